This design comes from an exercise in tuning for small area, a short achievable clock period and few clock cycles per item on the open sky130 flow, not from production work. RTL that was checked went through simulation tests only; none was proved equivalent to the original. Order is by start time. A run may have started before the one above it ended, and the first run may already hold edits. The series may have gaps, and a smaller design here may also do less where the tests do not look. Function not checked in runs 2, 3, 9, 12, 14, 15 and 17: the RTL went through the layout flow alone.

==> design/flow/design.v <==
`default_nettype none
package sparse_pkg;
    localparam int WORD_W  = 16;               
    localparam int INDEX_W = 6;                
    localparam int ADDR_W  = 2 + INDEX_W;      
    localparam int ACC_W   = 2 * WORD_W + 1;   
    localparam int LANES   = 2;                
    localparam int MAX_DIM = 8;                
    localparam int DIM_W   = 4;                
    typedef enum logic [1:0] {
        BANK_A0,
        BANK_A1,
        BANK_B0,
        BANK_B1
    } bank_e;
    typedef logic [LANES-1:0]  lane_mask_t;
    typedef logic [WORD_W-1:0] word_t;
    typedef logic [ACC_W-1:0]  acc_t;
    typedef enum logic [1:0] {
        WALK_IDLE,
        WALK_ISSUE,    
        WALK_WAIT,     
        WALK_DONE
    } walk_state_e;
    typedef enum logic [1:0] {
        FETCH_IDLE,
        FETCH_READ_A,
        FETCH_READ_B,
        FETCH_CLOSE    
    } fetch_state_e;
endpackage
`default_nettype wire
`timescale 1ns/100ps
`default_nettype none
module pair_walker #(
    parameter int MAX_ROWS = sparse_pkg::MAX_DIM,
    parameter int MAX_COLS = sparse_pkg::MAX_DIM
) (
    input  logic                                  clk,
    input  logic                                  rst,
    input  logic                                  start,
    input  logic [sparse_pkg::DIM_W-1:0]          num_rows,
    input  logic [sparse_pkg::DIM_W-1:0]          num_cols,
    input  logic [sparse_pkg::LANES*MAX_ROWS-1:0] bitmap_a,
    input  logic [sparse_pkg::LANES*MAX_COLS-1:0] bitmap_b,
    input  logic                                  fetch_busy,
    input  logic                                  pair_done,
    output logic                                  walk_busy,
    output logic                                  done,
    output logic                                  pair_issue,
    output sparse_pkg::lane_mask_t                pair_mask,
    output logic [sparse_pkg::INDEX_W-1:0]        pair_a_index0,
    output logic [sparse_pkg::INDEX_W-1:0]        pair_a_index1,
    output logic [sparse_pkg::INDEX_W-1:0]        pair_b_index0,
    output logic [sparse_pkg::INDEX_W-1:0]        pair_b_index1,
    output logic [sparse_pkg::DIM_W-1:0]          pair_row,
    output logic [sparse_pkg::DIM_W-1:0]          pair_col
);
    localparam int CNT_W = 2 * sparse_pkg::DIM_W;
    sparse_pkg::walk_state_e        state;
    logic [sparse_pkg::DIM_W-1:0]   rows_r;
    logic [sparse_pkg::DIM_W-1:0]   cols_r;
    logic [sparse_pkg::DIM_W-1:0]   row;
    logic [sparse_pkg::DIM_W-1:0]   col;
    logic [CNT_W-1:0]   total;
    logic [CNT_W-1:0]   res_cnt;    
    logic [sparse_pkg::INDEX_W-1:0] a_ptr [sparse_pkg::LANES];
    logic [sparse_pkg::INDEX_W-1:0] b_ptr [sparse_pkg::LANES];
    sparse_pkg::lane_mask_t         a_bits;
    sparse_pkg::lane_mask_t         b_bits;
    logic               last_col;
    logic               last_row;
    assign a_bits   = bitmap_a[row*sparse_pkg::LANES +: sparse_pkg::LANES];   
    assign b_bits   = bitmap_b[col*sparse_pkg::LANES +: sparse_pkg::LANES];
    assign last_col = (col == cols_r - 1'b1);
    assign last_row = (row == rows_r - 1'b1);
    assign pair_issue    = (state == sparse_pkg::WALK_ISSUE) && !fetch_busy;
    assign pair_mask     = a_bits & b_bits;
    assign pair_a_index0 = a_ptr[0];
    assign pair_a_index1 = a_ptr[1];
    assign pair_b_index0 = b_ptr[0];
    assign pair_b_index1 = b_ptr[1];
    assign pair_row      = row;
    assign pair_col      = col;
    assign walk_busy = (state != sparse_pkg::WALK_IDLE);
    assign done      = (state == sparse_pkg::WALK_DONE);
    always_ff @(posedge clk or negedge rst) begin
        if (!rst) begin
            state   <= sparse_pkg::WALK_IDLE;
            rows_r  <= '0;
            cols_r  <= '0;
            row     <= '0;
            col     <= '0;
            total   <= '0;
            res_cnt <= '0;
            for (int l = 0; l < sparse_pkg::LANES; l++) begin
                a_ptr[l] <= '0;
                b_ptr[l] <= '0;
            end
        end else begin
            if (pair_done) begin
                res_cnt <= res_cnt + 1'b1;
            end
            case (state)
                sparse_pkg::WALK_IDLE: begin
                    if (start) begin
                        rows_r  <= num_rows;
                        cols_r  <= num_cols;
                        total   <= num_rows * num_cols;
                        res_cnt <= '0;
                        row     <= '0;
                        col     <= '0;
                        for (int l = 0; l < sparse_pkg::LANES; l++) begin
                            a_ptr[l] <= '0;
                            b_ptr[l] <= '0;
                        end
                        state <= (num_rows == '0 || num_cols == '0) ? sparse_pkg::WALK_DONE : sparse_pkg::WALK_ISSUE;
                    end
                end
                sparse_pkg::WALK_ISSUE: begin
                    if (pair_issue) begin
                        if (last_col) begin
                            col <= '0;
                            row <= row + 1'b1;
                            for (int l = 0; l < sparse_pkg::LANES; l++) begin
                                a_ptr[l] <= a_ptr[l] + a_bits[l];   
                                b_ptr[l] <= '0;                     
                            end
                            if (last_row) begin
                                state <= sparse_pkg::WALK_WAIT;
                            end
                        end else begin
                            col <= col + 1'b1;
                            for (int l = 0; l < sparse_pkg::LANES; l++) begin
                                b_ptr[l] <= b_ptr[l] + b_bits[l];
                            end
                        end
                    end
                end
                sparse_pkg::WALK_WAIT: begin
                    if (pair_done && res_cnt == total - 1'b1) begin
                        state <= sparse_pkg::WALK_DONE;
                    end
                end
                default: state <= sparse_pkg::WALK_IDLE;   
            endcase
        end
    end
endmodule
`default_nettype wire
`timescale 1ns/100ps
`default_nettype none
module operand_fetch (
    input  logic      clk,
    input  logic      rst,
    output logic                           fetch_busy,
    input  logic                           pair_issue,   
    input  sparse_pkg::lane_mask_t         pair_mask,    
    input  logic [sparse_pkg::INDEX_W-1:0] pair_a_index0,
    input  logic [sparse_pkg::INDEX_W-1:0] pair_a_index1,
    input  logic [sparse_pkg::INDEX_W-1:0] pair_b_index0,
    input  logic [sparse_pkg::INDEX_W-1:0] pair_b_index1,
    input  logic [sparse_pkg::DIM_W-1:0]   pair_row,
    input  logic [sparse_pkg::DIM_W-1:0]   pair_col,
    output logic                           ram_req,
    output logic [sparse_pkg::ADDR_W-1:0]  ram_addr,
    input  logic                           ram_gnt,
    input  sparse_pkg::word_t              ram_rdata,
    input  logic                           ram_rvalid,
    output logic                           op_beat,
    output logic                           op_used,
    output sparse_pkg::word_t              op_a_val,
    output sparse_pkg::word_t              op_b_val,
    output logic                           op_last,
    output logic [sparse_pkg::DIM_W-1:0]   op_row,
    output logic [sparse_pkg::DIM_W-1:0]   op_col
);
    sparse_pkg::fetch_state_e       state;
    sparse_pkg::lane_mask_t         lanes;    
    sparse_pkg::lane_mask_t         rest;
    logic               lane;     
    logic [sparse_pkg::INDEX_W-1:0] a_idx [sparse_pkg::LANES];
    logic [sparse_pkg::INDEX_W-1:0] b_idx [sparse_pkg::LANES];
    logic [sparse_pkg::DIM_W-1:0]   row_r;
    logic [sparse_pkg::DIM_W-1:0]   col_r;
    sparse_pkg::word_t              a_hold;
    sparse_pkg::bank_e              bank;
    logic [sparse_pkg::INDEX_W-1:0] idx;
    logic               take;
    logic               close_beat;
    assign fetch_busy = (state != sparse_pkg::FETCH_IDLE);
    assign take       = (state == sparse_pkg::FETCH_IDLE) && pair_issue;
    assign close_beat = (state == sparse_pkg::FETCH_CLOSE) && (lanes == '0 || ram_rvalid);
    always_comb begin
        rest       = lanes;
        rest[lane] = 1'b0;
    end
    always_comb begin
        if (state == sparse_pkg::FETCH_READ_B) begin
            bank = lane ? sparse_pkg::BANK_B1 : sparse_pkg::BANK_B0;
            idx  = b_idx[lane];
        end else begin
            bank = lane ? sparse_pkg::BANK_A1 : sparse_pkg::BANK_A0;
            idx  = a_idx[lane];
        end
    end
    assign ram_req  = (state == sparse_pkg::FETCH_READ_A) || (state == sparse_pkg::FETCH_READ_B);
    assign ram_addr = {bank, idx};
    always_ff @(posedge clk or negedge rst) begin
        if (!rst) begin
            state   <= sparse_pkg::FETCH_IDLE;
            lanes   <= '0;
            lane    <= 1'b0;
            op_beat <= 1'b0;
        end else begin
            op_beat <= close_beat;
            case (state)
                sparse_pkg::FETCH_IDLE: begin
                    if (take) begin
                        lanes <= pair_mask;
                        lane  <= ~pair_mask[0];   
                        state <= (pair_mask == '0) ? sparse_pkg::FETCH_CLOSE : sparse_pkg::FETCH_READ_A;
                    end
                end
                sparse_pkg::FETCH_READ_A: begin
                    if (ram_gnt) begin
                        state <= sparse_pkg::FETCH_READ_B;
                    end
                end
                sparse_pkg::FETCH_READ_B: begin
                    if (ram_gnt) begin
                        state <= sparse_pkg::FETCH_CLOSE;
                    end
                end
                default: begin
                    if (close_beat) begin
                        lanes <= rest;
                        lane  <= ~rest[0];
                        state <= (rest == '0) ? sparse_pkg::FETCH_IDLE : sparse_pkg::FETCH_READ_A;
                    end
                end
            endcase
        end
    end
    always_ff @(posedge clk) begin
        if (take) begin
            a_idx[0] <= pair_a_index0;
            a_idx[1] <= pair_a_index1;
            b_idx[0] <= pair_b_index0;
            b_idx[1] <= pair_b_index1;
            row_r    <= pair_row;
            col_r    <= pair_col;
        end
        if (state == sparse_pkg::FETCH_READ_B && ram_rvalid) begin
            a_hold <= ram_rdata;   
        end
        if (close_beat) begin
            op_used  <= (lanes != '0);
            op_a_val <= a_hold;
            op_b_val <= ram_rdata;
            op_last  <= (rest == '0);
            op_row   <= row_r;
            op_col   <= col_r;
        end
    end
endmodule
`default_nettype wire
`timescale 1ns/100ps
`default_nettype none
module value_store (
    input  logic                           clk,
    input  logic                           rst,
    input  logic                           load_en,
    input  sparse_pkg::bank_e              load_bank,
    input  logic [sparse_pkg::INDEX_W-1:0] load_index,
    input  sparse_pkg::word_t              load_data,
    input  logic                           ram_req,     
    input  logic [sparse_pkg::ADDR_W-1:0]  ram_addr,
    output logic                           ram_gnt,
    output sparse_pkg::word_t              ram_rdata,
    output logic                           ram_rvalid   
);
    localparam int DEPTH = 1 << sparse_pkg::ADDR_W;   
    sparse_pkg::word_t mem [DEPTH];
    assign ram_gnt = ram_req && !load_en;
    always_ff @(posedge clk) begin
        if (load_en) begin
            mem[{load_bank, load_index}] <= load_data;
        end else if (ram_gnt) begin
            ram_rdata <= mem[ram_addr];
        end
    end
    always_ff @(posedge clk or negedge rst) begin
        if (!rst) begin
            ram_rvalid <= 1'b0;
        end else begin
            ram_rvalid <= ram_gnt;
        end
    end
endmodule
`default_nettype wire
`timescale 1ns/100ps
`default_nettype none
module dot_accumulate (
    input  logic                         clk,
    input  logic                         rst,
    output logic                         result_valid,
    output logic [sparse_pkg::DIM_W-1:0] result_row,
    output logic [sparse_pkg::DIM_W-1:0] result_col,
    output sparse_pkg::acc_t             result_value,
    output logic                         pair_done,
    input  logic                         op_beat,
    input  logic                         op_used,   
    input  sparse_pkg::word_t            op_a_val,
    input  sparse_pkg::word_t            op_b_val,
    input  logic                         op_last,
    input  logic [sparse_pkg::DIM_W-1:0] op_row,
    input  logic [sparse_pkg::DIM_W-1:0] op_col
);
    logic [2*sparse_pkg::WORD_W-1:0] product;
    sparse_pkg::acc_t                sum;
    sparse_pkg::acc_t                next_sum;
    assign product  = op_a_val * op_b_val;   
    assign next_sum = op_used ? sum + sparse_pkg::acc_t'(product) : sum;
    assign pair_done = result_valid;   
    always_ff @(posedge clk or negedge rst) begin
        if (!rst) begin
            sum          <= '0;
            result_valid <= 1'b0;
        end else begin
            result_valid <= op_beat && op_last;
            if (op_beat) begin
                sum <= op_last ? '0 : next_sum;   
            end
        end
    end
    always_ff @(posedge clk) begin
        if (op_beat && op_last) begin
            result_value <= next_sum;
            result_row   <= op_row;
            result_col   <= op_col;
        end
    end
endmodule
`default_nettype wire
`timescale 1ns/100ps
`default_nettype none
module sparse_dot_top #(
    parameter int MAX_ROWS = sparse_pkg::MAX_DIM,
    parameter int MAX_COLS = sparse_pkg::MAX_DIM
) (
    input  logic                                  clk,
    input  logic                                  rst,
    input  logic                                  load_en,
    input  sparse_pkg::bank_e                     load_bank,
    input  logic [sparse_pkg::INDEX_W-1:0]        load_index,
    input  sparse_pkg::word_t                     load_data,
    input  logic                                  start,
    input  logic [sparse_pkg::DIM_W-1:0]          num_rows,
    input  logic [sparse_pkg::DIM_W-1:0]          num_cols,
    input  logic [sparse_pkg::LANES*MAX_ROWS-1:0] bitmap_a,
    input  logic [sparse_pkg::LANES*MAX_COLS-1:0] bitmap_b,
    output logic                                  busy,
    output logic                                  done,
    output logic                                  result_valid,
    output logic [sparse_pkg::DIM_W-1:0]          result_row,
    output logic [sparse_pkg::DIM_W-1:0]          result_col,
    output sparse_pkg::acc_t                      result_value
);
    logic                           fetch_busy;
    logic                           pair_done;
    logic                           pair_issue;
    sparse_pkg::lane_mask_t         pair_mask;
    logic [sparse_pkg::INDEX_W-1:0] pair_a_index0;
    logic [sparse_pkg::INDEX_W-1:0] pair_a_index1;
    logic [sparse_pkg::INDEX_W-1:0] pair_b_index0;
    logic [sparse_pkg::INDEX_W-1:0] pair_b_index1;
    logic [sparse_pkg::DIM_W-1:0]   pair_row;
    logic [sparse_pkg::DIM_W-1:0]   pair_col;
    logic                           ram_req;
    logic [sparse_pkg::ADDR_W-1:0]  ram_addr;
    logic                           ram_gnt;
    sparse_pkg::word_t              ram_rdata;
    logic                           ram_rvalid;
    logic                           op_beat;
    logic                           op_used;
    sparse_pkg::word_t              op_a_val;
    sparse_pkg::word_t              op_b_val;
    logic                           op_last;
    logic [sparse_pkg::DIM_W-1:0]   op_row;
    logic [sparse_pkg::DIM_W-1:0]   op_col;
    pair_walker #(
        .MAX_ROWS (MAX_ROWS),
        .MAX_COLS (MAX_COLS)
    ) i_pair_walker (
        .clk           (clk),
        .rst           (rst),
        .start         (start),
        .num_rows      (num_rows),
        .num_cols      (num_cols),
        .bitmap_a      (bitmap_a),
        .bitmap_b      (bitmap_b),
        .fetch_busy    (fetch_busy),
        .pair_done     (pair_done),
        .walk_busy     (busy),
        .done          (done),
        .pair_issue    (pair_issue),
        .pair_mask     (pair_mask),
        .pair_a_index0 (pair_a_index0),
        .pair_a_index1 (pair_a_index1),
        .pair_b_index0 (pair_b_index0),
        .pair_b_index1 (pair_b_index1),
        .pair_row      (pair_row),
        .pair_col      (pair_col)
    );
    operand_fetch i_operand_fetch (
        .clk           (clk),
        .rst           (rst),
        .fetch_busy    (fetch_busy),
        .pair_issue    (pair_issue),
        .pair_mask     (pair_mask),
        .pair_a_index0 (pair_a_index0),
        .pair_a_index1 (pair_a_index1),
        .pair_b_index0 (pair_b_index0),
        .pair_b_index1 (pair_b_index1),
        .pair_row      (pair_row),
        .pair_col      (pair_col),
        .ram_req       (ram_req),
        .ram_addr      (ram_addr),
        .ram_gnt       (ram_gnt),
        .ram_rdata     (ram_rdata),
        .ram_rvalid    (ram_rvalid),
        .op_beat       (op_beat),
        .op_used       (op_used),
        .op_a_val      (op_a_val),
        .op_b_val      (op_b_val),
        .op_last       (op_last),
        .op_row        (op_row),
        .op_col        (op_col)
    );
    value_store i_value_store (
        .clk        (clk),
        .rst        (rst),
        .load_en    (load_en),
        .load_bank  (load_bank),
        .load_index (load_index),
        .load_data  (load_data),
        .ram_req    (ram_req),
        .ram_addr   (ram_addr),
        .ram_gnt    (ram_gnt),
        .ram_rdata  (ram_rdata),
        .ram_rvalid (ram_rvalid)
    );
    dot_accumulate i_dot_accumulate (
        .clk          (clk),
        .rst          (rst),
        .result_valid (result_valid),
        .result_row   (result_row),
        .result_col   (result_col),
        .result_value (result_value),
        .pair_done    (pair_done),
        .op_beat      (op_beat),
        .op_used      (op_used),
        .op_a_val     (op_a_val),
        .op_b_val     (op_b_val),
        .op_last      (op_last),
        .op_row       (op_row),
        .op_col       (op_col)
    );
endmodule
`default_nettype wire
==> design/flow/run.sh <==
#!/bin/bash
# synth_recipe.tcl (not shown) runs the flow's synth.tcl, then flattens the netlist and writes it again
# the make line also repeats each setting of config.mk as NAME=value (left out here)
make -C /OpenROAD-flow-scripts/flow DESIGN_CONFIG=/design/flow/config.mk WORK_HOME=/design/flow/orfs CLKGATE_MAP_FILE= SYNTH_SCRIPT=/design/flow/synth_recipe.tcl finish
==> design/flow/config.mk <==
export PLATFORM = sky130hd
export DESIGN_NAME = sparse_dot_top
export DESIGN_NICKNAME = sparse_dot_top
export VERILOG_FILES = /design/flow/design.v
export SDC_FILE = /design/flow/constraint.sdc
export NUM_CORES = 4
export LEC_CHECK = 0
export CAP_MARGIN = 20
export CORE_MARGIN = 2
export CORE_UTILIZATION = 40
export SLEW_MARGIN = 20
==> design/flow/constraint.sdc <==
create_clock -name core_clock -period 10.0 [get_ports {clk}]
set_input_delay 2.0000 -clock core_clock [delete_from_list [all_inputs] [get_ports {clk}]]
set_output_delay 2.0000 -clock core_clock [all_outputs]
set_load 0.01 [all_outputs]
==> reports/metrics.yaml, run 1 <==
dr.pass1.iters: 6
clock.fmax_mhz: 138.0
synth_area_leaders: "edfxtp_1 71%, mux4_2 5.9%, mux2i_1 3.6%, nand2_1 3.0%, fa_1 2.6%"
post_synth_num_cell_types: 72
grt_pass1_wl_mm: 752.7
grt_max_degree: 145
syn_to_final_growth_pct: 12.95
rsz0062_at_grt: "false"
grt_overflow: 0
netlist.area_leader.share: 0.7094
synth_area_mm2: 0.1796
slew_headroom: 0.1019
synth_cells: 11070
end_kind: "flip-flop"
cap_violations: 0
slowest_stage: "edfxtp_1"
cts-root-buf: "clkbuf_16"
tns_ns: 0
place_area_mm2: 0.1890
hold_viol_final: 0
synth_largest_area_cell: "edfxtp_1"
ys_warn_count: 8
cp_data_required_time_ns: 10.72
timing.hold.ws_ns: 0.4162
numCtsBuffers: 433
wl_per_cell_um: 29.97
numPortBuffers: 111
hold_buffers: 0
start_kind: "flip-flop"
async_flop_share: 0.02280
clockBufferDepth: 4
crit_arrival_ns: 7.96
cts_tree: "done"
fin_crit_sh: 0.7248
htree_levels: 5
fin_skew_ns: 0.05724
hpwl_mm: 319.8
ys_seq_area_frac: 0.7232
clk_pin_slew_ns: 0.06
dieArea_mm2: 0.4544
grt.total_usage: 0.2291
cp_max_fo: 16
fin_crit_ns: 7.248
slowest_delay_ns: 0.71
num_vias: 103600
clock_sinks: 4342
routed_via_density: 5.844
syn_avg_cell_area_um2: 16.23
synth_edf_count: 4243
start_util: 0.4008
ctsResizeCount: 0
max_slew.worst_pin.slew_ns: 1.333
layout_common_cells: "4,243 x edfxtp_1, 1,451 x nand2_1, 636 x mux2i_1, 482 x a21oi_1, 469 x mux4_2"
cts_setup_buffers: 0
post-route-drc-count: 0
drive_gt1_frac: 0.1384
min_path_type: "reg2reg"
gp_congestion: 0.8652
rows: 246
ant_nets: 0
drv_slew: 0
worstSetupPathType: "reg2reg"
status: "timing/DRC/antenna clean"
clk_latency_ns: 1.02
ys_seq_elements: 4342
cp_cell_sequence: "and2_1, fa_1, inv_1, fa_1, fa_1, fa_1, inv_1, fa_1, inv_1, fa_1, inv_1, ha_1, and4_1, o2111a_1, o31a_1, o21ai_0, a211oi_1, o21ai_0, o21ai_0, xnor2_1, mux2_2"
finalWirelength_mm: 531.2
final_area_mm2: 0.2029
cp_top_family: "adder cells"
antenna_found_initial: 34
drt-initial-drc-count: 13570
die_w_um: 674.1
nNetsFinal: 11830
setup_viol: 0
final_common_cell: "edfxtp_1"
die_height_um: 674.1
ios: 112
grt_pass1_vias: 101000
cp_common_cell: "fa_1"
synthFlopType: "edfxtp_1"
critPathBufInv: 4
core_mm2: 0.4482
[synth_stat cells, types with 164 or more instances]
master and count:
mux2i_1 637, nand3_1 346, inv_1 372, o221ai_1 195, edfxtp_1 4243, o21ai_0 194
mux4_2 472, fa_1 230, nor2_1 452, a21oi_1 483, nand2_1 1452, o22ai_1 164
clkbuf_1 339
[layout make-up]
class | instances | area (um2)
Multi-Input combinational cell | 5698 | 45480
Inverter | 373 | 1400
Tap cell | 5952 | 7447
Clock inverter | 267 | 2382
Fill cell | 38510 | 245300
Timing Repair Buffer | 542 | 4862
Clock buffer | 528 | 11350
Antenna cell | 22 | 55.05
Sequential cell | 4342 | 129900
[registers in the layout (all words and copies together), names as in the netlist, 8 cells and up]
register / cells
i_dot_accumulate.sum: 33
i_dot_accumulate.result_value: 33
i_pair_walker.total: 8
i_value_store.ram_rdata: 16
i_pair_walker.a_ptr: 12
i_operand_fetch.a_hold: 16
i_operand_fetch.a_idx: 12
i_operand_fetch.b_idx: 12
i_operand_fetch.op_b_val: 16
i_pair_walker.res_cnt: 8
i_pair_walker.b_ptr: 12
i_operand_fetch.op_a_val: 16
i_value_store.mem: 4096
[routing by layer]
metal  vias to the layer above  track usage  routed length [um]
li1                      43140            -                   -
met1                     54200       0.3173              211400
met2                      5424       0.3668              250900
met3                       813      0.04050               50370
met4                         8      0.07781               18430
met5                         -            0                  41
[stage by stage]
step	instances	setup slack [ns]	utilization
final	17720	2.752	0.4527
after global placement	16900	2.714	0.4216
after detailed placement	16900	2.718	0.4217
after floorplan	11070	3.597	-
after global routing	17700	2.368	0.4526
after CTS	17700	2.706	0.4524
[worst register-to-register path, delay by kind of cell (launching register included)]
| family | cells | cell delay, ns |
|---|---|---|
| and+or+nand+nor | 2 | 0.60 |
| AOI/OAI and AO/OA | 6 | 1.72 |
| DFF | 1 | 0.71 |
| muxes | 1 | 0.27 |
| adders and majority gates | 7 | 3.36 |
| xor gates and xnor gates | 1 | 0.12 |
| buffers and inverters | 4 | 0.19 |
[worst paths after layout]
path                                              from                           endpoint  slack (ns)  depth (start not counted)
max in group asynchronous                          rst             i_pair_walker.total[6]        7.71                          2
min in group asynchronous                          rst           i_dot_accumulate.sum[17]        0.92                          1
max                        i_operand_fetch.op_a_val[7]  i_dot_accumulate.result_value[30]        2.75                         21
min                          i_operand_fetch.op_col[1]     i_dot_accumulate.result_col[1]        0.42                          0
max reg2reg                i_operand_fetch.op_a_val[7]  i_dot_accumulate.result_value[30]        2.75                         21
min reg2reg                  i_operand_fetch.op_col[1]     i_dot_accumulate.result_col[1]        0.42                          0
[cell families (layout without fill, tap and decap cells)]
logic type,after synthesis,count (layout),synth area share
flip-flops,4342,4342,0.7232
AO/OA/AOI/OAI,1440,1440,0.05194
AND/OR/NAND/NOR,2692,2692,0.06428
XOR/XNOR,68,68,0.003316
other,0,22,0
buffers and inverters,1026,1710,0.02600
multiplexers,1129,1129,0.09594
adder cells (fa/ha/maj),369,369,0.03532
Testbench counts, summed over its fixed seeds: cycles 34,982, items 9,944.
Power of run 1 is not shown: the default activity estimate is doubtful for this run.
==> run 2: changes to the inputs <==
==> design/flow/design.v (replaced) <==
`default_nettype none
package sparse_pkg;
    localparam int WORD_W  = 16;               
    localparam int INDEX_W = 6;                
    localparam int ADDR_W  = 2 + INDEX_W;      
    localparam int ACC_W   = 2 * WORD_W + 1;   
    localparam int LANES   = 2;                
    localparam int MAX_DIM = 8;                
    localparam int DIM_W   = 4;                
    typedef enum logic [1:0] {
        BANK_A0,
        BANK_A1,
        BANK_B0,
        BANK_B1
    } bank_e;
    typedef logic [LANES-1:0]  lane_mask_t;
    typedef logic [WORD_W-1:0] word_t;
    typedef logic [ACC_W-1:0]  acc_t;
    typedef enum logic [1:0] {
        WALK_IDLE,
        WALK_ISSUE,    
        WALK_WAIT,     
        WALK_DONE
    } walk_state_e;
    typedef enum logic [1:0] {
        FETCH_IDLE,
        FETCH_READ_A,
        FETCH_READ_B,
        FETCH_CLOSE    
    } fetch_state_e;
endpackage
`default_nettype wire
`timescale 1ns/100ps
`default_nettype none
module pair_walker (
    input  logic        clk,
    input  logic        rst,
    input  logic        start,
    input  logic [3:0]  num_rows,
    input  logic [3:0]  num_cols,
    input  logic [15:0] bitmap_a,
    input  logic [15:0] bitmap_b,
    input  logic [15:0] bma_r,       
    input  logic [15:0] bmb_r,
    output logic        issue,       
    output logic        issue_last,  
    output logic [2:0]  row,
    output logic [2:0]  col,
    output logic [2:0]  ka0,
    output logic [2:0]  ka1,
    output logic [2:0]  kb0,
    output logic [2:0]  kb1
);
    logic       run;
    logic       empty;
    logic       last_col;
    logic       last_row;
    logic [1:0] a_bits;
    logic [1:0] b_bits;
    assign empty    = (num_rows == 4'd0) || (num_cols == 4'd0);
    assign issue    = run || (start && !empty);
    assign last_col = ({1'b0, col} == num_cols - 4'd1);
    assign last_row = ({1'b0, row} == num_rows - 4'd1);
    assign issue_last = last_col && last_row;
    assign a_bits = run ? bma_r[{row, 1'b0} +: 2] : bitmap_a[1:0];
    assign b_bits = run ? bmb_r[{col, 1'b0} +: 2] : bitmap_b[1:0];
    always_ff @(posedge clk or negedge rst) begin
        if (!rst) begin
            run <= 1'b0;
            row <= '0;
            col <= '0;
            ka0 <= '0;
            ka1 <= '0;
            kb0 <= '0;
            kb1 <= '0;
        end else if (issue) begin
            if (last_col) begin
                col <= '0;
                kb0 <= '0;
                kb1 <= '0;
                if (last_row) begin
                    run <= 1'b0;
                    row <= '0;
                    ka0 <= '0;
                    ka1 <= '0;
                end else begin
                    run <= 1'b1;
                    row <= row + 3'd1;
                    ka0 <= ka0 + {2'b0, a_bits[0]};
                    ka1 <= ka1 + {2'b0, a_bits[1]};
                end
            end else begin
                run <= 1'b1;
                col <= col + 3'd1;
                kb0 <= kb0 + {2'b0, b_bits[0]};
                kb1 <= kb1 + {2'b0, b_bits[1]};
            end
        end
    end
endmodule
`default_nettype wire
`timescale 1ns/100ps
`default_nettype none
module operand_fetch (
    input  logic              clk,
    input  logic              rst,
    input  logic              issue,
    input  logic              issue_last,
    input  logic [2:0]        row,
    input  logic [2:0]        col,
    input  sparse_pkg::word_t a0_val,
    input  sparse_pkg::word_t a1_val,
    input  sparse_pkg::word_t b0_val,
    input  sparse_pkg::word_t b1_val,
    output logic              op_valid,
    output logic              op_last,
    output logic [2:0]        op_row,
    output logic [2:0]        op_col,
    output sparse_pkg::word_t op_a0,
    output sparse_pkg::word_t op_a1,
    output sparse_pkg::word_t op_b0,
    output sparse_pkg::word_t op_b1
);
    always_ff @(posedge clk or negedge rst) begin
        if (!rst) begin
            op_valid <= 1'b0;
        end else begin
            op_valid <= issue;
        end
    end
    always_ff @(posedge clk) begin
        op_last <= issue_last;
        op_row  <= row;
        op_col  <= col;
        op_a0   <= a0_val;
        op_a1   <= a1_val;
        op_b0   <= b0_val;
        op_b1   <= b1_val;
    end
endmodule
`default_nettype wire
`timescale 1ns/100ps
`default_nettype none
module value_store (
    input  logic                           clk,
    input  logic                           load_en,
    input  sparse_pkg::bank_e              load_bank,
    input  logic [sparse_pkg::INDEX_W-1:0] load_index,
    input  sparse_pkg::word_t              load_data,
    input  logic [2:0]                     a0_idx,
    input  logic [2:0]                     a1_idx,
    input  logic [2:0]                     b0_idx,
    input  logic [2:0]                     b1_idx,
    output sparse_pkg::word_t              a0_val,
    output sparse_pkg::word_t              a1_val,
    output sparse_pkg::word_t              b0_val,
    output sparse_pkg::word_t              b1_val
);
    sparse_pkg::word_t mem [4][8];
    always_ff @(posedge clk) begin
        for (int b = 0; b < 4; b++) begin
            for (int i = 0; i < 8; i++) begin
                if (load_en && load_bank == b && load_index == i) begin
                    mem[b][i] <= load_data;
                end
            end
        end
    end
    assign a0_val = mem[0][a0_idx];
    assign a1_val = mem[1][a1_idx];
    assign b0_val = mem[2][b0_idx];
    assign b1_val = mem[3][b1_idx];
endmodule
`default_nettype wire
`default_nettype none
module mul_cs (
    input  wire [15:0] a,
    input  wire [15:0] b,
    output wire [32:0] s,
    output wire [32:0] c
);
    wire [15:0] pp [16];
    genvar gi;
    for (gi = 0; gi < 16; gi++) begin : g_pp
        assign pp[gi] = b & {16{a[gi]}};
    end
    wire t1;
    wire t2;
    wire t3;
    wire t4;
    wire t5;
    wire t6;
    wire t7;
    wire t8;
    wire t9;
    wire t10;
    wire t11;
    wire t12;
    wire t13;
    wire t14;
    wire t15;
    wire t16;
    wire t17;
    wire t18;
    wire t19;
    wire t20;
    wire t21;
    wire t22;
    wire t23;
    wire t24;
    wire t25;
    wire t26;
    wire t27;
    wire t28;
    wire t29;
    wire t30;
    wire t31;
    wire t32;
    wire t33;
    wire t34;
    wire t35;
    wire t36;
    wire t37;
    wire t38;
    wire t39;
    wire t40;
    wire t41;
    wire t42;
    wire t43;
    wire t44;
    wire t45;
    wire t46;
    wire t47;
    wire t48;
    wire t49;
    wire t50;
    wire t51;
    wire t52;
    wire t53;
    wire t54;
    wire t55;
    wire t56;
    wire t57;
    wire t58;
    wire t59;
    wire t60;
    wire t61;
    wire t62;
    wire t63;
    wire t64;
    wire t65;
    wire t66;
    wire t67;
    wire t68;
    wire t69;
    wire t70;
    wire t71;
    wire t72;
    wire t73;
    wire t74;
    wire t75;
    wire t76;
    wire t77;
    wire t78;
    wire t79;
    wire t80;
    wire t81;
    wire t82;
    wire t83;
    wire t84;
    wire t85;
    wire t86;
    wire t87;
    wire t88;
    wire t89;
    wire t90;
    wire t91;
    wire t92;
    wire t93;
    wire t94;
    wire t95;
    wire t96;
    wire t97;
    wire t98;
    wire t99;
    wire t100;
    wire t101;
    wire t102;
    wire t103;
    wire t104;
    wire t105;
    wire t106;
    wire t107;
    wire t108;
    wire t109;
    wire t110;
    wire t111;
    wire t112;
    wire t113;
    wire t114;
    wire t115;
    wire t116;
    wire t117;
    wire t118;
    wire t119;
    wire t120;
    wire t121;
    wire t122;
    wire t123;
    wire t124;
    wire t125;
    wire t126;
    wire t127;
    wire t128;
    wire t129;
    wire t130;
    wire t131;
    wire t132;
    wire t133;
    wire t134;
    wire t135;
    wire t136;
    wire t137;
    wire t138;
    wire t139;
    wire t140;
    wire t141;
    wire t142;
    wire t143;
    wire t144;
    wire t145;
    wire t146;
    wire t147;
    wire t148;
    wire t149;
    wire t150;
    wire t151;
    wire t152;
    wire t153;
    wire t154;
    wire t155;
    wire t156;
    wire t157;
    wire t158;
    wire t159;
    wire t160;
    wire t161;
    wire t162;
    wire t163;
    wire t164;
    wire t165;
    wire t166;
    wire t167;
    wire t168;
    wire t169;
    wire t170;
    wire t171;
    wire t172;
    wire t173;
    wire t174;
    wire t175;
    wire t176;
    wire t177;
    wire t178;
    wire t179;
    wire t180;
    wire t181;
    wire t182;
    wire t183;
    wire t184;
    wire t185;
    wire t186;
    wire t187;
    wire t188;
    wire t189;
    wire t190;
    wire t191;
    wire t192;
    wire t193;
    wire t194;
    wire t195;
    wire t196;
    wire t197;
    wire t198;
    wire t199;
    wire t200;
    wire t201;
    wire t202;
    wire t203;
    wire t204;
    wire t205;
    wire t206;
    wire t207;
    wire t208;
    wire t209;
    wire t210;
    wire t211;
    wire t212;
    wire t213;
    wire t214;
    wire t215;
    wire t216;
    wire t217;
    wire t218;
    wire t219;
    wire t220;
    wire t221;
    wire t222;
    wire t223;
    wire t224;
    wire t225;
    wire t226;
    wire t227;
    wire t228;
    wire t229;
    wire t230;
    wire t231;
    wire t232;
    wire t233;
    wire t234;
    wire t235;
    wire t236;
    wire t237;
    wire t238;
    wire t239;
    wire t240;
    wire t241;
    wire t242;
    wire t243;
    wire t244;
    wire t245;
    wire t246;
    wire t247;
    wire t248;
    wire t249;
    wire t250;
    wire t251;
    wire t252;
    wire t253;
    wire t254;
    wire t255;
    wire t256;
    wire t257;
    wire t258;
    wire t259;
    wire t260;
    wire t261;
    wire t262;
    wire t263;
    wire t264;
    wire t265;
    wire t266;
    wire t267;
    wire t268;
    wire t269;
    wire t270;
    wire t271;
    wire t272;
    wire t273;
    wire t274;
    wire t275;
    wire t276;
    wire t277;
    wire t278;
    wire t279;
    wire t280;
    wire t281;
    wire t282;
    wire t283;
    wire t284;
    wire t285;
    wire t286;
    wire t287;
    wire t288;
    wire t289;
    wire t290;
    wire t291;
    wire t292;
    wire t293;
    wire t294;
    wire t295;
    wire t296;
    wire t297;
    wire t298;
    wire t299;
    wire t300;
    wire t301;
    wire t302;
    wire t303;
    wire t304;
    wire t305;
    wire t306;
    wire t307;
    wire t308;
    wire t309;
    wire t310;
    wire t311;
    wire t312;
    wire t313;
    wire t314;
    wire t315;
    wire t316;
    wire t317;
    wire t318;
    wire t319;
    wire t320;
    wire t321;
    wire t322;
    wire t323;
    wire t324;
    wire t325;
    wire t326;
    wire t327;
    wire t328;
    wire t329;
    wire t330;
    wire t331;
    wire t332;
    wire t333;
    wire t334;
    wire t335;
    wire t336;
    wire t337;
    wire t338;
    wire t339;
    wire t340;
    wire t341;
    wire t342;
    wire t343;
    wire t344;
    wire t345;
    wire t346;
    wire t347;
    wire t348;
    wire t349;
    wire t350;
    wire t351;
    wire t352;
    wire t353;
    wire t354;
    wire t355;
    wire t356;
    wire t357;
    wire t358;
    wire t359;
    wire t360;
    wire t361;
    wire t362;
    wire t363;
    wire t364;
    wire t365;
    wire t366;
    wire t367;
    wire t368;
    wire t369;
    wire t370;
    wire t371;
    wire t372;
    wire t373;
    wire t374;
    wire t375;
    wire t376;
    wire t377;
    wire t378;
    wire t379;
    wire t380;
    wire t381;
    wire t382;
    wire t383;
    wire t384;
    wire t385;
    wire t386;
    wire t387;
    wire t388;
    wire t389;
    wire t390;
    wire t391;
    wire t392;
    wire t393;
    wire t394;
    wire t395;
    wire t396;
    wire t397;
    wire t398;
    wire t399;
    wire t400;
    wire t401;
    wire t402;
    wire t403;
    wire t404;
    wire t405;
    wire t406;
    wire t407;
    wire t408;
    wire t409;
    wire t410;
    wire t411;
    wire t412;
    wire t413;
    wire t414;
    wire t415;
    wire t416;
    wire t417;
    wire t418;
    wire t419;
    wire t420;
    assign t1 = pp[0][13] ^ pp[1][12];
    assign t2 = pp[0][13] & pp[1][12];
    assign t3 = pp[0][14] ^ pp[1][13] ^ pp[2][12];
    assign t4 = (pp[0][14] & pp[1][13]) | (pp[0][14] & pp[2][12]) | (pp[1][13] & pp[2][12]);
    assign t5 = pp[3][11] ^ pp[4][10];
    assign t6 = pp[3][11] & pp[4][10];
    assign t7 = pp[0][15] ^ pp[1][14] ^ pp[2][13];
    assign t8 = (pp[0][15] & pp[1][14]) | (pp[0][15] & pp[2][13]) | (pp[1][14] & pp[2][13]);
    assign t9 = pp[3][12] ^ pp[4][11] ^ pp[5][10];
    assign t10 = (pp[3][12] & pp[4][11]) | (pp[3][12] & pp[5][10]) | (pp[4][11] & pp[5][10]);
    assign t11 = pp[6][9] ^ pp[7][8];
    assign t12 = pp[6][9] & pp[7][8];
    assign t13 = pp[1][15] ^ pp[2][14] ^ pp[3][13];
    assign t14 = (pp[1][15] & pp[2][14]) | (pp[1][15] & pp[3][13]) | (pp[2][14] & pp[3][13]);
    assign t15 = pp[4][12] ^ pp[5][11] ^ pp[6][10];
    assign t16 = (pp[4][12] & pp[5][11]) | (pp[4][12] & pp[6][10]) | (pp[5][11] & pp[6][10]);
    assign t17 = pp[7][9] ^ pp[8][8];
    assign t18 = pp[7][9] & pp[8][8];
    assign t19 = pp[2][15] ^ pp[3][14] ^ pp[4][13];
    assign t20 = (pp[2][15] & pp[3][14]) | (pp[2][15] & pp[4][13]) | (pp[3][14] & pp[4][13]);
    assign t21 = pp[5][12] ^ pp[6][11] ^ pp[7][10];
    assign t22 = (pp[5][12] & pp[6][11]) | (pp[5][12] & pp[7][10]) | (pp[6][11] & pp[7][10]);
    assign t23 = pp[3][15] ^ pp[4][14] ^ pp[5][13];
    assign t24 = (pp[3][15] & pp[4][14]) | (pp[3][15] & pp[5][13]) | (pp[4][14] & pp[5][13]);
    assign t25 = pp[0][9] ^ pp[1][8];
    assign t26 = pp[0][9] & pp[1][8];
    assign t27 = pp[0][10] ^ pp[1][9] ^ pp[2][8];
    assign t28 = (pp[0][10] & pp[1][9]) | (pp[0][10] & pp[2][8]) | (pp[1][9] & pp[2][8]);
    assign t29 = pp[3][7] ^ pp[4][6];
    assign t30 = pp[3][7] & pp[4][6];
    assign t31 = pp[0][11] ^ pp[1][10] ^ pp[2][9];
    assign t32 = (pp[0][11] & pp[1][10]) | (pp[0][11] & pp[2][9]) | (pp[1][10] & pp[2][9]);
    assign t33 = pp[3][8] ^ pp[4][7] ^ pp[5][6];
    assign t34 = (pp[3][8] & pp[4][7]) | (pp[3][8] & pp[5][6]) | (pp[4][7] & pp[5][6]);
    assign t35 = pp[6][5] ^ pp[7][4];
    assign t36 = pp[6][5] & pp[7][4];
    assign t37 = pp[0][12] ^ pp[1][11] ^ pp[2][10];
    assign t38 = (pp[0][12] & pp[1][11]) | (pp[0][12] & pp[2][10]) | (pp[1][11] & pp[2][10]);
    assign t39 = pp[3][9] ^ pp[4][8] ^ pp[5][7];
    assign t40 = (pp[3][9] & pp[4][8]) | (pp[3][9] & pp[5][7]) | (pp[4][8] & pp[5][7]);
    assign t41 = pp[6][6] ^ pp[7][5] ^ pp[8][4];
    assign t42 = (pp[6][6] & pp[7][5]) | (pp[6][6] & pp[8][4]) | (pp[7][5] & pp[8][4]);
    assign t43 = pp[9][3] ^ pp[10][2];
    assign t44 = pp[9][3] & pp[10][2];
    assign t45 = t1 ^ pp[2][11] ^ pp[3][10];
    assign t46 = (t1 & pp[2][11]) | (t1 & pp[3][10]) | (pp[2][11] & pp[3][10]);
    assign t47 = pp[4][9] ^ pp[5][8] ^ pp[6][7];
    assign t48 = (pp[4][9] & pp[5][8]) | (pp[4][9] & pp[6][7]) | (pp[5][8] & pp[6][7]);
    assign t49 = pp[7][6] ^ pp[8][5] ^ pp[9][4];
    assign t50 = (pp[7][6] & pp[8][5]) | (pp[7][6] & pp[9][4]) | (pp[8][5] & pp[9][4]);
    assign t51 = pp[10][3] ^ pp[11][2] ^ pp[12][1];
    assign t52 = (pp[10][3] & pp[11][2]) | (pp[10][3] & pp[12][1]) | (pp[11][2] & pp[12][1]);
    assign t53 = t2 ^ t3 ^ t5;
    assign t54 = (t2 & t3) | (t2 & t5) | (t3 & t5);
    assign t55 = pp[5][9] ^ pp[6][8] ^ pp[7][7];
    assign t56 = (pp[5][9] & pp[6][8]) | (pp[5][9] & pp[7][7]) | (pp[6][8] & pp[7][7]);
    assign t57 = pp[8][6] ^ pp[9][5] ^ pp[10][4];
    assign t58 = (pp[8][6] & pp[9][5]) | (pp[8][6] & pp[10][4]) | (pp[9][5] & pp[10][4]);
    assign t59 = pp[11][3] ^ pp[12][2] ^ pp[13][1];
    assign t60 = (pp[11][3] & pp[12][2]) | (pp[11][3] & pp[13][1]) | (pp[12][2] & pp[13][1]);
    assign t61 = t4 ^ t6 ^ t7;
    assign t62 = (t4 & t6) | (t4 & t7) | (t6 & t7);
    assign t63 = t9 ^ t11 ^ pp[8][7];
    assign t64 = (t9 & t11) | (t9 & pp[8][7]) | (t11 & pp[8][7]);
    assign t65 = pp[9][6] ^ pp[10][5] ^ pp[11][4];
    assign t66 = (pp[9][6] & pp[10][5]) | (pp[9][6] & pp[11][4]) | (pp[10][5] & pp[11][4]);
    assign t67 = pp[12][3] ^ pp[13][2] ^ pp[14][1];
    assign t68 = (pp[12][3] & pp[13][2]) | (pp[12][3] & pp[14][1]) | (pp[13][2] & pp[14][1]);
    assign t69 = t8 ^ t10 ^ t12;
    assign t70 = (t8 & t10) | (t8 & t12) | (t10 & t12);
    assign t71 = t13 ^ t15 ^ t17;
    assign t72 = (t13 & t15) | (t13 & t17) | (t15 & t17);
    assign t73 = pp[9][7] ^ pp[10][6] ^ pp[11][5];
    assign t74 = (pp[9][7] & pp[10][6]) | (pp[9][7] & pp[11][5]) | (pp[10][6] & pp[11][5]);
    assign t75 = pp[12][4] ^ pp[13][3] ^ pp[14][2];
    assign t76 = (pp[12][4] & pp[13][3]) | (pp[12][4] & pp[14][2]) | (pp[13][3] & pp[14][2]);
    assign t77 = t14 ^ t16 ^ t18;
    assign t78 = (t14 & t16) | (t14 & t18) | (t16 & t18);
    assign t79 = t19 ^ t21 ^ pp[8][9];
    assign t80 = (t19 & t21) | (t19 & pp[8][9]) | (t21 & pp[8][9]);
    assign t81 = pp[9][8] ^ pp[10][7] ^ pp[11][6];
    assign t82 = (pp[9][8] & pp[10][7]) | (pp[9][8] & pp[11][6]) | (pp[10][7] & pp[11][6]);
    assign t83 = pp[12][5] ^ pp[13][4] ^ pp[14][3];
    assign t84 = (pp[12][5] & pp[13][4]) | (pp[12][5] & pp[14][3]) | (pp[13][4] & pp[14][3]);
    assign t85 = t20 ^ t22 ^ t23;
    assign t86 = (t20 & t22) | (t20 & t23) | (t22 & t23);
    assign t87 = pp[6][12] ^ pp[7][11] ^ pp[8][10];
    assign t88 = (pp[6][12] & pp[7][11]) | (pp[6][12] & pp[8][10]) | (pp[7][11] & pp[8][10]);
    assign t89 = pp[9][9] ^ pp[10][8] ^ pp[11][7];
    assign t90 = (pp[9][9] & pp[10][8]) | (pp[9][9] & pp[11][7]) | (pp[10][8] & pp[11][7]);
    assign t91 = pp[12][6] ^ pp[13][5] ^ pp[14][4];
    assign t92 = (pp[12][6] & pp[13][5]) | (pp[12][6] & pp[14][4]) | (pp[13][5] & pp[14][4]);
    assign t93 = t24 ^ pp[4][15] ^ pp[5][14];
    assign t94 = (t24 & pp[4][15]) | (t24 & pp[5][14]) | (pp[4][15] & pp[5][14]);
    assign t95 = pp[6][13] ^ pp[7][12] ^ pp[8][11];
    assign t96 = (pp[6][13] & pp[7][12]) | (pp[6][13] & pp[8][11]) | (pp[7][12] & pp[8][11]);
    assign t97 = pp[9][10] ^ pp[10][9] ^ pp[11][8];
    assign t98 = (pp[9][10] & pp[10][9]) | (pp[9][10] & pp[11][8]) | (pp[10][9] & pp[11][8]);
    assign t99 = pp[12][7] ^ pp[13][6] ^ pp[14][5];
    assign t100 = (pp[12][7] & pp[13][6]) | (pp[12][7] & pp[14][5]) | (pp[13][6] & pp[14][5]);
    assign t101 = pp[5][15] ^ pp[6][14] ^ pp[7][13];
    assign t102 = (pp[5][15] & pp[6][14]) | (pp[5][15] & pp[7][13]) | (pp[6][14] & pp[7][13]);
    assign t103 = pp[8][12] ^ pp[9][11] ^ pp[10][10];
    assign t104 = (pp[8][12] & pp[9][11]) | (pp[8][12] & pp[10][10]) | (pp[9][11] & pp[10][10]);
    assign t105 = pp[11][9] ^ pp[12][8] ^ pp[13][7];
    assign t106 = (pp[11][9] & pp[12][8]) | (pp[11][9] & pp[13][7]) | (pp[12][8] & pp[13][7]);
    assign t107 = pp[6][15] ^ pp[7][14] ^ pp[8][13];
    assign t108 = (pp[6][15] & pp[7][14]) | (pp[6][15] & pp[8][13]) | (pp[7][14] & pp[8][13]);
    assign t109 = pp[9][12] ^ pp[10][11] ^ pp[11][10];
    assign t110 = (pp[9][12] & pp[10][11]) | (pp[9][12] & pp[11][10]) | (pp[10][11] & pp[11][10]);
    assign t111 = pp[7][15] ^ pp[8][14] ^ pp[9][13];
    assign t112 = (pp[7][15] & pp[8][14]) | (pp[7][15] & pp[9][13]) | (pp[8][14] & pp[9][13]);
    assign t113 = pp[0][6] ^ pp[1][5];
    assign t114 = pp[0][6] & pp[1][5];
    assign t115 = pp[0][7] ^ pp[1][6] ^ pp[2][5];
    assign t116 = (pp[0][7] & pp[1][6]) | (pp[0][7] & pp[2][5]) | (pp[1][6] & pp[2][5]);
    assign t117 = pp[3][4] ^ pp[4][3];
    assign t118 = pp[3][4] & pp[4][3];
    assign t119 = pp[0][8] ^ pp[1][7] ^ pp[2][6];
    assign t120 = (pp[0][8] & pp[1][7]) | (pp[0][8] & pp[2][6]) | (pp[1][7] & pp[2][6]);
    assign t121 = pp[3][5] ^ pp[4][4] ^ pp[5][3];
    assign t122 = (pp[3][5] & pp[4][4]) | (pp[3][5] & pp[5][3]) | (pp[4][4] & pp[5][3]);
    assign t123 = pp[6][2] ^ pp[7][1];
    assign t124 = pp[6][2] & pp[7][1];
    assign t125 = t25 ^ pp[2][7] ^ pp[3][6];
    assign t126 = (t25 & pp[2][7]) | (t25 & pp[3][6]) | (pp[2][7] & pp[3][6]);
    assign t127 = pp[4][5] ^ pp[5][4] ^ pp[6][3];
    assign t128 = (pp[4][5] & pp[5][4]) | (pp[4][5] & pp[6][3]) | (pp[5][4] & pp[6][3]);
    assign t129 = pp[7][2] ^ pp[8][1] ^ pp[9][0];
    assign t130 = (pp[7][2] & pp[8][1]) | (pp[7][2] & pp[9][0]) | (pp[8][1] & pp[9][0]);
    assign t131 = t26 ^ t27 ^ t29;
    assign t132 = (t26 & t27) | (t26 & t29) | (t27 & t29);
    assign t133 = pp[5][5] ^ pp[6][4] ^ pp[7][3];
    assign t134 = (pp[5][5] & pp[6][4]) | (pp[5][5] & pp[7][3]) | (pp[6][4] & pp[7][3]);
    assign t135 = pp[8][2] ^ pp[9][1] ^ pp[10][0];
    assign t136 = (pp[8][2] & pp[9][1]) | (pp[8][2] & pp[10][0]) | (pp[9][1] & pp[10][0]);
    assign t137 = t28 ^ t30 ^ t31;
    assign t138 = (t28 & t30) | (t28 & t31) | (t30 & t31);
    assign t139 = t33 ^ t35 ^ pp[8][3];
    assign t140 = (t33 & t35) | (t33 & pp[8][3]) | (t35 & pp[8][3]);
    assign t141 = pp[9][2] ^ pp[10][1] ^ pp[11][0];
    assign t142 = (pp[9][2] & pp[10][1]) | (pp[9][2] & pp[11][0]) | (pp[10][1] & pp[11][0]);
    assign t143 = t32 ^ t34 ^ t36;
    assign t144 = (t32 & t34) | (t32 & t36) | (t34 & t36);
    assign t145 = t37 ^ t39 ^ t41;
    assign t146 = (t37 & t39) | (t37 & t41) | (t39 & t41);
    assign t147 = t43 ^ pp[11][1] ^ pp[12][0];
    assign t148 = (t43 & pp[11][1]) | (t43 & pp[12][0]) | (pp[11][1] & pp[12][0]);
    assign t149 = t38 ^ t40 ^ t42;
    assign t150 = (t38 & t40) | (t38 & t42) | (t40 & t42);
    assign t151 = t44 ^ t45 ^ t47;
    assign t152 = (t44 & t45) | (t44 & t47) | (t45 & t47);
    assign t153 = t49 ^ t51 ^ pp[13][0];
    assign t154 = (t49 & t51) | (t49 & pp[13][0]) | (t51 & pp[13][0]);
    assign t155 = t46 ^ t48 ^ t50;
    assign t156 = (t46 & t48) | (t46 & t50) | (t48 & t50);
    assign t157 = t52 ^ t53 ^ t55;
    assign t158 = (t52 & t53) | (t52 & t55) | (t53 & t55);
    assign t159 = t57 ^ t59 ^ pp[14][0];
    assign t160 = (t57 & t59) | (t57 & pp[14][0]) | (t59 & pp[14][0]);
    assign t161 = t54 ^ t56 ^ t58;
    assign t162 = (t54 & t56) | (t54 & t58) | (t56 & t58);
    assign t163 = t60 ^ t61 ^ t63;
    assign t164 = (t60 & t61) | (t60 & t63) | (t61 & t63);
    assign t165 = t65 ^ t67 ^ pp[15][0];
    assign t166 = (t65 & t67) | (t65 & pp[15][0]) | (t67 & pp[15][0]);
    assign t167 = t62 ^ t64 ^ t66;
    assign t168 = (t62 & t64) | (t62 & t66) | (t64 & t66);
    assign t169 = t68 ^ t69 ^ t71;
    assign t170 = (t68 & t69) | (t68 & t71) | (t69 & t71);
    assign t171 = t73 ^ t75 ^ pp[15][1];
    assign t172 = (t73 & t75) | (t73 & pp[15][1]) | (t75 & pp[15][1]);
    assign t173 = t70 ^ t72 ^ t74;
    assign t174 = (t70 & t72) | (t70 & t74) | (t72 & t74);
    assign t175 = t76 ^ t77 ^ t79;
    assign t176 = (t76 & t77) | (t76 & t79) | (t77 & t79);
    assign t177 = t81 ^ t83 ^ pp[15][2];
    assign t178 = (t81 & t83) | (t81 & pp[15][2]) | (t83 & pp[15][2]);
    assign t179 = t78 ^ t80 ^ t82;
    assign t180 = (t78 & t80) | (t78 & t82) | (t80 & t82);
    assign t181 = t84 ^ t85 ^ t87;
    assign t182 = (t84 & t85) | (t84 & t87) | (t85 & t87);
    assign t183 = t89 ^ t91 ^ pp[15][3];
    assign t184 = (t89 & t91) | (t89 & pp[15][3]) | (t91 & pp[15][3]);
    assign t185 = t86 ^ t88 ^ t90;
    assign t186 = (t86 & t88) | (t86 & t90) | (t88 & t90);
    assign t187 = t92 ^ t93 ^ t95;
    assign t188 = (t92 & t93) | (t92 & t95) | (t93 & t95);
    assign t189 = t97 ^ t99 ^ pp[15][4];
    assign t190 = (t97 & t99) | (t97 & pp[15][4]) | (t99 & pp[15][4]);
    assign t191 = t94 ^ t96 ^ t98;
    assign t192 = (t94 & t96) | (t94 & t98) | (t96 & t98);
    assign t193 = t100 ^ t101 ^ t103;
    assign t194 = (t100 & t101) | (t100 & t103) | (t101 & t103);
    assign t195 = t105 ^ pp[14][6] ^ pp[15][5];
    assign t196 = (t105 & pp[14][6]) | (t105 & pp[15][5]) | (pp[14][6] & pp[15][5]);
    assign t197 = t102 ^ t104 ^ t106;
    assign t198 = (t102 & t104) | (t102 & t106) | (t104 & t106);
    assign t199 = t107 ^ t109 ^ pp[12][9];
    assign t200 = (t107 & t109) | (t107 & pp[12][9]) | (t109 & pp[12][9]);
    assign t201 = pp[13][8] ^ pp[14][7] ^ pp[15][6];
    assign t202 = (pp[13][8] & pp[14][7]) | (pp[13][8] & pp[15][6]) | (pp[14][7] & pp[15][6]);
    assign t203 = t108 ^ t110 ^ t111;
    assign t204 = (t108 & t110) | (t108 & t111) | (t110 & t111);
    assign t205 = pp[10][12] ^ pp[11][11] ^ pp[12][10];
    assign t206 = (pp[10][12] & pp[11][11]) | (pp[10][12] & pp[12][10]) | (pp[11][11] & pp[12][10]);
    assign t207 = pp[13][9] ^ pp[14][8] ^ pp[15][7];
    assign t208 = (pp[13][9] & pp[14][8]) | (pp[13][9] & pp[15][7]) | (pp[14][8] & pp[15][7]);
    assign t209 = t112 ^ pp[8][15] ^ pp[9][14];
    assign t210 = (t112 & pp[8][15]) | (t112 & pp[9][14]) | (pp[8][15] & pp[9][14]);
    assign t211 = pp[10][13] ^ pp[11][12] ^ pp[12][11];
    assign t212 = (pp[10][13] & pp[11][12]) | (pp[10][13] & pp[12][11]) | (pp[11][12] & pp[12][11]);
    assign t213 = pp[13][10] ^ pp[14][9] ^ pp[15][8];
    assign t214 = (pp[13][10] & pp[14][9]) | (pp[13][10] & pp[15][8]) | (pp[14][9] & pp[15][8]);
    assign t215 = pp[9][15] ^ pp[10][14] ^ pp[11][13];
    assign t216 = (pp[9][15] & pp[10][14]) | (pp[9][15] & pp[11][13]) | (pp[10][14] & pp[11][13]);
    assign t217 = pp[12][12] ^ pp[13][11] ^ pp[14][10];
    assign t218 = (pp[12][12] & pp[13][11]) | (pp[12][12] & pp[14][10]) | (pp[13][11] & pp[14][10]);
    assign t219 = pp[10][15] ^ pp[11][14] ^ pp[12][13];
    assign t220 = (pp[10][15] & pp[11][14]) | (pp[10][15] & pp[12][13]) | (pp[11][14] & pp[12][13]);
    assign t221 = pp[0][4] ^ pp[1][3];
    assign t222 = pp[0][4] & pp[1][3];
    assign t223 = pp[0][5] ^ pp[1][4] ^ pp[2][3];
    assign t224 = (pp[0][5] & pp[1][4]) | (pp[0][5] & pp[2][3]) | (pp[1][4] & pp[2][3]);
    assign t225 = pp[3][2] ^ pp[4][1];
    assign t226 = pp[3][2] & pp[4][1];
    assign t227 = t113 ^ pp[2][4] ^ pp[3][3];
    assign t228 = (t113 & pp[2][4]) | (t113 & pp[3][3]) | (pp[2][4] & pp[3][3]);
    assign t229 = pp[4][2] ^ pp[5][1] ^ pp[6][0];
    assign t230 = (pp[4][2] & pp[5][1]) | (pp[4][2] & pp[6][0]) | (pp[5][1] & pp[6][0]);
    assign t231 = t114 ^ t115 ^ t117;
    assign t232 = (t114 & t115) | (t114 & t117) | (t115 & t117);
    assign t233 = pp[5][2] ^ pp[6][1] ^ pp[7][0];
    assign t234 = (pp[5][2] & pp[6][1]) | (pp[5][2] & pp[7][0]) | (pp[6][1] & pp[7][0]);
    assign t235 = t116 ^ t118 ^ t119;
    assign t236 = (t116 & t118) | (t116 & t119) | (t118 & t119);
    assign t237 = t121 ^ t123 ^ pp[8][0];
    assign t238 = (t121 & t123) | (t121 & pp[8][0]) | (t123 & pp[8][0]);
    assign t239 = t120 ^ t122 ^ t124;
    assign t240 = (t120 & t122) | (t120 & t124) | (t122 & t124);
    assign t241 = t125 ^ t127 ^ t129;
    assign t242 = (t125 & t127) | (t125 & t129) | (t127 & t129);
    assign t243 = t126 ^ t128 ^ t130;
    assign t244 = (t126 & t128) | (t126 & t130) | (t128 & t130);
    assign t245 = t131 ^ t133 ^ t135;
    assign t246 = (t131 & t133) | (t131 & t135) | (t133 & t135);
    assign t247 = t132 ^ t134 ^ t136;
    assign t248 = (t132 & t134) | (t132 & t136) | (t134 & t136);
    assign t249 = t137 ^ t139 ^ t141;
    assign t250 = (t137 & t139) | (t137 & t141) | (t139 & t141);
    assign t251 = t138 ^ t140 ^ t142;
    assign t252 = (t138 & t140) | (t138 & t142) | (t140 & t142);
    assign t253 = t143 ^ t145 ^ t147;
    assign t254 = (t143 & t145) | (t143 & t147) | (t145 & t147);
    assign t255 = t144 ^ t146 ^ t148;
    assign t256 = (t144 & t146) | (t144 & t148) | (t146 & t148);
    assign t257 = t149 ^ t151 ^ t153;
    assign t258 = (t149 & t151) | (t149 & t153) | (t151 & t153);
    assign t259 = t150 ^ t152 ^ t154;
    assign t260 = (t150 & t152) | (t150 & t154) | (t152 & t154);
    assign t261 = t155 ^ t157 ^ t159;
    assign t262 = (t155 & t157) | (t155 & t159) | (t157 & t159);
    assign t263 = t156 ^ t158 ^ t160;
    assign t264 = (t156 & t158) | (t156 & t160) | (t158 & t160);
    assign t265 = t161 ^ t163 ^ t165;
    assign t266 = (t161 & t163) | (t161 & t165) | (t163 & t165);
    assign t267 = t162 ^ t164 ^ t166;
    assign t268 = (t162 & t164) | (t162 & t166) | (t164 & t166);
    assign t269 = t167 ^ t169 ^ t171;
    assign t270 = (t167 & t169) | (t167 & t171) | (t169 & t171);
    assign t271 = t168 ^ t170 ^ t172;
    assign t272 = (t168 & t170) | (t168 & t172) | (t170 & t172);
    assign t273 = t173 ^ t175 ^ t177;
    assign t274 = (t173 & t175) | (t173 & t177) | (t175 & t177);
    assign t275 = t174 ^ t176 ^ t178;
    assign t276 = (t174 & t176) | (t174 & t178) | (t176 & t178);
    assign t277 = t179 ^ t181 ^ t183;
    assign t278 = (t179 & t181) | (t179 & t183) | (t181 & t183);
    assign t279 = t180 ^ t182 ^ t184;
    assign t280 = (t180 & t182) | (t180 & t184) | (t182 & t184);
    assign t281 = t185 ^ t187 ^ t189;
    assign t282 = (t185 & t187) | (t185 & t189) | (t187 & t189);
    assign t283 = t186 ^ t188 ^ t190;
    assign t284 = (t186 & t188) | (t186 & t190) | (t188 & t190);
    assign t285 = t191 ^ t193 ^ t195;
    assign t286 = (t191 & t193) | (t191 & t195) | (t193 & t195);
    assign t287 = t192 ^ t194 ^ t196;
    assign t288 = (t192 & t194) | (t192 & t196) | (t194 & t196);
    assign t289 = t197 ^ t199 ^ t201;
    assign t290 = (t197 & t199) | (t197 & t201) | (t199 & t201);
    assign t291 = t198 ^ t200 ^ t202;
    assign t292 = (t198 & t200) | (t198 & t202) | (t200 & t202);
    assign t293 = t203 ^ t205 ^ t207;
    assign t294 = (t203 & t205) | (t203 & t207) | (t205 & t207);
    assign t295 = t204 ^ t206 ^ t208;
    assign t296 = (t204 & t206) | (t204 & t208) | (t206 & t208);
    assign t297 = t209 ^ t211 ^ t213;
    assign t298 = (t209 & t211) | (t209 & t213) | (t211 & t213);
    assign t299 = t210 ^ t212 ^ t214;
    assign t300 = (t210 & t212) | (t210 & t214) | (t212 & t214);
    assign t301 = t215 ^ t217 ^ pp[15][9];
    assign t302 = (t215 & t217) | (t215 & pp[15][9]) | (t217 & pp[15][9]);
    assign t303 = t216 ^ t218 ^ t219;
    assign t304 = (t216 & t218) | (t216 & t219) | (t218 & t219);
    assign t305 = pp[13][12] ^ pp[14][11] ^ pp[15][10];
    assign t306 = (pp[13][12] & pp[14][11]) | (pp[13][12] & pp[15][10]) | (pp[14][11] & pp[15][10]);
    assign t307 = t220 ^ pp[11][15] ^ pp[12][14];
    assign t308 = (t220 & pp[11][15]) | (t220 & pp[12][14]) | (pp[11][15] & pp[12][14]);
    assign t309 = pp[13][13] ^ pp[14][12] ^ pp[15][11];
    assign t310 = (pp[13][13] & pp[14][12]) | (pp[13][13] & pp[15][11]) | (pp[14][12] & pp[15][11]);
    assign t311 = pp[12][15] ^ pp[13][14] ^ pp[14][13];
    assign t312 = (pp[12][15] & pp[13][14]) | (pp[12][15] & pp[14][13]) | (pp[13][14] & pp[14][13]);
    assign t313 = pp[0][3] ^ pp[1][2];
    assign t314 = pp[0][3] & pp[1][2];
    assign t315 = t221 ^ pp[2][2] ^ pp[3][1];
    assign t316 = (t221 & pp[2][2]) | (t221 & pp[3][1]) | (pp[2][2] & pp[3][1]);
    assign t317 = t222 ^ t223 ^ t225;
    assign t318 = (t222 & t223) | (t222 & t225) | (t223 & t225);
    assign t319 = t224 ^ t226 ^ t227;
    assign t320 = (t224 & t226) | (t224 & t227) | (t226 & t227);
    assign t321 = t228 ^ t230 ^ t231;
    assign t322 = (t228 & t230) | (t228 & t231) | (t230 & t231);
    assign t323 = t232 ^ t234 ^ t235;
    assign t324 = (t232 & t234) | (t232 & t235) | (t234 & t235);
    assign t325 = t236 ^ t238 ^ t239;
    assign t326 = (t236 & t238) | (t236 & t239) | (t238 & t239);
    assign t327 = t240 ^ t242 ^ t243;
    assign t328 = (t240 & t242) | (t240 & t243) | (t242 & t243);
    assign t329 = t244 ^ t246 ^ t247;
    assign t330 = (t244 & t246) | (t244 & t247) | (t246 & t247);
    assign t331 = t248 ^ t250 ^ t251;
    assign t332 = (t248 & t250) | (t248 & t251) | (t250 & t251);
    assign t333 = t252 ^ t254 ^ t255;
    assign t334 = (t252 & t254) | (t252 & t255) | (t254 & t255);
    assign t335 = t256 ^ t258 ^ t259;
    assign t336 = (t256 & t258) | (t256 & t259) | (t258 & t259);
    assign t337 = t260 ^ t262 ^ t263;
    assign t338 = (t260 & t262) | (t260 & t263) | (t262 & t263);
    assign t339 = t264 ^ t266 ^ t267;
    assign t340 = (t264 & t266) | (t264 & t267) | (t266 & t267);
    assign t341 = t268 ^ t270 ^ t271;
    assign t342 = (t268 & t270) | (t268 & t271) | (t270 & t271);
    assign t343 = t272 ^ t274 ^ t275;
    assign t344 = (t272 & t274) | (t272 & t275) | (t274 & t275);
    assign t345 = t276 ^ t278 ^ t279;
    assign t346 = (t276 & t278) | (t276 & t279) | (t278 & t279);
    assign t347 = t280 ^ t282 ^ t283;
    assign t348 = (t280 & t282) | (t280 & t283) | (t282 & t283);
    assign t349 = t284 ^ t286 ^ t287;
    assign t350 = (t284 & t286) | (t284 & t287) | (t286 & t287);
    assign t351 = t288 ^ t290 ^ t291;
    assign t352 = (t288 & t290) | (t288 & t291) | (t290 & t291);
    assign t353 = t292 ^ t294 ^ t295;
    assign t354 = (t292 & t294) | (t292 & t295) | (t294 & t295);
    assign t355 = t296 ^ t298 ^ t299;
    assign t356 = (t296 & t298) | (t296 & t299) | (t298 & t299);
    assign t357 = t300 ^ t302 ^ t303;
    assign t358 = (t300 & t302) | (t300 & t303) | (t302 & t303);
    assign t359 = t304 ^ t306 ^ t307;
    assign t360 = (t304 & t306) | (t304 & t307) | (t306 & t307);
    assign t361 = t308 ^ t310 ^ t311;
    assign t362 = (t308 & t310) | (t308 & t311) | (t310 & t311);
    assign t363 = t312 ^ pp[13][15] ^ pp[14][14];
    assign t364 = (t312 & pp[13][15]) | (t312 & pp[14][14]) | (pp[13][15] & pp[14][14]);
    assign t365 = pp[0][2] ^ pp[1][1];
    assign t366 = pp[0][2] & pp[1][1];
    assign t367 = t313 ^ pp[2][1] ^ pp[3][0];
    assign t368 = (t313 & pp[2][1]) | (t313 & pp[3][0]) | (pp[2][1] & pp[3][0]);
    assign t369 = t314 ^ t315 ^ pp[4][0];
    assign t370 = (t314 & t315) | (t314 & pp[4][0]) | (t315 & pp[4][0]);
    assign t371 = t316 ^ t317 ^ pp[5][0];
    assign t372 = (t316 & t317) | (t316 & pp[5][0]) | (t317 & pp[5][0]);
    assign t373 = t318 ^ t319 ^ t229;
    assign t374 = (t318 & t319) | (t318 & t229) | (t319 & t229);
    assign t375 = t320 ^ t321 ^ t233;
    assign t376 = (t320 & t321) | (t320 & t233) | (t321 & t233);
    assign t377 = t322 ^ t323 ^ t237;
    assign t378 = (t322 & t323) | (t322 & t237) | (t323 & t237);
    assign t379 = t324 ^ t325 ^ t241;
    assign t380 = (t324 & t325) | (t324 & t241) | (t325 & t241);
    assign t381 = t326 ^ t327 ^ t245;
    assign t382 = (t326 & t327) | (t326 & t245) | (t327 & t245);
    assign t383 = t328 ^ t329 ^ t249;
    assign t384 = (t328 & t329) | (t328 & t249) | (t329 & t249);
    assign t385 = t330 ^ t331 ^ t253;
    assign t386 = (t330 & t331) | (t330 & t253) | (t331 & t253);
    assign t387 = t332 ^ t333 ^ t257;
    assign t388 = (t332 & t333) | (t332 & t257) | (t333 & t257);
    assign t389 = t334 ^ t335 ^ t261;
    assign t390 = (t334 & t335) | (t334 & t261) | (t335 & t261);
    assign t391 = t336 ^ t337 ^ t265;
    assign t392 = (t336 & t337) | (t336 & t265) | (t337 & t265);
    assign t393 = t338 ^ t339 ^ t269;
    assign t394 = (t338 & t339) | (t338 & t269) | (t339 & t269);
    assign t395 = t340 ^ t341 ^ t273;
    assign t396 = (t340 & t341) | (t340 & t273) | (t341 & t273);
    assign t397 = t342 ^ t343 ^ t277;
    assign t398 = (t342 & t343) | (t342 & t277) | (t343 & t277);
    assign t399 = t344 ^ t345 ^ t281;
    assign t400 = (t344 & t345) | (t344 & t281) | (t345 & t281);
    assign t401 = t346 ^ t347 ^ t285;
    assign t402 = (t346 & t347) | (t346 & t285) | (t347 & t285);
    assign t403 = t348 ^ t349 ^ t289;
    assign t404 = (t348 & t349) | (t348 & t289) | (t349 & t289);
    assign t405 = t350 ^ t351 ^ t293;
    assign t406 = (t350 & t351) | (t350 & t293) | (t351 & t293);
    assign t407 = t352 ^ t353 ^ t297;
    assign t408 = (t352 & t353) | (t352 & t297) | (t353 & t297);
    assign t409 = t354 ^ t355 ^ t301;
    assign t410 = (t354 & t355) | (t354 & t301) | (t355 & t301);
    assign t411 = t356 ^ t357 ^ t305;
    assign t412 = (t356 & t357) | (t356 & t305) | (t357 & t305);
    assign t413 = t358 ^ t359 ^ t309;
    assign t414 = (t358 & t359) | (t358 & t309) | (t359 & t309);
    assign t415 = t360 ^ t361 ^ pp[15][12];
    assign t416 = (t360 & t361) | (t360 & pp[15][12]) | (t361 & pp[15][12]);
    assign t417 = t362 ^ t363 ^ pp[15][13];
    assign t418 = (t362 & t363) | (t362 & pp[15][13]) | (t363 & pp[15][13]);
    assign t419 = t364 ^ pp[14][15] ^ pp[15][14];
    assign t420 = (t364 & pp[14][15]) | (t364 & pp[15][14]) | (pp[14][15] & pp[15][14]);
    assign s = {1'b0, 1'b0, t420, t418, t416, t414, t412, t410, t408, t406, t404, t402, t400, t398, t396, t394, t392, t390, t388, t386, t384, t382, t380, t378, t376, t374, t372, t370, t368, t366, t365, pp[0][1], pp[0][0]};
    assign c = {1'b0, 1'b0, pp[15][15], t419, t417, t415, t413, t411, t409, t407, t405, t403, t401, t399, t397, t395, t393, t391, t389, t387, t385, t383, t381, t379, t377, t375, t373, t371, t369, t367, pp[2][0], pp[1][0], 1'b0};
endmodule
module add4 (
    input  wire [32:0] x0,
    input  wire [32:0] x1,
    input  wire [32:0] x2,
    input  wire [32:0] x3,
    output wire [32:0] y
);
    wire u1;
    wire u2;
    wire u3;
    wire u4;
    wire u5;
    wire u6;
    wire u7;
    wire u8;
    wire u9;
    wire u10;
    wire u11;
    wire u12;
    wire u13;
    wire u14;
    wire u15;
    wire u16;
    wire u17;
    wire u18;
    wire u19;
    wire u20;
    wire u21;
    wire u22;
    wire u23;
    wire u24;
    wire u25;
    wire u26;
    wire u27;
    wire u28;
    wire u29;
    wire u30;
    wire u31;
    wire u32;
    wire u33;
    wire u34;
    wire u35;
    wire u36;
    wire u37;
    wire u38;
    wire u39;
    wire u40;
    wire u41;
    wire u42;
    wire u43;
    wire u44;
    wire u45;
    wire u46;
    wire u47;
    wire u48;
    wire u49;
    wire u50;
    wire u51;
    wire u52;
    wire u53;
    wire u54;
    wire u55;
    wire u56;
    wire u57;
    wire u58;
    wire u59;
    wire u60;
    wire u61;
    wire u62;
    wire u63;
    wire u64;
    wire u65;
    wire u66;
    wire u67;
    wire u68;
    wire u69;
    wire u70;
    wire u71;
    wire u72;
    wire u73;
    wire u74;
    wire u75;
    wire u76;
    wire u77;
    wire u78;
    wire u79;
    wire u80;
    wire u81;
    wire u82;
    wire u83;
    wire u84;
    wire u85;
    wire u86;
    wire u87;
    wire u88;
    wire u89;
    wire u90;
    wire u91;
    wire u92;
    wire u93;
    wire u94;
    wire u95;
    wire u96;
    wire u97;
    wire u98;
    wire u99;
    wire u100;
    wire u101;
    wire u102;
    wire u103;
    wire u104;
    wire u105;
    wire u106;
    wire u107;
    wire u108;
    wire u109;
    wire u110;
    wire u111;
    wire u112;
    wire u113;
    wire u114;
    wire u115;
    wire u116;
    wire u117;
    wire u118;
    wire u119;
    wire u120;
    wire u121;
    wire u122;
    wire u123;
    wire u124;
    wire u125;
    wire u126;
    wire u127;
    wire u128;
    wire u129;
    wire u130;
    wire u131;
    wire u132;
    assign u1 = x0[0] ^ x1[0];
    assign u2 = x0[0] & x1[0];
    assign u3 = x0[1] ^ x1[1] ^ x2[1];
    assign u4 = (x0[1] & x1[1]) | (x0[1] & x2[1]) | (x1[1] & x2[1]);
    assign u5 = x0[2] ^ x1[2] ^ x2[2];
    assign u6 = (x0[2] & x1[2]) | (x0[2] & x2[2]) | (x1[2] & x2[2]);
    assign u7 = x0[3] ^ x1[3] ^ x2[3];
    assign u8 = (x0[3] & x1[3]) | (x0[3] & x2[3]) | (x1[3] & x2[3]);
    assign u9 = x0[4] ^ x1[4] ^ x2[4];
    assign u10 = (x0[4] & x1[4]) | (x0[4] & x2[4]) | (x1[4] & x2[4]);
    assign u11 = x0[5] ^ x1[5] ^ x2[5];
    assign u12 = (x0[5] & x1[5]) | (x0[5] & x2[5]) | (x1[5] & x2[5]);
    assign u13 = x0[6] ^ x1[6] ^ x2[6];
    assign u14 = (x0[6] & x1[6]) | (x0[6] & x2[6]) | (x1[6] & x2[6]);
    assign u15 = x0[7] ^ x1[7] ^ x2[7];
    assign u16 = (x0[7] & x1[7]) | (x0[7] & x2[7]) | (x1[7] & x2[7]);
    assign u17 = x0[8] ^ x1[8] ^ x2[8];
    assign u18 = (x0[8] & x1[8]) | (x0[8] & x2[8]) | (x1[8] & x2[8]);
    assign u19 = x0[9] ^ x1[9] ^ x2[9];
    assign u20 = (x0[9] & x1[9]) | (x0[9] & x2[9]) | (x1[9] & x2[9]);
    assign u21 = x0[10] ^ x1[10] ^ x2[10];
    assign u22 = (x0[10] & x1[10]) | (x0[10] & x2[10]) | (x1[10] & x2[10]);
    assign u23 = x0[11] ^ x1[11] ^ x2[11];
    assign u24 = (x0[11] & x1[11]) | (x0[11] & x2[11]) | (x1[11] & x2[11]);
    assign u25 = x0[12] ^ x1[12] ^ x2[12];
    assign u26 = (x0[12] & x1[12]) | (x0[12] & x2[12]) | (x1[12] & x2[12]);
    assign u27 = x0[13] ^ x1[13] ^ x2[13];
    assign u28 = (x0[13] & x1[13]) | (x0[13] & x2[13]) | (x1[13] & x2[13]);
    assign u29 = x0[14] ^ x1[14] ^ x2[14];
    assign u30 = (x0[14] & x1[14]) | (x0[14] & x2[14]) | (x1[14] & x2[14]);
    assign u31 = x0[15] ^ x1[15] ^ x2[15];
    assign u32 = (x0[15] & x1[15]) | (x0[15] & x2[15]) | (x1[15] & x2[15]);
    assign u33 = x0[16] ^ x1[16] ^ x2[16];
    assign u34 = (x0[16] & x1[16]) | (x0[16] & x2[16]) | (x1[16] & x2[16]);
    assign u35 = x0[17] ^ x1[17] ^ x2[17];
    assign u36 = (x0[17] & x1[17]) | (x0[17] & x2[17]) | (x1[17] & x2[17]);
    assign u37 = x0[18] ^ x1[18] ^ x2[18];
    assign u38 = (x0[18] & x1[18]) | (x0[18] & x2[18]) | (x1[18] & x2[18]);
    assign u39 = x0[19] ^ x1[19] ^ x2[19];
    assign u40 = (x0[19] & x1[19]) | (x0[19] & x2[19]) | (x1[19] & x2[19]);
    assign u41 = x0[20] ^ x1[20] ^ x2[20];
    assign u42 = (x0[20] & x1[20]) | (x0[20] & x2[20]) | (x1[20] & x2[20]);
    assign u43 = x0[21] ^ x1[21] ^ x2[21];
    assign u44 = (x0[21] & x1[21]) | (x0[21] & x2[21]) | (x1[21] & x2[21]);
    assign u45 = x0[22] ^ x1[22] ^ x2[22];
    assign u46 = (x0[22] & x1[22]) | (x0[22] & x2[22]) | (x1[22] & x2[22]);
    assign u47 = x0[23] ^ x1[23] ^ x2[23];
    assign u48 = (x0[23] & x1[23]) | (x0[23] & x2[23]) | (x1[23] & x2[23]);
    assign u49 = x0[24] ^ x1[24] ^ x2[24];
    assign u50 = (x0[24] & x1[24]) | (x0[24] & x2[24]) | (x1[24] & x2[24]);
    assign u51 = x0[25] ^ x1[25] ^ x2[25];
    assign u52 = (x0[25] & x1[25]) | (x0[25] & x2[25]) | (x1[25] & x2[25]);
    assign u53 = x0[26] ^ x1[26] ^ x2[26];
    assign u54 = (x0[26] & x1[26]) | (x0[26] & x2[26]) | (x1[26] & x2[26]);
    assign u55 = x0[27] ^ x1[27] ^ x2[27];
    assign u56 = (x0[27] & x1[27]) | (x0[27] & x2[27]) | (x1[27] & x2[27]);
    assign u57 = x0[28] ^ x1[28] ^ x2[28];
    assign u58 = (x0[28] & x1[28]) | (x0[28] & x2[28]) | (x1[28] & x2[28]);
    assign u59 = x0[29] ^ x1[29] ^ x2[29];
    assign u60 = (x0[29] & x1[29]) | (x0[29] & x2[29]) | (x1[29] & x2[29]);
    assign u61 = x0[30] ^ x1[30] ^ x2[30];
    assign u62 = (x0[30] & x1[30]) | (x0[30] & x2[30]) | (x1[30] & x2[30]);
    assign u63 = x0[31] ^ x1[31] ^ x2[31];
    assign u64 = (x0[31] & x1[31]) | (x0[31] & x2[31]) | (x1[31] & x2[31]);
    assign u65 = x0[32] ^ x1[32] ^ x2[32];
    assign u66 = (x0[32] & x1[32]) | (x0[32] & x2[32]) | (x1[32] & x2[32]);
    assign u67 = u1 ^ x2[0];
    assign u68 = u1 & x2[0];
    assign u69 = u2 ^ u3 ^ x3[1];
    assign u70 = (u2 & u3) | (u2 & x3[1]) | (u3 & x3[1]);
    assign u71 = u4 ^ u5 ^ x3[2];
    assign u72 = (u4 & u5) | (u4 & x3[2]) | (u5 & x3[2]);
    assign u73 = u6 ^ u7 ^ x3[3];
    assign u74 = (u6 & u7) | (u6 & x3[3]) | (u7 & x3[3]);
    assign u75 = u8 ^ u9 ^ x3[4];
    assign u76 = (u8 & u9) | (u8 & x3[4]) | (u9 & x3[4]);
    assign u77 = u10 ^ u11 ^ x3[5];
    assign u78 = (u10 & u11) | (u10 & x3[5]) | (u11 & x3[5]);
    assign u79 = u12 ^ u13 ^ x3[6];
    assign u80 = (u12 & u13) | (u12 & x3[6]) | (u13 & x3[6]);
    assign u81 = u14 ^ u15 ^ x3[7];
    assign u82 = (u14 & u15) | (u14 & x3[7]) | (u15 & x3[7]);
    assign u83 = u16 ^ u17 ^ x3[8];
    assign u84 = (u16 & u17) | (u16 & x3[8]) | (u17 & x3[8]);
    assign u85 = u18 ^ u19 ^ x3[9];
    assign u86 = (u18 & u19) | (u18 & x3[9]) | (u19 & x3[9]);
    assign u87 = u20 ^ u21 ^ x3[10];
    assign u88 = (u20 & u21) | (u20 & x3[10]) | (u21 & x3[10]);
    assign u89 = u22 ^ u23 ^ x3[11];
    assign u90 = (u22 & u23) | (u22 & x3[11]) | (u23 & x3[11]);
    assign u91 = u24 ^ u25 ^ x3[12];
    assign u92 = (u24 & u25) | (u24 & x3[12]) | (u25 & x3[12]);
    assign u93 = u26 ^ u27 ^ x3[13];
    assign u94 = (u26 & u27) | (u26 & x3[13]) | (u27 & x3[13]);
    assign u95 = u28 ^ u29 ^ x3[14];
    assign u96 = (u28 & u29) | (u28 & x3[14]) | (u29 & x3[14]);
    assign u97 = u30 ^ u31 ^ x3[15];
    assign u98 = (u30 & u31) | (u30 & x3[15]) | (u31 & x3[15]);
    assign u99 = u32 ^ u33 ^ x3[16];
    assign u100 = (u32 & u33) | (u32 & x3[16]) | (u33 & x3[16]);
    assign u101 = u34 ^ u35 ^ x3[17];
    assign u102 = (u34 & u35) | (u34 & x3[17]) | (u35 & x3[17]);
    assign u103 = u36 ^ u37 ^ x3[18];
    assign u104 = (u36 & u37) | (u36 & x3[18]) | (u37 & x3[18]);
    assign u105 = u38 ^ u39 ^ x3[19];
    assign u106 = (u38 & u39) | (u38 & x3[19]) | (u39 & x3[19]);
    assign u107 = u40 ^ u41 ^ x3[20];
    assign u108 = (u40 & u41) | (u40 & x3[20]) | (u41 & x3[20]);
    assign u109 = u42 ^ u43 ^ x3[21];
    assign u110 = (u42 & u43) | (u42 & x3[21]) | (u43 & x3[21]);
    assign u111 = u44 ^ u45 ^ x3[22];
    assign u112 = (u44 & u45) | (u44 & x3[22]) | (u45 & x3[22]);
    assign u113 = u46 ^ u47 ^ x3[23];
    assign u114 = (u46 & u47) | (u46 & x3[23]) | (u47 & x3[23]);
    assign u115 = u48 ^ u49 ^ x3[24];
    assign u116 = (u48 & u49) | (u48 & x3[24]) | (u49 & x3[24]);
    assign u117 = u50 ^ u51 ^ x3[25];
    assign u118 = (u50 & u51) | (u50 & x3[25]) | (u51 & x3[25]);
    assign u119 = u52 ^ u53 ^ x3[26];
    assign u120 = (u52 & u53) | (u52 & x3[26]) | (u53 & x3[26]);
    assign u121 = u54 ^ u55 ^ x3[27];
    assign u122 = (u54 & u55) | (u54 & x3[27]) | (u55 & x3[27]);
    assign u123 = u56 ^ u57 ^ x3[28];
    assign u124 = (u56 & u57) | (u56 & x3[28]) | (u57 & x3[28]);
    assign u125 = u58 ^ u59 ^ x3[29];
    assign u126 = (u58 & u59) | (u58 & x3[29]) | (u59 & x3[29]);
    assign u127 = u60 ^ u61 ^ x3[30];
    assign u128 = (u60 & u61) | (u60 & x3[30]) | (u61 & x3[30]);
    assign u129 = u62 ^ u63 ^ x3[31];
    assign u130 = (u62 & u63) | (u62 & x3[31]) | (u63 & x3[31]);
    assign u131 = u64 ^ u65 ^ x3[32];
    assign u132 = (u64 & u65) | (u64 & x3[32]) | (u65 & x3[32]);
    wire [32:0] r0 = {u130, u128, u126, u124, u122, u120, u118, u116, u114, u112, u110, u108, u106, u104, u102, u100, u98, u96, u94, u92, u90, u88, u86, u84, u82, u80, u78, u76, u74, u72, u70, u68, u67};
    wire [32:0] r1 = {u131, u129, u127, u125, u123, u121, u119, u117, u115, u113, u111, u109, u107, u105, u103, u101, u99, u97, u95, u93, u91, u89, u87, u85, u83, u81, u79, u77, u75, u73, u71, u69, x3[0]};
    assign y = r0 + r1;
endmodule
`default_nettype wire
`timescale 1ns/100ps
`default_nettype none
module sparse_dot_top #(
    parameter int MAX_ROWS = sparse_pkg::MAX_DIM,
    parameter int MAX_COLS = sparse_pkg::MAX_DIM
) (
    input  logic                                  clk,
    input  logic                                  rst,
    input  logic                                  load_en,
    input  sparse_pkg::bank_e                     load_bank,
    input  logic [sparse_pkg::INDEX_W-1:0]        load_index,
    input  sparse_pkg::word_t                     load_data,
    input  logic                                  start,
    input  logic [sparse_pkg::DIM_W-1:0]          num_rows,
    input  logic [sparse_pkg::DIM_W-1:0]          num_cols,
    input  logic [sparse_pkg::LANES*MAX_ROWS-1:0] bitmap_a,
    input  logic [sparse_pkg::LANES*MAX_COLS-1:0] bitmap_b,
    output logic                                  busy,
    output logic                                  done,
    output logic                                  result_valid,
    output logic [sparse_pkg::DIM_W-1:0]          result_row,
    output logic [sparse_pkg::DIM_W-1:0]          result_col,
    output sparse_pkg::acc_t                      result_value
);
    logic [15:0] bma_r;
    logic [15:0] bmb_r;
    always_ff @(posedge clk) begin
        bma_r <= bitmap_a;
        bmb_r <= bitmap_b;
    end
    logic              issue;
    logic              issue_last;
    logic [2:0]        row;
    logic [2:0]        col;
    logic [2:0]        ka0;
    logic [2:0]        ka1;
    logic [2:0]        kb0;
    logic [2:0]        kb1;
    sparse_pkg::word_t a0_val;
    sparse_pkg::word_t a1_val;
    sparse_pkg::word_t b0_val;
    sparse_pkg::word_t b1_val;
    pair_walker i_pair_walker (
        .clk        (clk),
        .rst        (rst),
        .start      (start),
        .num_rows   (num_rows),
        .num_cols   (num_cols),
        .bitmap_a   (bitmap_a),
        .bitmap_b   (bitmap_b),
        .bma_r      (bma_r),
        .bmb_r      (bmb_r),
        .issue      (issue),
        .issue_last (issue_last),
        .row        (row),
        .col        (col),
        .ka0        (ka0),
        .ka1        (ka1),
        .kb0        (kb0),
        .kb1        (kb1)
    );
    value_store i_value_store (
        .clk        (clk),
        .load_en    (load_en),
        .load_bank  (load_bank),
        .load_index (load_index),
        .load_data  (load_data),
        .a0_idx     (ka0),
        .a1_idx     (ka1),
        .b0_idx     (kb0),
        .b1_idx     (kb1),
        .a0_val     (a0_val),
        .a1_val     (a1_val),
        .b0_val     (b0_val),
        .b1_val     (b1_val)
    );
    logic              op_valid;
    logic              op_last;
    logic [2:0]        op_row;
    logic [2:0]        op_col;
    sparse_pkg::word_t op_a0;
    sparse_pkg::word_t op_a1;
    sparse_pkg::word_t op_b0;
    sparse_pkg::word_t op_b1;
    operand_fetch i_operand_fetch (
        .clk        (clk),
        .rst        (rst),
        .issue      (issue),
        .issue_last (issue_last),
        .row        (row),
        .col        (col),
        .a0_val     (a0_val),
        .a1_val     (a1_val),
        .b0_val     (b0_val),
        .b1_val     (b1_val),
        .op_valid   (op_valid),
        .op_last    (op_last),
        .op_row     (op_row),
        .op_col     (op_col),
        .op_a0      (op_a0),
        .op_a1      (op_a1),
        .op_b0      (op_b0),
        .op_b1      (op_b1)
    );
    logic [32:0] p0_s;
    logic [32:0] p0_c;
    logic [32:0] p1_s;
    logic [32:0] p1_c;
    logic [1:0]  op_mask;
    mul_cs i_mul0 (.a(op_a0), .b(op_b0), .s(p0_s), .c(p0_c));
    mul_cs i_mul1 (.a(op_a1), .b(op_b1), .s(p1_s), .c(p1_c));
    assign op_mask = bma_r[{op_row, 1'b0} +: 2] & bmb_r[{op_col, 1'b0} +: 2];
    logic        cs_valid;
    logic        cs_last;
    logic [2:0]  cs_row;
    logic [2:0]  cs_col;
    logic [1:0]  cs_mask;
    logic [32:0] cs_p0_s;
    logic [32:0] cs_p0_c;
    logic [32:0] cs_p1_s;
    logic [32:0] cs_p1_c;
    always_ff @(posedge clk or negedge rst) begin
        if (!rst) begin
            cs_valid <= 1'b0;
        end else begin
            cs_valid <= op_valid;
        end
    end
    always_ff @(posedge clk) begin
        cs_last <= op_last;
        cs_row  <= op_row;
        cs_col  <= op_col;
        cs_mask <= op_mask;
        cs_p0_s <= p0_s;
        cs_p0_c <= p0_c;
        cs_p1_s <= p1_s;
        cs_p1_c <= p1_c;
    end
    logic [32:0] sum;
    add4 i_add4 (
        .x0 (cs_p0_s & {33{cs_mask[0]}}),
        .x1 (cs_p0_c & {33{cs_mask[0]}}),
        .x2 (cs_p1_s & {33{cs_mask[1]}}),
        .x3 (cs_p1_c & {33{cs_mask[1]}}),
        .y  (sum)
    );
    logic empty_start;
    assign empty_start = start && ((num_rows == 4'd0) || (num_cols == 4'd0));
    always_ff @(posedge clk or negedge rst) begin
        if (!rst) begin
            result_valid <= 1'b0;
            done         <= 1'b0;
            busy         <= 1'b0;
        end else begin
            result_valid <= cs_valid;
            done         <= (cs_valid && cs_last) || empty_start;
            busy         <= start || (busy && !done);
        end
    end
    always_ff @(posedge clk) begin
        result_row   <= {1'b0, cs_row};
        result_col   <= {1'b0, cs_col};
        result_value <= sum;
    end
endmodule
`default_nettype wire
--- a/design/flow/config.mk
+++ b/design/flow/config.mk
@@ -5,7 +5,8 @@
 export SDC_FILE = /design/flow/constraint.sdc
 export NUM_CORES = 4
 export LEC_CHECK = 0
+export ABC_CLOCK_PERIOD_IN_PS = 3000
 export CAP_MARGIN = 20
 export CORE_MARGIN = 2
-export CORE_UTILIZATION = 40
+export CORE_UTILIZATION = 50
 export SLEW_MARGIN = 20
==> run 2 against run 1 <==
Against the previous run:
- non-clock buffer count decreased by 382
- count of clock-buffer cells in the layout decreased by 412
- maximum frequency increased by 70%
- critical path depth decreased by 11
- setup slack improved by 3.0 ns
- final area decreased by 76%
- sequential cell count decreased by 3533
- hold slack got worse by 0.091 ns
- highest routed layer unchanged
==> reports/metrics.yaml, run 2 <==
status: "timing/DRC/antenna clean"
cp_cell_sequence: "nand2_1, fa_1, fa_1, inv_1, fa_1, inv_1, fa_1, fa_1, inv_1, fa_1"
hold_buffers: 0  # unchanged
max_slew.worst_pin.slew_ns: 0.9922  # -0.3409 ns
cts-root-buf: "clkbuf_16"
ctsResizeCount: 0  # unchanged
numCtsBuffers: 85  # -80%
ys_seq_area_frac: 0.4940  # -0.2292
synth.most_common_cell: "edfxtp_1"
synth_edf_count: 512  # -88%
dieArea_mm2: 0.08918  # -80%
wl_per_cell_um: 22.54  # -25%
end_kind: "flip-flop"
top_register: "i_value_store.mem"
synth_area_mm2: 0.04341  # -76%
synthTopCellsByCount: "512 x edfxtp_1, 450 x fa_1, 433 x inv_1"
grt_max_degree: 62  # -57%
fin_crit_ns: 4.267  # -2.981 ns
clock_sinks: 809  # -81%
synth_cells: 3418  # -69%
finalWirelength_mm: 106.8  # -80%
setup_viol: 0  # unchanged
routed_via_density: 5.491  # -6.0%
clockBufferDepth: 3  # -1
min_path_type: "reg2reg"
ys_warn_count: 6  # -2
worstSetupPathType: "reg2reg"
start_kind: "flip-flop"
gp_congestion: 0.8710  # +0.67%
hpwl_mm: 74.36  # -77%
ant_nets: 0  # unchanged
num_vias: 26030  # -75%
cp_data_required_time_ns: 10.51  # -0.21 ns
core_mm2: 0.08635  # -81%
antenna_found_initial: 5  # -85%
reg.largest.list: "i_value_store.mem (512), result_value (33)"
post-route-drc-count: 0  # unchanged
crit_arrival_ns: 4.78  # -3.18 ns
critPathBufInv: 3  # -1
synth_area_leaders: "edfxtp_1 35%, fa_1 21%, dfxtp_1 13%, and2_1 5.8%, inv_1 3.7%"
fin_skew_ns: 0.04444  # -0.01280 ns
drv_slew: 0  # unchanged
final_common_cell: "edfxtp_1"
tns_ns: 0  # unchanged
fin_crit_sh: 0.4267  # -0.2981
netlist.area_leader.share: 0.3542  # -0.3552
synthFlopType: "edfxtp_1"
start_util: 0.5027  # +0.1019
cp_top_family: "adder cells"
drt-initial-drc-count: 2102  # -85%
die_height_um: 298.6  # -56%
rows: 108  # -56%
htree_levels: 3  # -2
syn_avg_cell_area_um2: 12.70  # -22%
clk_latency_ns: 0.65  # -0.37 ns
cts_tree: "done"
slowest_delay_ns: 0.86  # +0.15 ns
layout_common_cells: "512 x edfxtp_1, 450 x fa_1, 433 x inv_1, 399 x and2_1, 347 x nand2_1"
ys_seq_elements: 809  # -81%
rsz0062_at_grt: "false"
slowest_stage: "dfxtp_1"
nNetsFinal: 4106  # -65%
cap_violations: 0  # unchanged
grt.total_usage: 0.2429  # +0.01382
drive_gt1_frac: 0.08596  # -0.05242
grt_overflow: 0  # unchanged
numPortBuffers: 109  # -1.8%
clk_pin_slew_ns: 0.06  # about the same
grt_pass1_wl_mm: 164.4  # -78%
hold_viol_final: 0  # unchanged
largest_register_ffs: 512  # -88%
synth_largest_area_cell: "edfxtp_1"
clock.fmax_mhz: 234.4  # +70%
syn_to_final_growth_pct: 11.74
dr.pass1.iters: 5  # -1
cp_max_fo: 16  # unchanged
die_w_um: 298.6  # -56%
ios: 112  # unchanged
async_flop_share: 0.02967  # +0.006866
grt_pass1_vias: 27980  # -72%
cp_common_cell: "fa_1"
cts_setup_buffers: 0  # unchanged
slew_headroom: 0.3376  # +0.2358
post_synth_num_cell_types: 79  # +9.7%
==> run 2: changes by cell type after synthesis, moves of 147 or more <==
| cell | previous run | this run |
|---|---|---|
| a21oi_1 | 483 | 77 |
| and2_1 | 135 | 399 |
| clkbuf_1 | 339 | 128 |
| dfxtp_1 | 0 | 273 |
| edfxtp_1 | 4243 | 512 |
| fa_1 | 230 | 450 |
| mux2i_1 | 637 | 60 |
| mux4_2 | 472 | 53 |
| nand2_1 | 1452 | 347 |
| nand3_1 | 346 | 23 |
| nor2_1 | 452 | 140 |
| o221ai_1 | 195 | 13 |
| o22ai_1 | 164 | 17 |
==> run 2: kinds of logic (layout without fill, tap and decap cells) <==
logic type,count (synthesis),count (layout),synth area share
compound gates,326,326,0.05226
other cells,1,4,0.00008639
fa+ha+maj,527,527,0.2297
flops,809,809,0.4940
mux,155,155,0.05223
simple gates,975,975,0.1128
xor+xnor,33,33,0.006659
buf+inv,592,756,0.05226
==> run 2: layout make-up <==
| class | count | area [um2] |
|---|---|---|
| diodes | 2 | 5.005 |
| clock buffers | 116 | 2370 |
| clock inverters | 43 | 484.2 |
| fillers | 6983 | 37850 |
| inverters | 437 | 1640 |
| multi-input cells | 2018 | 19700 |
| flip-flops and latches | 809 | 21440 |
| well taps | 1155 | 1445 |
| repair buffers | 160 | 1414 |
==> run 2: metrics by stage <==
stage	cells	utilization	setup slack, ns	area (um2)	hold WS (ns)
after floorplan	3419	-	6.165	43410	0.3096
after global placement	4579	0.5286	5.479	45650	0.3149
after detailed placement	4579	0.5286	5.476	45650	0.3121
after CTS	4738	0.5617	5.728	48500	0.3262
after global routing	4738	0.5616	5.582	48500	0.3407
final	4740	0.5617	5.733	48500	0.3253
==> run 2: layer usage <==
layer	track usage	wire length, um	vias up
met1	0.3214	44200	13270
met2	0.4027	51520	1025
met4	0.09655	4116	10
met5	0	59	-
met3	0.04049	6945	236
li1	-	-	11490
==> run 2: path summary, 6_finish.rpt <==
check	start	endpoint	slack (ns)	cells past startpoint
max	i_operand_fetch.op_a1[3]	cs_p1_c[18]	5.73	10
min	cs_col[0]	result_col[0]	0.33	0
max reg2reg	i_operand_fetch.op_a1[3]	cs_p1_c[18]	5.73	10
min reg2reg	cs_col[0]	result_col[0]	0.33	0
max in group asynchronous	rst	i_pair_walker.kb0[1]	8.26	1
min in group asynchronous	rst	busy	1.33	1
==> run 2: worst register-to-register path: stages (launching register included) <==
cell	delay, ns
dfxtp_1	0.86
nand2_1	0.18
fa_1	0.53
fa_1	0.54
inv_1	0.05
fa_1	0.47
inv_1	0.05
fa_1	0.43
fa_1	0.54
inv_1	0.06
fa_1	0.45
Power of run 2 is left out: the tool's default activity adds up to more than one toggle a clock period on the data nets, which glitch-free logic cannot reach.
==> run 3: changes to the inputs <==
==> design/flow/design.v (replaced) <==
`default_nettype none
package sparse_pkg;
    localparam int WORD_W  = 16;               
    localparam int INDEX_W = 6;                
    localparam int ADDR_W  = 2 + INDEX_W;      
    localparam int ACC_W   = 2 * WORD_W + 1;   
    localparam int LANES   = 2;                
    localparam int MAX_DIM = 8;                
    localparam int DIM_W   = 4;                
    typedef enum logic [1:0] {
        BANK_A0,
        BANK_A1,
        BANK_B0,
        BANK_B1
    } bank_e;
    typedef logic [LANES-1:0]  lane_mask_t;
    typedef logic [WORD_W-1:0] word_t;
    typedef logic [ACC_W-1:0]  acc_t;
    typedef enum logic [1:0] {
        WALK_IDLE,
        WALK_ISSUE,    
        WALK_WAIT,     
        WALK_DONE
    } walk_state_e;
    typedef enum logic [1:0] {
        FETCH_IDLE,
        FETCH_READ_A,
        FETCH_READ_B,
        FETCH_CLOSE    
    } fetch_state_e;
endpackage
`default_nettype wire
`timescale 1ns/100ps
`default_nettype none
module pair_walker (
    input  logic        clk,
    input  logic        rst,
    input  logic        start,
    input  logic [3:0]  num_rows,
    input  logic [3:0]  num_cols,
    input  logic [15:0] bitmap_a,
    input  logic [15:0] bitmap_b,
    input  logic [15:0] bma_r,       
    input  logic [15:0] bmb_r,
    output logic        issue,       
    output logic        issue_last,  
    output logic [2:0]  row,
    output logic [2:0]  col,
    output logic [2:0]  ka0,
    output logic [2:0]  ka1,
    output logic [2:0]  kb0,
    output logic [2:0]  kb1
);
    logic       run;
    logic       empty;
    logic       last_col;
    logic       last_row;
    logic [1:0] a_bits;
    logic [1:0] b_bits;
    assign empty    = (num_rows == 4'd0) || (num_cols == 4'd0);
    assign issue    = run || (start && !empty);
    assign last_col = ({1'b0, col} == num_cols - 4'd1);
    assign last_row = ({1'b0, row} == num_rows - 4'd1);
    assign issue_last = last_col && last_row;
    assign a_bits = run ? bma_r[{row, 1'b0} +: 2] : bitmap_a[1:0];
    assign b_bits = run ? bmb_r[{col, 1'b0} +: 2] : bitmap_b[1:0];
    always_ff @(posedge clk or negedge rst) begin
        if (!rst) begin
            run <= 1'b0;
            row <= '0;
            col <= '0;
            ka0 <= '0;
            ka1 <= '0;
            kb0 <= '0;
            kb1 <= '0;
        end else if (issue) begin
            if (last_col) begin
                col <= '0;
                kb0 <= '0;
                kb1 <= '0;
                if (last_row) begin
                    run <= 1'b0;
                    row <= '0;
                    ka0 <= '0;
                    ka1 <= '0;
                end else begin
                    run <= 1'b1;
                    row <= row + 3'd1;
                    ka0 <= ka0 + {2'b0, a_bits[0]};
                    ka1 <= ka1 + {2'b0, a_bits[1]};
                end
            end else begin
                run <= 1'b1;
                col <= col + 3'd1;
                kb0 <= kb0 + {2'b0, b_bits[0]};
                kb1 <= kb1 + {2'b0, b_bits[1]};
            end
        end
    end
endmodule
`default_nettype wire
`timescale 1ns/100ps
`default_nettype none
module operand_fetch (
    input  logic              clk,
    input  logic              rst,
    input  logic              issue,
    input  logic              issue_last,
    input  logic [2:0]        row,
    input  logic [2:0]        col,
    input  sparse_pkg::word_t a0_val,
    input  sparse_pkg::word_t a1_val,
    input  sparse_pkg::word_t b0_val,
    input  sparse_pkg::word_t b1_val,
    output logic              op_valid,
    output logic              op_last,
    output logic [2:0]        op_row,
    output logic [2:0]        op_col,
    output sparse_pkg::word_t op_a0,
    output sparse_pkg::word_t op_a1,
    output sparse_pkg::word_t op_b0,
    output sparse_pkg::word_t op_b1
);
    always_ff @(posedge clk or negedge rst) begin
        if (!rst) begin
            op_valid <= 1'b0;
        end else begin
            op_valid <= issue;
        end
    end
    always_ff @(posedge clk) begin
        op_last <= issue_last;
        op_row  <= row;
        op_col  <= col;
        op_a0   <= a0_val;
        op_a1   <= a1_val;
        op_b0   <= b0_val;
        op_b1   <= b1_val;
    end
endmodule
`default_nettype wire
`timescale 1ns/100ps
`default_nettype none
module value_store (
    input  logic                           clk,
    input  logic                           load_en,
    input  sparse_pkg::bank_e              load_bank,
    input  logic [sparse_pkg::INDEX_W-1:0] load_index,
    input  sparse_pkg::word_t              load_data,
    input  logic [2:0]                     a0_idx,
    input  logic [2:0]                     a1_idx,
    input  logic [2:0]                     b0_idx,
    input  logic [2:0]                     b1_idx,
    output sparse_pkg::word_t              a0_val,
    output sparse_pkg::word_t              a1_val,
    output sparse_pkg::word_t              b0_val,
    output sparse_pkg::word_t              b1_val
);
    sparse_pkg::word_t mem [4][8];
    always_ff @(posedge clk) begin
        for (int b = 0; b < 4; b++) begin
            for (int i = 0; i < 8; i++) begin
                if (load_en && load_bank == b && load_index == i) begin
                    mem[b][i] <= load_data;
                end
            end
        end
    end
    assign a0_val = mem[0][a0_idx];
    assign a1_val = mem[1][a1_idx];
    assign b0_val = mem[2][b0_idx];
    assign b1_val = mem[3][b1_idx];
endmodule
`default_nettype wire
`default_nettype none
module mul_cs (
    input  wire [15:0] a,
    input  wire [15:0] b,
    input  wire        m,
    output wire [32:0] s,
    output wire [32:0] c
);
    wire [17:0] bx = {1'b0, b, 1'b0};
    wire [8:0]  on;
    wire [8:0]  tw;
    wire [8:0]  ng;
    wire [17:0] ax = {1'b0, a, 1'b0};
    genvar gj;
    for (gj = 0; gj < 8; gj++) begin : g_enc
        assign on[gj] = m & (bx[2*gj+1] ^ bx[2*gj]);
        assign tw[gj] = m & ((bx[2*gj+2] & ~bx[2*gj+1] & ~bx[2*gj]) | (~bx[2*gj+2] & bx[2*gj+1] & bx[2*gj]));
        assign ng[gj] = m & bx[2*gj+2];
    end
    assign on[8] = 1'b0;
    assign tw[8] = 1'b0;
    assign ng[8] = 1'b0;
    wire [16:0] pp0;
    for (gj = 0; gj < 17; gj++) begin : g_pp0
        assign pp0[gj] = ((on[0] & ax[gj+1]) | (tw[0] & ax[gj])) ^ ng[0];
    end
    wire [16:0] pp1;
    for (gj = 0; gj < 17; gj++) begin : g_pp1
        assign pp1[gj] = ((on[1] & ax[gj+1]) | (tw[1] & ax[gj])) ^ ng[1];
    end
    wire [16:0] pp2;
    for (gj = 0; gj < 17; gj++) begin : g_pp2
        assign pp2[gj] = ((on[2] & ax[gj+1]) | (tw[2] & ax[gj])) ^ ng[2];
    end
    wire [16:0] pp3;
    for (gj = 0; gj < 17; gj++) begin : g_pp3
        assign pp3[gj] = ((on[3] & ax[gj+1]) | (tw[3] & ax[gj])) ^ ng[3];
    end
    wire [16:0] pp4;
    for (gj = 0; gj < 17; gj++) begin : g_pp4
        assign pp4[gj] = ((on[4] & ax[gj+1]) | (tw[4] & ax[gj])) ^ ng[4];
    end
    wire [16:0] pp5;
    for (gj = 0; gj < 17; gj++) begin : g_pp5
        assign pp5[gj] = ((on[5] & ax[gj+1]) | (tw[5] & ax[gj])) ^ ng[5];
    end
    wire [16:0] pp6;
    for (gj = 0; gj < 17; gj++) begin : g_pp6
        assign pp6[gj] = ((on[6] & ax[gj+1]) | (tw[6] & ax[gj])) ^ ng[6];
    end
    wire [16:0] pp7;
    for (gj = 0; gj < 17; gj++) begin : g_pp7
        assign pp7[gj] = ((on[7] & ax[gj+1]) | (tw[7] & ax[gj])) ^ ng[7];
    end
    wire [15:0] pp8 = a & {16{m & b[15]}};
    wire t1;
    wire t2;
    wire t3;
    wire t4;
    wire t5;
    wire t6;
    wire t7;
    wire t8;
    wire t9;
    wire t10;
    wire t11;
    wire t12;
    wire t13;
    wire t14;
    wire t15;
    wire t16;
    wire t17;
    wire t18;
    wire t19;
    wire t20;
    wire t21;
    wire t22;
    wire t23;
    wire t24;
    wire t25;
    wire t26;
    wire t27;
    wire t28;
    wire t29;
    wire t30;
    wire t31;
    wire t32;
    wire t33;
    wire t34;
    wire t35;
    wire t36;
    wire t37;
    wire t38;
    wire t39;
    wire t40;
    wire t41;
    wire t42;
    wire t43;
    wire t44;
    wire t45;
    wire t46;
    wire t47;
    wire t48;
    wire t49;
    wire t50;
    wire t51;
    wire t52;
    wire t53;
    wire t54;
    wire t55;
    wire t56;
    wire t57;
    wire t58;
    wire t59;
    wire t60;
    wire t61;
    wire t62;
    wire t63;
    wire t64;
    wire t65;
    wire t66;
    wire t67;
    wire t68;
    wire t69;
    wire t70;
    wire t71;
    wire t72;
    wire t73;
    wire t74;
    wire t75;
    wire t76;
    wire t77;
    wire t78;
    wire t79;
    wire t80;
    wire t81;
    wire t82;
    wire t83;
    wire t84;
    wire t85;
    wire t86;
    wire t87;
    wire t88;
    wire t89;
    wire t90;
    wire t91;
    wire t92;
    wire t93;
    wire t94;
    wire t95;
    wire t96;
    wire t97;
    wire t98;
    wire t99;
    wire t100;
    wire t101;
    wire t102;
    wire t103;
    wire t104;
    wire t105;
    wire t106;
    wire t107;
    wire t108;
    wire t109;
    wire t110;
    wire t111;
    wire t112;
    wire t113;
    wire t114;
    wire t115;
    wire t116;
    wire t117;
    wire t118;
    wire t119;
    wire t120;
    wire t121;
    wire t122;
    wire t123;
    wire t124;
    wire t125;
    wire t126;
    wire t127;
    wire t128;
    wire t129;
    wire t130;
    wire t131;
    wire t132;
    wire t133;
    wire t134;
    wire t135;
    wire t136;
    wire t137;
    wire t138;
    wire t139;
    wire t140;
    wire t141;
    wire t142;
    wire t143;
    wire t144;
    wire t145;
    wire t146;
    wire t147;
    wire t148;
    wire t149;
    wire t150;
    wire t151;
    wire t152;
    wire t153;
    wire t154;
    wire t155;
    wire t156;
    wire t157;
    wire t158;
    wire t159;
    wire t160;
    wire t161;
    wire t162;
    wire t163;
    wire t164;
    wire t165;
    wire t166;
    wire t167;
    wire t168;
    wire t169;
    wire t170;
    wire t171;
    wire t172;
    wire t173;
    wire t174;
    wire t175;
    wire t176;
    wire t177;
    wire t178;
    wire t179;
    wire t180;
    wire t181;
    wire t182;
    wire t183;
    wire t184;
    wire t185;
    wire t186;
    wire t187;
    wire t188;
    wire t189;
    wire t190;
    wire t191;
    wire t192;
    wire t193;
    wire t194;
    wire t195;
    wire t196;
    wire t197;
    wire t198;
    wire t199;
    wire t200;
    wire t201;
    wire t202;
    wire t203;
    wire t204;
    wire t205;
    wire t206;
    wire t207;
    wire t208;
    wire t209;
    wire t210;
    wire t211;
    wire t212;
    wire t213;
    wire t214;
    wire t215;
    wire t216;
    wire t217;
    wire t218;
    wire t219;
    wire t220;
    wire t221;
    wire t222;
    wire t223;
    wire t224;
    wire t225;
    wire t226;
    wire t227;
    wire t228;
    wire t229;
    wire t230;
    wire t231;
    wire t232;
    wire t233;
    wire t234;
    wire t235;
    wire t236;
    wire t237;
    wire t238;
    wire t239;
    wire t240;
    wire t241;
    wire t242;
    wire t243;
    wire t244;
    wire t245;
    wire t246;
    wire t247;
    wire t248;
    wire t249;
    wire t250;
    wire t251;
    wire t252;
    wire t253;
    wire t254;
    wire t255;
    wire t256;
    wire t257;
    wire t258;
    wire t259;
    wire t260;
    wire t261;
    wire t262;
    wire t263;
    wire t264;
    assign t1 = pp0[10] ^ pp1[8];
    assign t2 = pp0[10] & pp1[8];
    assign t3 = pp0[11] ^ pp1[9];
    assign t4 = pp0[11] & pp1[9];
    assign t5 = pp0[12] ^ pp1[10] ^ pp2[8];
    assign t6 = (pp0[12] & pp1[10]) | (pp0[12] & pp2[8]) | (pp1[10] & pp2[8]);
    assign t7 = pp3[6] ^ pp4[4];
    assign t8 = pp3[6] & pp4[4];
    assign t9 = pp0[13] ^ pp1[11] ^ pp2[9];
    assign t10 = (pp0[13] & pp1[11]) | (pp0[13] & pp2[9]) | (pp1[11] & pp2[9]);
    assign t11 = pp3[7] ^ pp4[5];
    assign t12 = pp3[7] & pp4[5];
    assign t13 = pp0[14] ^ pp1[12] ^ pp2[10];
    assign t14 = (pp0[14] & pp1[12]) | (pp0[14] & pp2[10]) | (pp1[12] & pp2[10]);
    assign t15 = pp3[8] ^ pp4[6] ^ pp5[4];
    assign t16 = (pp3[8] & pp4[6]) | (pp3[8] & pp5[4]) | (pp4[6] & pp5[4]);
    assign t17 = pp6[2] ^ pp7[0];
    assign t18 = pp6[2] & pp7[0];
    assign t19 = pp0[15] ^ pp1[13] ^ pp2[11];
    assign t20 = (pp0[15] & pp1[13]) | (pp0[15] & pp2[11]) | (pp1[13] & pp2[11]);
    assign t21 = pp3[9] ^ pp4[7] ^ pp5[5];
    assign t22 = (pp3[9] & pp4[7]) | (pp3[9] & pp5[5]) | (pp4[7] & pp5[5]);
    assign t23 = pp6[3] ^ pp7[1];
    assign t24 = pp6[3] & pp7[1];
    assign t25 = pp0[16] ^ pp1[14] ^ pp2[12];
    assign t26 = (pp0[16] & pp1[14]) | (pp0[16] & pp2[12]) | (pp1[14] & pp2[12]);
    assign t27 = pp3[10] ^ pp4[8] ^ pp5[6];
    assign t28 = (pp3[10] & pp4[8]) | (pp3[10] & pp5[6]) | (pp4[8] & pp5[6]);
    assign t29 = pp6[4] ^ pp7[2] ^ pp8[0];
    assign t30 = (pp6[4] & pp7[2]) | (pp6[4] & pp8[0]) | (pp7[2] & pp8[0]);
    assign t31 = ng[0] ^ pp1[15] ^ pp2[13];
    assign t32 = (ng[0] & pp1[15]) | (ng[0] & pp2[13]) | (pp1[15] & pp2[13]);
    assign t33 = pp3[11] ^ pp4[9] ^ pp5[7];
    assign t34 = (pp3[11] & pp4[9]) | (pp3[11] & pp5[7]) | (pp4[9] & pp5[7]);
    assign t35 = pp6[5] ^ pp7[3] ^ pp8[1];
    assign t36 = (pp6[5] & pp7[3]) | (pp6[5] & pp8[1]) | (pp7[3] & pp8[1]);
    assign t37 = ng[0] ^ pp1[16] ^ pp2[14];
    assign t38 = (ng[0] & pp1[16]) | (ng[0] & pp2[14]) | (pp1[16] & pp2[14]);
    assign t39 = pp3[12] ^ pp4[10] ^ pp5[8];
    assign t40 = (pp3[12] & pp4[10]) | (pp3[12] & pp5[8]) | (pp4[10] & pp5[8]);
    assign t41 = pp6[6] ^ pp7[4] ^ pp8[2];
    assign t42 = (pp6[6] & pp7[4]) | (pp6[6] & pp8[2]) | (pp7[4] & pp8[2]);
    assign t43 = ~ng[0] ^ ~ng[1] ^ pp2[15];
    assign t44 = (~ng[0] & ~ng[1]) | (~ng[0] & pp2[15]) | (~ng[1] & pp2[15]);
    assign t45 = pp3[13] ^ pp4[11] ^ pp5[9];
    assign t46 = (pp3[13] & pp4[11]) | (pp3[13] & pp5[9]) | (pp4[11] & pp5[9]);
    assign t47 = pp6[7] ^ pp7[5] ^ pp8[3];
    assign t48 = (pp6[7] & pp7[5]) | (pp6[7] & pp8[3]) | (pp7[5] & pp8[3]);
    assign t49 = 1'b1 ^ pp2[16] ^ pp3[14];
    assign t50 = (1'b1 & pp2[16]) | (1'b1 & pp3[14]) | (pp2[16] & pp3[14]);
    assign t51 = pp4[12] ^ pp5[10] ^ pp6[8];
    assign t52 = (pp4[12] & pp5[10]) | (pp4[12] & pp6[8]) | (pp5[10] & pp6[8]);
    assign t53 = pp7[6] ^ pp8[4];
    assign t54 = pp7[6] & pp8[4];
    assign t55 = ~ng[2] ^ pp3[15] ^ pp4[13];
    assign t56 = (~ng[2] & pp3[15]) | (~ng[2] & pp4[13]) | (pp3[15] & pp4[13]);
    assign t57 = pp5[11] ^ pp6[9] ^ pp7[7];
    assign t58 = (pp5[11] & pp6[9]) | (pp5[11] & pp7[7]) | (pp6[9] & pp7[7]);
    assign t59 = 1'b1 ^ pp3[16] ^ pp4[14];
    assign t60 = (1'b1 & pp3[16]) | (1'b1 & pp4[14]) | (pp3[16] & pp4[14]);
    assign t61 = pp5[12] ^ pp6[10];
    assign t62 = pp5[12] & pp6[10];
    assign t63 = ~ng[3] ^ pp4[15] ^ pp5[13];
    assign t64 = (~ng[3] & pp4[15]) | (~ng[3] & pp5[13]) | (pp4[15] & pp5[13]);
    assign t65 = 1'b1 ^ pp4[16];
    assign t66 = 1'b1 & pp4[16];
    assign t67 = pp0[6] ^ pp1[4];
    assign t68 = pp0[6] & pp1[4];
    assign t69 = pp0[7] ^ pp1[5];
    assign t70 = pp0[7] & pp1[5];
    assign t71 = pp0[8] ^ pp1[6] ^ pp2[4];
    assign t72 = (pp0[8] & pp1[6]) | (pp0[8] & pp2[4]) | (pp1[6] & pp2[4]);
    assign t73 = pp3[2] ^ pp4[0];
    assign t74 = pp3[2] & pp4[0];
    assign t75 = pp0[9] ^ pp1[7] ^ pp2[5];
    assign t76 = (pp0[9] & pp1[7]) | (pp0[9] & pp2[5]) | (pp1[7] & pp2[5]);
    assign t77 = pp3[3] ^ pp4[1];
    assign t78 = pp3[3] & pp4[1];
    assign t79 = t1 ^ pp2[6] ^ pp3[4];
    assign t80 = (t1 & pp2[6]) | (t1 & pp3[4]) | (pp2[6] & pp3[4]);
    assign t81 = pp4[2] ^ pp5[0] ^ ng[5];
    assign t82 = (pp4[2] & pp5[0]) | (pp4[2] & ng[5]) | (pp5[0] & ng[5]);
    assign t83 = t2 ^ t3 ^ pp2[7];
    assign t84 = (t2 & t3) | (t2 & pp2[7]) | (t3 & pp2[7]);
    assign t85 = pp3[5] ^ pp4[3] ^ pp5[1];
    assign t86 = (pp3[5] & pp4[3]) | (pp3[5] & pp5[1]) | (pp4[3] & pp5[1]);
    assign t87 = t4 ^ t5 ^ t7;
    assign t88 = (t4 & t5) | (t4 & t7) | (t5 & t7);
    assign t89 = pp5[2] ^ pp6[0] ^ ng[6];
    assign t90 = (pp5[2] & pp6[0]) | (pp5[2] & ng[6]) | (pp6[0] & ng[6]);
    assign t91 = t6 ^ t8 ^ t9;
    assign t92 = (t6 & t8) | (t6 & t9) | (t8 & t9);
    assign t93 = t11 ^ pp5[3] ^ pp6[1];
    assign t94 = (t11 & pp5[3]) | (t11 & pp6[1]) | (pp5[3] & pp6[1]);
    assign t95 = t10 ^ t12 ^ t13;
    assign t96 = (t10 & t12) | (t10 & t13) | (t12 & t13);
    assign t97 = t15 ^ t17 ^ ng[7];
    assign t98 = (t15 & t17) | (t15 & ng[7]) | (t17 & ng[7]);
    assign t99 = t14 ^ t16 ^ t18;
    assign t100 = (t14 & t16) | (t14 & t18) | (t16 & t18);
    assign t101 = t19 ^ t21 ^ t23;
    assign t102 = (t19 & t21) | (t19 & t23) | (t21 & t23);
    assign t103 = t20 ^ t22 ^ t24;
    assign t104 = (t20 & t22) | (t20 & t24) | (t22 & t24);
    assign t105 = t25 ^ t27 ^ t29;
    assign t106 = (t25 & t27) | (t25 & t29) | (t27 & t29);
    assign t107 = t26 ^ t28 ^ t30;
    assign t108 = (t26 & t28) | (t26 & t30) | (t28 & t30);
    assign t109 = t31 ^ t33 ^ t35;
    assign t110 = (t31 & t33) | (t31 & t35) | (t33 & t35);
    assign t111 = t32 ^ t34 ^ t36;
    assign t112 = (t32 & t34) | (t32 & t36) | (t34 & t36);
    assign t113 = t37 ^ t39 ^ t41;
    assign t114 = (t37 & t39) | (t37 & t41) | (t39 & t41);
    assign t115 = t38 ^ t40 ^ t42;
    assign t116 = (t38 & t40) | (t38 & t42) | (t40 & t42);
    assign t117 = t43 ^ t45 ^ t47;
    assign t118 = (t43 & t45) | (t43 & t47) | (t45 & t47);
    assign t119 = t44 ^ t46 ^ t48;
    assign t120 = (t44 & t46) | (t44 & t48) | (t46 & t48);
    assign t121 = t49 ^ t51 ^ t53;
    assign t122 = (t49 & t51) | (t49 & t53) | (t51 & t53);
    assign t123 = t50 ^ t52 ^ t54;
    assign t124 = (t50 & t52) | (t50 & t54) | (t52 & t54);
    assign t125 = t55 ^ t57 ^ pp8[5];
    assign t126 = (t55 & t57) | (t55 & pp8[5]) | (t57 & pp8[5]);
    assign t127 = t56 ^ t58 ^ t59;
    assign t128 = (t56 & t58) | (t56 & t59) | (t58 & t59);
    assign t129 = t61 ^ pp7[8] ^ pp8[6];
    assign t130 = (t61 & pp7[8]) | (t61 & pp8[6]) | (pp7[8] & pp8[6]);
    assign t131 = t60 ^ t62 ^ t63;
    assign t132 = (t60 & t62) | (t60 & t63) | (t62 & t63);
    assign t133 = pp6[11] ^ pp7[9] ^ pp8[7];
    assign t134 = (pp6[11] & pp7[9]) | (pp6[11] & pp8[7]) | (pp7[9] & pp8[7]);
    assign t135 = t64 ^ t65 ^ pp5[14];
    assign t136 = (t64 & t65) | (t64 & pp5[14]) | (t65 & pp5[14]);
    assign t137 = pp6[12] ^ pp7[10] ^ pp8[8];
    assign t138 = (pp6[12] & pp7[10]) | (pp6[12] & pp8[8]) | (pp7[10] & pp8[8]);
    assign t139 = t66 ^ ~ng[4] ^ pp5[15];
    assign t140 = (t66 & ~ng[4]) | (t66 & pp5[15]) | (~ng[4] & pp5[15]);
    assign t141 = pp6[13] ^ pp7[11] ^ pp8[9];
    assign t142 = (pp6[13] & pp7[11]) | (pp6[13] & pp8[9]) | (pp7[11] & pp8[9]);
    assign t143 = 1'b1 ^ pp5[16] ^ pp6[14];
    assign t144 = (1'b1 & pp5[16]) | (1'b1 & pp6[14]) | (pp5[16] & pp6[14]);
    assign t145 = pp7[12] ^ pp8[10];
    assign t146 = pp7[12] & pp8[10];
    assign t147 = ~ng[5] ^ pp6[15] ^ pp7[13];
    assign t148 = (~ng[5] & pp6[15]) | (~ng[5] & pp7[13]) | (pp6[15] & pp7[13]);
    assign t149 = 1'b1 ^ pp6[16];
    assign t150 = 1'b1 & pp6[16];
    assign t151 = pp0[4] ^ pp1[2];
    assign t152 = pp0[4] & pp1[2];
    assign t153 = pp0[5] ^ pp1[3];
    assign t154 = pp0[5] & pp1[3];
    assign t155 = t67 ^ pp2[2] ^ pp3[0];
    assign t156 = (t67 & pp2[2]) | (t67 & pp3[0]) | (pp2[2] & pp3[0]);
    assign t157 = t68 ^ t69 ^ pp2[3];
    assign t158 = (t68 & t69) | (t68 & pp2[3]) | (t69 & pp2[3]);
    assign t159 = t70 ^ t71 ^ t73;
    assign t160 = (t70 & t71) | (t70 & t73) | (t71 & t73);
    assign t161 = t72 ^ t74 ^ t75;
    assign t162 = (t72 & t74) | (t72 & t75) | (t74 & t75);
    assign t163 = t76 ^ t78 ^ t79;
    assign t164 = (t76 & t78) | (t76 & t79) | (t78 & t79);
    assign t165 = t80 ^ t82 ^ t83;
    assign t166 = (t80 & t82) | (t80 & t83) | (t82 & t83);
    assign t167 = t84 ^ t86 ^ t87;
    assign t168 = (t84 & t86) | (t84 & t87) | (t86 & t87);
    assign t169 = t88 ^ t90 ^ t91;
    assign t170 = (t88 & t90) | (t88 & t91) | (t90 & t91);
    assign t171 = t92 ^ t94 ^ t95;
    assign t172 = (t92 & t94) | (t92 & t95) | (t94 & t95);
    assign t173 = t96 ^ t98 ^ t99;
    assign t174 = (t96 & t98) | (t96 & t99) | (t98 & t99);
    assign t175 = t100 ^ t102 ^ t103;
    assign t176 = (t100 & t102) | (t100 & t103) | (t102 & t103);
    assign t177 = t104 ^ t106 ^ t107;
    assign t178 = (t104 & t106) | (t104 & t107) | (t106 & t107);
    assign t179 = t108 ^ t110 ^ t111;
    assign t180 = (t108 & t110) | (t108 & t111) | (t110 & t111);
    assign t181 = t112 ^ t114 ^ t115;
    assign t182 = (t112 & t114) | (t112 & t115) | (t114 & t115);
    assign t183 = t116 ^ t118 ^ t119;
    assign t184 = (t116 & t118) | (t116 & t119) | (t118 & t119);
    assign t185 = t120 ^ t122 ^ t123;
    assign t186 = (t120 & t122) | (t120 & t123) | (t122 & t123);
    assign t187 = t124 ^ t126 ^ t127;
    assign t188 = (t124 & t126) | (t124 & t127) | (t126 & t127);
    assign t189 = t128 ^ t130 ^ t131;
    assign t190 = (t128 & t130) | (t128 & t131) | (t130 & t131);
    assign t191 = t132 ^ t134 ^ t135;
    assign t192 = (t132 & t134) | (t132 & t135) | (t134 & t135);
    assign t193 = t136 ^ t138 ^ t139;
    assign t194 = (t136 & t138) | (t136 & t139) | (t138 & t139);
    assign t195 = t140 ^ t142 ^ t143;
    assign t196 = (t140 & t142) | (t140 & t143) | (t142 & t143);
    assign t197 = t144 ^ t146 ^ t147;
    assign t198 = (t144 & t146) | (t144 & t147) | (t146 & t147);
    assign t199 = t148 ^ t149 ^ pp7[14];
    assign t200 = (t148 & t149) | (t148 & pp7[14]) | (t149 & pp7[14]);
    assign t201 = t150 ^ ~ng[6] ^ pp7[15];
    assign t202 = (t150 & ~ng[6]) | (t150 & pp7[15]) | (~ng[6] & pp7[15]);
    assign t203 = 1'b1 ^ pp7[16];
    assign t204 = 1'b1 & pp7[16];
    assign t205 = pp0[2] ^ pp1[0];
    assign t206 = pp0[2] & pp1[0];
    assign t207 = pp0[3] ^ pp1[1];
    assign t208 = pp0[3] & pp1[1];
    assign t209 = t151 ^ pp2[0] ^ ng[2];
    assign t210 = (t151 & pp2[0]) | (t151 & ng[2]) | (pp2[0] & ng[2]);
    assign t211 = t152 ^ t153 ^ pp2[1];
    assign t212 = (t152 & t153) | (t152 & pp2[1]) | (t153 & pp2[1]);
    assign t213 = t154 ^ t155 ^ ng[3];
    assign t214 = (t154 & t155) | (t154 & ng[3]) | (t155 & ng[3]);
    assign t215 = t156 ^ t157 ^ pp3[1];
    assign t216 = (t156 & t157) | (t156 & pp3[1]) | (t157 & pp3[1]);
    assign t217 = t158 ^ t159 ^ ng[4];
    assign t218 = (t158 & t159) | (t158 & ng[4]) | (t159 & ng[4]);
    assign t219 = t160 ^ t161 ^ t77;
    assign t220 = (t160 & t161) | (t160 & t77) | (t161 & t77);
    assign t221 = t162 ^ t163 ^ t81;
    assign t222 = (t162 & t163) | (t162 & t81) | (t163 & t81);
    assign t223 = t164 ^ t165 ^ t85;
    assign t224 = (t164 & t165) | (t164 & t85) | (t165 & t85);
    assign t225 = t166 ^ t167 ^ t89;
    assign t226 = (t166 & t167) | (t166 & t89) | (t167 & t89);
    assign t227 = t168 ^ t169 ^ t93;
    assign t228 = (t168 & t169) | (t168 & t93) | (t169 & t93);
    assign t229 = t170 ^ t171 ^ t97;
    assign t230 = (t170 & t171) | (t170 & t97) | (t171 & t97);
    assign t231 = t172 ^ t173 ^ t101;
    assign t232 = (t172 & t173) | (t172 & t101) | (t173 & t101);
    assign t233 = t174 ^ t175 ^ t105;
    assign t234 = (t174 & t175) | (t174 & t105) | (t175 & t105);
    assign t235 = t176 ^ t177 ^ t109;
    assign t236 = (t176 & t177) | (t176 & t109) | (t177 & t109);
    assign t237 = t178 ^ t179 ^ t113;
    assign t238 = (t178 & t179) | (t178 & t113) | (t179 & t113);
    assign t239 = t180 ^ t181 ^ t117;
    assign t240 = (t180 & t181) | (t180 & t117) | (t181 & t117);
    assign t241 = t182 ^ t183 ^ t121;
    assign t242 = (t182 & t183) | (t182 & t121) | (t183 & t121);
    assign t243 = t184 ^ t185 ^ t125;
    assign t244 = (t184 & t185) | (t184 & t125) | (t185 & t125);
    assign t245 = t186 ^ t187 ^ t129;
    assign t246 = (t186 & t187) | (t186 & t129) | (t187 & t129);
    assign t247 = t188 ^ t189 ^ t133;
    assign t248 = (t188 & t189) | (t188 & t133) | (t189 & t133);
    assign t249 = t190 ^ t191 ^ t137;
    assign t250 = (t190 & t191) | (t190 & t137) | (t191 & t137);
    assign t251 = t192 ^ t193 ^ t141;
    assign t252 = (t192 & t193) | (t192 & t141) | (t193 & t141);
    assign t253 = t194 ^ t195 ^ t145;
    assign t254 = (t194 & t195) | (t194 & t145) | (t195 & t145);
    assign t255 = t196 ^ t197 ^ pp8[11];
    assign t256 = (t196 & t197) | (t196 & pp8[11]) | (t197 & pp8[11]);
    assign t257 = t198 ^ t199 ^ pp8[12];
    assign t258 = (t198 & t199) | (t198 & pp8[12]) | (t199 & pp8[12]);
    assign t259 = t200 ^ t201 ^ pp8[13];
    assign t260 = (t200 & t201) | (t200 & pp8[13]) | (t201 & pp8[13]);
    assign t261 = t202 ^ t203 ^ pp8[14];
    assign t262 = (t202 & t203) | (t202 & pp8[14]) | (t203 & pp8[14]);
    assign t263 = t204 ^ ~ng[7] ^ pp8[15];
    assign t264 = (t204 & ~ng[7]) | (t204 & pp8[15]) | (~ng[7] & pp8[15]);
    assign s = {t264, t262, t260, t258, t256, t254, t252, t250, t248, t246, t244, t242, t240, t238, t236, t234, t232, t230, t228, t226, t224, t222, t220, t218, t216, t214, t212, t210, t208, t206, t205, pp0[1], pp0[0]};
    assign c = {1'b1, t263, t261, t259, t257, t255, t253, t251, t249, t247, t245, t243, t241, t239, t237, t235, t233, t231, t229, t227, t225, t223, t221, t219, t217, t215, t213, t211, t209, t207, ng[1], 1'b0, ng[0]};
endmodule
module add4 (
    input  wire [32:0] x0,
    input  wire [32:0] x1,
    input  wire [32:0] x2,
    input  wire [32:0] x3,
    output wire [32:0] y
);
    wire u1;
    wire u2;
    wire u3;
    wire u4;
    wire u5;
    wire u6;
    wire u7;
    wire u8;
    wire u9;
    wire u10;
    wire u11;
    wire u12;
    wire u13;
    wire u14;
    wire u15;
    wire u16;
    wire u17;
    wire u18;
    wire u19;
    wire u20;
    wire u21;
    wire u22;
    wire u23;
    wire u24;
    wire u25;
    wire u26;
    wire u27;
    wire u28;
    wire u29;
    wire u30;
    wire u31;
    wire u32;
    wire u33;
    wire u34;
    wire u35;
    wire u36;
    wire u37;
    wire u38;
    wire u39;
    wire u40;
    wire u41;
    wire u42;
    wire u43;
    wire u44;
    wire u45;
    wire u46;
    wire u47;
    wire u48;
    wire u49;
    wire u50;
    wire u51;
    wire u52;
    wire u53;
    wire u54;
    wire u55;
    wire u56;
    wire u57;
    wire u58;
    wire u59;
    wire u60;
    wire u61;
    wire u62;
    wire u63;
    wire u64;
    wire u65;
    wire u66;
    wire u67;
    wire u68;
    wire u69;
    wire u70;
    wire u71;
    wire u72;
    wire u73;
    wire u74;
    wire u75;
    wire u76;
    wire u77;
    wire u78;
    wire u79;
    wire u80;
    wire u81;
    wire u82;
    wire u83;
    wire u84;
    wire u85;
    wire u86;
    wire u87;
    wire u88;
    wire u89;
    wire u90;
    wire u91;
    wire u92;
    wire u93;
    wire u94;
    wire u95;
    wire u96;
    wire u97;
    wire u98;
    wire u99;
    wire u100;
    wire u101;
    wire u102;
    wire u103;
    wire u104;
    wire u105;
    wire u106;
    wire u107;
    wire u108;
    wire u109;
    wire u110;
    wire u111;
    wire u112;
    wire u113;
    wire u114;
    wire u115;
    wire u116;
    wire u117;
    wire u118;
    wire u119;
    wire u120;
    wire u121;
    wire u122;
    wire u123;
    wire u124;
    wire u125;
    wire u126;
    wire u127;
    wire u128;
    wire u129;
    wire u130;
    wire u131;
    wire u132;
    assign u1 = x0[0] ^ x1[0];
    assign u2 = x0[0] & x1[0];
    assign u3 = x0[1] ^ x1[1] ^ x2[1];
    assign u4 = (x0[1] & x1[1]) | (x0[1] & x2[1]) | (x1[1] & x2[1]);
    assign u5 = x0[2] ^ x1[2] ^ x2[2];
    assign u6 = (x0[2] & x1[2]) | (x0[2] & x2[2]) | (x1[2] & x2[2]);
    assign u7 = x0[3] ^ x1[3] ^ x2[3];
    assign u8 = (x0[3] & x1[3]) | (x0[3] & x2[3]) | (x1[3] & x2[3]);
    assign u9 = x0[4] ^ x1[4] ^ x2[4];
    assign u10 = (x0[4] & x1[4]) | (x0[4] & x2[4]) | (x1[4] & x2[4]);
    assign u11 = x0[5] ^ x1[5] ^ x2[5];
    assign u12 = (x0[5] & x1[5]) | (x0[5] & x2[5]) | (x1[5] & x2[5]);
    assign u13 = x0[6] ^ x1[6] ^ x2[6];
    assign u14 = (x0[6] & x1[6]) | (x0[6] & x2[6]) | (x1[6] & x2[6]);
    assign u15 = x0[7] ^ x1[7] ^ x2[7];
    assign u16 = (x0[7] & x1[7]) | (x0[7] & x2[7]) | (x1[7] & x2[7]);
    assign u17 = x0[8] ^ x1[8] ^ x2[8];
    assign u18 = (x0[8] & x1[8]) | (x0[8] & x2[8]) | (x1[8] & x2[8]);
    assign u19 = x0[9] ^ x1[9] ^ x2[9];
    assign u20 = (x0[9] & x1[9]) | (x0[9] & x2[9]) | (x1[9] & x2[9]);
    assign u21 = x0[10] ^ x1[10] ^ x2[10];
    assign u22 = (x0[10] & x1[10]) | (x0[10] & x2[10]) | (x1[10] & x2[10]);
    assign u23 = x0[11] ^ x1[11] ^ x2[11];
    assign u24 = (x0[11] & x1[11]) | (x0[11] & x2[11]) | (x1[11] & x2[11]);
    assign u25 = x0[12] ^ x1[12] ^ x2[12];
    assign u26 = (x0[12] & x1[12]) | (x0[12] & x2[12]) | (x1[12] & x2[12]);
    assign u27 = x0[13] ^ x1[13] ^ x2[13];
    assign u28 = (x0[13] & x1[13]) | (x0[13] & x2[13]) | (x1[13] & x2[13]);
    assign u29 = x0[14] ^ x1[14] ^ x2[14];
    assign u30 = (x0[14] & x1[14]) | (x0[14] & x2[14]) | (x1[14] & x2[14]);
    assign u31 = x0[15] ^ x1[15] ^ x2[15];
    assign u32 = (x0[15] & x1[15]) | (x0[15] & x2[15]) | (x1[15] & x2[15]);
    assign u33 = x0[16] ^ x1[16] ^ x2[16];
    assign u34 = (x0[16] & x1[16]) | (x0[16] & x2[16]) | (x1[16] & x2[16]);
    assign u35 = x0[17] ^ x1[17] ^ x2[17];
    assign u36 = (x0[17] & x1[17]) | (x0[17] & x2[17]) | (x1[17] & x2[17]);
    assign u37 = x0[18] ^ x1[18] ^ x2[18];
    assign u38 = (x0[18] & x1[18]) | (x0[18] & x2[18]) | (x1[18] & x2[18]);
    assign u39 = x0[19] ^ x1[19] ^ x2[19];
    assign u40 = (x0[19] & x1[19]) | (x0[19] & x2[19]) | (x1[19] & x2[19]);
    assign u41 = x0[20] ^ x1[20] ^ x2[20];
    assign u42 = (x0[20] & x1[20]) | (x0[20] & x2[20]) | (x1[20] & x2[20]);
    assign u43 = x0[21] ^ x1[21] ^ x2[21];
    assign u44 = (x0[21] & x1[21]) | (x0[21] & x2[21]) | (x1[21] & x2[21]);
    assign u45 = x0[22] ^ x1[22] ^ x2[22];
    assign u46 = (x0[22] & x1[22]) | (x0[22] & x2[22]) | (x1[22] & x2[22]);
    assign u47 = x0[23] ^ x1[23] ^ x2[23];
    assign u48 = (x0[23] & x1[23]) | (x0[23] & x2[23]) | (x1[23] & x2[23]);
    assign u49 = x0[24] ^ x1[24] ^ x2[24];
    assign u50 = (x0[24] & x1[24]) | (x0[24] & x2[24]) | (x1[24] & x2[24]);
    assign u51 = x0[25] ^ x1[25] ^ x2[25];
    assign u52 = (x0[25] & x1[25]) | (x0[25] & x2[25]) | (x1[25] & x2[25]);
    assign u53 = x0[26] ^ x1[26] ^ x2[26];
    assign u54 = (x0[26] & x1[26]) | (x0[26] & x2[26]) | (x1[26] & x2[26]);
    assign u55 = x0[27] ^ x1[27] ^ x2[27];
    assign u56 = (x0[27] & x1[27]) | (x0[27] & x2[27]) | (x1[27] & x2[27]);
    assign u57 = x0[28] ^ x1[28] ^ x2[28];
    assign u58 = (x0[28] & x1[28]) | (x0[28] & x2[28]) | (x1[28] & x2[28]);
    assign u59 = x0[29] ^ x1[29] ^ x2[29];
    assign u60 = (x0[29] & x1[29]) | (x0[29] & x2[29]) | (x1[29] & x2[29]);
    assign u61 = x0[30] ^ x1[30] ^ x2[30];
    assign u62 = (x0[30] & x1[30]) | (x0[30] & x2[30]) | (x1[30] & x2[30]);
    assign u63 = x0[31] ^ x1[31] ^ x2[31];
    assign u64 = (x0[31] & x1[31]) | (x0[31] & x2[31]) | (x1[31] & x2[31]);
    assign u65 = x0[32] ^ x1[32] ^ x2[32];
    assign u66 = (x0[32] & x1[32]) | (x0[32] & x2[32]) | (x1[32] & x2[32]);
    assign u67 = u1 ^ x2[0];
    assign u68 = u1 & x2[0];
    assign u69 = u2 ^ u3 ^ x3[1];
    assign u70 = (u2 & u3) | (u2 & x3[1]) | (u3 & x3[1]);
    assign u71 = u4 ^ u5 ^ x3[2];
    assign u72 = (u4 & u5) | (u4 & x3[2]) | (u5 & x3[2]);
    assign u73 = u6 ^ u7 ^ x3[3];
    assign u74 = (u6 & u7) | (u6 & x3[3]) | (u7 & x3[3]);
    assign u75 = u8 ^ u9 ^ x3[4];
    assign u76 = (u8 & u9) | (u8 & x3[4]) | (u9 & x3[4]);
    assign u77 = u10 ^ u11 ^ x3[5];
    assign u78 = (u10 & u11) | (u10 & x3[5]) | (u11 & x3[5]);
    assign u79 = u12 ^ u13 ^ x3[6];
    assign u80 = (u12 & u13) | (u12 & x3[6]) | (u13 & x3[6]);
    assign u81 = u14 ^ u15 ^ x3[7];
    assign u82 = (u14 & u15) | (u14 & x3[7]) | (u15 & x3[7]);
    assign u83 = u16 ^ u17 ^ x3[8];
    assign u84 = (u16 & u17) | (u16 & x3[8]) | (u17 & x3[8]);
    assign u85 = u18 ^ u19 ^ x3[9];
    assign u86 = (u18 & u19) | (u18 & x3[9]) | (u19 & x3[9]);
    assign u87 = u20 ^ u21 ^ x3[10];
    assign u88 = (u20 & u21) | (u20 & x3[10]) | (u21 & x3[10]);
    assign u89 = u22 ^ u23 ^ x3[11];
    assign u90 = (u22 & u23) | (u22 & x3[11]) | (u23 & x3[11]);
    assign u91 = u24 ^ u25 ^ x3[12];
    assign u92 = (u24 & u25) | (u24 & x3[12]) | (u25 & x3[12]);
    assign u93 = u26 ^ u27 ^ x3[13];
    assign u94 = (u26 & u27) | (u26 & x3[13]) | (u27 & x3[13]);
    assign u95 = u28 ^ u29 ^ x3[14];
    assign u96 = (u28 & u29) | (u28 & x3[14]) | (u29 & x3[14]);
    assign u97 = u30 ^ u31 ^ x3[15];
    assign u98 = (u30 & u31) | (u30 & x3[15]) | (u31 & x3[15]);
    assign u99 = u32 ^ u33 ^ x3[16];
    assign u100 = (u32 & u33) | (u32 & x3[16]) | (u33 & x3[16]);
    assign u101 = u34 ^ u35 ^ x3[17];
    assign u102 = (u34 & u35) | (u34 & x3[17]) | (u35 & x3[17]);
    assign u103 = u36 ^ u37 ^ x3[18];
    assign u104 = (u36 & u37) | (u36 & x3[18]) | (u37 & x3[18]);
    assign u105 = u38 ^ u39 ^ x3[19];
    assign u106 = (u38 & u39) | (u38 & x3[19]) | (u39 & x3[19]);
    assign u107 = u40 ^ u41 ^ x3[20];
    assign u108 = (u40 & u41) | (u40 & x3[20]) | (u41 & x3[20]);
    assign u109 = u42 ^ u43 ^ x3[21];
    assign u110 = (u42 & u43) | (u42 & x3[21]) | (u43 & x3[21]);
    assign u111 = u44 ^ u45 ^ x3[22];
    assign u112 = (u44 & u45) | (u44 & x3[22]) | (u45 & x3[22]);
    assign u113 = u46 ^ u47 ^ x3[23];
    assign u114 = (u46 & u47) | (u46 & x3[23]) | (u47 & x3[23]);
    assign u115 = u48 ^ u49 ^ x3[24];
    assign u116 = (u48 & u49) | (u48 & x3[24]) | (u49 & x3[24]);
    assign u117 = u50 ^ u51 ^ x3[25];
    assign u118 = (u50 & u51) | (u50 & x3[25]) | (u51 & x3[25]);
    assign u119 = u52 ^ u53 ^ x3[26];
    assign u120 = (u52 & u53) | (u52 & x3[26]) | (u53 & x3[26]);
    assign u121 = u54 ^ u55 ^ x3[27];
    assign u122 = (u54 & u55) | (u54 & x3[27]) | (u55 & x3[27]);
    assign u123 = u56 ^ u57 ^ x3[28];
    assign u124 = (u56 & u57) | (u56 & x3[28]) | (u57 & x3[28]);
    assign u125 = u58 ^ u59 ^ x3[29];
    assign u126 = (u58 & u59) | (u58 & x3[29]) | (u59 & x3[29]);
    assign u127 = u60 ^ u61 ^ x3[30];
    assign u128 = (u60 & u61) | (u60 & x3[30]) | (u61 & x3[30]);
    assign u129 = u62 ^ u63 ^ x3[31];
    assign u130 = (u62 & u63) | (u62 & x3[31]) | (u63 & x3[31]);
    assign u131 = u64 ^ u65 ^ x3[32];
    assign u132 = (u64 & u65) | (u64 & x3[32]) | (u65 & x3[32]);
    wire [32:0] r0 = {u130, u128, u126, u124, u122, u120, u118, u116, u114, u112, u110, u108, u106, u104, u102, u100, u98, u96, u94, u92, u90, u88, u86, u84, u82, u80, u78, u76, u74, u72, u70, u68, u67};
    wire [32:0] r1 = {u131, u129, u127, u125, u123, u121, u119, u117, u115, u113, u111, u109, u107, u105, u103, u101, u99, u97, u95, u93, u91, u89, u87, u85, u83, u81, u79, u77, u75, u73, u71, u69, x3[0]};
    assign y = r0 + r1;
endmodule
`default_nettype wire
`timescale 1ns/100ps
`default_nettype none
module sparse_dot_top #(
    parameter int MAX_ROWS = sparse_pkg::MAX_DIM,
    parameter int MAX_COLS = sparse_pkg::MAX_DIM
) (
    input  logic                                  clk,
    input  logic                                  rst,
    input  logic                                  load_en,
    input  sparse_pkg::bank_e                     load_bank,
    input  logic [sparse_pkg::INDEX_W-1:0]        load_index,
    input  sparse_pkg::word_t                     load_data,
    input  logic                                  start,
    input  logic [sparse_pkg::DIM_W-1:0]          num_rows,
    input  logic [sparse_pkg::DIM_W-1:0]          num_cols,
    input  logic [sparse_pkg::LANES*MAX_ROWS-1:0] bitmap_a,
    input  logic [sparse_pkg::LANES*MAX_COLS-1:0] bitmap_b,
    output logic                                  busy,
    output logic                                  done,
    output logic                                  result_valid,
    output logic [sparse_pkg::DIM_W-1:0]          result_row,
    output logic [sparse_pkg::DIM_W-1:0]          result_col,
    output sparse_pkg::acc_t                      result_value
);
    logic [15:0] bma_r;
    logic [15:0] bmb_r;
    always_ff @(posedge clk) begin
        bma_r <= bitmap_a;
        bmb_r <= bitmap_b;
    end
    logic              issue;
    logic              issue_last;
    logic [2:0]        row;
    logic [2:0]        col;
    logic [2:0]        ka0;
    logic [2:0]        ka1;
    logic [2:0]        kb0;
    logic [2:0]        kb1;
    sparse_pkg::word_t a0_val;
    sparse_pkg::word_t a1_val;
    sparse_pkg::word_t b0_val;
    sparse_pkg::word_t b1_val;
    pair_walker i_pair_walker (
        .clk        (clk),
        .rst        (rst),
        .start      (start),
        .num_rows   (num_rows),
        .num_cols   (num_cols),
        .bitmap_a   (bitmap_a),
        .bitmap_b   (bitmap_b),
        .bma_r      (bma_r),
        .bmb_r      (bmb_r),
        .issue      (issue),
        .issue_last (issue_last),
        .row        (row),
        .col        (col),
        .ka0        (ka0),
        .ka1        (ka1),
        .kb0        (kb0),
        .kb1        (kb1)
    );
    value_store i_value_store (
        .clk        (clk),
        .load_en    (load_en),
        .load_bank  (load_bank),
        .load_index (load_index),
        .load_data  (load_data),
        .a0_idx     (ka0),
        .a1_idx     (ka1),
        .b0_idx     (kb0),
        .b1_idx     (kb1),
        .a0_val     (a0_val),
        .a1_val     (a1_val),
        .b0_val     (b0_val),
        .b1_val     (b1_val)
    );
    logic              op_valid;
    logic              op_last;
    logic [2:0]        op_row;
    logic [2:0]        op_col;
    sparse_pkg::word_t op_a0;
    sparse_pkg::word_t op_a1;
    sparse_pkg::word_t op_b0;
    sparse_pkg::word_t op_b1;
    operand_fetch i_operand_fetch (
        .clk        (clk),
        .rst        (rst),
        .issue      (issue),
        .issue_last (issue_last),
        .row        (row),
        .col        (col),
        .a0_val     (a0_val),
        .a1_val     (a1_val),
        .b0_val     (b0_val),
        .b1_val     (b1_val),
        .op_valid   (op_valid),
        .op_last    (op_last),
        .op_row     (op_row),
        .op_col     (op_col),
        .op_a0      (op_a0),
        .op_a1      (op_a1),
        .op_b0      (op_b0),
        .op_b1      (op_b1)
    );
    logic [32:0] p0_s;
    logic [32:0] p0_c;
    logic [32:0] p1_s;
    logic [32:0] p1_c;
    logic [1:0]  op_mask;
    mul_cs i_mul0 (.a(op_a0), .b(op_b0), .m(op_mask[0]), .s(p0_s), .c(p0_c));
    mul_cs i_mul1 (.a(op_a1), .b(op_b1), .m(op_mask[1]), .s(p1_s), .c(p1_c));
    assign op_mask = bma_r[{op_row, 1'b0} +: 2] & bmb_r[{op_col, 1'b0} +: 2];
    logic        cs_valid;
    logic        cs_last;
    logic [2:0]  cs_row;
    logic [2:0]  cs_col;
    logic [32:0] cs_p0_s;
    logic [32:0] cs_p0_c;
    logic [32:0] cs_p1_s;
    logic [32:0] cs_p1_c;
    always_ff @(posedge clk or negedge rst) begin
        if (!rst) begin
            cs_valid <= 1'b0;
        end else begin
            cs_valid <= op_valid;
        end
    end
    always_ff @(posedge clk) begin
        cs_last <= op_last;
        cs_row  <= op_row;
        cs_col  <= op_col;
        cs_p0_s <= p0_s;
        cs_p0_c <= p0_c;
        cs_p1_s <= p1_s;
        cs_p1_c <= p1_c;
    end
    logic [32:0] sum;
    add4 i_add4 (
        .x0 (cs_p0_s),
        .x1 (cs_p0_c),
        .x2 (cs_p1_s),
        .x3 (cs_p1_c),
        .y  (sum)
    );
    logic empty_start;
    assign empty_start = start && ((num_rows == 4'd0) || (num_cols == 4'd0));
    always_ff @(posedge clk or negedge rst) begin
        if (!rst) begin
            result_valid <= 1'b0;
            done         <= 1'b0;
            busy         <= 1'b0;
        end else begin
            result_valid <= cs_valid;
            done         <= (cs_valid && cs_last) || empty_start;
            busy         <= start || (busy && !done);
        end
    end
    always_ff @(posedge clk) begin
        result_row   <= {1'b0, cs_row};
        result_col   <= {1'b0, cs_col};
        result_value <= sum;
    end
endmodule
`default_nettype wire
==> run 3 against run 2 <==
Against the previous run:
- critical path type unchanged
- count of clock-buffer cells in the layout up 5
- critical endpoint is now cs_p0_c[20]
- maximum frequency shrank 15%
- hold slack hardly changed
==> reports/metrics.yaml, run 3 <==
ctsResizeCount: 0  # unchanged
syn_avg_cell_area_um2: 10.28  # -19%
min_path_type: "reg2reg"
ant_nets: 0  # unchanged
fin_util: 0.5559  # -0.005762
rsz0062_at_grt: "false"
tns_ns: 0  # unchanged
hold_viol_final: 0  # unchanged
synth_largest_area_cell: "edfxtp_1"
final_common_cell: "nand2_1"
cp_common_cell: "fa_1"
min_from: "cs_row[1]"
layout_common_cells: "540 x nand2_1, 512 x edfxtp_1, 395 x o21ai_0, 353 x nor2_1, 294 x inv_1"
htree_levels: 3  # unchanged
drv_slew: 0  # unchanged
max_slew.worst_pin.slew_ns: 1.126  # +0.1341 ns
cts_tree: "done"
hold_buffers: 0  # unchanged
ys_seq_area_frac: 0.4522  # -0.04178
clockBufferDepth: 3  # unchanged
cap_violations: 0  # unchanged
numCtsBuffers: 86  # +1.2%
netlist.area_leader.share: 0.3230  # -0.03117
clock_sinks: 813  # +0.49%
synth_edf_count: 512  # unchanged
routed_via_density: 5.948  # +8.3%
clk_pin_slew_ns: 0.06  # about the same
drive_gt1_frac: 0.08841  # +0.002446
fin_crit_ns: 5.049  # +0.7825 ns
synth_cells: 4629  # +35%
final_area_mm2: 0.05266  # +8.6%
rows: 113  # +4.6%
num_vias: 35000  # +34%
core_mm2: 0.09473  # +9.7%
grt.total_usage: 0.2746  # +0.03161
cp_data_required_time_ns: 10.53  # +0.02 ns
cp_max_fo: 55  # +39
cts_setup_buffers: 0  # unchanged
synth_area_mm2: 0.04759  # +9.6%
fin_crit_sh: 0.5049  # +0.07825
rr_endpoint: "cs_p0_c[20]"
fin_skew_ns: 0.03518  # -0.009258 ns
grt_pass1_wl_mm: 206.3  # +26%
slowest_delay_ns: 0.59  # -0.27 ns
end_kind: "flip-flop"
numPortBuffers: 109  # unchanged
place_ws_ns: 5.007  # -0.4689 ns
dieArea_mm2: 0.09767  # +9.5%
synth_area_leaders: "edfxtp_1 32%, dfxtp_1 12%, fa_1 11%, nand2_1 4.3%, o21ai_0 4.2%"
clock.fmax_mhz: 198.0  # -15%
slew_headroom: 0.2434  # -0.09424
ys_seq_elements: 813  # +0.49%
clk_latency_ns: 0.68  # +0.03 ns
rrSetupSlack_ns: 4.95  # -0.78 ns
rr_startpoint: "i_operand_fetch.op_col[0]"
cts-root-buf: "clkbuf_16"
synthFlopType: "edfxtp_1"
hold_path_end: "result_row[1]"
wl_per_cell_um: 23.00  # +2.0%
die_w_um: 312.5  # +4.6%
synth.most_common_cell: "nand2_1"
cp_cell_sequence: "mux4_2, mux2i_1, or2_4, buf_4, a21oi_1, fa_1, inv_1, fa_1, fa_1, inv_1, fa_1"
post-route-drc-count: 0  # unchanged
grt_overflow: 0  # unchanged
setup_viol: 0  # unchanged
syn_to_final_growth_pct: 10.65
dr.pass1.iters: 6  # +1
gp_congestion: 0.9156  # +5.1%
crit_arrival_ns: 5.58  # +0.80 ns
grt_pass1_vias: 33430  # +20%
finalWirelength_mm: 135.3  # +27%
hpwl_mm: 92.10  # +24%
largest_register_ffs: 512  # unchanged
start_kind: "flip-flop"
start_util: 0.5024  # about the same
nNetsFinal: 4966  # +21%
grt_max_degree: 80  # +29%
post_synth_num_cell_types: 87  # +10%
worstSetupPathType: "reg2reg"
setup_ws_ns: 4.951  # -0.7825 ns
status: "timing/DRC/antenna clean"
antenna_found_initial: 1  # -4
ios: 112  # unchanged
ys_warn_count: 5  # -1
die_height_um: 312.5  # +4.6%
rr_worst_depth: 11  # +1
synthTopCellsByCount: "540 x nand2_1, 512 x edfxtp_1, 395 x o21ai_0"
async_flop_share: 0.02952  # -0.0001460
place_area_mm2: 0.04964  # +8.7%
top_register: "i_value_store.mem"
whs_path_depth: 0  # unchanged
drt-initial-drc-count: 3544  # +69%
slowest_stage: "buf_4"
[run 3: changes by cell type after synthesis, moves of 188 or more]
cell | before | now
and2_1 | 399 | 22
o21ai_0 | 59 | 395
nor2_1 | 140 | 359
a21oi_1 | 77 | 273
nand2_1 | 347 | 540
clkbuf_1 | 128 | 316
[run 3: through the flow]
step / hold slack [ns] / std cells
finish: 0.3251 / 5884
global route: 0.3310 / 5880
CTS: 0.3265 / 5880
detailed placement: 0.3121 / 5718
global placement: 0.3111 / 5718
floorplan: 0.3096 / 4630
[run 3: critical path, delay by kind of cell (launching register included)]
kind,cells,cell delay (ns)
simple gates,1,0.56
mux,2,1.02
fa+ha+maj,4,1.94
flops,1,0.49
buf+inv,3,0.69
compound gates,1,0.15
[run 3: cell families (layout without fill, tap and decap cells)]
family | Yosys count | in the layout | synth area share
flip-flops | 813 | 813 | 0.4522
adder cells (fa/ha/maj) | 487 | 487 | 0.1633
multiplexers | 190 | 190 | 0.05500
other | 1 | 6 | 0.00007879
buffers and inverters | 717 | 702 | 0.05786
AND/OR/NAND/NOR | 1196 | 1196 | 0.1077
AO/OA/AOI/OAI | 1159 | 1159 | 0.1518
XOR/XNOR | 66 | 66 | 0.01215
[run 3: how the worst max path moves through the flow]
stage,from,cells past startpoint,end
floorplan,i_operand_fetch.op_col[0],13,cs_p0_c[16]
global placement,i_operand_fetch.op_col[0],11,cs_p0_c[16]
detailed placement,i_operand_fetch.op_col[0],11,cs_p0_c[16]
CTS,i_operand_fetch.op_col[0],11,cs_p0_c[20]
global route,i_operand_fetch.op_col[0],11,cs_p0_c[20]
finish,i_operand_fetch.op_col[0],11,cs_p0_c[20]
[run 3: final cells by class]
class | instances | area, um2
clock inverters | 41 | 511.7
repair buffers | 230 | 1994
inverters | 310 | 1164
clock buffers | 121 | 2496
well taps | 1265 | 1583
multi-input cells | 3100 | 23360
fillers | 8230 | 42070
flip-flops and latches | 813 | 21540
diodes | 4 | 10.01
[run 3: layer usage]
| metal | GRT usage | vias up | part of all wire |
|---|---|---|---|
| li1 | - | 16190 | - |
| met1 | 0.3835 | 17200 | 0.43 |
| met2 | 0.4419 | 1394 | 0.47 |
| met3 | 0.03663 | 210 | 0.068 |
| met4 | 0.09743 | 0 | 0.035 |
| met5 | 0 | - | 0 |
Power of run 3 is left out for the same reason.
==> run 4: changes to the inputs <==
--- a/design/flow/design.v
+++ b/design/flow/design.v
@@ -44,6 +44,7 @@
     input  logic [15:0] bmb_r,
     output logic        issue,       
     output logic        issue_last,  
+    output logic [1:0]  pair_mask,   
     output logic [2:0]  row,
     output logic [2:0]  col,
     output logic [2:0]  ka0,
@@ -64,6 +65,7 @@
     assign issue_last = last_col && last_row;
     assign a_bits = run ? bma_r[{row, 1'b0} +: 2] : bitmap_a[1:0];
     assign b_bits = run ? bmb_r[{col, 1'b0} +: 2] : bitmap_b[1:0];
+    assign pair_mask = a_bits & b_bits;
     always_ff @(posedge clk or negedge rst) begin
         if (!rst) begin
             run <= 1'b0;
@@ -106,6 +108,7 @@
     input  logic              rst,
     input  logic              issue,
     input  logic              issue_last,
+    input  logic [1:0]        pair_mask,
     input  logic [2:0]        row,
     input  logic [2:0]        col,
     input  sparse_pkg::word_t a0_val,
@@ -118,9 +121,19 @@
     output logic [2:0]        op_col,
     output sparse_pkg::word_t op_a0,
     output sparse_pkg::word_t op_a1,
-    output sparse_pkg::word_t op_b0,
-    output sparse_pkg::word_t op_b1
+    output logic [7:0]        op_on0,
+    output logic [7:0]        op_tw0,
+    output logic [7:0]        op_ng0,
+    output logic              op_r80,
+    output logic [7:0]        op_on1,
+    output logic [7:0]        op_tw1,
+    output logic [7:0]        op_ng1,
+    output logic              op_r81
 );
+    logic [7:0] on0, tw0, ng0, on1, tw1, ng1;
+    logic       r80, r81;
+    booth_enc i_enc0 (.b(b0_val), .m(pair_mask[0]), .on(on0), .tw(tw0), .ng(ng0), .r8(r80));
+    booth_enc i_enc1 (.b(b1_val), .m(pair_mask[1]), .on(on1), .tw(tw1), .ng(ng1), .r8(r81));
     always_ff @(posedge clk or negedge rst) begin
         if (!rst) begin
             op_valid <= 1'b0;
@@ -134,8 +147,14 @@
         op_col  <= col;
         op_a0   <= a0_val;
         op_a1   <= a1_val;
-        op_b0   <= b0_val;
-        op_b1   <= b1_val;
+        op_on0  <= on0;
+        op_tw0  <= tw0;
+        op_ng0  <= ng0;
+        op_r80  <= r80;
+        op_on1  <= on1;
+        op_tw1  <= tw1;
+        op_ng1  <= ng1;
+        op_r81  <= r81;
     end
 endmodule
 `default_nettype wire
@@ -173,27 +192,34 @@
 endmodule
 `default_nettype wire
 `default_nettype none
-module mul_cs (
-    input  wire [15:0] a,
+module booth_enc (
     input  wire [15:0] b,
     input  wire        m,
-    output wire [32:0] s,
-    output wire [32:0] c
+    output wire [7:0]  on,
+    output wire [7:0]  tw,
+    output wire [7:0]  ng,
+    output wire        r8
 );
     wire [17:0] bx = {1'b0, b, 1'b0};
-    wire [8:0]  on;
-    wire [8:0]  tw;
-    wire [8:0]  ng;
-    wire [17:0] ax = {1'b0, a, 1'b0};
     genvar gj;
     for (gj = 0; gj < 8; gj++) begin : g_enc
         assign on[gj] = m & (bx[2*gj+1] ^ bx[2*gj]);
         assign tw[gj] = m & ((bx[2*gj+2] & ~bx[2*gj+1] & ~bx[2*gj]) | (~bx[2*gj+2] & bx[2*gj+1] & bx[2*gj]));
         assign ng[gj] = m & bx[2*gj+2];
     end
-    assign on[8] = 1'b0;
-    assign tw[8] = 1'b0;
-    assign ng[8] = 1'b0;
+    assign r8 = m & b[15];
+endmodule
+module mul_cs (
+    input  wire [15:0] a,
+    input  wire [7:0]  on,
+    input  wire [7:0]  tw,
+    input  wire [7:0]  ng,
+    input  wire        r8,
+    output wire [32:0] s,
+    output wire [32:0] c
+);
+    wire [17:0] ax = {1'b0, a, 1'b0};
+    genvar gj;
     wire [16:0] pp0;
     for (gj = 0; gj < 17; gj++) begin : g_pp0
         assign pp0[gj] = ((on[0] & ax[gj+1]) | (tw[0] & ax[gj])) ^ ng[0];
@@ -226,7 +252,7 @@
     for (gj = 0; gj < 17; gj++) begin : g_pp7
         assign pp7[gj] = ((on[7] & ax[gj+1]) | (tw[7] & ax[gj])) ^ ng[7];
     end
-    wire [15:0] pp8 = a & {16{m & b[15]}};
+    wire [15:0] pp8 = a & {16{r8}};
     wire t1;
     wire t2;
     wire t3;
@@ -1066,6 +1092,7 @@
     end
     logic              issue;
     logic              issue_last;
+    logic [1:0]        pair_mask;
     logic [2:0]        row;
     logic [2:0]        col;
     logic [2:0]        ka0;
@@ -1088,6 +1115,7 @@
         .bmb_r      (bmb_r),
         .issue      (issue),
         .issue_last (issue_last),
+        .pair_mask  (pair_mask),
         .row        (row),
         .col        (col),
         .ka0        (ka0),
@@ -1116,13 +1144,15 @@
     logic [2:0]        op_col;
     sparse_pkg::word_t op_a0;
     sparse_pkg::word_t op_a1;
-    sparse_pkg::word_t op_b0;
-    sparse_pkg::word_t op_b1;
+    logic [7:0]        op_on0, op_tw0, op_ng0;
+    logic [7:0]        op_on1, op_tw1, op_ng1;
+    logic              op_r80, op_r81;
     operand_fetch i_operand_fetch (
         .clk        (clk),
         .rst        (rst),
         .issue      (issue),
         .issue_last (issue_last),
+        .pair_mask  (pair_mask),
         .row        (row),
         .col        (col),
         .a0_val     (a0_val),
@@ -1135,17 +1165,21 @@
         .op_col     (op_col),
         .op_a0      (op_a0),
         .op_a1      (op_a1),
-        .op_b0      (op_b0),
-        .op_b1      (op_b1)
+        .op_on0     (op_on0),
+        .op_tw0     (op_tw0),
+        .op_ng0     (op_ng0),
+        .op_r80     (op_r80),
+        .op_on1     (op_on1),
+        .op_tw1     (op_tw1),
+        .op_ng1     (op_ng1),
+        .op_r81     (op_r81)
     );
     logic [32:0] p0_s;
     logic [32:0] p0_c;
     logic [32:0] p1_s;
     logic [32:0] p1_c;
-    logic [1:0]  op_mask;
-    mul_cs i_mul0 (.a(op_a0), .b(op_b0), .m(op_mask[0]), .s(p0_s), .c(p0_c));
-    mul_cs i_mul1 (.a(op_a1), .b(op_b1), .m(op_mask[1]), .s(p1_s), .c(p1_c));
-    assign op_mask = bma_r[{op_row, 1'b0} +: 2] & bmb_r[{op_col, 1'b0} +: 2];
+    mul_cs i_mul0 (.a(op_a0), .on(op_on0), .tw(op_tw0), .ng(op_ng0), .r8(op_r80), .s(p0_s), .c(p0_c));
+    mul_cs i_mul1 (.a(op_a1), .on(op_on1), .tw(op_tw1), .ng(op_ng1), .r8(op_r81), .s(p1_s), .c(p1_c));
     logic        cs_valid;
     logic        cs_last;
     logic [2:0]  cs_row;
==> design/flow/flow/run.sh (new file) <==
#!/bin/bash
# The standard layout, with timing repair aiming well below the design's
# clock period (the SDC is unchanged; only the repair margin is raised).
set -euo pipefail
MARGIN=$(cat flow/margin.txt)
bash standard.sh SETUP_SLACK_MARGIN=$MARGIN finish > standard_finish.log 2>&1
==> design/flow/flow/margin.txt (new file) <==
6.4
==> design/flow/standard.sh (new file) <==
#!/bin/bash
# synth_recipe.tcl (not shown) runs the flow's synth.tcl, then flattens the netlist and writes it again
# the make line also repeats each setting of config.mk as NAME=value (left out here)
make -C /OpenROAD-flow-scripts/flow DESIGN_CONFIG=/design/flow/config.mk WORK_HOME=/design/flow/orfs CLKGATE_MAP_FILE= SYNTH_SCRIPT=/design/flow/synth_recipe.tcl "${@:-finish}"
removed: design/flow/run.sh
==> run 4 against run 3 <==
Against the previous run:
- setup slack improved by 1.5 ns
- synthesized cell count shrank 30%
- register-to-register slack gained 1.5 ns
==> reports/metrics.yaml, run 4 <==
status: "timing/DRC/antenna clean"
num_vias: 25700  # -27%
synthFlopType: "edfxtp_1"
ys_seq_elements: 829  # +2.0%
ys_warn_count: 5  # unchanged
end_kind: "flip-flop"
antenna_found_initial: 6  # +5
synth_largest_area_cell: "edfxtp_1"
rows: 105  # -7.1%
setup_ws_ns: 6.426  # +1.475 ns
grt_max_degree: 52  # -35%
nFillCells: 6681  # -19%
cp_cell_sequence: "clkdlybuf4s50_1, nor4b_2, nand2_1, nor2_1, buf_4"
fin_util: 0.5712  # +0.01522
cts-root-buf: "clkbuf_16"
grt.total_usage: 0.2571  # -0.01743
drt-initial-drc-count: 2470  # -30%
gp_congestion: 0.9379  # +2.4%
grt_pass1_wl_mm: 165.2  # -20%
largest_register_ffs: 512  # unchanged
rsz0062_at_grt: "true"
wl_per_cell_um: 24.62  # +7.1%
max_slew.worst_pin.slew_ns: 0.9698  # -0.1565 ns
cts_tree: "done"
grt_pass1_vias: 26530  # -21%
slowest_stage: "nor4b_2"
drv_slew: 0  # unchanged
clockBufferDepth: 3  # unchanged
top_register: "i_value_store.mem"
cp_max_fo: 16  # -71%
ys_seq_area_frac: 0.5248  # +0.07259
final_common_cell: "edfxtp_1"
setup_viol: 0  # unchanged
dieArea_mm2: 0.08557  # -12%
fin_crit_ns: 3.574  # -1.475 ns
nNetsFinal: 3700  # -25%
htree_levels: 3  # unchanged
post-route-drc-count: 0  # unchanged
crit_arrival_ns: 3.89  # -1.69 ns
synth_edf_count: 512  # unchanged
synth_cells: 3246  # -30%
start_util: 0.5061  # +0.003653
place_ws_ns: 5.075  # +0.06771 ns
dr.pass1.iters: 6  # unchanged
place_area_mm2: 0.04356  # -12%
hpwl_mm: 73.06  # -21%
synthTopCellsByCount: "512 x edfxtp_1, 293 x dfxtp_1, 291 x inv_1"
clk_latency_ns: 0.67  # about the same
netlist.area_leader.share: 0.3694  # +0.04636
async_flop_share: 0.02895  # -0.0005698
post_synth_num_cell_types: 75  # -14%
syn_to_final_growth_pct: 12.86
core_mm2: 0.08224  # -13%
syn_avg_cell_area_um2: 12.82  # +25%
hold_viol_final: 0  # unchanged
clock_sinks: 829  # +2.0%
fin_crit_sh: 0.3574  # -0.1475
slew_headroom: 0.3535  # +0.1101
die_height_um: 292.5  # -6.4%
worstSetupPathType: "in2reg"
numCtsBuffers: 88  # +2.3%
numPortBuffers: 109  # unchanged
grt_overflow: 0  # unchanged
hold_buffers: 0  # unchanged
routed_via_density: 5.815  # -2.2%
synth.most_common_cell: "edfxtp_1"
start_kind: "input pin"
cap_violations: 0  # unchanged
clock.fmax_mhz: 279.8  # +41%
min_path_type: "reg2reg"
synth_area_mm2: 0.04162  # -13%
ios: 112  # unchanged
final_area_mm2: 0.04697  # -11%
layout_common_cells: "512 x edfxtp_1, 290 x inv_1, 267 x fa_1, 260 x a22oi_1, 255 x dfxtp_1"
die_w_um: 292.5  # -6.4%
drive_gt1_frac: 0.1180  # +0.02957
synth_area_leaders: "edfxtp_1 37%, dfxtp_1 14%, fa_1 13%, xnor2_1 5.1%, a22oi_1 4.7%"
cp_data_required_time_ns: 10.32  # -0.21 ns
fin_skew_ns: 0.05405  # +0.01886 ns
ant_nets: 0  # unchanged
clk_pin_slew_ns: 0.06  # about the same
finalWirelength_mm: 108.8  # -20%
tns_ns: 0  # unchanged
slowest_delay_ns: 0.54  # -0.05 ns
-- run 4: changes by cell type after synthesis, sizes merged, moves of 47 or more --
cell,previous run,this run
nor2,362,185
maj3,130,0
a21oi,273,88
o21ai,408,71
xnor2,34,244
nor3,60,11
xor2,32,82
nand2,541,151
o311ai,47,0
a22oi,132,260
clkbuf,317,186
nand3,84,29
-- run 4: kinds of logic (layout without fill, tap and decap cells) --
logic type	after synthesis	after routing	synth area share
muxes	159	159	0.05510
AOI/OAI and AO/OA	575	575	0.09731
other	1	3	0.00009010
DFF	829	829	0.5248
and+or+nand+nor	464	464	0.04927
buffers and inverters	535	636	0.04936
xor gates and xnor gates	326	326	0.06860
adders and majority gates	357	357	0.1555
-- run 4: cell type report --
type / instances / area, um2 / share of cell area
antenna: 1 / 2.502 / 0.00005327
clock buffer: 124 / 2587 / 0.05508
clock inverter: 39 / 494.2 / 0.01052
inverter: 297 / 1115 / 0.02373
multi-input combinational: 1883 / 17980 / 0.3829
sequential: 829 / 21900 / 0.4661
tap: 1070 / 1339 / 0.02850
timing repair buffer: 176 / 1555 / 0.03311
-- run 4: final timing paths --
kind / startpoint / end / slack (ns) / cells past startpoint
worst max-delay path: load_index[3] / i_value_store.mem[13][11] / 6.43 / 5
worst min-delay path: cs_row[1] / result_row[1] / 0.33 / 0
worst max register to register: i_operand_fetch.op_a0[10] / cs_p0_c[16] / 6.46 / 8
worst min register to register: cs_row[1] / result_row[1] / 0.33 / 0
max in group asynchronous: rst / i_pair_walker.ka0[0] / 8.27 / 1
min in group asynchronous: rst / done / 1.32 / 1
-- run 4: per-layer routing --
metal	GRT usage	wire length, um	up-vias
li1	-	-	11380
met1	0.3457	44530	13030
met2	0.4236	52370	1104
met3	0.04431	8033	186
met4	0.08968	3869	0
met5	0	0	-
-- run 4: repair_timing --
action	4_1_cts	5_1_grt
setup endpoints to repair	363	574
pin swaps	6	8
setup buffers	2	3
resized for setup	48	40
-- run 4: metrics by stage --
step	hold slack, ns	cells
3_3_place_gp	0.3115	4250
6_report	0.3251	4419
2_1_floorplan	0.3096	3247
4_1_cts	0.3260	4415
3_5_place_dp	0.3121	4250
5_1_grt	0.3294	4418
-- run 4: worst max-delay path: cells and delay by family --
family / cells / cell delay (ns)
and+or+nand+nor: 3 / 1.06
buffers and inverters: 2 / 0.82
Testbench counts for the RTL of run 4, summed over its fixed seeds: cycles 10,520, items 9,944.
Power of run 4 is left out for the same reason.
==> run 5: changes to the inputs <==
==> design/flow/flow/margin.txt (replaced) <==
7.0
==> run 5 against run 4 <==
Against the previous run:
- still clean on timing, DRC and antenna
- utilization up 4.5 points
- maximum frequency is 0.85% higher
- die area is the same
- count of clock-buffer cells in the layout fell by 6
- clock skew shrank 0.025 ns
- synthesized cell count is the same
- non-clock buffer count rose by 198
- hold slack got worse by 0.00062 ns
- first-iteration DRC count shrank 18%
- register-to-register slack about the same
- sequential cell count unchanged
- largest cell class unchanged
- highest routed layer unchanged
==> reports/metrics.yaml, run 5 <==
status: "timing/DRC/antenna clean"
wl_met2_mm: 52.14  # -0.45%
routed.top_layer: "met4"
min_from: "i_operand_fetch.op_row[1]"
synth_area_leaders: "edfxtp_1 37%, dfxtp_1 14%, fa_1 13%, xnor2_1 5.1%, a22oi_1 4.7%"
ys_warn_count: 5  # unchanged
hold_path_end: "cs_row[1]"
dr.pass1.iters: 8  # +2
cp_data_required_time_ns: 10.52  # +0.20 ns
rr_startpoint: "cs_p0_s[4]"
slew_headroom: 0.3284  # -0.02504
setup_viol: 0  # unchanged
final_common_cell: "edfxtp_1"
synth_largest_area_cell: "edfxtp_1"
numPortBuffers: 109  # unchanged
wl_met1_mm: 44.86  # +0.74%
cts_tree: "done"
grt_max_degree: 52  # unchanged
drive_gt1_frac: 0.2642  # +0.1463
num_vias: 26420  # +2.8%
cts-root-buf: "clkbuf_16"
synthFlopType: "edfxtp_1"
die_height_um: 292.5  # unchanged
cap_violations: 0  # unchanged
drv_slew: 0  # unchanged
synth_cells: 3246  # unchanged
fin_crit_sh: 0.3544  # -0.003013
gp_congestion: 0.8834  # -5.8%
tns_ns: 0  # unchanged
hpwl_mm: 69.89  # -4.4%
rr_worst_depth: 14  # +6
dieArea_mm2: 0.08557  # unchanged
ys_seq_elements: 829  # unchanged
cp_max_fo: 3  # -13
clockBufferDepth: 3  # unchanged
synth_edf_count: 512  # unchanged
clk_pin_slew_ns: 0.06  # about the same
syn_avg_cell_area_um2: 12.82  # unchanged
die_w_um: 292.5  # unchanged
wl_met3_mm: 7.277  # -9.4%
nNetsFinal: 3898  # +5.4%
ios: 112  # unchanged
routed_via_density: 5.722  # -1.6%
drt-initial-drc-count: 2020  # -18%
wl_per_cell_um: 23.36  # -5.1%
clock_sinks: 829  # unchanged
post-route-drc-count: 0  # unchanged
end_kind: "flip-flop"
top_register: "i_value_store.mem"
clk_latency_ns: 0.65  # -0.02 ns
hold_viol_final: 0  # unchanged
nFillCells: 6269  # -6.2%
netlist.area_leader.share: 0.3694  # unchanged
fin_skew_ns: 0.02865  # -0.02539 ns
rr_endpoint: "result_value[27]"
async_flop_share: 0.02895  # unchanged
finalWirelength_mm: 107.8  # -0.89%
grt_pass1_wl_mm: 162.3  # -1.7%
grt_pass1_vias: 27030  # +1.9%
n_antenna_cell: 0  # -1
post_synth_num_cell_types: 75  # unchanged
synthTopCellsByCount: "512 x edfxtp_1, 293 x dfxtp_1, 291 x inv_1"
start_kind: "flip-flop"
grt_overflow: 0  # unchanged
final_area_mm2: 0.05064  # +7.8%
whs_path_depth: 0  # unchanged
largest_register_ffs: 512  # unchanged
synth_area_mm2: 0.04162  # unchanged
clock.fmax_mhz: 282.2  # +0.85%
rsz0062_at_grt: "true"
htree_levels: 3  # unchanged
min_path_type: "reg2reg"
layout_common_cells: "512 x edfxtp_1, 269 x inv_1, 225 x xnor2_1, 216 x fa_1, 198 x dfxtp_1"
place_area_mm2: 0.04393  # +0.85%
max_slew.worst_pin.slew_ns: 1.007  # +0.03757 ns
grt.total_usage: 0.2470  # -0.01013
ys_seq_area_frac: 0.5248  # unchanged
synth.most_common_cell: "edfxtp_1"
antenna_found_initial: 0  # -6
critPathLaunch: "cs_p0_s[4]"
start_util: 0.5061  # unchanged
numCtsBuffers: 88  # unchanged
rrSetupSlack_ns: 6.46  # about the same
worstSetupPathType: "reg2reg"
ant_nets: 0  # unchanged
core_mm2: 0.08224  # unchanged
syn_to_final_growth_pct: 21.68
rows: 105  # unchanged
crit_arrival_ns: 4.06  # +0.17 ns
fin_crit_ns: 3.544  # -0.03013 ns
[run 5: per-layer routing]
layer / global-route usage / vias to the layer above
li1: - / 11800
met1: 0.3320 / 13330
met2: 0.4124 / 1060
met3: 0.04264 / 226
met4: 0.07442 / 0
met5: 0 / -
[run 5: cell families (layout without fill, tap and decap cells)]
family          count (synthesis)  in the layout  synth area share
compound gates                575            575           0.09731
xor+xnor                      326            326           0.06860
fa+ha+maj                     357            357            0.1555
buf+inv                       535            834           0.04936
flops                         829            829            0.5248
mux                           159            159           0.05510
other cells                     1              2        0.00009010
simple gates                  464            464           0.04927
[run 5: what timing repair did]
| item | 4_1_cts | 5_1_grt |
|---|---|---|
| pin swaps | 94 | 137 |
| setup buffers | 136 | 89 |
| hold buffers | 0 | 0 |
| endpoints found under the setup margin | 718 | 299 |
| resized for setup | 486 | 241 |
| gates cloned | 2 | 0 |
[run 5: critical path, stage by stage (launching register included)]
cell and delay, ns:
dfxtp_2 0.32, fa_1 0.54, inv_2 0.04, fa_1 0.49
inv_2 0.05, ha_4 0.21, a21o_1 0.19, a31o_4 0.23
o2111ai_4 0.26, a31oi_4 0.20, buf_6 0.18, o21a_4 0.22
a31oi_4 0.24, o21ai_2 0.08, xor2_1 0.14
[run 5: stage by stage]
stage / util / setup slack (ns) / hold WS (ns) / cells
after floorplan: - / 6.561 / 0.3096 / 3247
after global placement: 0.5341 / 5.095 / 0.3105 / 4225
after detailed placement: 0.5342 / 5.076 / 0.3121 / 4226
after CTS: 0.5948 / 6.453 / 0.3231 / 4527
after global routing: 0.6158 / 6.388 / 0.3270 / 4616
final: 0.6158 / 6.456 / 0.3245 / 4616
[run 5: worst max path at each step]
stage / end / slack, ns / cells after the start
after floorplan: i_value_store.mem[12][0] / 6.56 / 2
after global placement: i_pair_walker.ka0[2] / 5.09 / 10
after global routing: result_value[27] / 6.39 / 14
after CTS: result_value[25] / 6.45 / 13
after detailed placement: i_pair_walker.ka0[2] / 5.08 / 10
final: result_value[27] / 6.46 / 14
[run 5: area by class of cell]
class	count	area, um2	area share
Tap cell	1070	1339	0.02643
Clock buffer	118	2427	0.04793
Inverter	297	1170	0.02310
Multi-Input combinational cell	1883	19320	0.3815
Sequential cell	829	22140	0.4371
Clock inverter	45	499.2	0.009857
Timing Repair Buffer	374	3751	0.07407
Power of run 5 is left out for the same reason.
==> run 6: changes to the inputs <==
==> design/flow/flow/margin.txt (replaced) <==
6.7
==> run 6 against run 5 <==
Against the previous run:
- still clean
- first-iteration DRC count grew 19%
- maximum frequency grew 1.7%
- non-clock buffer count shrank 146
- synthesized cell count is the same
- register-to-register slack gained 0.06 ns
- hold slack gained 0.00059 ns
- clock skew grew 0.011 ns
- highest routed layer is now met5
==> reports/metrics.yaml, run 6 <==
finalWirelength_mm: 108.5  # +0.63%
ys_seq_area_frac: 0.5248  # unchanged
ys_warn_count: 5  # unchanged
clock.fmax_mhz: 287.1  # +1.7%
num_vias: 25820  # -2.3%
slowest_delay_ns: 0.56  # +0.02 ns
antenna_found_initial: 8  # +8
ios: 112  # unchanged
setup_viol: 0  # unchanged
instances_no_fill: 4472  # -3.1%
grt_pass1_wl_mm: 165.3  # +1.8%
die_w_um: 292.5  # unchanged
synth_edf_count: 512  # unchanged
syn_avg_cell_area_um2: 12.82  # unchanged
syn_to_final_growth_pct: 16.12
place_ws_ns: 5.278  # +0.2016 ns
clockBufferDepth: 3  # unchanged
start_util: 0.5061  # unchanged
hold_viol_final: 0  # unchanged
post-route-drc-count: 0  # unchanged
fin_skew_ns: 0.03999  # +0.01134 ns
die_height_um: 292.5  # unchanged
hpwl_mm: 71.79  # +2.7%
netlist.area_leader.share: 0.3694  # unchanged
dieArea_mm2: 0.08557  # unchanged
cp_cell_sequence: "fa_1, inv_2, fa_1, inv_2, ha_4, a21o_1, a31o_4, o2111ai_4, a31oi_4, o311a_1, o21ai_2, o21ai_2, xor2_1"
final_common_cell: "edfxtp_1"
worstSetupPathType: "reg2reg"
grt_pass1_vias: 26700  # -1.2%
htree_levels: 3  # unchanged
ys_seq_elements: 829  # unchanged
drive_gt1_frac: 0.1602  # -0.1040
top_register: "i_value_store.mem"
nNetsFinal: 3751  # -3.8%
wl_per_cell_um: 24.27  # +3.9%
clock_sinks: 829  # unchanged
cp_max_fo: 4  # +1
start_kind: "flip-flop"
cts_tree: "done"
synth_largest_area_cell: "edfxtp_1"
synth_area_mm2: 0.04162  # unchanged
fin_crit_ns: 3.484  # -0.06052 ns
status: "timing/DRC/antenna clean"
min_path_type: "reg2reg"
post_synth_num_cell_types: 75  # unchanged
cap_violations: 0  # unchanged
numCtsBuffers: 87  # -1.1%
core_mm2: 0.08224  # unchanged
routed_via_density: 5.774  # +0.89%
gp_congestion: 0.9280  # +5.0%
hold_buffers: 0  # unchanged
grt_max_degree: 52  # unchanged
synth.most_common_cell: "edfxtp_1"
drv_slew: 0  # unchanged
drt-initial-drc-count: 2410  # +19%
critPathBufInv: 2  # -1
numPortBuffers: 109  # unchanged
slowest_stage: "fa_1"
synth_area_leaders: "edfxtp_1 37%, dfxtp_1 14%, fa_1 13%, xnor2_1 5.1%, a22oi_1 4.7%"
clk_latency_ns: 0.66  # about the same
setup_ws_ns: 6.516  # +0.06052 ns
synthFlopType: "edfxtp_1"
ant_nets: 0  # unchanged
layout_common_cells: "512 x edfxtp_1, 283 x inv_1, 264 x fa_1, 259 x a22oi_1, 241 x xnor2_1"
slew_headroom: 0.3602  # +0.03180
crit_arrival_ns: 4.01  # -0.05 ns
fin_util: 0.5876  # -0.02818
synthTopCellsByCount: "512 x edfxtp_1, 293 x dfxtp_1, 291 x inv_1"
async_flop_share: 0.02895  # unchanged
rsz0062_at_grt: "true"
clk_pin_slew_ns: 0.06  # about the same
rows: 105  # unchanged
tns_ns: 0  # unchanged
cp_data_required_time_ns: 10.52  # about the same
cts-root-buf: "clkbuf_16"
dp_cells: 4222  # -0.095%
cp_top_family: "compound AO/OA/AOI/OAI gates"
grt_overflow: 0  # unchanged
dr.pass1.iters: 6  # -2
fin_crit_sh: 0.3484  # -0.006052
max_slew.worst_pin.slew_ns: 0.9596  # -0.04770 ns
largest_register_ffs: 512  # unchanged
grt.total_usage: 0.2560  # +0.009034
end_kind: "flip-flop"
synth_cells: 3246  # unchanged
==> run 6: cell families (layout without fill, tap and decap cells) <==
family	after synthesis	in the layout	share of synthesized area
other	1	3	0.00009010
XOR/XNOR	326	326	0.06860
AND/OR/NAND/NOR	464	464	0.04927
multiplexers	159	159	0.05510
flip-flops	829	829	0.5248
AO/OA/AOI/OAI	575	575	0.09731
buffers and inverters	535	689	0.04936
adder cells (fa/ha/maj)	357	357	0.1555
==> run 6: cell type report <==
type	count	area [um2]
clock inverter	47	585.6
multi-input combinational	1883	18480
antenna	1	2.502
sequential	829	22030
inverter	297	1121
timing repair buffer	228	2350
tap	1070	1339
fill	6476	33910
clock buffer	117	2420
==> run 6: per-stage QoR <==
| stage | cell area [um2] | hold WS (ns) |
|---|---|---|
| 6_report | 48330 | 0.3251 |
| 3_3_place_gp | 43700 | 0.3110 |
| 3_5_place_dp | 43700 | 0.3132 |
| 2_1_floorplan | 42030 | 0.3096 |
| 5_1_grt | 48330 | 0.3290 |
| 4_1_cts | 47830 | 0.3270 |
==> run 6: final timing paths <==
check	start	to	slack (ns)	cells after the start
min reg2reg	cs_row[2]	result_row[2]	0.33	0
min	cs_row[2]	result_row[2]	0.33	0
max in group asynchronous	rst	i_pair_walker.ka0[0]	8.24	1
max	cs_p0_s[4]	result_value[29]	6.52	13
min in group asynchronous	rst	i_pair_walker.col[0]	1.35	1
max reg2reg	cs_p0_s[4]	result_value[29]	6.52	13
==> run 6: what timing repair did <==
item / 4_1_cts / 5_1_grt
pin swaps: 59 / 22
setup buffers: 55 / 30
endpoints found under the setup margin: 656 / 198
resized for setup: 172 / 75
==> run 6: metal layers <==
layer	track usage	part of all wire	vias to the layer above
li1	-	-	11490
met1	0.3436	0.42	13080
met2	0.4218	0.48	1023
met3	0.03817	0.065	224
met4	0.1004	0.040	2
met5	0	0.000074	-
Power of run 6 is left out for the same reason.
==> run 7: changes to the inputs <==
--- a/design/flow/design.v
+++ b/design/flow/design.v
@@ -40,8 +40,6 @@
     input  logic [3:0]  num_cols,
     input  logic [15:0] bitmap_a,
     input  logic [15:0] bitmap_b,
-    input  logic [15:0] bma_r,       
-    input  logic [15:0] bmb_r,
     output logic        issue,       
     output logic        issue_last,  
     output logic [1:0]  pair_mask,   
@@ -63,8 +61,8 @@
     assign last_col = ({1'b0, col} == num_cols - 4'd1);
     assign last_row = ({1'b0, row} == num_rows - 4'd1);
     assign issue_last = last_col && last_row;
-    assign a_bits = run ? bma_r[{row, 1'b0} +: 2] : bitmap_a[1:0];
-    assign b_bits = run ? bmb_r[{col, 1'b0} +: 2] : bitmap_b[1:0];
+    assign a_bits = bitmap_a[{row, 1'b0} +: 2];
+    assign b_bits = bitmap_b[{col, 1'b0} +: 2];
     assign pair_mask = a_bits & b_bits;
     always_ff @(posedge clk or negedge rst) begin
         if (!rst) begin
@@ -1084,12 +1082,6 @@
     output logic [sparse_pkg::DIM_W-1:0]          result_col,
     output sparse_pkg::acc_t                      result_value
 );
-    logic [15:0] bma_r;
-    logic [15:0] bmb_r;
-    always_ff @(posedge clk) begin
-        bma_r <= bitmap_a;
-        bmb_r <= bitmap_b;
-    end
     logic              issue;
     logic              issue_last;
     logic [1:0]        pair_mask;
@@ -1111,8 +1103,6 @@
         .num_cols   (num_cols),
         .bitmap_a   (bitmap_a),
         .bitmap_b   (bitmap_b),
-        .bma_r      (bma_r),
-        .bmb_r      (bmb_r),
         .issue      (issue),
         .issue_last (issue_last),
         .pair_mask  (pair_mask),
==> design/flow/flow/run.sh (replaced) <==
#!/bin/bash
# The standard layout, with timing repair aiming below the design's clock
# period (the SDC is unchanged; only the repair margin is raised). Extra make
# variables, one per line, come from flow/args.txt.
set -euo pipefail
mapfile -t ARGS < flow/args.txt
bash standard.sh "${ARGS[@]}" finish > standard_finish.log 2>&1
==> design/flow/flow/args.txt (new file) <==
SETUP_SLACK_MARGIN=6.6
--- a/design/flow/config.mk
+++ b/design/flow/config.mk
@@ -8,5 +8,5 @@
 export ABC_CLOCK_PERIOD_IN_PS = 3000
 export CAP_MARGIN = 20
 export CORE_MARGIN = 2
-export CORE_UTILIZATION = 50
+export CORE_UTILIZATION = 60
 export SLEW_MARGIN = 20
removed: design/flow/flow/margin.txt
==> run 7 against run 6 <==
Against the previous run:
- hold slack worse by 0.00064 ns
- final area down 3.2%
- clock skew up 0.0024 ns
- via count up 0.63%
- final cell count down 5.9%
- routed wire length down 2.1%
- largest cell class unchanged
==> reports/metrics.yaml, run 7 <==
synth_edf_count: 512  # unchanged
clk_pin_slew_ns: 0.06  # about the same
worstSetupPathType: "reg2reg"
grt_overflow: 0  # unchanged
cp_data_required_time_ns: 10.53  # about the same
wl_per_cell_um: 25.24  # +4.0%
slowest_stage: "fa_1"
grt_pass1_wl_mm: 161.4  # -2.3%
cts_tree: "done"
hpwl_mm: 70.50  # -1.8%
synth_area_leaders: "edfxtp_1 37%, fa_1 13%, dfxtp_1 13%, xnor2_1 5.3%, a22oi_1 4.8%"
rows: 95  # -9.5%
ys_warn_count: 5  # unchanged
syn_avg_cell_area_um2: 12.73  # -0.70%
numPortBuffers: 109  # unchanged
cp-endpoint: "result_value[31]"
async_flop_share: 0.03011  # +0.001162
synth_area_mm2: 0.04106  # -1.3%
die_w_um: 265.6  # -9.2%
grt.total_usage: 0.3056  # +0.04951
cts-root-buf: "clkbuf_16"
rsz0062_at_grt: "false"
start_util: 0.6082  # +0.1021
crit_cells: 10  # -3
grt_pass1_vias: 26400  # -1.1%
synthTopCellsByCount: "512 x edfxtp_1, 271 x inv_1, 267 x fa_1"
num_vias: 25980  # +0.63%
synth_cells: 3225  # -0.65%
ant_nets: 0  # unchanged
slew_headroom: 0.2670  # -0.09321
critPathBufInv: 0  # -2
cp_top_family: "adder cells"
antenna_found_initial: 1  # -7
dr.pass1.iters: 6  # unchanged
numCtsBuffers: 83  # -4.6%
drv_slew: 0  # unchanged
synth_largest_area_cell: "edfxtp_1"
rrSetupSlack_ns: 6.65  # +0.14 ns
gp_congestion: 0.8790  # -5.3%
nNetsFinal: 3694  # -1.5%
drt-initial-drc-count: 2587  # +7.3%
top_register: "i_value_store.mem"
syn_to_final_growth_pct: 13.93
setup_viol: 0  # unchanged
ios: 112  # unchanged
layout_common_cells: "512 x edfxtp_1, 271 x inv_1, 267 x fa_1, 261 x a22oi_1, 247 x xnor2_1"
fin_skew_ns: 0.04243  # +0.002433 ns
die_height_um: 265.6  # -9.2%
clock_sinks: 797  # -3.9%
place_ws_ns: 5.444  # +0.1659 ns
cp_cell_sequence: "fa_1, fa_1, ha_1, nand2_1, nand2_1, o41ai_4, a21o_1, o21ai_2, and4_1, or3_1"
clk_latency_ns: 0.66  # about the same
synthFlopType: "edfxtp_1"
final_common_cell: "edfxtp_1"
setup_ws_ns: 6.655  # +0.1386 ns
htree_levels: 3  # unchanged
core_mm2: 0.06751  # -18%
rr_endpoint: "result_value[31]"
status: "timing/DRC/antenna clean"
dieArea_mm2: 0.07055  # -18%
slowest_delay_ns: 0.46  # -0.10 ns
clock.fmax_mhz: 299.0  # +4.1%
cp_max_fo: 6  # +2
start_kind: "flip-flop"
grt_max_degree: 49  # -5.8%
min_path_type: "reg2reg"
ys_seq_elements: 797  # -3.9%
rr_startpoint: "cs_p1_s[6]"
largest_register_ffs: 512  # unchanged
clockBufferDepth: 3  # unchanged
post-route-drc-count: 0  # unchanged
drive_gt1_frac: 0.1419  # -0.01838
tns_ns: 0  # unchanged
post_synth_num_cell_types: 76  # +1.3%
synth.most_common_cell: "edfxtp_1"
crit_arrival_ns: 3.87  # -0.14 ns
max_slew.worst_pin.slew_ns: 1.088  # +0.1283 ns
fin_crit_ns: 3.345  # -0.1386 ns
ys_seq_area_frac: 0.5163  # -0.008485
finalWirelength_mm: 106.3  # -2.1%
routed_via_density: 6.171  # +6.9%
fin_crit_sh: 0.3345  # -0.01386
critPathLaunch: "cs_p1_s[6]"
rr_worst_depth: 10  # -3
hold_viol_final: 0  # unchanged
netlist.area_leader.share: 0.3744  # +0.005009
end_kind: "flip-flop"
cap_violations: 0  # unchanged
==> run 7: kinds of logic (layout without fill, tap and decap cells) <==
group	after synthesis	count (layout)	synth area share
other	1	5	0.00009132
AO/OA/AOI/OAI	600	600	0.1027
adder cells (fa/ha/maj)	357	357	0.1576
flip-flops	797	797	0.5163
buffers and inverters	512	620	0.04869
XOR/XNOR	327	327	0.06975
AND/OR/NAND/NOR	481	481	0.05268
multiplexers	150	150	0.05220
==> run 7: area by class of cell <==
| class | instances | area [um2] |
|---|---|---|
| repair buffers | 191 | 2037 |
| clock buffers | 107 | 2248 |
| inverters | 279 | 1049 |
| diodes | 3 | 7.507 |
| fillers | 4801 | 20730 |
| flip-flops and latches | 797 | 21320 |
| clock inverters | 43 | 578.1 |
| multi-input cells | 1917 | 18450 |
| well taps | 873 | 1092 |
==> run 7: worst reg2reg max path, delay by kind of cell (launching register included) <==
family	cells	cell delay, ns
flip-flops	1	0.40
adder cells (fa/ha/maj)	3	1.30
AO/OA/AOI/OAI	3	0.76
AND/OR/NAND/NOR	4	0.78
==> run 7: timing repair <==
| item | CTS | global route |
|---|---|---|
| endpoints found under the setup margin | 657 | 578 |
| resized for setup | 116 | 64 |
| hold buffers | 0 | 0 |
| pin swaps | 36 | 18 |
| setup buffers | 47 | 6 |
| hold endpoints to repair | 0 | 0 |
==> run 7: how the worst min path moves through the flow <==
stage | slack (ns) | startpoint | cells past startpoint | end
2_1_floorplan | 0.31 | i_operand_fetch.op_col[0] | 0 | cs_col[0]
3_5_place_dp | 0.31 | cs_row[0] | 0 | result_row[0]
5_1_grt | 0.33 | cs_row[1] | 0 | result_row[1]
4_1_cts | 0.33 | cs_row[0] | 0 | result_row[0]
6_report | 0.32 | cs_row[0] | 0 | result_row[0]
3_3_place_gp | 0.31 | i_operand_fetch.op_row[2] | 0 | cs_row[2]
==> run 7: metrics by stage <==
| stage | std cells | hold WS [ns] | util | cell area, um2 |
|---|---|---|---|---|
| after global placement | 4004 | 0.3119 | 0.6342 | 42810 |
| after detailed placement | 4004 | 0.3121 | 0.6342 | 42820 |
| after global routing | 4207 | 0.3272 | 0.6928 | 46770 |
| after CTS | 4201 | 0.3253 | 0.6892 | 46530 |
| after floorplan | 3226 | 0.3096 | - | 41410 |
| final | 4210 | 0.3244 | 0.6929 | 46780 |
==> run 7: layer usage <==
layer	share of wire	track usage
met5	0.00012	0
met4	0.033	0.1032
met3	0.074	0.04370
met2	0.49	0.5115
met1	0.40	0.4141
Testbench counts for the RTL of run 7, summed over its fixed seeds: cycles 10,520, items 9,944.
Power of run 7 is left out for the same reason.
==> run 8: changes to the inputs <==
==> design/flow/flow/args.txt (replaced) <==
SETUP_SLACK_MARGIN=6.8
==> run 8 against run 7 <==
Against the previous run:
- still clean
- maximum frequency is 1.2% lower
- sequential share of layout area decreased by 0.25 points
- non-clock buffer count grew 25
- hold slack worse by 0.020 ns
- register-to-register slack worse by 0.04 ns
- final cell count grew 0.67%
- synthesized cell count stayed put
- global-route usage increased by 0.51 points
- count of clock-buffer cells in the layout down 6
- final area grew 1.2%
- first-iteration DRC count is 3.7% higher
- clock skew shrank 0.0014 ns
- largest cell class unchanged
- highest routed layer unchanged
==> reports/metrics.yaml, run 8 <==
rr_endpoint: "result_value[20]"
die_w_um: 265.6  # unchanged
wl_per_cell_um: 25.51  # +1.1%
cap_violations: 0  # unchanged
synth.most_common_cell: "edfxtp_1"
setup_ws_ns: 6.615  # -0.04029 ns
worstSetupPathType: "reg2reg"
routed_via_density: 6.193  # +0.35%
synth_area_mm2: 0.04106  # unchanged
hpwl_mm: 73.03  # +3.6%
post-route-drc-count: 0  # unchanged
cp_max_fo: 5  # -1
critPathLaunch: "cs_p0_s[4]"
drv_slew: 0  # unchanged
synth_cells: 3225  # unchanged
numCtsBuffers: 83  # unchanged
clk_latency_ns: 0.66  # about the same
critPathBufInv: 2  # +2
grt_pass1_wl_mm: 163.6  # +1.4%
slowest_delay_ns: 0.55  # +0.09 ns
hold_buffers: 0  # unchanged
largest_register_ffs: 512  # unchanged
crit_arrival_ns: 3.92  # +0.05 ns
num_vias: 26250  # +1.0%
cp_data_required_time_ns: 10.53  # about the same
slowest_stage: "fa_1"
clock.fmax_mhz: 295.4  # -1.2%
hold_viol_final: 0  # unchanged
grt_pass1_vias: 26720  # +1.2%
start_kind: "flip-flop"
dr.pass1.iters: 5  # -1
syn_to_final_growth_pct: 15.27
synthFlopType: "edfxtp_1"
rr_startpoint: "cs_p0_s[4]"
cp_top_family: "adder cells"
finalWirelength_mm: 108.1  # +1.7%
syn_avg_cell_area_um2: 12.73  # unchanged
numPortBuffers: 109  # unchanged
rows: 95  # unchanged
fin_crit_sh: 0.3385  # +0.004029
slew_headroom: 0.3734  # +0.1064
ios: 112  # unchanged
cp-endpoint: "result_value[20]"
ant_nets: 0  # unchanged
synth_largest_area_cell: "edfxtp_1"
grt_max_degree: 49  # unchanged
cp_cell_sequence: "fa_1, inv_1, fa_1, inv_2, ha_4, a21o_1, a221o_1, o211ai_2, a21oi_2, or2_4, a2111oi_4, nor3_2"
drt-initial-drc-count: 2683  # +3.7%
antenna_found_initial: 4  # +3
min_from: "i_operand_fetch.op_row[2]"
dieArea_mm2: 0.07055  # unchanged
synth_edf_count: 512  # unchanged
rsz0062_at_grt: "true"
min_path_type: "reg2reg"
ys_seq_elements: 797  # unchanged
ys_seq_area_frac: 0.5163  # unchanged
place_ws_ns: 5.467  # +0.02313 ns
tns_ns: 0  # unchanged
max_slew.worst_pin.slew_ns: 0.9399  # -0.1481 ns
layout_common_cells: "512 x edfxtp_1, 264 x fa_1, 262 x inv_1, 260 x a22oi_1, 241 x xnor2_1"
rr_worst_depth: 12  # +2
crit_cells: 12  # +2
nNetsFinal: 3720  # +0.70%
netlist.area_leader.share: 0.3744  # unchanged
instances_no_fill: 4238  # +0.67%
status: "timing/DRC/antenna clean"
htree_levels: 3  # unchanged
setup_viol: 0  # unchanged
end_kind: "flip-flop"
clockBufferDepth: 3  # unchanged
final_common_cell: "edfxtp_1"
synth_area_leaders: "edfxtp_1 37%, fa_1 13%, dfxtp_1 13%, xnor2_1 5.3%, a22oi_1 4.8%"
grt.total_usage: 0.3106  # +0.005088
drive_gt1_frac: 0.1798  # +0.03797
post_synth_num_cell_types: 76  # unchanged
dp_cells: 4002  # -0.050%
clock_sinks: 797  # unchanged
cts_tree: "done"
core_mm2: 0.06751  # unchanged
rrSetupSlack_ns: 6.61  # -0.04 ns
grt_overflow: 0  # unchanged
gp_congestion: 0.9053  # +3.0%
cp_common_cell: "fa_1"
start_util: 0.6082  # unchanged
fin_skew_ns: 0.04107  # -0.001353 ns
die_height_um: 265.6  # unchanged
clk_pin_slew_ns: 0.06  # about the same
top_register: "i_value_store.mem"
synthTopCellsByCount: "512 x edfxtp_1, 271 x inv_1, 267 x fa_1"
cts-root-buf: "clkbuf_16"
ys_warn_count: 5  # unchanged
async_flop_share: 0.03011  # unchanged
fin_crit_ns: 3.385  # +0.04029 ns
==> run 8: cell counts after synthesis <==
Identical to the previous run, type by type.
==> run 8: final cells by class <==
type	count	area (um2)
antenna	1	2.502
clock buffer	101	2168
clock inverter	53	588.1
fill	4632	20180
inverter	279	1085
multi-input combinational	1918	18790
sequential	797	21450
tap	873	1092
timing repair buffer	216	2156
==> run 8: how the worst min path moves through the flow <==
stage	endpoint	cells after the start	slack (ns)
2_1_floorplan	cs_col[0]	0	0.31
3_3_place_gp	cs_col[0]	0	0.31
3_5_place_dp	result_col[0]	0	0.31
4_1_cts	cs_row[2]	0	0.31
5_1_grt	cs_last	0	0.33
6_report	cs_row[2]	0	0.30
==> run 8: kinds of logic after synthesis <==
kind of cell             synth area share
flip-flops                         0.5163
AO/OA/AOI/OAI                      0.1027
buffers and inverters             0.04869
AND/OR/NAND/NOR                   0.05268
adder cells (fa/ha/maj)            0.1576
XOR/XNOR                          0.06975
multiplexers                      0.05220
other                          0.00009132
==> run 8: timing repair <==
item,CTS,global route
setup endpoints to repair,704,423
gates resized for setup,316,130
gates cloned,0,1
pin swaps,51,25
setup buffers,52,28
==> run 8: metrics by stage <==
step | instance area [um2] | util | hold slack [ns]
6_report | 47330 | 0.7011 | 0.3048
3_3_place_gp | 42980 | 0.6367 | 0.3126
2_1_floorplan | 41670 | - | 0.3096
4_1_cts | 46790 | 0.6931 | 0.3075
3_5_place_dp | 42980 | 0.6367 | 0.3150
5_1_grt | 47330 | 0.7010 | 0.3262
==> run 8: metal layers <==
layer | global-route usage | vias to the layer above | wire (um)
li1 | - | 11470 | -
met1 | 0.4225 | 13230 | 42310
met2 | 0.5093 | 1294 | 52360
met3 | 0.05092 | 244 | 9057
met4 | 0.1131 | 6 | 4338
met5 | 0 | - | 35
Power of run 8 is left out for the same reason.
==> run 9: changes to the inputs <==
--- a/design/flow/design.v
+++ b/design/flow/design.v
@@ -520,65 +520,65 @@
     assign t3 = pp0[11] ^ pp1[9];
     assign t4 = pp0[11] & pp1[9];
     assign t5 = pp0[12] ^ pp1[10] ^ pp2[8];
-    assign t6 = (pp0[12] & pp1[10]) | (pp0[12] & pp2[8]) | (pp1[10] & pp2[8]);
+    assign t6 = (pp0[12] ^ pp1[10]) ? pp2[8] : pp0[12];
     assign t7 = pp3[6] ^ pp4[4];
     assign t8 = pp3[6] & pp4[4];
     assign t9 = pp0[13] ^ pp1[11] ^ pp2[9];
-    assign t10 = (pp0[13] & pp1[11]) | (pp0[13] & pp2[9]) | (pp1[11] & pp2[9]);
+    assign t10 = (pp0[13] ^ pp1[11]) ? pp2[9] : pp0[13];
     assign t11 = pp3[7] ^ pp4[5];
     assign t12 = pp3[7] & pp4[5];
     assign t13 = pp0[14] ^ pp1[12] ^ pp2[10];
-    assign t14 = (pp0[14] & pp1[12]) | (pp0[14] & pp2[10]) | (pp1[12] & pp2[10]);
+    assign t14 = (pp0[14] ^ pp1[12]) ? pp2[10] : pp0[14];
     assign t15 = pp3[8] ^ pp4[6] ^ pp5[4];
-    assign t16 = (pp3[8] & pp4[6]) | (pp3[8] & pp5[4]) | (pp4[6] & pp5[4]);
+    assign t16 = (pp3[8] ^ pp4[6]) ? pp5[4] : pp3[8];
     assign t17 = pp6[2] ^ pp7[0];
     assign t18 = pp6[2] & pp7[0];
     assign t19 = pp0[15] ^ pp1[13] ^ pp2[11];
-    assign t20 = (pp0[15] & pp1[13]) | (pp0[15] & pp2[11]) | (pp1[13] & pp2[11]);
+    assign t20 = (pp0[15] ^ pp1[13]) ? pp2[11] : pp0[15];
     assign t21 = pp3[9] ^ pp4[7] ^ pp5[5];
-    assign t22 = (pp3[9] & pp4[7]) | (pp3[9] & pp5[5]) | (pp4[7] & pp5[5]);
+    assign t22 = (pp3[9] ^ pp4[7]) ? pp5[5] : pp3[9];
     assign t23 = pp6[3] ^ pp7[1];
     assign t24 = pp6[3] & pp7[1];
     assign t25 = pp0[16] ^ pp1[14] ^ pp2[12];
-    assign t26 = (pp0[16] & pp1[14]) | (pp0[16] & pp2[12]) | (pp1[14] & pp2[12]);
+    assign t26 = (pp0[16] ^ pp1[14]) ? pp2[12] : pp0[16];
     assign t27 = pp3[10] ^ pp4[8] ^ pp5[6];
-    assign t28 = (pp3[10] & pp4[8]) | (pp3[10] & pp5[6]) | (pp4[8] & pp5[6]);
+    assign t28 = (pp3[10] ^ pp4[8]) ? pp5[6] : pp3[10];
     assign t29 = pp6[4] ^ pp7[2] ^ pp8[0];
-    assign t30 = (pp6[4] & pp7[2]) | (pp6[4] & pp8[0]) | (pp7[2] & pp8[0]);
+    assign t30 = (pp6[4] ^ pp7[2]) ? pp8[0] : pp6[4];
     assign t31 = ng[0] ^ pp1[15] ^ pp2[13];
-    assign t32 = (ng[0] & pp1[15]) | (ng[0] & pp2[13]) | (pp1[15] & pp2[13]);
+    assign t32 = (ng[0] ^ pp1[15]) ? pp2[13] : ng[0];
     assign t33 = pp3[11] ^ pp4[9] ^ pp5[7];
-    assign t34 = (pp3[11] & pp4[9]) | (pp3[11] & pp5[7]) | (pp4[9] & pp5[7]);
+    assign t34 = (pp3[11] ^ pp4[9]) ? pp5[7] : pp3[11];
     assign t35 = pp6[5] ^ pp7[3] ^ pp8[1];
-    assign t36 = (pp6[5] & pp7[3]) | (pp6[5] & pp8[1]) | (pp7[3] & pp8[1]);
+    assign t36 = (pp6[5] ^ pp7[3]) ? pp8[1] : pp6[5];
     assign t37 = ng[0] ^ pp1[16] ^ pp2[14];
-    assign t38 = (ng[0] & pp1[16]) | (ng[0] & pp2[14]) | (pp1[16] & pp2[14]);
+    assign t38 = (ng[0] ^ pp1[16]) ? pp2[14] : ng[0];
     assign t39 = pp3[12] ^ pp4[10] ^ pp5[8];
-    assign t40 = (pp3[12] & pp4[10]) | (pp3[12] & pp5[8]) | (pp4[10] & pp5[8]);
+    assign t40 = (pp3[12] ^ pp4[10]) ? pp5[8] : pp3[12];
     assign t41 = pp6[6] ^ pp7[4] ^ pp8[2];
-    assign t42 = (pp6[6] & pp7[4]) | (pp6[6] & pp8[2]) | (pp7[4] & pp8[2]);
+    assign t42 = (pp6[6] ^ pp7[4]) ? pp8[2] : pp6[6];
     assign t43 = ~ng[0] ^ ~ng[1] ^ pp2[15];
-    assign t44 = (~ng[0] & ~ng[1]) | (~ng[0] & pp2[15]) | (~ng[1] & pp2[15]);
+    assign t44 = (~ng[0] ^ ~ng[1]) ? pp2[15] : ~ng[0];
     assign t45 = pp3[13] ^ pp4[11] ^ pp5[9];
-    assign t46 = (pp3[13] & pp4[11]) | (pp3[13] & pp5[9]) | (pp4[11] & pp5[9]);
+    assign t46 = (pp3[13] ^ pp4[11]) ? pp5[9] : pp3[13];
     assign t47 = pp6[7] ^ pp7[5] ^ pp8[3];
-    assign t48 = (pp6[7] & pp7[5]) | (pp6[7] & pp8[3]) | (pp7[5] & pp8[3]);
+    assign t48 = (pp6[7] ^ pp7[5]) ? pp8[3] : pp6[7];
     assign t49 = 1'b1 ^ pp2[16] ^ pp3[14];
-    assign t50 = (1'b1 & pp2[16]) | (1'b1 & pp3[14]) | (pp2[16] & pp3[14]);
+    assign t50 = (1'b1 ^ pp2[16]) ? pp3[14] : 1'b1;
     assign t51 = pp4[12] ^ pp5[10] ^ pp6[8];
-    assign t52 = (pp4[12] & pp5[10]) | (pp4[12] & pp6[8]) | (pp5[10] & pp6[8]);
+    assign t52 = (pp4[12] ^ pp5[10]) ? pp6[8] : pp4[12];
     assign t53 = pp7[6] ^ pp8[4];
     assign t54 = pp7[6] & pp8[4];
     assign t55 = ~ng[2] ^ pp3[15] ^ pp4[13];
-    assign t56 = (~ng[2] & pp3[15]) | (~ng[2] & pp4[13]) | (pp3[15] & pp4[13]);
+    assign t56 = (~ng[2] ^ pp3[15]) ? pp4[13] : ~ng[2];
     assign t57 = pp5[11] ^ pp6[9] ^ pp7[7];
-    assign t58 = (pp5[11] & pp6[9]) | (pp5[11] & pp7[7]) | (pp6[9] & pp7[7]);
+    assign t58 = (pp5[11] ^ pp6[9]) ? pp7[7] : pp5[11];
     assign t59 = 1'b1 ^ pp3[16] ^ pp4[14];
-    assign t60 = (1'b1 & pp3[16]) | (1'b1 & pp4[14]) | (pp3[16] & pp4[14]);
+    assign t60 = (1'b1 ^ pp3[16]) ? pp4[14] : 1'b1;
     assign t61 = pp5[12] ^ pp6[10];
     assign t62 = pp5[12] & pp6[10];
     assign t63 = ~ng[3] ^ pp4[15] ^ pp5[13];
-    assign t64 = (~ng[3] & pp4[15]) | (~ng[3] & pp5[13]) | (pp4[15] & pp5[13]);
+    assign t64 = (~ng[3] ^ pp4[15]) ? pp5[13] : ~ng[3];
     assign t65 = 1'b1 ^ pp4[16];
     assign t66 = 1'b1 & pp4[16];
     assign t67 = pp0[6] ^ pp1[4];
@@ -586,83 +586,83 @@
     assign t69 = pp0[7] ^ pp1[5];
     assign t70 = pp0[7] & pp1[5];
     assign t71 = pp0[8] ^ pp1[6] ^ pp2[4];
-    assign t72 = (pp0[8] & pp1[6]) | (pp0[8] & pp2[4]) | (pp1[6] & pp2[4]);
+    assign t72 = (pp0[8] ^ pp1[6]) ? pp2[4] : pp0[8];
     assign t73 = pp3[2] ^ pp4[0];
     assign t74 = pp3[2] & pp4[0];
     assign t75 = pp0[9] ^ pp1[7] ^ pp2[5];
-    assign t76 = (pp0[9] & pp1[7]) | (pp0[9] & pp2[5]) | (pp1[7] & pp2[5]);
+    assign t76 = (pp0[9] ^ pp1[7]) ? pp2[5] : pp0[9];
     assign t77 = pp3[3] ^ pp4[1];
     assign t78 = pp3[3] & pp4[1];
     assign t79 = t1 ^ pp2[6] ^ pp3[4];
-    assign t80 = (t1 & pp2[6]) | (t1 & pp3[4]) | (pp2[6] & pp3[4]);
+    assign t80 = (t1 ^ pp2[6]) ? pp3[4] : t1;
     assign t81 = pp4[2] ^ pp5[0] ^ ng[5];
-    assign t82 = (pp4[2] & pp5[0]) | (pp4[2] & ng[5]) | (pp5[0] & ng[5]);
+    assign t82 = (pp4[2] ^ pp5[0]) ? ng[5] : pp4[2];
     assign t83 = t2 ^ t3 ^ pp2[7];
-    assign t84 = (t2 & t3) | (t2 & pp2[7]) | (t3 & pp2[7]);
+    assign t84 = (t2 ^ t3) ? pp2[7] : t2;
     assign t85 = pp3[5] ^ pp4[3] ^ pp5[1];
-    assign t86 = (pp3[5] & pp4[3]) | (pp3[5] & pp5[1]) | (pp4[3] & pp5[1]);
+    assign t86 = (pp3[5] ^ pp4[3]) ? pp5[1] : pp3[5];
     assign t87 = t4 ^ t5 ^ t7;
-    assign t88 = (t4 & t5) | (t4 & t7) | (t5 & t7);
+    assign t88 = (t4 ^ t5) ? t7 : t4;
     assign t89 = pp5[2] ^ pp6[0] ^ ng[6];
-    assign t90 = (pp5[2] & pp6[0]) | (pp5[2] & ng[6]) | (pp6[0] & ng[6]);
+    assign t90 = (pp5[2] ^ pp6[0]) ? ng[6] : pp5[2];
     assign t91 = t6 ^ t8 ^ t9;
-    assign t92 = (t6 & t8) | (t6 & t9) | (t8 & t9);
+    assign t92 = (t6 ^ t8) ? t9 : t6;
     assign t93 = t11 ^ pp5[3] ^ pp6[1];
-    assign t94 = (t11 & pp5[3]) | (t11 & pp6[1]) | (pp5[3] & pp6[1]);
+    assign t94 = (t11 ^ pp5[3]) ? pp6[1] : t11;
     assign t95 = t10 ^ t12 ^ t13;
-    assign t96 = (t10 & t12) | (t10 & t13) | (t12 & t13);
+    assign t96 = (t10 ^ t12) ? t13 : t10;
     assign t97 = t15 ^ t17 ^ ng[7];
-    assign t98 = (t15 & t17) | (t15 & ng[7]) | (t17 & ng[7]);
+    assign t98 = (t15 ^ t17) ? ng[7] : t15;
     assign t99 = t14 ^ t16 ^ t18;
-    assign t100 = (t14 & t16) | (t14 & t18) | (t16 & t18);
+    assign t100 = (t14 ^ t16) ? t18 : t14;
     assign t101 = t19 ^ t21 ^ t23;
-    assign t102 = (t19 & t21) | (t19 & t23) | (t21 & t23);
+    assign t102 = (t19 ^ t21) ? t23 : t19;
     assign t103 = t20 ^ t22 ^ t24;
-    assign t104 = (t20 & t22) | (t20 & t24) | (t22 & t24);
+    assign t104 = (t20 ^ t22) ? t24 : t20;
     assign t105 = t25 ^ t27 ^ t29;
-    assign t106 = (t25 & t27) | (t25 & t29) | (t27 & t29);
+    assign t106 = (t25 ^ t27) ? t29 : t25;
     assign t107 = t26 ^ t28 ^ t30;
-    assign t108 = (t26 & t28) | (t26 & t30) | (t28 & t30);
+    assign t108 = (t26 ^ t28) ? t30 : t26;
     assign t109 = t31 ^ t33 ^ t35;
-    assign t110 = (t31 & t33) | (t31 & t35) | (t33 & t35);
+    assign t110 = (t31 ^ t33) ? t35 : t31;
     assign t111 = t32 ^ t34 ^ t36;
-    assign t112 = (t32 & t34) | (t32 & t36) | (t34 & t36);
+    assign t112 = (t32 ^ t34) ? t36 : t32;
     assign t113 = t37 ^ t39 ^ t41;
-    assign t114 = (t37 & t39) | (t37 & t41) | (t39 & t41);
+    assign t114 = (t37 ^ t39) ? t41 : t37;
     assign t115 = t38 ^ t40 ^ t42;
-    assign t116 = (t38 & t40) | (t38 & t42) | (t40 & t42);
+    assign t116 = (t38 ^ t40) ? t42 : t38;
     assign t117 = t43 ^ t45 ^ t47;
-    assign t118 = (t43 & t45) | (t43 & t47) | (t45 & t47);
+    assign t118 = (t43 ^ t45) ? t47 : t43;
     assign t119 = t44 ^ t46 ^ t48;
-    assign t120 = (t44 & t46) | (t44 & t48) | (t46 & t48);
+    assign t120 = (t44 ^ t46) ? t48 : t44;
     assign t121 = t49 ^ t51 ^ t53;
-    assign t122 = (t49 & t51) | (t49 & t53) | (t51 & t53);
+    assign t122 = (t49 ^ t51) ? t53 : t49;
     assign t123 = t50 ^ t52 ^ t54;
-    assign t124 = (t50 & t52) | (t50 & t54) | (t52 & t54);
+    assign t124 = (t50 ^ t52) ? t54 : t50;
     assign t125 = t55 ^ t57 ^ pp8[5];
-    assign t126 = (t55 & t57) | (t55 & pp8[5]) | (t57 & pp8[5]);
+    assign t126 = (t55 ^ t57) ? pp8[5] : t55;
     assign t127 = t56 ^ t58 ^ t59;
-    assign t128 = (t56 & t58) | (t56 & t59) | (t58 & t59);
+    assign t128 = (t56 ^ t58) ? t59 : t56;
     assign t129 = t61 ^ pp7[8] ^ pp8[6];
-    assign t130 = (t61 & pp7[8]) | (t61 & pp8[6]) | (pp7[8] & pp8[6]);
+    assign t130 = (t61 ^ pp7[8]) ? pp8[6] : t61;
     assign t131 = t60 ^ t62 ^ t63;
-    assign t132 = (t60 & t62) | (t60 & t63) | (t62 & t63);
+    assign t132 = (t60 ^ t62) ? t63 : t60;
     assign t133 = pp6[11] ^ pp7[9] ^ pp8[7];
-    assign t134 = (pp6[11] & pp7[9]) | (pp6[11] & pp8[7]) | (pp7[9] & pp8[7]);
+    assign t134 = (pp6[11] ^ pp7[9]) ? pp8[7] : pp6[11];
     assign t135 = t64 ^ t65 ^ pp5[14];
-    assign t136 = (t64 & t65) | (t64 & pp5[14]) | (t65 & pp5[14]);
+    assign t136 = (t64 ^ t65) ? pp5[14] : t64;
     assign t137 = pp6[12] ^ pp7[10] ^ pp8[8];
-    assign t138 = (pp6[12] & pp7[10]) | (pp6[12] & pp8[8]) | (pp7[10] & pp8[8]);
+    assign t138 = (pp6[12] ^ pp7[10]) ? pp8[8] : pp6[12];
     assign t139 = t66 ^ ~ng[4] ^ pp5[15];
-    assign t140 = (t66 & ~ng[4]) | (t66 & pp5[15]) | (~ng[4] & pp5[15]);
+    assign t140 = (t66 ^ ~ng[4]) ? pp5[15] : t66;
     assign t141 = pp6[13] ^ pp7[11] ^ pp8[9];
-    assign t142 = (pp6[13] & pp7[11]) | (pp6[13] & pp8[9]) | (pp7[11] & pp8[9]);
+    assign t142 = (pp6[13] ^ pp7[11]) ? pp8[9] : pp6[13];
     assign t143 = 1'b1 ^ pp5[16] ^ pp6[14];
-    assign t144 = (1'b1 & pp5[16]) | (1'b1 & pp6[14]) | (pp5[16] & pp6[14]);
+    assign t144 = (1'b1 ^ pp5[16]) ? pp6[14] : 1'b1;
     assign t145 = pp7[12] ^ pp8[10];
     assign t146 = pp7[12] & pp8[10];
     assign t147 = ~ng[5] ^ pp6[15] ^ pp7[13];
-    assign t148 = (~ng[5] & pp6[15]) | (~ng[5] & pp7[13]) | (pp6[15] & pp7[13]);
+    assign t148 = (~ng[5] ^ pp6[15]) ? pp7[13] : ~ng[5];
     assign t149 = 1'b1 ^ pp6[16];
     assign t150 = 1'b1 & pp6[16];
     assign t151 = pp0[4] ^ pp1[2];
@@ -670,53 +670,53 @@
     assign t153 = pp0[5] ^ pp1[3];
     assign t154 = pp0[5] & pp1[3];
     assign t155 = t67 ^ pp2[2] ^ pp3[0];
-    assign t156 = (t67 & pp2[2]) | (t67 & pp3[0]) | (pp2[2] & pp3[0]);
+    assign t156 = (t67 ^ pp2[2]) ? pp3[0] : t67;
     assign t157 = t68 ^ t69 ^ pp2[3];
-    assign t158 = (t68 & t69) | (t68 & pp2[3]) | (t69 & pp2[3]);
+    assign t158 = (t68 ^ t69) ? pp2[3] : t68;
     assign t159 = t70 ^ t71 ^ t73;
-    assign t160 = (t70 & t71) | (t70 & t73) | (t71 & t73);
+    assign t160 = (t70 ^ t71) ? t73 : t70;
     assign t161 = t72 ^ t74 ^ t75;
-    assign t162 = (t72 & t74) | (t72 & t75) | (t74 & t75);
+    assign t162 = (t72 ^ t74) ? t75 : t72;
     assign t163 = t76 ^ t78 ^ t79;
-    assign t164 = (t76 & t78) | (t76 & t79) | (t78 & t79);
+    assign t164 = (t76 ^ t78) ? t79 : t76;
     assign t165 = t80 ^ t82 ^ t83;
-    assign t166 = (t80 & t82) | (t80 & t83) | (t82 & t83);
+    assign t166 = (t80 ^ t82) ? t83 : t80;
     assign t167 = t84 ^ t86 ^ t87;
-    assign t168 = (t84 & t86) | (t84 & t87) | (t86 & t87);
+    assign t168 = (t84 ^ t86) ? t87 : t84;
     assign t169 = t88 ^ t90 ^ t91;
-    assign t170 = (t88 & t90) | (t88 & t91) | (t90 & t91);
+    assign t170 = (t88 ^ t90) ? t91 : t88;
     assign t171 = t92 ^ t94 ^ t95;
-    assign t172 = (t92 & t94) | (t92 & t95) | (t94 & t95);
+    assign t172 = (t92 ^ t94) ? t95 : t92;
     assign t173 = t96 ^ t98 ^ t99;
-    assign t174 = (t96 & t98) | (t96 & t99) | (t98 & t99);
+    assign t174 = (t96 ^ t98) ? t99 : t96;
     assign t175 = t100 ^ t102 ^ t103;
-    assign t176 = (t100 & t102) | (t100 & t103) | (t102 & t103);
+    assign t176 = (t100 ^ t102) ? t103 : t100;
     assign t177 = t104 ^ t106 ^ t107;
-    assign t178 = (t104 & t106) | (t104 & t107) | (t106 & t107);
+    assign t178 = (t104 ^ t106) ? t107 : t104;
     assign t179 = t108 ^ t110 ^ t111;
-    assign t180 = (t108 & t110) | (t108 & t111) | (t110 & t111);
+    assign t180 = (t108 ^ t110) ? t111 : t108;
     assign t181 = t112 ^ t114 ^ t115;
-    assign t182 = (t112 & t114) | (t112 & t115) | (t114 & t115);
+    assign t182 = (t112 ^ t114) ? t115 : t112;
     assign t183 = t116 ^ t118 ^ t119;
-    assign t184 = (t116 & t118) | (t116 & t119) | (t118 & t119);
+    assign t184 = (t116 ^ t118) ? t119 : t116;
     assign t185 = t120 ^ t122 ^ t123;
-    assign t186 = (t120 & t122) | (t120 & t123) | (t122 & t123);
+    assign t186 = (t120 ^ t122) ? t123 : t120;
     assign t187 = t124 ^ t126 ^ t127;
-    assign t188 = (t124 & t126) | (t124 & t127) | (t126 & t127);
+    assign t188 = (t124 ^ t126) ? t127 : t124;
     assign t189 = t128 ^ t130 ^ t131;
-    assign t190 = (t128 & t130) | (t128 & t131) | (t130 & t131);
+    assign t190 = (t128 ^ t130) ? t131 : t128;
     assign t191 = t132 ^ t134 ^ t135;
-    assign t192 = (t132 & t134) | (t132 & t135) | (t134 & t135);
+    assign t192 = (t132 ^ t134) ? t135 : t132;
     assign t193 = t136 ^ t138 ^ t139;
-    assign t194 = (t136 & t138) | (t136 & t139) | (t138 & t139);
+    assign t194 = (t136 ^ t138) ? t139 : t136;
     assign t195 = t140 ^ t142 ^ t143;
-    assign t196 = (t140 & t142) | (t140 & t143) | (t142 & t143);
+    assign t196 = (t140 ^ t142) ? t143 : t140;
     assign t197 = t144 ^ t146 ^ t147;
-    assign t198 = (t144 & t146) | (t144 & t147) | (t146 & t147);
+    assign t198 = (t144 ^ t146) ? t147 : t144;
     assign t199 = t148 ^ t149 ^ pp7[14];
-    assign t200 = (t148 & t149) | (t148 & pp7[14]) | (t149 & pp7[14]);
+    assign t200 = (t148 ^ t149) ? pp7[14] : t148;
     assign t201 = t150 ^ ~ng[6] ^ pp7[15];
-    assign t202 = (t150 & ~ng[6]) | (t150 & pp7[15]) | (~ng[6] & pp7[15]);
+    assign t202 = (t150 ^ ~ng[6]) ? pp7[15] : t150;
     assign t203 = 1'b1 ^ pp7[16];
     assign t204 = 1'b1 & pp7[16];
     assign t205 = pp0[2] ^ pp1[0];
@@ -724,61 +724,61 @@
     assign t207 = pp0[3] ^ pp1[1];
     assign t208 = pp0[3] & pp1[1];
     assign t209 = t151 ^ pp2[0] ^ ng[2];
-    assign t210 = (t151 & pp2[0]) | (t151 & ng[2]) | (pp2[0] & ng[2]);
+    assign t210 = (t151 ^ pp2[0]) ? ng[2] : t151;
     assign t211 = t152 ^ t153 ^ pp2[1];
-    assign t212 = (t152 & t153) | (t152 & pp2[1]) | (t153 & pp2[1]);
+    assign t212 = (t152 ^ t153) ? pp2[1] : t152;
     assign t213 = t154 ^ t155 ^ ng[3];
-    assign t214 = (t154 & t155) | (t154 & ng[3]) | (t155 & ng[3]);
+    assign t214 = (t154 ^ t155) ? ng[3] : t154;
     assign t215 = t156 ^ t157 ^ pp3[1];
-    assign t216 = (t156 & t157) | (t156 & pp3[1]) | (t157 & pp3[1]);
+    assign t216 = (t156 ^ t157) ? pp3[1] : t156;
     assign t217 = t158 ^ t159 ^ ng[4];
-    assign t218 = (t158 & t159) | (t158 & ng[4]) | (t159 & ng[4]);
+    assign t218 = (t158 ^ t159) ? ng[4] : t158;
     assign t219 = t160 ^ t161 ^ t77;
-    assign t220 = (t160 & t161) | (t160 & t77) | (t161 & t77);
+    assign t220 = (t160 ^ t161) ? t77 : t160;
     assign t221 = t162 ^ t163 ^ t81;
-    assign t222 = (t162 & t163) | (t162 & t81) | (t163 & t81);
+    assign t222 = (t162 ^ t163) ? t81 : t162;
     assign t223 = t164 ^ t165 ^ t85;
-    assign t224 = (t164 & t165) | (t164 & t85) | (t165 & t85);
+    assign t224 = (t164 ^ t165) ? t85 : t164;
     assign t225 = t166 ^ t167 ^ t89;
-    assign t226 = (t166 & t167) | (t166 & t89) | (t167 & t89);
+    assign t226 = (t166 ^ t167) ? t89 : t166;
     assign t227 = t168 ^ t169 ^ t93;
-    assign t228 = (t168 & t169) | (t168 & t93) | (t169 & t93);
+    assign t228 = (t168 ^ t169) ? t93 : t168;
     assign t229 = t170 ^ t171 ^ t97;
-    assign t230 = (t170 & t171) | (t170 & t97) | (t171 & t97);
+    assign t230 = (t170 ^ t171) ? t97 : t170;
     assign t231 = t172 ^ t173 ^ t101;
-    assign t232 = (t172 & t173) | (t172 & t101) | (t173 & t101);
+    assign t232 = (t172 ^ t173) ? t101 : t172;
     assign t233 = t174 ^ t175 ^ t105;
-    assign t234 = (t174 & t175) | (t174 & t105) | (t175 & t105);
+    assign t234 = (t174 ^ t175) ? t105 : t174;
     assign t235 = t176 ^ t177 ^ t109;
-    assign t236 = (t176 & t177) | (t176 & t109) | (t177 & t109);
+    assign t236 = (t176 ^ t177) ? t109 : t176;
     assign t237 = t178 ^ t179 ^ t113;
-    assign t238 = (t178 & t179) | (t178 & t113) | (t179 & t113);
+    assign t238 = (t178 ^ t179) ? t113 : t178;
     assign t239 = t180 ^ t181 ^ t117;
-    assign t240 = (t180 & t181) | (t180 & t117) | (t181 & t117);
+    assign t240 = (t180 ^ t181) ? t117 : t180;
     assign t241 = t182 ^ t183 ^ t121;
-    assign t242 = (t182 & t183) | (t182 & t121) | (t183 & t121);
+    assign t242 = (t182 ^ t183) ? t121 : t182;
     assign t243 = t184 ^ t185 ^ t125;
-    assign t244 = (t184 & t185) | (t184 & t125) | (t185 & t125);
+    assign t244 = (t184 ^ t185) ? t125 : t184;
     assign t245 = t186 ^ t187 ^ t129;
-    assign t246 = (t186 & t187) | (t186 & t129) | (t187 & t129);
+    assign t246 = (t186 ^ t187) ? t129 : t186;
     assign t247 = t188 ^ t189 ^ t133;
-    assign t248 = (t188 & t189) | (t188 & t133) | (t189 & t133);
+    assign t248 = (t188 ^ t189) ? t133 : t188;
     assign t249 = t190 ^ t191 ^ t137;
-    assign t250 = (t190 & t191) | (t190 & t137) | (t191 & t137);
+    assign t250 = (t190 ^ t191) ? t137 : t190;
     assign t251 = t192 ^ t193 ^ t141;
-    assign t252 = (t192 & t193) | (t192 & t141) | (t193 & t141);
+    assign t252 = (t192 ^ t193) ? t141 : t192;
     assign t253 = t194 ^ t195 ^ t145;
-    assign t254 = (t194 & t195) | (t194 & t145) | (t195 & t145);
+    assign t254 = (t194 ^ t195) ? t145 : t194;
     assign t255 = t196 ^ t197 ^ pp8[11];
-    assign t256 = (t196 & t197) | (t196 & pp8[11]) | (t197 & pp8[11]);
+    assign t256 = (t196 ^ t197) ? pp8[11] : t196;
     assign t257 = t198 ^ t199 ^ pp8[12];
-    assign t258 = (t198 & t199) | (t198 & pp8[12]) | (t199 & pp8[12]);
+    assign t258 = (t198 ^ t199) ? pp8[12] : t198;
     assign t259 = t200 ^ t201 ^ pp8[13];
-    assign t260 = (t200 & t201) | (t200 & pp8[13]) | (t201 & pp8[13]);
+    assign t260 = (t200 ^ t201) ? pp8[13] : t200;
     assign t261 = t202 ^ t203 ^ pp8[14];
-    assign t262 = (t202 & t203) | (t202 & pp8[14]) | (t203 & pp8[14]);
+    assign t262 = (t202 ^ t203) ? pp8[14] : t202;
     assign t263 = t204 ^ ~ng[7] ^ pp8[15];
-    assign t264 = (t204 & ~ng[7]) | (t204 & pp8[15]) | (~ng[7] & pp8[15]);
+    assign t264 = (t204 ^ ~ng[7]) ? pp8[15] : t204;
     assign s = {t264, t262, t260, t258, t256, t254, t252, t250, t248, t246, t244, t242, t240, t238, t236, t234, t232, t230, t228, t226, t224, t222, t220, t218, t216, t214, t212, t210, t208, t206, t205, pp0[1], pp0[0]};
     assign c = {1'b1, t263, t261, t259, t257, t255, t253, t251, t249, t247, t245, t243, t241, t239, t237, t235, t233, t231, t229, t227, t225, t223, t221, t219, t217, t215, t213, t211, t209, t207, ng[1], 1'b0, ng[0]};
 endmodule
@@ -924,135 +924,135 @@
     assign u1 = x0[0] ^ x1[0];
     assign u2 = x0[0] & x1[0];
     assign u3 = x0[1] ^ x1[1] ^ x2[1];
-    assign u4 = (x0[1] & x1[1]) | (x0[1] & x2[1]) | (x1[1] & x2[1]);
+    assign u4 = (x0[1] ^ x1[1]) ? x2[1] : x0[1];
     assign u5 = x0[2] ^ x1[2] ^ x2[2];
-    assign u6 = (x0[2] & x1[2]) | (x0[2] & x2[2]) | (x1[2] & x2[2]);
+    assign u6 = (x0[2] ^ x1[2]) ? x2[2] : x0[2];
     assign u7 = x0[3] ^ x1[3] ^ x2[3];
-    assign u8 = (x0[3] & x1[3]) | (x0[3] & x2[3]) | (x1[3] & x2[3]);
+    assign u8 = (x0[3] ^ x1[3]) ? x2[3] : x0[3];
     assign u9 = x0[4] ^ x1[4] ^ x2[4];
-    assign u10 = (x0[4] & x1[4]) | (x0[4] & x2[4]) | (x1[4] & x2[4]);
+    assign u10 = (x0[4] ^ x1[4]) ? x2[4] : x0[4];
     assign u11 = x0[5] ^ x1[5] ^ x2[5];
-    assign u12 = (x0[5] & x1[5]) | (x0[5] & x2[5]) | (x1[5] & x2[5]);
+    assign u12 = (x0[5] ^ x1[5]) ? x2[5] : x0[5];
     assign u13 = x0[6] ^ x1[6] ^ x2[6];
-    assign u14 = (x0[6] & x1[6]) | (x0[6] & x2[6]) | (x1[6] & x2[6]);
+    assign u14 = (x0[6] ^ x1[6]) ? x2[6] : x0[6];
     assign u15 = x0[7] ^ x1[7] ^ x2[7];
-    assign u16 = (x0[7] & x1[7]) | (x0[7] & x2[7]) | (x1[7] & x2[7]);
+    assign u16 = (x0[7] ^ x1[7]) ? x2[7] : x0[7];
     assign u17 = x0[8] ^ x1[8] ^ x2[8];
-    assign u18 = (x0[8] & x1[8]) | (x0[8] & x2[8]) | (x1[8] & x2[8]);
+    assign u18 = (x0[8] ^ x1[8]) ? x2[8] : x0[8];
     assign u19 = x0[9] ^ x1[9] ^ x2[9];
-    assign u20 = (x0[9] & x1[9]) | (x0[9] & x2[9]) | (x1[9] & x2[9]);
+    assign u20 = (x0[9] ^ x1[9]) ? x2[9] : x0[9];
     assign u21 = x0[10] ^ x1[10] ^ x2[10];
-    assign u22 = (x0[10] & x1[10]) | (x0[10] & x2[10]) | (x1[10] & x2[10]);
+    assign u22 = (x0[10] ^ x1[10]) ? x2[10] : x0[10];
     assign u23 = x0[11] ^ x1[11] ^ x2[11];
-    assign u24 = (x0[11] & x1[11]) | (x0[11] & x2[11]) | (x1[11] & x2[11]);
+    assign u24 = (x0[11] ^ x1[11]) ? x2[11] : x0[11];
     assign u25 = x0[12] ^ x1[12] ^ x2[12];
-    assign u26 = (x0[12] & x1[12]) | (x0[12] & x2[12]) | (x1[12] & x2[12]);
+    assign u26 = (x0[12] ^ x1[12]) ? x2[12] : x0[12];
     assign u27 = x0[13] ^ x1[13] ^ x2[13];
-    assign u28 = (x0[13] & x1[13]) | (x0[13] & x2[13]) | (x1[13] & x2[13]);
+    assign u28 = (x0[13] ^ x1[13]) ? x2[13] : x0[13];
     assign u29 = x0[14] ^ x1[14] ^ x2[14];
-    assign u30 = (x0[14] & x1[14]) | (x0[14] & x2[14]) | (x1[14] & x2[14]);
+    assign u30 = (x0[14] ^ x1[14]) ? x2[14] : x0[14];
     assign u31 = x0[15] ^ x1[15] ^ x2[15];
-    assign u32 = (x0[15] & x1[15]) | (x0[15] & x2[15]) | (x1[15] & x2[15]);
+    assign u32 = (x0[15] ^ x1[15]) ? x2[15] : x0[15];
     assign u33 = x0[16] ^ x1[16] ^ x2[16];
-    assign u34 = (x0[16] & x1[16]) | (x0[16] & x2[16]) | (x1[16] & x2[16]);
+    assign u34 = (x0[16] ^ x1[16]) ? x2[16] : x0[16];
     assign u35 = x0[17] ^ x1[17] ^ x2[17];
-    assign u36 = (x0[17] & x1[17]) | (x0[17] & x2[17]) | (x1[17] & x2[17]);
+    assign u36 = (x0[17] ^ x1[17]) ? x2[17] : x0[17];
     assign u37 = x0[18] ^ x1[18] ^ x2[18];
-    assign u38 = (x0[18] & x1[18]) | (x0[18] & x2[18]) | (x1[18] & x2[18]);
+    assign u38 = (x0[18] ^ x1[18]) ? x2[18] : x0[18];
     assign u39 = x0[19] ^ x1[19] ^ x2[19];
-    assign u40 = (x0[19] & x1[19]) | (x0[19] & x2[19]) | (x1[19] & x2[19]);
+    assign u40 = (x0[19] ^ x1[19]) ? x2[19] : x0[19];
     assign u41 = x0[20] ^ x1[20] ^ x2[20];
-    assign u42 = (x0[20] & x1[20]) | (x0[20] & x2[20]) | (x1[20] & x2[20]);
+    assign u42 = (x0[20] ^ x1[20]) ? x2[20] : x0[20];
     assign u43 = x0[21] ^ x1[21] ^ x2[21];
-    assign u44 = (x0[21] & x1[21]) | (x0[21] & x2[21]) | (x1[21] & x2[21]);
+    assign u44 = (x0[21] ^ x1[21]) ? x2[21] : x0[21];
     assign u45 = x0[22] ^ x1[22] ^ x2[22];
-    assign u46 = (x0[22] & x1[22]) | (x0[22] & x2[22]) | (x1[22] & x2[22]);
+    assign u46 = (x0[22] ^ x1[22]) ? x2[22] : x0[22];
     assign u47 = x0[23] ^ x1[23] ^ x2[23];
-    assign u48 = (x0[23] & x1[23]) | (x0[23] & x2[23]) | (x1[23] & x2[23]);
+    assign u48 = (x0[23] ^ x1[23]) ? x2[23] : x0[23];
     assign u49 = x0[24] ^ x1[24] ^ x2[24];
-    assign u50 = (x0[24] & x1[24]) | (x0[24] & x2[24]) | (x1[24] & x2[24]);
+    assign u50 = (x0[24] ^ x1[24]) ? x2[24] : x0[24];
     assign u51 = x0[25] ^ x1[25] ^ x2[25];
-    assign u52 = (x0[25] & x1[25]) | (x0[25] & x2[25]) | (x1[25] & x2[25]);
+    assign u52 = (x0[25] ^ x1[25]) ? x2[25] : x0[25];
     assign u53 = x0[26] ^ x1[26] ^ x2[26];
-    assign u54 = (x0[26] & x1[26]) | (x0[26] & x2[26]) | (x1[26] & x2[26]);
+    assign u54 = (x0[26] ^ x1[26]) ? x2[26] : x0[26];
     assign u55 = x0[27] ^ x1[27] ^ x2[27];
-    assign u56 = (x0[27] & x1[27]) | (x0[27] & x2[27]) | (x1[27] & x2[27]);
+    assign u56 = (x0[27] ^ x1[27]) ? x2[27] : x0[27];
     assign u57 = x0[28] ^ x1[28] ^ x2[28];
-    assign u58 = (x0[28] & x1[28]) | (x0[28] & x2[28]) | (x1[28] & x2[28]);
+    assign u58 = (x0[28] ^ x1[28]) ? x2[28] : x0[28];
     assign u59 = x0[29] ^ x1[29] ^ x2[29];
-    assign u60 = (x0[29] & x1[29]) | (x0[29] & x2[29]) | (x1[29] & x2[29]);
+    assign u60 = (x0[29] ^ x1[29]) ? x2[29] : x0[29];
     assign u61 = x0[30] ^ x1[30] ^ x2[30];
-    assign u62 = (x0[30] & x1[30]) | (x0[30] & x2[30]) | (x1[30] & x2[30]);
+    assign u62 = (x0[30] ^ x1[30]) ? x2[30] : x0[30];
     assign u63 = x0[31] ^ x1[31] ^ x2[31];
-    assign u64 = (x0[31] & x1[31]) | (x0[31] & x2[31]) | (x1[31] & x2[31]);
+    assign u64 = (x0[31] ^ x1[31]) ? x2[31] : x0[31];
     assign u65 = x0[32] ^ x1[32] ^ x2[32];
-    assign u66 = (x0[32] & x1[32]) | (x0[32] & x2[32]) | (x1[32] & x2[32]);
+    assign u66 = (x0[32] ^ x1[32]) ? x2[32] : x0[32];
     assign u67 = u1 ^ x2[0];
     assign u68 = u1 & x2[0];
     assign u69 = u2 ^ u3 ^ x3[1];
-    assign u70 = (u2 & u3) | (u2 & x3[1]) | (u3 & x3[1]);
+    assign u70 = (u2 ^ u3) ? x3[1] : u2;
     assign u71 = u4 ^ u5 ^ x3[2];
-    assign u72 = (u4 & u5) | (u4 & x3[2]) | (u5 & x3[2]);
+    assign u72 = (u4 ^ u5) ? x3[2] : u4;
     assign u73 = u6 ^ u7 ^ x3[3];
-    assign u74 = (u6 & u7) | (u6 & x3[3]) | (u7 & x3[3]);
+    assign u74 = (u6 ^ u7) ? x3[3] : u6;
     assign u75 = u8 ^ u9 ^ x3[4];
-    assign u76 = (u8 & u9) | (u8 & x3[4]) | (u9 & x3[4]);
+    assign u76 = (u8 ^ u9) ? x3[4] : u8;
     assign u77 = u10 ^ u11 ^ x3[5];
-    assign u78 = (u10 & u11) | (u10 & x3[5]) | (u11 & x3[5]);
+    assign u78 = (u10 ^ u11) ? x3[5] : u10;
     assign u79 = u12 ^ u13 ^ x3[6];
-    assign u80 = (u12 & u13) | (u12 & x3[6]) | (u13 & x3[6]);
+    assign u80 = (u12 ^ u13) ? x3[6] : u12;
     assign u81 = u14 ^ u15 ^ x3[7];
-    assign u82 = (u14 & u15) | (u14 & x3[7]) | (u15 & x3[7]);
+    assign u82 = (u14 ^ u15) ? x3[7] : u14;
     assign u83 = u16 ^ u17 ^ x3[8];
-    assign u84 = (u16 & u17) | (u16 & x3[8]) | (u17 & x3[8]);
+    assign u84 = (u16 ^ u17) ? x3[8] : u16;
     assign u85 = u18 ^ u19 ^ x3[9];
-    assign u86 = (u18 & u19) | (u18 & x3[9]) | (u19 & x3[9]);
+    assign u86 = (u18 ^ u19) ? x3[9] : u18;
     assign u87 = u20 ^ u21 ^ x3[10];
-    assign u88 = (u20 & u21) | (u20 & x3[10]) | (u21 & x3[10]);
+    assign u88 = (u20 ^ u21) ? x3[10] : u20;
     assign u89 = u22 ^ u23 ^ x3[11];
-    assign u90 = (u22 & u23) | (u22 & x3[11]) | (u23 & x3[11]);
+    assign u90 = (u22 ^ u23) ? x3[11] : u22;
     assign u91 = u24 ^ u25 ^ x3[12];
-    assign u92 = (u24 & u25) | (u24 & x3[12]) | (u25 & x3[12]);
+    assign u92 = (u24 ^ u25) ? x3[12] : u24;
     assign u93 = u26 ^ u27 ^ x3[13];
-    assign u94 = (u26 & u27) | (u26 & x3[13]) | (u27 & x3[13]);
+    assign u94 = (u26 ^ u27) ? x3[13] : u26;
     assign u95 = u28 ^ u29 ^ x3[14];
-    assign u96 = (u28 & u29) | (u28 & x3[14]) | (u29 & x3[14]);
+    assign u96 = (u28 ^ u29) ? x3[14] : u28;
     assign u97 = u30 ^ u31 ^ x3[15];
-    assign u98 = (u30 & u31) | (u30 & x3[15]) | (u31 & x3[15]);
+    assign u98 = (u30 ^ u31) ? x3[15] : u30;
     assign u99 = u32 ^ u33 ^ x3[16];
-    assign u100 = (u32 & u33) | (u32 & x3[16]) | (u33 & x3[16]);
+    assign u100 = (u32 ^ u33) ? x3[16] : u32;
     assign u101 = u34 ^ u35 ^ x3[17];
-    assign u102 = (u34 & u35) | (u34 & x3[17]) | (u35 & x3[17]);
+    assign u102 = (u34 ^ u35) ? x3[17] : u34;
     assign u103 = u36 ^ u37 ^ x3[18];
-    assign u104 = (u36 & u37) | (u36 & x3[18]) | (u37 & x3[18]);
+    assign u104 = (u36 ^ u37) ? x3[18] : u36;
     assign u105 = u38 ^ u39 ^ x3[19];
-    assign u106 = (u38 & u39) | (u38 & x3[19]) | (u39 & x3[19]);
+    assign u106 = (u38 ^ u39) ? x3[19] : u38;
     assign u107 = u40 ^ u41 ^ x3[20];
-    assign u108 = (u40 & u41) | (u40 & x3[20]) | (u41 & x3[20]);
+    assign u108 = (u40 ^ u41) ? x3[20] : u40;
     assign u109 = u42 ^ u43 ^ x3[21];
-    assign u110 = (u42 & u43) | (u42 & x3[21]) | (u43 & x3[21]);
+    assign u110 = (u42 ^ u43) ? x3[21] : u42;
     assign u111 = u44 ^ u45 ^ x3[22];
-    assign u112 = (u44 & u45) | (u44 & x3[22]) | (u45 & x3[22]);
+    assign u112 = (u44 ^ u45) ? x3[22] : u44;
     assign u113 = u46 ^ u47 ^ x3[23];
-    assign u114 = (u46 & u47) | (u46 & x3[23]) | (u47 & x3[23]);
+    assign u114 = (u46 ^ u47) ? x3[23] : u46;
     assign u115 = u48 ^ u49 ^ x3[24];
-    assign u116 = (u48 & u49) | (u48 & x3[24]) | (u49 & x3[24]);
+    assign u116 = (u48 ^ u49) ? x3[24] : u48;
     assign u117 = u50 ^ u51 ^ x3[25];
-    assign u118 = (u50 & u51) | (u50 & x3[25]) | (u51 & x3[25]);
+    assign u118 = (u50 ^ u51) ? x3[25] : u50;
     assign u119 = u52 ^ u53 ^ x3[26];
-    assign u120 = (u52 & u53) | (u52 & x3[26]) | (u53 & x3[26]);
+    assign u120 = (u52 ^ u53) ? x3[26] : u52;
     assign u121 = u54 ^ u55 ^ x3[27];
-    assign u122 = (u54 & u55) | (u54 & x3[27]) | (u55 & x3[27]);
+    assign u122 = (u54 ^ u55) ? x3[27] : u54;
     assign u123 = u56 ^ u57 ^ x3[28];
-    assign u124 = (u56 & u57) | (u56 & x3[28]) | (u57 & x3[28]);
+    assign u124 = (u56 ^ u57) ? x3[28] : u56;
     assign u125 = u58 ^ u59 ^ x3[29];
-    assign u126 = (u58 & u59) | (u58 & x3[29]) | (u59 & x3[29]);
+    assign u126 = (u58 ^ u59) ? x3[29] : u58;
     assign u127 = u60 ^ u61 ^ x3[30];
-    assign u128 = (u60 & u61) | (u60 & x3[30]) | (u61 & x3[30]);
+    assign u128 = (u60 ^ u61) ? x3[30] : u60;
     assign u129 = u62 ^ u63 ^ x3[31];
-    assign u130 = (u62 & u63) | (u62 & x3[31]) | (u63 & x3[31]);
+    assign u130 = (u62 ^ u63) ? x3[31] : u62;
     assign u131 = u64 ^ u65 ^ x3[32];
-    assign u132 = (u64 & u65) | (u64 & x3[32]) | (u65 & x3[32]);
+    assign u132 = (u64 ^ u65) ? x3[32] : u64;
     wire [32:0] r0 = {u130, u128, u126, u124, u122, u120, u118, u116, u114, u112, u110, u108, u106, u104, u102, u100, u98, u96, u94, u92, u90, u88, u86, u84, u82, u80, u78, u76, u74, u72, u70, u68, u67};
     wire [32:0] r1 = {u131, u129, u127, u125, u123, u121, u119, u117, u115, u113, u111, u109, u107, u105, u103, u101, u99, u97, u95, u93, u91, u89, u87, u85, u83, u81, u79, u77, u75, u73, u71, u69, x3[0]};
     assign y = r0 + r1;
==> design/flow/flow/args.txt (replaced) <==
SETUP_SLACK_MARGIN=6.6
BUFFER_PORTS_ARGS=-buffer_cell sky130_fd_sc_hd__buf_2
--- a/design/flow/config.mk
+++ b/design/flow/config.mk
@@ -9,4 +9,6 @@
 export CAP_MARGIN = 20
 export CORE_MARGIN = 2
 export CORE_UTILIZATION = 60
+export CTS_CLUSTER_DIAMETER = 80
+export CTS_CLUSTER_SIZE = 30
 export SLEW_MARGIN = 20
==> run 9 against run 8 <==
Against the previous run:
- first-iteration DRC count up 1.1%
- final cell count up 7.8%
- clock skew up 0.014 ns
- final area down 3.4%
- sequential cell count unchanged
- routed wire length up 1.5%
- setup slack better by 0.0097 ns
- hold slack better by 0.031 ns
- critical path type unchanged
- critical endpoint is now result_value[27]
==> reports/metrics.yaml, run 9 <==
drive_gt1_frac: 0.1482  # -0.03166
synth_edf_count: 512  # unchanged
numPortBuffers: 109  # unchanged
cp_top_family: "adder cells"
routed_via_density: 6.131  # -1.0%
ant_nets: 0  # unchanged
htree_levels: 2  # -1
rr_endpoint: "result_value[27]"
ys_seq_area_frac: 0.4921  # -0.02423
synth_cells: 3617  # +12%
cp_cell_sequence: "maj3_1, maj3_1, ha_4, nand4_1, nor2_2, nand3_1, o32a_1, a31oi_4, nor4_1, or3b_2, a21oi_1"
clk_latency_ns: 0.62  # -0.04 ns
crit_arrival_ns: 3.88  # -0.04 ns
core_mm2: 0.07124  # +5.5%
dp_cells: 4483  # +12%
hold_path_end: "result_col[0]"
cp_data_required_time_ns: 10.50  # -0.03 ns
synthTopCellsByCount: "647 x xnor2_1, 512 x edfxtp_1, 261 x dfxtp_1"
instances_no_fill: 4567  # +7.8%
hold_viol_final: 0  # unchanged
min_from: "cs_col[0]"
cap_violations: 0  # unchanged
dr.pass1.iters: 6  # +1
grt_pass1_wl_mm: 165.8  # +1.4%
synth_area_mm2: 0.04309  # +4.9%
rows: 98  # +3.2%
setup_viol: 0  # unchanged
drv_slew: 0  # unchanged
wl_per_cell_um: 24.03  # -5.8%
synth.most_common_cell: "xnor2_1"
cp_common_cell: "maj3_1"
critPathBufInv: 0  # -2
start_util: 0.6048  # -0.003429
netlist.area_leader.share: 0.3568  # -0.01757
final_common_cell: "xnor2_1"
grt.total_usage: 0.2932  # -0.01743
rsz0062_at_grt: "true"
drt-initial-drc-count: 2713  # +1.1%
fin_skew_ns: 0.05535  # +0.01427 ns
hpwl_mm: 75.00  # +2.7%
max_slew.worst_pin.slew_ns: 1.070  # +0.1300 ns
syn_to_final_growth_pct: 6.154
tns_ns: 0  # unchanged
synth_largest_area_cell: "edfxtp_1"
clk_pin_slew_ns: 0.10  # +0.04 ns
slowest_delay_ns: 0.49  # -0.06 ns
ys_seq_elements: 797  # unchanged
rr_startpoint: "cs_p1_s[12]"
clock_sinks: 797  # unchanged
min_path_type: "reg2reg"
whs_path_depth: 0  # unchanged
rrSetupSlack_ns: 6.62  # about the same
async_flop_share: 0.03011  # unchanged
gp_congestion: 0.8853  # -2.2%
die_height_um: 272.0  # +2.4%
ios: 112  # unchanged
numCtsBuffers: 38  # -54%
num_vias: 28000  # +6.7%
dieArea_mm2: 0.07397  # +4.9%
top_register: "i_value_store.mem"
slowest_stage: "or3b_2"
post-route-drc-count: 0  # unchanged
syn_avg_cell_area_um2: 11.91  # -6.4%
end_kind: "flip-flop"
synth_area_leaders: "edfxtp_1 36%, xnor2_1 13%, dfxtp_1 12%, a22oi_1 4.0%, xor2_1 2.9%"
grt_overflow: 0  # unchanged
antenna_found_initial: 2  # -2
n_antenna_cell: 0  # -1
grt_pass1_vias: 27150  # +1.6%
ys_warn_count: 5  # unchanged
rr_worst_depth: 11  # -1
clockBufferDepth: 3  # unchanged
clock.fmax_mhz: 296.2  # +0.29%
die_w_um: 272.0  # +2.4%
finalWirelength_mm: 109.7  # +1.5%
place_ws_ns: 5.889  # +0.4221 ns
largest_register_ffs: 512  # unchanged
worstSetupPathType: "reg2reg"
setup_ws_ns: 6.624  # +0.009740 ns
cts-root-buf: "clkbuf_16"
fin_crit_sh: 0.3376  # -0.0009740
synthFlopType: "edfxtp_1"
start_kind: "flip-flop"
fin_crit_ns: 3.376  # -0.009740 ns
status: "timing/DRC/antenna clean"
cts_tree: "done"
post_synth_num_cell_types: 76  # unchanged
grt_max_degree: 49  # unchanged
nNetsFinal: 3747  # +0.73%
cp_max_fo: 6  # +1
layout_common_cells: "643 x xnor2_1, 512 x edfxtp_1, 241 x dfxtp_1, 232 x a22oi_1, 218 x nand2_1"
slew_headroom: 0.2858  # -0.08764
crit_cells: 11  # -1
-- run 9: cell types whose count changed in the layout (fill, tap and decap cells not counted), moves of 55 or more --
| cell | previous run | this run |
|---|---|---|
| fa_1 | 264 | 1 |
| nor2_1 | 121 | 194 |
| xor2_1 | 79 | 142 |
| xnor2_1 | 241 | 643 |
| nand2_1 | 163 | 218 |
| dfxtp_1 | 181 | 241 |
| inv_1 | 262 | 62 |
| dfxtp_4 | 58 | 0 |
| maj3_1 | 0 | 115 |
| buf_2 | 44 | 109 |
| maj3_2 | 0 | 73 |
-- run 9: repair_timing --
action | 4_1_cts | 5_1_grt
setup buffers | 3 | 12
hold buffers | 0 | 0
pin swaps | 6 | 16
setup endpoints to repair | 33 | 124
resized for setup | 25 | 37
endpoints found under the hold margin | 0 | 0
-- run 9: area by class of cell --
| type | count | area [um2] |
|---|---|---|
| clock inverter | 18 | 251.5 |
| timing repair buffer | 157 | 1006 |
| tap | 950 | 1189 |
| clock buffer | 51 | 999.7 |
| fill | 5498 | 25500 |
| inverter | 67 | 251.5 |
| multi-input combinational | 2527 | 20810 |
| sequential | 797 | 21230 |
-- run 9: how the worst max path moves through the flow --
| stage | start | to | slack [ns] |
|---|---|---|---|
| 2_1_floorplan | load_index[3] | i_value_store.mem[25][0] | 6.55 |
| 3_3_place_gp | load_index[3] | i_value_store.mem[26][6] | 5.93 |
| 3_5_place_dp | load_index[3] | i_value_store.mem[26][6] | 5.89 |
| 4_1_cts | cs_p0_c[9] | result_value[29] | 6.56 |
| 5_1_grt | cs_p1_s[17] | result_value[29] | 6.53 |
| 6_report | cs_p1_s[12] | result_value[27] | 6.62 |
-- run 9: worst register-to-register path: cells and delay by family, from the launching register on --
kind | cells | cell delay, ns
compound gates | 3 | 0.81
flops | 1 | 0.36
simple gates | 5 | 0.99
fa+ha+maj | 3 | 1.10
-- run 9: cell families (layout without fill, tap and decap cells) --
family,after synthesis,in the layout,synth area share
simple gates,598,598,0.06020
flops,797,797,0.4921
other cells,1,2,0.00008704
fa+ha+maj,279,279,0.07222
buf+inv,294,293,0.03621
mux,166,166,0.05384
compound gates,665,665,0.1115
xor+xnor,817,817,0.1739
-- run 9: metal layers --
metal  vias up  track usage  wire length [um]
met5         -            0                27
met1     13810       0.4112             46730
met2      1080       0.4885             52610
met4         4      0.07143              2580
li1      12940            -                 -
met3       163      0.03553              7778
-- run 9: per-stage QoR --
| step | util | cell area [um2] | hold slack (ns) |
|---|---|---|---|
| 2_1_floorplan | - | 43370 | 0.3096 |
| 4_1_cts | 0.6374 | 45410 | 0.3372 |
| 6_report | 0.6420 | 45740 | 0.3358 |
| 5_1_grt | 0.6420 | 45740 | 0.3402 |
| 3_3_place_gp | 0.6181 | 44040 | 0.3103 |
| 3_5_place_dp | 0.6181 | 44040 | 0.3132 |
Power of run 9 is left out for the same reason.
==> run 10: changes to the inputs <==
==> design/flow/design.v: back to that of run 7 <==
==> run 10 against run 9 <==
Against the previous run:
- routed wire length fell by 6.6%
- hold slack got worse by 0.0025 ns
- final area fell by 3.0%
- critical endpoint is now result_value[20]
==> reports/metrics.yaml, run 10 <==
setup_viol: 0  # unchanged
cp_max_fo: 4  # -2
rsz0062_at_grt: "true"
drt-initial-drc-count: 2606  # -3.9%
hold_buffers: 0  # unchanged
min_path_type: "reg2reg"
layout_common_cells: "512 x edfxtp_1, 271 x inv_1, 267 x fa_1, 262 x a22oi_1, 247 x xnor2_1"
synth_cells: 3225  # -11%
fin_skew_ns: 0.04875  # -0.006600 ns
clock_sinks: 797  # unchanged
grt_overflow: 0  # unchanged
synth_largest_area_cell: "edfxtp_1"
grt_max_degree: 51  # +4.1%
die_w_um: 265.6  # -2.3%
wl_per_cell_um: 25.02  # +4.1%
clk_pin_slew_ns: 0.10  # about the same
rows: 95  # -3.1%
min_from: "cs_row[2]"
synth_edf_count: 512  # unchanged
status: "timing/DRC/antenna clean"
cp_data_required_time_ns: 10.48  # -0.02 ns
post_synth_num_cell_types: 76  # unchanged
nNetsFinal: 3615  # -3.5%
post-route-drc-count: 0  # unchanged
drive_gt1_frac: 0.1505  # +0.002339
core_mm2: 0.06751  # -5.2%
synthFlopType: "edfxtp_1"
final_common_cell: "edfxtp_1"
synth_area_mm2: 0.04106  # -4.7%
async_flop_share: 0.03011  # unchanged
largest_register_ffs: 512  # unchanged
netlist.area_leader.share: 0.3744  # +0.01757
fin_crit_sh: 0.3372  # -0.0003810
fin_crit_ns: 3.372  # -0.003810 ns
numCtsBuffers: 41  # +7.9%
num_vias: 25190  # -10%
numPortBuffers: 109  # unchanged
antenna_found_initial: 1  # -1
finalWirelength_mm: 102.5  # -6.6%
syn_avg_cell_area_um2: 12.73  # +6.9%
tns_ns: 0  # unchanged
ys_seq_area_frac: 0.5163  # +0.02423
clock.fmax_mhz: 296.6  # +0.11%
dieArea_mm2: 0.07055  # -4.6%
clk_latency_ns: 0.63  # about the same
grt.total_usage: 0.2943  # +0.001096
htree_levels: 2  # unchanged
dr.pass1.iters: 6  # unchanged
worstSetupPathType: "reg2reg"
grt_pass1_vias: 25830  # -4.9%
crit_arrival_ns: 3.85  # -0.03 ns
cap_violations: 0  # unchanged
hpwl_mm: 69.56  # -7.3%
hold_viol_final: 0  # unchanged
ys_warn_count: 5  # unchanged
start_util: 0.6082  # +0.003429
clockBufferDepth: 3  # unchanged
ant_nets: 0  # unchanged
end_kind: "flip-flop"
slew_headroom: 0.2547  # -0.03107
grt_pass1_wl_mm: 156.4  # -5.7%
ios: 112  # unchanged
drv_slew: 0  # unchanged
synth_area_leaders: "edfxtp_1 37%, fa_1 13%, dfxtp_1 13%, xnor2_1 5.3%, a22oi_1 4.8%"
synth.most_common_cell: "edfxtp_1"
ys_seq_elements: 797  # unchanged
gp_congestion: 0.8977  # +1.4%
die_height_um: 265.6  # -2.3%
critPathLaunch: "cs_p0_s[2]"
routed_via_density: 6.149  # +0.29%
rr_startpoint: "cs_p0_s[2]"
cts_tree: "done"
cts-root-buf: "clkbuf_16"
top_register: "i_value_store.mem"
synthTopCellsByCount: "512 x edfxtp_1, 271 x inv_1, 267 x fa_1"
max_slew.worst_pin.slew_ns: 1.118  # +0.04807 ns
start_kind: "flip-flop"
syn_to_final_growth_pct: 8.032
## run 10: cell type report
type                            instances  area, um2
Inverter                              279       1049
Timing Repair Buffer                  154       1087
Sequential cell                       797      21340
Antenna cell                            1      2.502
Tap cell                              873       1092
Fill cell                            5018      23150
Clock buffer                           53       1112
Clock inverter                         22      285.3
Multi-Input combinational cell       1917      18390
## run 10: worst paths after layout
| check | endpoint | slack (ns) | cells past startpoint |
|---|---|---|---|
| setup / recovery | result_value[20] | 6.63 | 12 |
| hold / removal | result_row[2] | 0.33 | 0 |
| setup reg to reg | result_value[20] | 6.63 | 12 |
| hold reg to reg | result_row[2] | 0.33 | 0 |
| max in group asynchronous | i_pair_walker.ka0[0] | 8.25 | 1 |
| min in group asynchronous | i_pair_walker.kb1[2] | 1.34 | 1 |
## run 10: critical path: stages (launching register included)
cell	delay, ns
dfxtp_1	0.34
fa_1	0.53
inv_1	0.05
fa_1	0.49
inv_1	0.07
ha_4	0.23
a21o_1	0.19
a221o_1	0.35
o211ai_2	0.20
a21oi_2	0.11
or2_4	0.27
a2111oi_4	0.32
nor3_2	0.08
## run 10: what timing repair did
action,4_1_cts,5_1_grt
pin swaps,7,26
gates resized for setup,82,54
setup buffers,3,22
setup endpoints to repair,80,307
## run 10: cells by family (layout without fill, tap and decap cells)
logic type,after synthesis,after routing,share of synthesized area
buffers and inverters,512,508,0.04869
adders and majority gates,357,357,0.1576
other,1,3,0.00009132
AOI/OAI and AO/OA,600,600,0.1027
muxes,150,150,0.05220
and+or+nand+nor,481,481,0.05268
DFF,797,797,0.5163
xor gates and xnor gates,327,327,0.06975
## run 10: per-stage QoR
step                cell area [um2]  cells    util  hold WS (ns)  setup slack [ns]
floorplan                     41410   3226       -        0.3096             6.546
global placement              42240   3995  0.6256        0.3102             5.951
detailed placement            42240   3995  0.6256        0.3121             5.809
CTS                           43810   4073  0.6490        0.3351             6.586
global route                  44360   4095  0.6570        0.3429             6.518
finish                        44360   4096  0.6571        0.3333             6.628
## run 10: per-layer routing
metal	vias to the layer above	wire length (um)	share of wire	track usage
met5	-	11	0.00011	0
met2	1068	50640	0.49	0.5004
li1	11200	-	-	-
met1	12730	41220	0.40	0.3942
met3	187	6850	0.067	0.03388
met4	2	3761	0.037	0.1067
Testbench counts for the RTL of run 10, summed over its fixed seeds: cycles 10,520, items 9,944.
Power of run 10 is left out for the same reason.
==> run 11: changes to the inputs <==
--- a/design/flow/config.mk
+++ b/design/flow/config.mk
@@ -8,7 +8,7 @@
 export ABC_CLOCK_PERIOD_IN_PS = 3000
 export CAP_MARGIN = 20
 export CORE_MARGIN = 2
-export CORE_UTILIZATION = 60
+export CORE_UTILIZATION = 70
 export CTS_CLUSTER_DIAMETER = 80
 export CTS_CLUSTER_SIZE = 30
 export SLEW_MARGIN = 20
==> run 11 against run 10 <==
Against the previous run:
- routed wire length decreased by 2.2%
- still clean on timing, DRC and antenna
- die area is 14% lower
- clock skew decreased by 0.0044 ns
- first-iteration DRC count rose by 5.8%
- non-clock buffer count up 9
- critical path type unchanged
- synthesized area unchanged
- sequential cell count did not move
- global-route usage grew 4.0 points
==> reports/metrics.yaml, run 11 <==
muxShareOfSynthArea: 0.05220  # unchanged
grt_pass1_wl_mm: 151.9  # -2.9%
synth_area_mm2: 0.04106  # unchanged
tns_ns: 0  # unchanged
clk_latency_ns: 0.62  # about the same
clockBufferDepth: 3  # unchanged
worstSetupPathType: "reg2reg"
max_slew.worst_pin.slew_ns: 1.067  # -0.05139 ns
finalWirelength_mm: 100.3  # -2.2%
register_area_mm2: 0.02132  # about the same
cts-root-buf: "clkbuf_16"
nNetsFinal: 3622  # +0.19%
die_w_um: 246.2  # -7.3%
top_register: "i_value_store.mem"
min_from: "cs_col[0]"
ios: 112  # unchanged
dr.pass1.iters: 6  # unchanged
rr_startpoint: "cs_p1_s[5]"
cp_data_required_time_ns: 10.49  # about the same
synthFlopType: "edfxtp_1"
dieArea_mm2: 0.06061  # -14%
wl_per_cell_um: 25.10  # +0.31%
rsz0062_at_grt: "true"
post_synth_num_cell_types: 76  # unchanged
rrSetupSlack_ns: 6.63  # about the same
synth-xor-area-share: 0.06975  # unchanged
status: "timing/DRC/antenna clean"
core_mm2: 0.05781  # -14%
synth_comb_area_leader: "adder cells"
fin_crit_ns: 3.367  # -0.004790 ns
synth.most_common_cell: "edfxtp_1"
multi_input_area_mm2: 0.01844  # +0.29%
ys_seq_area_frac: 0.5163  # unchanged
start_kind: "flip-flop"
final_common_cell: "edfxtp_1"
cts_tree: "done"
cap_violations: 0  # unchanged
synth-compound-area-share: 0.1027  # unchanged
num_vias: 25690  # +2.0%
crit_arrival_ns: 3.85  # about the same
synth_largest_area_cell: "edfxtp_1"
cp_max_fo: 4  # unchanged
async_flop_share: 0.03011  # unchanged
fin_skew_ns: 0.04439  # -0.004360 ns
drv_slew: 0  # unchanged
synth_edf_count: 512  # unchanged
ys_seq_elements: 797  # unchanged
grt_pass1_vias: 26000  # +0.63%
drt-initial-drc-count: 2758  # +5.8%
slew_headroom: 0.2890  # +0.03426
ant_nets: 0  # unchanged
min_path_type: "reg2reg"
numCtsBuffers: 39  # -4.9%
gp_congestion: 0.9131  # +1.7%
die_height_um: 246.2  # -7.3%
ys_warn_count: 5  # unchanged
largest_register_ffs: 512  # unchanged
antenna_found_initial: 2  # +1
grt_overflow: 0  # unchanged
syn_to_final_growth_pct: 7.941  # about the same
grt.total_usage: 0.3339  # +0.03954
synthTopCellsByCount: "512 x edfxtp_1, 271 x inv_1, 267 x fa_1"
drive_gt1_frac: 0.1546  # +0.004057
nFillCells: 3622  # -28%
syn_avg_cell_area_um2: 12.73  # unchanged
synth_adder_area_share: 0.1576  # unchanged
numPortBuffers: 109  # unchanged
hpwl_mm: 66.93  # -3.8%
rows: 88  # -7.4%
hold_viol_final: 0  # unchanged
yosys.area_share.simple: 0.05268  # unchanged
clock.fmax_mhz: 297.0  # +0.14%
post-route-drc-count: 0  # unchanged
end_kind: "flip-flop"
htree_levels: 2  # unchanged
synth_area_leaders: "edfxtp_1 37%, fa_1 13%, dfxtp_1 13%, xnor2_1 5.3%, a22oi_1 4.8%"
routed_via_density: 6.432  # +4.6%
layout_common_cells: "512 x edfxtp_1, 267 x inv_1, 266 x fa_1, 262 x a22oi_1, 247 x xnor2_1"
start_util: 0.7104  # +0.1022
fin_crit_sh: 0.3367  # -0.0004790
netlist.area_leader.share: 0.3744  # unchanged
grt_max_degree: 51  # unchanged
critPathLaunch: "cs_p1_s[5]"
clock_sinks: 797  # unchanged
synth_cells: 3225  # unchanged
setup_viol: 0  # unchanged
clk_pin_slew_ns: 0.12  # +0.02 ns
[run 11: final timing paths]
check                                            end  depth (start not counted)
worst max-delay path                result_value[20]                         12
worst min-delay path                   result_col[0]                          0
worst max register to register      result_value[20]                         12
worst min register to register         result_col[0]                          0
max in group asynchronous       i_pair_walker.kb0[0]                          1
min in group asynchronous       i_pair_walker.col[1]                          1
[run 11: area by class of cell]
type | count | area share
multi-input cells | 1917 | 0.4161
clock inverters | 19 | 0.005815
well taps | 765 | 0.02159
clock buffers | 53 | 0.02391
inverters | 279 | 0.02366
diodes | 2 | 0.0001129
repair buffers | 163 | 0.02775
flip-flops and latches | 797 | 0.4810
[run 11: kinds of logic (layout without fill, tap and decap cells)]
| logic type | count (synthesis) | in the layout |
|---|---|---|
| DFF | 797 | 797 |
| AOI/OAI and AO/OA | 600 | 600 |
| buffers and inverters | 512 | 514 |
| and+or+nand+nor | 481 | 481 |
| adders and majority gates | 357 | 357 |
| xor gates and xnor gates | 327 | 327 |
| muxes | 150 | 150 |
| other | 1 | 4 |
[run 11: critical path, stage by stage, from the launching register on]
cell       delay (ns)
dfxtp_2          0.33
fa_1             0.54
inv_2            0.04
fa_1             0.50
inv_2            0.05
ha_4             0.25
and3_4           0.17
a221o_1          0.36
o211ai_2         0.22
a21oi_2          0.12
or2_4            0.29
a2111oi_4        0.31
nor3_2           0.06
[run 11: per-stage QoR]
step | area, um2 | utilization | std cells | hold slack (ns) | setup WS, ns
4_1_cts | 43610 | 0.7544 | 3965 | 0.3245 | 6.595
3_5_place_dp | 42110 | 0.7285 | 3888 | 0.3136 | 5.799
3_3_place_gp | 42110 | 0.7285 | 3888 | 0.3096 | 5.987
2_1_floorplan | 41410 | - | 3226 | 0.3096 | 6.546
6_report | 44320 | 0.7668 | 3995 | 0.3177 | 6.633
5_1_grt | 44320 | 0.7667 | 3993 | 0.3309 | 6.544
[run 11: timing repair]
item,4_1_cts,5_1_grt
hold endpoints to repair,0,0
setup buffers,5,28
pin swaps,8,42
endpoints found under the setup margin,82,381
gates cloned,0,0
hold buffers,0,0
resized for setup,62,81
[run 11: per-layer routing]
| layer | global-route usage | wire (um) | up-vias |
|---|---|---|---|
| met2 | 0.5577 | 49910 | 1388 |
| met3 | 0.04292 | 8390 | 253 |
| met5 | 0 | 13 | - |
| li1 | - | - | 11210 |
| met4 | 0.1451 | 4389 | 2 |
| met1 | 0.4441 | 37560 | 12840 |
Power of run 11 is left out for the same reason.
==> run 12: changes to the inputs <==
--- a/design/flow/design.v
+++ b/design/flow/design.v
@@ -119,19 +119,18 @@
     output logic [2:0]        op_col,
     output sparse_pkg::word_t op_a0,
     output sparse_pkg::word_t op_a1,
-    output logic [7:0]        op_on0,
-    output logic [7:0]        op_tw0,
-    output logic [7:0]        op_ng0,
-    output logic              op_r80,
-    output logic [7:0]        op_on1,
-    output logic [7:0]        op_tw1,
-    output logic [7:0]        op_ng1,
-    output logic              op_r81
+    output logic [17:0]       op_a30,
+    output logic [17:0]       op_a31,
+    output logic [7:0]        op_s10,
+    output logic [7:0]        op_s20,
+    output logic [7:0]        op_s30,
+    output logic [7:0]        op_s11,
+    output logic [7:0]        op_s21,
+    output logic [7:0]        op_s31
 );
-    logic [7:0] on0, tw0, ng0, on1, tw1, ng1;
-    logic       r80, r81;
-    booth_enc i_enc0 (.b(b0_val), .m(pair_mask[0]), .on(on0), .tw(tw0), .ng(ng0), .r8(r80));
-    booth_enc i_enc1 (.b(b1_val), .m(pair_mask[1]), .on(on1), .tw(tw1), .ng(ng1), .r8(r81));
+    logic [7:0] s10, s20, s30, s11, s21, s31;
+    digit_enc i_enc0 (.b(b0_val), .m(pair_mask[0]), .s1(s10), .s2(s20), .s3(s30));
+    digit_enc i_enc1 (.b(b1_val), .m(pair_mask[1]), .s1(s11), .s2(s21), .s3(s31));
     always_ff @(posedge clk or negedge rst) begin
         if (!rst) begin
             op_valid <= 1'b0;
@@ -145,14 +144,14 @@
         op_col  <= col;
         op_a0   <= a0_val;
         op_a1   <= a1_val;
-        op_on0  <= on0;
-        op_tw0  <= tw0;
-        op_ng0  <= ng0;
-        op_r80  <= r80;
-        op_on1  <= on1;
-        op_tw1  <= tw1;
-        op_ng1  <= ng1;
-        op_r81  <= r81;
+        op_a30  <= {2'b0, a0_val} + {1'b0, a0_val, 1'b0};
+        op_a31  <= {2'b0, a1_val} + {1'b0, a1_val, 1'b0};
+        op_s10  <= s10;
+        op_s20  <= s20;
+        op_s30  <= s30;
+        op_s11  <= s11;
+        op_s21  <= s21;
+        op_s31  <= s31;
     end
 endmodule
 `default_nettype wire
@@ -190,67 +189,40 @@
 endmodule
 `default_nettype wire
 `default_nettype none
-module booth_enc (
+module digit_enc (
     input  wire [15:0] b,
     input  wire        m,
-    output wire [7:0]  on,
-    output wire [7:0]  tw,
-    output wire [7:0]  ng,
-    output wire        r8
+    output wire [7:0]  s1,
+    output wire [7:0]  s2,
+    output wire [7:0]  s3
 );
-    wire [17:0] bx = {1'b0, b, 1'b0};
     genvar gj;
     for (gj = 0; gj < 8; gj++) begin : g_enc
-        assign on[gj] = m & (bx[2*gj+1] ^ bx[2*gj]);
-        assign tw[gj] = m & ((bx[2*gj+2] & ~bx[2*gj+1] & ~bx[2*gj]) | (~bx[2*gj+2] & bx[2*gj+1] & bx[2*gj]));
-        assign ng[gj] = m & bx[2*gj+2];
+        assign s1[gj] = m & ~b[2*gj+1] & b[2*gj];
+        assign s2[gj] = m & b[2*gj+1] & ~b[2*gj];
+        assign s3[gj] = m & b[2*gj+1] & b[2*gj];
     end
-    assign r8 = m & b[15];
 endmodule
 module mul_cs (
     input  wire [15:0] a,
-    input  wire [7:0]  on,
-    input  wire [7:0]  tw,
-    input  wire [7:0]  ng,
-    input  wire        r8,
+    input  wire [17:0] a3,    
+    input  wire [7:0]  s1,
+    input  wire [7:0]  s2,
+    input  wire [7:0]  s3,
     output wire [32:0] s,
     output wire [32:0] c
 );
-    wire [17:0] ax = {1'b0, a, 1'b0};
+    wire [17:0] a1 = {2'b0, a};
+    wire [17:0] a2 = {1'b0, a, 1'b0};
     genvar gj;
-    wire [16:0] pp0;
-    for (gj = 0; gj < 17; gj++) begin : g_pp0
-        assign pp0[gj] = ((on[0] & ax[gj+1]) | (tw[0] & ax[gj])) ^ ng[0];
-    end
-    wire [16:0] pp1;
-    for (gj = 0; gj < 17; gj++) begin : g_pp1
-        assign pp1[gj] = ((on[1] & ax[gj+1]) | (tw[1] & ax[gj])) ^ ng[1];
-    end
-    wire [16:0] pp2;
-    for (gj = 0; gj < 17; gj++) begin : g_pp2
-        assign pp2[gj] = ((on[2] & ax[gj+1]) | (tw[2] & ax[gj])) ^ ng[2];
-    end
-    wire [16:0] pp3;
-    for (gj = 0; gj < 17; gj++) begin : g_pp3
-        assign pp3[gj] = ((on[3] & ax[gj+1]) | (tw[3] & ax[gj])) ^ ng[3];
-    end
-    wire [16:0] pp4;
-    for (gj = 0; gj < 17; gj++) begin : g_pp4
-        assign pp4[gj] = ((on[4] & ax[gj+1]) | (tw[4] & ax[gj])) ^ ng[4];
-    end
-    wire [16:0] pp5;
-    for (gj = 0; gj < 17; gj++) begin : g_pp5
-        assign pp5[gj] = ((on[5] & ax[gj+1]) | (tw[5] & ax[gj])) ^ ng[5];
-    end
-    wire [16:0] pp6;
-    for (gj = 0; gj < 17; gj++) begin : g_pp6
-        assign pp6[gj] = ((on[6] & ax[gj+1]) | (tw[6] & ax[gj])) ^ ng[6];
-    end
-    wire [16:0] pp7;
-    for (gj = 0; gj < 17; gj++) begin : g_pp7
-        assign pp7[gj] = ((on[7] & ax[gj+1]) | (tw[7] & ax[gj])) ^ ng[7];
-    end
-    wire [15:0] pp8 = a & {16{r8}};
+    wire [17:0] pp0 = (a1 & {18{s1[0]}}) | (a2 & {18{s2[0]}}) | (a3 & {18{s3[0]}});
+    wire [17:0] pp1 = (a1 & {18{s1[1]}}) | (a2 & {18{s2[1]}}) | (a3 & {18{s3[1]}});
+    wire [17:0] pp2 = (a1 & {18{s1[2]}}) | (a2 & {18{s2[2]}}) | (a3 & {18{s3[2]}});
+    wire [17:0] pp3 = (a1 & {18{s1[3]}}) | (a2 & {18{s2[3]}}) | (a3 & {18{s3[3]}});
+    wire [17:0] pp4 = (a1 & {18{s1[4]}}) | (a2 & {18{s2[4]}}) | (a3 & {18{s3[4]}});
+    wire [17:0] pp5 = (a1 & {18{s1[5]}}) | (a2 & {18{s2[5]}}) | (a3 & {18{s3[5]}});
+    wire [17:0] pp6 = (a1 & {18{s1[6]}}) | (a2 & {18{s2[6]}}) | (a3 & {18{s3[6]}});
+    wire [17:0] pp7 = (a1 & {18{s1[7]}}) | (a2 & {18{s2[7]}}) | (a3 & {18{s3[7]}});
     wire t1;
     wire t2;
     wire t3;
@@ -443,344 +415,200 @@
     wire t190;
     wire t191;
     wire t192;
-    wire t193;
-    wire t194;
-    wire t195;
-    wire t196;
-    wire t197;
-    wire t198;
-    wire t199;
-    wire t200;
-    wire t201;
-    wire t202;
-    wire t203;
-    wire t204;
-    wire t205;
-    wire t206;
-    wire t207;
-    wire t208;
-    wire t209;
-    wire t210;
-    wire t211;
-    wire t212;
-    wire t213;
-    wire t214;
-    wire t215;
-    wire t216;
-    wire t217;
-    wire t218;
-    wire t219;
-    wire t220;
-    wire t221;
-    wire t222;
-    wire t223;
-    wire t224;
-    wire t225;
-    wire t226;
-    wire t227;
-    wire t228;
-    wire t229;
-    wire t230;
-    wire t231;
-    wire t232;
-    wire t233;
-    wire t234;
-    wire t235;
-    wire t236;
-    wire t237;
-    wire t238;
-    wire t239;
-    wire t240;
-    wire t241;
-    wire t242;
-    wire t243;
-    wire t244;
-    wire t245;
-    wire t246;
-    wire t247;
-    wire t248;
-    wire t249;
-    wire t250;
-    wire t251;
-    wire t252;
-    wire t253;
-    wire t254;
-    wire t255;
-    wire t256;
-    wire t257;
-    wire t258;
-    wire t259;
-    wire t260;
-    wire t261;
-    wire t262;
-    wire t263;
-    wire t264;
-    assign t1 = pp0[10] ^ pp1[8];
-    assign t2 = pp0[10] & pp1[8];
-    assign t3 = pp0[11] ^ pp1[9];
-    assign t4 = pp0[11] & pp1[9];
-    assign t5 = pp0[12] ^ pp1[10] ^ pp2[8];
-    assign t6 = (pp0[12] & pp1[10]) | (pp0[12] & pp2[8]) | (pp1[10] & pp2[8]);
-    assign t7 = pp3[6] ^ pp4[4];
-    assign t8 = pp3[6] & pp4[4];
-    assign t9 = pp0[13] ^ pp1[11] ^ pp2[9];
-    assign t10 = (pp0[13] & pp1[11]) | (pp0[13] & pp2[9]) | (pp1[11] & pp2[9]);
-    assign t11 = pp3[7] ^ pp4[5];
-    assign t12 = pp3[7] & pp4[5];
-    assign t13 = pp0[14] ^ pp1[12] ^ pp2[10];
-    assign t14 = (pp0[14] & pp1[12]) | (pp0[14] & pp2[10]) | (pp1[12] & pp2[10]);
-    assign t15 = pp3[8] ^ pp4[6] ^ pp5[4];
-    assign t16 = (pp3[8] & pp4[6]) | (pp3[8] & pp5[4]) | (pp4[6] & pp5[4]);
-    assign t17 = pp6[2] ^ pp7[0];
-    assign t18 = pp6[2] & pp7[0];
-    assign t19 = pp0[15] ^ pp1[13] ^ pp2[11];
-    assign t20 = (pp0[15] & pp1[13]) | (pp0[15] & pp2[11]) | (pp1[13] & pp2[11]);
-    assign t21 = pp3[9] ^ pp4[7] ^ pp5[5];
-    assign t22 = (pp3[9] & pp4[7]) | (pp3[9] & pp5[5]) | (pp4[7] & pp5[5]);
-    assign t23 = pp6[3] ^ pp7[1];
-    assign t24 = pp6[3] & pp7[1];
-    assign t25 = pp0[16] ^ pp1[14] ^ pp2[12];
-    assign t26 = (pp0[16] & pp1[14]) | (pp0[16] & pp2[12]) | (pp1[14] & pp2[12]);
-    assign t27 = pp3[10] ^ pp4[8] ^ pp5[6];
-    assign t28 = (pp3[10] & pp4[8]) | (pp3[10] & pp5[6]) | (pp4[8] & pp5[6]);
-    assign t29 = pp6[4] ^ pp7[2] ^ pp8[0];
-    assign t30 = (pp6[4] & pp7[2]) | (pp6[4] & pp8[0]) | (pp7[2] & pp8[0]);
-    assign t31 = ng[0] ^ pp1[15] ^ pp2[13];
-    assign t32 = (ng[0] & pp1[15]) | (ng[0] & pp2[13]) | (pp1[15] & pp2[13]);
-    assign t33 = pp3[11] ^ pp4[9] ^ pp5[7];
-    assign t34 = (pp3[11] & pp4[9]) | (pp3[11] & pp5[7]) | (pp4[9] & pp5[7]);
-    assign t35 = pp6[5] ^ pp7[3] ^ pp8[1];
-    assign t36 = (pp6[5] & pp7[3]) | (pp6[5] & pp8[1]) | (pp7[3] & pp8[1]);
-    assign t37 = ng[0] ^ pp1[16] ^ pp2[14];
-    assign t38 = (ng[0] & pp1[16]) | (ng[0] & pp2[14]) | (pp1[16] & pp2[14]);
-    assign t39 = pp3[12] ^ pp4[10] ^ pp5[8];
-    assign t40 = (pp3[12] & pp4[10]) | (pp3[12] & pp5[8]) | (pp4[10] & pp5[8]);
-    assign t41 = pp6[6] ^ pp7[4] ^ pp8[2];
-    assign t42 = (pp6[6] & pp7[4]) | (pp6[6] & pp8[2]) | (pp7[4] & pp8[2]);
-    assign t43 = ~ng[0] ^ ~ng[1] ^ pp2[15];
-    assign t44 = (~ng[0] & ~ng[1]) | (~ng[0] & pp2[15]) | (~ng[1] & pp2[15]);
-    assign t45 = pp3[13] ^ pp4[11] ^ pp5[9];
-    assign t46 = (pp3[13] & pp4[11]) | (pp3[13] & pp5[9]) | (pp4[11] & pp5[9]);
-    assign t47 = pp6[7] ^ pp7[5] ^ pp8[3];
-    assign t48 = (pp6[7] & pp7[5]) | (pp6[7] & pp8[3]) | (pp7[5] & pp8[3]);
-    assign t49 = 1'b1 ^ pp2[16] ^ pp3[14];
-    assign t50 = (1'b1 & pp2[16]) | (1'b1 & pp3[14]) | (pp2[16] & pp3[14]);
-    assign t51 = pp4[12] ^ pp5[10] ^ pp6[8];
-    assign t52 = (pp4[12] & pp5[10]) | (pp4[12] & pp6[8]) | (pp5[10] & pp6[8]);
-    assign t53 = pp7[6] ^ pp8[4];
-    assign t54 = pp7[6] & pp8[4];
-    assign t55 = ~ng[2] ^ pp3[15] ^ pp4[13];
-    assign t56 = (~ng[2] & pp3[15]) | (~ng[2] & pp4[13]) | (pp3[15] & pp4[13]);
-    assign t57 = pp5[11] ^ pp6[9] ^ pp7[7];
-    assign t58 = (pp5[11] & pp6[9]) | (pp5[11] & pp7[7]) | (pp6[9] & pp7[7]);
-    assign t59 = 1'b1 ^ pp3[16] ^ pp4[14];
-    assign t60 = (1'b1 & pp3[16]) | (1'b1 & pp4[14]) | (pp3[16] & pp4[14]);
-    assign t61 = pp5[12] ^ pp6[10];
-    assign t62 = pp5[12] & pp6[10];
-    assign t63 = ~ng[3] ^ pp4[15] ^ pp5[13];
-    assign t64 = (~ng[3] & pp4[15]) | (~ng[3] & pp5[13]) | (pp4[15] & pp5[13]);
-    assign t65 = 1'b1 ^ pp4[16];
-    assign t66 = 1'b1 & pp4[16];
-    assign t67 = pp0[6] ^ pp1[4];
-    assign t68 = pp0[6] & pp1[4];
-    assign t69 = pp0[7] ^ pp1[5];
-    assign t70 = pp0[7] & pp1[5];
-    assign t71 = pp0[8] ^ pp1[6] ^ pp2[4];
-    assign t72 = (pp0[8] & pp1[6]) | (pp0[8] & pp2[4]) | (pp1[6] & pp2[4]);
-    assign t73 = pp3[2] ^ pp4[0];
-    assign t74 = pp3[2] & pp4[0];
-    assign t75 = pp0[9] ^ pp1[7] ^ pp2[5];
-    assign t76 = (pp0[9] & pp1[7]) | (pp0[9] & pp2[5]) | (pp1[7] & pp2[5]);
-    assign t77 = pp3[3] ^ pp4[1];
-    assign t78 = pp3[3] & pp4[1];
-    assign t79 = t1 ^ pp2[6] ^ pp3[4];
-    assign t80 = (t1 & pp2[6]) | (t1 & pp3[4]) | (pp2[6] & pp3[4]);
-    assign t81 = pp4[2] ^ pp5[0] ^ ng[5];
-    assign t82 = (pp4[2] & pp5[0]) | (pp4[2] & ng[5]) | (pp5[0] & ng[5]);
-    assign t83 = t2 ^ t3 ^ pp2[7];
-    assign t84 = (t2 & t3) | (t2 & pp2[7]) | (t3 & pp2[7]);
-    assign t85 = pp3[5] ^ pp4[3] ^ pp5[1];
-    assign t86 = (pp3[5] & pp4[3]) | (pp3[5] & pp5[1]) | (pp4[3] & pp5[1]);
-    assign t87 = t4 ^ t5 ^ t7;
-    assign t88 = (t4 & t5) | (t4 & t7) | (t5 & t7);
-    assign t89 = pp5[2] ^ pp6[0] ^ ng[6];
-    assign t90 = (pp5[2] & pp6[0]) | (pp5[2] & ng[6]) | (pp6[0] & ng[6]);
-    assign t91 = t6 ^ t8 ^ t9;
-    assign t92 = (t6 & t8) | (t6 & t9) | (t8 & t9);
-    assign t93 = t11 ^ pp5[3] ^ pp6[1];
-    assign t94 = (t11 & pp5[3]) | (t11 & pp6[1]) | (pp5[3] & pp6[1]);
-    assign t95 = t10 ^ t12 ^ t13;
-    assign t96 = (t10 & t12) | (t10 & t13) | (t12 & t13);
-    assign t97 = t15 ^ t17 ^ ng[7];
-    assign t98 = (t15 & t17) | (t15 & ng[7]) | (t17 & ng[7]);
-    assign t99 = t14 ^ t16 ^ t18;
-    assign t100 = (t14 & t16) | (t14 & t18) | (t16 & t18);
-    assign t101 = t19 ^ t21 ^ t23;
-    assign t102 = (t19 & t21) | (t19 & t23) | (t21 & t23);
-    assign t103 = t20 ^ t22 ^ t24;
-    assign t104 = (t20 & t22) | (t20 & t24) | (t22 & t24);
-    assign t105 = t25 ^ t27 ^ t29;
-    assign t106 = (t25 & t27) | (t25 & t29) | (t27 & t29);
-    assign t107 = t26 ^ t28 ^ t30;
-    assign t108 = (t26 & t28) | (t26 & t30) | (t28 & t30);
-    assign t109 = t31 ^ t33 ^ t35;
-    assign t110 = (t31 & t33) | (t31 & t35) | (t33 & t35);
-    assign t111 = t32 ^ t34 ^ t36;
-    assign t112 = (t32 & t34) | (t32 & t36) | (t34 & t36);
-    assign t113 = t37 ^ t39 ^ t41;
-    assign t114 = (t37 & t39) | (t37 & t41) | (t39 & t41);
-    assign t115 = t38 ^ t40 ^ t42;
-    assign t116 = (t38 & t40) | (t38 & t42) | (t40 & t42);
-    assign t117 = t43 ^ t45 ^ t47;
-    assign t118 = (t43 & t45) | (t43 & t47) | (t45 & t47);
-    assign t119 = t44 ^ t46 ^ t48;
-    assign t120 = (t44 & t46) | (t44 & t48) | (t46 & t48);
-    assign t121 = t49 ^ t51 ^ t53;
-    assign t122 = (t49 & t51) | (t49 & t53) | (t51 & t53);
-    assign t123 = t50 ^ t52 ^ t54;
-    assign t124 = (t50 & t52) | (t50 & t54) | (t52 & t54);
-    assign t125 = t55 ^ t57 ^ pp8[5];
-    assign t126 = (t55 & t57) | (t55 & pp8[5]) | (t57 & pp8[5]);
-    assign t127 = t56 ^ t58 ^ t59;
-    assign t128 = (t56 & t58) | (t56 & t59) | (t58 & t59);
-    assign t129 = t61 ^ pp7[8] ^ pp8[6];
-    assign t130 = (t61 & pp7[8]) | (t61 & pp8[6]) | (pp7[8] & pp8[6]);
-    assign t131 = t60 ^ t62 ^ t63;
-    assign t132 = (t60 & t62) | (t60 & t63) | (t62 & t63);
-    assign t133 = pp6[11] ^ pp7[9] ^ pp8[7];
-    assign t134 = (pp6[11] & pp7[9]) | (pp6[11] & pp8[7]) | (pp7[9] & pp8[7]);
-    assign t135 = t64 ^ t65 ^ pp5[14];
-    assign t136 = (t64 & t65) | (t64 & pp5[14]) | (t65 & pp5[14]);
-    assign t137 = pp6[12] ^ pp7[10] ^ pp8[8];
-    assign t138 = (pp6[12] & pp7[10]) | (pp6[12] & pp8[8]) | (pp7[10] & pp8[8]);
-    assign t139 = t66 ^ ~ng[4] ^ pp5[15];
-    assign t140 = (t66 & ~ng[4]) | (t66 & pp5[15]) | (~ng[4] & pp5[15]);
-    assign t141 = pp6[13] ^ pp7[11] ^ pp8[9];
-    assign t142 = (pp6[13] & pp7[11]) | (pp6[13] & pp8[9]) | (pp7[11] & pp8[9]);
-    assign t143 = 1'b1 ^ pp5[16] ^ pp6[14];
-    assign t144 = (1'b1 & pp5[16]) | (1'b1 & pp6[14]) | (pp5[16] & pp6[14]);
-    assign t145 = pp7[12] ^ pp8[10];
-    assign t146 = pp7[12] & pp8[10];
-    assign t147 = ~ng[5] ^ pp6[15] ^ pp7[13];
-    assign t148 = (~ng[5] & pp6[15]) | (~ng[5] & pp7[13]) | (pp6[15] & pp7[13]);
-    assign t149 = 1'b1 ^ pp6[16];
-    assign t150 = 1'b1 & pp6[16];
-    assign t151 = pp0[4] ^ pp1[2];
-    assign t152 = pp0[4] & pp1[2];
-    assign t153 = pp0[5] ^ pp1[3];
-    assign t154 = pp0[5] & pp1[3];
-    assign t155 = t67 ^ pp2[2] ^ pp3[0];
-    assign t156 = (t67 & pp2[2]) | (t67 & pp3[0]) | (pp2[2] & pp3[0]);
-    assign t157 = t68 ^ t69 ^ pp2[3];
-    assign t158 = (t68 & t69) | (t68 & pp2[3]) | (t69 & pp2[3]);
-    assign t159 = t70 ^ t71 ^ t73;
-    assign t160 = (t70 & t71) | (t70 & t73) | (t71 & t73);
-    assign t161 = t72 ^ t74 ^ t75;
-    assign t162 = (t72 & t74) | (t72 & t75) | (t74 & t75);
-    assign t163 = t76 ^ t78 ^ t79;
-    assign t164 = (t76 & t78) | (t76 & t79) | (t78 & t79);
-    assign t165 = t80 ^ t82 ^ t83;
-    assign t166 = (t80 & t82) | (t80 & t83) | (t82 & t83);
-    assign t167 = t84 ^ t86 ^ t87;
-    assign t168 = (t84 & t86) | (t84 & t87) | (t86 & t87);
-    assign t169 = t88 ^ t90 ^ t91;
-    assign t170 = (t88 & t90) | (t88 & t91) | (t90 & t91);
-    assign t171 = t92 ^ t94 ^ t95;
-    assign t172 = (t92 & t94) | (t92 & t95) | (t94 & t95);
-    assign t173 = t96 ^ t98 ^ t99;
-    assign t174 = (t96 & t98) | (t96 & t99) | (t98 & t99);
-    assign t175 = t100 ^ t102 ^ t103;
-    assign t176 = (t100 & t102) | (t100 & t103) | (t102 & t103);
-    assign t177 = t104 ^ t106 ^ t107;
-    assign t178 = (t104 & t106) | (t104 & t107) | (t106 & t107);
-    assign t179 = t108 ^ t110 ^ t111;
-    assign t180 = (t108 & t110) | (t108 & t111) | (t110 & t111);
-    assign t181 = t112 ^ t114 ^ t115;
-    assign t182 = (t112 & t114) | (t112 & t115) | (t114 & t115);
-    assign t183 = t116 ^ t118 ^ t119;
-    assign t184 = (t116 & t118) | (t116 & t119) | (t118 & t119);
-    assign t185 = t120 ^ t122 ^ t123;
-    assign t186 = (t120 & t122) | (t120 & t123) | (t122 & t123);
-    assign t187 = t124 ^ t126 ^ t127;
-    assign t188 = (t124 & t126) | (t124 & t127) | (t126 & t127);
-    assign t189 = t128 ^ t130 ^ t131;
-    assign t190 = (t128 & t130) | (t128 & t131) | (t130 & t131);
-    assign t191 = t132 ^ t134 ^ t135;
-    assign t192 = (t132 & t134) | (t132 & t135) | (t134 & t135);
-    assign t193 = t136 ^ t138 ^ t139;
-    assign t194 = (t136 & t138) | (t136 & t139) | (t138 & t139);
-    assign t195 = t140 ^ t142 ^ t143;
-    assign t196 = (t140 & t142) | (t140 & t143) | (t142 & t143);
-    assign t197 = t144 ^ t146 ^ t147;
-    assign t198 = (t144 & t146) | (t144 & t147) | (t146 & t147);
-    assign t199 = t148 ^ t149 ^ pp7[14];
-    assign t200 = (t148 & t149) | (t148 & pp7[14]) | (t149 & pp7[14]);
-    assign t201 = t150 ^ ~ng[6] ^ pp7[15];
-    assign t202 = (t150 & ~ng[6]) | (t150 & pp7[15]) | (~ng[6] & pp7[15]);
-    assign t203 = 1'b1 ^ pp7[16];
-    assign t204 = 1'b1 & pp7[16];
-    assign t205 = pp0[2] ^ pp1[0];
-    assign t206 = pp0[2] & pp1[0];
-    assign t207 = pp0[3] ^ pp1[1];
-    assign t208 = pp0[3] & pp1[1];
-    assign t209 = t151 ^ pp2[0] ^ ng[2];
-    assign t210 = (t151 & pp2[0]) | (t151 & ng[2]) | (pp2[0] & ng[2]);
-    assign t211 = t152 ^ t153 ^ pp2[1];
-    assign t212 = (t152 & t153) | (t152 & pp2[1]) | (t153 & pp2[1]);
-    assign t213 = t154 ^ t155 ^ ng[3];
-    assign t214 = (t154 & t155) | (t154 & ng[3]) | (t155 & ng[3]);
-    assign t215 = t156 ^ t157 ^ pp3[1];
-    assign t216 = (t156 & t157) | (t156 & pp3[1]) | (t157 & pp3[1]);
-    assign t217 = t158 ^ t159 ^ ng[4];
-    assign t218 = (t158 & t159) | (t158 & ng[4]) | (t159 & ng[4]);
-    assign t219 = t160 ^ t161 ^ t77;
-    assign t220 = (t160 & t161) | (t160 & t77) | (t161 & t77);
-    assign t221 = t162 ^ t163 ^ t81;
-    assign t222 = (t162 & t163) | (t162 & t81) | (t163 & t81);
-    assign t223 = t164 ^ t165 ^ t85;
-    assign t224 = (t164 & t165) | (t164 & t85) | (t165 & t85);
-    assign t225 = t166 ^ t167 ^ t89;
-    assign t226 = (t166 & t167) | (t166 & t89) | (t167 & t89);
-    assign t227 = t168 ^ t169 ^ t93;
-    assign t228 = (t168 & t169) | (t168 & t93) | (t169 & t93);
-    assign t229 = t170 ^ t171 ^ t97;
-    assign t230 = (t170 & t171) | (t170 & t97) | (t171 & t97);
-    assign t231 = t172 ^ t173 ^ t101;
-    assign t232 = (t172 & t173) | (t172 & t101) | (t173 & t101);
-    assign t233 = t174 ^ t175 ^ t105;
-    assign t234 = (t174 & t175) | (t174 & t105) | (t175 & t105);
-    assign t235 = t176 ^ t177 ^ t109;
-    assign t236 = (t176 & t177) | (t176 & t109) | (t177 & t109);
-    assign t237 = t178 ^ t179 ^ t113;
-    assign t238 = (t178 & t179) | (t178 & t113) | (t179 & t113);
-    assign t239 = t180 ^ t181 ^ t117;
-    assign t240 = (t180 & t181) | (t180 & t117) | (t181 & t117);
-    assign t241 = t182 ^ t183 ^ t121;
-    assign t242 = (t182 & t183) | (t182 & t121) | (t183 & t121);
-    assign t243 = t184 ^ t185 ^ t125;
-    assign t244 = (t184 & t185) | (t184 & t125) | (t185 & t125);
-    assign t245 = t186 ^ t187 ^ t129;
-    assign t246 = (t186 & t187) | (t186 & t129) | (t187 & t129);
-    assign t247 = t188 ^ t189 ^ t133;
-    assign t248 = (t188 & t189) | (t188 & t133) | (t189 & t133);
-    assign t249 = t190 ^ t191 ^ t137;
-    assign t250 = (t190 & t191) | (t190 & t137) | (t191 & t137);
-    assign t251 = t192 ^ t193 ^ t141;
-    assign t252 = (t192 & t193) | (t192 & t141) | (t193 & t141);
-    assign t253 = t194 ^ t195 ^ t145;
-    assign t254 = (t194 & t195) | (t194 & t145) | (t195 & t145);
-    assign t255 = t196 ^ t197 ^ pp8[11];
-    assign t256 = (t196 & t197) | (t196 & pp8[11]) | (t197 & pp8[11]);
-    assign t257 = t198 ^ t199 ^ pp8[12];
-    assign t258 = (t198 & t199) | (t198 & pp8[12]) | (t199 & pp8[12]);
-    assign t259 = t200 ^ t201 ^ pp8[13];
-    assign t260 = (t200 & t201) | (t200 & pp8[13]) | (t201 & pp8[13]);
-    assign t261 = t202 ^ t203 ^ pp8[14];
-    assign t262 = (t202 & t203) | (t202 & pp8[14]) | (t203 & pp8[14]);
-    assign t263 = t204 ^ ~ng[7] ^ pp8[15];
-    assign t264 = (t204 & ~ng[7]) | (t204 & pp8[15]) | (~ng[7] & pp8[15]);
-    assign s = {t264, t262, t260, t258, t256, t254, t252, t250, t248, t246, t244, t242, t240, t238, t236, t234, t232, t230, t228, t226, t224, t222, t220, t218, t216, t214, t212, t210, t208, t206, t205, pp0[1], pp0[0]};
-    assign c = {1'b1, t263, t261, t259, t257, t255, t253, t251, t249, t247, t245, t243, t241, t239, t237, t235, t233, t231, t229, t227, t225, t223, t221, t219, t217, t215, t213, t211, t209, t207, ng[1], 1'b0, ng[0]};
+    assign t1 = pp0[12] ^ pp1[10];
+    assign t2 = pp0[12] & pp1[10];
+    assign t3 = pp0[13] ^ pp1[11] ^ pp2[9];
+    assign t4 = (pp0[13] & pp1[11]) | (pp0[13] & pp2[9]) | (pp1[11] & pp2[9]);
+    assign t5 = pp0[14] ^ pp1[12] ^ pp2[10];
+    assign t6 = (pp0[14] & pp1[12]) | (pp0[14] & pp2[10]) | (pp1[12] & pp2[10]);
+    assign t7 = pp3[8] ^ pp4[6];
+    assign t8 = pp3[8] & pp4[6];
+    assign t9 = pp0[15] ^ pp1[13] ^ pp2[11];
+    assign t10 = (pp0[15] & pp1[13]) | (pp0[15] & pp2[11]) | (pp1[13] & pp2[11]);
+    assign t11 = pp3[9] ^ pp4[7] ^ pp5[5];
+    assign t12 = (pp3[9] & pp4[7]) | (pp3[9] & pp5[5]) | (pp4[7] & pp5[5]);
+    assign t13 = pp0[16] ^ pp1[14] ^ pp2[12];
+    assign t14 = (pp0[16] & pp1[14]) | (pp0[16] & pp2[12]) | (pp1[14] & pp2[12]);
+    assign t15 = pp3[10] ^ pp4[8] ^ pp5[6];
+    assign t16 = (pp3[10] & pp4[8]) | (pp3[10] & pp5[6]) | (pp4[8] & pp5[6]);
+    assign t17 = pp0[17] ^ pp1[15] ^ pp2[13];
+    assign t18 = (pp0[17] & pp1[15]) | (pp0[17] & pp2[13]) | (pp1[15] & pp2[13]);
+    assign t19 = pp3[11] ^ pp4[9] ^ pp5[7];
+    assign t20 = (pp3[11] & pp4[9]) | (pp3[11] & pp5[7]) | (pp4[9] & pp5[7]);
+    assign t21 = pp1[16] ^ pp2[14] ^ pp3[12];
+    assign t22 = (pp1[16] & pp2[14]) | (pp1[16] & pp3[12]) | (pp2[14] & pp3[12]);
+    assign t23 = pp4[10] ^ pp5[8];
+    assign t24 = pp4[10] & pp5[8];
+    assign t25 = pp1[17] ^ pp2[15] ^ pp3[13];
+    assign t26 = (pp1[17] & pp2[15]) | (pp1[17] & pp3[13]) | (pp2[15] & pp3[13]);
+    assign t27 = pp4[11] ^ pp5[9];
+    assign t28 = pp4[11] & pp5[9];
+    assign t29 = pp2[16] ^ pp3[14] ^ pp4[12];
+    assign t30 = (pp2[16] & pp3[14]) | (pp2[16] & pp4[12]) | (pp3[14] & pp4[12]);
+    assign t31 = pp2[17] ^ pp3[15];
+    assign t32 = pp2[17] & pp3[15];
+    assign t33 = pp0[8] ^ pp1[6];
+    assign t34 = pp0[8] & pp1[6];
+    assign t35 = pp0[9] ^ pp1[7] ^ pp2[5];
+    assign t36 = (pp0[9] & pp1[7]) | (pp0[9] & pp2[5]) | (pp1[7] & pp2[5]);
+    assign t37 = pp0[10] ^ pp1[8] ^ pp2[6];
+    assign t38 = (pp0[10] & pp1[8]) | (pp0[10] & pp2[6]) | (pp1[8] & pp2[6]);
+    assign t39 = pp3[4] ^ pp4[2];
+    assign t40 = pp3[4] & pp4[2];
+    assign t41 = pp0[11] ^ pp1[9] ^ pp2[7];
+    assign t42 = (pp0[11] & pp1[9]) | (pp0[11] & pp2[7]) | (pp1[9] & pp2[7]);
+    assign t43 = pp3[5] ^ pp4[3] ^ pp5[1];
+    assign t44 = (pp3[5] & pp4[3]) | (pp3[5] & pp5[1]) | (pp4[3] & pp5[1]);
+    assign t45 = t1 ^ pp2[8] ^ pp3[6];
+    assign t46 = (t1 & pp2[8]) | (t1 & pp3[6]) | (pp2[8] & pp3[6]);
+    assign t47 = pp4[4] ^ pp5[2] ^ pp6[0];
+    assign t48 = (pp4[4] & pp5[2]) | (pp4[4] & pp6[0]) | (pp5[2] & pp6[0]);
+    assign t49 = t2 ^ t3 ^ pp3[7];
+    assign t50 = (t2 & t3) | (t2 & pp3[7]) | (t3 & pp3[7]);
+    assign t51 = pp4[5] ^ pp5[3] ^ pp6[1];
+    assign t52 = (pp4[5] & pp5[3]) | (pp4[5] & pp6[1]) | (pp5[3] & pp6[1]);
+    assign t53 = t4 ^ t5 ^ t7;
+    assign t54 = (t4 & t5) | (t4 & t7) | (t5 & t7);
+    assign t55 = pp5[4] ^ pp6[2] ^ pp7[0];
+    assign t56 = (pp5[4] & pp6[2]) | (pp5[4] & pp7[0]) | (pp6[2] & pp7[0]);
+    assign t57 = t6 ^ t8 ^ t9;
+    assign t58 = (t6 & t8) | (t6 & t9) | (t8 & t9);
+    assign t59 = t11 ^ pp6[3] ^ pp7[1];
+    assign t60 = (t11 & pp6[3]) | (t11 & pp7[1]) | (pp6[3] & pp7[1]);
+    assign t61 = t10 ^ t12 ^ t13;
+    assign t62 = (t10 & t12) | (t10 & t13) | (t12 & t13);
+    assign t63 = t15 ^ pp6[4] ^ pp7[2];
+    assign t64 = (t15 & pp6[4]) | (t15 & pp7[2]) | (pp6[4] & pp7[2]);
+    assign t65 = t14 ^ t16 ^ t17;
+    assign t66 = (t14 & t16) | (t14 & t17) | (t16 & t17);
+    assign t67 = t19 ^ pp6[5] ^ pp7[3];
+    assign t68 = (t19 & pp6[5]) | (t19 & pp7[3]) | (pp6[5] & pp7[3]);
+    assign t69 = t18 ^ t20 ^ t21;
+    assign t70 = (t18 & t20) | (t18 & t21) | (t20 & t21);
+    assign t71 = t23 ^ pp6[6] ^ pp7[4];
+    assign t72 = (t23 & pp6[6]) | (t23 & pp7[4]) | (pp6[6] & pp7[4]);
+    assign t73 = t22 ^ t24 ^ t25;
+    assign t74 = (t22 & t24) | (t22 & t25) | (t24 & t25);
+    assign t75 = t27 ^ pp6[7] ^ pp7[5];
+    assign t76 = (t27 & pp6[7]) | (t27 & pp7[5]) | (pp6[7] & pp7[5]);
+    assign t77 = t26 ^ t28 ^ t29;
+    assign t78 = (t26 & t28) | (t26 & t29) | (t28 & t29);
+    assign t79 = pp5[10] ^ pp6[8] ^ pp7[6];
+    assign t80 = (pp5[10] & pp6[8]) | (pp5[10] & pp7[6]) | (pp6[8] & pp7[6]);
+    assign t81 = t30 ^ t31 ^ pp4[13];
+    assign t82 = (t30 & t31) | (t30 & pp4[13]) | (t31 & pp4[13]);
+    assign t83 = pp5[11] ^ pp6[9] ^ pp7[7];
+    assign t84 = (pp5[11] & pp6[9]) | (pp5[11] & pp7[7]) | (pp6[9] & pp7[7]);
+    assign t85 = t32 ^ pp3[16] ^ pp4[14];
+    assign t86 = (t32 & pp3[16]) | (t32 & pp4[14]) | (pp3[16] & pp4[14]);
+    assign t87 = pp5[12] ^ pp6[10] ^ pp7[8];
+    assign t88 = (pp5[12] & pp6[10]) | (pp5[12] & pp7[8]) | (pp6[10] & pp7[8]);
+    assign t89 = pp3[17] ^ pp4[15] ^ pp5[13];
+    assign t90 = (pp3[17] & pp4[15]) | (pp3[17] & pp5[13]) | (pp4[15] & pp5[13]);
+    assign t91 = pp6[11] ^ pp7[9];
+    assign t92 = pp6[11] & pp7[9];
+    assign t93 = pp4[16] ^ pp5[14] ^ pp6[12];
+    assign t94 = (pp4[16] & pp5[14]) | (pp4[16] & pp6[12]) | (pp5[14] & pp6[12]);
+    assign t95 = pp4[17] ^ pp5[15];
+    assign t96 = pp4[17] & pp5[15];
+    assign t97 = pp0[6] ^ pp1[4];
+    assign t98 = pp0[6] & pp1[4];
+    assign t99 = pp0[7] ^ pp1[5] ^ pp2[3];
+    assign t100 = (pp0[7] & pp1[5]) | (pp0[7] & pp2[3]) | (pp1[5] & pp2[3]);
+    assign t101 = t33 ^ pp2[4] ^ pp3[2];
+    assign t102 = (t33 & pp2[4]) | (t33 & pp3[2]) | (pp2[4] & pp3[2]);
+    assign t103 = t34 ^ t35 ^ pp3[3];
+    assign t104 = (t34 & t35) | (t34 & pp3[3]) | (t35 & pp3[3]);
+    assign t105 = t36 ^ t37 ^ t39;
+    assign t106 = (t36 & t37) | (t36 & t39) | (t37 & t39);
+    assign t107 = t38 ^ t40 ^ t41;
+    assign t108 = (t38 & t40) | (t38 & t41) | (t40 & t41);
+    assign t109 = t42 ^ t44 ^ t45;
+    assign t110 = (t42 & t44) | (t42 & t45) | (t44 & t45);
+    assign t111 = t46 ^ t48 ^ t49;
+    assign t112 = (t46 & t48) | (t46 & t49) | (t48 & t49);
+    assign t113 = t50 ^ t52 ^ t53;
+    assign t114 = (t50 & t52) | (t50 & t53) | (t52 & t53);
+    assign t115 = t54 ^ t56 ^ t57;
+    assign t116 = (t54 & t56) | (t54 & t57) | (t56 & t57);
+    assign t117 = t58 ^ t60 ^ t61;
+    assign t118 = (t58 & t60) | (t58 & t61) | (t60 & t61);
+    assign t119 = t62 ^ t64 ^ t65;
+    assign t120 = (t62 & t64) | (t62 & t65) | (t64 & t65);
+    assign t121 = t66 ^ t68 ^ t69;
+    assign t122 = (t66 & t68) | (t66 & t69) | (t68 & t69);
+    assign t123 = t70 ^ t72 ^ t73;
+    assign t124 = (t70 & t72) | (t70 & t73) | (t72 & t73);
+    assign t125 = t74 ^ t76 ^ t77;
+    assign t126 = (t74 & t76) | (t74 & t77) | (t76 & t77);
+    assign t127 = t78 ^ t80 ^ t81;
+    assign t128 = (t78 & t80) | (t78 & t81) | (t80 & t81);
+    assign t129 = t82 ^ t84 ^ t85;
+    assign t130 = (t82 & t84) | (t82 & t85) | (t84 & t85);
+    assign t131 = t86 ^ t88 ^ t89;
+    assign t132 = (t86 & t88) | (t86 & t89) | (t88 & t89);
+    assign t133 = t90 ^ t92 ^ t93;
+    assign t134 = (t90 & t92) | (t90 & t93) | (t92 & t93);
+    assign t135 = t94 ^ t95 ^ pp6[13];
+    assign t136 = (t94 & t95) | (t94 & pp6[13]) | (t95 & pp6[13]);
+    assign t137 = t96 ^ pp5[16] ^ pp6[14];
+    assign t138 = (t96 & pp5[16]) | (t96 & pp6[14]) | (pp5[16] & pp6[14]);
+    assign t139 = pp5[17] ^ pp6[15];
+    assign t140 = pp5[17] & pp6[15];
+    assign t141 = pp0[4] ^ pp1[2];
+    assign t142 = pp0[4] & pp1[2];
+    assign t143 = pp0[5] ^ pp1[3] ^ pp2[1];
+    assign t144 = (pp0[5] & pp1[3]) | (pp0[5] & pp2[1]) | (pp1[3] & pp2[1]);
+    assign t145 = t97 ^ pp2[2] ^ pp3[0];
+    assign t146 = (t97 & pp2[2]) | (t97 & pp3[0]) | (pp2[2] & pp3[0]);
+    assign t147 = t98 ^ t99 ^ pp3[1];
+    assign t148 = (t98 & t99) | (t98 & pp3[1]) | (t99 & pp3[1]);
+    assign t149 = t100 ^ t101 ^ pp4[0];
+    assign t150 = (t100 & t101) | (t100 & pp4[0]) | (t101 & pp4[0]);
+    assign t151 = t102 ^ t103 ^ pp4[1];
+    assign t152 = (t102 & t103) | (t102 & pp4[1]) | (t103 & pp4[1]);
+    assign t153 = t104 ^ t105 ^ pp5[0];
+    assign t154 = (t104 & t105) | (t104 & pp5[0]) | (t105 & pp5[0]);
+    assign t155 = t106 ^ t107 ^ t43;
+    assign t156 = (t106 & t107) | (t106 & t43) | (t107 & t43);
+    assign t157 = t108 ^ t109 ^ t47;
+    assign t158 = (t108 & t109) | (t108 & t47) | (t109 & t47);
+    assign t159 = t110 ^ t111 ^ t51;
+    assign t160 = (t110 & t111) | (t110 & t51) | (t111 & t51);
+    assign t161 = t112 ^ t113 ^ t55;
+    assign t162 = (t112 & t113) | (t112 & t55) | (t113 & t55);
+    assign t163 = t114 ^ t115 ^ t59;
+    assign t164 = (t114 & t115) | (t114 & t59) | (t115 & t59);
+    assign t165 = t116 ^ t117 ^ t63;
+    assign t166 = (t116 & t117) | (t116 & t63) | (t117 & t63);
+    assign t167 = t118 ^ t119 ^ t67;
+    assign t168 = (t118 & t119) | (t118 & t67) | (t119 & t67);
+    assign t169 = t120 ^ t121 ^ t71;
+    assign t170 = (t120 & t121) | (t120 & t71) | (t121 & t71);
+    assign t171 = t122 ^ t123 ^ t75;
+    assign t172 = (t122 & t123) | (t122 & t75) | (t123 & t75);
+    assign t173 = t124 ^ t125 ^ t79;
+    assign t174 = (t124 & t125) | (t124 & t79) | (t125 & t79);
+    assign t175 = t126 ^ t127 ^ t83;
+    assign t176 = (t126 & t127) | (t126 & t83) | (t127 & t83);
+    assign t177 = t128 ^ t129 ^ t87;
+    assign t178 = (t128 & t129) | (t128 & t87) | (t129 & t87);
+    assign t179 = t130 ^ t131 ^ t91;
+    assign t180 = (t130 & t131) | (t130 & t91) | (t131 & t91);
+    assign t181 = t132 ^ t133 ^ pp7[10];
+    assign t182 = (t132 & t133) | (t132 & pp7[10]) | (t133 & pp7[10]);
+    assign t183 = t134 ^ t135 ^ pp7[11];
+    assign t184 = (t134 & t135) | (t134 & pp7[11]) | (t135 & pp7[11]);
+    assign t185 = t136 ^ t137 ^ pp7[12];
+    assign t186 = (t136 & t137) | (t136 & pp7[12]) | (t137 & pp7[12]);
+    assign t187 = t138 ^ t139 ^ pp7[13];
+    assign t188 = (t138 & t139) | (t138 & pp7[13]) | (t139 & pp7[13]);
+    assign t189 = t140 ^ pp6[16] ^ pp7[14];
+    assign t190 = (t140 & pp6[16]) | (t140 & pp7[14]) | (pp6[16] & pp7[14]);
+    assign t191 = pp6[17] ^ pp7[15];
+    assign t192 = pp6[17] & pp7[15];
+    assign s = {1'b0, pp7[17], t192, t190, t188, t186, t184, t182, t180, t178, t176, t174, t172, t170, t168, t166, t164, t162, t160, t158, t156, t154, t152, t150, t148, t146, t144, t142, t141, pp0[3], pp0[2], pp0[1], pp0[0]};
+    assign c = {1'b0, 1'b0, pp7[16], t191, t189, t187, t185, t183, t181, t179, t177, t175, t173, t171, t169, t167, t165, t163, t161, t159, t157, t155, t153, t151, t149, t147, t145, t143, pp2[0], pp1[1], pp1[0], 1'b0, 1'b0};
 endmodule
 module add4 (
     input  wire [32:0] x0,
@@ -1134,9 +962,9 @@
     logic [2:0]        op_col;
     sparse_pkg::word_t op_a0;
     sparse_pkg::word_t op_a1;
-    logic [7:0]        op_on0, op_tw0, op_ng0;
-    logic [7:0]        op_on1, op_tw1, op_ng1;
-    logic              op_r80, op_r81;
+    logic [17:0]       op_a30, op_a31;
+    logic [7:0]        op_s10, op_s20, op_s30;
+    logic [7:0]        op_s11, op_s21, op_s31;
     operand_fetch i_operand_fetch (
         .clk        (clk),
         .rst        (rst),
@@ -1155,21 +983,21 @@
         .op_col     (op_col),
         .op_a0      (op_a0),
         .op_a1      (op_a1),
-        .op_on0     (op_on0),
-        .op_tw0     (op_tw0),
-        .op_ng0     (op_ng0),
-        .op_r80     (op_r80),
-        .op_on1     (op_on1),
-        .op_tw1     (op_tw1),
-        .op_ng1     (op_ng1),
-        .op_r81     (op_r81)
+        .op_a30     (op_a30),
+        .op_a31     (op_a31),
+        .op_s10     (op_s10),
+        .op_s20     (op_s20),
+        .op_s30     (op_s30),
+        .op_s11     (op_s11),
+        .op_s21     (op_s21),
+        .op_s31     (op_s31)
     );
     logic [32:0] p0_s;
     logic [32:0] p0_c;
     logic [32:0] p1_s;
     logic [32:0] p1_c;
-    mul_cs i_mul0 (.a(op_a0), .on(op_on0), .tw(op_tw0), .ng(op_ng0), .r8(op_r80), .s(p0_s), .c(p0_c));
-    mul_cs i_mul1 (.a(op_a1), .on(op_on1), .tw(op_tw1), .ng(op_ng1), .r8(op_r81), .s(p1_s), .c(p1_c));
+    mul_cs i_mul0 (.a(op_a0), .a3(op_a30), .s1(op_s10), .s2(op_s20), .s3(op_s30), .s(p0_s), .c(p0_c));
+    mul_cs i_mul1 (.a(op_a1), .a3(op_a31), .s1(op_s11), .s2(op_s21), .s3(op_s31), .s(p1_s), .c(p1_c));
     logic        cs_valid;
     logic        cs_last;
     logic [2:0]  cs_row;
--- a/design/flow/config.mk
+++ b/design/flow/config.mk
@@ -8,7 +8,7 @@
 export ABC_CLOCK_PERIOD_IN_PS = 3000
 export CAP_MARGIN = 20
 export CORE_MARGIN = 2
-export CORE_UTILIZATION = 70
+export CORE_UTILIZATION = 60
 export CTS_CLUSTER_DIAMETER = 80
 export CTS_CLUSTER_SIZE = 30
 export SLEW_MARGIN = 20
==> run 12 against run 11 <==
Against the previous run:
- via count up 0.25%
- highest routed layer is now met4
- final cell count down 2.6%
- clock skew down 0.013 ns
- maximum frequency down 1.6%
- synthesized area down 3.5%
- largest cell class unchanged
- first-iteration DRC count up 66%
- utilization down 10 points
- hold slack better by 0.018 ns
- sequential share of layout area up 2.1 points
- synthesized cell count down 7.8%
==> reports/metrics.yaml, run 12 <==
htree_levels: 2  # unchanged
critPathBufInv: 0  # -2
rows: 94  # +6.8%
cts-root-buf: "clkbuf_16"
syn_avg_cell_area_um2: 13.33  # +4.7%
clk_latency_ns: 0.61  # about the same
post-route-drc-count: 0  # unchanged
grt_overflow: 0  # unchanged
start_util: 0.6048  # -0.1056
fin_crit_ns: 3.421  # +0.05407 ns
cp_top_family: "compound AO/OA/AOI/OAI gates"
grt_pass1_vias: 25220  # -3.0%
ys_warn_count: 5  # unchanged
synthTopCellsByCount: "512 x edfxtp_1, 375 x inv_1, 289 x dfxtp_1"
cp_common_cell: "fa_1"
end_kind: "flip-flop"
ys_seq_elements: 825  # +3.5%
antenna_found_initial: 6  # +4
ios: 112  # unchanged
netlist.area_leader.share: 0.3880  # +0.01362
synth.most_common_cell: "edfxtp_1"
async_flop_share: 0.02909  # -0.001022
status: "timing/DRC/antenna clean"
synth_cells: 2972  # -7.8%
die_w_um: 261.0  # +6.0%
hold_viol_final: 0  # unchanged
slowest_stage: "fa_1"
dieArea_mm2: 0.06811  # +12%
synth_edf_count: 512  # unchanged
wl_per_cell_um: 27.41  # +9.2%
cp_data_required_time_ns: 10.50  # about the same
tns_ns: 0  # unchanged
worstSetupPathType: "reg2reg"
clockBufferDepth: 3  # unchanged
cts_tree: "done"
hold_buffers: 0  # unchanged
hpwl_mm: 70.68  # +5.6%
drt-initial-drc-count: 4590  # +66%
min_path_type: "reg2reg"
drive_gt1_frac: 0.1868  # +0.03225
ant_nets: 0  # unchanged
setup_viol: 0  # unchanged
numPortBuffers: 109  # unchanged
largest_register_ffs: 512  # unchanged
cp_cell_sequence: "fa_1, fa_1, ha_4, a21o_1, a221o_1, a41oi_4, o21ai_4, a211oi_4, a41oi_2, xnor2_1"
fin_skew_ns: 0.03188  # -0.01250 ns
layout_common_cells: "512 x edfxtp_1, 368 x inv_1, 240 x a222oi_1, 238 x dfxtp_1, 221 x fa_1"
grt_max_degree: 44  # -14%
start_kind: "flip-flop"
synth_area_leaders: "edfxtp_1 39%, dfxtp_1 15%, fa_1 11%, a222oi_1 6.1%, mux4_2 3.6%"
post_synth_num_cell_types: 72  # -5.3%
fin_crit_sh: 0.3421  # +0.005407
max_slew.worst_pin.slew_ns: 1.031  # -0.03579 ns
ys_seq_area_frac: 0.5492  # +0.03293
place_ws_ns: 5.454  # -0.3444 ns
die_height_um: 261.0  # +6.0%
gp_congestion: 0.9508  # +4.1%
top_register: "i_value_store.mem"
clk_pin_slew_ns: 0.10  # -0.02 ns
rsz0062_at_grt: "true"
numCtsBuffers: 37  # -5.1%
clock_sinks: 825  # +3.5%
nNetsFinal: 3401  # -6.1%
synth_area_mm2: 0.03962  # -3.5%
setup_ws_ns: 6.579  # -0.05407 ns
routed_via_density: 6.621  # +3.0%
final_common_cell: "edfxtp_1"
core_mm2: 0.06551  # +13%
grt_pass1_wl_mm: 158.6  # +4.4%
cp_max_fo: 4  # unchanged
drv_slew: 0  # unchanged
crit_arrival_ns: 3.92  # +0.07 ns
slew_headroom: 0.3069  # +0.01798
synth_largest_area_cell: "edfxtp_1"
synthFlopType: "edfxtp_1"
grt.total_usage: 0.3118  # -0.02203
clock.fmax_mhz: 292.3  # -1.6%
syn_to_final_growth_pct: 9.792
slowest_delay_ns: 0.55  # about the same
cap_violations: 0  # unchanged
finalWirelength_mm: 106.6  # +6.3%
reg.largest.list: "i_value_store.mem (512), result_value (33)"
num_vias: 25760  # +0.25%
dr.pass1.iters: 12  # +6
fin_util: 0.6640  # -0.1027
## run 12: cell types whose count changed after synthesis, sizes merged, moves of 34 or more
cell and delta:
xnor2 -206, a222oi +240, xor2 -64, nor2 -34, nand2 -56, inv +100
a22oi -236, fa -40
## run 12: cell type report
type | count | area (um2)
Clock buffer | 46 | 991.0
Timing Repair inverter | 2 | 15.01
Clock inverter | 18 | 205.2
Inverter | 376 | 1425
Fill cell | 4690 | 22010
Timing Repair Buffer | 193 | 1458
Sequential cell | 825 | 21860
Multi-Input combinational cell | 1564 | 16460
Tap cell | 864 | 1081
Antenna cell | 2 | 5.005
## run 12: per-stage QoR
step	instances	hold WS, ns	instance area [um2]
after CTS	3844	0.3340	42680
final	3890	0.3362	43500
after floorplan	2973	0.3096	39990
after detailed placement	3754	0.3136	40920
after global routing	3888	0.3500	43500
after global placement	3754	0.3106	40920
## run 12: path summary, 6_finish.rpt
| check | startpoint | end | slack (ns) | cells past startpoint |
|---|---|---|---|---|
| min in group asynchronous | rst | busy | 1.38 | 1 |
| worst min-delay path | cs_row[0] | result_row[0] | 0.34 | 0 |
| worst max register to register | cs_p0_s[9] | result_value[29] | 6.58 | 10 |
| max in group asynchronous | rst | i_pair_walker.ka1[1] | 8.12 | 1 |
| worst max-delay path | cs_p0_s[9] | result_value[29] | 6.58 | 10 |
| worst min register to register | cs_row[0] | result_row[0] | 0.34 | 0 |
## run 12: cells by family (layout without fill, tap and decap cells)
| logic type | after synthesis | in the layout | share of synthesized area |
|---|---|---|---|
| xor+xnor | 57 | 57 | 0.01260 |
| flops | 825 | 825 | 0.5492 |
| other cells | 1 | 4 | 0.00009464 |
| mux | 155 | 155 | 0.06057 |
| buf+inv | 584 | 635 | 0.05602 |
| fa+ha+maj | 334 | 334 | 0.1485 |
| simple gates | 398 | 398 | 0.04721 |
| compound gates | 618 | 618 | 0.1258 |
## run 12: timing repair
item | CTS | global route
endpoints found under the setup margin | 60 | 129
pin swaps | 15 | 41
cloned | 5 | 4
resized for setup | 90 | 108
setup buffers | 21 | 40
## run 12: metal layers
metal  GRT usage  up-vias  routed length [um]
met2      0.5045     1512               50270
met5           0        -                   0
met4      0.1051        0                4090
met1      0.4414    12930               42470
met3     0.04220      239                9787
li1            -    11070                   -
Power of run 12 is not shown: the default activity estimate is doubtful for this run.
==> run 13: changes to the inputs <==
==> design/flow/design.v: back to that of run 7 <==
==> design/flow/flow/args.txt (replaced) <==
SETUP_SLACK_MARGIN=6.5
BUFFER_PORTS_ARGS=-buffer_cell sky130_fd_sc_hd__buf_2
==> run 13 against run 12 <==
Against the previous run:
- count of clock-buffer cells in the layout increased by 8
- still clean
- critical endpoint is now i_value_store.mem[10][2]
- maximum frequency down 5.1%
- final area up 0.66%
- largest cell class unchanged
- sequential share of layout area fell by 1.6 points
- die area increased by 3.6%
- clock skew rose by 0.026 ns
==> reports/metrics.yaml, run 13 <==
dieArea_mm2: 0.07055  # +3.6%
drt-initial-drc-count: 2777  # -39%
max_slew.worst_pin.slew_ns: 1.053  # +0.02212 ns
hold_path_end: "result_row[2]"
num_vias: 25220  # -2.1%
synth_edf_count: 512  # unchanged
ys_warn_count: 5  # unchanged
fin_crit_sh: 0.3604  # +0.01832
synth_largest_area_cell: "edfxtp_1"
whs_path_depth: 0  # unchanged
rows: 95  # +1.1%
grt_overflow: 0  # unchanged
layout_common_cells: "512 x edfxtp_1, 271 x inv_1, 267 x fa_1, 262 x a22oi_1, 247 x xnor2_1"
finalWirelength_mm: 103.4  # -3.0%
antenna_found_initial: 0  # -6
synthFlopType: "edfxtp_1"
cts-root-buf: "clkbuf_16"
drv_slew: 0  # unchanged
clk_pin_slew_ns: 0.10  # about the same
hpwl_mm: 69.87  # -1.1%
crit_arrival_ns: 3.86  # -0.06 ns
rsz0062_at_grt: "true"
cp_max_fo: 16  # +12
setup_viol: 0  # unchanged
end_kind: "flip-flop"
grt_pass1_vias: 25870  # +2.6%
cp_data_required_time_ns: 10.26  # -0.24 ns
routed_via_density: 6.187  # -6.6%
ys_seq_area_frac: 0.5163  # -0.03293
rr_worst_depth: 7  # -3
cts_tree: "done"
cap_violations: 0  # unchanged
drive_gt1_frac: 0.1349  # -0.05192
synthTopCellsByCount: "512 x edfxtp_1, 271 x inv_1, 267 x fa_1"
netlist.area_leader.share: 0.3744  # -0.01362
grt.total_usage: 0.2975  # -0.01427
status: "timing/DRC/antenna clean"
die_w_um: 265.6  # +1.8%
tns_ns: 0  # unchanged
fin_skew_ns: 0.05783  # +0.02594 ns
htree_levels: 2  # unchanged
worstSetupPathType: "in2reg"
synth_cells: 3225  # +8.5%
rrSetupSlack_ns: 6.54  # -0.04 ns
numPortBuffers: 109  # unchanged
ant_nets: 0  # unchanged
post-route-drc-count: 0  # unchanged
grt_max_degree: 51  # +16%
clock.fmax_mhz: 277.4  # -5.1%
fin_crit_ns: 3.604  # +0.1832 ns
largest_register_ffs: 512  # unchanged
ys_seq_elements: 797  # -3.4%
nNetsFinal: 3595  # +5.7%
die_height_um: 265.6  # +1.8%
dr.pass1.iters: 6  # -6
min_from: "cs_row[2]"
gp_congestion: 0.8959  # -5.8%
numCtsBuffers: 40  # +8.1%
nFillCells: 4962  # +5.8%
slew_headroom: 0.2906  # -0.01629
rr_startpoint: "i_operand_fetch.op_a1[2]"
grt_pass1_wl_mm: 157.8  # -0.49%
min_path_type: "reg2reg"
core_mm2: 0.06751  # +3.1%
ios: 112  # unchanged
post_synth_num_cell_types: 76  # +5.6%
synth_area_mm2: 0.04106  # +3.6%
async_flop_share: 0.03011  # +0.001022
top_register: "i_value_store.mem"
final_common_cell: "edfxtp_1"
syn_avg_cell_area_um2: 12.73  # -4.5%
clock_sinks: 797  # -3.4%
rr_endpoint: "cs_p1_c[17]"
wl_per_cell_um: 25.37  # -7.4%
synth.most_common_cell: "edfxtp_1"
hold_viol_final: 0  # unchanged
start_kind: "input pin"
clockBufferDepth: 3  # unchanged
timing.hold.ws_ns: 0.3317  # -0.004465 ns
synth_area_leaders: "edfxtp_1 37%, fa_1 13%, dfxtp_1 13%, xnor2_1 5.3%, a22oi_1 4.8%"
syn_to_final_growth_pct: 6.639
clk_latency_ns: 0.63  # +0.02 ns
start_util: 0.6082  # +0.003393
-- run 13: changes by cell type after synthesis, sizes merged, moves of 34 or more --
| cell | delta |
|---|---|
| a22oi | +236 |
| nor2 | +34 |
| nand2 | +56 |
| fa | +40 |
| a222oi | -240 |
| inv | -100 |
| xor2 | +64 |
| xnor2 | +206 |
-- run 13: layout make-up --
cell class                 instances  area (um2)  area share
clock buffer                      54        1095     0.02500
antenna                            1       2.502  0.00005715
tap                              873        1092     0.02494
inverter                         279        1049     0.02394
clock inverter                    20       292.8    0.006686
sequential                       797       21300      0.4864
timing repair buffer             135       753.2     0.01720
multi-input combinational       1917       18210      0.4157
-- run 13: kinds of logic after synthesis --
kind of cell	Yosys count	synth area share
fa+ha+maj	357	0.1576
other cells	1	0.00009132
simple gates	481	0.05268
compound gates	600	0.1027
xor+xnor	327	0.06975
mux	150	0.05220
flops	797	0.5163
buf+inv	512	0.04869
-- run 13: critical path, stage by stage --
cell and delay (ns):
buf_2 0.12, nor4_2 0.54, nand2_1 0.35, nor2_2 0.84
-- run 13: per-stage QoR --
step                      setup WS, ns  instance area [um2]  instances    util
final                            6.396                43790       4076  0.6486
after global routing             6.295                43790       4075  0.6486
after CTS                        6.435                43650       4069  0.6465
after detailed placement         5.689                42120       3994  0.6239
after global placement           5.830                42120       3994  0.6239
after floorplan                  6.472                41290       3226       -
-- run 13: worst max-delay path by stage --
stage,endpoint,slack [ns],startpoint
2_1_floorplan,i_value_store.mem[16][0],6.47,load_index[3]
3_3_place_gp,i_value_store.mem[24][2],5.83,load_index[3]
3_5_place_dp,i_value_store.mem[26][2],5.69,load_index[3]
4_1_cts,i_value_store.mem[10][8],6.44,load_index[3]
5_1_grt,i_value_store.mem[10][10],6.30,load_index[3]
6_report,i_value_store.mem[10][2],6.40,load_index[3]
-- run 13: repair_timing --
| item | CTS | global route |
|---|---|---|
| setup buffers | 1 | 6 |
| hold endpoints to repair | 0 | 0 |
| hold buffers | 0 | 0 |
| resized for setup | 57 | 42 |
| endpoints found under the setup margin | 145 | 165 |
| pin swaps | 2 | 11 |
-- run 13: routing by layer --
layer  track usage  vias to the layer above  share of wire
li1              -                    11180              -
met1        0.4146                    12810           0.42
met2        0.4851                     1060           0.48
met3       0.03971                      172          0.068
met4        0.1060                        0          0.036
met5             0                        -              0
Testbench counts for the RTL of run 13, summed over its fixed seeds: cycles 10,520, items 9,944.
Power of run 13 is not shown: default switching activity piles up to over one toggle a cycle in this logic, so the estimate is an artifact.
==> run 14: changes to the inputs <==
==> design/flow/design.v: back to that of run 12 <==
==> design/flow/flow/args.txt (replaced) <==
SETUP_SLACK_MARGIN=6.6
BUFFER_PORTS_ARGS=-buffer_cell sky130_fd_sc_hd__buf_2
--- a/design/flow/config.mk
+++ b/design/flow/config.mk
@@ -5,7 +5,7 @@
 export SDC_FILE = /design/flow/constraint.sdc
 export NUM_CORES = 4
 export LEC_CHECK = 0
-export ABC_CLOCK_PERIOD_IN_PS = 3000
+export ABC_AREA = 1
 export CAP_MARGIN = 20
 export CORE_MARGIN = 2
 export CORE_UTILIZATION = 60
==> run 14 against run 13 <==
Against the previous run:
- still clean on timing, DRC and antenna
- synthesized cell count increased by 36%
- setup slack improved by 0.23 ns
- final area increased by 2.2%
- critical path depth increased by 4
- count of clock-buffer cells in the layout decreased by 6
- utilization increased by 0.25 points
- clock skew decreased by 0.014 ns
- via count increased by 18%
- die area increased by 1.6%
- maximum frequency increased by 6.9%
- critical path type is now reg2reg
- largest cell class unchanged
==> reports/metrics.yaml, run 14 <==
status: "timing/DRC/antenna clean"
final_common_cell: "nand2_1"
cts_tree: "done"
start_util: 0.6071  # -0.001111
slew_headroom: 0.3508  # +0.06018
hold_viol_final: 0  # unchanged
rrSetupSlack_ns: 6.63  # +0.09 ns
cp_data_required_time_ns: 10.48  # +0.22 ns
slowest_delay_ns: 0.67  # -0.17 ns
dieArea_mm2: 0.07164  # +1.6%
grt_max_degree: 33  # -35%
die_w_um: 267.7  # +0.78%
dr.pass1.iters: 5  # -1
drt-initial-drc-count: 3158  # +14%
clk_latency_ns: 0.64  # about the same
fin_crit_sh: 0.3370  # -0.02339
place_ws_ns: 5.891  # +0.2022 ns
syn_avg_cell_area_um2: 9.530  # -25%
core_mm2: 0.06871  # +1.8%
grt_pass1_vias: 28340  # +9.6%
cp_top_family: "adder cells"
async_flop_share: 0.02909  # -0.001022
netlist.area_leader.share: 0.3686  # -0.005818
synth.most_common_cell: "nand2_1"
reg.largest.list: "i_value_store.mem (512), result_value (33)"
die_height_um: 267.7  # +0.78%
syn_to_final_growth_pct: 7.253
ios: 112  # unchanged
clockBufferDepth: 3  # unchanged
critPathBufInv: 3  # +2
cp_common_cell: "fa_1"
synthTopCellsByCount: "1,251 x nand2_1, 527 x inv_1, 512 x edfxtp_1"
rr_worst_depth: 8  # +1
routed_via_density: 5.626  # -9.1%
worstSetupPathType: "reg2reg"
max_slew.worst_pin.slew_ns: 0.9710  # -0.08187 ns
finalWirelength_mm: 115.4  # +12%
antenna_found_initial: 0  # unchanged
clock.fmax_mhz: 296.7  # +6.9%
whs_path_depth: 0  # unchanged
cp_max_fo: 15  # -1
fin_crit_ns: 3.370  # -0.2339 ns
cts-root-buf: "clkbuf_16"
slowest_stage: "dfxtp_2"
rows: 96  # +1.1%
numCtsBuffers: 41  # +2.5%
end_kind: "flip-flop"
rsz0062_at_grt: "true"
rr_endpoint: "cs_p0_c[18]"
wl_per_cell_um: 21.79  # -14%
numPortBuffers: 109  # unchanged
largest_register_ffs: 512  # unchanged
hold_buffers: 0  # unchanged
ys_seq_elements: 825  # +3.5%
tns_ns: 0  # unchanged
cp_cell_sequence: "inv_1, o21ai_0, fa_1, inv_1, fa_1, fa_1, inv_1, fa_1"
synth_cells: 4377  # +36%
drv_slew: 0  # unchanged
setup_ws_ns: 6.630  # +0.2339 ns
synth_largest_area_cell: "edfxtp_1"
min_path_type: "reg2reg"
grt.total_usage: 0.3274  # +0.02986
min_from: "i_operand_fetch.op_last"
start_kind: "flip-flop"
drive_gt1_frac: 0.07724  # -0.05768
clock_sinks: 825  # +3.5%
layout_common_cells: "1,242 x nand2_1, 521 x inv_1, 512 x edfxtp_1, 305 x nor2_1, 272 x dfxtp_1"
num_vias: 29790  # +18%
nFillCells: 5645  # +14%
ys_seq_area_frac: 0.5217  # +0.005416
grt_overflow: 0  # unchanged
hpwl_mm: 81.49  # +17%
ant_nets: 0  # unchanged
synthFlopType: "edfxtp_1"
synth_area_leaders: "edfxtp_1 37%, dfxtp_1 14%, nand2_1 11%, fa_1 11%, inv_1 4.7%"
critPathLaunch: "i_operand_fetch.op_s20[1]"
synth_edf_count: 512  # unchanged
htree_levels: 2  # unchanged
post-route-drc-count: 0  # unchanged
top_register: "i_value_store.mem"
setup_viol: 0  # unchanged
gp_congestion: 0.9701  # +8.3%
fin_skew_ns: 0.04403  # -0.01379 ns
n_antenna_cell: 0  # -1
synth_area_mm2: 0.04171  # +1.6%
ys_warn_count: 5  # unchanged
cap_violations: 0  # unchanged
grt_pass1_wl_mm: 174.0  # +10%
rr_startpoint: "i_operand_fetch.op_s20[1]"
hold_path_end: "cs_last"
nNetsFinal: 4734  # +32%
clk_pin_slew_ns: 0.10  # about the same
crit_arrival_ns: 3.85  # about the same
post_synth_num_cell_types: 48  # -37%
==> run 14: repair_timing <==
item	CTS	global route
cloned	0	0
gates resized for setup	37	34
setup buffers	16	12
pin swaps	5	3
endpoints found under the hold margin	0	0
setup endpoints to repair	34	42
==> run 14: area by class of cell <==
class | instances | area, um2 | share of cell area
Tap cell | 931 | 1165 | 0.02604
Multi-Input combinational cell | 2778 | 17470 | 0.3905
Timing Repair Buffer | 145 | 828.3 | 0.01851
Clock buffer | 48 | 1074 | 0.02400
Inverter | 541 | 2057 | 0.04598
Clock inverter | 26 | 352.8 | 0.007887
Sequential cell | 825 | 21790 | 0.4871
==> run 14: how the worst max path moves through the flow <==
stage | slack (ns) | to | depth (start not counted)
final | 6.63 | cs_p0_c[18] | 8
after global routing | 6.51 | i_operand_fetch.op_a30[16] | 13
after CTS | 6.57 | i_operand_fetch.op_a30[11] | 17
after detailed placement | 5.89 | i_operand_fetch.op_a30[11] | 17
after global placement | 5.94 | i_operand_fetch.op_a30[11] | 17
after floorplan | 6.54 | i_value_store.mem[30][0] | 4
==> run 14: logic make-up (layout without fill, tap and decap cells) <==
kind of cell,after synthesis,in the layout,synth area share
AND/OR/NAND/NOR,1925,1925,0.1860
flip-flops,825,825,0.5217
buffers and inverters,775,760,0.07136
AO/OA/AOI/OAI,474,474,0.07076
adder cells (fa/ha/maj),334,334,0.1410
XOR/XNOR,43,43,0.009029
other,1,2,0.00008990
==> run 14: stage by stage <==
step / hold WS, ns / area, um2 / cells / util
global route: 0.3412 / 44740 / 5294 / 0.6511
global placement: 0.3102 / 42840 / 5192 / 0.6236
floorplan: 0.3096 / 42020 / 4378 / -
CTS: 0.3347 / 44510 / 5282 / 0.6479
finish: 0.3351 / 44740 / 5294 / 0.6511
detailed placement: 0.3121 / 42840 / 5192 / 0.6236
==> run 14: routing by layer <==
layer	global-route usage	vias up	routed length [um]
li1	-	13990	-
met1	0.4595	14210	48160
met2	0.5133	1367	52580
met3	0.04515	225	9126
met4	0.1431	0	5508
met5	0	-	0
Power of run 14 is not shown: the default activity estimate is doubtful for this run.
==> run 15: changes to the inputs <==
--- a/design/flow/config.mk
+++ b/design/flow/config.mk
@@ -5,10 +5,10 @@
 export SDC_FILE = /design/flow/constraint.sdc
 export NUM_CORES = 4
 export LEC_CHECK = 0
-export ABC_AREA = 1
+export ABC_CLOCK_PERIOD_IN_PS = 3000
 export CAP_MARGIN = 20
 export CORE_MARGIN = 2
-export CORE_UTILIZATION = 60
+export CORE_UTILIZATION = 55
 export CTS_CLUSTER_DIAMETER = 80
 export CTS_CLUSTER_SIZE = 30
 export SLEW_MARGIN = 20
==> run 15 against run 14 <==
Against the previous run:
- synthesized cell count down 32%
- count of clock-buffer cells in the layout up 3
- final cell count down 24%
- synthesized area down 5.0%
- global-route usage down 2.9 points
- die area up 3.6%
- sequential cell count unchanged
==> reports/metrics.yaml, run 15 <==
synth_cells: 2972  # -32%
htree_levels: 2  # unchanged
drt-initial-drc-count: 4722  # +50%
fin_crit_ns: 3.463  # +0.09242 ns
cp_data_required_time_ns: 10.50  # +0.02 ns
synthTopCellsByCount: "512 x edfxtp_1, 375 x inv_1, 289 x dfxtp_1"
post-route-drc-count: 0  # unchanged
drv_slew: 0  # unchanged
min_path_type: "reg2reg"
wl_per_cell_um: 27.90  # +28%
layout_common_cells: "512 x edfxtp_1, 367 x inv_1, 245 x dfxtp_1, 240 x a222oi_1, 222 x fa_1"
status: "timing/DRC/antenna clean"
start_util: 0.5552  # -0.05189
hold_viol_final: 0  # unchanged
timing.hold.ws_ns: 0.3357  # +0.0006040 ns
synth_area_mm2: 0.03962  # -5.0%
dr.pass1.iters: 14  # +9
critPathBufInv: 1  # -2
synth_largest_area_cell: "edfxtp_1"
rsz0062_at_grt: "true"
ys_seq_area_frac: 0.5492  # +0.02751
grt_pass1_vias: 25920  # -8.5%
reg.largest.list: "i_value_store.mem (512), result_value (33)"
post_synth_num_cell_types: 72  # +50%
cp_cell_sequence: "fa_1, fa_2, ha_4, a21o_1, a221o_1, a41oi_4, buf_12, o21ai_4, a211oi_4, a41oi_2, xnor2_1"
cp_top_family: "compound AO/OA/AOI/OAI gates"
clk_pin_slew_ns: 0.10  # about the same
cp_max_fo: 3  # -12
ys_seq_elements: 825  # unchanged
largest_register_ffs: 512  # unchanged
top_register: "i_value_store.mem"
fin_skew_ns: 0.04340  # -0.0006392 ns
numCtsBuffers: 40  # -2.4%
grt.total_usage: 0.2979  # -0.02950
dp_cells: 3850  # -26%
clockBufferDepth: 3  # unchanged
clock_sinks: 825  # unchanged
max_slew.worst_pin.slew_ns: 1.045  # +0.07381 ns
grt_max_degree: 43  # +30%
synth_edf_count: 512  # unchanged
finalWirelength_mm: 112.0  # -2.9%
gp_congestion: 0.9555  # -1.5%
ant_nets: 0  # unchanged
start_kind: "flip-flop"
die_height_um: 272.4  # +1.8%
numPortBuffers: 109  # unchanged
clk_latency_ns: 0.63  # about the same
netlist.area_leader.share: 0.3880  # +0.01944
cts_tree: "done"
final_common_cell: "edfxtp_1"
async_flop_share: 0.02909  # unchanged
syn_to_final_growth_pct: 11.51
nNetsFinal: 3435  # -27%
slowest_delay_ns: 0.61  # -0.06 ns
nFillCells: 5538  # -1.9%
die_w_um: 272.4  # +1.8%
crit_arrival_ns: 3.96  # +0.11 ns
ios: 112  # unchanged
fin_crit_sh: 0.3463  # +0.009242
synth_area_leaders: "edfxtp_1 39%, dfxtp_1 15%, fa_1 11%, a222oi_1 6.1%, mux4_2 3.6%"
tns_ns: 0  # unchanged
grt_pass1_wl_mm: 165.3  # -5.0%
routed_via_density: 6.443  # +15%
synthFlopType: "edfxtp_1"
synth.most_common_cell: "edfxtp_1"
num_vias: 25860  # -13%
ys_warn_count: 5  # unchanged
slew_headroom: 0.2975  # -0.05335
end_kind: "flip-flop"
antenna_found_initial: 2  # +2
setup_viol: 0  # unchanged
setup_ws_ns: 6.537  # -0.09242 ns
slowest_stage: "fa_2"
syn_avg_cell_area_um2: 13.33  # +40%
worstSetupPathType: "reg2reg"
hpwl_mm: 73.88  # -9.3%
n_antenna_cell: 0  # unchanged
core_mm2: 0.07136  # +3.9%
dieArea_mm2: 0.07420  # +3.6%
clock.fmax_mhz: 288.8  # -2.7%
cap_violations: 0  # unchanged
hold_buffers: 0  # unchanged
drive_gt1_frac: 0.1939  # +0.1166
instances_no_fill: 4014  # -24%
cts-root-buf: "clkbuf_16"
rows: 98  # +2.1%
grt_overflow: 0  # unchanged
place_ws_ns: 5.488  # -0.4032 ns
## run 15: cell types whose count changed in the layout (fill, tap and decap cells not counted), sizes merged, moves of 115 or more
| cell | before | now |
|---|---|---|
| nand2 | 1253 | 116 |
| nor2 | 340 | 123 |
| a222oi | 0 | 240 |
| a21oi | 198 | 83 |
| inv | 548 | 384 |
| nand3 | 268 | 29 |
## run 15: kinds of logic after synthesis
group                    count (synthesis)  synth area share
flip-flops                             825            0.5492
multiplexers                           155           0.06057
buffers and inverters                  584           0.05602
other                                    1        0.00009464
AO/OA/AOI/OAI                          618            0.1258
AND/OR/NAND/NOR                        398           0.04721
XOR/XNOR                                57           0.01260
adder cells (fa/ha/maj)                334            0.1485
## run 15: area by class of cell
class                      count  area (um2)  area share
clock inverter                22       317.8    0.007193
inverter                     376        1424     0.03223
timing repair buffer         223        1888     0.04273
clock buffer                  51        1052     0.02382
tap                          950        1189     0.02690
timing repair inverter         3       22.52   0.0005097
sequential                   825       21850      0.4945
multi-input combinational   1564       16440      0.3721
## run 15: per-stage QoR
stage | area, um2 | util
6_report | 44180 | 0.6191
3_5_place_dp | 41100 | 0.5759
5_1_grt | 44180 | 0.6191
4_1_cts | 43320 | 0.6071
2_1_floorplan | 39990 | -
3_3_place_gp | 41100 | 0.5759
## run 15: layer usage
layer | global-route usage | wire (um)
met1 | 0.4081 | 44290
met5 | 0 | 0
met4 | 0.1108 | 4354
met3 | 0.04567 | 10060
met2 | 0.4851 | 53280
## run 15: what timing repair did
action | CTS | global route
pin swaps | 28 | 55
setup buffers | 39 | 42
setup endpoints to repair | 111 | 204
cloned | 6 | 4
resized for setup | 97 | 98
## run 15: path summary, 6_finish.rpt
kind,startpoint,slack (ns),endpoint,cells past startpoint
worst max-delay path,cs_p1_s[7],6.54,result_value[29],11
worst min register to register,i_operand_fetch.op_row[0],0.34,cs_row[0],0
max in group asynchronous,rst,8.14,i_pair_walker.ka1[2],1
worst max register to register,cs_p1_s[7],6.54,result_value[29],11
worst min-delay path,i_operand_fetch.op_row[0],0.34,cs_row[0],0
min in group asynchronous,rst,1.38,busy,1
Power of run 15 is not shown: the default activity estimate is doubtful for this run.
==> run 16: changes to the inputs <==
==> design/flow/design.v: back to that of run 7 <==
==> design/flow/flow/args.txt (replaced) <==
SETUP_SLACK_MARGIN=6.7
BUFFER_PORTS_ARGS=-buffer_cell sky130_fd_sc_hd__buf_2
--- a/design/flow/config.mk
+++ b/design/flow/config.mk
@@ -8,7 +8,8 @@
 export ABC_CLOCK_PERIOD_IN_PS = 3000
 export CAP_MARGIN = 20
 export CORE_MARGIN = 2
-export CORE_UTILIZATION = 55
+export CORE_UTILIZATION = 60
 export CTS_CLUSTER_DIAMETER = 80
 export CTS_CLUSTER_SIZE = 30
+export GPL_TIMING_DRIVEN = 1
 export SLEW_MARGIN = 20
==> run 16 against run 15 <==
Against the previous run:
- still clean
- synthesized area is 3.6% higher
- final area is 1.2% higher
- count of clock-buffer cells in the layout is 1 higher
- first-iteration DRC count is 44% lower
- critical path depth is 1 higher
- maximum frequency is 4.5% higher
- synthesized cell count is 8.5% higher
- sequential cell count is 28 lower
- critical endpoint is now result_value[20]
- largest cell class unchanged
==> reports/metrics.yaml, run 16 <==
rows: 95  # -3.1%
num_vias: 25260  # -2.3%
hold_viol_final: 0  # unchanged
min_path_type: "reg2reg"
rsz0062_at_grt: "true"
clock_sinks: 797  # -3.4%
synthFlopType: "edfxtp_1"
largest_register_ffs: 512  # unchanged
synth_area_leaders: "edfxtp_1 37%, fa_1 13%, dfxtp_1 13%, xnor2_1 5.3%, a22oi_1 4.8%"
nNetsFinal: 3624  # +5.5%
dr.pass1.iters: 6  # -8
cp_cell_sequence: "fa_1, inv_1, fa_1, inv_2, ha_4, and3_1, a221o_1, o211ai_2, a21oi_2, or2_4, a2111oi_4, nor3_1"
grt_overflow: 0  # unchanged
async_flop_share: 0.03011  # +0.001022
fin_crit_ns: 3.315  # -0.1478 ns
multi_input_area_mm2: 0.01863  # +13%
worstSetupPathType: "reg2reg"
drive_gt1_frac: 0.1604  # -0.03349
nFillCells: 4924  # -11%
top_register: "i_value_store.mem"
grt_max_degree: 49  # +14%
cp_data_required_time_ns: 10.48  # -0.02 ns
start_kind: "flip-flop"
status: "timing/DRC/antenna clean"
ys_warn_count: 5  # unchanged
synthTopCellsByCount: "512 x edfxtp_1, 271 x inv_1, 267 x fa_1"
synth.most_common_cell: "edfxtp_1"
syn_to_final_growth_pct: 8.906
finalWirelength_mm: 102.2  # -8.7%
end_kind: "flip-flop"
clk_latency_ns: 0.62  # about the same
synth_edf_count: 512  # unchanged
grt.total_usage: 0.2942  # -0.003713
cts-root-buf: "clkbuf_16"
wl_per_cell_um: 24.89  # -11%
synth_area_mm2: 0.04106  # +3.6%
cp_common_cell: "fa_1"
final_common_cell: "edfxtp_1"
fin_crit_sh: 0.3315  # -0.01478
layout_common_cells: "512 x edfxtp_1, 267 x inv_1, 267 x fa_1, 262 x a22oi_1, 246 x xnor2_1"
crit_arrival_ns: 3.80  # -0.16 ns
clock.fmax_mhz: 301.7  # +4.5%
ios: 112  # unchanged
die_w_um: 265.6  # -2.5%
gp_congestion: 0.8937  # -6.5%
slowest_stage: "fa_1"
ant_nets: 0  # unchanged
start_util: 0.6082  # +0.05300
routed_via_density: 6.150  # -4.5%
htree_levels: 2  # unchanged
fin_skew_ns: 0.05037  # +0.006979 ns
syn_avg_cell_area_um2: 12.73  # -4.5%
numPortBuffers: 109  # unchanged
clk_pin_slew_ns: 0.10  # about the same
drv_slew: 0  # unchanged
setup_viol: 0  # unchanged
cp_max_fo: 5  # +2
cap_violations: 0  # unchanged
netlist.area_leader.share: 0.3744  # -0.01362
grt_pass1_wl_mm: 156.9  # -5.0%
drt-initial-drc-count: 2622  # -44%
rr_worst_depth: 12  # +1
slowest_delay_ns: 0.53  # -0.08 ns
cts_tree: "done"
dieArea_mm2: 0.07055  # -4.9%
grt_pass1_vias: 25650  # -1.0%
ys_seq_area_frac: 0.5163  # -0.03293
tns_ns: 0  # unchanged
ys_seq_elements: 797  # -3.4%
clockBufferDepth: 3  # unchanged
register_area_mm2: 0.02137  # -2.2%
die_height_um: 265.6  # -2.5%
numCtsBuffers: 40  # unchanged
synth_largest_area_cell: "edfxtp_1"
synth_cells: 3225  # +8.5%
whs_path_depth: 0  # unchanged
antenna_found_initial: 1  # -1
hpwl_mm: 70.06  # -5.2%
slew_headroom: 0.2626  # -0.03485
core_mm2: 0.06751  # -5.4%
post-route-drc-count: 0  # unchanged
max_slew.worst_pin.slew_ns: 1.075  # +0.03044 ns
post_synth_num_cell_types: 76  # +5.6%
[run 16: final cells by class]
| type | count | share of cell area |
|---|---|---|
| flip-flops and latches | 797 | 0.4778 |
| clock buffers | 52 | 0.02339 |
| multi-input cells | 1917 | 0.4165 |
| repair buffers | 164 | 0.02633 |
| inverters | 279 | 0.02398 |
| clock inverters | 21 | 0.007274 |
| well taps | 873 | 0.02443 |
| diodes | 4 | 0.0002238 |
[run 16: per-stage QoR]
| step | worst slack (ns) | instance area [um2] | hold WS [ns] | utilization | cells |
|---|---|---|---|---|---|
| final | 6.685 | 44720 | 0.3344 | 0.6624 | 4107 |
| after floorplan | 6.558 | 41610 | 0.3096 | - | 3226 |
| after global placement | 5.968 | 42420 | 0.3112 | 0.6283 | 3996 |
| after CTS | 6.613 | 44090 | 0.3378 | 0.6530 | 4079 |
| after global routing | 6.596 | 44710 | 0.3418 | 0.6622 | 4103 |
| after detailed placement | 5.846 | 42420 | 0.3138 | 0.6283 | 3996 |
[run 16: kinds of logic after synthesis]
kind of cell    Yosys count  share of synthesized area
compound gates          600                     0.1027
xor+xnor                327                    0.06975
fa+ha+maj               357                     0.1576
buf+inv                 512                    0.04869
flops                   797                     0.5163
mux                     150                    0.05220
other cells               1                 0.00009132
simple gates            481                    0.05268
[run 16: repair_timing]
action / in CTS / in global routing
hold buffers: 0 / 0
setup buffers: 10 / 24
pin swaps: 15 / 38
resized for setup: 106 / 66
gates cloned: 0 / 0
endpoints found under the setup margin: 92 / 289
[run 16: per-layer routing]
layer,vias to the layer above,GRT usage,wire length [um]
li1,11230,-,-
met1,12850,0.3999,41190
met2,1027,0.5066,51650
met3,153,0.03370,6539
met4,0,0.08002,2849
met5,-,0,0
[run 16: worst paths after layout]
path / slack (ns) / start / endpoint
setup / recovery: 6.68 / cs_p0_s[4] / result_value[20]
hold / removal: 0.33 / i_operand_fetch.op_col[1] / cs_col[1]
setup reg to reg: 6.68 / cs_p0_s[4] / result_value[20]
hold reg to reg: 0.33 / i_operand_fetch.op_col[1] / cs_col[1]
max in group asynchronous: 8.23 / rst / i_pair_walker.ka0[0]
min in group asynchronous: 1.37 / rst / i_pair_walker.kb0[0]
[run 16: critical path: cells and delay by family, from the launching register on]
family	cells	cell delay (ns)
adders and majority gates	3	1.27
AOI/OAI and AO/OA	4	0.98
and+or+nand+nor	3	0.53
DFF	1	0.34
buffers and inverters	2	0.10
Testbench counts for the RTL of run 16, summed over its fixed seeds: cycles 10,520, items 9,944.
Power of run 16 is not shown: default switching activity piles up to over one toggle a cycle in this logic, so the estimate is an artifact.
==> run 17: changes to the inputs <==
--- a/design/flow/design.v
+++ b/design/flow/design.v
@@ -36,6 +36,7 @@
     input  logic        clk,
     input  logic        rst,
     input  logic        start,
+    input  logic        write_pending,   
     input  logic [3:0]  num_rows,
     input  logic [3:0]  num_cols,
     input  logic [15:0] bitmap_a,
@@ -57,7 +58,7 @@
     logic [1:0] a_bits;
     logic [1:0] b_bits;
     assign empty    = (num_rows == 4'd0) || (num_cols == 4'd0);
-    assign issue    = run || (start && !empty);
+    assign issue    = run || (start && !empty && !write_pending);
     assign last_col = ({1'b0, col} == num_cols - 4'd1);
     assign last_row = ({1'b0, row} == num_rows - 4'd1);
     assign issue_last = last_col && last_row;
@@ -95,6 +96,8 @@
                 kb0 <= kb0 + {2'b0, b_bits[0]};
                 kb1 <= kb1 + {2'b0, b_bits[1]};
             end
+        end else if (start && !empty) begin
+            run <= 1'b1;   
         end
     end
 endmodule
@@ -171,14 +174,26 @@
     output sparse_pkg::word_t              a0_val,
     output sparse_pkg::word_t              a1_val,
     output sparse_pkg::word_t              b0_val,
-    output sparse_pkg::word_t              b1_val
+    output sparse_pkg::word_t              b1_val,
+    output logic                           write_pending   
 );
     sparse_pkg::word_t mem [4][8];
+    logic                   w_en;
+    logic [1:0]             w_bank;
+    logic [2:0]             w_index;
+    sparse_pkg::word_t      w_data;
+    always_ff @(posedge clk) begin
+        w_en    <= load_en && (load_index[5:3] == 3'd0);
+        w_bank  <= load_bank;
+        w_index <= load_index[2:0];
+        w_data  <= load_data;
+    end
+    assign write_pending = w_en;
     always_ff @(posedge clk) begin
         for (int b = 0; b < 4; b++) begin
             for (int i = 0; i < 8; i++) begin
-                if (load_en && load_bank == b && load_index == i) begin
-                    mem[b][i] <= load_data;
+                if (w_en && w_bank == b && w_index == i) begin
+                    mem[b][i] <= w_data;
                 end
             end
         end
@@ -1091,6 +1106,7 @@
     logic [2:0]        ka1;
     logic [2:0]        kb0;
     logic [2:0]        kb1;
+    logic              write_pending;
     sparse_pkg::word_t a0_val;
     sparse_pkg::word_t a1_val;
     sparse_pkg::word_t b0_val;
@@ -1099,6 +1115,7 @@
         .clk        (clk),
         .rst        (rst),
         .start      (start),
+        .write_pending (write_pending),
         .num_rows   (num_rows),
         .num_cols   (num_cols),
         .bitmap_a   (bitmap_a),
@@ -1126,7 +1143,8 @@
         .a0_val     (a0_val),
         .a1_val     (a1_val),
         .b0_val     (b0_val),
-        .b1_val     (b1_val)
+        .b1_val     (b1_val),
+        .write_pending (write_pending)
     );
     logic              op_valid;
     logic              op_last;
==> design/flow/flow/args.txt (replaced) <==
SETUP_SLACK_MARGIN=6.8
BUFFER_PORTS_ARGS=-buffer_cell sky130_fd_sc_hd__buf_2
--- a/design/flow/config.mk
+++ b/design/flow/config.mk
@@ -11,5 +11,4 @@
 export CORE_UTILIZATION = 60
 export CTS_CLUSTER_DIAMETER = 80
 export CTS_CLUSTER_SIZE = 30
-export GPL_TIMING_DRIVEN = 1
 export SLEW_MARGIN = 20
==> run 17 against run 16 <==
Against the previous run:
- still clean on timing, DRC and antenna
- maximum frequency down 2.3%
- synthesized area rose by 1.4%
- critical path depth stayed put
- register-to-register slack got worse by 0.08 ns
- routed wire length increased by 1.6%
- critical path type unchanged
- critical endpoint is now result_value[24]
- largest cell class unchanged
==> reports/metrics.yaml, run 17 <==
dp_cells: 4074  # +2.0%
cp_data_required_time_ns: 10.49  # about the same
netlist.area_leader.share: 0.3693  # -0.005076
start_kind: "flip-flop"
grt_pass1_wl_mm: 157.5  # +0.34%
post-route-drc-count: 0  # unchanged
tns_ns: 0  # unchanged
wl_per_cell_um: 24.78  # -0.46%
cp_top_family: "adder cells"
synth_area_mm2: 0.04163  # +1.4%
synth_area_leaders: "edfxtp_1 37%, dfxtp_1 14%, fa_1 13%, xnor2_1 5.2%, a22oi_1 4.7%"
ys_seq_elements: 819  # +2.8%
instances_no_fill: 4193  # +2.1%
status: "timing/DRC/antenna clean"
rr_startpoint: "cs_p1_s[2]"
synth_edf_count: 512  # unchanged
async_flop_share: 0.02930  # -0.0008089
start_util: 0.6069  # -0.001270
dr.pass1.iters: 5  # -1
clock_sinks: 819  # +2.8%
grt_overflow: 0  # unchanged
timing.hold.ws_ns: 0.3251  # -0.009294 ns
routed_via_density: 5.994  # -2.5%
hold_buffers: 0  # unchanged
drive_gt1_frac: 0.1711  # +0.01074
hold_viol_final: 0  # unchanged
numCtsBuffers: 42  # +5.0%
synth.most_common_cell: "edfxtp_1"
largest_register_ffs: 512  # unchanged
final_common_cell: "edfxtp_1"
place_ws_ns: 5.850  # +0.003420 ns
clock.fmax_mhz: 294.7  # -2.3%
min_from: "cs_row[1]"
setup_ws_ns: 6.607  # -0.07817 ns
clk_pin_slew_ns: 0.11  # about the same
post_synth_num_cell_types: 94  # +24%
syn_avg_cell_area_um2: 12.99  # +2.0%
numPortBuffers: 109  # unchanged
synthFlopType: "edfxtp_1"
worstSetupPathType: "reg2reg"
min_path_type: "reg2reg"
ys_seq_area_frac: 0.5199  # +0.003581
critPathBufInv: 3  # +1
grt_pass1_vias: 25860  # +0.83%
rsz0062_at_grt: "true"
fin_crit_sh: 0.3393  # +0.007817
num_vias: 25130  # -0.51%
antenna_found_initial: 1  # unchanged
top_register: "i_value_store.mem"
layout_common_cells: "512 x edfxtp_1, 268 x inv_1, 266 x fa_1, 258 x a22oi_1, 243 x xnor2_1"
synth_largest_area_cell: "edfxtp_1"
ys_warn_count: 5  # unchanged
max_slew.worst_pin.slew_ns: 1.083  # +0.007418 ns
die_w_um: 267.4  # +0.68%
clk_latency_ns: 0.64  # +0.02 ns
slew_headroom: 0.2575  # -0.005087
rows: 96  # +1.1%
finalWirelength_mm: 103.9  # +1.6%
hpwl_mm: 70.86  # +1.2%
ios: 112  # unchanged
synth_cells: 3205  # -0.62%
drt-initial-drc-count: 2307  # -12%
end_kind: "flip-flop"
cp_max_fo: 4  # -1
cp_cell_sequence: "fa_1, inv_2, fa_1, inv_2, ha_4, a211oi_4, o211ai_1, and3_1, a211o_4, a31o_1, buf_4, xor2_1"
dieArea_mm2: 0.07150  # +1.4%
nFillCells: 5036  # +2.3%
drv_slew: 0  # unchanged
fin_skew_ns: 0.03803  # -0.01234 ns
crit_arrival_ns: 3.88  # +0.08 ns
slowest_stage: "fa_1"
die_height_um: 267.4  # +0.68%
htree_levels: 2  # unchanged
syn_to_final_growth_pct: 8.846  # about the same
cts-root-buf: "clkbuf_16"
gp_congestion: 0.9538  # +6.7%
ant_nets: 0  # unchanged
cap_violations: 0  # unchanged
critPathLaunch: "cs_p1_s[2]"
setup_viol: 0  # unchanged
clockBufferDepth: 3  # unchanged
cts_tree: "done"
grt_max_degree: 57  # +16%
synthTopCellsByCount: "512 x edfxtp_1, 283 x dfxtp_1, 274 x inv_1"
fin_crit_ns: 3.393  # +0.07817 ns
slowest_delay_ns: 0.55  # +0.02 ns
core_mm2: 0.06859  # +1.6%
nNetsFinal: 3652  # +0.77%
grt.total_usage: 0.2961  # +0.001853
## run 17: worst register-to-register path: stages (launching register included)
cell      delay (ns)
dfxtp_2         0.33
fa_1            0.55
inv_2           0.05
fa_1            0.48
inv_2           0.05
ha_4            0.25
a211oi_4        0.22
o211ai_1        0.18
and3_1          0.26
a211o_4         0.37
a31o_1          0.26
buf_4           0.14
xor2_1          0.13
## run 17: area by class of cell
cell class | instances | area [um2] | share of cell area
Timing Repair Buffer | 209 | 1341 | 0.02960
Tap cell | 931 | 1165 | 0.02571
Multi-Input combinational cell | 1873 | 18340 | 0.4048
Inverter | 282 | 1079 | 0.02380
Sequential cell | 819 | 21910 | 0.4835
Clock buffer | 58 | 1185 | 0.02615
Antenna cell | 1 | 2.502 | 0.00005523
Clock inverter | 20 | 289.0 | 0.006379
## run 17: metal layers
layer | vias to the layer above | wire length [um] | global-route usage
li1 | 11240 | - | -
met1 | 12800 | 41400 | 0.3878
met2 | 913 | 53240 | 0.5210
met3 | 174 | 6136 | 0.03402
met4 | 0 | 3115 | 0.08822
met5 | - | 0 | 0
## run 17: cells by family after synthesis
logic type               count (synthesis)  share of synthesized area
other                                    1                 0.00009008
multiplexers                           152                    0.05377
adder cells (fa/ha/maj)                357                     0.1555
AO/OA/AOI/OAI                          582                     0.1023
AND/OR/NAND/NOR                        447                    0.04881
flip-flops                             819                     0.5199
XOR/XNOR                               333                    0.07006
buffers and inverters                  514                    0.04965
## run 17: final timing paths
path / to / slack, ns / depth (start not counted)
setup / recovery: result_value[24] / 6.61 / 12
min in group asynchronous: done / 1.33 / 1
max in group asynchronous: i_pair_walker.ka1[0] / 8.27 / 1
hold reg to reg: result_row[1] / 0.33 / 0
setup reg to reg: result_value[24] / 6.61 / 12
hold / removal: result_row[1] / 0.33 / 0
## run 17: stage by stage
stage          instance area [um2]  utilization
2_1_floorplan                41810            -
3_3_place_gp                 42930       0.6259
3_5_place_dp                 42930       0.6259
4_1_cts                      44830       0.6536
5_1_grt                      45310       0.6606
6_report                     45310       0.6606
## run 17: timing repair
action | 4_1_cts | 5_1_grt
endpoints found under the setup margin | 115 | 78
gates resized for setup | 129 | 74
pin swaps | 35 | 18
setup buffers | 10 | 30
Power of run 17 is left out for the same reason.
==> run 18: changes to the inputs <==
==> design/flow/design.v: back to that of run 7 <==
==> design/flow/flow/args.txt (replaced) <==
SETUP_SLACK_MARGIN=6.7
BUFFER_PORTS_ARGS=-buffer_cell sky130_fd_sc_hd__buf_2
==> run 18 against run 17 <==
Against the previous run:
- hold slack better by 0.0093 ns
- die area shrank 1.3%
- setup slack improved by 0.078 ns
- synthesized area down 1.4%
- non-clock buffer count is 45 lower
- via count rose by 0.51%
- critical path depth stayed put
- clock skew is 0.012 ns higher
- register-to-register slack improved by 0.08 ns
- count of clock-buffer cells in the layout decreased by 6
- utilization is 0.18 points higher
- synthesized cell count increased by 0.62%
- largest cell class unchanged
==> reports/metrics.yaml, run 18 <==
async_flop_share: 0.03011  # +0.0008089
die_height_um: 265.6  # -0.67%
synth_edf_count: 512  # unchanged
ys_seq_area_frac: 0.5163  # -0.003581
tns_ns: 0  # unchanged
setup_viol: 0  # unchanged
numCtsBuffers: 40  # -4.8%
synth_area_leaders: "edfxtp_1 37%, fa_1 13%, dfxtp_1 13%, xnor2_1 5.3%, a22oi_1 4.8%"
synth.most_common_cell: "edfxtp_1"
die_w_um: 265.6  # -0.67%
grt_max_degree: 49  # -14%
timing.hold.ws_ns: 0.3344  # +0.009294 ns
grt.total_usage: 0.2942  # -0.001853
antenna_found_initial: 1  # unchanged
syn_avg_cell_area_um2: 12.73  # -2.0%
clockBufferDepth: 3  # unchanged
dieArea_mm2: 0.07055  # -1.3%
slew_headroom: 0.2626  # +0.005087
gp_congestion: 0.8937  # -6.3%
drt-initial-drc-count: 2622  # +14%
synth_cells: 3225  # +0.62%
wl_per_cell_um: 24.89  # +0.46%
drive_gt1_frac: 0.1604  # -0.01074
worstSetupPathType: "reg2reg"
grt_pass1_vias: 25650  # -0.82%
status: "timing/DRC/antenna clean"
clk_latency_ns: 0.62  # -0.02 ns
fin_crit_ns: 3.315  # -0.07817 ns
dr.pass1.iters: 6  # +1
drv_slew: 0  # unchanged
netlist.area_leader.share: 0.3744  # +0.005076
final_common_cell: "edfxtp_1"
routed_via_density: 6.150  # +2.6%
synthTopCellsByCount: "512 x edfxtp_1, 271 x inv_1, 267 x fa_1"
cts-root-buf: "clkbuf_16"
cp_data_required_time_ns: 10.48  # about the same
start_kind: "flip-flop"
synth-compound-area-share: 0.1027  # +0.0004306
num_vias: 25260  # +0.51%
setup_ws_ns: 6.685  # +0.07817 ns
finalWirelength_mm: 102.2  # -1.6%
core_mm2: 0.06751  # -1.6%
multi_input_area_mm2: 0.01863  # +1.6%
hold_buffers: 0  # unchanged
nNetsFinal: 3624  # -0.77%
synth-xor-area-share: 0.06975  # -0.0003169
cp_common_cell: "fa_1"
crit_arrival_ns: 3.80  # -0.08 ns
cp_max_fo: 5  # +1
muxShareOfSynthArea: 0.05220  # -0.001577
hpwl_mm: 70.06  # -1.1%
ant_nets: 0  # unchanged
instances_no_fill: 4107  # -2.1%
cp_cell_sequence: "fa_1, inv_1, fa_1, inv_2, ha_4, and3_1, a221o_1, o211ai_2, a21oi_2, or2_4, a2111oi_4, nor3_1"
numPortBuffers: 109  # unchanged
hold_viol_final: 0  # unchanged
clock.fmax_mhz: 301.7  # +2.4%
slowest_stage: "fa_1"
grt_pass1_wl_mm: 156.9  # -0.34%
start_util: 0.6082  # +0.001270
synthFlopType: "edfxtp_1"
cts_tree: "done"
place_ws_ns: 5.846  # -0.003420 ns
post-route-drc-count: 0  # unchanged
fin_skew_ns: 0.05037  # +0.01234 ns
ys_warn_count: 5  # unchanged
post_synth_num_cell_types: 76  # -19%
max_slew.worst_pin.slew_ns: 1.075  # -0.007418 ns
synth_comb_area_leader: "adder cells"
slowest_delay_ns: 0.53  # -0.02 ns
synth_area_mm2: 0.04106  # -1.4%
yosys.area_share.simple: 0.05268  # +0.003870
syn_to_final_growth_pct: 8.906  # about the same
rsz0062_at_grt: "true"
end_kind: "flip-flop"
dp_cells: 3996  # -1.9%
min_path_type: "reg2reg"
grt_overflow: 0  # unchanged
top_register: "i_value_store.mem"
nFillCells: 4924  # -2.2%
layout_common_cells: "512 x edfxtp_1, 267 x inv_1, 267 x fa_1, 262 x a22oi_1, 246 x xnor2_1"
rrSetupSlack_ns: 6.68  # +0.08 ns
ys_seq_elements: 797  # -2.7%
ios: 112  # unchanged
clk_pin_slew_ns: 0.10  # about the same
clock_sinks: 797  # -2.7%
synth_largest_area_cell: "edfxtp_1"
fin_crit_sh: 0.3315  # -0.007817
cap_violations: 0  # unchanged
htree_levels: 2  # unchanged
rows: 95  # -1.0%
synth_adder_area_share: 0.1576  # +0.002136
register_area_mm2: 0.02137  # -2.5%
largest_register_ffs: 512  # unchanged
run 18: cell type report:
cell class	instances	area share
tap	873	0.02443
clock inverter	21	0.007274
clock buffer	52	0.02339
antenna	4	0.0002238
multi-input combinational	1917	0.4165
inverter	279	0.02398
sequential	797	0.4778
timing repair buffer	164	0.02633
run 18: worst max-delay path, delay by kind of cell (launching register included):
kind                     cells  cell delay [ns]
buffers and inverters        2             0.10
AO/OA/AOI/OAI                4             0.98
flip-flops                   1             0.34
adder cells (fa/ha/maj)      3             1.27
AND/OR/NAND/NOR              3             0.53
run 18: layer usage:
metal | wire length, um | up-vias | part of all wire | track usage
met5 | 0 | - | 0 | 0
met4 | 2849 | 0 | 0.028 | 0.08002
met3 | 6539 | 153 | 0.064 | 0.03370
met2 | 51650 | 1027 | 0.51 | 0.5066
met1 | 41190 | 12850 | 0.40 | 0.3999
li1 | - | 11230 | - | -
run 18: kinds of logic after synthesis:
family,after synthesis
other,1
AOI/OAI and AO/OA,600
and+or+nand+nor,481
adders and majority gates,357
muxes,150
xor gates and xnor gates,327
DFF,797
buffers and inverters,512
run 18: final timing paths:
check,end,depth (start not counted),from
setup reg to reg,result_value[20],12,cs_p0_s[4]
setup / recovery,result_value[20],12,cs_p0_s[4]
hold reg to reg,cs_col[1],0,i_operand_fetch.op_col[1]
max in group asynchronous,i_pair_walker.ka0[0],1,rst
min in group asynchronous,i_pair_walker.kb0[0],1,rst
hold / removal,cs_col[1],0,i_operand_fetch.op_col[1]
run 18: repair_timing:
action                                  in CTS  in global routing
endpoints found under the hold margin        0                  0
setup buffers                               10                 24
endpoints found under the setup margin      92                289
gates resized for setup                    106                 66
pin swaps                                   15                 38
run 18: metrics by stage:
stage | area, um2 | utilization
6_report | 44720 | 0.6624
4_1_cts | 44090 | 0.6530
2_1_floorplan | 41610 | -
3_5_place_dp | 42420 | 0.6283
5_1_grt | 44710 | 0.6622
3_3_place_gp | 42420 | 0.6283
Testbench counts for the RTL of run 18, summed over its fixed seeds: cycles 10,520, items 9,944.
Power of run 18 is left out for the same reason.
==> run 19: changes to the inputs <==
--- a/design/flow/config.mk
+++ b/design/flow/config.mk
@@ -6,9 +6,9 @@
 export NUM_CORES = 4
 export LEC_CHECK = 0
 export ABC_CLOCK_PERIOD_IN_PS = 3000
-export CAP_MARGIN = 20
+export CAP_MARGIN = 5
 export CORE_MARGIN = 2
 export CORE_UTILIZATION = 60
 export CTS_CLUSTER_DIAMETER = 80
 export CTS_CLUSTER_SIZE = 30
-export SLEW_MARGIN = 20
+export SLEW_MARGIN = 5
==> run 19 against run 18 <==
Against the previous run:
- still clean on timing, DRC and antenna
- sequential cell count is the same
- maximum frequency shrank 1.2%
- utilization is essentially flat
- critical path depth is the same
- hold slack gained 0.00082 ns
- final cell count is essentially flat
- setup slack lost 0.039 ns
- highest routed layer unchanged
==> reports/metrics.yaml, run 19 <==
core_mm2: 0.06751  # unchanged
finalWirelength_mm: 102.7  # +0.43%
dr.pass1.iters: 6  # unchanged
post_synth_num_cell_types: 76  # unchanged
final_area_mm2: 0.04473  # about the same
nNetsFinal: 3625  # +0.028%
start_kind: "flip-flop"
clk_pin_slew_ns: 0.11  # about the same
grt_pass1_wl_mm: 156.9  # about the same
syn_avg_cell_area_um2: 12.73  # unchanged
antenna_found_initial: 1  # unchanged
grt_overflow: 0  # unchanged
synth_area_leaders: "edfxtp_1 37%, fa_1 13%, dfxtp_1 13%, xnor2_1 5.3%, a22oi_1 4.8%"
clk_latency_ns: 0.63  # about the same
synthFlopType: "edfxtp_1"
htree_levels: 2  # unchanged
drt-initial-drc-count: 2458  # -6.3%
start_util: 0.6082  # unchanged
synth_cells: 3225  # unchanged
ys_seq_area_frac: 0.5163  # unchanged
fin_crit_sh: 0.3354  # +0.003874
min_path_type: "reg2reg"
synth_largest_area_cell: "edfxtp_1"
setup_viol: 0  # unchanged
rsz0062_at_grt: "true"
post-route-drc-count: 0  # unchanged
tns_ns: 0  # unchanged
slew_headroom: 0.2195  # -0.04310
gp_congestion: 0.8937  # unchanged
numCtsBuffers: 39  # -2.5%
synth_area_mm2: 0.04106  # unchanged
fin_crit_ns: 3.354  # +0.03874 ns
synth_edf_count: 512  # unchanged
netlist.area_leader.share: 0.3744  # unchanged
ios: 112  # unchanged
largest_register_ffs: 512  # unchanged
worstSetupPathType: "reg2reg"
final_common_cell: "edfxtp_1"
cts_tree: "done"
grt.total_usage: 0.2953  # +0.001114
grt_pass1_vias: 25820  # +0.68%
status: "timing/DRC/antenna clean"
cp_max_fo: 4  # -1
fin_skew_ns: 0.03743  # -0.01294 ns
synth.most_common_cell: "edfxtp_1"
grt_max_degree: 49  # unchanged
ys_seq_elements: 797  # unchanged
top_register: "i_value_store.mem"
die_height_um: 265.6  # unchanged
numPortBuffers: 109  # unchanged
rows: 95  # unchanged
place_ws_ns: 5.852  # +0.005530 ns
place_area_mm2: 0.04242  # about the same
ant_nets: 0  # unchanged
async_flop_share: 0.03011  # unchanged
crit_arrival_ns: 3.84  # +0.04 ns
dieArea_mm2: 0.07055  # unchanged
synthTopCellsByCount: "512 x edfxtp_1, 271 x inv_1, 267 x fa_1"
end_kind: "flip-flop"
drv_slew: 0  # unchanged
setup_ws_ns: 6.646  # -0.03874 ns
die_w_um: 265.6  # unchanged
clock.fmax_mhz: 298.2  # -1.2%
timing.hold.ws_ns: 0.3353  # +0.0008170 ns
clock_sinks: 797  # unchanged
max_slew.worst_pin.slew_ns: 1.138  # +0.06285 ns
wl_per_cell_um: 25.02  # +0.50%
cts-root-buf: "clkbuf_16"
cap_violations: 0  # unchanged
routed_via_density: 6.175  # +0.41%
ys_warn_count: 5  # unchanged
drive_gt1_frac: 0.1601  # -0.0003096
num_vias: 25340  # +0.33%
clockBufferDepth: 3  # unchanged
cp_data_required_time_ns: 10.48  # about the same
hpwl_mm: 70.05  # about the same
syn_to_final_growth_pct: 8.937  # about the same
hold_viol_final: 0  # unchanged
layout_common_cells: "512 x edfxtp_1, 267 x fa_1, 266 x inv_1, 262 x a22oi_1, 246 x xnor2_1"
-- run 19: cell counts after synthesis --
No cell type changed its count.
-- run 19: worst paths after layout --
kind                       slack, ns               startpoint                    to  depth (start not counted)
min reg2reg                     0.34  i_operand_fetch.op_last               cs_last                          0
max reg2reg                     6.65               cs_p0_s[4]      result_value[20]                         12
min in group asynchronous       1.35                      rst  i_pair_walker.kb1[0]                          1
max                             6.65               cs_p0_s[4]      result_value[20]                         12
max in group asynchronous       8.23                      rst  i_pair_walker.ka0[0]                          1
min                             0.34  i_operand_fetch.op_last               cs_last                          0
-- run 19: final cells by class --
class                   count  area, um2
repair buffers            166       1151
inverters                 279       1072
multi-input cells        1917      18610
well taps                 873       1092
clock buffers              52       1035
fillers                  4977      22780
diodes                      1      2.502
flip-flops and latches    797      21390
clock inverters            19      380.4
-- run 19: logic make-up (layout without fill, tap and decap cells) --
kind of cell,count (synthesis),count (layout),share of synthesized area
buf+inv,512,516,0.04869
flops,797,797,0.5163
other cells,1,3,0.00009132
compound gates,600,600,0.1027
xor+xnor,327,327,0.06975
mux,150,150,0.05220
fa+ha+maj,357,357,0.1576
simple gates,481,481,0.05268
-- run 19: stage by stage --
step / instances / utilization
final: 4104 / 0.6626
after global routing: 4103 / 0.6625
after CTS: 4077 / 0.6532
after detailed placement: 3996 / 0.6283
after global placement: 3996 / 0.6283
after floorplan: 3226 / -
-- run 19: repair_timing --
item / CTS / global route
setup buffers: 10 / 26
resized for setup: 102 / 80
hold buffers: 0 / 0
pin swaps: 15 / 36
setup endpoints to repair: 96 / 263
hold endpoints to repair: 0 / 0
-- run 19: metal layers --
metal / GRT usage / up-vias / wire length [um]
li1: - / 11220 / -
met1: 0.4022 / 12900 / 41180
met2: 0.5010 / 1045 / 51330
met3: 0.03416 / 182 / 6653
met4: 0.09414 / 0 / 3508
met5: 0 / - / 0
-- run 19: worst max-delay path, stage by stage, from the launching register on --
cell and delay (ns):
dfxtp_2 0.34, fa_1 0.55, inv_2 0.04, fa_1 0.51
inv_2 0.05, ha_4 0.22, a21o_1 0.16, a221o_1 0.40
o211ai_2 0.21, a21oi_2 0.10, or2_4 0.27, a2111oi_4 0.29
nor3_1 0.09
Power of run 19 is left out for the same reason.
==> run 20: changes to the inputs <==
==> design/flow/flow/args.txt (replaced) <==
SETUP_SLACK_MARGIN=6.65
BUFFER_PORTS_ARGS=-buffer_cell sky130_fd_sc_hd__buf_2
--- a/design/flow/config.mk
+++ b/design/flow/config.mk
@@ -6,9 +6,9 @@
 export NUM_CORES = 4
 export LEC_CHECK = 0
 export ABC_CLOCK_PERIOD_IN_PS = 3000
-export CAP_MARGIN = 5
+export CAP_MARGIN = 20
 export CORE_MARGIN = 2
 export CORE_UTILIZATION = 60
 export CTS_CLUSTER_DIAMETER = 80
 export CTS_CLUSTER_SIZE = 30
-export SLEW_MARGIN = 5
+export SLEW_MARGIN = 20
==> run 20 against run 19 <==
Against the previous run:
- count of clock-buffer cells in the layout shrank 2
- utilization shrank 0.86 points
- global-route usage grew 0.21 points
- maximum frequency shrank 1.2%
- register-to-register slack lost 0.04 ns
- routed wire length shrank 0.29%
- critical path type unchanged
- critical endpoint unchanged
- largest cell class unchanged
==> reports/metrics.yaml, run 20 <==
status: "timing/DRC/antenna clean"
synth_largest_area_cell: "edfxtp_1"
dieArea_mm2: 0.07055  # unchanged
grt.total_usage: 0.2975  # +0.002140
largest_register_ffs: 512  # unchanged
numPortBuffers: 109  # unchanged
synth_edf_count: 512  # unchanged
synthTopCellsByCount: "512 x edfxtp_1, 271 x inv_1, 267 x fa_1"
ys_seq_area_frac: 0.5163  # unchanged
synth_area_mm2: 0.04106  # unchanged
cp_common_cell: "fa_1"
die_height_um: 265.6  # unchanged
wl_per_cell_um: 25.09  # +0.29%
post-route-drc-count: 0  # unchanged
drv_slew: 0  # unchanged
cp_max_fo: 5  # +1
cp_cell_sequence: "fa_1, inv_1, fa_1, inv_2, ha_4, and3_1, a221o_1, o211ai_2, a21oi_2, or2_4, a2111oi_4, nor3_2"
cp_data_required_time_ns: 10.51  # +0.03 ns
clk_pin_slew_ns: 0.10  # about the same
synth.most_common_cell: "edfxtp_1"
max_slew.worst_pin.slew_ns: 1.106  # -0.03201 ns
rows: 95  # unchanged
syn_avg_cell_area_um2: 12.73  # unchanged
worstSetupPathType: "reg2reg"
rsz0062_at_grt: "true"
start_kind: "flip-flop"
clock.fmax_mhz: 294.7  # -1.2%
core_mm2: 0.06751  # unchanged
slowest_delay_ns: 0.53  # -0.02 ns
finalWirelength_mm: 102.4  # -0.29%
nNetsFinal: 3600  # -0.69%
layout_common_cells: "512 x edfxtp_1, 267 x fa_1, 266 x inv_1, 262 x a22oi_1, 247 x xnor2_1"
end_kind: "flip-flop"
die_w_um: 265.6  # unchanged
grt_pass1_wl_mm: 157.8  # +0.53%
synthFlopType: "edfxtp_1"
htree_levels: 2  # unchanged
syn_to_final_growth_pct: 7.520
grt_pass1_vias: 25900  # +0.29%
numCtsBuffers: 41  # +5.1%
drt-initial-drc-count: 2658  # +8.1%
ios: 112  # unchanged
async_flop_share: 0.03011  # unchanged
synth_area_leaders: "edfxtp_1 37%, fa_1 13%, dfxtp_1 13%, xnor2_1 5.3%, a22oi_1 4.8%"
post_synth_num_cell_types: 76  # unchanged
num_vias: 25040  # -1.2%
fin_skew_ns: 0.04262  # +0.005186 ns
synth_cells: 3225  # unchanged
clockBufferDepth: 3  # unchanged
cts-root-buf: "clkbuf_16"
fin_crit_sh: 0.3393  # +0.003937
ys_warn_count: 5  # unchanged
antenna_found_initial: 2  # +1
hpwl_mm: 69.46  # -0.84%
cts_tree: "done"
dr.pass1.iters: 6  # unchanged
top_register: "i_value_store.mem"
cap_violations: 0  # unchanged
grt_overflow: 0  # unchanged
grt_max_degree: 49  # unchanged
slew_headroom: 0.2415  # +0.02195
clk_latency_ns: 0.63  # about the same
ys_seq_elements: 797  # unchanged
drive_gt1_frac: 0.1463  # -0.01373
tns_ns: 0  # unchanged
start_util: 0.6082  # unchanged
clock_sinks: 797  # unchanged
min_path_type: "reg2reg"
setup_viol: 0  # unchanged
ant_nets: 0  # unchanged
netlist.area_leader.share: 0.3744  # unchanged
timing.hold.ws_ns: 0.3367  # +0.001452 ns
crit_arrival_ns: 3.90  # +0.06 ns
routed_via_density: 6.137  # -0.63%
fin_crit_ns: 3.393  # +0.03937 ns
hold_viol_final: 0  # unchanged
final_common_cell: "edfxtp_1"
hold_buffers: 0  # unchanged
slowest_stage: "fa_1"
gp_congestion: 0.8704  # -2.6%
nFillCells: 5109  # +2.7%
==> run 20: area by class of cell <==
| class | instances | area (um2) | share of cell area |
|---|---|---|---|
| Antenna cell | 2 | 5.005 | 0.0001134 |
| Clock buffer | 50 | 1101 | 0.02494 |
| Clock inverter | 23 | 356.6 | 0.008077 |
| Inverter | 279 | 1049 | 0.02375 |
| Multi-Input combinational cell | 1917 | 18420 | 0.4172 |
| Sequential cell | 797 | 21350 | 0.4835 |
| Tap cell | 873 | 1092 | 0.02474 |
| Timing Repair Buffer | 139 | 782.0 | 0.01771 |
==> run 20: critical path: cells and delay by family, from the launching register on <==
family	cells	cell delay [ns]
and+or+nand+nor	3	0.52
AOI/OAI and AO/OA	4	1.08
buffers and inverters	2	0.10
DFF	1	0.34
adders and majority gates	3	1.24
==> run 20: worst paths after layout <==
path / start / end / depth (start not counted) / slack (ns)
worst max-delay path: cs_p0_s[4] / result_value[20] / 12 / 6.61
worst min-delay path: i_operand_fetch.op_last / cs_last / 0 / 0.34
worst max register to register: cs_p0_s[4] / result_value[20] / 12 / 6.61
worst min register to register: i_operand_fetch.op_last / cs_last / 0 / 0.34
max in group asynchronous: rst / i_pair_walker.ka0[0] / 1 / 8.25
min in group asynchronous: rst / i_pair_walker.kb0[0] / 1 / 1.34
==> run 20: cell families after synthesis <==
logic type | Yosys count | share of synthesized area
flops | 797 | 0.5163
simple gates | 481 | 0.05268
other cells | 1 | 0.00009132
mux | 150 | 0.05220
xor+xnor | 327 | 0.06975
buf+inv | 512 | 0.04869
fa+ha+maj | 357 | 0.1576
compound gates | 600 | 0.1027
==> run 20: stage by stage <==
stage	utilization	std cells	setup slack (ns)	instance area, um2
floorplan	-	3226	6.558	41520
global placement	0.6272	3997	6.042	42350
detailed placement	0.6274	3998	5.913	42360
CTS	0.6520	4075	6.653	44020
global route	0.6539	4078	6.505	44150
finish	0.6539	4080	6.607	44150
==> run 20: routing by layer <==
metal  vias up  wire length [um]  global-route usage
met5         -                27                   0
met4         4              4006              0.1108
met3       185              6738             0.03897
met2      1036             50680              0.5042
met1     12640             40910              0.3955
li1      11170                 -                   -
==> run 20: what timing repair did <==
action                                  CTS  global route
endpoints found under the hold margin     0             0
setup buffers                             4             3
resized for setup                        86            39
pin swaps                                10            15
endpoints found under the setup margin   79            57
cloned                                    0             0
Power of run 20 is left out for the same reason.
==> run 21: changes to the inputs <==
==> design/flow/flow/args.txt (replaced) <==
SETUP_SLACK_MARGIN=6.75
BUFFER_PORTS_ARGS=-buffer_cell sky130_fd_sc_hd__buf_2
==> run 21 against run 20 <==
Against the previous run:
- still clean on timing, DRC and antenna
- die area is the same
- sequential share of layout area shrank 1.0 points
- synthesized cell count is the same
- maximum frequency is essentially flat
- final cell count grew 1.2%
==> reports/metrics.yaml, run 21 <==
clock.fmax_mhz: 295.0  # about the same
syn_to_final_growth_pct: 10.23
setup_viol: 0  # unchanged
hold_viol_final: 0  # unchanged
end_kind: "flip-flop"
ys_warn_count: 5  # unchanged
clk_latency_ns: 0.63  # about the same
gp_congestion: 0.9058  # +4.1%
wl_per_cell_um: 25.24  # +0.60%
num_vias: 25620  # +2.3%
fin_crit_sh: 0.3390  # about the same
die_height_um: 265.6  # unchanged
ys_seq_elements: 797  # unchanged
min_path_type: "reg2reg"
cts_tree: "done"
post_synth_num_cell_types: 76  # unchanged
cap_violations: 0  # unchanged
tns_ns: 0  # unchanged
ios: 112  # unchanged
ys_seq_area_frac: 0.5163  # unchanged
dr.pass1.iters: 5  # -1
cts-root-buf: "clkbuf_16"
slowest_delay_ns: 0.55  # +0.02 ns
async_flop_share: 0.03011  # unchanged
start_util: 0.6082  # unchanged
drv_slew: 0  # unchanged
die_w_um: 265.6  # unchanged
final_common_cell: "edfxtp_1"
status: "timing/DRC/antenna clean"
fin_crit_ns: 3.390  # -0.003230 ns
netlist.area_leader.share: 0.3744  # unchanged
layout_common_cells: "512 x edfxtp_1, 265 x inv_1, 265 x fa_1, 262 x a22oi_1, 246 x xnor2_1"
nNetsFinal: 3651  # +1.4%
synth_largest_area_cell: "edfxtp_1"
rsz0062_at_grt: "true"
top_register: "i_value_store.mem"
cp_cell_sequence: "fa_1, inv_2, fa_1, inv_2, ha_4, buf_6, nand3_4, nor2_4, o41ai_4, a21o_1, o21ai_4, and4_1, or3_1"
synthFlopType: "edfxtp_1"
drive_gt1_frac: 0.1690  # +0.02269
dieArea_mm2: 0.07055  # unchanged
antenna_found_initial: 10  # +8
max_slew.worst_pin.slew_ns: 0.9112  # -0.1950 ns
synth_area_leaders: "edfxtp_1 37%, fa_1 13%, dfxtp_1 13%, xnor2_1 5.3%, a22oi_1 4.8%"
grt.total_usage: 0.2982  # +0.0007146
grt_pass1_vias: 26060  # +0.62%
grt_overflow: 0  # unchanged
hold_buffers: 0  # unchanged
cp_max_fo: 4  # -1
synth.most_common_cell: "edfxtp_1"
worstSetupPathType: "reg2reg"
core_mm2: 0.06751  # unchanged
fin_skew_ns: 0.04096  # -0.001662 ns
place_area_mm2: 0.04243  # +0.16%
slew_headroom: 0.3752  # +0.1337
htree_levels: 2  # unchanged
drt-initial-drc-count: 2761  # +3.9%
grt_pass1_wl_mm: 158.5  # +0.47%
synth_edf_count: 512  # unchanged
start_kind: "flip-flop"
post-route-drc-count: 0  # unchanged
rows: 95  # unchanged
grt_max_degree: 49  # unchanged
slowest_stage: "fa_1"
clk_pin_slew_ns: 0.11  # about the same
largest_register_ffs: 512  # unchanged
hpwl_mm: 71.25  # +2.6%
synth_cells: 3225  # unchanged
routed_via_density: 6.202  # +1.1%
cp_data_required_time_ns: 10.50  # about the same
clock_sinks: 797  # unchanged
syn_avg_cell_area_um2: 12.73  # unchanged
whs_path_depth: 0  # unchanged
crit_arrival_ns: 3.89  # about the same
numCtsBuffers: 41  # unchanged
clockBufferDepth: 3  # unchanged
synthTopCellsByCount: "512 x edfxtp_1, 271 x inv_1, 267 x fa_1"
synth_area_mm2: 0.04106  # unchanged
final_area_mm2: 0.04526  # +2.5%
rr_worst_depth: 13  # +1
numPortBuffers: 109  # unchanged
ant_nets: 0  # unchanged
finalWirelength_mm: 104.2  # +1.8%
==> run 21: cell counts after synthesis <==
Identical to the previous run, type by type.
==> run 21: cell type report <==
class	count	area [um2]
timing repair buffer	190	1560
fill	4938	22250
antenna	3	7.507
multi-input combinational	1917	18610
inverter	279	1075
clock buffer	48	1084
tap	873	1092
clock inverter	23	400.4
sequential	797	21430
==> run 21: worst paths after layout <==
check	from	to	slack (ns)
worst max-delay path	cs_p0_s[4]	result_value[31]	6.61
worst min-delay path	i_operand_fetch.op_row[2]	cs_row[2]	0.33
worst max register to register	cs_p0_s[4]	result_value[31]	6.61
worst min register to register	i_operand_fetch.op_row[2]	cs_row[2]	0.33
max in group asynchronous	rst	i_pair_walker.ka0[0]	8.28
min in group asynchronous	rst	i_pair_walker.col[0]	1.33
==> run 21: per-stage QoR <==
| step | hold slack (ns) | utilization | std cells | setup WS [ns] |
|---|---|---|---|---|
| after global placement | 0.3111 | 0.6284 | 3994 | 6.011 |
| after CTS | 0.3376 | 0.6564 | 4079 | 6.628 |
| final | 0.3291 | 0.6704 | 4130 | 6.610 |
| after detailed placement | 0.3146 | 0.6284 | 3994 | 5.915 |
| after global routing | 0.3418 | 0.6703 | 4127 | 6.521 |
| after floorplan | 0.3096 | - | 3226 | 6.561 |
==> run 21: timing repair <==
| item | 4_1_cts | 5_1_grt |
|---|---|---|
| pin swaps | 20 | 53 |
| setup endpoints to repair | 146 | 477 |
| resized for setup | 133 | 69 |
| setup buffers | 14 | 48 |
==> run 21: worst max-delay path: cells and delay by family, from the launching register on <==
kind                       cells  cell delay (ns)
and+or+nand+nor                4             0.65
DFF                            1             0.34
buffers and inverters          3             0.20
AOI/OAI and AO/OA              3             0.81
adders and majority gates      3             1.28
==> run 21: cells by family (layout without fill, tap and decap cells) <==
logic type | after synthesis | in the layout | share of synthesized area
multiplexers | 150 | 150 | 0.05220
adder cells (fa/ha/maj) | 357 | 357 | 0.1576
AO/OA/AOI/OAI | 600 | 600 | 0.1027
other | 1 | 5 | 0.00009132
AND/OR/NAND/NOR | 481 | 481 | 0.05268
XOR/XNOR | 327 | 327 | 0.06975
buffers and inverters | 512 | 540 | 0.04869
flip-flops | 797 | 797 | 0.5163
==> run 21: routing by layer <==
layer,up-vias,GRT usage,share of wire
met3,208,0.04397,0.083
li1,11280,-,-
met2,1220,0.4914,0.48
met4,12,0.09353,0.033
met1,12890,0.4131,0.40
met5,-,0,0.00067
Power of run 21 is left out for the same reason.
==> run 22: changes to the inputs <==
==> design/flow/flow/args.txt (replaced) <==
SETUP_SLACK_MARGIN=6.7
BUFFER_PORTS_ARGS=-buffer_cell sky130_fd_sc_hd__buf_2
--- a/design/flow/config.mk
+++ b/design/flow/config.mk
@@ -11,4 +11,5 @@
 export CORE_UTILIZATION = 60
 export CTS_CLUSTER_DIAMETER = 80
 export CTS_CLUSTER_SIZE = 30
+export PLACE_DENSITY = 0.75
 export SLEW_MARGIN = 20
==> run 22 against run 21 <==
Against the previous run:
- first-iteration DRC count grew 2.4%
- critical path depth fell by 2
- critical path type unchanged
- still clean
- routed wire length shrank 4.8%
- final cell count fell by 0.99%
- global-route usage decreased by 1.5 points
- largest cell class unchanged
- hold slack gained 0.0060 ns
==> reports/metrics.yaml, run 22 <==
status: "timing/DRC/antenna clean"
fin_crit_ns: 3.347  # -0.04277 ns
worstSetupPathType: "reg2reg"
min_path_type: "reg2reg"
synth_largest_area_cell: "edfxtp_1"
num_vias: 25670  # +0.20%
dr.pass1.iters: 7  # +2
rsz0062_at_grt: "true"
htree_levels: 2  # unchanged
grt_pass1_vias: 26240  # +0.69%
rows: 95  # unchanged
clk_latency_ns: 0.64  # about the same
drive_gt1_frac: 0.1633  # -0.005726
slew_headroom: 0.3269  # -0.04830
synth.most_common_cell: "edfxtp_1"
cp_max_fo: 4  # unchanged
synth_area_mm2: 0.04106  # unchanged
clock.fmax_mhz: 298.8  # +1.3%
gp_congestion: 0.9104  # +0.51%
clk_pin_slew_ns: 0.10  # about the same
numPortBuffers: 109  # unchanged
critPathLaunch: "cs_p0_c[0]"
tns_ns: 0  # unchanged
setup_ws_ns: 6.653  # +0.04277 ns
top_register: "i_value_store.mem"
start_util: 0.6082  # unchanged
wl_per_cell_um: 24.28  # -3.8%
fin_skew_ns: 0.02917  # -0.01178 ns
nNetsFinal: 3613  # -1.0%
die_height_um: 265.6  # unchanged
slowest_stage: "fa_1"
fin_crit_sh: 0.3347  # -0.004277
synth_area_leaders: "edfxtp_1 37%, fa_1 13%, dfxtp_1 13%, xnor2_1 5.3%, a22oi_1 4.8%"
clock_sinks: 797  # unchanged
finalWirelength_mm: 99.27  # -4.8%
ys_seq_area_frac: 0.5163  # unchanged
cts-root-buf: "clkbuf_16"
grt_max_degree: 49  # unchanged
routed_via_density: 6.277  # +1.2%
netlist.area_leader.share: 0.3744  # unchanged
cts_tree: "done"
synth_comb_area_leader: "adder cells"
end_kind: "flip-flop"
ys_warn_count: 5  # unchanged
place_ws_ns: 5.916  # +0.001140 ns
ios: 112  # unchanged
cp_cell_sequence: "ha_1, ha_1, ha_1, fa_1, a21o_1, a221o_1, o211ai_2, a21oi_2, or2_4, a2111oi_4, nor3_2"
post_synth_num_cell_types: 76  # unchanged
grt_pass1_wl_mm: 152.3  # -3.9%
hold_viol_final: 0  # unchanged
setup_viol: 0  # unchanged
layout_common_cells: "512 x edfxtp_1, 267 x inv_1, 264 x fa_1, 262 x a22oi_1, 247 x xnor2_1"
rr_startpoint: "cs_p0_c[0]"
largest_register_ffs: 512  # unchanged
drv_slew: 0  # unchanged
synthFlopType: "edfxtp_1"
slowest_delay_ns: 0.50  # -0.05 ns
start_kind: "flip-flop"
async_flop_share: 0.03011  # unchanged
cp_data_required_time_ns: 10.52  # +0.02 ns
synth_cells: 3225  # unchanged
cap_violations: 0  # unchanged
cp_common_cell: "ha_1"
clockBufferDepth: 3  # unchanged
fin_util: 0.6596  # -0.01084
numCtsBuffers: 39  # -4.9%
grt.total_usage: 0.2833  # -0.01483
core_mm2: 0.06751  # unchanged
crit_arrival_ns: 3.86  # -0.03 ns
min_from: "cs_col[1]"
synth_adder_area_share: 0.1576  # unchanged
grt_overflow: 0  # unchanged
die_w_um: 265.6  # unchanged
synth-compound-area-share: 0.1027  # unchanged
final_common_cell: "edfxtp_1"
syn_avg_cell_area_um2: 12.73  # unchanged
dieArea_mm2: 0.07055  # unchanged
drt-initial-drc-count: 2828  # +2.4%
hpwl_mm: 66.42  # -6.8%
synth-xor-area-share: 0.06975  # unchanged
post-route-drc-count: 0  # unchanged
max_slew.worst_pin.slew_ns: 1.010  # +0.09851 ns
synthTopCellsByCount: "512 x edfxtp_1, 271 x inv_1, 267 x fa_1"
synth_edf_count: 512  # unchanged
muxShareOfSynthArea: 0.05220  # unchanged
antenna_found_initial: 2  # -8
ys_seq_elements: 797  # unchanged
yosys.area_share.simple: 0.05268  # unchanged
syn_to_final_growth_pct: 8.446
ant_nets: 0  # unchanged
[run 22: changes by cell type in the layout (fill, tap and decap cells not counted), sizes merged]
cell      previous run  this run
inv                281       287
diode                3         1
clkbuf              48        47
clkinv              17        11
clkinvlp             2         0
buf                190       154
[run 22: routing by layer]
metal | vias to the layer above | GRT usage | part of all wire
met2 | 1364 | 0.4742 | 0.49
li1 | 11190 | - | -
met5 | - | 0 | 0
met4 | 0 | 0.1125 | 0.040
met3 | 227 | 0.03953 | 0.087
met1 | 12890 | 0.3776 | 0.39
[run 22: path summary, 6_finish.rpt]
check / to / cells past startpoint / slack [ns]
setup / recovery: result_value[20] / 11 / 6.65
hold / removal: result_col[1] / 0 / 0.34
setup reg to reg: result_value[20] / 11 / 6.65
hold reg to reg: result_col[1] / 0 / 0.34
max in group asynchronous: i_pair_walker.kb0[1] / 1 / 8.25
min in group asynchronous: result_valid / 1 / 1.34
[run 22: timing repair]
| action | CTS | global route |
|---|---|---|
| hold buffers | 0 | 0 |
| pin swaps | 15 | 27 |
| endpoints found under the setup margin | 100 | 183 |
| gates resized for setup | 123 | 64 |
| setup buffers | 8 | 21 |
| gates cloned | 0 | 0 |
[run 22: final cells by class]
cell class                      count  area, um2
Antenna cell                        1      2.502
Clock inverter                     21      362.8
Tap cell                          873       1092
Multi-Input combinational cell   1917      18620
Sequential cell                   797      21390
Inverter                          279       1069
Timing Repair Buffer              154      987.2
Clock buffer                       47       1006
Fill cell                        4782      22980
[run 22: cell families after synthesis]
group                      count (synthesis)
AOI/OAI and AO/OA                        600
adders and majority gates                357
muxes                                    150
xor gates and xnor gates                 327
and+or+nand+nor                          481
buffers and inverters                    512
other                                      1
DFF                                      797
[run 22: metrics by stage]
step / cell area (um2) / std cells / hold WS [ns]
2_1_floorplan: 41610 / 3226 / 0.3096
3_3_place_gp: 42380 / 3991 / 0.3101
3_5_place_dp: 42380 / 3991 / 0.3121
4_1_cts: 44070 / 4067 / 0.3367
5_1_grt: 44530 / 4088 / 0.3419
6_report: 44530 / 4089 / 0.3351
[run 22: critical path, delay by kind of cell, from the launching register on]
kind	cells	cell delay (ns)
compound gates	5	1.19
simple gates	2	0.34
fa+ha+maj	4	1.38
flops	1	0.34
Power of run 22 is left out for the same reason.
==> run 23: changes to the inputs <==
--- a/design/flow/config.mk
+++ b/design/flow/config.mk
@@ -11,5 +11,5 @@
 export CORE_UTILIZATION = 60
 export CTS_CLUSTER_DIAMETER = 80
 export CTS_CLUSTER_SIZE = 30
-export PLACE_DENSITY = 0.75
+export PLACE_DENSITY = 0.5
 export SLEW_MARGIN = 20
==> run 23 against run 22 <==
Against the previous run:
- critical endpoint unchanged
- routed wire length is 3.0% higher
- clock skew is 0.021 ns higher
- first-iteration DRC count fell by 7.3%
- sequential share of layout area is 0.25 points lower
- synthesized cell count did not move
- largest cell class unchanged
- global-route usage rose by 1.1 points
- register-to-register slack better by 0.03 ns
- die area unchanged
- synthesized area unchanged
==> reports/metrics.yaml, run 23 <==
drv_slew: 0  # unchanged
synth_cells: 3225  # unchanged
ys_warn_count: 5  # unchanged
routed_via_density: 6.150  # -2.0%
cp_max_fo: 5  # +1
synth_largest_area_cell: "edfxtp_1"
setup_viol: 0  # unchanged
hold_buffers: 0  # unchanged
synth_edf_count: 512  # unchanged
cp_data_required_time_ns: 10.48  # -0.04 ns
fin_crit_sh: 0.3315  # -0.003211
nNetsFinal: 3624  # +0.30%
fin_util: 0.6624  # +0.002799
synth_area_mm2: 0.04106  # unchanged
cts_tree: "done"
synthFlopType: "edfxtp_1"
synth_area_leaders: "edfxtp_1 37%, fa_1 13%, dfxtp_1 13%, xnor2_1 5.3%, a22oi_1 4.8%"
die_w_um: 265.6  # unchanged
core_mm2: 0.06751  # unchanged
netlist.area_leader.share: 0.3744  # unchanged
timing.hold.ws_ns: 0.3344  # -0.0006280 ns
synthTopCellsByCount: "512 x edfxtp_1, 271 x inv_1, 267 x fa_1"
synth.most_common_cell: "edfxtp_1"
tns_ns: 0  # unchanged
drt-initial-drc-count: 2622  # -7.3%
slew_headroom: 0.2626  # -0.06424
dr.pass1.iters: 6  # -1
wl_per_cell_um: 24.89  # +2.5%
rows: 95  # unchanged
syn_avg_cell_area_um2: 12.73  # unchanged
clk_latency_ns: 0.62  # -0.02 ns
numCtsBuffers: 40  # +2.6%
largest_register_ffs: 512  # unchanged
ys_seq_area_frac: 0.5163  # unchanged
top_register: "i_value_store.mem"
grt_max_degree: 49  # unchanged
htree_levels: 2  # unchanged
fin_skew_ns: 0.05037  # +0.02120 ns
status: "timing/DRC/antenna clean"
grt_pass1_wl_mm: 156.9  # +3.0%
final_common_cell: "edfxtp_1"
end_kind: "flip-flop"
start_util: 0.6082  # unchanged
drive_gt1_frac: 0.1604  # -0.002926
clockBufferDepth: 3  # unchanged
instances_no_fill: 4107  # +0.44%
start_kind: "flip-flop"
numPortBuffers: 109  # unchanged
cts-root-buf: "clkbuf_16"
post-route-drc-count: 0  # unchanged
ios: 112  # unchanged
clock.fmax_mhz: 301.7  # +0.97%
grt_pass1_vias: 25650  # -2.2%
dp_cells: 3996  # +0.13%
hold_viol_final: 0  # unchanged
async_flop_share: 0.03011  # unchanged
clock_sinks: 797  # unchanged
max_slew.worst_pin.slew_ns: 1.075  # +0.06560 ns
fin_crit_ns: 3.315  # -0.03211 ns
worstSetupPathType: "reg2reg"
antenna_found_initial: 1  # -1
die_height_um: 265.6  # unchanged
ys_seq_elements: 797  # unchanged
grt.total_usage: 0.2942  # +0.01086
gp_congestion: 0.8937  # -1.8%
crit_arrival_ns: 3.80  # -0.06 ns
cap_violations: 0  # unchanged
clk_pin_slew_ns: 0.10  # about the same
finalWirelength_mm: 102.2  # +3.0%
hpwl_mm: 70.06  # +5.5%
num_vias: 25260  # -1.6%
ant_nets: 0  # unchanged
post_synth_num_cell_types: 76  # unchanged
layout_common_cells: "512 x edfxtp_1, 267 x inv_1, 267 x fa_1, 262 x a22oi_1, 246 x xnor2_1"
rsz0062_at_grt: "true"
syn_to_final_growth_pct: 8.906
dieArea_mm2: 0.07055  # unchanged
min_path_type: "reg2reg"
grt_overflow: 0  # unchanged
-- run 23: cell counts after synthesis --
No cell type changed its count.
-- run 23: what timing repair did --
action,in CTS,in global routing
endpoints found under the setup margin,92,289
setup buffers,10,24
gates resized for setup,106,66
pin swaps,15,38
-- run 23: logic make-up after synthesis --
family          Yosys count  share of synthesized area
compound gates          600                     0.1027
simple gates            481                    0.05268
fa+ha+maj               357                     0.1576
buf+inv                 512                    0.04869
xor+xnor                327                    0.06975
flops                   797                     0.5163
other cells               1                 0.00009132
mux                     150                    0.05220
-- run 23: worst max-delay path: stages, from the launching register on --
cell,delay (ns)
dfxtp_2,0.34
fa_1,0.53
inv_1,0.05
fa_1,0.49
inv_2,0.05
ha_4,0.25
and3_1,0.18
a221o_1,0.38
o211ai_2,0.20
a21oi_2,0.11
or2_4,0.27
a2111oi_4,0.29
nor3_1,0.08
-- run 23: area by class of cell --
type | instances | area (um2)
Multi-Input combinational cell | 1917 | 18630
Clock buffer | 52 | 1046
Antenna cell | 4 | 10.01
Sequential cell | 797 | 21370
Tap cell | 873 | 1092
Timing Repair Buffer | 164 | 1177
Fill cell | 4924 | 22790
Clock inverter | 21 | 325.3
Inverter | 279 | 1072
-- run 23: worst paths after layout --
check | endpoint | slack (ns) | from | cells after the start
max | result_value[20] | 6.68 | cs_p0_s[4] | 12
max in group asynchronous | i_pair_walker.ka0[0] | 8.23 | rst | 1
min | cs_col[1] | 0.33 | i_operand_fetch.op_col[1] | 0
min reg2reg | cs_col[1] | 0.33 | i_operand_fetch.op_col[1] | 0
max reg2reg | result_value[20] | 6.68 | cs_p0_s[4] | 12
min in group asynchronous | i_pair_walker.kb0[0] | 1.37 | rst | 1
-- run 23: layer usage --
| metal | share of wire | global-route usage | up-vias | routed length (um) |
|---|---|---|---|---|
| met5 | 0 | 0 | - | 0 |
| met4 | 0.028 | 0.08002 | 0 | 2849 |
| met3 | 0.064 | 0.03370 | 153 | 6539 |
| met2 | 0.51 | 0.5066 | 1027 | 51650 |
| met1 | 0.40 | 0.3999 | 12850 | 41190 |
| li1 | - | - | 11230 | - |
-- run 23: stage by stage --
| step | instance area [um2] | setup slack, ns |
|---|---|---|
| 2_1_floorplan | 41610 | 6.558 |
| 4_1_cts | 44090 | 6.613 |
| 3_5_place_dp | 42420 | 5.846 |
| 3_3_place_gp | 42420 | 5.968 |
| 6_report | 44720 | 6.685 |
| 5_1_grt | 44710 | 6.596 |
Power of run 23 is left out for the same reason.
==> run 24: changes to the inputs <==
--- a/design/flow/config.mk
+++ b/design/flow/config.mk
@@ -9,7 +9,6 @@
 export CAP_MARGIN = 20
 export CORE_MARGIN = 2
 export CORE_UTILIZATION = 60
-export CTS_CLUSTER_DIAMETER = 80
-export CTS_CLUSTER_SIZE = 30
-export PLACE_DENSITY = 0.5
+export CTS_CLUSTER_DIAMETER = 70
+export CTS_CLUSTER_SIZE = 35
 export SLEW_MARGIN = 20
==> run 24 against run 23 <==
Against the previous run:
- final area grew 0.38%
- clock skew grew 0.014 ns
- first-iteration DRC count shrank 3.3%
- setup slack lost 0.025 ns
- via count shrank 0.25%
- utilization grew 0.25 points
- highest routed layer unchanged
- register-to-register slack lost 0.03 ns
- sequential share of layout area shrank 0.12 points
==> reports/metrics.yaml, run 24 <==
htree_levels: 2  # unchanged
cp_data_required_time_ns: 10.48  # about the same
finalWirelength_mm: 102.1  # about the same
rr_startpoint: "cs_p0_s[4]"
die_height_um: 265.6  # unchanged
synthTopCellsByCount: "512 x edfxtp_1, 271 x inv_1, 267 x fa_1"
dr.pass1.iters: 8  # +2
slowest_delay_ns: 0.55  # +0.02 ns
drive_gt1_frac: 0.1645  # +0.004178
largest_register_ffs: 512  # unchanged
grt_pass1_vias: 25780  # +0.51%
numCtsBuffers: 43  # +7.5%
routed_via_density: 6.144  # -0.10%
wl_per_cell_um: 24.90  # about the same
post-route-drc-count: 0  # unchanged
cp_top_family: "adder cells"
final_common_cell: "edfxtp_1"
rsz0062_at_grt: "true"
clock_sinks: 797  # unchanged
post_synth_num_cell_types: 76  # unchanged
synth_edf_count: 512  # unchanged
ys_seq_area_frac: 0.5163  # unchanged
syn_to_final_growth_pct: 9.321
clock.fmax_mhz: 299.4  # -0.75%
synth_cells: 3225  # unchanged
tns_ns: 0  # unchanged
die_w_um: 265.6  # unchanged
slew_headroom: 0.2301  # -0.03256
gp_congestion: 0.8937  # unchanged
fin_skew_ns: 0.06403  # +0.01366 ns
ant_nets: 0  # unchanged
numPortBuffers: 109  # unchanged
start_kind: "flip-flop"
hold_buffers: 0  # unchanged
min_from: "i_operand_fetch.op_row[0]"
slowest_stage: "fa_1"
grt.total_usage: 0.2944  # about the same
synth_largest_area_cell: "edfxtp_1"
rr_endpoint: "result_value[20]"
synthFlopType: "edfxtp_1"
syn_avg_cell_area_um2: 12.73  # unchanged
crit_arrival_ns: 3.82  # +0.02 ns
synth_area_leaders: "edfxtp_1 37%, fa_1 13%, dfxtp_1 13%, xnor2_1 5.3%, a22oi_1 4.8%"
rr_worst_depth: 12  # unchanged
dieArea_mm2: 0.07055  # unchanged
clk_pin_slew_ns: 0.10  # about the same
rows: 95  # unchanged
cts-root-buf: "clkbuf_16"
core_mm2: 0.06751  # unchanged
drt-initial-drc-count: 2536  # -3.3%
setup_viol: 0  # unchanged
drv_slew: 0  # unchanged
cp_cell_sequence: "fa_1, inv_2, fa_1, inv_2, ha_4, and3_4, a221o_1, o211ai_2, a21oi_2, or2_4, a2111oi_4, nor3_1"
start_util: 0.6082  # unchanged
ys_warn_count: 5  # unchanged
rrSetupSlack_ns: 6.66  # -0.03 ns
min_path_type: "reg2reg"
worstSetupPathType: "reg2reg"
critPathBufInv: 2  # unchanged
nFillCells: 4902  # -0.45%
grt_max_degree: 49  # unchanged
end_kind: "flip-flop"
nNetsFinal: 3618  # -0.17%
top_register: "i_value_store.mem"
whs_path_depth: 0  # unchanged
hpwl_mm: 70.06  # unchanged
grt_overflow: 0  # unchanged
netlist.area_leader.share: 0.3744  # unchanged
antenna_found_initial: 0  # -1
cp_max_fo: 4  # -1
status: "timing/DRC/antenna clean"
num_vias: 25200  # -0.25%
cap_violations: 0  # unchanged
synth_area_mm2: 0.04106  # unchanged
ios: 112  # unchanged
fin_crit_ns: 3.340  # +0.02513 ns
max_slew.worst_pin.slew_ns: 1.123  # +0.04748 ns
hold_viol_final: 0  # unchanged
grt_pass1_wl_mm: 157.1  # +0.11%
fin_crit_sh: 0.3340  # +0.002513
clk_latency_ns: 0.63  # about the same
cts_tree: "done"
layout_common_cells: "512 x edfxtp_1, 267 x fa_1, 266 x inv_1, 262 x a22oi_1, 246 x xnor2_1"
ys_seq_elements: 797  # unchanged
async_flop_share: 0.03011  # unchanged
clockBufferDepth: 3  # unchanged
synth.most_common_cell: "edfxtp_1"
hold_path_end: "cs_row[0]"
## run 24: how the worst max path moves through the flow
stage | from | endpoint | cells past startpoint
2_1_floorplan | load_bank[1] | i_value_store.mem[10][0] | 2
3_3_place_gp | num_rows[0] | i_pair_walker.row[2] | 9
3_5_place_dp | num_rows[0] | i_pair_walker.row[2] | 9
4_1_cts | cs_p1_s[4] | result_value[20] | 12
5_1_grt | cs_p0_s[4] | result_value[20] | 12
6_report | cs_p0_s[4] | result_value[20] | 12
## run 24: per-layer routing
metal  global-route usage  share of wire
met1               0.3986           0.40
met2               0.5078           0.50
met3              0.03286          0.064
met4              0.08381          0.031
met5                    0              0
## run 24: worst reg2reg max path: stages, from the launching register on
cell and delay [ns]:
dfxtp_2 0.34, fa_1 0.55, inv_2 0.04, fa_1 0.51, inv_2 0.05, ha_4 0.22
and3_4 0.17, a221o_1 0.38, o211ai_2 0.20, a21oi_2 0.10, or2_4 0.30, a2111oi_4 0.29
nor3_1 0.08
## run 24: final cells by class
type	count	area, um2	share of cell area
Clock inverter	35	563.0	0.01254
Tap cell	873	1092	0.02433
Inverter	279	1072	0.02389
Clock buffer	44	1080	0.02405
Antenna cell	1	2.502	0.00005574
Multi-Input combinational cell	1917	18660	0.4156
Timing Repair Buffer	155	1026	0.02286
Sequential cell	797	21400	0.4766
## run 24: cell families (layout without fill, tap and decap cells)
kind of cell / Yosys count / in the layout / synth area share
other: 1 / 3 / 0.00009132
flip-flops: 797 / 797 / 0.5163
XOR/XNOR: 327 / 327 / 0.06975
AND/OR/NAND/NOR: 481 / 481 / 0.05268
adder cells (fa/ha/maj): 357 / 357 / 0.1576
multiplexers: 150 / 150 / 0.05220
AO/OA/AOI/OAI: 600 / 600 / 0.1027
buffers and inverters: 512 / 513 / 0.04869
## run 24: timing repair
item,CTS,global route
gates resized for setup,108,81
setup buffers,8,17
pin swaps,17,27
setup endpoints to repair,84,194
## run 24: stage by stage
| stage | hold WS, ns | std cells | cell area, um2 | util | setup WS (ns) |
|---|---|---|---|---|---|
| 6_report | 0.3360 | 4101 | 44890 | 0.6649 | 6.660 |
| 5_1_grt | 0.3452 | 4100 | 44890 | 0.6649 | 6.553 |
| 4_1_cts | 0.3378 | 4083 | 44340 | 0.6567 | 6.683 |
| 3_5_place_dp | 0.3138 | 3996 | 42420 | 0.6283 | 5.846 |
| 3_3_place_gp | 0.3112 | 3996 | 42420 | 0.6283 | 5.968 |
| 2_1_floorplan | 0.3096 | 3226 | 41610 | - | 6.558 |
Power of run 24 is left out for the same reason.
==> run 25: changes to the inputs <==
--- a/design/flow/config.mk
+++ b/design/flow/config.mk
@@ -9,6 +9,6 @@
 export CAP_MARGIN = 20
 export CORE_MARGIN = 2
 export CORE_UTILIZATION = 60
-export CTS_CLUSTER_DIAMETER = 70
-export CTS_CLUSTER_SIZE = 35
+export CTS_CLUSTER_DIAMETER = 80
+export CTS_CLUSTER_SIZE = 25
 export SLEW_MARGIN = 20
==> run 25 against run 24 <==
Against the previous run:
- global-route usage is essentially flat
- critical endpoint unchanged
- die area is the same
- register-to-register slack better by 0.04 ns
- sequential cell count did not move
- final cell count barely moved
- maximum frequency up 1.1%
- largest cell class unchanged
==> reports/metrics.yaml, run 25 <==
clock.fmax_mhz: 302.8  # +1.1%
final_area_mm2: 0.04463  # -0.59%
n_antenna_cell: 0  # -1
dieArea_mm2: 0.07055  # unchanged
clk_pin_slew_ns: 0.10  # about the same
nFillCells: 4956  # +1.1%
grt.met3_usage: 0.03296  # +0.00009258
cp_max_fo: 5  # +1
drv_slew: 0  # unchanged
global_route.usage.met2: 0.5074  # about the same
drive_gt1_frac: 0.1580  # -0.006508
fin_skew_ns: 0.05079  # -0.01325 ns
wl_per_cell_um: 24.90  # about the same
clockBufferDepth: 3  # unchanged
routed_via_density: 6.136  # -0.13%
fin_crit_sh: 0.3303  # -0.003742
ys_warn_count: 5  # unchanged
max_slew.worst_pin.slew_ns: 1.098  # -0.02454 ns
synth_area_leaders: "edfxtp_1 37%, fa_1 13%, dfxtp_1 13%, xnor2_1 5.3%, a22oi_1 4.8%"
syn_to_final_growth_pct: 8.675
instances_no_fill: 4100  # -0.024%
post-route-drc-count: 0  # unchanged
rsz0062_at_grt: "true"
async_flop_share: 0.03011  # unchanged
finalWirelength_mm: 102.1  # about the same
cap_violations: 0  # unchanged
cp_data_required_time_ns: 10.49  # about the same
worstSetupPathType: "reg2reg"
largest_register_ffs: 512  # unchanged
synthTopCellsByCount: "512 x edfxtp_1, 271 x inv_1, 267 x fa_1"
rrSetupSlack_ns: 6.70  # +0.04 ns
end_kind: "flip-flop"
slowest_delay_ns: 0.53  # -0.02 ns
gp_congestion: 0.8937  # unchanged
htree_levels: 2  # unchanged
hpwl_mm: 70.06  # unchanged
register_area_mm2: 0.02138  # about the same
grt_busiest_layer: "met2"
place_area_mm2: 0.04242  # unchanged
synth.most_common_cell: "edfxtp_1"
fin_util: 0.6610  # -0.003929
cp_top_family: "adder cells"
top_register: "i_value_store.mem"
crit_arrival_ns: 3.79  # -0.03 ns
multi_input_area_mm2: 0.01863  # -0.16%
num_vias: 25160  # -0.15%
min_path_type: "reg2reg"
slew_headroom: 0.2469  # +0.01683
numCtsBuffers: 42  # -2.3%
rows: 95  # unchanged
antenna_found_initial: 0  # unchanged
final_common_cell: "edfxtp_1"
start_kind: "flip-flop"
synthFlopType: "edfxtp_1"
clk_latency_ns: 0.64  # about the same
status: "timing/DRC/antenna clean"
synth_area_mm2: 0.04106  # unchanged
clock_sinks: 797  # unchanged
tns_ns: 0  # unchanged
drt-initial-drc-count: 2546  # +0.39%
hold_viol_final: 0  # unchanged
netlist.area_leader.share: 0.3744  # unchanged
numPortBuffers: 109  # unchanged
start_util: 0.6082  # unchanged
nNetsFinal: 3618  # unchanged
setup_viol: 0  # unchanged
layout_common_cells: "512 x edfxtp_1, 267 x inv_1, 267 x fa_1, 262 x a22oi_1, 246 x xnor2_1"
slowest_stage: "fa_1"
synth_largest_area_cell: "edfxtp_1"
ys_seq_elements: 797  # unchanged
critPathBufInv: 2  # unchanged
core_mm2: 0.06751  # unchanged
die_w_um: 265.6  # unchanged
cts-root-buf: "clkbuf_16"
ys_seq_area_frac: 0.5163  # unchanged
synth_cells: 3225  # unchanged
post_synth_num_cell_types: 76  # unchanged
syn_avg_cell_area_um2: 12.73  # unchanged
hold_buffers: 0  # unchanged
grt_max_degree: 49  # unchanged
ios: 112  # unchanged
cp_cell_sequence: "fa_1, inv_1, fa_1, inv_1, ha_4, and3_4, a221o_1, o211ai_2, a21oi_2, or2_4, a2111oi_4, nor3_1"
cts_tree: "done"
ant_nets: 0  # unchanged
grt_pass1_vias: 25740  # -0.14%
grt_use_met1: 0.3985  # about the same
die_height_um: 265.6  # unchanged
synth_edf_count: 512  # unchanged
fin_crit_ns: 3.303  # -0.03742 ns
dp_cells: 3996  # unchanged
grt_overflow: 0  # unchanged
grt.total_usage: 0.2942  # about the same
dr.pass1.iters: 6  # -2
grt_pass1_wl_mm: 156.9  # -0.15%
run 25: cell counts after synthesis:
Identical to the previous run, type by type.
run 25: path summary, 6_finish.rpt:
check | startpoint | end | depth (start not counted)
min in group asynchronous | rst | i_pair_walker.kb1[1] | 1
setup reg to reg | cs_p0_s[5] | result_value[20] | 12
hold / removal | i_operand_fetch.op_col[1] | cs_col[1] | 0
hold reg to reg | i_operand_fetch.op_col[1] | cs_col[1] | 0
max in group asynchronous | rst | i_pair_walker.ka0[0] | 1
setup / recovery | cs_p0_s[5] | result_value[20] | 12
run 25: final cells by class:
| class | instances | area share |
|---|---|---|
| timing repair buffer | 156 | 0.02338 |
| clock buffer | 65 | 0.02689 |
| inverter | 279 | 0.02403 |
| sequential | 797 | 0.4790 |
| tap | 873 | 0.02448 |
| clock inverter | 13 | 0.004766 |
| multi-input combinational | 1917 | 0.4174 |
run 25: logic make-up after synthesis:
kind of cell,after synthesis,synth area share
other,1,0.00009132
AOI/OAI and AO/OA,600,0.1027
buffers and inverters,512,0.04869
muxes,150,0.05220
DFF,797,0.5163
and+or+nand+nor,481,0.05268
adders and majority gates,357,0.1576
xor gates and xnor gates,327,0.06975
run 25: timing repair:
item	CTS	global route
setup buffers	8	17
pin swaps	17	22
gates cloned	0	0
setup endpoints to repair	86	257
gates resized for setup	109	65
run 25: per-stage QoR:
stage               setup WS, ns  hold slack [ns]
detailed placement         5.846           0.3138
CTS                        6.686           0.3294
global route               6.606           0.3400
global placement           5.968           0.3112
finish                     6.697           0.3271
floorplan                  6.558           0.3096
run 25: metal layers:
| layer | share of wire | vias to the layer above |
|---|---|---|
| met5 | 0 | - |
| met1 | 0.40 | 12810 |
| li1 | - | 11210 |
| met2 | 0.50 | 987 |
| met3 | 0.062 | 153 |
| met4 | 0.029 | 0 |
Power of run 25 is left out for the same reason.

what the ideal ports hide:
The results above use ideal ports. As a check the final layouts listed here were re-extracted and re-timed, cells and wires unchanged.
Step 1 assumes that a clkbuf_16 drives the clock port and a buf_2 every other input.
Step 2 times the ports against the registers' clock, not the clock port: input delays grow and output delays shrink by t, the midpoint of the rising clock arrivals with the driver on.
Three values: ideal ports, drivers, drivers and shift; two values: the first two.
run | shift t [ns] | setup WS [ns] | hold slack, ns | clock arrival spread, ns | pins driven straight from the clock port
run 1 | 1.098 | 2.752 / 2.752 / 2.752 | 0.416 / 0.416 / 0.416 | 0.072 / 0.072 | 1
run 2 | 0.694 | 5.733 / 5.733 / 5.503 | 0.325 / 0.325 / 0.325 | 0.047 / 0.046 | 1
run 3 | 0.738 | 4.951 / 4.951 / 4.951 | 0.325 / 0.325 / 0.325 | 0.038 / 0.039 | 1
run 4 | 0.706 | 6.426 / 6.411 / 5.761 | 0.325 / 0.325 / 0.325 | 0.058 / 0.057 | 1
run 5 | 0.704 | 6.456 / 6.456 / 6.379 | 0.324 / 0.324 / 0.324 | 0.029 / 0.030 | 1
run 6 | 0.703 | 6.516 / 6.516 / 6.022 | 0.325 / 0.325 / 0.325 | 0.042 / 0.042 | 1
run 7 | 0.710 | 6.655 / 6.636 / 5.986 | 0.324 / 0.324 / 0.324 | 0.060 / 0.060 | 1
run 8 | 0.708 | 6.615 / 6.615 / 6.120 | 0.305 / 0.305 / 0.305 | 0.042 / 0.041 | 1
run 9 | 0.667 | 6.624 / 6.624 / 6.042 | 0.336 / 0.336 / 0.336 | 0.063 / 0.063 | 1
run 10 | 0.671 | 6.628 / 6.628 / 6.065 | 0.333 / 0.333 / 0.333 | 0.052 / 0.052 | 1
run 11 | 0.663 | 6.633 / 6.633 / 6.016 | 0.318 / 0.318 / 0.318 | 0.046 / 0.046 | 1
run 12 | 0.665 | 6.579 / 6.579 / 6.019 | 0.336 / 0.336 / 0.336 | 0.042 / 0.042 | 1
run 13 | 0.674 | 6.396 / 6.438 / 5.764 | 0.332 / 0.332 / 0.332 | 0.064 / 0.064 | 1
run 14 | 0.680 | 6.630 / 6.630 / 6.061 | 0.335 / 0.335 / 0.335 | 0.049 / 0.049 | 1
run 15 | 0.676 | 6.537 / 6.537 / 6.003 | 0.336 / 0.336 / 0.336 | 0.048 / 0.049 | 1
run 16 | 0.661 | 6.685 / 6.685 / 6.108 | 0.334 / 0.334 / 0.334 | 0.053 / 0.054 | 1
run 17 | 0.682 | 6.607 / 6.607 / 6.262 | 0.325 / 0.325 / 0.325 | 0.051 / 0.051 | 1
run 18 | 0.661 | 6.685 / 6.685 / 6.108 | 0.334 / 0.334 / 0.334 | 0.053 / 0.054 | 1
run 19 | 0.671 | 6.646 / 6.646 / 6.111 | 0.335 / 0.335 / 0.335 | 0.047 / 0.047 | 1
run 20 | 0.680 | 6.607 / 6.607 / 6.086 | 0.337 / 0.337 / 0.337 | 0.048 / 0.048 | 1
run 21 | 0.677 | 6.610 / 6.610 / 6.208 | 0.329 / 0.329 / 0.329 | 0.049 / 0.048 | 1
run 22 | 0.686 | 6.653 / 6.653 / 6.110 | 0.335 / 0.335 / 0.335 | 0.036 / 0.037 | 1
run 23 | 0.661 | 6.685 / 6.685 / 6.108 | 0.334 / 0.334 / 0.334 | 0.053 / 0.054 | 1
run 24 | 0.672 | 6.660 / 6.660 / 6.117 | 0.336 / 0.336 / 0.336 | 0.076 / 0.076 | 1
run 25 | 0.674 | 6.697 / 6.697 / 6.116 | 0.327 / 0.327 / 0.327 | 0.052 / 0.052 | 1
After both steps every run listed still meets setup and hold. For run 7, which loses most, drivers alone change the setup slack by -0.019 ns; drivers and shift together by -0.669 ns.
